Context: an optimization exercise on an open-source flow, tuned for small area, a short achievable clock period and few clock cycles per item. The choices shown serve that exercise and are no tape-out recipe. Function was checked by simulation only, so behaviour that the tests miss may differ from the original. The runs stand in the order in which they began. Some may have run side by side, so a run need not build on the results above it, and the first need not be the original design. Some runs may be left out. An edit can pass the tests and still lose a function that they never use.

File: design.v
package pdvl_pkg;
   localparam int CmdW     = 16;
   localparam int VelW     = 16;
   localparam int GainW    = 24;
   localparam int ScaleW   = 32;
   localparam int FracW    = 16;
   localparam int MulAW    = 32;
   localparam int MulBW    = 17;
   localparam int ProdW    = MulAW + MulBW;
   localparam int AccW     = 43;
   localparam int WideW    = 34;
   localparam int StepW    = 4;
   localparam int CsrIdxW  = 3;
   localparam int CsrDataW = 32;
   localparam logic [StepW-1:0] StepOutX = 4'd5;
   localparam logic [StepW-1:0] StepOutY = 4'd11;
   typedef enum logic [1:0] {
      MUL_NONE,
      MUL_SCALE,
      MUL_KP,
      MUL_KD
   } mul_sel_type;
   typedef enum logic [1:0] {
      ACC_HOLD,
      ACC_LOAD,
      ACC_ADD
   } acc_op_type;
   typedef enum logic [CsrIdxW-1:0] {
      CSR_KP_X,
      CSR_KP_Y,
      CSR_KD_X,
      CSR_KD_Y,
      CSR_SCALE_X,
      CSR_SCALE_Y,
      CSR_DERIV_EN
   } csr_idx_type;
   typedef struct packed {
      mul_sel_type      mul_sel;
      acc_op_type       acc_op;
      logic             err_load;
      logic             prev_load;
      logic             out_load;
      logic             axis;
      logic             jmp_nod;
      logic [StepW-1:0] target;
      logic             last;
   } ctl_type;
   typedef struct packed {
      logic busy;
      logic done;
   } seq_stat_type;
endpackage
module pdvl_st1 (
   input  logic [15:0] cmd,
   input  logic [15:0] vel,
   input  logic [31:0] scale,
   output logic [15:0] err,
   output logic        clip
);
   logic t_one1;
   logic t_two2;
   logic t_neg3;
   logic t_p4;
   logic t_p5;
   logic t_p6;
   logic t_p7;
   logic t_p8;
   logic t_p9;
   logic t_p10;
   logic t_p11;
   logic t_p12;
   logic t_p13;
   logic t_p14;
   logic t_p15;
   logic t_p16;
   logic t_p17;
   logic t_p18;
   logic t_p19;
   logic t_p20;
   logic t_p21;
   logic t_p22;
   logic t_p23;
   logic t_p24;
   logic t_p25;
   logic t_p26;
   logic t_p27;
   logic t_p28;
   logic t_p29;
   logic t_p30;
   logic t_p31;
   logic t_p32;
   logic t_p33;
   logic t_p34;
   logic t_p35;
   logic t_p36;
   logic t_one37;
   logic t_two38;
   logic t_neg39;
   logic t_p40;
   logic t_p41;
   logic t_p42;
   logic t_p43;
   logic t_p44;
   logic t_p45;
   logic t_p46;
   logic t_p47;
   logic t_p48;
   logic t_p49;
   logic t_p50;
   logic t_p51;
   logic t_p52;
   logic t_p53;
   logic t_p54;
   logic t_p55;
   logic t_p56;
   logic t_p57;
   logic t_p58;
   logic t_p59;
   logic t_p60;
   logic t_p61;
   logic t_p62;
   logic t_p63;
   logic t_p64;
   logic t_p65;
   logic t_p66;
   logic t_p67;
   logic t_p68;
   logic t_p69;
   logic t_p70;
   logic t_p71;
   logic t_p72;
   logic t_one73;
   logic t_two74;
   logic t_neg75;
   logic t_p76;
   logic t_p77;
   logic t_p78;
   logic t_p79;
   logic t_p80;
   logic t_p81;
   logic t_p82;
   logic t_p83;
   logic t_p84;
   logic t_p85;
   logic t_p86;
   logic t_p87;
   logic t_p88;
   logic t_p89;
   logic t_p90;
   logic t_p91;
   logic t_p92;
   logic t_p93;
   logic t_p94;
   logic t_p95;
   logic t_p96;
   logic t_p97;
   logic t_p98;
   logic t_p99;
   logic t_p100;
   logic t_p101;
   logic t_p102;
   logic t_p103;
   logic t_p104;
   logic t_p105;
   logic t_p106;
   logic t_p107;
   logic t_p108;
   logic t_one109;
   logic t_two110;
   logic t_neg111;
   logic t_p112;
   logic t_p113;
   logic t_p114;
   logic t_p115;
   logic t_p116;
   logic t_p117;
   logic t_p118;
   logic t_p119;
   logic t_p120;
   logic t_p121;
   logic t_p122;
   logic t_p123;
   logic t_p124;
   logic t_p125;
   logic t_p126;
   logic t_p127;
   logic t_p128;
   logic t_p129;
   logic t_p130;
   logic t_p131;
   logic t_p132;
   logic t_p133;
   logic t_p134;
   logic t_p135;
   logic t_p136;
   logic t_p137;
   logic t_p138;
   logic t_p139;
   logic t_p140;
   logic t_p141;
   logic t_p142;
   logic t_p143;
   logic t_p144;
   logic t_one145;
   logic t_two146;
   logic t_neg147;
   logic t_p148;
   logic t_p149;
   logic t_p150;
   logic t_p151;
   logic t_p152;
   logic t_p153;
   logic t_p154;
   logic t_p155;
   logic t_p156;
   logic t_p157;
   logic t_p158;
   logic t_p159;
   logic t_p160;
   logic t_p161;
   logic t_p162;
   logic t_p163;
   logic t_p164;
   logic t_p165;
   logic t_p166;
   logic t_p167;
   logic t_p168;
   logic t_p169;
   logic t_p170;
   logic t_p171;
   logic t_p172;
   logic t_p173;
   logic t_p174;
   logic t_p175;
   logic t_p176;
   logic t_p177;
   logic t_p178;
   logic t_p179;
   logic t_p180;
   logic t_one181;
   logic t_two182;
   logic t_neg183;
   logic t_p184;
   logic t_p185;
   logic t_p186;
   logic t_p187;
   logic t_p188;
   logic t_p189;
   logic t_p190;
   logic t_p191;
   logic t_p192;
   logic t_p193;
   logic t_p194;
   logic t_p195;
   logic t_p196;
   logic t_p197;
   logic t_p198;
   logic t_p199;
   logic t_p200;
   logic t_p201;
   logic t_p202;
   logic t_p203;
   logic t_p204;
   logic t_p205;
   logic t_p206;
   logic t_p207;
   logic t_p208;
   logic t_p209;
   logic t_p210;
   logic t_p211;
   logic t_p212;
   logic t_p213;
   logic t_p214;
   logic t_p215;
   logic t_p216;
   logic t_one217;
   logic t_two218;
   logic t_neg219;
   logic t_p220;
   logic t_p221;
   logic t_p222;
   logic t_p223;
   logic t_p224;
   logic t_p225;
   logic t_p226;
   logic t_p227;
   logic t_p228;
   logic t_p229;
   logic t_p230;
   logic t_p231;
   logic t_p232;
   logic t_p233;
   logic t_p234;
   logic t_p235;
   logic t_p236;
   logic t_p237;
   logic t_p238;
   logic t_p239;
   logic t_p240;
   logic t_p241;
   logic t_p242;
   logic t_p243;
   logic t_p244;
   logic t_p245;
   logic t_p246;
   logic t_p247;
   logic t_p248;
   logic t_p249;
   logic t_p250;
   logic t_p251;
   logic t_p252;
   logic t_one253;
   logic t_two254;
   logic t_neg255;
   logic t_p256;
   logic t_p257;
   logic t_p258;
   logic t_p259;
   logic t_p260;
   logic t_p261;
   logic t_p262;
   logic t_p263;
   logic t_p264;
   logic t_p265;
   logic t_p266;
   logic t_p267;
   logic t_p268;
   logic t_p269;
   logic t_p270;
   logic t_p271;
   logic t_p272;
   logic t_p273;
   logic t_p274;
   logic t_p275;
   logic t_p276;
   logic t_p277;
   logic t_p278;
   logic t_p279;
   logic t_p280;
   logic t_p281;
   logic t_p282;
   logic t_p283;
   logic t_p284;
   logic t_p285;
   logic t_p286;
   logic t_p287;
   logic t_p288;
   logic t_s289;
   logic t_c290;
   logic t_s291;
   logic t_c292;
   logic t_s293;
   logic t_c294;
   logic t_s295;
   logic t_c296;
   logic t_s297;
   logic t_c298;
   logic t_s299;
   logic t_c300;
   logic t_s301;
   logic t_c302;
   logic t_s303;
   logic t_c304;
   logic t_s305;
   logic t_c306;
   logic t_s307;
   logic t_c308;
   logic t_s309;
   logic t_c310;
   logic t_s311;
   logic t_c312;
   logic t_s313;
   logic t_c314;
   logic t_s315;
   logic t_c316;
   logic t_s317;
   logic t_c318;
   logic t_s319;
   logic t_c320;
   logic t_s321;
   logic t_c322;
   logic t_s323;
   logic t_c324;
   logic t_s325;
   logic t_c326;
   logic t_s327;
   logic t_c328;
   logic t_s329;
   logic t_c330;
   logic t_s331;
   logic t_c332;
   logic t_s333;
   logic t_c334;
   logic t_s335;
   logic t_c336;
   logic t_s337;
   logic t_c338;
   logic t_s339;
   logic t_c340;
   logic t_s341;
   logic t_c342;
   logic t_s343;
   logic t_c344;
   logic t_s345;
   logic t_c346;
   logic t_s347;
   logic t_c348;
   logic t_s349;
   logic t_c350;
   logic t_s351;
   logic t_c352;
   logic t_s353;
   logic t_c354;
   logic t_s355;
   logic t_c356;
   logic t_s357;
   logic t_c358;
   logic t_s359;
   logic t_c360;
   logic t_s361;
   logic t_c362;
   logic t_s363;
   logic t_c364;
   logic t_s365;
   logic t_c366;
   logic t_s367;
   logic t_c368;
   logic t_s369;
   logic t_c370;
   logic t_s371;
   logic t_c372;
   logic t_s373;
   logic t_c374;
   logic t_s375;
   logic t_c376;
   logic t_s377;
   logic t_c378;
   logic t_s379;
   logic t_c380;
   logic t_s381;
   logic t_c382;
   logic t_s383;
   logic t_c384;
   logic t_s385;
   logic t_c386;
   logic t_s387;
   logic t_c388;
   logic t_s389;
   logic t_c390;
   logic t_s391;
   logic t_c392;
   logic t_s393;
   logic t_c394;
   logic t_s395;
   logic t_c396;
   logic t_s397;
   logic t_c398;
   logic t_s399;
   logic t_c400;
   logic t_s401;
   logic t_c402;
   logic t_s403;
   logic t_c404;
   logic t_s405;
   logic t_c406;
   logic t_s407;
   logic t_c408;
   logic t_s409;
   logic t_c410;
   logic t_s411;
   logic t_c412;
   logic t_s413;
   logic t_c414;
   logic t_s415;
   logic t_c416;
   logic t_s417;
   logic t_c418;
   logic t_s419;
   logic t_c420;
   logic t_s421;
   logic t_c422;
   logic t_s423;
   logic t_c424;
   logic t_s425;
   logic t_c426;
   logic t_s427;
   logic t_c428;
   logic t_s429;
   logic t_c430;
   logic t_s431;
   logic t_c432;
   logic t_s433;
   logic t_c434;
   logic t_s435;
   logic t_c436;
   logic t_s437;
   logic t_c438;
   logic t_s439;
   logic t_c440;
   logic t_s441;
   logic t_c442;
   logic t_s443;
   logic t_c444;
   logic t_s445;
   logic t_c446;
   logic t_s447;
   logic t_c448;
   logic t_s449;
   logic t_c450;
   logic t_s451;
   logic t_c452;
   logic t_s453;
   logic t_c454;
   logic t_s455;
   logic t_c456;
   logic t_s457;
   logic t_c458;
   logic t_s459;
   logic t_c460;
   logic t_s461;
   logic t_c462;
   logic t_s463;
   logic t_c464;
   logic t_s465;
   logic t_c466;
   logic t_s467;
   logic t_c468;
   logic t_s469;
   logic t_c470;
   logic t_s471;
   logic t_c472;
   logic t_s473;
   logic t_c474;
   logic t_s475;
   logic t_c476;
   logic t_s477;
   logic t_c478;
   logic t_s479;
   logic t_c480;
   logic t_s481;
   logic t_c482;
   logic t_s483;
   logic t_c484;
   logic t_s485;
   logic t_c486;
   logic t_s487;
   logic t_c488;
   logic t_s489;
   logic t_c490;
   logic t_s491;
   logic t_c492;
   logic t_s493;
   logic t_c494;
   logic t_s495;
   logic t_c496;
   logic t_s497;
   logic t_c498;
   logic t_s499;
   logic t_c500;
   logic t_s501;
   logic t_c502;
   logic t_s503;
   logic t_c504;
   logic t_s505;
   logic t_c506;
   logic t_s507;
   logic t_c508;
   logic t_s509;
   logic t_c510;
   logic t_s511;
   logic t_c512;
   logic t_s513;
   logic t_c514;
   logic t_s515;
   logic t_c516;
   logic t_s517;
   logic t_c518;
   logic t_s519;
   logic t_c520;
   logic t_s521;
   logic t_c522;
   logic t_s523;
   logic t_c524;
   logic t_s525;
   logic t_c526;
   logic t_s527;
   logic t_c528;
   logic t_s529;
   logic t_c530;
   logic t_s531;
   logic t_c532;
   logic t_s533;
   logic t_c534;
   logic t_s535;
   logic t_c536;
   logic t_s537;
   logic t_c538;
   logic t_s539;
   logic t_c540;
   logic t_s541;
   logic t_c542;
   logic t_s543;
   logic t_c544;
   logic t_s545;
   logic t_c546;
   logic t_s547;
   logic t_c548;
   logic t_s549;
   logic t_c550;
   logic t_s551;
   logic t_c552;
   logic t_s553;
   logic t_c554;
   logic t_s555;
   logic t_c556;
   logic t_s557;
   logic t_c558;
   logic t_s559;
   logic t_c560;
   logic t_s561;
   logic t_c562;
   logic t_s563;
   logic t_c564;
   logic t_s565;
   logic t_c566;
   logic t_s567;
   logic t_c568;
   logic t_s569;
   logic t_c570;
   logic t_s571;
   logic t_c572;
   logic t_s573;
   logic t_c574;
   logic t_s575;
   logic t_c576;
   logic t_s577;
   logic t_c578;
   logic t_s579;
   logic t_c580;
   logic t_s581;
   logic t_c582;
   logic t_s583;
   logic t_c584;
   logic t_s585;
   logic t_c586;
   logic t_s587;
   logic t_c588;
   logic t_s589;
   logic t_c590;
   logic t_s591;
   logic t_c592;
   logic t_s593;
   logic t_c594;
   logic t_s595;
   logic t_c596;
   logic t_s597;
   logic t_c598;
   logic t_s599;
   logic t_c600;
   logic t_s601;
   logic t_c602;
   logic t_s603;
   logic t_c604;
   logic t_s605;
   logic t_c606;
   logic t_s607;
   logic t_c608;
   logic t_s609;
   logic t_c610;
   logic t_s611;
   logic t_c612;
   logic t_s613;
   logic t_c614;
   logic t_s615;
   logic t_c616;
   logic t_s617;
   logic t_c618;
   logic t_s619;
   logic t_c620;
   logic t_s621;
   logic t_c622;
   logic t_s623;
   logic t_c624;
   logic t_s625;
   logic t_c626;
   logic t_s627;
   logic t_c628;
   logic t_s629;
   logic t_c630;
   logic t_s631;
   logic t_c632;
   logic t_s633;
   logic t_c634;
   logic t_s635;
   logic t_c636;
   logic t_s637;
   logic t_c638;
   logic t_s639;
   logic t_c640;
   logic t_s641;
   logic t_c642;
   logic t_s643;
   logic t_c644;
   logic t_s645;
   logic t_c646;
   logic t_s647;
   logic t_c648;
   logic t_s649;
   logic t_c650;
   logic t_s651;
   logic t_c652;
   logic t_s653;
   logic t_c654;
   logic t_s655;
   logic t_c656;
   logic t_s657;
   logic t_c658;
   logic t_s659;
   logic t_c660;
   logic t_s661;
   logic t_c662;
   logic t_s663;
   logic t_c664;
   logic t_s665;
   logic t_c666;
   logic t_s667;
   logic t_c668;
   logic t_s669;
   logic t_c670;
   logic t_s671;
   logic t_c672;
   logic t_s673;
   logic t_c674;
   logic t_s675;
   logic t_c676;
   logic t_s677;
   logic t_c678;
   logic t_s679;
   logic t_c680;
   logic t_s681;
   logic t_c682;
   logic t_s683;
   logic t_c684;
   logic t_s685;
   logic t_c686;
   logic t_s687;
   logic t_c688;
   logic t_s689;
   logic t_c690;
   logic t_s691;
   logic t_c692;
   logic t_s693;
   logic t_c694;
   logic t_s695;
   logic t_c696;
   logic t_s697;
   logic t_c698;
   logic t_s699;
   logic t_c700;
   logic t_s701;
   logic t_c702;
   logic t_s703;
   logic t_c704;
   logic t_s705;
   logic t_c706;
   logic t_s707;
   logic t_c708;
   logic t_s709;
   logic t_c710;
   logic t_s711;
   logic t_c712;
   logic t_s713;
   logic t_c714;
   logic t_s715;
   logic t_c716;
   logic t_s717;
   logic t_c718;
   logic t_s719;
   logic t_c720;
   logic t_s721;
   logic t_c722;
   logic t_s723;
   logic t_c724;
   logic t_s725;
   logic t_c726;
   logic t_s727;
   logic t_c728;
   logic t_s729;
   logic t_c730;
   logic t_s731;
   logic t_c732;
   logic t_s733;
   logic t_c734;
   logic t_s735;
   logic t_c736;
   logic t_s737;
   logic t_c738;
   logic t_s739;
   logic t_c740;
   logic t_s741;
   logic t_c742;
   logic t_s743;
   logic t_c744;
   logic t_s745;
   logic t_c746;
   logic t_s747;
   logic t_c748;
   logic t_s749;
   logic t_c750;
   logic t_s751;
   logic t_c752;
   logic t_s753;
   logic t_c754;
   logic t_s755;
   logic t_c756;
   logic t_s757;
   logic t_c758;
   logic t_s759;
   logic t_c760;
   logic t_s761;
   logic t_c762;
   logic t_s763;
   logic t_c764;
   logic t_s765;
   logic t_c766;
   logic t_s767;
   logic t_c768;
   logic ta_g0;
   logic ta_p0;
   logic ta_g1;
   logic ta_p1;
   logic ta_g2;
   logic ta_p2;
   logic ta_g3;
   logic ta_p3;
   logic ta_g4;
   logic ta_p4;
   logic ta_g5;
   logic ta_p5;
   logic ta_g6;
   logic ta_p6;
   logic ta_g7;
   logic ta_p7;
   logic ta_g8;
   logic ta_p8;
   logic ta_g9;
   logic ta_p9;
   logic ta_g10;
   logic ta_p10;
   logic ta_g11;
   logic ta_p11;
   logic ta_g12;
   logic ta_p12;
   logic ta_g13;
   logic ta_p13;
   logic ta_g14;
   logic ta_p14;
   logic ta_g15;
   logic ta_p15;
   logic ta_g16;
   logic ta_p16;
   logic ta_g17;
   logic ta_p17;
   logic ta_g18;
   logic ta_p18;
   logic ta_g19;
   logic ta_p19;
   logic ta_g20;
   logic ta_p20;
   logic ta_g21;
   logic ta_p21;
   logic ta_g22;
   logic ta_p22;
   logic ta_g23;
   logic ta_p23;
   logic ta_g24;
   logic ta_p24;
   logic ta_g25;
   logic ta_p25;
   logic ta_g26;
   logic ta_p26;
   logic ta_g27;
   logic ta_p27;
   logic ta_g28;
   logic ta_p28;
   logic ta_g29;
   logic ta_p29;
   logic ta_g30;
   logic ta_p30;
   logic ta_g31;
   logic ta_p31;
   logic ta_g32;
   logic ta_p32;
   logic ta_g33;
   logic ta_p33;
   logic ta_g34;
   logic ta_p34;
   logic ta_g35;
   logic ta_p35;
   logic ta_g36;
   logic ta_p36;
   logic ta_g37;
   logic ta_p37;
   logic ta_g38;
   logic ta_p38;
   logic ta_g39;
   logic ta_p39;
   logic ta_g40;
   logic ta_p40;
   logic ta_g41;
   logic ta_p41;
   logic ta_g42;
   logic ta_p42;
   logic ta_g43;
   logic ta_p43;
   logic ta_g44;
   logic ta_p44;
   logic ta_g45;
   logic ta_p45;
   logic ta_g46;
   logic ta_p46;
   logic ta_g47;
   logic ta_p47;
   logic ta_G1;
   logic ta_P1;
   logic ta_G2;
   logic ta_P2;
   logic ta_G3;
   logic ta_P3;
   logic ta_G4;
   logic ta_P4;
   logic ta_G5;
   logic ta_P5;
   logic ta_G6;
   logic ta_P6;
   logic ta_G7;
   logic ta_P7;
   logic ta_G8;
   logic ta_P8;
   logic ta_G9;
   logic ta_P9;
   logic ta_G10;
   logic ta_P10;
   logic ta_G11;
   logic ta_P11;
   logic ta_G12;
   logic ta_P12;
   logic ta_G13;
   logic ta_P13;
   logic ta_G14;
   logic ta_P14;
   logic ta_G15;
   logic ta_P15;
   logic ta_G16;
   logic ta_P16;
   logic ta_G17;
   logic ta_P17;
   logic ta_G18;
   logic ta_P18;
   logic ta_G19;
   logic ta_P19;
   logic ta_G20;
   logic ta_P20;
   logic ta_G21;
   logic ta_P21;
   logic ta_G22;
   logic ta_P22;
   logic ta_G23;
   logic ta_P23;
   logic ta_G24;
   logic ta_P24;
   logic ta_G25;
   logic ta_P25;
   logic ta_G26;
   logic ta_P26;
   logic ta_G27;
   logic ta_P27;
   logic ta_G28;
   logic ta_P28;
   logic ta_G29;
   logic ta_P29;
   logic ta_G30;
   logic ta_P30;
   logic ta_G31;
   logic ta_P31;
   logic ta_G32;
   logic ta_P32;
   logic ta_G33;
   logic ta_P33;
   logic ta_G34;
   logic ta_P34;
   logic ta_G35;
   logic ta_P35;
   logic ta_G36;
   logic ta_P36;
   logic ta_G37;
   logic ta_P37;
   logic ta_G38;
   logic ta_P38;
   logic ta_G39;
   logic ta_P39;
   logic ta_G40;
   logic ta_P40;
   logic ta_G41;
   logic ta_P41;
   logic ta_G42;
   logic ta_P42;
   logic ta_G43;
   logic ta_P43;
   logic ta_G44;
   logic ta_P44;
   logic ta_G45;
   logic ta_P45;
   logic ta_G46;
   logic ta_P46;
   logic ta_G47;
   logic ta_P47;
   logic ta_G48;
   logic ta_P48;
   logic ta_G49;
   logic ta_P49;
   logic ta_G50;
   logic ta_P50;
   logic ta_G51;
   logic ta_P51;
   logic ta_G52;
   logic ta_P52;
   logic ta_G53;
   logic ta_P53;
   logic ta_G54;
   logic ta_P54;
   logic ta_G55;
   logic ta_P55;
   logic ta_G56;
   logic ta_P56;
   logic ta_G57;
   logic ta_P57;
   logic ta_G58;
   logic ta_P58;
   logic ta_G59;
   logic ta_P59;
   logic ta_G60;
   logic ta_P60;
   logic ta_G61;
   logic ta_P61;
   logic ta_G62;
   logic ta_P62;
   logic ta_G63;
   logic ta_P63;
   logic ta_G64;
   logic ta_P64;
   logic ta_G65;
   logic ta_P65;
   logic ta_G66;
   logic ta_P66;
   logic ta_G67;
   logic ta_P67;
   logic ta_G68;
   logic ta_P68;
   logic ta_G69;
   logic ta_P69;
   logic ta_G70;
   logic ta_P70;
   logic ta_G71;
   logic ta_P71;
   logic ta_G72;
   logic ta_P72;
   logic ta_G73;
   logic ta_P73;
   logic ta_G74;
   logic ta_P74;
   logic ta_G75;
   logic ta_P75;
   logic ta_G76;
   logic ta_P76;
   logic ta_G77;
   logic ta_P77;
   logic ta_G78;
   logic ta_P78;
   logic ta_G79;
   logic ta_P79;
   logic ta_G80;
   logic ta_P80;
   logic ta_G81;
   logic ta_P81;
   logic ta_G82;
   logic ta_P82;
   logic ta_G83;
   logic ta_P83;
   logic ta_G84;
   logic ta_P84;
   logic ta_G85;
   logic ta_P85;
   logic ta_G86;
   logic ta_P86;
   logic ta_G87;
   logic ta_P87;
   logic ta_G88;
   logic ta_P88;
   logic ta_s0;
   logic ta_s1;
   logic ta_s2;
   logic ta_s3;
   logic ta_s4;
   logic ta_s5;
   logic ta_s6;
   logic ta_s7;
   logic ta_s8;
   logic ta_s9;
   logic ta_s10;
   logic ta_s11;
   logic ta_s12;
   logic ta_s13;
   logic ta_s14;
   logic ta_s15;
   logic ta_s16;
   logic ta_s17;
   logic ta_s18;
   logic ta_s19;
   logic ta_s20;
   logic ta_s21;
   logic ta_s22;
   logic ta_s23;
   logic ta_s24;
   logic ta_s25;
   logic ta_s26;
   logic ta_s27;
   logic ta_s28;
   logic ta_s29;
   logic ta_s30;
   logic ta_s31;
   logic ta_s32;
   logic ta_s33;
   logic ta_s34;
   logic ta_s35;
   logic ta_s36;
   logic ta_s37;
   logic ta_s38;
   logic ta_s39;
   logic ta_s40;
   logic ta_s41;
   logic ta_s42;
   logic ta_s43;
   logic ta_s44;
   logic ta_s45;
   logic ta_s46;
   logic ta_s47;
   logic [47:0] x;
   assign t_one1 = vel[0] ^ 1'b0;
   assign t_two2 = (vel[1] & ~vel[0] & ~1'b0) | (~vel[1] & vel[0] & 1'b0);
   assign t_neg3 = ~vel[1];
   assign t_p4 = (t_one1 & scale[0]) ^ t_neg3;
   assign t_p5 = ((t_one1 & scale[1]) | (t_two2 & scale[0])) ^ t_neg3;
   assign t_p6 = ((t_one1 & scale[2]) | (t_two2 & scale[1])) ^ t_neg3;
   assign t_p7 = ((t_one1 & scale[3]) | (t_two2 & scale[2])) ^ t_neg3;
   assign t_p8 = ((t_one1 & scale[4]) | (t_two2 & scale[3])) ^ t_neg3;
   assign t_p9 = ((t_one1 & scale[5]) | (t_two2 & scale[4])) ^ t_neg3;
   assign t_p10 = ((t_one1 & scale[6]) | (t_two2 & scale[5])) ^ t_neg3;
   assign t_p11 = ((t_one1 & scale[7]) | (t_two2 & scale[6])) ^ t_neg3;
   assign t_p12 = ((t_one1 & scale[8]) | (t_two2 & scale[7])) ^ t_neg3;
   assign t_p13 = ((t_one1 & scale[9]) | (t_two2 & scale[8])) ^ t_neg3;
   assign t_p14 = ((t_one1 & scale[10]) | (t_two2 & scale[9])) ^ t_neg3;
   assign t_p15 = ((t_one1 & scale[11]) | (t_two2 & scale[10])) ^ t_neg3;
   assign t_p16 = ((t_one1 & scale[12]) | (t_two2 & scale[11])) ^ t_neg3;
   assign t_p17 = ((t_one1 & scale[13]) | (t_two2 & scale[12])) ^ t_neg3;
   assign t_p18 = ((t_one1 & scale[14]) | (t_two2 & scale[13])) ^ t_neg3;
   assign t_p19 = ((t_one1 & scale[15]) | (t_two2 & scale[14])) ^ t_neg3;
   assign t_p20 = ((t_one1 & scale[16]) | (t_two2 & scale[15])) ^ t_neg3;
   assign t_p21 = ((t_one1 & scale[17]) | (t_two2 & scale[16])) ^ t_neg3;
   assign t_p22 = ((t_one1 & scale[18]) | (t_two2 & scale[17])) ^ t_neg3;
   assign t_p23 = ((t_one1 & scale[19]) | (t_two2 & scale[18])) ^ t_neg3;
   assign t_p24 = ((t_one1 & scale[20]) | (t_two2 & scale[19])) ^ t_neg3;
   assign t_p25 = ((t_one1 & scale[21]) | (t_two2 & scale[20])) ^ t_neg3;
   assign t_p26 = ((t_one1 & scale[22]) | (t_two2 & scale[21])) ^ t_neg3;
   assign t_p27 = ((t_one1 & scale[23]) | (t_two2 & scale[22])) ^ t_neg3;
   assign t_p28 = ((t_one1 & scale[24]) | (t_two2 & scale[23])) ^ t_neg3;
   assign t_p29 = ((t_one1 & scale[25]) | (t_two2 & scale[24])) ^ t_neg3;
   assign t_p30 = ((t_one1 & scale[26]) | (t_two2 & scale[25])) ^ t_neg3;
   assign t_p31 = ((t_one1 & scale[27]) | (t_two2 & scale[26])) ^ t_neg3;
   assign t_p32 = ((t_one1 & scale[28]) | (t_two2 & scale[27])) ^ t_neg3;
   assign t_p33 = ((t_one1 & scale[29]) | (t_two2 & scale[28])) ^ t_neg3;
   assign t_p34 = ((t_one1 & scale[30]) | (t_two2 & scale[29])) ^ t_neg3;
   assign t_p35 = ((t_one1 & scale[31]) | (t_two2 & scale[30])) ^ t_neg3;
   assign t_p36 = ((t_one1 & scale[31]) | (t_two2 & scale[31])) ^ t_neg3;
   assign t_one37 = vel[2] ^ vel[1];
   assign t_two38 = (vel[3] & ~vel[2] & ~vel[1]) | (~vel[3] & vel[2] & vel[1]);
   assign t_neg39 = ~vel[3];
   assign t_p40 = (t_one37 & scale[0]) ^ t_neg39;
   assign t_p41 = ((t_one37 & scale[1]) | (t_two38 & scale[0])) ^ t_neg39;
   assign t_p42 = ((t_one37 & scale[2]) | (t_two38 & scale[1])) ^ t_neg39;
   assign t_p43 = ((t_one37 & scale[3]) | (t_two38 & scale[2])) ^ t_neg39;
   assign t_p44 = ((t_one37 & scale[4]) | (t_two38 & scale[3])) ^ t_neg39;
   assign t_p45 = ((t_one37 & scale[5]) | (t_two38 & scale[4])) ^ t_neg39;
   assign t_p46 = ((t_one37 & scale[6]) | (t_two38 & scale[5])) ^ t_neg39;
   assign t_p47 = ((t_one37 & scale[7]) | (t_two38 & scale[6])) ^ t_neg39;
   assign t_p48 = ((t_one37 & scale[8]) | (t_two38 & scale[7])) ^ t_neg39;
   assign t_p49 = ((t_one37 & scale[9]) | (t_two38 & scale[8])) ^ t_neg39;
   assign t_p50 = ((t_one37 & scale[10]) | (t_two38 & scale[9])) ^ t_neg39;
   assign t_p51 = ((t_one37 & scale[11]) | (t_two38 & scale[10])) ^ t_neg39;
   assign t_p52 = ((t_one37 & scale[12]) | (t_two38 & scale[11])) ^ t_neg39;
   assign t_p53 = ((t_one37 & scale[13]) | (t_two38 & scale[12])) ^ t_neg39;
   assign t_p54 = ((t_one37 & scale[14]) | (t_two38 & scale[13])) ^ t_neg39;
   assign t_p55 = ((t_one37 & scale[15]) | (t_two38 & scale[14])) ^ t_neg39;
   assign t_p56 = ((t_one37 & scale[16]) | (t_two38 & scale[15])) ^ t_neg39;
   assign t_p57 = ((t_one37 & scale[17]) | (t_two38 & scale[16])) ^ t_neg39;
   assign t_p58 = ((t_one37 & scale[18]) | (t_two38 & scale[17])) ^ t_neg39;
   assign t_p59 = ((t_one37 & scale[19]) | (t_two38 & scale[18])) ^ t_neg39;
   assign t_p60 = ((t_one37 & scale[20]) | (t_two38 & scale[19])) ^ t_neg39;
   assign t_p61 = ((t_one37 & scale[21]) | (t_two38 & scale[20])) ^ t_neg39;
   assign t_p62 = ((t_one37 & scale[22]) | (t_two38 & scale[21])) ^ t_neg39;
   assign t_p63 = ((t_one37 & scale[23]) | (t_two38 & scale[22])) ^ t_neg39;
   assign t_p64 = ((t_one37 & scale[24]) | (t_two38 & scale[23])) ^ t_neg39;
   assign t_p65 = ((t_one37 & scale[25]) | (t_two38 & scale[24])) ^ t_neg39;
   assign t_p66 = ((t_one37 & scale[26]) | (t_two38 & scale[25])) ^ t_neg39;
   assign t_p67 = ((t_one37 & scale[27]) | (t_two38 & scale[26])) ^ t_neg39;
   assign t_p68 = ((t_one37 & scale[28]) | (t_two38 & scale[27])) ^ t_neg39;
   assign t_p69 = ((t_one37 & scale[29]) | (t_two38 & scale[28])) ^ t_neg39;
   assign t_p70 = ((t_one37 & scale[30]) | (t_two38 & scale[29])) ^ t_neg39;
   assign t_p71 = ((t_one37 & scale[31]) | (t_two38 & scale[30])) ^ t_neg39;
   assign t_p72 = ((t_one37 & scale[31]) | (t_two38 & scale[31])) ^ t_neg39;
   assign t_one73 = vel[4] ^ vel[3];
   assign t_two74 = (vel[5] & ~vel[4] & ~vel[3]) | (~vel[5] & vel[4] & vel[3]);
   assign t_neg75 = ~vel[5];
   assign t_p76 = (t_one73 & scale[0]) ^ t_neg75;
   assign t_p77 = ((t_one73 & scale[1]) | (t_two74 & scale[0])) ^ t_neg75;
   assign t_p78 = ((t_one73 & scale[2]) | (t_two74 & scale[1])) ^ t_neg75;
   assign t_p79 = ((t_one73 & scale[3]) | (t_two74 & scale[2])) ^ t_neg75;
   assign t_p80 = ((t_one73 & scale[4]) | (t_two74 & scale[3])) ^ t_neg75;
   assign t_p81 = ((t_one73 & scale[5]) | (t_two74 & scale[4])) ^ t_neg75;
   assign t_p82 = ((t_one73 & scale[6]) | (t_two74 & scale[5])) ^ t_neg75;
   assign t_p83 = ((t_one73 & scale[7]) | (t_two74 & scale[6])) ^ t_neg75;
   assign t_p84 = ((t_one73 & scale[8]) | (t_two74 & scale[7])) ^ t_neg75;
   assign t_p85 = ((t_one73 & scale[9]) | (t_two74 & scale[8])) ^ t_neg75;
   assign t_p86 = ((t_one73 & scale[10]) | (t_two74 & scale[9])) ^ t_neg75;
   assign t_p87 = ((t_one73 & scale[11]) | (t_two74 & scale[10])) ^ t_neg75;
   assign t_p88 = ((t_one73 & scale[12]) | (t_two74 & scale[11])) ^ t_neg75;
   assign t_p89 = ((t_one73 & scale[13]) | (t_two74 & scale[12])) ^ t_neg75;
   assign t_p90 = ((t_one73 & scale[14]) | (t_two74 & scale[13])) ^ t_neg75;
   assign t_p91 = ((t_one73 & scale[15]) | (t_two74 & scale[14])) ^ t_neg75;
   assign t_p92 = ((t_one73 & scale[16]) | (t_two74 & scale[15])) ^ t_neg75;
   assign t_p93 = ((t_one73 & scale[17]) | (t_two74 & scale[16])) ^ t_neg75;
   assign t_p94 = ((t_one73 & scale[18]) | (t_two74 & scale[17])) ^ t_neg75;
   assign t_p95 = ((t_one73 & scale[19]) | (t_two74 & scale[18])) ^ t_neg75;
   assign t_p96 = ((t_one73 & scale[20]) | (t_two74 & scale[19])) ^ t_neg75;
   assign t_p97 = ((t_one73 & scale[21]) | (t_two74 & scale[20])) ^ t_neg75;
   assign t_p98 = ((t_one73 & scale[22]) | (t_two74 & scale[21])) ^ t_neg75;
   assign t_p99 = ((t_one73 & scale[23]) | (t_two74 & scale[22])) ^ t_neg75;
   assign t_p100 = ((t_one73 & scale[24]) | (t_two74 & scale[23])) ^ t_neg75;
   assign t_p101 = ((t_one73 & scale[25]) | (t_two74 & scale[24])) ^ t_neg75;
   assign t_p102 = ((t_one73 & scale[26]) | (t_two74 & scale[25])) ^ t_neg75;
   assign t_p103 = ((t_one73 & scale[27]) | (t_two74 & scale[26])) ^ t_neg75;
   assign t_p104 = ((t_one73 & scale[28]) | (t_two74 & scale[27])) ^ t_neg75;
   assign t_p105 = ((t_one73 & scale[29]) | (t_two74 & scale[28])) ^ t_neg75;
   assign t_p106 = ((t_one73 & scale[30]) | (t_two74 & scale[29])) ^ t_neg75;
   assign t_p107 = ((t_one73 & scale[31]) | (t_two74 & scale[30])) ^ t_neg75;
   assign t_p108 = ((t_one73 & scale[31]) | (t_two74 & scale[31])) ^ t_neg75;
   assign t_one109 = vel[6] ^ vel[5];
   assign t_two110 = (vel[7] & ~vel[6] & ~vel[5]) | (~vel[7] & vel[6] & vel[5]);
   assign t_neg111 = ~vel[7];
   assign t_p112 = (t_one109 & scale[0]) ^ t_neg111;
   assign t_p113 = ((t_one109 & scale[1]) | (t_two110 & scale[0])) ^ t_neg111;
   assign t_p114 = ((t_one109 & scale[2]) | (t_two110 & scale[1])) ^ t_neg111;
   assign t_p115 = ((t_one109 & scale[3]) | (t_two110 & scale[2])) ^ t_neg111;
   assign t_p116 = ((t_one109 & scale[4]) | (t_two110 & scale[3])) ^ t_neg111;
   assign t_p117 = ((t_one109 & scale[5]) | (t_two110 & scale[4])) ^ t_neg111;
   assign t_p118 = ((t_one109 & scale[6]) | (t_two110 & scale[5])) ^ t_neg111;
   assign t_p119 = ((t_one109 & scale[7]) | (t_two110 & scale[6])) ^ t_neg111;
   assign t_p120 = ((t_one109 & scale[8]) | (t_two110 & scale[7])) ^ t_neg111;
   assign t_p121 = ((t_one109 & scale[9]) | (t_two110 & scale[8])) ^ t_neg111;
   assign t_p122 = ((t_one109 & scale[10]) | (t_two110 & scale[9])) ^ t_neg111;
   assign t_p123 = ((t_one109 & scale[11]) | (t_two110 & scale[10])) ^ t_neg111;
   assign t_p124 = ((t_one109 & scale[12]) | (t_two110 & scale[11])) ^ t_neg111;
   assign t_p125 = ((t_one109 & scale[13]) | (t_two110 & scale[12])) ^ t_neg111;
   assign t_p126 = ((t_one109 & scale[14]) | (t_two110 & scale[13])) ^ t_neg111;
   assign t_p127 = ((t_one109 & scale[15]) | (t_two110 & scale[14])) ^ t_neg111;
   assign t_p128 = ((t_one109 & scale[16]) | (t_two110 & scale[15])) ^ t_neg111;
   assign t_p129 = ((t_one109 & scale[17]) | (t_two110 & scale[16])) ^ t_neg111;
   assign t_p130 = ((t_one109 & scale[18]) | (t_two110 & scale[17])) ^ t_neg111;
   assign t_p131 = ((t_one109 & scale[19]) | (t_two110 & scale[18])) ^ t_neg111;
   assign t_p132 = ((t_one109 & scale[20]) | (t_two110 & scale[19])) ^ t_neg111;
   assign t_p133 = ((t_one109 & scale[21]) | (t_two110 & scale[20])) ^ t_neg111;
   assign t_p134 = ((t_one109 & scale[22]) | (t_two110 & scale[21])) ^ t_neg111;
   assign t_p135 = ((t_one109 & scale[23]) | (t_two110 & scale[22])) ^ t_neg111;
   assign t_p136 = ((t_one109 & scale[24]) | (t_two110 & scale[23])) ^ t_neg111;
   assign t_p137 = ((t_one109 & scale[25]) | (t_two110 & scale[24])) ^ t_neg111;
   assign t_p138 = ((t_one109 & scale[26]) | (t_two110 & scale[25])) ^ t_neg111;
   assign t_p139 = ((t_one109 & scale[27]) | (t_two110 & scale[26])) ^ t_neg111;
   assign t_p140 = ((t_one109 & scale[28]) | (t_two110 & scale[27])) ^ t_neg111;
   assign t_p141 = ((t_one109 & scale[29]) | (t_two110 & scale[28])) ^ t_neg111;
   assign t_p142 = ((t_one109 & scale[30]) | (t_two110 & scale[29])) ^ t_neg111;
   assign t_p143 = ((t_one109 & scale[31]) | (t_two110 & scale[30])) ^ t_neg111;
   assign t_p144 = ((t_one109 & scale[31]) | (t_two110 & scale[31])) ^ t_neg111;
   assign t_one145 = vel[8] ^ vel[7];
   assign t_two146 = (vel[9] & ~vel[8] & ~vel[7]) | (~vel[9] & vel[8] & vel[7]);
   assign t_neg147 = ~vel[9];
   assign t_p148 = (t_one145 & scale[0]) ^ t_neg147;
   assign t_p149 = ((t_one145 & scale[1]) | (t_two146 & scale[0])) ^ t_neg147;
   assign t_p150 = ((t_one145 & scale[2]) | (t_two146 & scale[1])) ^ t_neg147;
   assign t_p151 = ((t_one145 & scale[3]) | (t_two146 & scale[2])) ^ t_neg147;
   assign t_p152 = ((t_one145 & scale[4]) | (t_two146 & scale[3])) ^ t_neg147;
   assign t_p153 = ((t_one145 & scale[5]) | (t_two146 & scale[4])) ^ t_neg147;
   assign t_p154 = ((t_one145 & scale[6]) | (t_two146 & scale[5])) ^ t_neg147;
   assign t_p155 = ((t_one145 & scale[7]) | (t_two146 & scale[6])) ^ t_neg147;
   assign t_p156 = ((t_one145 & scale[8]) | (t_two146 & scale[7])) ^ t_neg147;
   assign t_p157 = ((t_one145 & scale[9]) | (t_two146 & scale[8])) ^ t_neg147;
   assign t_p158 = ((t_one145 & scale[10]) | (t_two146 & scale[9])) ^ t_neg147;
   assign t_p159 = ((t_one145 & scale[11]) | (t_two146 & scale[10])) ^ t_neg147;
   assign t_p160 = ((t_one145 & scale[12]) | (t_two146 & scale[11])) ^ t_neg147;
   assign t_p161 = ((t_one145 & scale[13]) | (t_two146 & scale[12])) ^ t_neg147;
   assign t_p162 = ((t_one145 & scale[14]) | (t_two146 & scale[13])) ^ t_neg147;
   assign t_p163 = ((t_one145 & scale[15]) | (t_two146 & scale[14])) ^ t_neg147;
   assign t_p164 = ((t_one145 & scale[16]) | (t_two146 & scale[15])) ^ t_neg147;
   assign t_p165 = ((t_one145 & scale[17]) | (t_two146 & scale[16])) ^ t_neg147;
   assign t_p166 = ((t_one145 & scale[18]) | (t_two146 & scale[17])) ^ t_neg147;
   assign t_p167 = ((t_one145 & scale[19]) | (t_two146 & scale[18])) ^ t_neg147;
   assign t_p168 = ((t_one145 & scale[20]) | (t_two146 & scale[19])) ^ t_neg147;
   assign t_p169 = ((t_one145 & scale[21]) | (t_two146 & scale[20])) ^ t_neg147;
   assign t_p170 = ((t_one145 & scale[22]) | (t_two146 & scale[21])) ^ t_neg147;
   assign t_p171 = ((t_one145 & scale[23]) | (t_two146 & scale[22])) ^ t_neg147;
   assign t_p172 = ((t_one145 & scale[24]) | (t_two146 & scale[23])) ^ t_neg147;
   assign t_p173 = ((t_one145 & scale[25]) | (t_two146 & scale[24])) ^ t_neg147;
   assign t_p174 = ((t_one145 & scale[26]) | (t_two146 & scale[25])) ^ t_neg147;
   assign t_p175 = ((t_one145 & scale[27]) | (t_two146 & scale[26])) ^ t_neg147;
   assign t_p176 = ((t_one145 & scale[28]) | (t_two146 & scale[27])) ^ t_neg147;
   assign t_p177 = ((t_one145 & scale[29]) | (t_two146 & scale[28])) ^ t_neg147;
   assign t_p178 = ((t_one145 & scale[30]) | (t_two146 & scale[29])) ^ t_neg147;
   assign t_p179 = ((t_one145 & scale[31]) | (t_two146 & scale[30])) ^ t_neg147;
   assign t_p180 = ((t_one145 & scale[31]) | (t_two146 & scale[31])) ^ t_neg147;
   assign t_one181 = vel[10] ^ vel[9];
   assign t_two182 = (vel[11] & ~vel[10] & ~vel[9]) | (~vel[11] & vel[10] & vel[9]);
   assign t_neg183 = ~vel[11];
   assign t_p184 = (t_one181 & scale[0]) ^ t_neg183;
   assign t_p185 = ((t_one181 & scale[1]) | (t_two182 & scale[0])) ^ t_neg183;
   assign t_p186 = ((t_one181 & scale[2]) | (t_two182 & scale[1])) ^ t_neg183;
   assign t_p187 = ((t_one181 & scale[3]) | (t_two182 & scale[2])) ^ t_neg183;
   assign t_p188 = ((t_one181 & scale[4]) | (t_two182 & scale[3])) ^ t_neg183;
   assign t_p189 = ((t_one181 & scale[5]) | (t_two182 & scale[4])) ^ t_neg183;
   assign t_p190 = ((t_one181 & scale[6]) | (t_two182 & scale[5])) ^ t_neg183;
   assign t_p191 = ((t_one181 & scale[7]) | (t_two182 & scale[6])) ^ t_neg183;
   assign t_p192 = ((t_one181 & scale[8]) | (t_two182 & scale[7])) ^ t_neg183;
   assign t_p193 = ((t_one181 & scale[9]) | (t_two182 & scale[8])) ^ t_neg183;
   assign t_p194 = ((t_one181 & scale[10]) | (t_two182 & scale[9])) ^ t_neg183;
   assign t_p195 = ((t_one181 & scale[11]) | (t_two182 & scale[10])) ^ t_neg183;
   assign t_p196 = ((t_one181 & scale[12]) | (t_two182 & scale[11])) ^ t_neg183;
   assign t_p197 = ((t_one181 & scale[13]) | (t_two182 & scale[12])) ^ t_neg183;
   assign t_p198 = ((t_one181 & scale[14]) | (t_two182 & scale[13])) ^ t_neg183;
   assign t_p199 = ((t_one181 & scale[15]) | (t_two182 & scale[14])) ^ t_neg183;
   assign t_p200 = ((t_one181 & scale[16]) | (t_two182 & scale[15])) ^ t_neg183;
   assign t_p201 = ((t_one181 & scale[17]) | (t_two182 & scale[16])) ^ t_neg183;
   assign t_p202 = ((t_one181 & scale[18]) | (t_two182 & scale[17])) ^ t_neg183;
   assign t_p203 = ((t_one181 & scale[19]) | (t_two182 & scale[18])) ^ t_neg183;
   assign t_p204 = ((t_one181 & scale[20]) | (t_two182 & scale[19])) ^ t_neg183;
   assign t_p205 = ((t_one181 & scale[21]) | (t_two182 & scale[20])) ^ t_neg183;
   assign t_p206 = ((t_one181 & scale[22]) | (t_two182 & scale[21])) ^ t_neg183;
   assign t_p207 = ((t_one181 & scale[23]) | (t_two182 & scale[22])) ^ t_neg183;
   assign t_p208 = ((t_one181 & scale[24]) | (t_two182 & scale[23])) ^ t_neg183;
   assign t_p209 = ((t_one181 & scale[25]) | (t_two182 & scale[24])) ^ t_neg183;
   assign t_p210 = ((t_one181 & scale[26]) | (t_two182 & scale[25])) ^ t_neg183;
   assign t_p211 = ((t_one181 & scale[27]) | (t_two182 & scale[26])) ^ t_neg183;
   assign t_p212 = ((t_one181 & scale[28]) | (t_two182 & scale[27])) ^ t_neg183;
   assign t_p213 = ((t_one181 & scale[29]) | (t_two182 & scale[28])) ^ t_neg183;
   assign t_p214 = ((t_one181 & scale[30]) | (t_two182 & scale[29])) ^ t_neg183;
   assign t_p215 = ((t_one181 & scale[31]) | (t_two182 & scale[30])) ^ t_neg183;
   assign t_p216 = ((t_one181 & scale[31]) | (t_two182 & scale[31])) ^ t_neg183;
   assign t_one217 = vel[12] ^ vel[11];
   assign t_two218 = (vel[13] & ~vel[12] & ~vel[11]) | (~vel[13] & vel[12] & vel[11]);
   assign t_neg219 = ~vel[13];
   assign t_p220 = (t_one217 & scale[0]) ^ t_neg219;
   assign t_p221 = ((t_one217 & scale[1]) | (t_two218 & scale[0])) ^ t_neg219;
   assign t_p222 = ((t_one217 & scale[2]) | (t_two218 & scale[1])) ^ t_neg219;
   assign t_p223 = ((t_one217 & scale[3]) | (t_two218 & scale[2])) ^ t_neg219;
   assign t_p224 = ((t_one217 & scale[4]) | (t_two218 & scale[3])) ^ t_neg219;
   assign t_p225 = ((t_one217 & scale[5]) | (t_two218 & scale[4])) ^ t_neg219;
   assign t_p226 = ((t_one217 & scale[6]) | (t_two218 & scale[5])) ^ t_neg219;
   assign t_p227 = ((t_one217 & scale[7]) | (t_two218 & scale[6])) ^ t_neg219;
   assign t_p228 = ((t_one217 & scale[8]) | (t_two218 & scale[7])) ^ t_neg219;
   assign t_p229 = ((t_one217 & scale[9]) | (t_two218 & scale[8])) ^ t_neg219;
   assign t_p230 = ((t_one217 & scale[10]) | (t_two218 & scale[9])) ^ t_neg219;
   assign t_p231 = ((t_one217 & scale[11]) | (t_two218 & scale[10])) ^ t_neg219;
   assign t_p232 = ((t_one217 & scale[12]) | (t_two218 & scale[11])) ^ t_neg219;
   assign t_p233 = ((t_one217 & scale[13]) | (t_two218 & scale[12])) ^ t_neg219;
   assign t_p234 = ((t_one217 & scale[14]) | (t_two218 & scale[13])) ^ t_neg219;
   assign t_p235 = ((t_one217 & scale[15]) | (t_two218 & scale[14])) ^ t_neg219;
   assign t_p236 = ((t_one217 & scale[16]) | (t_two218 & scale[15])) ^ t_neg219;
   assign t_p237 = ((t_one217 & scale[17]) | (t_two218 & scale[16])) ^ t_neg219;
   assign t_p238 = ((t_one217 & scale[18]) | (t_two218 & scale[17])) ^ t_neg219;
   assign t_p239 = ((t_one217 & scale[19]) | (t_two218 & scale[18])) ^ t_neg219;
   assign t_p240 = ((t_one217 & scale[20]) | (t_two218 & scale[19])) ^ t_neg219;
   assign t_p241 = ((t_one217 & scale[21]) | (t_two218 & scale[20])) ^ t_neg219;
   assign t_p242 = ((t_one217 & scale[22]) | (t_two218 & scale[21])) ^ t_neg219;
   assign t_p243 = ((t_one217 & scale[23]) | (t_two218 & scale[22])) ^ t_neg219;
   assign t_p244 = ((t_one217 & scale[24]) | (t_two218 & scale[23])) ^ t_neg219;
   assign t_p245 = ((t_one217 & scale[25]) | (t_two218 & scale[24])) ^ t_neg219;
   assign t_p246 = ((t_one217 & scale[26]) | (t_two218 & scale[25])) ^ t_neg219;
   assign t_p247 = ((t_one217 & scale[27]) | (t_two218 & scale[26])) ^ t_neg219;
   assign t_p248 = ((t_one217 & scale[28]) | (t_two218 & scale[27])) ^ t_neg219;
   assign t_p249 = ((t_one217 & scale[29]) | (t_two218 & scale[28])) ^ t_neg219;
   assign t_p250 = ((t_one217 & scale[30]) | (t_two218 & scale[29])) ^ t_neg219;
   assign t_p251 = ((t_one217 & scale[31]) | (t_two218 & scale[30])) ^ t_neg219;
   assign t_p252 = ((t_one217 & scale[31]) | (t_two218 & scale[31])) ^ t_neg219;
   assign t_one253 = vel[14] ^ vel[13];
   assign t_two254 = (vel[15] & ~vel[14] & ~vel[13]) | (~vel[15] & vel[14] & vel[13]);
   assign t_neg255 = ~vel[15];
   assign t_p256 = (t_one253 & scale[0]) ^ t_neg255;
   assign t_p257 = ((t_one253 & scale[1]) | (t_two254 & scale[0])) ^ t_neg255;
   assign t_p258 = ((t_one253 & scale[2]) | (t_two254 & scale[1])) ^ t_neg255;
   assign t_p259 = ((t_one253 & scale[3]) | (t_two254 & scale[2])) ^ t_neg255;
   assign t_p260 = ((t_one253 & scale[4]) | (t_two254 & scale[3])) ^ t_neg255;
   assign t_p261 = ((t_one253 & scale[5]) | (t_two254 & scale[4])) ^ t_neg255;
   assign t_p262 = ((t_one253 & scale[6]) | (t_two254 & scale[5])) ^ t_neg255;
   assign t_p263 = ((t_one253 & scale[7]) | (t_two254 & scale[6])) ^ t_neg255;
   assign t_p264 = ((t_one253 & scale[8]) | (t_two254 & scale[7])) ^ t_neg255;
   assign t_p265 = ((t_one253 & scale[9]) | (t_two254 & scale[8])) ^ t_neg255;
   assign t_p266 = ((t_one253 & scale[10]) | (t_two254 & scale[9])) ^ t_neg255;
   assign t_p267 = ((t_one253 & scale[11]) | (t_two254 & scale[10])) ^ t_neg255;
   assign t_p268 = ((t_one253 & scale[12]) | (t_two254 & scale[11])) ^ t_neg255;
   assign t_p269 = ((t_one253 & scale[13]) | (t_two254 & scale[12])) ^ t_neg255;
   assign t_p270 = ((t_one253 & scale[14]) | (t_two254 & scale[13])) ^ t_neg255;
   assign t_p271 = ((t_one253 & scale[15]) | (t_two254 & scale[14])) ^ t_neg255;
   assign t_p272 = ((t_one253 & scale[16]) | (t_two254 & scale[15])) ^ t_neg255;
   assign t_p273 = ((t_one253 & scale[17]) | (t_two254 & scale[16])) ^ t_neg255;
   assign t_p274 = ((t_one253 & scale[18]) | (t_two254 & scale[17])) ^ t_neg255;
   assign t_p275 = ((t_one253 & scale[19]) | (t_two254 & scale[18])) ^ t_neg255;
   assign t_p276 = ((t_one253 & scale[20]) | (t_two254 & scale[19])) ^ t_neg255;
   assign t_p277 = ((t_one253 & scale[21]) | (t_two254 & scale[20])) ^ t_neg255;
   assign t_p278 = ((t_one253 & scale[22]) | (t_two254 & scale[21])) ^ t_neg255;
   assign t_p279 = ((t_one253 & scale[23]) | (t_two254 & scale[22])) ^ t_neg255;
   assign t_p280 = ((t_one253 & scale[24]) | (t_two254 & scale[23])) ^ t_neg255;
   assign t_p281 = ((t_one253 & scale[25]) | (t_two254 & scale[24])) ^ t_neg255;
   assign t_p282 = ((t_one253 & scale[26]) | (t_two254 & scale[25])) ^ t_neg255;
   assign t_p283 = ((t_one253 & scale[27]) | (t_two254 & scale[26])) ^ t_neg255;
   assign t_p284 = ((t_one253 & scale[28]) | (t_two254 & scale[27])) ^ t_neg255;
   assign t_p285 = ((t_one253 & scale[29]) | (t_two254 & scale[28])) ^ t_neg255;
   assign t_p286 = ((t_one253 & scale[30]) | (t_two254 & scale[29])) ^ t_neg255;
   assign t_p287 = ((t_one253 & scale[31]) | (t_two254 & scale[30])) ^ t_neg255;
   assign t_p288 = ((t_one253 & scale[31]) | (t_two254 & scale[31])) ^ t_neg255;
   assign t_s289 = t_p18 ^ t_p52;
   assign t_c290 = t_p18 & t_p52;
   assign t_s291 = ~cmd[15] ^ t_p35;
   assign t_c292 = ~cmd[15] & t_p35;
   assign t_s293 = t_p12 ^ t_p46;
   assign t_c294 = t_p12 & t_p46;
   assign t_s295 = t_p13 ^ t_p47;
   assign t_c296 = t_p13 & t_p47;
   assign {t_c298, t_s297} = {1'b0, t_p14} + {1'b0, t_p48} + {1'b0, t_p82};
   assign t_s299 = t_p116 ^ t_p150;
   assign t_c300 = t_p116 & t_p150;
   assign {t_c302, t_s301} = {1'b0, t_p15} + {1'b0, t_p49} + {1'b0, t_p83};
   assign t_s303 = t_p117 ^ t_p151;
   assign t_c304 = t_p117 & t_p151;
   assign {t_c306, t_s305} = {1'b0, t_p16} + {1'b0, t_p50} + {1'b0, t_p84};
   assign {t_c308, t_s307} = {1'b0, t_p118} + {1'b0, t_p152} + {1'b0, t_p186};
   assign t_s309 = t_p220 ^ t_neg219;
   assign t_c310 = t_p220 & t_neg219;
   assign {t_c312, t_s311} = {1'b0, t_p17} + {1'b0, t_p51} + {1'b0, t_p85};
   assign {t_c314, t_s313} = {1'b0, t_p119} + {1'b0, t_p153} + {1'b0, t_p187};
   assign t_s315 = t_p221 ^ 1'b1;
   assign t_c316 = t_p221 & 1'b1;
   assign {t_c318, t_s317} = {1'b0, t_s289} + {1'b0, t_p86} + {1'b0, t_p120};
   assign {t_c320, t_s319} = {1'b0, t_p154} + {1'b0, t_p188} + {1'b0, t_p222};
   assign {t_c322, t_s321} = {1'b0, t_p256} + {1'b0, t_neg255} + {1'b0, 1'b1};
   assign {t_c324, t_s323} = {1'b0, t_c290} + {1'b0, t_p19} + {1'b0, t_p53};
   assign {t_c326, t_s325} = {1'b0, t_p87} + {1'b0, t_p121} + {1'b0, t_p155};
   assign {t_c328, t_s327} = {1'b0, t_p189} + {1'b0, t_p223} + {1'b0, t_p257};
   assign {t_c330, t_s329} = {1'b0, cmd[0]} + {1'b0, t_p20} + {1'b0, t_p54};
   assign {t_c332, t_s331} = {1'b0, t_p88} + {1'b0, t_p122} + {1'b0, t_p156};
   assign {t_c334, t_s333} = {1'b0, t_p190} + {1'b0, t_p224} + {1'b0, t_p258};
   assign {t_c336, t_s335} = {1'b0, cmd[1]} + {1'b0, t_p21} + {1'b0, t_p55};
   assign {t_c338, t_s337} = {1'b0, t_p89} + {1'b0, t_p123} + {1'b0, t_p157};
   assign {t_c340, t_s339} = {1'b0, t_p191} + {1'b0, t_p225} + {1'b0, t_p259};
   assign {t_c342, t_s341} = {1'b0, cmd[2]} + {1'b0, t_p22} + {1'b0, t_p56};
   assign {t_c344, t_s343} = {1'b0, t_p90} + {1'b0, t_p124} + {1'b0, t_p158};
   assign {t_c346, t_s345} = {1'b0, t_p192} + {1'b0, t_p226} + {1'b0, t_p260};
   assign {t_c348, t_s347} = {1'b0, cmd[3]} + {1'b0, t_p23} + {1'b0, t_p57};
   assign {t_c350, t_s349} = {1'b0, t_p91} + {1'b0, t_p125} + {1'b0, t_p159};
   assign {t_c352, t_s351} = {1'b0, t_p193} + {1'b0, t_p227} + {1'b0, t_p261};
   assign {t_c354, t_s353} = {1'b0, cmd[4]} + {1'b0, t_p24} + {1'b0, t_p58};
   assign {t_c356, t_s355} = {1'b0, t_p92} + {1'b0, t_p126} + {1'b0, t_p160};
   assign {t_c358, t_s357} = {1'b0, t_p194} + {1'b0, t_p228} + {1'b0, t_p262};
   assign {t_c360, t_s359} = {1'b0, cmd[5]} + {1'b0, t_p25} + {1'b0, t_p59};
   assign {t_c362, t_s361} = {1'b0, t_p93} + {1'b0, t_p127} + {1'b0, t_p161};
   assign {t_c364, t_s363} = {1'b0, t_p195} + {1'b0, t_p229} + {1'b0, t_p263};
   assign {t_c366, t_s365} = {1'b0, cmd[6]} + {1'b0, t_p26} + {1'b0, t_p60};
   assign {t_c368, t_s367} = {1'b0, t_p94} + {1'b0, t_p128} + {1'b0, t_p162};
   assign {t_c370, t_s369} = {1'b0, t_p196} + {1'b0, t_p230} + {1'b0, t_p264};
   assign {t_c372, t_s371} = {1'b0, cmd[7]} + {1'b0, t_p27} + {1'b0, t_p61};
   assign {t_c374, t_s373} = {1'b0, t_p95} + {1'b0, t_p129} + {1'b0, t_p163};
   assign {t_c376, t_s375} = {1'b0, t_p197} + {1'b0, t_p231} + {1'b0, t_p265};
   assign {t_c378, t_s377} = {1'b0, cmd[8]} + {1'b0, t_p28} + {1'b0, t_p62};
   assign {t_c380, t_s379} = {1'b0, t_p96} + {1'b0, t_p130} + {1'b0, t_p164};
   assign {t_c382, t_s381} = {1'b0, t_p198} + {1'b0, t_p232} + {1'b0, t_p266};
   assign {t_c384, t_s383} = {1'b0, cmd[9]} + {1'b0, t_p29} + {1'b0, t_p63};
   assign {t_c386, t_s385} = {1'b0, t_p97} + {1'b0, t_p131} + {1'b0, t_p165};
   assign {t_c388, t_s387} = {1'b0, t_p199} + {1'b0, t_p233} + {1'b0, t_p267};
   assign {t_c390, t_s389} = {1'b0, cmd[10]} + {1'b0, t_p30} + {1'b0, t_p64};
   assign {t_c392, t_s391} = {1'b0, t_p98} + {1'b0, t_p132} + {1'b0, t_p166};
   assign {t_c394, t_s393} = {1'b0, t_p200} + {1'b0, t_p234} + {1'b0, t_p268};
   assign {t_c396, t_s395} = {1'b0, cmd[11]} + {1'b0, t_p31} + {1'b0, t_p65};
   assign {t_c398, t_s397} = {1'b0, t_p99} + {1'b0, t_p133} + {1'b0, t_p167};
   assign {t_c400, t_s399} = {1'b0, t_p201} + {1'b0, t_p235} + {1'b0, t_p269};
   assign {t_c402, t_s401} = {1'b0, cmd[12]} + {1'b0, t_p32} + {1'b0, t_p66};
   assign {t_c404, t_s403} = {1'b0, t_p100} + {1'b0, t_p134} + {1'b0, t_p168};
   assign {t_c406, t_s405} = {1'b0, t_p202} + {1'b0, t_p236} + {1'b0, t_p270};
   assign {t_c408, t_s407} = {1'b0, cmd[13]} + {1'b0, t_p33} + {1'b0, t_p67};
   assign {t_c410, t_s409} = {1'b0, t_p101} + {1'b0, t_p135} + {1'b0, t_p169};
   assign {t_c412, t_s411} = {1'b0, t_p203} + {1'b0, t_p237} + {1'b0, t_p271};
   assign {t_c414, t_s413} = {1'b0, cmd[14]} + {1'b0, t_p34} + {1'b0, t_p68};
   assign {t_c416, t_s415} = {1'b0, t_p102} + {1'b0, t_p136} + {1'b0, t_p170};
   assign {t_c418, t_s417} = {1'b0, t_p204} + {1'b0, t_p238} + {1'b0, t_p272};
   assign {t_c420, t_s419} = {1'b0, t_s291} + {1'b0, t_p69} + {1'b0, t_p103};
   assign {t_c422, t_s421} = {1'b0, t_p137} + {1'b0, t_p171} + {1'b0, t_p205};
   assign {t_c424, t_s423} = {1'b0, t_p239} + {1'b0, t_p273} + {1'b0, 1'b1};
   assign {t_c426, t_s425} = {1'b0, t_c292} + {1'b0, ~t_p36} + {1'b0, t_p70};
   assign {t_c428, t_s427} = {1'b0, t_p104} + {1'b0, t_p138} + {1'b0, t_p172};
   assign {t_c430, t_s429} = {1'b0, t_p206} + {1'b0, t_p240} + {1'b0, t_p274};
   assign {t_c432, t_s431} = {1'b0, t_p71} + {1'b0, t_p105} + {1'b0, t_p139};
   assign {t_c434, t_s433} = {1'b0, t_p173} + {1'b0, t_p207} + {1'b0, t_p241};
   assign t_s435 = t_p275 ^ 1'b1;
   assign t_c436 = t_p275 & 1'b1;
   assign {t_c438, t_s437} = {1'b0, ~t_p72} + {1'b0, t_p106} + {1'b0, t_p140};
   assign {t_c440, t_s439} = {1'b0, t_p174} + {1'b0, t_p208} + {1'b0, t_p242};
   assign {t_c442, t_s441} = {1'b0, t_p107} + {1'b0, t_p141} + {1'b0, t_p175};
   assign t_s443 = t_p209 ^ t_p243;
   assign t_c444 = t_p209 & t_p243;
   assign {t_c446, t_s445} = {1'b0, ~t_p108} + {1'b0, t_p142} + {1'b0, t_p176};
   assign t_s447 = t_p143 ^ t_p177;
   assign t_c448 = t_p143 & t_p177;
   assign t_s449 = t_p8 ^ t_p42;
   assign t_c450 = t_p8 & t_p42;
   assign t_s451 = t_p9 ^ t_p43;
   assign t_c452 = t_p9 & t_p43;
   assign {t_c454, t_s453} = {1'b0, t_p10} + {1'b0, t_p44} + {1'b0, t_p78};
   assign t_s455 = t_p112 ^ t_neg111;
   assign t_c456 = t_p112 & t_neg111;
   assign {t_c458, t_s457} = {1'b0, t_p11} + {1'b0, t_p45} + {1'b0, t_p79};
   assign t_s459 = t_p113 ^ 1'b1;
   assign t_c460 = t_p113 & 1'b1;
   assign {t_c462, t_s461} = {1'b0, t_s293} + {1'b0, t_p80} + {1'b0, t_p114};
   assign {t_c464, t_s463} = {1'b0, t_p148} + {1'b0, t_neg147} + {1'b0, 1'b1};
   assign {t_c466, t_s465} = {1'b0, t_c294} + {1'b0, t_s295} + {1'b0, t_p81};
   assign {t_c468, t_s467} = {1'b0, t_p115} + {1'b0, t_p149} + {1'b0, 1'b1};
   assign {t_c470, t_s469} = {1'b0, t_c296} + {1'b0, t_s297} + {1'b0, t_s299};
   assign {t_c472, t_s471} = {1'b0, t_p184} + {1'b0, t_neg183} + {1'b0, 1'b1};
   assign {t_c474, t_s473} = {1'b0, t_c298} + {1'b0, t_c300} + {1'b0, t_s301};
   assign {t_c476, t_s475} = {1'b0, t_s303} + {1'b0, t_p185} + {1'b0, 1'b1};
   assign {t_c478, t_s477} = {1'b0, t_c302} + {1'b0, t_c304} + {1'b0, t_s305};
   assign {t_c480, t_s479} = {1'b0, t_s307} + {1'b0, t_s309} + {1'b0, 1'b1};
   assign {t_c482, t_s481} = {1'b0, t_c306} + {1'b0, t_c308} + {1'b0, t_c310};
   assign {t_c484, t_s483} = {1'b0, t_s311} + {1'b0, t_s313} + {1'b0, t_s315};
   assign {t_c486, t_s485} = {1'b0, t_c312} + {1'b0, t_c314} + {1'b0, t_c316};
   assign {t_c488, t_s487} = {1'b0, t_s317} + {1'b0, t_s319} + {1'b0, t_s321};
   assign {t_c490, t_s489} = {1'b0, t_c318} + {1'b0, t_c320} + {1'b0, t_c322};
   assign {t_c492, t_s491} = {1'b0, t_s323} + {1'b0, t_s325} + {1'b0, t_s327};
   assign {t_c494, t_s493} = {1'b0, t_c324} + {1'b0, t_c326} + {1'b0, t_c328};
   assign {t_c496, t_s495} = {1'b0, t_s329} + {1'b0, t_s331} + {1'b0, t_s333};
   assign {t_c498, t_s497} = {1'b0, t_c330} + {1'b0, t_c332} + {1'b0, t_c334};
   assign {t_c500, t_s499} = {1'b0, t_s335} + {1'b0, t_s337} + {1'b0, t_s339};
   assign {t_c502, t_s501} = {1'b0, t_c336} + {1'b0, t_c338} + {1'b0, t_c340};
   assign {t_c504, t_s503} = {1'b0, t_s341} + {1'b0, t_s343} + {1'b0, t_s345};
   assign {t_c506, t_s505} = {1'b0, t_c342} + {1'b0, t_c344} + {1'b0, t_c346};
   assign {t_c508, t_s507} = {1'b0, t_s347} + {1'b0, t_s349} + {1'b0, t_s351};
   assign {t_c510, t_s509} = {1'b0, t_c348} + {1'b0, t_c350} + {1'b0, t_c352};
   assign {t_c512, t_s511} = {1'b0, t_s353} + {1'b0, t_s355} + {1'b0, t_s357};
   assign {t_c514, t_s513} = {1'b0, t_c354} + {1'b0, t_c356} + {1'b0, t_c358};
   assign {t_c516, t_s515} = {1'b0, t_s359} + {1'b0, t_s361} + {1'b0, t_s363};
   assign {t_c518, t_s517} = {1'b0, t_c360} + {1'b0, t_c362} + {1'b0, t_c364};
   assign {t_c520, t_s519} = {1'b0, t_s365} + {1'b0, t_s367} + {1'b0, t_s369};
   assign {t_c522, t_s521} = {1'b0, t_c366} + {1'b0, t_c368} + {1'b0, t_c370};
   assign {t_c524, t_s523} = {1'b0, t_s371} + {1'b0, t_s373} + {1'b0, t_s375};
   assign {t_c526, t_s525} = {1'b0, t_c372} + {1'b0, t_c374} + {1'b0, t_c376};
   assign {t_c528, t_s527} = {1'b0, t_s377} + {1'b0, t_s379} + {1'b0, t_s381};
   assign {t_c530, t_s529} = {1'b0, t_c378} + {1'b0, t_c380} + {1'b0, t_c382};
   assign {t_c532, t_s531} = {1'b0, t_s383} + {1'b0, t_s385} + {1'b0, t_s387};
   assign {t_c534, t_s533} = {1'b0, t_c384} + {1'b0, t_c386} + {1'b0, t_c388};
   assign {t_c536, t_s535} = {1'b0, t_s389} + {1'b0, t_s391} + {1'b0, t_s393};
   assign {t_c538, t_s537} = {1'b0, t_c390} + {1'b0, t_c392} + {1'b0, t_c394};
   assign {t_c540, t_s539} = {1'b0, t_s395} + {1'b0, t_s397} + {1'b0, t_s399};
   assign {t_c542, t_s541} = {1'b0, t_c396} + {1'b0, t_c398} + {1'b0, t_c400};
   assign {t_c544, t_s543} = {1'b0, t_s401} + {1'b0, t_s403} + {1'b0, t_s405};
   assign {t_c546, t_s545} = {1'b0, t_c402} + {1'b0, t_c404} + {1'b0, t_c406};
   assign {t_c548, t_s547} = {1'b0, t_s407} + {1'b0, t_s409} + {1'b0, t_s411};
   assign {t_c550, t_s549} = {1'b0, t_c408} + {1'b0, t_c410} + {1'b0, t_c412};
   assign {t_c552, t_s551} = {1'b0, t_s413} + {1'b0, t_s415} + {1'b0, t_s417};
   assign {t_c554, t_s553} = {1'b0, t_c414} + {1'b0, t_c416} + {1'b0, t_c418};
   assign {t_c556, t_s555} = {1'b0, t_s419} + {1'b0, t_s421} + {1'b0, t_s423};
   assign {t_c558, t_s557} = {1'b0, t_c420} + {1'b0, t_c422} + {1'b0, t_c424};
   assign {t_c560, t_s559} = {1'b0, t_s425} + {1'b0, t_s427} + {1'b0, t_s429};
   assign {t_c562, t_s561} = {1'b0, t_c426} + {1'b0, t_c428} + {1'b0, t_c430};
   assign {t_c564, t_s563} = {1'b0, t_s431} + {1'b0, t_s433} + {1'b0, t_s435};
   assign {t_c566, t_s565} = {1'b0, t_c432} + {1'b0, t_c434} + {1'b0, t_c436};
   assign {t_c568, t_s567} = {1'b0, t_s437} + {1'b0, t_s439} + {1'b0, t_p276};
   assign {t_c570, t_s569} = {1'b0, t_c438} + {1'b0, t_c440} + {1'b0, t_s441};
   assign {t_c572, t_s571} = {1'b0, t_s443} + {1'b0, t_p277} + {1'b0, 1'b1};
   assign {t_c574, t_s573} = {1'b0, t_c442} + {1'b0, t_c444} + {1'b0, t_s445};
   assign {t_c576, t_s575} = {1'b0, t_p210} + {1'b0, t_p244} + {1'b0, t_p278};
   assign {t_c578, t_s577} = {1'b0, t_c446} + {1'b0, t_s447} + {1'b0, t_p211};
   assign {t_c580, t_s579} = {1'b0, t_p245} + {1'b0, t_p279} + {1'b0, 1'b1};
   assign {t_c582, t_s581} = {1'b0, t_c448} + {1'b0, ~t_p144} + {1'b0, t_p178};
   assign {t_c584, t_s583} = {1'b0, t_p212} + {1'b0, t_p246} + {1'b0, t_p280};
   assign {t_c586, t_s585} = {1'b0, t_p179} + {1'b0, t_p213} + {1'b0, t_p247};
   assign t_s587 = t_p281 ^ 1'b1;
   assign t_c588 = t_p281 & 1'b1;
   assign {t_c590, t_s589} = {1'b0, ~t_p180} + {1'b0, t_p214} + {1'b0, t_p248};
   assign t_s591 = t_p215 ^ t_p249;
   assign t_c592 = t_p215 & t_p249;
   assign t_s593 = t_p6 ^ t_p40;
   assign t_c594 = t_p6 & t_p40;
   assign t_s595 = t_p7 ^ t_p41;
   assign t_c596 = t_p7 & t_p41;
   assign {t_c598, t_s597} = {1'b0, t_s449} + {1'b0, t_p76} + {1'b0, t_neg75};
   assign {t_c600, t_s599} = {1'b0, t_c450} + {1'b0, t_s451} + {1'b0, t_p77};
   assign {t_c602, t_s601} = {1'b0, t_c452} + {1'b0, t_s453} + {1'b0, t_s455};
   assign {t_c604, t_s603} = {1'b0, t_c454} + {1'b0, t_c456} + {1'b0, t_s457};
   assign {t_c606, t_s605} = {1'b0, t_c458} + {1'b0, t_c460} + {1'b0, t_s461};
   assign {t_c608, t_s607} = {1'b0, t_c462} + {1'b0, t_c464} + {1'b0, t_s465};
   assign {t_c610, t_s609} = {1'b0, t_c466} + {1'b0, t_c468} + {1'b0, t_s469};
   assign {t_c612, t_s611} = {1'b0, t_c470} + {1'b0, t_c472} + {1'b0, t_s473};
   assign {t_c614, t_s613} = {1'b0, t_c474} + {1'b0, t_c476} + {1'b0, t_s477};
   assign {t_c616, t_s615} = {1'b0, t_c478} + {1'b0, t_c480} + {1'b0, t_s481};
   assign {t_c618, t_s617} = {1'b0, t_c482} + {1'b0, t_c484} + {1'b0, t_s485};
   assign {t_c620, t_s619} = {1'b0, t_c486} + {1'b0, t_c488} + {1'b0, t_s489};
   assign {t_c622, t_s621} = {1'b0, t_c490} + {1'b0, t_c492} + {1'b0, t_s493};
   assign {t_c624, t_s623} = {1'b0, t_c494} + {1'b0, t_c496} + {1'b0, t_s497};
   assign {t_c626, t_s625} = {1'b0, t_c498} + {1'b0, t_c500} + {1'b0, t_s501};
   assign {t_c628, t_s627} = {1'b0, t_c502} + {1'b0, t_c504} + {1'b0, t_s505};
   assign {t_c630, t_s629} = {1'b0, t_c506} + {1'b0, t_c508} + {1'b0, t_s509};
   assign {t_c632, t_s631} = {1'b0, t_c510} + {1'b0, t_c512} + {1'b0, t_s513};
   assign {t_c634, t_s633} = {1'b0, t_c514} + {1'b0, t_c516} + {1'b0, t_s517};
   assign {t_c636, t_s635} = {1'b0, t_c518} + {1'b0, t_c520} + {1'b0, t_s521};
   assign {t_c638, t_s637} = {1'b0, t_c522} + {1'b0, t_c524} + {1'b0, t_s525};
   assign {t_c640, t_s639} = {1'b0, t_c526} + {1'b0, t_c528} + {1'b0, t_s529};
   assign {t_c642, t_s641} = {1'b0, t_c530} + {1'b0, t_c532} + {1'b0, t_s533};
   assign {t_c644, t_s643} = {1'b0, t_c534} + {1'b0, t_c536} + {1'b0, t_s537};
   assign {t_c646, t_s645} = {1'b0, t_c538} + {1'b0, t_c540} + {1'b0, t_s541};
   assign {t_c648, t_s647} = {1'b0, t_c542} + {1'b0, t_c544} + {1'b0, t_s545};
   assign {t_c650, t_s649} = {1'b0, t_c546} + {1'b0, t_c548} + {1'b0, t_s549};
   assign {t_c652, t_s651} = {1'b0, t_c550} + {1'b0, t_c552} + {1'b0, t_s553};
   assign {t_c654, t_s653} = {1'b0, t_c554} + {1'b0, t_c556} + {1'b0, t_s557};
   assign {t_c656, t_s655} = {1'b0, t_c558} + {1'b0, t_c560} + {1'b0, t_s561};
   assign {t_c658, t_s657} = {1'b0, t_c562} + {1'b0, t_c564} + {1'b0, t_s565};
   assign {t_c660, t_s659} = {1'b0, t_c566} + {1'b0, t_c568} + {1'b0, t_s569};
   assign {t_c662, t_s661} = {1'b0, t_c570} + {1'b0, t_c572} + {1'b0, t_s573};
   assign {t_c664, t_s663} = {1'b0, t_c574} + {1'b0, t_c576} + {1'b0, t_s577};
   assign {t_c666, t_s665} = {1'b0, t_c578} + {1'b0, t_c580} + {1'b0, t_s581};
   assign {t_c668, t_s667} = {1'b0, t_c582} + {1'b0, t_c584} + {1'b0, t_s585};
   assign {t_c670, t_s669} = {1'b0, t_c586} + {1'b0, t_c588} + {1'b0, t_s589};
   assign {t_c672, t_s671} = {1'b0, t_c590} + {1'b0, t_s591} + {1'b0, t_p283};
   assign {t_c674, t_s673} = {1'b0, t_c592} + {1'b0, ~t_p216} + {1'b0, t_p250};
   assign t_s675 = t_p251 ^ t_p285;
   assign t_c676 = t_p251 & t_p285;
   assign t_s677 = t_p4 ^ t_neg3;
   assign t_c678 = t_p4 & t_neg3;
   assign t_s679 = t_p5 ^ 1'b1;
   assign t_c680 = t_p5 & 1'b1;
   assign {t_c682, t_s681} = {1'b0, t_s593} + {1'b0, t_neg39} + {1'b0, 1'b1};
   assign {t_c684, t_s683} = {1'b0, t_c594} + {1'b0, t_s595} + {1'b0, 1'b1};
   assign {t_c686, t_s685} = {1'b0, t_c596} + {1'b0, t_s597} + {1'b0, 1'b1};
   assign {t_c688, t_s687} = {1'b0, t_c598} + {1'b0, t_s599} + {1'b0, 1'b1};
   assign {t_c690, t_s689} = {1'b0, t_c600} + {1'b0, t_s601} + {1'b0, 1'b1};
   assign {t_c692, t_s691} = {1'b0, t_c602} + {1'b0, t_s603} + {1'b0, t_s459};
   assign {t_c694, t_s693} = {1'b0, t_c604} + {1'b0, t_s605} + {1'b0, t_s463};
   assign {t_c696, t_s695} = {1'b0, t_c606} + {1'b0, t_s607} + {1'b0, t_s467};
   assign {t_c698, t_s697} = {1'b0, t_c608} + {1'b0, t_s609} + {1'b0, t_s471};
   assign {t_c700, t_s699} = {1'b0, t_c610} + {1'b0, t_s611} + {1'b0, t_s475};
   assign {t_c702, t_s701} = {1'b0, t_c612} + {1'b0, t_s613} + {1'b0, t_s479};
   assign {t_c704, t_s703} = {1'b0, t_c614} + {1'b0, t_s615} + {1'b0, t_s483};
   assign {t_c706, t_s705} = {1'b0, t_c616} + {1'b0, t_s617} + {1'b0, t_s487};
   assign {t_c708, t_s707} = {1'b0, t_c618} + {1'b0, t_s619} + {1'b0, t_s491};
   assign {t_c710, t_s709} = {1'b0, t_c620} + {1'b0, t_s621} + {1'b0, t_s495};
   assign {t_c712, t_s711} = {1'b0, t_c622} + {1'b0, t_s623} + {1'b0, t_s499};
   assign {t_c714, t_s713} = {1'b0, t_c624} + {1'b0, t_s625} + {1'b0, t_s503};
   assign {t_c716, t_s715} = {1'b0, t_c626} + {1'b0, t_s627} + {1'b0, t_s507};
   assign {t_c718, t_s717} = {1'b0, t_c628} + {1'b0, t_s629} + {1'b0, t_s511};
   assign {t_c720, t_s719} = {1'b0, t_c630} + {1'b0, t_s631} + {1'b0, t_s515};
   assign {t_c722, t_s721} = {1'b0, t_c632} + {1'b0, t_s633} + {1'b0, t_s519};
   assign {t_c724, t_s723} = {1'b0, t_c634} + {1'b0, t_s635} + {1'b0, t_s523};
   assign {t_c726, t_s725} = {1'b0, t_c636} + {1'b0, t_s637} + {1'b0, t_s527};
   assign {t_c728, t_s727} = {1'b0, t_c638} + {1'b0, t_s639} + {1'b0, t_s531};
   assign {t_c730, t_s729} = {1'b0, t_c640} + {1'b0, t_s641} + {1'b0, t_s535};
   assign {t_c732, t_s731} = {1'b0, t_c642} + {1'b0, t_s643} + {1'b0, t_s539};
   assign {t_c734, t_s733} = {1'b0, t_c644} + {1'b0, t_s645} + {1'b0, t_s543};
   assign {t_c736, t_s735} = {1'b0, t_c646} + {1'b0, t_s647} + {1'b0, t_s547};
   assign {t_c738, t_s737} = {1'b0, t_c648} + {1'b0, t_s649} + {1'b0, t_s551};
   assign {t_c740, t_s739} = {1'b0, t_c650} + {1'b0, t_s651} + {1'b0, t_s555};
   assign {t_c742, t_s741} = {1'b0, t_c652} + {1'b0, t_s653} + {1'b0, t_s559};
   assign {t_c744, t_s743} = {1'b0, t_c654} + {1'b0, t_s655} + {1'b0, t_s563};
   assign {t_c746, t_s745} = {1'b0, t_c656} + {1'b0, t_s657} + {1'b0, t_s567};
   assign {t_c748, t_s747} = {1'b0, t_c658} + {1'b0, t_s659} + {1'b0, t_s571};
   assign {t_c750, t_s749} = {1'b0, t_c660} + {1'b0, t_s661} + {1'b0, t_s575};
   assign {t_c752, t_s751} = {1'b0, t_c662} + {1'b0, t_s663} + {1'b0, t_s579};
   assign {t_c754, t_s753} = {1'b0, t_c664} + {1'b0, t_s665} + {1'b0, t_s583};
   assign {t_c756, t_s755} = {1'b0, t_c666} + {1'b0, t_s667} + {1'b0, t_s587};
   assign {t_c758, t_s757} = {1'b0, t_c668} + {1'b0, t_s669} + {1'b0, t_p282};
   assign {t_c760, t_s759} = {1'b0, t_c670} + {1'b0, t_s671} + {1'b0, 1'b1};
   assign {t_c762, t_s761} = {1'b0, t_c672} + {1'b0, t_s673} + {1'b0, t_p284};
   assign {t_c764, t_s763} = {1'b0, t_c674} + {1'b0, t_s675} + {1'b0, 1'b1};
   assign {t_c766, t_s765} = {1'b0, t_c676} + {1'b0, ~t_p252} + {1'b0, t_p286};
   assign t_s767 = t_p287 ^ 1'b1;
   assign t_c768 = t_p287 & 1'b1;
   assign ta_g0 = t_s677 & 1'b1;
   assign ta_p0 = t_s677 ^ 1'b1;
   assign ta_g1 = t_c678 & t_s679;
   assign ta_p1 = t_c678 ^ t_s679;
   assign ta_g2 = t_c680 & t_s681;
   assign ta_p2 = t_c680 ^ t_s681;
   assign ta_g3 = t_c682 & t_s683;
   assign ta_p3 = t_c682 ^ t_s683;
   assign ta_g4 = t_c684 & t_s685;
   assign ta_p4 = t_c684 ^ t_s685;
   assign ta_g5 = t_c686 & t_s687;
   assign ta_p5 = t_c686 ^ t_s687;
   assign ta_g6 = t_c688 & t_s689;
   assign ta_p6 = t_c688 ^ t_s689;
   assign ta_g7 = t_c690 & t_s691;
   assign ta_p7 = t_c690 ^ t_s691;
   assign ta_g8 = t_c692 & t_s693;
   assign ta_p8 = t_c692 ^ t_s693;
   assign ta_g9 = t_c694 & t_s695;
   assign ta_p9 = t_c694 ^ t_s695;
   assign ta_g10 = t_c696 & t_s697;
   assign ta_p10 = t_c696 ^ t_s697;
   assign ta_g11 = t_c698 & t_s699;
   assign ta_p11 = t_c698 ^ t_s699;
   assign ta_g12 = t_c700 & t_s701;
   assign ta_p12 = t_c700 ^ t_s701;
   assign ta_g13 = t_c702 & t_s703;
   assign ta_p13 = t_c702 ^ t_s703;
   assign ta_g14 = t_c704 & t_s705;
   assign ta_p14 = t_c704 ^ t_s705;
   assign ta_g15 = t_c706 & t_s707;
   assign ta_p15 = t_c706 ^ t_s707;
   assign ta_g16 = t_c708 & t_s709;
   assign ta_p16 = t_c708 ^ t_s709;
   assign ta_g17 = t_c710 & t_s711;
   assign ta_p17 = t_c710 ^ t_s711;
   assign ta_g18 = t_c712 & t_s713;
   assign ta_p18 = t_c712 ^ t_s713;
   assign ta_g19 = t_c714 & t_s715;
   assign ta_p19 = t_c714 ^ t_s715;
   assign ta_g20 = t_c716 & t_s717;
   assign ta_p20 = t_c716 ^ t_s717;
   assign ta_g21 = t_c718 & t_s719;
   assign ta_p21 = t_c718 ^ t_s719;
   assign ta_g22 = t_c720 & t_s721;
   assign ta_p22 = t_c720 ^ t_s721;
   assign ta_g23 = t_c722 & t_s723;
   assign ta_p23 = t_c722 ^ t_s723;
   assign ta_g24 = t_c724 & t_s725;
   assign ta_p24 = t_c724 ^ t_s725;
   assign ta_g25 = t_c726 & t_s727;
   assign ta_p25 = t_c726 ^ t_s727;
   assign ta_g26 = t_c728 & t_s729;
   assign ta_p26 = t_c728 ^ t_s729;
   assign ta_g27 = t_c730 & t_s731;
   assign ta_p27 = t_c730 ^ t_s731;
   assign ta_g28 = t_c732 & t_s733;
   assign ta_p28 = t_c732 ^ t_s733;
   assign ta_g29 = t_c734 & t_s735;
   assign ta_p29 = t_c734 ^ t_s735;
   assign ta_g30 = t_c736 & t_s737;
   assign ta_p30 = t_c736 ^ t_s737;
   assign ta_g31 = t_c738 & t_s739;
   assign ta_p31 = t_c738 ^ t_s739;
   assign ta_g32 = t_c740 & t_s741;
   assign ta_p32 = t_c740 ^ t_s741;
   assign ta_g33 = t_c742 & t_s743;
   assign ta_p33 = t_c742 ^ t_s743;
   assign ta_g34 = t_c744 & t_s745;
   assign ta_p34 = t_c744 ^ t_s745;
   assign ta_g35 = t_c746 & t_s747;
   assign ta_p35 = t_c746 ^ t_s747;
   assign ta_g36 = t_c748 & t_s749;
   assign ta_p36 = t_c748 ^ t_s749;
   assign ta_g37 = t_c750 & t_s751;
   assign ta_p37 = t_c750 ^ t_s751;
   assign ta_g38 = t_c752 & t_s753;
   assign ta_p38 = t_c752 ^ t_s753;
   assign ta_g39 = t_c754 & t_s755;
   assign ta_p39 = t_c754 ^ t_s755;
   assign ta_g40 = t_c756 & t_s757;
   assign ta_p40 = t_c756 ^ t_s757;
   assign ta_g41 = t_c758 & t_s759;
   assign ta_p41 = t_c758 ^ t_s759;
   assign ta_g42 = t_c760 & t_s761;
   assign ta_p42 = t_c760 ^ t_s761;
   assign ta_g43 = t_c762 & t_s763;
   assign ta_p43 = t_c762 ^ t_s763;
   assign ta_g44 = t_c764 & t_s765;
   assign ta_p44 = t_c764 ^ t_s765;
   assign ta_g45 = t_c766 & t_s767;
   assign ta_p45 = t_c766 ^ t_s767;
   assign ta_g46 = t_c768 & ~t_p288;
   assign ta_p46 = t_c768 ^ ~t_p288;
   assign ta_g47 = 1'b1 & 1'b0;
   assign ta_p47 = 1'b1 ^ 1'b0;
   assign ta_G1 = ta_g1 | (ta_p1 & ta_g0);
   assign ta_P1 = ta_p1 & ta_p0;
   assign ta_G2 = ta_g3 | (ta_p3 & ta_g2);
   assign ta_P2 = ta_p3 & ta_p2;
   assign ta_G3 = ta_g5 | (ta_p5 & ta_g4);
   assign ta_P3 = ta_p5 & ta_p4;
   assign ta_G4 = ta_g7 | (ta_p7 & ta_g6);
   assign ta_P4 = ta_p7 & ta_p6;
   assign ta_G5 = ta_g9 | (ta_p9 & ta_g8);
   assign ta_P5 = ta_p9 & ta_p8;
   assign ta_G6 = ta_g11 | (ta_p11 & ta_g10);
   assign ta_P6 = ta_p11 & ta_p10;
   assign ta_G7 = ta_g13 | (ta_p13 & ta_g12);
   assign ta_P7 = ta_p13 & ta_p12;
   assign ta_G8 = ta_g15 | (ta_p15 & ta_g14);
   assign ta_P8 = ta_p15 & ta_p14;
   assign ta_G9 = ta_g17 | (ta_p17 & ta_g16);
   assign ta_P9 = ta_p17 & ta_p16;
   assign ta_G10 = ta_g19 | (ta_p19 & ta_g18);
   assign ta_P10 = ta_p19 & ta_p18;
   assign ta_G11 = ta_g21 | (ta_p21 & ta_g20);
   assign ta_P11 = ta_p21 & ta_p20;
   assign ta_G12 = ta_g23 | (ta_p23 & ta_g22);
   assign ta_P12 = ta_p23 & ta_p22;
   assign ta_G13 = ta_g25 | (ta_p25 & ta_g24);
   assign ta_P13 = ta_p25 & ta_p24;
   assign ta_G14 = ta_g27 | (ta_p27 & ta_g26);
   assign ta_P14 = ta_p27 & ta_p26;
   assign ta_G15 = ta_g29 | (ta_p29 & ta_g28);
   assign ta_P15 = ta_p29 & ta_p28;
   assign ta_G16 = ta_g31 | (ta_p31 & ta_g30);
   assign ta_P16 = ta_p31 & ta_p30;
   assign ta_G17 = ta_g33 | (ta_p33 & ta_g32);
   assign ta_P17 = ta_p33 & ta_p32;
   assign ta_G18 = ta_g35 | (ta_p35 & ta_g34);
   assign ta_P18 = ta_p35 & ta_p34;
   assign ta_G19 = ta_g37 | (ta_p37 & ta_g36);
   assign ta_P19 = ta_p37 & ta_p36;
   assign ta_G20 = ta_g39 | (ta_p39 & ta_g38);
   assign ta_P20 = ta_p39 & ta_p38;
   assign ta_G21 = ta_g41 | (ta_p41 & ta_g40);
   assign ta_P21 = ta_p41 & ta_p40;
   assign ta_G22 = ta_g43 | (ta_p43 & ta_g42);
   assign ta_P22 = ta_p43 & ta_p42;
   assign ta_G23 = ta_g45 | (ta_p45 & ta_g44);
   assign ta_P23 = ta_p45 & ta_p44;
   assign ta_G24 = ta_g47 | (ta_p47 & ta_g46);
   assign ta_P24 = ta_p47 & ta_p46;
   assign ta_G25 = ta_G2 | (ta_P2 & ta_G1);
   assign ta_P25 = ta_P2 & ta_P1;
   assign ta_G26 = ta_G4 | (ta_P4 & ta_G3);
   assign ta_P26 = ta_P4 & ta_P3;
   assign ta_G27 = ta_G6 | (ta_P6 & ta_G5);
   assign ta_P27 = ta_P6 & ta_P5;
   assign ta_G28 = ta_G8 | (ta_P8 & ta_G7);
   assign ta_P28 = ta_P8 & ta_P7;
   assign ta_G29 = ta_G10 | (ta_P10 & ta_G9);
   assign ta_P29 = ta_P10 & ta_P9;
   assign ta_G30 = ta_G12 | (ta_P12 & ta_G11);
   assign ta_P30 = ta_P12 & ta_P11;
   assign ta_G31 = ta_G14 | (ta_P14 & ta_G13);
   assign ta_P31 = ta_P14 & ta_P13;
   assign ta_G32 = ta_G16 | (ta_P16 & ta_G15);
   assign ta_P32 = ta_P16 & ta_P15;
   assign ta_G33 = ta_G18 | (ta_P18 & ta_G17);
   assign ta_P33 = ta_P18 & ta_P17;
   assign ta_G34 = ta_G20 | (ta_P20 & ta_G19);
   assign ta_P34 = ta_P20 & ta_P19;
   assign ta_G35 = ta_G22 | (ta_P22 & ta_G21);
   assign ta_P35 = ta_P22 & ta_P21;
   assign ta_G36 = ta_G24 | (ta_P24 & ta_G23);
   assign ta_P36 = ta_P24 & ta_P23;
   assign ta_G37 = ta_G26 | (ta_P26 & ta_G25);
   assign ta_P37 = ta_P26 & ta_P25;
   assign ta_G38 = ta_G28 | (ta_P28 & ta_G27);
   assign ta_P38 = ta_P28 & ta_P27;
   assign ta_G39 = ta_G30 | (ta_P30 & ta_G29);
   assign ta_P39 = ta_P30 & ta_P29;
   assign ta_G40 = ta_G32 | (ta_P32 & ta_G31);
   assign ta_P40 = ta_P32 & ta_P31;
   assign ta_G41 = ta_G34 | (ta_P34 & ta_G33);
   assign ta_P41 = ta_P34 & ta_P33;
   assign ta_G42 = ta_G36 | (ta_P36 & ta_G35);
   assign ta_P42 = ta_P36 & ta_P35;
   assign ta_G43 = ta_G38 | (ta_P38 & ta_G37);
   assign ta_P43 = ta_P38 & ta_P37;
   assign ta_G44 = ta_G40 | (ta_P40 & ta_G39);
   assign ta_P44 = ta_P40 & ta_P39;
   assign ta_G45 = ta_G42 | (ta_P42 & ta_G41);
   assign ta_P45 = ta_P42 & ta_P41;
   assign ta_G46 = ta_G44 | (ta_P44 & ta_G43);
   assign ta_P46 = ta_P44 & ta_P43;
   assign ta_G47 = ta_G45 | (ta_P45 & ta_G46);
   assign ta_P47 = ta_P45 & ta_P46;
   assign ta_G48 = ta_G39 | (ta_P39 & ta_G43);
   assign ta_P48 = ta_P39 & ta_P43;
   assign ta_G49 = ta_G41 | (ta_P41 & ta_G46);
   assign ta_P49 = ta_P41 & ta_P46;
   assign ta_G50 = ta_G27 | (ta_P27 & ta_G37);
   assign ta_P50 = ta_P27 & ta_P37;
   assign ta_G51 = ta_G29 | (ta_P29 & ta_G43);
   assign ta_P51 = ta_P29 & ta_P43;
   assign ta_G52 = ta_G31 | (ta_P31 & ta_G48);
   assign ta_P52 = ta_P31 & ta_P48;
   assign ta_G53 = ta_G33 | (ta_P33 & ta_G46);
   assign ta_P53 = ta_P33 & ta_P46;
   assign ta_G54 = ta_G35 | (ta_P35 & ta_G49);
   assign ta_P54 = ta_P35 & ta_P49;
   assign ta_G55 = ta_G3 | (ta_P3 & ta_G25);
   assign ta_P55 = ta_P3 & ta_P25;
   assign ta_G56 = ta_G5 | (ta_P5 & ta_G37);
   assign ta_P56 = ta_P5 & ta_P37;
   assign ta_G57 = ta_G7 | (ta_P7 & ta_G50);
   assign ta_P57 = ta_P7 & ta_P50;
   assign ta_G58 = ta_G9 | (ta_P9 & ta_G43);
   assign ta_P58 = ta_P9 & ta_P43;
   assign ta_G59 = ta_G11 | (ta_P11 & ta_G51);
   assign ta_P59 = ta_P11 & ta_P51;
   assign ta_G60 = ta_G13 | (ta_P13 & ta_G48);
   assign ta_P60 = ta_P13 & ta_P48;
   assign ta_G61 = ta_G15 | (ta_P15 & ta_G52);
   assign ta_P61 = ta_P15 & ta_P52;
   assign ta_G62 = ta_G17 | (ta_P17 & ta_G46);
   assign ta_P62 = ta_P17 & ta_P46;
   assign ta_G63 = ta_G19 | (ta_P19 & ta_G53);
   assign ta_P63 = ta_P19 & ta_P53;
   assign ta_G64 = ta_G21 | (ta_P21 & ta_G49);
   assign ta_P64 = ta_P21 & ta_P49;
   assign ta_G65 = ta_G23 | (ta_P23 & ta_G54);
   assign ta_P65 = ta_P23 & ta_P54;
   assign ta_G66 = ta_g2 | (ta_p2 & ta_G1);
   assign ta_P66 = ta_p2 & ta_P1;
   assign ta_G67 = ta_g4 | (ta_p4 & ta_G25);
   assign ta_P67 = ta_p4 & ta_P25;
   assign ta_G68 = ta_g6 | (ta_p6 & ta_G55);
   assign ta_P68 = ta_p6 & ta_P55;
   assign ta_G69 = ta_g8 | (ta_p8 & ta_G37);
   assign ta_P69 = ta_p8 & ta_P37;
   assign ta_G70 = ta_g10 | (ta_p10 & ta_G56);
   assign ta_P70 = ta_p10 & ta_P56;
   assign ta_G71 = ta_g12 | (ta_p12 & ta_G50);
   assign ta_P71 = ta_p12 & ta_P50;
   assign ta_G72 = ta_g14 | (ta_p14 & ta_G57);
   assign ta_P72 = ta_p14 & ta_P57;
   assign ta_G73 = ta_g16 | (ta_p16 & ta_G43);
   assign ta_P73 = ta_p16 & ta_P43;
   assign ta_G74 = ta_g18 | (ta_p18 & ta_G58);
   assign ta_P74 = ta_p18 & ta_P58;
   assign ta_G75 = ta_g20 | (ta_p20 & ta_G51);
   assign ta_P75 = ta_p20 & ta_P51;
   assign ta_G76 = ta_g22 | (ta_p22 & ta_G59);
   assign ta_P76 = ta_p22 & ta_P59;
   assign ta_G77 = ta_g24 | (ta_p24 & ta_G48);
   assign ta_P77 = ta_p24 & ta_P48;
   assign ta_G78 = ta_g26 | (ta_p26 & ta_G60);
   assign ta_P78 = ta_p26 & ta_P60;
   assign ta_G79 = ta_g28 | (ta_p28 & ta_G52);
   assign ta_P79 = ta_p28 & ta_P52;
   assign ta_G80 = ta_g30 | (ta_p30 & ta_G61);
   assign ta_P80 = ta_p30 & ta_P61;
   assign ta_G81 = ta_g32 | (ta_p32 & ta_G46);
   assign ta_P81 = ta_p32 & ta_P46;
   assign ta_G82 = ta_g34 | (ta_p34 & ta_G62);
   assign ta_P82 = ta_p34 & ta_P62;
   assign ta_G83 = ta_g36 | (ta_p36 & ta_G53);
   assign ta_P83 = ta_p36 & ta_P53;
   assign ta_G84 = ta_g38 | (ta_p38 & ta_G63);
   assign ta_P84 = ta_p38 & ta_P63;
   assign ta_G85 = ta_g40 | (ta_p40 & ta_G49);
   assign ta_P85 = ta_p40 & ta_P49;
   assign ta_G86 = ta_g42 | (ta_p42 & ta_G64);
   assign ta_P86 = ta_p42 & ta_P64;
   assign ta_G87 = ta_g44 | (ta_p44 & ta_G54);
   assign ta_P87 = ta_p44 & ta_P54;
   assign ta_G88 = ta_g46 | (ta_p46 & ta_G65);
   assign ta_P88 = ta_p46 & ta_P65;
   assign ta_s0 = ta_p0;
   assign ta_s1 = ta_p1 ^ ta_g0;
   assign ta_s2 = ta_p2 ^ ta_G1;
   assign ta_s3 = ta_p3 ^ ta_G66;
   assign ta_s4 = ta_p4 ^ ta_G25;
   assign ta_s5 = ta_p5 ^ ta_G67;
   assign ta_s6 = ta_p6 ^ ta_G55;
   assign ta_s7 = ta_p7 ^ ta_G68;
   assign ta_s8 = ta_p8 ^ ta_G37;
   assign ta_s9 = ta_p9 ^ ta_G69;
   assign ta_s10 = ta_p10 ^ ta_G56;
   assign ta_s11 = ta_p11 ^ ta_G70;
   assign ta_s12 = ta_p12 ^ ta_G50;
   assign ta_s13 = ta_p13 ^ ta_G71;
   assign ta_s14 = ta_p14 ^ ta_G57;
   assign ta_s15 = ta_p15 ^ ta_G72;
   assign ta_s16 = ta_p16 ^ ta_G43;
   assign ta_s17 = ta_p17 ^ ta_G73;
   assign ta_s18 = ta_p18 ^ ta_G58;
   assign ta_s19 = ta_p19 ^ ta_G74;
   assign ta_s20 = ta_p20 ^ ta_G51;
   assign ta_s21 = ta_p21 ^ ta_G75;
   assign ta_s22 = ta_p22 ^ ta_G59;
   assign ta_s23 = ta_p23 ^ ta_G76;
   assign ta_s24 = ta_p24 ^ ta_G48;
   assign ta_s25 = ta_p25 ^ ta_G77;
   assign ta_s26 = ta_p26 ^ ta_G60;
   assign ta_s27 = ta_p27 ^ ta_G78;
   assign ta_s28 = ta_p28 ^ ta_G52;
   assign ta_s29 = ta_p29 ^ ta_G79;
   assign ta_s30 = ta_p30 ^ ta_G61;
   assign ta_s31 = ta_p31 ^ ta_G80;
   assign ta_s32 = ta_p32 ^ ta_G46;
   assign ta_s33 = ta_p33 ^ ta_G81;
   assign ta_s34 = ta_p34 ^ ta_G62;
   assign ta_s35 = ta_p35 ^ ta_G82;
   assign ta_s36 = ta_p36 ^ ta_G53;
   assign ta_s37 = ta_p37 ^ ta_G83;
   assign ta_s38 = ta_p38 ^ ta_G63;
   assign ta_s39 = ta_p39 ^ ta_G84;
   assign ta_s40 = ta_p40 ^ ta_G49;
   assign ta_s41 = ta_p41 ^ ta_G85;
   assign ta_s42 = ta_p42 ^ ta_G64;
   assign ta_s43 = ta_p43 ^ ta_G86;
   assign ta_s44 = ta_p44 ^ ta_G54;
   assign ta_s45 = ta_p45 ^ ta_G87;
   assign ta_s46 = ta_p46 ^ ta_G65;
   assign ta_s47 = ta_p47 ^ ta_G88;
   assign x = {ta_s47, ta_s46, ta_s45, ta_s44, ta_s43, ta_s42, ta_s41, ta_s40, ta_s39, ta_s38, ta_s37, ta_s36, ta_s35, ta_s34, ta_s33, ta_s32, ta_s31, ta_s30, ta_s29, ta_s28, ta_s27, ta_s26, ta_s25, ta_s24, ta_s23, ta_s22, ta_s21, ta_s20, ta_s19, ta_s18, ta_s17, ta_s16, ta_s15, ta_s14, ta_s13, ta_s12, ta_s11, ta_s10, ta_s9, ta_s8, ta_s7, ta_s6, ta_s5, ta_s4, ta_s3, ta_s2, ta_s1, ta_s0};
   always_comb begin
      clip = !(&x[47:31] || !(|x[47:31]));
      if (!clip)        err = x[31:16];
      else if (x[47])   err = 16'h8000;
      else              err = 16'h7fff;
   end
endmodule
module pdvl_st2 (
   input  logic [15:0] cmd,
   input  logic [15:0] err,
   input  logic [15:0] prev,
   input  logic [24:0] k1,
   input  logic [23:0] k2,
   output logic [15:0] out,
   output logic        clip
);
   logic t_pone1;
   logic t_ptwo2;
   logic t_pneg3;
   logic t_pp4;
   logic t_pp5;
   logic t_pp6;
   logic t_pp7;
   logic t_pp8;
   logic t_pp9;
   logic t_pp10;
   logic t_pp11;
   logic t_pp12;
   logic t_pp13;
   logic t_pp14;
   logic t_pp15;
   logic t_pp16;
   logic t_pp17;
   logic t_pp18;
   logic t_pp19;
   logic t_pp20;
   logic t_pp21;
   logic t_pp22;
   logic t_pp23;
   logic t_pp24;
   logic t_pp25;
   logic t_pp26;
   logic t_pp27;
   logic t_pp28;
   logic t_pp29;
   logic t_pone30;
   logic t_ptwo31;
   logic t_pneg32;
   logic t_pp33;
   logic t_pp34;
   logic t_pp35;
   logic t_pp36;
   logic t_pp37;
   logic t_pp38;
   logic t_pp39;
   logic t_pp40;
   logic t_pp41;
   logic t_pp42;
   logic t_pp43;
   logic t_pp44;
   logic t_pp45;
   logic t_pp46;
   logic t_pp47;
   logic t_pp48;
   logic t_pp49;
   logic t_pp50;
   logic t_pp51;
   logic t_pp52;
   logic t_pp53;
   logic t_pp54;
   logic t_pp55;
   logic t_pp56;
   logic t_pp57;
   logic t_pp58;
   logic t_pone59;
   logic t_ptwo60;
   logic t_pneg61;
   logic t_pp62;
   logic t_pp63;
   logic t_pp64;
   logic t_pp65;
   logic t_pp66;
   logic t_pp67;
   logic t_pp68;
   logic t_pp69;
   logic t_pp70;
   logic t_pp71;
   logic t_pp72;
   logic t_pp73;
   logic t_pp74;
   logic t_pp75;
   logic t_pp76;
   logic t_pp77;
   logic t_pp78;
   logic t_pp79;
   logic t_pp80;
   logic t_pp81;
   logic t_pp82;
   logic t_pp83;
   logic t_pp84;
   logic t_pp85;
   logic t_pp86;
   logic t_pp87;
   logic t_pone88;
   logic t_ptwo89;
   logic t_pneg90;
   logic t_pp91;
   logic t_pp92;
   logic t_pp93;
   logic t_pp94;
   logic t_pp95;
   logic t_pp96;
   logic t_pp97;
   logic t_pp98;
   logic t_pp99;
   logic t_pp100;
   logic t_pp101;
   logic t_pp102;
   logic t_pp103;
   logic t_pp104;
   logic t_pp105;
   logic t_pp106;
   logic t_pp107;
   logic t_pp108;
   logic t_pp109;
   logic t_pp110;
   logic t_pp111;
   logic t_pp112;
   logic t_pp113;
   logic t_pp114;
   logic t_pp115;
   logic t_pp116;
   logic t_pone117;
   logic t_ptwo118;
   logic t_pneg119;
   logic t_pp120;
   logic t_pp121;
   logic t_pp122;
   logic t_pp123;
   logic t_pp124;
   logic t_pp125;
   logic t_pp126;
   logic t_pp127;
   logic t_pp128;
   logic t_pp129;
   logic t_pp130;
   logic t_pp131;
   logic t_pp132;
   logic t_pp133;
   logic t_pp134;
   logic t_pp135;
   logic t_pp136;
   logic t_pp137;
   logic t_pp138;
   logic t_pp139;
   logic t_pp140;
   logic t_pp141;
   logic t_pp142;
   logic t_pp143;
   logic t_pp144;
   logic t_pp145;
   logic t_pone146;
   logic t_ptwo147;
   logic t_pneg148;
   logic t_pp149;
   logic t_pp150;
   logic t_pp151;
   logic t_pp152;
   logic t_pp153;
   logic t_pp154;
   logic t_pp155;
   logic t_pp156;
   logic t_pp157;
   logic t_pp158;
   logic t_pp159;
   logic t_pp160;
   logic t_pp161;
   logic t_pp162;
   logic t_pp163;
   logic t_pp164;
   logic t_pp165;
   logic t_pp166;
   logic t_pp167;
   logic t_pp168;
   logic t_pp169;
   logic t_pp170;
   logic t_pp171;
   logic t_pp172;
   logic t_pp173;
   logic t_pp174;
   logic t_pone175;
   logic t_ptwo176;
   logic t_pneg177;
   logic t_pp178;
   logic t_pp179;
   logic t_pp180;
   logic t_pp181;
   logic t_pp182;
   logic t_pp183;
   logic t_pp184;
   logic t_pp185;
   logic t_pp186;
   logic t_pp187;
   logic t_pp188;
   logic t_pp189;
   logic t_pp190;
   logic t_pp191;
   logic t_pp192;
   logic t_pp193;
   logic t_pp194;
   logic t_pp195;
   logic t_pp196;
   logic t_pp197;
   logic t_pp198;
   logic t_pp199;
   logic t_pp200;
   logic t_pp201;
   logic t_pp202;
   logic t_pp203;
   logic t_pone204;
   logic t_ptwo205;
   logic t_pneg206;
   logic t_pp207;
   logic t_pp208;
   logic t_pp209;
   logic t_pp210;
   logic t_pp211;
   logic t_pp212;
   logic t_pp213;
   logic t_pp214;
   logic t_pp215;
   logic t_pp216;
   logic t_pp217;
   logic t_pp218;
   logic t_pp219;
   logic t_pp220;
   logic t_pp221;
   logic t_pp222;
   logic t_pp223;
   logic t_pp224;
   logic t_pp225;
   logic t_pp226;
   logic t_pp227;
   logic t_pp228;
   logic t_pp229;
   logic t_pp230;
   logic t_pp231;
   logic t_pp232;
   logic t_done233;
   logic t_dtwo234;
   logic t_dneg235;
   logic t_dp236;
   logic t_dp237;
   logic t_dp238;
   logic t_dp239;
   logic t_dp240;
   logic t_dp241;
   logic t_dp242;
   logic t_dp243;
   logic t_dp244;
   logic t_dp245;
   logic t_dp246;
   logic t_dp247;
   logic t_dp248;
   logic t_dp249;
   logic t_dp250;
   logic t_dp251;
   logic t_dp252;
   logic t_dp253;
   logic t_dp254;
   logic t_dp255;
   logic t_dp256;
   logic t_dp257;
   logic t_dp258;
   logic t_dp259;
   logic t_dp260;
   logic t_done261;
   logic t_dtwo262;
   logic t_dneg263;
   logic t_dp264;
   logic t_dp265;
   logic t_dp266;
   logic t_dp267;
   logic t_dp268;
   logic t_dp269;
   logic t_dp270;
   logic t_dp271;
   logic t_dp272;
   logic t_dp273;
   logic t_dp274;
   logic t_dp275;
   logic t_dp276;
   logic t_dp277;
   logic t_dp278;
   logic t_dp279;
   logic t_dp280;
   logic t_dp281;
   logic t_dp282;
   logic t_dp283;
   logic t_dp284;
   logic t_dp285;
   logic t_dp286;
   logic t_dp287;
   logic t_dp288;
   logic t_done289;
   logic t_dtwo290;
   logic t_dneg291;
   logic t_dp292;
   logic t_dp293;
   logic t_dp294;
   logic t_dp295;
   logic t_dp296;
   logic t_dp297;
   logic t_dp298;
   logic t_dp299;
   logic t_dp300;
   logic t_dp301;
   logic t_dp302;
   logic t_dp303;
   logic t_dp304;
   logic t_dp305;
   logic t_dp306;
   logic t_dp307;
   logic t_dp308;
   logic t_dp309;
   logic t_dp310;
   logic t_dp311;
   logic t_dp312;
   logic t_dp313;
   logic t_dp314;
   logic t_dp315;
   logic t_dp316;
   logic t_done317;
   logic t_dtwo318;
   logic t_dneg319;
   logic t_dp320;
   logic t_dp321;
   logic t_dp322;
   logic t_dp323;
   logic t_dp324;
   logic t_dp325;
   logic t_dp326;
   logic t_dp327;
   logic t_dp328;
   logic t_dp329;
   logic t_dp330;
   logic t_dp331;
   logic t_dp332;
   logic t_dp333;
   logic t_dp334;
   logic t_dp335;
   logic t_dp336;
   logic t_dp337;
   logic t_dp338;
   logic t_dp339;
   logic t_dp340;
   logic t_dp341;
   logic t_dp342;
   logic t_dp343;
   logic t_dp344;
   logic t_done345;
   logic t_dtwo346;
   logic t_dneg347;
   logic t_dp348;
   logic t_dp349;
   logic t_dp350;
   logic t_dp351;
   logic t_dp352;
   logic t_dp353;
   logic t_dp354;
   logic t_dp355;
   logic t_dp356;
   logic t_dp357;
   logic t_dp358;
   logic t_dp359;
   logic t_dp360;
   logic t_dp361;
   logic t_dp362;
   logic t_dp363;
   logic t_dp364;
   logic t_dp365;
   logic t_dp366;
   logic t_dp367;
   logic t_dp368;
   logic t_dp369;
   logic t_dp370;
   logic t_dp371;
   logic t_dp372;
   logic t_done373;
   logic t_dtwo374;
   logic t_dneg375;
   logic t_dp376;
   logic t_dp377;
   logic t_dp378;
   logic t_dp379;
   logic t_dp380;
   logic t_dp381;
   logic t_dp382;
   logic t_dp383;
   logic t_dp384;
   logic t_dp385;
   logic t_dp386;
   logic t_dp387;
   logic t_dp388;
   logic t_dp389;
   logic t_dp390;
   logic t_dp391;
   logic t_dp392;
   logic t_dp393;
   logic t_dp394;
   logic t_dp395;
   logic t_dp396;
   logic t_dp397;
   logic t_dp398;
   logic t_dp399;
   logic t_dp400;
   logic t_done401;
   logic t_dtwo402;
   logic t_dneg403;
   logic t_dp404;
   logic t_dp405;
   logic t_dp406;
   logic t_dp407;
   logic t_dp408;
   logic t_dp409;
   logic t_dp410;
   logic t_dp411;
   logic t_dp412;
   logic t_dp413;
   logic t_dp414;
   logic t_dp415;
   logic t_dp416;
   logic t_dp417;
   logic t_dp418;
   logic t_dp419;
   logic t_dp420;
   logic t_dp421;
   logic t_dp422;
   logic t_dp423;
   logic t_dp424;
   logic t_dp425;
   logic t_dp426;
   logic t_dp427;
   logic t_dp428;
   logic t_done429;
   logic t_dtwo430;
   logic t_dneg431;
   logic t_dp432;
   logic t_dp433;
   logic t_dp434;
   logic t_dp435;
   logic t_dp436;
   logic t_dp437;
   logic t_dp438;
   logic t_dp439;
   logic t_dp440;
   logic t_dp441;
   logic t_dp442;
   logic t_dp443;
   logic t_dp444;
   logic t_dp445;
   logic t_dp446;
   logic t_dp447;
   logic t_dp448;
   logic t_dp449;
   logic t_dp450;
   logic t_dp451;
   logic t_dp452;
   logic t_dp453;
   logic t_dp454;
   logic t_dp455;
   logic t_dp456;
   logic t_s457;
   logic t_c458;
   logic t_s459;
   logic t_c460;
   logic t_s461;
   logic t_c462;
   logic t_s463;
   logic t_c464;
   logic t_s465;
   logic t_c466;
   logic t_s467;
   logic t_c468;
   logic t_s469;
   logic t_c470;
   logic t_s471;
   logic t_c472;
   logic t_s473;
   logic t_c474;
   logic t_s475;
   logic t_c476;
   logic t_s477;
   logic t_c478;
   logic t_s479;
   logic t_c480;
   logic t_s481;
   logic t_c482;
   logic t_s483;
   logic t_c484;
   logic t_s485;
   logic t_c486;
   logic t_s487;
   logic t_c488;
   logic t_s489;
   logic t_c490;
   logic t_s491;
   logic t_c492;
   logic t_s493;
   logic t_c494;
   logic t_s495;
   logic t_c496;
   logic t_s497;
   logic t_c498;
   logic t_s499;
   logic t_c500;
   logic t_s501;
   logic t_c502;
   logic t_s503;
   logic t_c504;
   logic t_s505;
   logic t_c506;
   logic t_s507;
   logic t_c508;
   logic t_s509;
   logic t_c510;
   logic t_s511;
   logic t_c512;
   logic t_s513;
   logic t_c514;
   logic t_s515;
   logic t_c516;
   logic t_s517;
   logic t_c518;
   logic t_s519;
   logic t_c520;
   logic t_s521;
   logic t_c522;
   logic t_s523;
   logic t_c524;
   logic t_s525;
   logic t_c526;
   logic t_s527;
   logic t_c528;
   logic t_s529;
   logic t_c530;
   logic t_s531;
   logic t_c532;
   logic t_s533;
   logic t_c534;
   logic t_s535;
   logic t_c536;
   logic t_s537;
   logic t_c538;
   logic t_s539;
   logic t_c540;
   logic t_s541;
   logic t_c542;
   logic t_s543;
   logic t_c544;
   logic t_s545;
   logic t_c546;
   logic t_s547;
   logic t_c548;
   logic t_s549;
   logic t_c550;
   logic t_s551;
   logic t_c552;
   logic t_s553;
   logic t_c554;
   logic t_s555;
   logic t_c556;
   logic t_s557;
   logic t_c558;
   logic t_s559;
   logic t_c560;
   logic t_s561;
   logic t_c562;
   logic t_s563;
   logic t_c564;
   logic t_s565;
   logic t_c566;
   logic t_s567;
   logic t_c568;
   logic t_s569;
   logic t_c570;
   logic t_s571;
   logic t_c572;
   logic t_s573;
   logic t_c574;
   logic t_s575;
   logic t_c576;
   logic t_s577;
   logic t_c578;
   logic t_s579;
   logic t_c580;
   logic t_s581;
   logic t_c582;
   logic t_s583;
   logic t_c584;
   logic t_s585;
   logic t_c586;
   logic t_s587;
   logic t_c588;
   logic t_s589;
   logic t_c590;
   logic t_s591;
   logic t_c592;
   logic t_s593;
   logic t_c594;
   logic t_s595;
   logic t_c596;
   logic t_s597;
   logic t_c598;
   logic t_s599;
   logic t_c600;
   logic t_s601;
   logic t_c602;
   logic t_s603;
   logic t_c604;
   logic t_s605;
   logic t_c606;
   logic t_s607;
   logic t_c608;
   logic t_s609;
   logic t_c610;
   logic t_s611;
   logic t_c612;
   logic t_s613;
   logic t_c614;
   logic t_s615;
   logic t_c616;
   logic t_s617;
   logic t_c618;
   logic t_s619;
   logic t_c620;
   logic t_s621;
   logic t_c622;
   logic t_s623;
   logic t_c624;
   logic t_s625;
   logic t_c626;
   logic t_s627;
   logic t_c628;
   logic t_s629;
   logic t_c630;
   logic t_s631;
   logic t_c632;
   logic t_s633;
   logic t_c634;
   logic t_s635;
   logic t_c636;
   logic t_s637;
   logic t_c638;
   logic t_s639;
   logic t_c640;
   logic t_s641;
   logic t_c642;
   logic t_s643;
   logic t_c644;
   logic t_s645;
   logic t_c646;
   logic t_s647;
   logic t_c648;
   logic t_s649;
   logic t_c650;
   logic t_s651;
   logic t_c652;
   logic t_s653;
   logic t_c654;
   logic t_s655;
   logic t_c656;
   logic t_s657;
   logic t_c658;
   logic t_s659;
   logic t_c660;
   logic t_s661;
   logic t_c662;
   logic t_s663;
   logic t_c664;
   logic t_s665;
   logic t_c666;
   logic t_s667;
   logic t_c668;
   logic t_s669;
   logic t_c670;
   logic t_s671;
   logic t_c672;
   logic t_s673;
   logic t_c674;
   logic t_s675;
   logic t_c676;
   logic t_s677;
   logic t_c678;
   logic t_s679;
   logic t_c680;
   logic t_s681;
   logic t_c682;
   logic t_s683;
   logic t_c684;
   logic t_s685;
   logic t_c686;
   logic t_s687;
   logic t_c688;
   logic t_s689;
   logic t_c690;
   logic t_s691;
   logic t_c692;
   logic t_s693;
   logic t_c694;
   logic t_s695;
   logic t_c696;
   logic t_s697;
   logic t_c698;
   logic t_s699;
   logic t_c700;
   logic t_s701;
   logic t_c702;
   logic t_s703;
   logic t_c704;
   logic t_s705;
   logic t_c706;
   logic t_s707;
   logic t_c708;
   logic t_s709;
   logic t_c710;
   logic t_s711;
   logic t_c712;
   logic t_s713;
   logic t_c714;
   logic t_s715;
   logic t_c716;
   logic t_s717;
   logic t_c718;
   logic t_s719;
   logic t_c720;
   logic t_s721;
   logic t_c722;
   logic t_s723;
   logic t_c724;
   logic t_s725;
   logic t_c726;
   logic t_s727;
   logic t_c728;
   logic t_s729;
   logic t_c730;
   logic t_s731;
   logic t_c732;
   logic t_s733;
   logic t_c734;
   logic t_s735;
   logic t_c736;
   logic t_s737;
   logic t_c738;
   logic t_s739;
   logic t_c740;
   logic t_s741;
   logic t_c742;
   logic t_s743;
   logic t_c744;
   logic t_s745;
   logic t_c746;
   logic t_s747;
   logic t_c748;
   logic t_s749;
   logic t_c750;
   logic t_s751;
   logic t_c752;
   logic t_s753;
   logic t_c754;
   logic t_s755;
   logic t_c756;
   logic t_s757;
   logic t_c758;
   logic t_s759;
   logic t_c760;
   logic t_s761;
   logic t_c762;
   logic t_s763;
   logic t_c764;
   logic t_s765;
   logic t_c766;
   logic t_s767;
   logic t_c768;
   logic t_s769;
   logic t_c770;
   logic t_s771;
   logic t_c772;
   logic t_s773;
   logic t_c774;
   logic t_s775;
   logic t_c776;
   logic t_s777;
   logic t_c778;
   logic t_s779;
   logic t_c780;
   logic t_s781;
   logic t_c782;
   logic t_s783;
   logic t_c784;
   logic t_s785;
   logic t_c786;
   logic t_s787;
   logic t_c788;
   logic t_s789;
   logic t_c790;
   logic t_s791;
   logic t_c792;
   logic t_s793;
   logic t_c794;
   logic t_s795;
   logic t_c796;
   logic t_s797;
   logic t_c798;
   logic t_s799;
   logic t_c800;
   logic t_s801;
   logic t_c802;
   logic t_s803;
   logic t_c804;
   logic t_s805;
   logic t_c806;
   logic t_s807;
   logic t_c808;
   logic t_s809;
   logic t_c810;
   logic t_s811;
   logic t_c812;
   logic t_s813;
   logic t_c814;
   logic t_s815;
   logic t_c816;
   logic t_s817;
   logic t_c818;
   logic t_s819;
   logic t_c820;
   logic t_s821;
   logic t_c822;
   logic t_s823;
   logic t_c824;
   logic t_s825;
   logic t_c826;
   logic t_s827;
   logic t_c828;
   logic t_s829;
   logic t_c830;
   logic t_s831;
   logic t_c832;
   logic t_s833;
   logic t_c834;
   logic t_s835;
   logic t_c836;
   logic t_s837;
   logic t_c838;
   logic t_s839;
   logic t_c840;
   logic t_s841;
   logic t_c842;
   logic t_s843;
   logic t_c844;
   logic t_s845;
   logic t_c846;
   logic t_s847;
   logic t_c848;
   logic t_s849;
   logic t_c850;
   logic t_s851;
   logic t_c852;
   logic t_s853;
   logic t_c854;
   logic t_s855;
   logic t_c856;
   logic t_s857;
   logic t_c858;
   logic t_s859;
   logic t_c860;
   logic t_s861;
   logic t_c862;
   logic t_s863;
   logic t_c864;
   logic t_s865;
   logic t_c866;
   logic t_s867;
   logic t_c868;
   logic t_s869;
   logic t_c870;
   logic t_s871;
   logic t_c872;
   logic t_s873;
   logic t_c874;
   logic t_s875;
   logic t_c876;
   logic t_s877;
   logic t_c878;
   logic t_s879;
   logic t_c880;
   logic t_s881;
   logic t_c882;
   logic t_s883;
   logic t_c884;
   logic t_s885;
   logic t_c886;
   logic t_s887;
   logic t_c888;
   logic t_s889;
   logic t_c890;
   logic t_s891;
   logic t_c892;
   logic t_s893;
   logic t_c894;
   logic t_s895;
   logic t_c896;
   logic t_s897;
   logic t_c898;
   logic t_s899;
   logic t_c900;
   logic t_s901;
   logic t_c902;
   logic t_s903;
   logic t_c904;
   logic t_s905;
   logic t_c906;
   logic t_s907;
   logic t_c908;
   logic t_s909;
   logic t_c910;
   logic t_s911;
   logic t_c912;
   logic t_s913;
   logic t_c914;
   logic t_s915;
   logic t_c916;
   logic t_s917;
   logic t_c918;
   logic t_s919;
   logic t_c920;
   logic t_s921;
   logic t_c922;
   logic t_s923;
   logic t_c924;
   logic t_s925;
   logic t_c926;
   logic t_s927;
   logic t_c928;
   logic t_s929;
   logic t_c930;
   logic t_s931;
   logic t_c932;
   logic t_s933;
   logic t_c934;
   logic t_s935;
   logic t_c936;
   logic t_s937;
   logic t_c938;
   logic t_s939;
   logic t_c940;
   logic t_s941;
   logic t_c942;
   logic t_s943;
   logic t_c944;
   logic t_s945;
   logic t_c946;
   logic t_s947;
   logic t_c948;
   logic t_s949;
   logic t_c950;
   logic t_s951;
   logic t_c952;
   logic t_s953;
   logic t_c954;
   logic t_s955;
   logic t_c956;
   logic t_s957;
   logic t_c958;
   logic t_s959;
   logic t_c960;
   logic t_s961;
   logic t_c962;
   logic t_s963;
   logic t_c964;
   logic t_s965;
   logic t_c966;
   logic t_s967;
   logic t_c968;
   logic t_s969;
   logic t_c970;
   logic t_s971;
   logic t_c972;
   logic t_s973;
   logic t_c974;
   logic t_s975;
   logic t_c976;
   logic t_s977;
   logic t_c978;
   logic t_s979;
   logic t_c980;
   logic t_s981;
   logic t_c982;
   logic t_s983;
   logic t_c984;
   logic t_s985;
   logic t_c986;
   logic t_s987;
   logic t_c988;
   logic t_s989;
   logic t_c990;
   logic t_s991;
   logic t_c992;
   logic t_s993;
   logic t_c994;
   logic t_s995;
   logic t_c996;
   logic t_s997;
   logic t_c998;
   logic t_s999;
   logic t_c1000;
   logic t_s1001;
   logic t_c1002;
   logic t_s1003;
   logic t_c1004;
   logic t_s1005;
   logic t_c1006;
   logic t_s1007;
   logic t_c1008;
   logic t_s1009;
   logic t_c1010;
   logic t_s1011;
   logic t_c1012;
   logic t_s1013;
   logic t_c1014;
   logic t_s1015;
   logic t_c1016;
   logic t_s1017;
   logic t_c1018;
   logic t_s1019;
   logic t_c1020;
   logic t_s1021;
   logic t_c1022;
   logic t_s1023;
   logic t_c1024;
   logic t_s1025;
   logic t_c1026;
   logic t_s1027;
   logic t_c1028;
   logic t_s1029;
   logic t_c1030;
   logic t_s1031;
   logic t_c1032;
   logic t_s1033;
   logic t_c1034;
   logic t_s1035;
   logic t_c1036;
   logic t_s1037;
   logic t_c1038;
   logic t_s1039;
   logic t_c1040;
   logic t_s1041;
   logic t_c1042;
   logic t_s1043;
   logic t_c1044;
   logic t_s1045;
   logic t_c1046;
   logic t_s1047;
   logic t_c1048;
   logic t_s1049;
   logic t_c1050;
   logic t_s1051;
   logic t_c1052;
   logic t_s1053;
   logic t_c1054;
   logic t_s1055;
   logic t_c1056;
   logic t_s1057;
   logic t_c1058;
   logic t_s1059;
   logic t_c1060;
   logic t_s1061;
   logic t_c1062;
   logic t_s1063;
   logic t_c1064;
   logic t_s1065;
   logic t_c1066;
   logic t_s1067;
   logic t_c1068;
   logic t_s1069;
   logic t_c1070;
   logic t_s1071;
   logic t_c1072;
   logic t_s1073;
   logic t_c1074;
   logic t_s1075;
   logic t_c1076;
   logic t_s1077;
   logic t_c1078;
   logic t_s1079;
   logic t_c1080;
   logic t_s1081;
   logic t_c1082;
   logic t_s1083;
   logic t_c1084;
   logic t_s1085;
   logic t_c1086;
   logic t_s1087;
   logic t_c1088;
   logic t_s1089;
   logic t_c1090;
   logic t_s1091;
   logic t_c1092;
   logic t_s1093;
   logic t_c1094;
   logic t_s1095;
   logic t_c1096;
   logic t_s1097;
   logic t_c1098;
   logic t_s1099;
   logic t_c1100;
   logic t_s1101;
   logic t_c1102;
   logic t_s1103;
   logic t_c1104;
   logic t_s1105;
   logic t_c1106;
   logic t_s1107;
   logic t_c1108;
   logic t_s1109;
   logic t_c1110;
   logic t_s1111;
   logic t_c1112;
   logic t_s1113;
   logic t_c1114;
   logic t_s1115;
   logic t_c1116;
   logic t_s1117;
   logic t_c1118;
   logic t_s1119;
   logic t_c1120;
   logic t_s1121;
   logic t_c1122;
   logic t_s1123;
   logic t_c1124;
   logic t_s1125;
   logic t_c1126;
   logic t_s1127;
   logic t_c1128;
   logic t_s1129;
   logic t_c1130;
   logic t_s1131;
   logic t_c1132;
   logic t_s1133;
   logic t_c1134;
   logic t_s1135;
   logic t_c1136;
   logic t_s1137;
   logic t_c1138;
   logic t_s1139;
   logic t_c1140;
   logic t_s1141;
   logic t_c1142;
   logic t_s1143;
   logic t_c1144;
   logic t_s1145;
   logic t_c1146;
   logic t_s1147;
   logic t_c1148;
   logic t_s1149;
   logic t_c1150;
   logic t_s1151;
   logic t_c1152;
   logic t_s1153;
   logic t_c1154;
   logic t_s1155;
   logic t_c1156;
   logic t_s1157;
   logic t_c1158;
   logic t_s1159;
   logic t_c1160;
   logic t_s1161;
   logic t_c1162;
   logic t_s1163;
   logic t_c1164;
   logic t_s1165;
   logic t_c1166;
   logic t_s1167;
   logic t_c1168;
   logic t_s1169;
   logic t_c1170;
   logic t_s1171;
   logic t_c1172;
   logic t_s1173;
   logic t_c1174;
   logic t_s1175;
   logic t_c1176;
   logic t_s1177;
   logic t_c1178;
   logic t_s1179;
   logic t_c1180;
   logic t_s1181;
   logic t_c1182;
   logic t_s1183;
   logic t_c1184;
   logic t_s1185;
   logic t_c1186;
   logic t_s1187;
   logic t_c1188;
   logic t_s1189;
   logic t_c1190;
   logic t_s1191;
   logic t_c1192;
   logic t_s1193;
   logic t_c1194;
   logic t_s1195;
   logic t_c1196;
   logic t_s1197;
   logic t_c1198;
   logic t_s1199;
   logic t_c1200;
   logic t_s1201;
   logic t_c1202;
   logic t_s1203;
   logic t_c1204;
   logic t_s1205;
   logic t_c1206;
   logic t_s1207;
   logic t_c1208;
   logic t_s1209;
   logic t_c1210;
   logic t_s1211;
   logic t_c1212;
   logic t_s1213;
   logic t_c1214;
   logic t_s1215;
   logic t_c1216;
   logic t_s1217;
   logic t_c1218;
   logic t_s1219;
   logic t_c1220;
   logic t_s1221;
   logic t_c1222;
   logic t_s1223;
   logic t_c1224;
   logic t_s1225;
   logic t_c1226;
   logic t_s1227;
   logic t_c1228;
   logic t_s1229;
   logic t_c1230;
   logic t_s1231;
   logic t_c1232;
   logic t_s1233;
   logic t_c1234;
   logic t_s1235;
   logic t_c1236;
   logic t_s1237;
   logic t_c1238;
   logic t_s1239;
   logic t_c1240;
   logic t_s1241;
   logic t_c1242;
   logic t_s1243;
   logic t_c1244;
   logic ta_g0;
   logic ta_p0;
   logic ta_g1;
   logic ta_p1;
   logic ta_g2;
   logic ta_p2;
   logic ta_g3;
   logic ta_p3;
   logic ta_g4;
   logic ta_p4;
   logic ta_g5;
   logic ta_p5;
   logic ta_g6;
   logic ta_p6;
   logic ta_g7;
   logic ta_p7;
   logic ta_g8;
   logic ta_p8;
   logic ta_g9;
   logic ta_p9;
   logic ta_g10;
   logic ta_p10;
   logic ta_g11;
   logic ta_p11;
   logic ta_g12;
   logic ta_p12;
   logic ta_g13;
   logic ta_p13;
   logic ta_g14;
   logic ta_p14;
   logic ta_g15;
   logic ta_p15;
   logic ta_g16;
   logic ta_p16;
   logic ta_g17;
   logic ta_p17;
   logic ta_g18;
   logic ta_p18;
   logic ta_g19;
   logic ta_p19;
   logic ta_g20;
   logic ta_p20;
   logic ta_g21;
   logic ta_p21;
   logic ta_g22;
   logic ta_p22;
   logic ta_g23;
   logic ta_p23;
   logic ta_g24;
   logic ta_p24;
   logic ta_g25;
   logic ta_p25;
   logic ta_g26;
   logic ta_p26;
   logic ta_g27;
   logic ta_p27;
   logic ta_g28;
   logic ta_p28;
   logic ta_g29;
   logic ta_p29;
   logic ta_g30;
   logic ta_p30;
   logic ta_g31;
   logic ta_p31;
   logic ta_g32;
   logic ta_p32;
   logic ta_g33;
   logic ta_p33;
   logic ta_g34;
   logic ta_p34;
   logic ta_g35;
   logic ta_p35;
   logic ta_g36;
   logic ta_p36;
   logic ta_g37;
   logic ta_p37;
   logic ta_g38;
   logic ta_p38;
   logic ta_g39;
   logic ta_p39;
   logic ta_g40;
   logic ta_p40;
   logic ta_g41;
   logic ta_p41;
   logic ta_G1;
   logic ta_P1;
   logic ta_G2;
   logic ta_P2;
   logic ta_G3;
   logic ta_P3;
   logic ta_G4;
   logic ta_P4;
   logic ta_G5;
   logic ta_P5;
   logic ta_G6;
   logic ta_P6;
   logic ta_G7;
   logic ta_P7;
   logic ta_G8;
   logic ta_P8;
   logic ta_G9;
   logic ta_P9;
   logic ta_G10;
   logic ta_P10;
   logic ta_G11;
   logic ta_P11;
   logic ta_G12;
   logic ta_P12;
   logic ta_G13;
   logic ta_P13;
   logic ta_G14;
   logic ta_P14;
   logic ta_G15;
   logic ta_P15;
   logic ta_G16;
   logic ta_P16;
   logic ta_G17;
   logic ta_P17;
   logic ta_G18;
   logic ta_P18;
   logic ta_G19;
   logic ta_P19;
   logic ta_G20;
   logic ta_P20;
   logic ta_G21;
   logic ta_P21;
   logic ta_G22;
   logic ta_P22;
   logic ta_G23;
   logic ta_P23;
   logic ta_G24;
   logic ta_P24;
   logic ta_G25;
   logic ta_P25;
   logic ta_G26;
   logic ta_P26;
   logic ta_G27;
   logic ta_P27;
   logic ta_G28;
   logic ta_P28;
   logic ta_G29;
   logic ta_P29;
   logic ta_G30;
   logic ta_P30;
   logic ta_G31;
   logic ta_P31;
   logic ta_G32;
   logic ta_P32;
   logic ta_G33;
   logic ta_P33;
   logic ta_G34;
   logic ta_P34;
   logic ta_G35;
   logic ta_P35;
   logic ta_G36;
   logic ta_P36;
   logic ta_G37;
   logic ta_P37;
   logic ta_G38;
   logic ta_P38;
   logic ta_G39;
   logic ta_P39;
   logic ta_G40;
   logic ta_P40;
   logic ta_G41;
   logic ta_P41;
   logic ta_G42;
   logic ta_P42;
   logic ta_G43;
   logic ta_P43;
   logic ta_G44;
   logic ta_P44;
   logic ta_G45;
   logic ta_P45;
   logic ta_G46;
   logic ta_P46;
   logic ta_G47;
   logic ta_P47;
   logic ta_G48;
   logic ta_P48;
   logic ta_G49;
   logic ta_P49;
   logic ta_G50;
   logic ta_P50;
   logic ta_G51;
   logic ta_P51;
   logic ta_G52;
   logic ta_P52;
   logic ta_G53;
   logic ta_P53;
   logic ta_G54;
   logic ta_P54;
   logic ta_G55;
   logic ta_P55;
   logic ta_G56;
   logic ta_P56;
   logic ta_G57;
   logic ta_P57;
   logic ta_G58;
   logic ta_P58;
   logic ta_G59;
   logic ta_P59;
   logic ta_G60;
   logic ta_P60;
   logic ta_G61;
   logic ta_P61;
   logic ta_G62;
   logic ta_P62;
   logic ta_G63;
   logic ta_P63;
   logic ta_G64;
   logic ta_P64;
   logic ta_G65;
   logic ta_P65;
   logic ta_G66;
   logic ta_P66;
   logic ta_G67;
   logic ta_P67;
   logic ta_G68;
   logic ta_P68;
   logic ta_G69;
   logic ta_P69;
   logic ta_G70;
   logic ta_P70;
   logic ta_G71;
   logic ta_P71;
   logic ta_G72;
   logic ta_P72;
   logic ta_G73;
   logic ta_P73;
   logic ta_G74;
   logic ta_P74;
   logic ta_G75;
   logic ta_P75;
   logic ta_s0;
   logic ta_s1;
   logic ta_s2;
   logic ta_s3;
   logic ta_s4;
   logic ta_s5;
   logic ta_s6;
   logic ta_s7;
   logic ta_s8;
   logic ta_s9;
   logic ta_s10;
   logic ta_s11;
   logic ta_s12;
   logic ta_s13;
   logic ta_s14;
   logic ta_s15;
   logic ta_s16;
   logic ta_s17;
   logic ta_s18;
   logic ta_s19;
   logic ta_s20;
   logic ta_s21;
   logic ta_s22;
   logic ta_s23;
   logic ta_s24;
   logic ta_s25;
   logic ta_s26;
   logic ta_s27;
   logic ta_s28;
   logic ta_s29;
   logic ta_s30;
   logic ta_s31;
   logic ta_s32;
   logic ta_s33;
   logic ta_s34;
   logic ta_s35;
   logic ta_s36;
   logic ta_s37;
   logic ta_s38;
   logic ta_s39;
   logic ta_s40;
   logic ta_s41;
   logic [41:0] x;
   assign t_pone1 = err[0] ^ 1'b0;
   assign t_ptwo2 = (err[1] & ~err[0] & ~1'b0) | (~err[1] & err[0] & 1'b0);
   assign t_pneg3 = err[1];
   assign t_pp4 = (t_pone1 & k1[0]) ^ t_pneg3;
   assign t_pp5 = ((t_pone1 & k1[1]) | (t_ptwo2 & k1[0])) ^ t_pneg3;
   assign t_pp6 = ((t_pone1 & k1[2]) | (t_ptwo2 & k1[1])) ^ t_pneg3;
   assign t_pp7 = ((t_pone1 & k1[3]) | (t_ptwo2 & k1[2])) ^ t_pneg3;
   assign t_pp8 = ((t_pone1 & k1[4]) | (t_ptwo2 & k1[3])) ^ t_pneg3;
   assign t_pp9 = ((t_pone1 & k1[5]) | (t_ptwo2 & k1[4])) ^ t_pneg3;
   assign t_pp10 = ((t_pone1 & k1[6]) | (t_ptwo2 & k1[5])) ^ t_pneg3;
   assign t_pp11 = ((t_pone1 & k1[7]) | (t_ptwo2 & k1[6])) ^ t_pneg3;
   assign t_pp12 = ((t_pone1 & k1[8]) | (t_ptwo2 & k1[7])) ^ t_pneg3;
   assign t_pp13 = ((t_pone1 & k1[9]) | (t_ptwo2 & k1[8])) ^ t_pneg3;
   assign t_pp14 = ((t_pone1 & k1[10]) | (t_ptwo2 & k1[9])) ^ t_pneg3;
   assign t_pp15 = ((t_pone1 & k1[11]) | (t_ptwo2 & k1[10])) ^ t_pneg3;
   assign t_pp16 = ((t_pone1 & k1[12]) | (t_ptwo2 & k1[11])) ^ t_pneg3;
   assign t_pp17 = ((t_pone1 & k1[13]) | (t_ptwo2 & k1[12])) ^ t_pneg3;
   assign t_pp18 = ((t_pone1 & k1[14]) | (t_ptwo2 & k1[13])) ^ t_pneg3;
   assign t_pp19 = ((t_pone1 & k1[15]) | (t_ptwo2 & k1[14])) ^ t_pneg3;
   assign t_pp20 = ((t_pone1 & k1[16]) | (t_ptwo2 & k1[15])) ^ t_pneg3;
   assign t_pp21 = ((t_pone1 & k1[17]) | (t_ptwo2 & k1[16])) ^ t_pneg3;
   assign t_pp22 = ((t_pone1 & k1[18]) | (t_ptwo2 & k1[17])) ^ t_pneg3;
   assign t_pp23 = ((t_pone1 & k1[19]) | (t_ptwo2 & k1[18])) ^ t_pneg3;
   assign t_pp24 = ((t_pone1 & k1[20]) | (t_ptwo2 & k1[19])) ^ t_pneg3;
   assign t_pp25 = ((t_pone1 & k1[21]) | (t_ptwo2 & k1[20])) ^ t_pneg3;
   assign t_pp26 = ((t_pone1 & k1[22]) | (t_ptwo2 & k1[21])) ^ t_pneg3;
   assign t_pp27 = ((t_pone1 & k1[23]) | (t_ptwo2 & k1[22])) ^ t_pneg3;
   assign t_pp28 = ((t_pone1 & k1[24]) | (t_ptwo2 & k1[23])) ^ t_pneg3;
   assign t_pp29 = ((t_pone1 & k1[24]) | (t_ptwo2 & k1[24])) ^ t_pneg3;
   assign t_pone30 = err[2] ^ err[1];
   assign t_ptwo31 = (err[3] & ~err[2] & ~err[1]) | (~err[3] & err[2] & err[1]);
   assign t_pneg32 = err[3];
   assign t_pp33 = (t_pone30 & k1[0]) ^ t_pneg32;
   assign t_pp34 = ((t_pone30 & k1[1]) | (t_ptwo31 & k1[0])) ^ t_pneg32;
   assign t_pp35 = ((t_pone30 & k1[2]) | (t_ptwo31 & k1[1])) ^ t_pneg32;
   assign t_pp36 = ((t_pone30 & k1[3]) | (t_ptwo31 & k1[2])) ^ t_pneg32;
   assign t_pp37 = ((t_pone30 & k1[4]) | (t_ptwo31 & k1[3])) ^ t_pneg32;
   assign t_pp38 = ((t_pone30 & k1[5]) | (t_ptwo31 & k1[4])) ^ t_pneg32;
   assign t_pp39 = ((t_pone30 & k1[6]) | (t_ptwo31 & k1[5])) ^ t_pneg32;
   assign t_pp40 = ((t_pone30 & k1[7]) | (t_ptwo31 & k1[6])) ^ t_pneg32;
   assign t_pp41 = ((t_pone30 & k1[8]) | (t_ptwo31 & k1[7])) ^ t_pneg32;
   assign t_pp42 = ((t_pone30 & k1[9]) | (t_ptwo31 & k1[8])) ^ t_pneg32;
   assign t_pp43 = ((t_pone30 & k1[10]) | (t_ptwo31 & k1[9])) ^ t_pneg32;
   assign t_pp44 = ((t_pone30 & k1[11]) | (t_ptwo31 & k1[10])) ^ t_pneg32;
   assign t_pp45 = ((t_pone30 & k1[12]) | (t_ptwo31 & k1[11])) ^ t_pneg32;
   assign t_pp46 = ((t_pone30 & k1[13]) | (t_ptwo31 & k1[12])) ^ t_pneg32;
   assign t_pp47 = ((t_pone30 & k1[14]) | (t_ptwo31 & k1[13])) ^ t_pneg32;
   assign t_pp48 = ((t_pone30 & k1[15]) | (t_ptwo31 & k1[14])) ^ t_pneg32;
   assign t_pp49 = ((t_pone30 & k1[16]) | (t_ptwo31 & k1[15])) ^ t_pneg32;
   assign t_pp50 = ((t_pone30 & k1[17]) | (t_ptwo31 & k1[16])) ^ t_pneg32;
   assign t_pp51 = ((t_pone30 & k1[18]) | (t_ptwo31 & k1[17])) ^ t_pneg32;
   assign t_pp52 = ((t_pone30 & k1[19]) | (t_ptwo31 & k1[18])) ^ t_pneg32;
   assign t_pp53 = ((t_pone30 & k1[20]) | (t_ptwo31 & k1[19])) ^ t_pneg32;
   assign t_pp54 = ((t_pone30 & k1[21]) | (t_ptwo31 & k1[20])) ^ t_pneg32;
   assign t_pp55 = ((t_pone30 & k1[22]) | (t_ptwo31 & k1[21])) ^ t_pneg32;
   assign t_pp56 = ((t_pone30 & k1[23]) | (t_ptwo31 & k1[22])) ^ t_pneg32;
   assign t_pp57 = ((t_pone30 & k1[24]) | (t_ptwo31 & k1[23])) ^ t_pneg32;
   assign t_pp58 = ((t_pone30 & k1[24]) | (t_ptwo31 & k1[24])) ^ t_pneg32;
   assign t_pone59 = err[4] ^ err[3];
   assign t_ptwo60 = (err[5] & ~err[4] & ~err[3]) | (~err[5] & err[4] & err[3]);
   assign t_pneg61 = err[5];
   assign t_pp62 = (t_pone59 & k1[0]) ^ t_pneg61;
   assign t_pp63 = ((t_pone59 & k1[1]) | (t_ptwo60 & k1[0])) ^ t_pneg61;
   assign t_pp64 = ((t_pone59 & k1[2]) | (t_ptwo60 & k1[1])) ^ t_pneg61;
   assign t_pp65 = ((t_pone59 & k1[3]) | (t_ptwo60 & k1[2])) ^ t_pneg61;
   assign t_pp66 = ((t_pone59 & k1[4]) | (t_ptwo60 & k1[3])) ^ t_pneg61;
   assign t_pp67 = ((t_pone59 & k1[5]) | (t_ptwo60 & k1[4])) ^ t_pneg61;
   assign t_pp68 = ((t_pone59 & k1[6]) | (t_ptwo60 & k1[5])) ^ t_pneg61;
   assign t_pp69 = ((t_pone59 & k1[7]) | (t_ptwo60 & k1[6])) ^ t_pneg61;
   assign t_pp70 = ((t_pone59 & k1[8]) | (t_ptwo60 & k1[7])) ^ t_pneg61;
   assign t_pp71 = ((t_pone59 & k1[9]) | (t_ptwo60 & k1[8])) ^ t_pneg61;
   assign t_pp72 = ((t_pone59 & k1[10]) | (t_ptwo60 & k1[9])) ^ t_pneg61;
   assign t_pp73 = ((t_pone59 & k1[11]) | (t_ptwo60 & k1[10])) ^ t_pneg61;
   assign t_pp74 = ((t_pone59 & k1[12]) | (t_ptwo60 & k1[11])) ^ t_pneg61;
   assign t_pp75 = ((t_pone59 & k1[13]) | (t_ptwo60 & k1[12])) ^ t_pneg61;
   assign t_pp76 = ((t_pone59 & k1[14]) | (t_ptwo60 & k1[13])) ^ t_pneg61;
   assign t_pp77 = ((t_pone59 & k1[15]) | (t_ptwo60 & k1[14])) ^ t_pneg61;
   assign t_pp78 = ((t_pone59 & k1[16]) | (t_ptwo60 & k1[15])) ^ t_pneg61;
   assign t_pp79 = ((t_pone59 & k1[17]) | (t_ptwo60 & k1[16])) ^ t_pneg61;
   assign t_pp80 = ((t_pone59 & k1[18]) | (t_ptwo60 & k1[17])) ^ t_pneg61;
   assign t_pp81 = ((t_pone59 & k1[19]) | (t_ptwo60 & k1[18])) ^ t_pneg61;
   assign t_pp82 = ((t_pone59 & k1[20]) | (t_ptwo60 & k1[19])) ^ t_pneg61;
   assign t_pp83 = ((t_pone59 & k1[21]) | (t_ptwo60 & k1[20])) ^ t_pneg61;
   assign t_pp84 = ((t_pone59 & k1[22]) | (t_ptwo60 & k1[21])) ^ t_pneg61;
   assign t_pp85 = ((t_pone59 & k1[23]) | (t_ptwo60 & k1[22])) ^ t_pneg61;
   assign t_pp86 = ((t_pone59 & k1[24]) | (t_ptwo60 & k1[23])) ^ t_pneg61;
   assign t_pp87 = ((t_pone59 & k1[24]) | (t_ptwo60 & k1[24])) ^ t_pneg61;
   assign t_pone88 = err[6] ^ err[5];
   assign t_ptwo89 = (err[7] & ~err[6] & ~err[5]) | (~err[7] & err[6] & err[5]);
   assign t_pneg90 = err[7];
   assign t_pp91 = (t_pone88 & k1[0]) ^ t_pneg90;
   assign t_pp92 = ((t_pone88 & k1[1]) | (t_ptwo89 & k1[0])) ^ t_pneg90;
   assign t_pp93 = ((t_pone88 & k1[2]) | (t_ptwo89 & k1[1])) ^ t_pneg90;
   assign t_pp94 = ((t_pone88 & k1[3]) | (t_ptwo89 & k1[2])) ^ t_pneg90;
   assign t_pp95 = ((t_pone88 & k1[4]) | (t_ptwo89 & k1[3])) ^ t_pneg90;
   assign t_pp96 = ((t_pone88 & k1[5]) | (t_ptwo89 & k1[4])) ^ t_pneg90;
   assign t_pp97 = ((t_pone88 & k1[6]) | (t_ptwo89 & k1[5])) ^ t_pneg90;
   assign t_pp98 = ((t_pone88 & k1[7]) | (t_ptwo89 & k1[6])) ^ t_pneg90;
   assign t_pp99 = ((t_pone88 & k1[8]) | (t_ptwo89 & k1[7])) ^ t_pneg90;
   assign t_pp100 = ((t_pone88 & k1[9]) | (t_ptwo89 & k1[8])) ^ t_pneg90;
   assign t_pp101 = ((t_pone88 & k1[10]) | (t_ptwo89 & k1[9])) ^ t_pneg90;
   assign t_pp102 = ((t_pone88 & k1[11]) | (t_ptwo89 & k1[10])) ^ t_pneg90;
   assign t_pp103 = ((t_pone88 & k1[12]) | (t_ptwo89 & k1[11])) ^ t_pneg90;
   assign t_pp104 = ((t_pone88 & k1[13]) | (t_ptwo89 & k1[12])) ^ t_pneg90;
   assign t_pp105 = ((t_pone88 & k1[14]) | (t_ptwo89 & k1[13])) ^ t_pneg90;
   assign t_pp106 = ((t_pone88 & k1[15]) | (t_ptwo89 & k1[14])) ^ t_pneg90;
   assign t_pp107 = ((t_pone88 & k1[16]) | (t_ptwo89 & k1[15])) ^ t_pneg90;
   assign t_pp108 = ((t_pone88 & k1[17]) | (t_ptwo89 & k1[16])) ^ t_pneg90;
   assign t_pp109 = ((t_pone88 & k1[18]) | (t_ptwo89 & k1[17])) ^ t_pneg90;
   assign t_pp110 = ((t_pone88 & k1[19]) | (t_ptwo89 & k1[18])) ^ t_pneg90;
   assign t_pp111 = ((t_pone88 & k1[20]) | (t_ptwo89 & k1[19])) ^ t_pneg90;
   assign t_pp112 = ((t_pone88 & k1[21]) | (t_ptwo89 & k1[20])) ^ t_pneg90;
   assign t_pp113 = ((t_pone88 & k1[22]) | (t_ptwo89 & k1[21])) ^ t_pneg90;
   assign t_pp114 = ((t_pone88 & k1[23]) | (t_ptwo89 & k1[22])) ^ t_pneg90;
   assign t_pp115 = ((t_pone88 & k1[24]) | (t_ptwo89 & k1[23])) ^ t_pneg90;
   assign t_pp116 = ((t_pone88 & k1[24]) | (t_ptwo89 & k1[24])) ^ t_pneg90;
   assign t_pone117 = err[8] ^ err[7];
   assign t_ptwo118 = (err[9] & ~err[8] & ~err[7]) | (~err[9] & err[8] & err[7]);
   assign t_pneg119 = err[9];
   assign t_pp120 = (t_pone117 & k1[0]) ^ t_pneg119;
   assign t_pp121 = ((t_pone117 & k1[1]) | (t_ptwo118 & k1[0])) ^ t_pneg119;
   assign t_pp122 = ((t_pone117 & k1[2]) | (t_ptwo118 & k1[1])) ^ t_pneg119;
   assign t_pp123 = ((t_pone117 & k1[3]) | (t_ptwo118 & k1[2])) ^ t_pneg119;
   assign t_pp124 = ((t_pone117 & k1[4]) | (t_ptwo118 & k1[3])) ^ t_pneg119;
   assign t_pp125 = ((t_pone117 & k1[5]) | (t_ptwo118 & k1[4])) ^ t_pneg119;
   assign t_pp126 = ((t_pone117 & k1[6]) | (t_ptwo118 & k1[5])) ^ t_pneg119;
   assign t_pp127 = ((t_pone117 & k1[7]) | (t_ptwo118 & k1[6])) ^ t_pneg119;
   assign t_pp128 = ((t_pone117 & k1[8]) | (t_ptwo118 & k1[7])) ^ t_pneg119;
   assign t_pp129 = ((t_pone117 & k1[9]) | (t_ptwo118 & k1[8])) ^ t_pneg119;
   assign t_pp130 = ((t_pone117 & k1[10]) | (t_ptwo118 & k1[9])) ^ t_pneg119;
   assign t_pp131 = ((t_pone117 & k1[11]) | (t_ptwo118 & k1[10])) ^ t_pneg119;
   assign t_pp132 = ((t_pone117 & k1[12]) | (t_ptwo118 & k1[11])) ^ t_pneg119;
   assign t_pp133 = ((t_pone117 & k1[13]) | (t_ptwo118 & k1[12])) ^ t_pneg119;
   assign t_pp134 = ((t_pone117 & k1[14]) | (t_ptwo118 & k1[13])) ^ t_pneg119;
   assign t_pp135 = ((t_pone117 & k1[15]) | (t_ptwo118 & k1[14])) ^ t_pneg119;
   assign t_pp136 = ((t_pone117 & k1[16]) | (t_ptwo118 & k1[15])) ^ t_pneg119;
   assign t_pp137 = ((t_pone117 & k1[17]) | (t_ptwo118 & k1[16])) ^ t_pneg119;
   assign t_pp138 = ((t_pone117 & k1[18]) | (t_ptwo118 & k1[17])) ^ t_pneg119;
   assign t_pp139 = ((t_pone117 & k1[19]) | (t_ptwo118 & k1[18])) ^ t_pneg119;
   assign t_pp140 = ((t_pone117 & k1[20]) | (t_ptwo118 & k1[19])) ^ t_pneg119;
   assign t_pp141 = ((t_pone117 & k1[21]) | (t_ptwo118 & k1[20])) ^ t_pneg119;
   assign t_pp142 = ((t_pone117 & k1[22]) | (t_ptwo118 & k1[21])) ^ t_pneg119;
   assign t_pp143 = ((t_pone117 & k1[23]) | (t_ptwo118 & k1[22])) ^ t_pneg119;
   assign t_pp144 = ((t_pone117 & k1[24]) | (t_ptwo118 & k1[23])) ^ t_pneg119;
   assign t_pp145 = ((t_pone117 & k1[24]) | (t_ptwo118 & k1[24])) ^ t_pneg119;
   assign t_pone146 = err[10] ^ err[9];
   assign t_ptwo147 = (err[11] & ~err[10] & ~err[9]) | (~err[11] & err[10] & err[9]);
   assign t_pneg148 = err[11];
   assign t_pp149 = (t_pone146 & k1[0]) ^ t_pneg148;
   assign t_pp150 = ((t_pone146 & k1[1]) | (t_ptwo147 & k1[0])) ^ t_pneg148;
   assign t_pp151 = ((t_pone146 & k1[2]) | (t_ptwo147 & k1[1])) ^ t_pneg148;
   assign t_pp152 = ((t_pone146 & k1[3]) | (t_ptwo147 & k1[2])) ^ t_pneg148;
   assign t_pp153 = ((t_pone146 & k1[4]) | (t_ptwo147 & k1[3])) ^ t_pneg148;
   assign t_pp154 = ((t_pone146 & k1[5]) | (t_ptwo147 & k1[4])) ^ t_pneg148;
   assign t_pp155 = ((t_pone146 & k1[6]) | (t_ptwo147 & k1[5])) ^ t_pneg148;
   assign t_pp156 = ((t_pone146 & k1[7]) | (t_ptwo147 & k1[6])) ^ t_pneg148;
   assign t_pp157 = ((t_pone146 & k1[8]) | (t_ptwo147 & k1[7])) ^ t_pneg148;
   assign t_pp158 = ((t_pone146 & k1[9]) | (t_ptwo147 & k1[8])) ^ t_pneg148;
   assign t_pp159 = ((t_pone146 & k1[10]) | (t_ptwo147 & k1[9])) ^ t_pneg148;
   assign t_pp160 = ((t_pone146 & k1[11]) | (t_ptwo147 & k1[10])) ^ t_pneg148;
   assign t_pp161 = ((t_pone146 & k1[12]) | (t_ptwo147 & k1[11])) ^ t_pneg148;
   assign t_pp162 = ((t_pone146 & k1[13]) | (t_ptwo147 & k1[12])) ^ t_pneg148;
   assign t_pp163 = ((t_pone146 & k1[14]) | (t_ptwo147 & k1[13])) ^ t_pneg148;
   assign t_pp164 = ((t_pone146 & k1[15]) | (t_ptwo147 & k1[14])) ^ t_pneg148;
   assign t_pp165 = ((t_pone146 & k1[16]) | (t_ptwo147 & k1[15])) ^ t_pneg148;
   assign t_pp166 = ((t_pone146 & k1[17]) | (t_ptwo147 & k1[16])) ^ t_pneg148;
   assign t_pp167 = ((t_pone146 & k1[18]) | (t_ptwo147 & k1[17])) ^ t_pneg148;
   assign t_pp168 = ((t_pone146 & k1[19]) | (t_ptwo147 & k1[18])) ^ t_pneg148;
   assign t_pp169 = ((t_pone146 & k1[20]) | (t_ptwo147 & k1[19])) ^ t_pneg148;
   assign t_pp170 = ((t_pone146 & k1[21]) | (t_ptwo147 & k1[20])) ^ t_pneg148;
   assign t_pp171 = ((t_pone146 & k1[22]) | (t_ptwo147 & k1[21])) ^ t_pneg148;
   assign t_pp172 = ((t_pone146 & k1[23]) | (t_ptwo147 & k1[22])) ^ t_pneg148;
   assign t_pp173 = ((t_pone146 & k1[24]) | (t_ptwo147 & k1[23])) ^ t_pneg148;
   assign t_pp174 = ((t_pone146 & k1[24]) | (t_ptwo147 & k1[24])) ^ t_pneg148;
   assign t_pone175 = err[12] ^ err[11];
   assign t_ptwo176 = (err[13] & ~err[12] & ~err[11]) | (~err[13] & err[12] & err[11]);
   assign t_pneg177 = err[13];
   assign t_pp178 = (t_pone175 & k1[0]) ^ t_pneg177;
   assign t_pp179 = ((t_pone175 & k1[1]) | (t_ptwo176 & k1[0])) ^ t_pneg177;
   assign t_pp180 = ((t_pone175 & k1[2]) | (t_ptwo176 & k1[1])) ^ t_pneg177;
   assign t_pp181 = ((t_pone175 & k1[3]) | (t_ptwo176 & k1[2])) ^ t_pneg177;
   assign t_pp182 = ((t_pone175 & k1[4]) | (t_ptwo176 & k1[3])) ^ t_pneg177;
   assign t_pp183 = ((t_pone175 & k1[5]) | (t_ptwo176 & k1[4])) ^ t_pneg177;
   assign t_pp184 = ((t_pone175 & k1[6]) | (t_ptwo176 & k1[5])) ^ t_pneg177;
   assign t_pp185 = ((t_pone175 & k1[7]) | (t_ptwo176 & k1[6])) ^ t_pneg177;
   assign t_pp186 = ((t_pone175 & k1[8]) | (t_ptwo176 & k1[7])) ^ t_pneg177;
   assign t_pp187 = ((t_pone175 & k1[9]) | (t_ptwo176 & k1[8])) ^ t_pneg177;
   assign t_pp188 = ((t_pone175 & k1[10]) | (t_ptwo176 & k1[9])) ^ t_pneg177;
   assign t_pp189 = ((t_pone175 & k1[11]) | (t_ptwo176 & k1[10])) ^ t_pneg177;
   assign t_pp190 = ((t_pone175 & k1[12]) | (t_ptwo176 & k1[11])) ^ t_pneg177;
   assign t_pp191 = ((t_pone175 & k1[13]) | (t_ptwo176 & k1[12])) ^ t_pneg177;
   assign t_pp192 = ((t_pone175 & k1[14]) | (t_ptwo176 & k1[13])) ^ t_pneg177;
   assign t_pp193 = ((t_pone175 & k1[15]) | (t_ptwo176 & k1[14])) ^ t_pneg177;
   assign t_pp194 = ((t_pone175 & k1[16]) | (t_ptwo176 & k1[15])) ^ t_pneg177;
   assign t_pp195 = ((t_pone175 & k1[17]) | (t_ptwo176 & k1[16])) ^ t_pneg177;
   assign t_pp196 = ((t_pone175 & k1[18]) | (t_ptwo176 & k1[17])) ^ t_pneg177;
   assign t_pp197 = ((t_pone175 & k1[19]) | (t_ptwo176 & k1[18])) ^ t_pneg177;
   assign t_pp198 = ((t_pone175 & k1[20]) | (t_ptwo176 & k1[19])) ^ t_pneg177;
   assign t_pp199 = ((t_pone175 & k1[21]) | (t_ptwo176 & k1[20])) ^ t_pneg177;
   assign t_pp200 = ((t_pone175 & k1[22]) | (t_ptwo176 & k1[21])) ^ t_pneg177;
   assign t_pp201 = ((t_pone175 & k1[23]) | (t_ptwo176 & k1[22])) ^ t_pneg177;
   assign t_pp202 = ((t_pone175 & k1[24]) | (t_ptwo176 & k1[23])) ^ t_pneg177;
   assign t_pp203 = ((t_pone175 & k1[24]) | (t_ptwo176 & k1[24])) ^ t_pneg177;
   assign t_pone204 = err[14] ^ err[13];
   assign t_ptwo205 = (err[15] & ~err[14] & ~err[13]) | (~err[15] & err[14] & err[13]);
   assign t_pneg206 = err[15];
   assign t_pp207 = (t_pone204 & k1[0]) ^ t_pneg206;
   assign t_pp208 = ((t_pone204 & k1[1]) | (t_ptwo205 & k1[0])) ^ t_pneg206;
   assign t_pp209 = ((t_pone204 & k1[2]) | (t_ptwo205 & k1[1])) ^ t_pneg206;
   assign t_pp210 = ((t_pone204 & k1[3]) | (t_ptwo205 & k1[2])) ^ t_pneg206;
   assign t_pp211 = ((t_pone204 & k1[4]) | (t_ptwo205 & k1[3])) ^ t_pneg206;
   assign t_pp212 = ((t_pone204 & k1[5]) | (t_ptwo205 & k1[4])) ^ t_pneg206;
   assign t_pp213 = ((t_pone204 & k1[6]) | (t_ptwo205 & k1[5])) ^ t_pneg206;
   assign t_pp214 = ((t_pone204 & k1[7]) | (t_ptwo205 & k1[6])) ^ t_pneg206;
   assign t_pp215 = ((t_pone204 & k1[8]) | (t_ptwo205 & k1[7])) ^ t_pneg206;
   assign t_pp216 = ((t_pone204 & k1[9]) | (t_ptwo205 & k1[8])) ^ t_pneg206;
   assign t_pp217 = ((t_pone204 & k1[10]) | (t_ptwo205 & k1[9])) ^ t_pneg206;
   assign t_pp218 = ((t_pone204 & k1[11]) | (t_ptwo205 & k1[10])) ^ t_pneg206;
   assign t_pp219 = ((t_pone204 & k1[12]) | (t_ptwo205 & k1[11])) ^ t_pneg206;
   assign t_pp220 = ((t_pone204 & k1[13]) | (t_ptwo205 & k1[12])) ^ t_pneg206;
   assign t_pp221 = ((t_pone204 & k1[14]) | (t_ptwo205 & k1[13])) ^ t_pneg206;
   assign t_pp222 = ((t_pone204 & k1[15]) | (t_ptwo205 & k1[14])) ^ t_pneg206;
   assign t_pp223 = ((t_pone204 & k1[16]) | (t_ptwo205 & k1[15])) ^ t_pneg206;
   assign t_pp224 = ((t_pone204 & k1[17]) | (t_ptwo205 & k1[16])) ^ t_pneg206;
   assign t_pp225 = ((t_pone204 & k1[18]) | (t_ptwo205 & k1[17])) ^ t_pneg206;
   assign t_pp226 = ((t_pone204 & k1[19]) | (t_ptwo205 & k1[18])) ^ t_pneg206;
   assign t_pp227 = ((t_pone204 & k1[20]) | (t_ptwo205 & k1[19])) ^ t_pneg206;
   assign t_pp228 = ((t_pone204 & k1[21]) | (t_ptwo205 & k1[20])) ^ t_pneg206;
   assign t_pp229 = ((t_pone204 & k1[22]) | (t_ptwo205 & k1[21])) ^ t_pneg206;
   assign t_pp230 = ((t_pone204 & k1[23]) | (t_ptwo205 & k1[22])) ^ t_pneg206;
   assign t_pp231 = ((t_pone204 & k1[24]) | (t_ptwo205 & k1[23])) ^ t_pneg206;
   assign t_pp232 = ((t_pone204 & k1[24]) | (t_ptwo205 & k1[24])) ^ t_pneg206;
   assign t_done233 = prev[0] ^ 1'b0;
   assign t_dtwo234 = (prev[1] & ~prev[0] & ~1'b0) | (~prev[1] & prev[0] & 1'b0);
   assign t_dneg235 = ~prev[1];
   assign t_dp236 = (t_done233 & k2[0]) ^ t_dneg235;
   assign t_dp237 = ((t_done233 & k2[1]) | (t_dtwo234 & k2[0])) ^ t_dneg235;
   assign t_dp238 = ((t_done233 & k2[2]) | (t_dtwo234 & k2[1])) ^ t_dneg235;
   assign t_dp239 = ((t_done233 & k2[3]) | (t_dtwo234 & k2[2])) ^ t_dneg235;
   assign t_dp240 = ((t_done233 & k2[4]) | (t_dtwo234 & k2[3])) ^ t_dneg235;
   assign t_dp241 = ((t_done233 & k2[5]) | (t_dtwo234 & k2[4])) ^ t_dneg235;
   assign t_dp242 = ((t_done233 & k2[6]) | (t_dtwo234 & k2[5])) ^ t_dneg235;
   assign t_dp243 = ((t_done233 & k2[7]) | (t_dtwo234 & k2[6])) ^ t_dneg235;
   assign t_dp244 = ((t_done233 & k2[8]) | (t_dtwo234 & k2[7])) ^ t_dneg235;
   assign t_dp245 = ((t_done233 & k2[9]) | (t_dtwo234 & k2[8])) ^ t_dneg235;
   assign t_dp246 = ((t_done233 & k2[10]) | (t_dtwo234 & k2[9])) ^ t_dneg235;
   assign t_dp247 = ((t_done233 & k2[11]) | (t_dtwo234 & k2[10])) ^ t_dneg235;
   assign t_dp248 = ((t_done233 & k2[12]) | (t_dtwo234 & k2[11])) ^ t_dneg235;
   assign t_dp249 = ((t_done233 & k2[13]) | (t_dtwo234 & k2[12])) ^ t_dneg235;
   assign t_dp250 = ((t_done233 & k2[14]) | (t_dtwo234 & k2[13])) ^ t_dneg235;
   assign t_dp251 = ((t_done233 & k2[15]) | (t_dtwo234 & k2[14])) ^ t_dneg235;
   assign t_dp252 = ((t_done233 & k2[16]) | (t_dtwo234 & k2[15])) ^ t_dneg235;
   assign t_dp253 = ((t_done233 & k2[17]) | (t_dtwo234 & k2[16])) ^ t_dneg235;
   assign t_dp254 = ((t_done233 & k2[18]) | (t_dtwo234 & k2[17])) ^ t_dneg235;
   assign t_dp255 = ((t_done233 & k2[19]) | (t_dtwo234 & k2[18])) ^ t_dneg235;
   assign t_dp256 = ((t_done233 & k2[20]) | (t_dtwo234 & k2[19])) ^ t_dneg235;
   assign t_dp257 = ((t_done233 & k2[21]) | (t_dtwo234 & k2[20])) ^ t_dneg235;
   assign t_dp258 = ((t_done233 & k2[22]) | (t_dtwo234 & k2[21])) ^ t_dneg235;
   assign t_dp259 = ((t_done233 & k2[23]) | (t_dtwo234 & k2[22])) ^ t_dneg235;
   assign t_dp260 = ((t_done233 & k2[23]) | (t_dtwo234 & k2[23])) ^ t_dneg235;
   assign t_done261 = prev[2] ^ prev[1];
   assign t_dtwo262 = (prev[3] & ~prev[2] & ~prev[1]) | (~prev[3] & prev[2] & prev[1]);
   assign t_dneg263 = ~prev[3];
   assign t_dp264 = (t_done261 & k2[0]) ^ t_dneg263;
   assign t_dp265 = ((t_done261 & k2[1]) | (t_dtwo262 & k2[0])) ^ t_dneg263;
   assign t_dp266 = ((t_done261 & k2[2]) | (t_dtwo262 & k2[1])) ^ t_dneg263;
   assign t_dp267 = ((t_done261 & k2[3]) | (t_dtwo262 & k2[2])) ^ t_dneg263;
   assign t_dp268 = ((t_done261 & k2[4]) | (t_dtwo262 & k2[3])) ^ t_dneg263;
   assign t_dp269 = ((t_done261 & k2[5]) | (t_dtwo262 & k2[4])) ^ t_dneg263;
   assign t_dp270 = ((t_done261 & k2[6]) | (t_dtwo262 & k2[5])) ^ t_dneg263;
   assign t_dp271 = ((t_done261 & k2[7]) | (t_dtwo262 & k2[6])) ^ t_dneg263;
   assign t_dp272 = ((t_done261 & k2[8]) | (t_dtwo262 & k2[7])) ^ t_dneg263;
   assign t_dp273 = ((t_done261 & k2[9]) | (t_dtwo262 & k2[8])) ^ t_dneg263;
   assign t_dp274 = ((t_done261 & k2[10]) | (t_dtwo262 & k2[9])) ^ t_dneg263;
   assign t_dp275 = ((t_done261 & k2[11]) | (t_dtwo262 & k2[10])) ^ t_dneg263;
   assign t_dp276 = ((t_done261 & k2[12]) | (t_dtwo262 & k2[11])) ^ t_dneg263;
   assign t_dp277 = ((t_done261 & k2[13]) | (t_dtwo262 & k2[12])) ^ t_dneg263;
   assign t_dp278 = ((t_done261 & k2[14]) | (t_dtwo262 & k2[13])) ^ t_dneg263;
   assign t_dp279 = ((t_done261 & k2[15]) | (t_dtwo262 & k2[14])) ^ t_dneg263;
   assign t_dp280 = ((t_done261 & k2[16]) | (t_dtwo262 & k2[15])) ^ t_dneg263;
   assign t_dp281 = ((t_done261 & k2[17]) | (t_dtwo262 & k2[16])) ^ t_dneg263;
   assign t_dp282 = ((t_done261 & k2[18]) | (t_dtwo262 & k2[17])) ^ t_dneg263;
   assign t_dp283 = ((t_done261 & k2[19]) | (t_dtwo262 & k2[18])) ^ t_dneg263;
   assign t_dp284 = ((t_done261 & k2[20]) | (t_dtwo262 & k2[19])) ^ t_dneg263;
   assign t_dp285 = ((t_done261 & k2[21]) | (t_dtwo262 & k2[20])) ^ t_dneg263;
   assign t_dp286 = ((t_done261 & k2[22]) | (t_dtwo262 & k2[21])) ^ t_dneg263;
   assign t_dp287 = ((t_done261 & k2[23]) | (t_dtwo262 & k2[22])) ^ t_dneg263;
   assign t_dp288 = ((t_done261 & k2[23]) | (t_dtwo262 & k2[23])) ^ t_dneg263;
   assign t_done289 = prev[4] ^ prev[3];
   assign t_dtwo290 = (prev[5] & ~prev[4] & ~prev[3]) | (~prev[5] & prev[4] & prev[3]);
   assign t_dneg291 = ~prev[5];
   assign t_dp292 = (t_done289 & k2[0]) ^ t_dneg291;
   assign t_dp293 = ((t_done289 & k2[1]) | (t_dtwo290 & k2[0])) ^ t_dneg291;
   assign t_dp294 = ((t_done289 & k2[2]) | (t_dtwo290 & k2[1])) ^ t_dneg291;
   assign t_dp295 = ((t_done289 & k2[3]) | (t_dtwo290 & k2[2])) ^ t_dneg291;
   assign t_dp296 = ((t_done289 & k2[4]) | (t_dtwo290 & k2[3])) ^ t_dneg291;
   assign t_dp297 = ((t_done289 & k2[5]) | (t_dtwo290 & k2[4])) ^ t_dneg291;
   assign t_dp298 = ((t_done289 & k2[6]) | (t_dtwo290 & k2[5])) ^ t_dneg291;
   assign t_dp299 = ((t_done289 & k2[7]) | (t_dtwo290 & k2[6])) ^ t_dneg291;
   assign t_dp300 = ((t_done289 & k2[8]) | (t_dtwo290 & k2[7])) ^ t_dneg291;
   assign t_dp301 = ((t_done289 & k2[9]) | (t_dtwo290 & k2[8])) ^ t_dneg291;
   assign t_dp302 = ((t_done289 & k2[10]) | (t_dtwo290 & k2[9])) ^ t_dneg291;
   assign t_dp303 = ((t_done289 & k2[11]) | (t_dtwo290 & k2[10])) ^ t_dneg291;
   assign t_dp304 = ((t_done289 & k2[12]) | (t_dtwo290 & k2[11])) ^ t_dneg291;
   assign t_dp305 = ((t_done289 & k2[13]) | (t_dtwo290 & k2[12])) ^ t_dneg291;
   assign t_dp306 = ((t_done289 & k2[14]) | (t_dtwo290 & k2[13])) ^ t_dneg291;
   assign t_dp307 = ((t_done289 & k2[15]) | (t_dtwo290 & k2[14])) ^ t_dneg291;
   assign t_dp308 = ((t_done289 & k2[16]) | (t_dtwo290 & k2[15])) ^ t_dneg291;
   assign t_dp309 = ((t_done289 & k2[17]) | (t_dtwo290 & k2[16])) ^ t_dneg291;
   assign t_dp310 = ((t_done289 & k2[18]) | (t_dtwo290 & k2[17])) ^ t_dneg291;
   assign t_dp311 = ((t_done289 & k2[19]) | (t_dtwo290 & k2[18])) ^ t_dneg291;
   assign t_dp312 = ((t_done289 & k2[20]) | (t_dtwo290 & k2[19])) ^ t_dneg291;
   assign t_dp313 = ((t_done289 & k2[21]) | (t_dtwo290 & k2[20])) ^ t_dneg291;
   assign t_dp314 = ((t_done289 & k2[22]) | (t_dtwo290 & k2[21])) ^ t_dneg291;
   assign t_dp315 = ((t_done289 & k2[23]) | (t_dtwo290 & k2[22])) ^ t_dneg291;
   assign t_dp316 = ((t_done289 & k2[23]) | (t_dtwo290 & k2[23])) ^ t_dneg291;
   assign t_done317 = prev[6] ^ prev[5];
   assign t_dtwo318 = (prev[7] & ~prev[6] & ~prev[5]) | (~prev[7] & prev[6] & prev[5]);
   assign t_dneg319 = ~prev[7];
   assign t_dp320 = (t_done317 & k2[0]) ^ t_dneg319;
   assign t_dp321 = ((t_done317 & k2[1]) | (t_dtwo318 & k2[0])) ^ t_dneg319;
   assign t_dp322 = ((t_done317 & k2[2]) | (t_dtwo318 & k2[1])) ^ t_dneg319;
   assign t_dp323 = ((t_done317 & k2[3]) | (t_dtwo318 & k2[2])) ^ t_dneg319;
   assign t_dp324 = ((t_done317 & k2[4]) | (t_dtwo318 & k2[3])) ^ t_dneg319;
   assign t_dp325 = ((t_done317 & k2[5]) | (t_dtwo318 & k2[4])) ^ t_dneg319;
   assign t_dp326 = ((t_done317 & k2[6]) | (t_dtwo318 & k2[5])) ^ t_dneg319;
   assign t_dp327 = ((t_done317 & k2[7]) | (t_dtwo318 & k2[6])) ^ t_dneg319;
   assign t_dp328 = ((t_done317 & k2[8]) | (t_dtwo318 & k2[7])) ^ t_dneg319;
   assign t_dp329 = ((t_done317 & k2[9]) | (t_dtwo318 & k2[8])) ^ t_dneg319;
   assign t_dp330 = ((t_done317 & k2[10]) | (t_dtwo318 & k2[9])) ^ t_dneg319;
   assign t_dp331 = ((t_done317 & k2[11]) | (t_dtwo318 & k2[10])) ^ t_dneg319;
   assign t_dp332 = ((t_done317 & k2[12]) | (t_dtwo318 & k2[11])) ^ t_dneg319;
   assign t_dp333 = ((t_done317 & k2[13]) | (t_dtwo318 & k2[12])) ^ t_dneg319;
   assign t_dp334 = ((t_done317 & k2[14]) | (t_dtwo318 & k2[13])) ^ t_dneg319;
   assign t_dp335 = ((t_done317 & k2[15]) | (t_dtwo318 & k2[14])) ^ t_dneg319;
   assign t_dp336 = ((t_done317 & k2[16]) | (t_dtwo318 & k2[15])) ^ t_dneg319;
   assign t_dp337 = ((t_done317 & k2[17]) | (t_dtwo318 & k2[16])) ^ t_dneg319;
   assign t_dp338 = ((t_done317 & k2[18]) | (t_dtwo318 & k2[17])) ^ t_dneg319;
   assign t_dp339 = ((t_done317 & k2[19]) | (t_dtwo318 & k2[18])) ^ t_dneg319;
   assign t_dp340 = ((t_done317 & k2[20]) | (t_dtwo318 & k2[19])) ^ t_dneg319;
   assign t_dp341 = ((t_done317 & k2[21]) | (t_dtwo318 & k2[20])) ^ t_dneg319;
   assign t_dp342 = ((t_done317 & k2[22]) | (t_dtwo318 & k2[21])) ^ t_dneg319;
   assign t_dp343 = ((t_done317 & k2[23]) | (t_dtwo318 & k2[22])) ^ t_dneg319;
   assign t_dp344 = ((t_done317 & k2[23]) | (t_dtwo318 & k2[23])) ^ t_dneg319;
   assign t_done345 = prev[8] ^ prev[7];
   assign t_dtwo346 = (prev[9] & ~prev[8] & ~prev[7]) | (~prev[9] & prev[8] & prev[7]);
   assign t_dneg347 = ~prev[9];
   assign t_dp348 = (t_done345 & k2[0]) ^ t_dneg347;
   assign t_dp349 = ((t_done345 & k2[1]) | (t_dtwo346 & k2[0])) ^ t_dneg347;
   assign t_dp350 = ((t_done345 & k2[2]) | (t_dtwo346 & k2[1])) ^ t_dneg347;
   assign t_dp351 = ((t_done345 & k2[3]) | (t_dtwo346 & k2[2])) ^ t_dneg347;
   assign t_dp352 = ((t_done345 & k2[4]) | (t_dtwo346 & k2[3])) ^ t_dneg347;
   assign t_dp353 = ((t_done345 & k2[5]) | (t_dtwo346 & k2[4])) ^ t_dneg347;
   assign t_dp354 = ((t_done345 & k2[6]) | (t_dtwo346 & k2[5])) ^ t_dneg347;
   assign t_dp355 = ((t_done345 & k2[7]) | (t_dtwo346 & k2[6])) ^ t_dneg347;
   assign t_dp356 = ((t_done345 & k2[8]) | (t_dtwo346 & k2[7])) ^ t_dneg347;
   assign t_dp357 = ((t_done345 & k2[9]) | (t_dtwo346 & k2[8])) ^ t_dneg347;
   assign t_dp358 = ((t_done345 & k2[10]) | (t_dtwo346 & k2[9])) ^ t_dneg347;
   assign t_dp359 = ((t_done345 & k2[11]) | (t_dtwo346 & k2[10])) ^ t_dneg347;
   assign t_dp360 = ((t_done345 & k2[12]) | (t_dtwo346 & k2[11])) ^ t_dneg347;
   assign t_dp361 = ((t_done345 & k2[13]) | (t_dtwo346 & k2[12])) ^ t_dneg347;
   assign t_dp362 = ((t_done345 & k2[14]) | (t_dtwo346 & k2[13])) ^ t_dneg347;
   assign t_dp363 = ((t_done345 & k2[15]) | (t_dtwo346 & k2[14])) ^ t_dneg347;
   assign t_dp364 = ((t_done345 & k2[16]) | (t_dtwo346 & k2[15])) ^ t_dneg347;
   assign t_dp365 = ((t_done345 & k2[17]) | (t_dtwo346 & k2[16])) ^ t_dneg347;
   assign t_dp366 = ((t_done345 & k2[18]) | (t_dtwo346 & k2[17])) ^ t_dneg347;
   assign t_dp367 = ((t_done345 & k2[19]) | (t_dtwo346 & k2[18])) ^ t_dneg347;
   assign t_dp368 = ((t_done345 & k2[20]) | (t_dtwo346 & k2[19])) ^ t_dneg347;
   assign t_dp369 = ((t_done345 & k2[21]) | (t_dtwo346 & k2[20])) ^ t_dneg347;
   assign t_dp370 = ((t_done345 & k2[22]) | (t_dtwo346 & k2[21])) ^ t_dneg347;
   assign t_dp371 = ((t_done345 & k2[23]) | (t_dtwo346 & k2[22])) ^ t_dneg347;
   assign t_dp372 = ((t_done345 & k2[23]) | (t_dtwo346 & k2[23])) ^ t_dneg347;
   assign t_done373 = prev[10] ^ prev[9];
   assign t_dtwo374 = (prev[11] & ~prev[10] & ~prev[9]) | (~prev[11] & prev[10] & prev[9]);
   assign t_dneg375 = ~prev[11];
   assign t_dp376 = (t_done373 & k2[0]) ^ t_dneg375;
   assign t_dp377 = ((t_done373 & k2[1]) | (t_dtwo374 & k2[0])) ^ t_dneg375;
   assign t_dp378 = ((t_done373 & k2[2]) | (t_dtwo374 & k2[1])) ^ t_dneg375;
   assign t_dp379 = ((t_done373 & k2[3]) | (t_dtwo374 & k2[2])) ^ t_dneg375;
   assign t_dp380 = ((t_done373 & k2[4]) | (t_dtwo374 & k2[3])) ^ t_dneg375;
   assign t_dp381 = ((t_done373 & k2[5]) | (t_dtwo374 & k2[4])) ^ t_dneg375;
   assign t_dp382 = ((t_done373 & k2[6]) | (t_dtwo374 & k2[5])) ^ t_dneg375;
   assign t_dp383 = ((t_done373 & k2[7]) | (t_dtwo374 & k2[6])) ^ t_dneg375;
   assign t_dp384 = ((t_done373 & k2[8]) | (t_dtwo374 & k2[7])) ^ t_dneg375;
   assign t_dp385 = ((t_done373 & k2[9]) | (t_dtwo374 & k2[8])) ^ t_dneg375;
   assign t_dp386 = ((t_done373 & k2[10]) | (t_dtwo374 & k2[9])) ^ t_dneg375;
   assign t_dp387 = ((t_done373 & k2[11]) | (t_dtwo374 & k2[10])) ^ t_dneg375;
   assign t_dp388 = ((t_done373 & k2[12]) | (t_dtwo374 & k2[11])) ^ t_dneg375;
   assign t_dp389 = ((t_done373 & k2[13]) | (t_dtwo374 & k2[12])) ^ t_dneg375;
   assign t_dp390 = ((t_done373 & k2[14]) | (t_dtwo374 & k2[13])) ^ t_dneg375;
   assign t_dp391 = ((t_done373 & k2[15]) | (t_dtwo374 & k2[14])) ^ t_dneg375;
   assign t_dp392 = ((t_done373 & k2[16]) | (t_dtwo374 & k2[15])) ^ t_dneg375;
   assign t_dp393 = ((t_done373 & k2[17]) | (t_dtwo374 & k2[16])) ^ t_dneg375;
   assign t_dp394 = ((t_done373 & k2[18]) | (t_dtwo374 & k2[17])) ^ t_dneg375;
   assign t_dp395 = ((t_done373 & k2[19]) | (t_dtwo374 & k2[18])) ^ t_dneg375;
   assign t_dp396 = ((t_done373 & k2[20]) | (t_dtwo374 & k2[19])) ^ t_dneg375;
   assign t_dp397 = ((t_done373 & k2[21]) | (t_dtwo374 & k2[20])) ^ t_dneg375;
   assign t_dp398 = ((t_done373 & k2[22]) | (t_dtwo374 & k2[21])) ^ t_dneg375;
   assign t_dp399 = ((t_done373 & k2[23]) | (t_dtwo374 & k2[22])) ^ t_dneg375;
   assign t_dp400 = ((t_done373 & k2[23]) | (t_dtwo374 & k2[23])) ^ t_dneg375;
   assign t_done401 = prev[12] ^ prev[11];
   assign t_dtwo402 = (prev[13] & ~prev[12] & ~prev[11]) | (~prev[13] & prev[12] & prev[11]);
   assign t_dneg403 = ~prev[13];
   assign t_dp404 = (t_done401 & k2[0]) ^ t_dneg403;
   assign t_dp405 = ((t_done401 & k2[1]) | (t_dtwo402 & k2[0])) ^ t_dneg403;
   assign t_dp406 = ((t_done401 & k2[2]) | (t_dtwo402 & k2[1])) ^ t_dneg403;
   assign t_dp407 = ((t_done401 & k2[3]) | (t_dtwo402 & k2[2])) ^ t_dneg403;
   assign t_dp408 = ((t_done401 & k2[4]) | (t_dtwo402 & k2[3])) ^ t_dneg403;
   assign t_dp409 = ((t_done401 & k2[5]) | (t_dtwo402 & k2[4])) ^ t_dneg403;
   assign t_dp410 = ((t_done401 & k2[6]) | (t_dtwo402 & k2[5])) ^ t_dneg403;
   assign t_dp411 = ((t_done401 & k2[7]) | (t_dtwo402 & k2[6])) ^ t_dneg403;
   assign t_dp412 = ((t_done401 & k2[8]) | (t_dtwo402 & k2[7])) ^ t_dneg403;
   assign t_dp413 = ((t_done401 & k2[9]) | (t_dtwo402 & k2[8])) ^ t_dneg403;
   assign t_dp414 = ((t_done401 & k2[10]) | (t_dtwo402 & k2[9])) ^ t_dneg403;
   assign t_dp415 = ((t_done401 & k2[11]) | (t_dtwo402 & k2[10])) ^ t_dneg403;
   assign t_dp416 = ((t_done401 & k2[12]) | (t_dtwo402 & k2[11])) ^ t_dneg403;
   assign t_dp417 = ((t_done401 & k2[13]) | (t_dtwo402 & k2[12])) ^ t_dneg403;
   assign t_dp418 = ((t_done401 & k2[14]) | (t_dtwo402 & k2[13])) ^ t_dneg403;
   assign t_dp419 = ((t_done401 & k2[15]) | (t_dtwo402 & k2[14])) ^ t_dneg403;
   assign t_dp420 = ((t_done401 & k2[16]) | (t_dtwo402 & k2[15])) ^ t_dneg403;
   assign t_dp421 = ((t_done401 & k2[17]) | (t_dtwo402 & k2[16])) ^ t_dneg403;
   assign t_dp422 = ((t_done401 & k2[18]) | (t_dtwo402 & k2[17])) ^ t_dneg403;
   assign t_dp423 = ((t_done401 & k2[19]) | (t_dtwo402 & k2[18])) ^ t_dneg403;
   assign t_dp424 = ((t_done401 & k2[20]) | (t_dtwo402 & k2[19])) ^ t_dneg403;
   assign t_dp425 = ((t_done401 & k2[21]) | (t_dtwo402 & k2[20])) ^ t_dneg403;
   assign t_dp426 = ((t_done401 & k2[22]) | (t_dtwo402 & k2[21])) ^ t_dneg403;
   assign t_dp427 = ((t_done401 & k2[23]) | (t_dtwo402 & k2[22])) ^ t_dneg403;
   assign t_dp428 = ((t_done401 & k2[23]) | (t_dtwo402 & k2[23])) ^ t_dneg403;
   assign t_done429 = prev[14] ^ prev[13];
   assign t_dtwo430 = (prev[15] & ~prev[14] & ~prev[13]) | (~prev[15] & prev[14] & prev[13]);
   assign t_dneg431 = ~prev[15];
   assign t_dp432 = (t_done429 & k2[0]) ^ t_dneg431;
   assign t_dp433 = ((t_done429 & k2[1]) | (t_dtwo430 & k2[0])) ^ t_dneg431;
   assign t_dp434 = ((t_done429 & k2[2]) | (t_dtwo430 & k2[1])) ^ t_dneg431;
   assign t_dp435 = ((t_done429 & k2[3]) | (t_dtwo430 & k2[2])) ^ t_dneg431;
   assign t_dp436 = ((t_done429 & k2[4]) | (t_dtwo430 & k2[3])) ^ t_dneg431;
   assign t_dp437 = ((t_done429 & k2[5]) | (t_dtwo430 & k2[4])) ^ t_dneg431;
   assign t_dp438 = ((t_done429 & k2[6]) | (t_dtwo430 & k2[5])) ^ t_dneg431;
   assign t_dp439 = ((t_done429 & k2[7]) | (t_dtwo430 & k2[6])) ^ t_dneg431;
   assign t_dp440 = ((t_done429 & k2[8]) | (t_dtwo430 & k2[7])) ^ t_dneg431;
   assign t_dp441 = ((t_done429 & k2[9]) | (t_dtwo430 & k2[8])) ^ t_dneg431;
   assign t_dp442 = ((t_done429 & k2[10]) | (t_dtwo430 & k2[9])) ^ t_dneg431;
   assign t_dp443 = ((t_done429 & k2[11]) | (t_dtwo430 & k2[10])) ^ t_dneg431;
   assign t_dp444 = ((t_done429 & k2[12]) | (t_dtwo430 & k2[11])) ^ t_dneg431;
   assign t_dp445 = ((t_done429 & k2[13]) | (t_dtwo430 & k2[12])) ^ t_dneg431;
   assign t_dp446 = ((t_done429 & k2[14]) | (t_dtwo430 & k2[13])) ^ t_dneg431;
   assign t_dp447 = ((t_done429 & k2[15]) | (t_dtwo430 & k2[14])) ^ t_dneg431;
   assign t_dp448 = ((t_done429 & k2[16]) | (t_dtwo430 & k2[15])) ^ t_dneg431;
   assign t_dp449 = ((t_done429 & k2[17]) | (t_dtwo430 & k2[16])) ^ t_dneg431;
   assign t_dp450 = ((t_done429 & k2[18]) | (t_dtwo430 & k2[17])) ^ t_dneg431;
   assign t_dp451 = ((t_done429 & k2[19]) | (t_dtwo430 & k2[18])) ^ t_dneg431;
   assign t_dp452 = ((t_done429 & k2[20]) | (t_dtwo430 & k2[19])) ^ t_dneg431;
   assign t_dp453 = ((t_done429 & k2[21]) | (t_dtwo430 & k2[20])) ^ t_dneg431;
   assign t_dp454 = ((t_done429 & k2[22]) | (t_dtwo430 & k2[21])) ^ t_dneg431;
   assign t_dp455 = ((t_done429 & k2[23]) | (t_dtwo430 & k2[22])) ^ t_dneg431;
   assign t_dp456 = ((t_done429 & k2[23]) | (t_dtwo430 & k2[23])) ^ t_dneg431;
   assign t_s457 = t_pp14 ^ t_pp41;
   assign t_c458 = t_pp14 & t_pp41;
   assign {t_c460, t_s459} = {1'b0, t_pp16} + {1'b0, t_pp43} + {1'b0, t_pp70};
   assign t_s461 = t_pp97 ^ t_pp124;
   assign t_c462 = t_pp97 & t_pp124;
   assign {t_c464, t_s463} = {1'b0, t_pp17} + {1'b0, t_pp44} + {1'b0, t_pp71};
   assign t_s465 = t_pp98 ^ t_pp125;
   assign t_c466 = t_pp98 & t_pp125;
   assign {t_c468, t_s467} = {1'b0, t_pp18} + {1'b0, t_pp45} + {1'b0, t_pp72};
   assign {t_c470, t_s469} = {1'b0, t_pp99} + {1'b0, t_pp126} + {1'b0, t_pp153};
   assign {t_c472, t_s471} = {1'b0, t_pp180} + {1'b0, t_pp207} + {1'b0, t_pneg206};
   assign t_s473 = t_dp250 ^ t_dp276;
   assign t_c474 = t_dp250 & t_dp276;
   assign {t_c476, t_s475} = {1'b0, t_pp19} + {1'b0, t_pp46} + {1'b0, t_pp73};
   assign {t_c478, t_s477} = {1'b0, t_pp100} + {1'b0, t_pp127} + {1'b0, t_pp154};
   assign {t_c480, t_s479} = {1'b0, t_pp181} + {1'b0, t_pp208} + {1'b0, t_dp251};
   assign {t_c482, t_s481} = {1'b0, t_dp277} + {1'b0, t_dp303} + {1'b0, t_dp329};
   assign {t_c484, t_s483} = {1'b0, cmd[0]} + {1'b0, t_pp20} + {1'b0, t_pp47};
   assign {t_c486, t_s485} = {1'b0, t_pp74} + {1'b0, t_pp101} + {1'b0, t_pp128};
   assign {t_c488, t_s487} = {1'b0, t_pp155} + {1'b0, t_pp182} + {1'b0, t_pp209};
   assign {t_c490, t_s489} = {1'b0, t_dp252} + {1'b0, t_dp278} + {1'b0, t_dp304};
   assign {t_c492, t_s491} = {1'b0, cmd[1]} + {1'b0, t_pp21} + {1'b0, t_pp48};
   assign {t_c494, t_s493} = {1'b0, t_pp75} + {1'b0, t_pp102} + {1'b0, t_pp129};
   assign {t_c496, t_s495} = {1'b0, t_pp156} + {1'b0, t_pp183} + {1'b0, t_pp210};
   assign {t_c498, t_s497} = {1'b0, t_dp253} + {1'b0, t_dp279} + {1'b0, t_dp305};
   assign {t_c500, t_s499} = {1'b0, cmd[2]} + {1'b0, t_pp22} + {1'b0, t_pp49};
   assign {t_c502, t_s501} = {1'b0, t_pp76} + {1'b0, t_pp103} + {1'b0, t_pp130};
   assign {t_c504, t_s503} = {1'b0, t_pp157} + {1'b0, t_pp184} + {1'b0, t_pp211};
   assign {t_c506, t_s505} = {1'b0, t_dp254} + {1'b0, t_dp280} + {1'b0, t_dp306};
   assign {t_c508, t_s507} = {1'b0, cmd[3]} + {1'b0, t_pp23} + {1'b0, t_pp50};
   assign {t_c510, t_s509} = {1'b0, t_pp77} + {1'b0, t_pp104} + {1'b0, t_pp131};
   assign {t_c512, t_s511} = {1'b0, t_pp158} + {1'b0, t_pp185} + {1'b0, t_pp212};
   assign {t_c514, t_s513} = {1'b0, t_dp255} + {1'b0, t_dp281} + {1'b0, t_dp307};
   assign {t_c516, t_s515} = {1'b0, cmd[4]} + {1'b0, t_pp24} + {1'b0, t_pp51};
   assign {t_c518, t_s517} = {1'b0, t_pp78} + {1'b0, t_pp105} + {1'b0, t_pp132};
   assign {t_c520, t_s519} = {1'b0, t_pp159} + {1'b0, t_pp186} + {1'b0, t_pp213};
   assign {t_c522, t_s521} = {1'b0, t_dp256} + {1'b0, t_dp282} + {1'b0, t_dp308};
   assign {t_c524, t_s523} = {1'b0, cmd[5]} + {1'b0, t_pp25} + {1'b0, t_pp52};
   assign {t_c526, t_s525} = {1'b0, t_pp79} + {1'b0, t_pp106} + {1'b0, t_pp133};
   assign {t_c528, t_s527} = {1'b0, t_pp160} + {1'b0, t_pp187} + {1'b0, t_pp214};
   assign {t_c530, t_s529} = {1'b0, t_dp257} + {1'b0, t_dp283} + {1'b0, t_dp309};
   assign {t_c532, t_s531} = {1'b0, cmd[6]} + {1'b0, t_pp26} + {1'b0, t_pp53};
   assign {t_c534, t_s533} = {1'b0, t_pp80} + {1'b0, t_pp107} + {1'b0, t_pp134};
   assign {t_c536, t_s535} = {1'b0, t_pp161} + {1'b0, t_pp188} + {1'b0, t_pp215};
   assign {t_c538, t_s537} = {1'b0, t_dp258} + {1'b0, t_dp284} + {1'b0, t_dp310};
   assign {t_c540, t_s539} = {1'b0, cmd[7]} + {1'b0, t_pp27} + {1'b0, t_pp54};
   assign {t_c542, t_s541} = {1'b0, t_pp81} + {1'b0, t_pp108} + {1'b0, t_pp135};
   assign {t_c544, t_s543} = {1'b0, t_pp162} + {1'b0, t_pp189} + {1'b0, t_pp216};
   assign {t_c546, t_s545} = {1'b0, t_dp259} + {1'b0, t_dp285} + {1'b0, t_dp311};
   assign {t_c548, t_s547} = {1'b0, cmd[8]} + {1'b0, t_pp28} + {1'b0, t_pp55};
   assign {t_c550, t_s549} = {1'b0, t_pp82} + {1'b0, t_pp109} + {1'b0, t_pp136};
   assign {t_c552, t_s551} = {1'b0, t_pp163} + {1'b0, t_pp190} + {1'b0, t_pp217};
   assign {t_c554, t_s553} = {1'b0, ~t_dp260} + {1'b0, t_dp286} + {1'b0, t_dp312};
   assign t_s555 = t_dp338 ^ t_dp364;
   assign t_c556 = t_dp338 & t_dp364;
   assign {t_c558, t_s557} = {1'b0, cmd[9]} + {1'b0, ~t_pp29} + {1'b0, t_pp56};
   assign {t_c560, t_s559} = {1'b0, t_pp83} + {1'b0, t_pp110} + {1'b0, t_pp137};
   assign {t_c562, t_s561} = {1'b0, t_pp164} + {1'b0, t_pp191} + {1'b0, t_pp218};
   assign {t_c564, t_s563} = {1'b0, t_dp287} + {1'b0, t_dp313} + {1'b0, t_dp339};
   assign {t_c566, t_s565} = {1'b0, cmd[10]} + {1'b0, t_pp57} + {1'b0, t_pp84};
   assign {t_c568, t_s567} = {1'b0, t_pp111} + {1'b0, t_pp138} + {1'b0, t_pp165};
   assign {t_c570, t_s569} = {1'b0, t_pp192} + {1'b0, t_pp219} + {1'b0, ~t_dp288};
   assign {t_c572, t_s571} = {1'b0, cmd[11]} + {1'b0, ~t_pp58} + {1'b0, t_pp85};
   assign {t_c574, t_s573} = {1'b0, t_pp112} + {1'b0, t_pp139} + {1'b0, t_pp166};
   assign {t_c576, t_s575} = {1'b0, cmd[12]} + {1'b0, t_pp86} + {1'b0, t_pp113};
   assign t_s577 = t_pp10 ^ t_pp37;
   assign t_c578 = t_pp10 & t_pp37;
   assign {t_c580, t_s579} = {1'b0, t_pp12} + {1'b0, t_pp39} + {1'b0, t_pp66};
   assign t_s581 = t_pp93 ^ t_pp120;
   assign t_c582 = t_pp93 & t_pp120;
   assign {t_c584, t_s583} = {1'b0, t_pp13} + {1'b0, t_pp40} + {1'b0, t_pp67};
   assign t_s585 = t_pp94 ^ t_pp121;
   assign t_c586 = t_pp94 & t_pp121;
   assign {t_c588, t_s587} = {1'b0, t_s457} + {1'b0, t_pp68} + {1'b0, t_pp95};
   assign {t_c590, t_s589} = {1'b0, t_pp122} + {1'b0, t_pp149} + {1'b0, t_pneg148};
   assign {t_c592, t_s591} = {1'b0, t_dp246} + {1'b0, t_dp272} + {1'b0, t_dp298};
   assign {t_c594, t_s593} = {1'b0, t_c458} + {1'b0, t_pp15} + {1'b0, t_pp42};
   assign {t_c596, t_s595} = {1'b0, t_pp69} + {1'b0, t_pp96} + {1'b0, t_pp123};
   assign {t_c598, t_s597} = {1'b0, t_pp150} + {1'b0, t_dp247} + {1'b0, t_dp273};
   assign t_s599 = t_dp299 ^ t_dp325;
   assign t_c600 = t_dp299 & t_dp325;
   assign {t_c602, t_s601} = {1'b0, t_s459} + {1'b0, t_s461} + {1'b0, t_pp151};
   assign {t_c604, t_s603} = {1'b0, t_pp178} + {1'b0, t_pneg177} + {1'b0, t_dp248};
   assign {t_c606, t_s605} = {1'b0, t_dp274} + {1'b0, t_dp300} + {1'b0, t_dp326};
   assign {t_c608, t_s607} = {1'b0, t_dp352} + {1'b0, t_dp378} + {1'b0, t_dp404};
   assign {t_c610, t_s609} = {1'b0, t_c460} + {1'b0, t_c462} + {1'b0, t_s463};
   assign {t_c612, t_s611} = {1'b0, t_s465} + {1'b0, t_pp152} + {1'b0, t_pp179};
   assign {t_c614, t_s613} = {1'b0, t_dp249} + {1'b0, t_dp275} + {1'b0, t_dp301};
   assign {t_c616, t_s615} = {1'b0, t_dp327} + {1'b0, t_dp353} + {1'b0, t_dp379};
   assign {t_c618, t_s617} = {1'b0, t_c464} + {1'b0, t_c466} + {1'b0, t_s467};
   assign {t_c620, t_s619} = {1'b0, t_s469} + {1'b0, t_s471} + {1'b0, t_s473};
   assign {t_c622, t_s621} = {1'b0, t_dp302} + {1'b0, t_dp328} + {1'b0, t_dp354};
   assign {t_c624, t_s623} = {1'b0, t_dp380} + {1'b0, t_dp406} + {1'b0, t_dp432};
   assign {t_c626, t_s625} = {1'b0, t_c468} + {1'b0, t_c470} + {1'b0, t_c472};
   assign {t_c628, t_s627} = {1'b0, t_c474} + {1'b0, t_s475} + {1'b0, t_s477};
   assign {t_c630, t_s629} = {1'b0, t_s479} + {1'b0, t_s481} + {1'b0, t_dp355};
   assign {t_c632, t_s631} = {1'b0, t_dp381} + {1'b0, t_dp407} + {1'b0, t_dp433};
   assign {t_c634, t_s633} = {1'b0, t_c476} + {1'b0, t_c478} + {1'b0, t_c480};
   assign {t_c636, t_s635} = {1'b0, t_c482} + {1'b0, t_s483} + {1'b0, t_s485};
   assign {t_c638, t_s637} = {1'b0, t_s487} + {1'b0, t_s489} + {1'b0, t_dp330};
   assign {t_c640, t_s639} = {1'b0, t_dp356} + {1'b0, t_dp382} + {1'b0, t_dp408};
   assign {t_c642, t_s641} = {1'b0, t_c484} + {1'b0, t_c486} + {1'b0, t_c488};
   assign {t_c644, t_s643} = {1'b0, t_c490} + {1'b0, t_s491} + {1'b0, t_s493};
   assign {t_c646, t_s645} = {1'b0, t_s495} + {1'b0, t_s497} + {1'b0, t_dp331};
   assign {t_c648, t_s647} = {1'b0, t_dp357} + {1'b0, t_dp383} + {1'b0, t_dp409};
   assign {t_c650, t_s649} = {1'b0, t_c492} + {1'b0, t_c494} + {1'b0, t_c496};
   assign {t_c652, t_s651} = {1'b0, t_c498} + {1'b0, t_s499} + {1'b0, t_s501};
   assign {t_c654, t_s653} = {1'b0, t_s503} + {1'b0, t_s505} + {1'b0, t_dp332};
   assign {t_c656, t_s655} = {1'b0, t_dp358} + {1'b0, t_dp384} + {1'b0, t_dp410};
   assign {t_c658, t_s657} = {1'b0, t_c500} + {1'b0, t_c502} + {1'b0, t_c504};
   assign {t_c660, t_s659} = {1'b0, t_c506} + {1'b0, t_s507} + {1'b0, t_s509};
   assign {t_c662, t_s661} = {1'b0, t_s511} + {1'b0, t_s513} + {1'b0, t_dp333};
   assign {t_c664, t_s663} = {1'b0, t_dp359} + {1'b0, t_dp385} + {1'b0, t_dp411};
   assign {t_c666, t_s665} = {1'b0, t_c508} + {1'b0, t_c510} + {1'b0, t_c512};
   assign {t_c668, t_s667} = {1'b0, t_c514} + {1'b0, t_s515} + {1'b0, t_s517};
   assign {t_c670, t_s669} = {1'b0, t_s519} + {1'b0, t_s521} + {1'b0, t_dp334};
   assign {t_c672, t_s671} = {1'b0, t_dp360} + {1'b0, t_dp386} + {1'b0, t_dp412};
   assign {t_c674, t_s673} = {1'b0, t_c516} + {1'b0, t_c518} + {1'b0, t_c520};
   assign {t_c676, t_s675} = {1'b0, t_c522} + {1'b0, t_s523} + {1'b0, t_s525};
   assign {t_c678, t_s677} = {1'b0, t_s527} + {1'b0, t_s529} + {1'b0, t_dp335};
   assign {t_c680, t_s679} = {1'b0, t_dp361} + {1'b0, t_dp387} + {1'b0, t_dp413};
   assign {t_c682, t_s681} = {1'b0, t_c524} + {1'b0, t_c526} + {1'b0, t_c528};
   assign {t_c684, t_s683} = {1'b0, t_c530} + {1'b0, t_s531} + {1'b0, t_s533};
   assign {t_c686, t_s685} = {1'b0, t_s535} + {1'b0, t_s537} + {1'b0, t_dp336};
   assign {t_c688, t_s687} = {1'b0, t_dp362} + {1'b0, t_dp388} + {1'b0, t_dp414};
   assign {t_c690, t_s689} = {1'b0, t_c532} + {1'b0, t_c534} + {1'b0, t_c536};
   assign {t_c692, t_s691} = {1'b0, t_c538} + {1'b0, t_s539} + {1'b0, t_s541};
   assign {t_c694, t_s693} = {1'b0, t_s543} + {1'b0, t_s545} + {1'b0, t_dp337};
   assign {t_c696, t_s695} = {1'b0, t_dp363} + {1'b0, t_dp389} + {1'b0, t_dp415};
   assign {t_c698, t_s697} = {1'b0, t_c540} + {1'b0, t_c542} + {1'b0, t_c544};
   assign {t_c700, t_s699} = {1'b0, t_c546} + {1'b0, t_s547} + {1'b0, t_s549};
   assign {t_c702, t_s701} = {1'b0, t_s551} + {1'b0, t_s553} + {1'b0, t_s555};
   assign {t_c704, t_s703} = {1'b0, t_dp390} + {1'b0, t_dp416} + {1'b0, t_dp442};
   assign {t_c706, t_s705} = {1'b0, t_c548} + {1'b0, t_c550} + {1'b0, t_c552};
   assign {t_c708, t_s707} = {1'b0, t_c554} + {1'b0, t_c556} + {1'b0, t_s557};
   assign {t_c710, t_s709} = {1'b0, t_s559} + {1'b0, t_s561} + {1'b0, t_s563};
   assign {t_c712, t_s711} = {1'b0, t_dp365} + {1'b0, t_dp391} + {1'b0, t_dp417};
   assign {t_c714, t_s713} = {1'b0, t_c558} + {1'b0, t_c560} + {1'b0, t_c562};
   assign {t_c716, t_s715} = {1'b0, t_c564} + {1'b0, t_s565} + {1'b0, t_s567};
   assign {t_c718, t_s717} = {1'b0, t_s569} + {1'b0, t_dp314} + {1'b0, t_dp340};
   assign {t_c720, t_s719} = {1'b0, t_dp366} + {1'b0, t_dp392} + {1'b0, t_dp418};
   assign {t_c722, t_s721} = {1'b0, t_c566} + {1'b0, t_c568} + {1'b0, t_c570};
   assign {t_c724, t_s723} = {1'b0, t_s571} + {1'b0, t_s573} + {1'b0, t_pp193};
   assign {t_c726, t_s725} = {1'b0, t_pp220} + {1'b0, t_dp315} + {1'b0, t_dp341};
   assign {t_c728, t_s727} = {1'b0, t_dp367} + {1'b0, t_dp393} + {1'b0, t_dp419};
   assign {t_c730, t_s729} = {1'b0, t_c572} + {1'b0, t_c574} + {1'b0, t_s575};
   assign {t_c732, t_s731} = {1'b0, t_pp140} + {1'b0, t_pp167} + {1'b0, t_pp194};
   assign {t_c734, t_s733} = {1'b0, t_pp221} + {1'b0, ~t_dp316} + {1'b0, t_dp342};
   assign {t_c736, t_s735} = {1'b0, t_dp368} + {1'b0, t_dp394} + {1'b0, t_dp420};
   assign {t_c738, t_s737} = {1'b0, t_c576} + {1'b0, cmd[13]} + {1'b0, ~t_pp87};
   assign {t_c740, t_s739} = {1'b0, t_pp114} + {1'b0, t_pp141} + {1'b0, t_pp168};
   assign {t_c742, t_s741} = {1'b0, t_pp195} + {1'b0, t_pp222} + {1'b0, t_dp343};
   assign {t_c744, t_s743} = {1'b0, t_dp369} + {1'b0, t_dp395} + {1'b0, t_dp421};
   assign {t_c746, t_s745} = {1'b0, cmd[14]} + {1'b0, t_pp115} + {1'b0, t_pp142};
   assign {t_c748, t_s747} = {1'b0, t_pp169} + {1'b0, t_pp196} + {1'b0, t_pp223};
   assign {t_c750, t_s749} = {1'b0, ~t_dp344} + {1'b0, t_dp370} + {1'b0, t_dp396};
   assign {t_c752, t_s751} = {1'b0, ~cmd[15]} + {1'b0, ~t_pp116} + {1'b0, t_pp143};
   assign {t_c754, t_s753} = {1'b0, t_pp170} + {1'b0, t_pp197} + {1'b0, t_pp224};
   assign t_s755 = t_dp371 ^ t_dp397;
   assign t_c756 = t_dp371 & t_dp397;
   assign {t_c758, t_s757} = {1'b0, t_pp144} + {1'b0, t_pp171} + {1'b0, t_pp198};
   assign t_s759 = t_pp225 ^ ~t_dp372;
   assign t_c760 = t_pp225 & ~t_dp372;
   assign t_s761 = ~t_pp145 ^ t_pp172;
   assign t_c762 = ~t_pp145 & t_pp172;
   assign {t_c764, t_s763} = {1'b0, t_pp8} + {1'b0, t_pp35} + {1'b0, t_pp62};
   assign t_s765 = t_pp9 ^ t_pp36;
   assign t_c766 = t_pp9 & t_pp36;
   assign {t_c768, t_s767} = {1'b0, t_s577} + {1'b0, t_pp64} + {1'b0, t_pp91};
   assign {t_c770, t_s769} = {1'b0, t_pneg90} + {1'b0, t_dp242} + {1'b0, t_dp268};
   assign {t_c772, t_s771} = {1'b0, t_c578} + {1'b0, t_pp11} + {1'b0, t_pp38};
   assign {t_c774, t_s773} = {1'b0, t_pp65} + {1'b0, t_pp92} + {1'b0, t_dp243};
   assign t_s775 = t_dp269 ^ t_dp295;
   assign t_c776 = t_dp269 & t_dp295;
   assign {t_c778, t_s777} = {1'b0, t_s579} + {1'b0, t_s581} + {1'b0, t_pneg119};
   assign {t_c780, t_s779} = {1'b0, t_dp244} + {1'b0, t_dp270} + {1'b0, t_dp296};
   assign {t_c782, t_s781} = {1'b0, t_dp322} + {1'b0, t_dp348} + {1'b0, t_dneg347};
   assign {t_c784, t_s783} = {1'b0, t_c580} + {1'b0, t_c582} + {1'b0, t_s583};
   assign {t_c786, t_s785} = {1'b0, t_s585} + {1'b0, t_dp245} + {1'b0, t_dp271};
   assign {t_c788, t_s787} = {1'b0, t_dp297} + {1'b0, t_dp323} + {1'b0, t_dp349};
   assign {t_c790, t_s789} = {1'b0, t_c584} + {1'b0, t_c586} + {1'b0, t_s587};
   assign {t_c792, t_s791} = {1'b0, t_s589} + {1'b0, t_s591} + {1'b0, t_dp324};
   assign {t_c794, t_s793} = {1'b0, t_dp350} + {1'b0, t_dp376} + {1'b0, t_dneg375};
   assign {t_c796, t_s795} = {1'b0, t_c588} + {1'b0, t_c590} + {1'b0, t_c592};
   assign {t_c798, t_s797} = {1'b0, t_s593} + {1'b0, t_s595} + {1'b0, t_s597};
   assign {t_c800, t_s799} = {1'b0, t_s599} + {1'b0, t_dp351} + {1'b0, t_dp377};
   assign {t_c802, t_s801} = {1'b0, t_c594} + {1'b0, t_c596} + {1'b0, t_c598};
   assign {t_c804, t_s803} = {1'b0, t_c600} + {1'b0, t_s601} + {1'b0, t_s603};
   assign {t_c806, t_s805} = {1'b0, t_s605} + {1'b0, t_s607} + {1'b0, t_dneg403};
   assign {t_c808, t_s807} = {1'b0, t_c602} + {1'b0, t_c604} + {1'b0, t_c606};
   assign {t_c810, t_s809} = {1'b0, t_c608} + {1'b0, t_s609} + {1'b0, t_s611};
   assign {t_c812, t_s811} = {1'b0, t_s613} + {1'b0, t_s615} + {1'b0, t_dp405};
   assign {t_c814, t_s813} = {1'b0, t_c610} + {1'b0, t_c612} + {1'b0, t_c614};
   assign {t_c816, t_s815} = {1'b0, t_c616} + {1'b0, t_s617} + {1'b0, t_s619};
   assign {t_c818, t_s817} = {1'b0, t_s621} + {1'b0, t_s623} + {1'b0, t_dneg431};
   assign {t_c820, t_s819} = {1'b0, t_c618} + {1'b0, t_c620} + {1'b0, t_c622};
   assign {t_c822, t_s821} = {1'b0, t_c624} + {1'b0, t_s625} + {1'b0, t_s627};
   assign {t_c824, t_s823} = {1'b0, t_s629} + {1'b0, t_s631} + {1'b0, 1'b1};
   assign {t_c826, t_s825} = {1'b0, t_c626} + {1'b0, t_c628} + {1'b0, t_c630};
   assign {t_c828, t_s827} = {1'b0, t_c632} + {1'b0, t_s633} + {1'b0, t_s635};
   assign {t_c830, t_s829} = {1'b0, t_s637} + {1'b0, t_s639} + {1'b0, t_dp434};
   assign {t_c832, t_s831} = {1'b0, t_c634} + {1'b0, t_c636} + {1'b0, t_c638};
   assign {t_c834, t_s833} = {1'b0, t_c640} + {1'b0, t_s641} + {1'b0, t_s643};
   assign {t_c836, t_s835} = {1'b0, t_s645} + {1'b0, t_s647} + {1'b0, t_dp435};
   assign {t_c838, t_s837} = {1'b0, t_c642} + {1'b0, t_c644} + {1'b0, t_c646};
   assign {t_c840, t_s839} = {1'b0, t_c648} + {1'b0, t_s649} + {1'b0, t_s651};
   assign {t_c842, t_s841} = {1'b0, t_s653} + {1'b0, t_s655} + {1'b0, t_dp436};
   assign {t_c844, t_s843} = {1'b0, t_c650} + {1'b0, t_c652} + {1'b0, t_c654};
   assign {t_c846, t_s845} = {1'b0, t_c656} + {1'b0, t_s657} + {1'b0, t_s659};
   assign {t_c848, t_s847} = {1'b0, t_s661} + {1'b0, t_s663} + {1'b0, t_dp437};
   assign {t_c850, t_s849} = {1'b0, t_c658} + {1'b0, t_c660} + {1'b0, t_c662};
   assign {t_c852, t_s851} = {1'b0, t_c664} + {1'b0, t_s665} + {1'b0, t_s667};
   assign {t_c854, t_s853} = {1'b0, t_s669} + {1'b0, t_s671} + {1'b0, t_dp438};
   assign {t_c856, t_s855} = {1'b0, t_c666} + {1'b0, t_c668} + {1'b0, t_c670};
   assign {t_c858, t_s857} = {1'b0, t_c672} + {1'b0, t_s673} + {1'b0, t_s675};
   assign {t_c860, t_s859} = {1'b0, t_s677} + {1'b0, t_s679} + {1'b0, t_dp439};
   assign {t_c862, t_s861} = {1'b0, t_c674} + {1'b0, t_c676} + {1'b0, t_c678};
   assign {t_c864, t_s863} = {1'b0, t_c680} + {1'b0, t_s681} + {1'b0, t_s683};
   assign {t_c866, t_s865} = {1'b0, t_s685} + {1'b0, t_s687} + {1'b0, t_dp440};
   assign {t_c868, t_s867} = {1'b0, t_c682} + {1'b0, t_c684} + {1'b0, t_c686};
   assign {t_c870, t_s869} = {1'b0, t_c688} + {1'b0, t_s689} + {1'b0, t_s691};
   assign {t_c872, t_s871} = {1'b0, t_s693} + {1'b0, t_s695} + {1'b0, t_dp441};
   assign {t_c874, t_s873} = {1'b0, t_c690} + {1'b0, t_c692} + {1'b0, t_c694};
   assign {t_c876, t_s875} = {1'b0, t_c696} + {1'b0, t_s697} + {1'b0, t_s699};
   assign {t_c878, t_s877} = {1'b0, t_s701} + {1'b0, t_s703} + {1'b0, 1'b1};
   assign {t_c880, t_s879} = {1'b0, t_c698} + {1'b0, t_c700} + {1'b0, t_c702};
   assign {t_c882, t_s881} = {1'b0, t_c704} + {1'b0, t_s705} + {1'b0, t_s707};
   assign {t_c884, t_s883} = {1'b0, t_s709} + {1'b0, t_s711} + {1'b0, t_dp443};
   assign {t_c886, t_s885} = {1'b0, t_c706} + {1'b0, t_c708} + {1'b0, t_c710};
   assign {t_c888, t_s887} = {1'b0, t_c712} + {1'b0, t_s713} + {1'b0, t_s715};
   assign {t_c890, t_s889} = {1'b0, t_s717} + {1'b0, t_s719} + {1'b0, t_dp444};
   assign {t_c892, t_s891} = {1'b0, t_c714} + {1'b0, t_c716} + {1'b0, t_c718};
   assign {t_c894, t_s893} = {1'b0, t_c720} + {1'b0, t_s721} + {1'b0, t_s723};
   assign {t_c896, t_s895} = {1'b0, t_s725} + {1'b0, t_s727} + {1'b0, t_dp445};
   assign {t_c898, t_s897} = {1'b0, t_c722} + {1'b0, t_c724} + {1'b0, t_c726};
   assign {t_c900, t_s899} = {1'b0, t_c728} + {1'b0, t_s729} + {1'b0, t_s731};
   assign {t_c902, t_s901} = {1'b0, t_s733} + {1'b0, t_s735} + {1'b0, t_dp446};
   assign {t_c904, t_s903} = {1'b0, t_c730} + {1'b0, t_c732} + {1'b0, t_c734};
   assign {t_c906, t_s905} = {1'b0, t_c736} + {1'b0, t_s737} + {1'b0, t_s739};
   assign {t_c908, t_s907} = {1'b0, t_s741} + {1'b0, t_s743} + {1'b0, t_dp447};
   assign {t_c910, t_s909} = {1'b0, t_c738} + {1'b0, t_c740} + {1'b0, t_c742};
   assign {t_c912, t_s911} = {1'b0, t_c744} + {1'b0, t_s745} + {1'b0, t_s747};
   assign {t_c914, t_s913} = {1'b0, t_s749} + {1'b0, t_dp422} + {1'b0, t_dp448};
   assign {t_c916, t_s915} = {1'b0, t_c746} + {1'b0, t_c748} + {1'b0, t_c750};
   assign {t_c918, t_s917} = {1'b0, t_s751} + {1'b0, t_s753} + {1'b0, t_s755};
   assign {t_c920, t_s919} = {1'b0, t_dp423} + {1'b0, t_dp449} + {1'b0, 1'b1};
   assign {t_c922, t_s921} = {1'b0, t_c752} + {1'b0, t_c754} + {1'b0, t_c756};
   assign {t_c924, t_s923} = {1'b0, t_s757} + {1'b0, t_s759} + {1'b0, t_dp398};
   assign {t_c926, t_s925} = {1'b0, t_dp424} + {1'b0, t_dp450} + {1'b0, 1'b1};
   assign {t_c928, t_s927} = {1'b0, t_c758} + {1'b0, t_c760} + {1'b0, t_s761};
   assign {t_c930, t_s929} = {1'b0, t_pp199} + {1'b0, t_pp226} + {1'b0, t_dp399};
   assign {t_c932, t_s931} = {1'b0, t_dp425} + {1'b0, t_dp451} + {1'b0, 1'b1};
   assign {t_c934, t_s933} = {1'b0, t_c762} + {1'b0, t_pp173} + {1'b0, t_pp200};
   assign {t_c936, t_s935} = {1'b0, t_pp227} + {1'b0, ~t_dp400} + {1'b0, t_dp426};
   assign t_s937 = t_dp452 ^ 1'b1;
   assign t_c938 = t_dp452 & 1'b1;
   assign {t_c940, t_s939} = {1'b0, ~t_pp174} + {1'b0, t_pp201} + {1'b0, t_pp228};
   assign t_s941 = t_dp427 ^ t_dp453;
   assign t_c942 = t_dp427 & t_dp453;
   assign t_s943 = t_pp202 ^ t_pp229;
   assign t_c944 = t_pp202 & t_pp229;
   assign {t_c946, t_s945} = {1'b0, t_pp6} + {1'b0, t_pp33} + {1'b0, t_pneg32};
   assign t_s947 = t_pp7 ^ t_pp34;
   assign t_c948 = t_pp7 & t_pp34;
   assign {t_c950, t_s949} = {1'b0, t_s763} + {1'b0, t_pneg61} + {1'b0, t_dp240};
   assign t_s951 = t_dp266 ^ t_dp292;
   assign t_c952 = t_dp266 & t_dp292;
   assign {t_c954, t_s953} = {1'b0, t_c764} + {1'b0, t_s765} + {1'b0, t_pp63};
   assign {t_c956, t_s955} = {1'b0, t_dp241} + {1'b0, t_dp267} + {1'b0, t_dp293};
   assign {t_c958, t_s957} = {1'b0, t_c766} + {1'b0, t_s767} + {1'b0, t_s769};
   assign {t_c960, t_s959} = {1'b0, t_dp294} + {1'b0, t_dp320} + {1'b0, t_dneg319};
   assign {t_c962, t_s961} = {1'b0, t_c768} + {1'b0, t_c770} + {1'b0, t_s771};
   assign {t_c964, t_s963} = {1'b0, t_s773} + {1'b0, t_s775} + {1'b0, t_dp321};
   assign {t_c966, t_s965} = {1'b0, t_c772} + {1'b0, t_c774} + {1'b0, t_c776};
   assign {t_c968, t_s967} = {1'b0, t_s777} + {1'b0, t_s779} + {1'b0, t_s781};
   assign {t_c970, t_s969} = {1'b0, t_c778} + {1'b0, t_c780} + {1'b0, t_c782};
   assign {t_c972, t_s971} = {1'b0, t_s783} + {1'b0, t_s785} + {1'b0, t_s787};
   assign {t_c974, t_s973} = {1'b0, t_c784} + {1'b0, t_c786} + {1'b0, t_c788};
   assign {t_c976, t_s975} = {1'b0, t_s789} + {1'b0, t_s791} + {1'b0, t_s793};
   assign {t_c978, t_s977} = {1'b0, t_c790} + {1'b0, t_c792} + {1'b0, t_c794};
   assign {t_c980, t_s979} = {1'b0, t_s795} + {1'b0, t_s797} + {1'b0, t_s799};
   assign {t_c982, t_s981} = {1'b0, t_c796} + {1'b0, t_c798} + {1'b0, t_c800};
   assign {t_c984, t_s983} = {1'b0, t_s801} + {1'b0, t_s803} + {1'b0, t_s805};
   assign {t_c986, t_s985} = {1'b0, t_c802} + {1'b0, t_c804} + {1'b0, t_c806};
   assign {t_c988, t_s987} = {1'b0, t_s807} + {1'b0, t_s809} + {1'b0, t_s811};
   assign {t_c990, t_s989} = {1'b0, t_c808} + {1'b0, t_c810} + {1'b0, t_c812};
   assign {t_c992, t_s991} = {1'b0, t_s813} + {1'b0, t_s815} + {1'b0, t_s817};
   assign {t_c994, t_s993} = {1'b0, t_c814} + {1'b0, t_c816} + {1'b0, t_c818};
   assign {t_c996, t_s995} = {1'b0, t_s819} + {1'b0, t_s821} + {1'b0, t_s823};
   assign {t_c998, t_s997} = {1'b0, t_c820} + {1'b0, t_c822} + {1'b0, t_c824};
   assign {t_c1000, t_s999} = {1'b0, t_s825} + {1'b0, t_s827} + {1'b0, t_s829};
   assign {t_c1002, t_s1001} = {1'b0, t_c826} + {1'b0, t_c828} + {1'b0, t_c830};
   assign {t_c1004, t_s1003} = {1'b0, t_s831} + {1'b0, t_s833} + {1'b0, t_s835};
   assign {t_c1006, t_s1005} = {1'b0, t_c832} + {1'b0, t_c834} + {1'b0, t_c836};
   assign {t_c1008, t_s1007} = {1'b0, t_s837} + {1'b0, t_s839} + {1'b0, t_s841};
   assign {t_c1010, t_s1009} = {1'b0, t_c838} + {1'b0, t_c840} + {1'b0, t_c842};
   assign {t_c1012, t_s1011} = {1'b0, t_s843} + {1'b0, t_s845} + {1'b0, t_s847};
   assign {t_c1014, t_s1013} = {1'b0, t_c844} + {1'b0, t_c846} + {1'b0, t_c848};
   assign {t_c1016, t_s1015} = {1'b0, t_s849} + {1'b0, t_s851} + {1'b0, t_s853};
   assign {t_c1018, t_s1017} = {1'b0, t_c850} + {1'b0, t_c852} + {1'b0, t_c854};
   assign {t_c1020, t_s1019} = {1'b0, t_s855} + {1'b0, t_s857} + {1'b0, t_s859};
   assign {t_c1022, t_s1021} = {1'b0, t_c856} + {1'b0, t_c858} + {1'b0, t_c860};
   assign {t_c1024, t_s1023} = {1'b0, t_s861} + {1'b0, t_s863} + {1'b0, t_s865};
   assign {t_c1026, t_s1025} = {1'b0, t_c862} + {1'b0, t_c864} + {1'b0, t_c866};
   assign {t_c1028, t_s1027} = {1'b0, t_s867} + {1'b0, t_s869} + {1'b0, t_s871};
   assign {t_c1030, t_s1029} = {1'b0, t_c868} + {1'b0, t_c870} + {1'b0, t_c872};
   assign {t_c1032, t_s1031} = {1'b0, t_s873} + {1'b0, t_s875} + {1'b0, t_s877};
   assign {t_c1034, t_s1033} = {1'b0, t_c874} + {1'b0, t_c876} + {1'b0, t_c878};
   assign {t_c1036, t_s1035} = {1'b0, t_s879} + {1'b0, t_s881} + {1'b0, t_s883};
   assign {t_c1038, t_s1037} = {1'b0, t_c880} + {1'b0, t_c882} + {1'b0, t_c884};
   assign {t_c1040, t_s1039} = {1'b0, t_s885} + {1'b0, t_s887} + {1'b0, t_s889};
   assign {t_c1042, t_s1041} = {1'b0, t_c886} + {1'b0, t_c888} + {1'b0, t_c890};
   assign {t_c1044, t_s1043} = {1'b0, t_s891} + {1'b0, t_s893} + {1'b0, t_s895};
   assign {t_c1046, t_s1045} = {1'b0, t_c892} + {1'b0, t_c894} + {1'b0, t_c896};
   assign {t_c1048, t_s1047} = {1'b0, t_s897} + {1'b0, t_s899} + {1'b0, t_s901};
   assign {t_c1050, t_s1049} = {1'b0, t_c898} + {1'b0, t_c900} + {1'b0, t_c902};
   assign {t_c1052, t_s1051} = {1'b0, t_s903} + {1'b0, t_s905} + {1'b0, t_s907};
   assign {t_c1054, t_s1053} = {1'b0, t_c904} + {1'b0, t_c906} + {1'b0, t_c908};
   assign {t_c1056, t_s1055} = {1'b0, t_s909} + {1'b0, t_s911} + {1'b0, t_s913};
   assign {t_c1058, t_s1057} = {1'b0, t_c910} + {1'b0, t_c912} + {1'b0, t_c914};
   assign {t_c1060, t_s1059} = {1'b0, t_s915} + {1'b0, t_s917} + {1'b0, t_s919};
   assign {t_c1062, t_s1061} = {1'b0, t_c916} + {1'b0, t_c918} + {1'b0, t_c920};
   assign {t_c1064, t_s1063} = {1'b0, t_s921} + {1'b0, t_s923} + {1'b0, t_s925};
   assign {t_c1066, t_s1065} = {1'b0, t_c922} + {1'b0, t_c924} + {1'b0, t_c926};
   assign {t_c1068, t_s1067} = {1'b0, t_s927} + {1'b0, t_s929} + {1'b0, t_s931};
   assign {t_c1070, t_s1069} = {1'b0, t_c928} + {1'b0, t_c930} + {1'b0, t_c932};
   assign {t_c1072, t_s1071} = {1'b0, t_s933} + {1'b0, t_s935} + {1'b0, t_s937};
   assign {t_c1074, t_s1073} = {1'b0, t_c934} + {1'b0, t_c936} + {1'b0, t_c938};
   assign {t_c1076, t_s1075} = {1'b0, t_s939} + {1'b0, t_s941} + {1'b0, 1'b1};
   assign {t_c1078, t_s1077} = {1'b0, t_c940} + {1'b0, t_c942} + {1'b0, t_s943};
   assign {t_c1080, t_s1079} = {1'b0, ~t_dp428} + {1'b0, t_dp454} + {1'b0, 1'b1};
   assign {t_c1082, t_s1081} = {1'b0, t_c944} + {1'b0, ~t_pp203} + {1'b0, t_pp230};
   assign t_s1083 = t_dp455 ^ 1'b1;
   assign t_c1084 = t_dp455 & 1'b1;
   assign t_s1085 = t_pp231 ^ ~t_dp456;
   assign t_c1086 = t_pp231 & ~t_dp456;
   assign t_s1087 = t_pp4 ^ t_pneg3;
   assign t_c1088 = t_pp4 & t_pneg3;
   assign t_s1089 = t_s945 ^ t_dp238;
   assign t_c1090 = t_s945 & t_dp238;
   assign {t_c1092, t_s1091} = {1'b0, t_c946} + {1'b0, t_s947} + {1'b0, t_dp239};
   assign {t_c1094, t_s1093} = {1'b0, t_c948} + {1'b0, t_s949} + {1'b0, t_s951};
   assign {t_c1096, t_s1095} = {1'b0, t_c950} + {1'b0, t_c952} + {1'b0, t_s953};
   assign {t_c1098, t_s1097} = {1'b0, t_c954} + {1'b0, t_c956} + {1'b0, t_s957};
   assign {t_c1100, t_s1099} = {1'b0, t_c958} + {1'b0, t_c960} + {1'b0, t_s961};
   assign {t_c1102, t_s1101} = {1'b0, t_c962} + {1'b0, t_c964} + {1'b0, t_s965};
   assign {t_c1104, t_s1103} = {1'b0, t_c966} + {1'b0, t_c968} + {1'b0, t_s969};
   assign {t_c1106, t_s1105} = {1'b0, t_c970} + {1'b0, t_c972} + {1'b0, t_s973};
   assign {t_c1108, t_s1107} = {1'b0, t_c974} + {1'b0, t_c976} + {1'b0, t_s977};
   assign {t_c1110, t_s1109} = {1'b0, t_c978} + {1'b0, t_c980} + {1'b0, t_s981};
   assign {t_c1112, t_s1111} = {1'b0, t_c982} + {1'b0, t_c984} + {1'b0, t_s985};
   assign {t_c1114, t_s1113} = {1'b0, t_c986} + {1'b0, t_c988} + {1'b0, t_s989};
   assign {t_c1116, t_s1115} = {1'b0, t_c990} + {1'b0, t_c992} + {1'b0, t_s993};
   assign {t_c1118, t_s1117} = {1'b0, t_c994} + {1'b0, t_c996} + {1'b0, t_s997};
   assign {t_c1120, t_s1119} = {1'b0, t_c998} + {1'b0, t_c1000} + {1'b0, t_s1001};
   assign {t_c1122, t_s1121} = {1'b0, t_c1002} + {1'b0, t_c1004} + {1'b0, t_s1005};
   assign {t_c1124, t_s1123} = {1'b0, t_c1006} + {1'b0, t_c1008} + {1'b0, t_s1009};
   assign {t_c1126, t_s1125} = {1'b0, t_c1010} + {1'b0, t_c1012} + {1'b0, t_s1013};
   assign {t_c1128, t_s1127} = {1'b0, t_c1014} + {1'b0, t_c1016} + {1'b0, t_s1017};
   assign {t_c1130, t_s1129} = {1'b0, t_c1018} + {1'b0, t_c1020} + {1'b0, t_s1021};
   assign {t_c1132, t_s1131} = {1'b0, t_c1022} + {1'b0, t_c1024} + {1'b0, t_s1025};
   assign {t_c1134, t_s1133} = {1'b0, t_c1026} + {1'b0, t_c1028} + {1'b0, t_s1029};
   assign {t_c1136, t_s1135} = {1'b0, t_c1030} + {1'b0, t_c1032} + {1'b0, t_s1033};
   assign {t_c1138, t_s1137} = {1'b0, t_c1034} + {1'b0, t_c1036} + {1'b0, t_s1037};
   assign {t_c1140, t_s1139} = {1'b0, t_c1038} + {1'b0, t_c1040} + {1'b0, t_s1041};
   assign {t_c1142, t_s1141} = {1'b0, t_c1042} + {1'b0, t_c1044} + {1'b0, t_s1045};
   assign {t_c1144, t_s1143} = {1'b0, t_c1046} + {1'b0, t_c1048} + {1'b0, t_s1049};
   assign {t_c1146, t_s1145} = {1'b0, t_c1050} + {1'b0, t_c1052} + {1'b0, t_s1053};
   assign {t_c1148, t_s1147} = {1'b0, t_c1054} + {1'b0, t_c1056} + {1'b0, t_s1057};
   assign {t_c1150, t_s1149} = {1'b0, t_c1058} + {1'b0, t_c1060} + {1'b0, t_s1061};
   assign {t_c1152, t_s1151} = {1'b0, t_c1062} + {1'b0, t_c1064} + {1'b0, t_s1065};
   assign {t_c1154, t_s1153} = {1'b0, t_c1066} + {1'b0, t_c1068} + {1'b0, t_s1069};
   assign {t_c1156, t_s1155} = {1'b0, t_c1070} + {1'b0, t_c1072} + {1'b0, t_s1073};
   assign {t_c1158, t_s1157} = {1'b0, t_c1074} + {1'b0, t_c1076} + {1'b0, t_s1077};
   assign {t_c1160, t_s1159} = {1'b0, t_c1078} + {1'b0, t_c1080} + {1'b0, t_s1081};
   assign {t_c1162, t_s1161} = {1'b0, t_c1082} + {1'b0, t_c1084} + {1'b0, t_s1085};
   assign t_s1163 = t_c1086 ^ ~t_pp232;
   assign t_c1164 = t_c1086 & ~t_pp232;
   assign t_s1165 = t_s1087 ^ t_dp236;
   assign t_c1166 = t_s1087 & t_dp236;
   assign {t_c1168, t_s1167} = {1'b0, t_c1088} + {1'b0, t_pp5} + {1'b0, t_dp237};
   assign {t_c1170, t_s1169} = {1'b0, t_s1089} + {1'b0, t_dp264} + {1'b0, t_dneg263};
   assign {t_c1172, t_s1171} = {1'b0, t_c1090} + {1'b0, t_s1091} + {1'b0, t_dp265};
   assign {t_c1174, t_s1173} = {1'b0, t_c1092} + {1'b0, t_s1093} + {1'b0, t_dneg291};
   assign {t_c1176, t_s1175} = {1'b0, t_c1094} + {1'b0, t_s1095} + {1'b0, t_s955};
   assign {t_c1178, t_s1177} = {1'b0, t_c1096} + {1'b0, t_s1097} + {1'b0, t_s959};
   assign {t_c1180, t_s1179} = {1'b0, t_c1098} + {1'b0, t_s1099} + {1'b0, t_s963};
   assign {t_c1182, t_s1181} = {1'b0, t_c1100} + {1'b0, t_s1101} + {1'b0, t_s967};
   assign {t_c1184, t_s1183} = {1'b0, t_c1102} + {1'b0, t_s1103} + {1'b0, t_s971};
   assign {t_c1186, t_s1185} = {1'b0, t_c1104} + {1'b0, t_s1105} + {1'b0, t_s975};
   assign {t_c1188, t_s1187} = {1'b0, t_c1106} + {1'b0, t_s1107} + {1'b0, t_s979};
   assign {t_c1190, t_s1189} = {1'b0, t_c1108} + {1'b0, t_s1109} + {1'b0, t_s983};
   assign {t_c1192, t_s1191} = {1'b0, t_c1110} + {1'b0, t_s1111} + {1'b0, t_s987};
   assign {t_c1194, t_s1193} = {1'b0, t_c1112} + {1'b0, t_s1113} + {1'b0, t_s991};
   assign {t_c1196, t_s1195} = {1'b0, t_c1114} + {1'b0, t_s1115} + {1'b0, t_s995};
   assign {t_c1198, t_s1197} = {1'b0, t_c1116} + {1'b0, t_s1117} + {1'b0, t_s999};
   assign {t_c1200, t_s1199} = {1'b0, t_c1118} + {1'b0, t_s1119} + {1'b0, t_s1003};
   assign {t_c1202, t_s1201} = {1'b0, t_c1120} + {1'b0, t_s1121} + {1'b0, t_s1007};
   assign {t_c1204, t_s1203} = {1'b0, t_c1122} + {1'b0, t_s1123} + {1'b0, t_s1011};
   assign {t_c1206, t_s1205} = {1'b0, t_c1124} + {1'b0, t_s1125} + {1'b0, t_s1015};
   assign {t_c1208, t_s1207} = {1'b0, t_c1126} + {1'b0, t_s1127} + {1'b0, t_s1019};
   assign {t_c1210, t_s1209} = {1'b0, t_c1128} + {1'b0, t_s1129} + {1'b0, t_s1023};
   assign {t_c1212, t_s1211} = {1'b0, t_c1130} + {1'b0, t_s1131} + {1'b0, t_s1027};
   assign {t_c1214, t_s1213} = {1'b0, t_c1132} + {1'b0, t_s1133} + {1'b0, t_s1031};
   assign {t_c1216, t_s1215} = {1'b0, t_c1134} + {1'b0, t_s1135} + {1'b0, t_s1035};
   assign {t_c1218, t_s1217} = {1'b0, t_c1136} + {1'b0, t_s1137} + {1'b0, t_s1039};
   assign {t_c1220, t_s1219} = {1'b0, t_c1138} + {1'b0, t_s1139} + {1'b0, t_s1043};
   assign {t_c1222, t_s1221} = {1'b0, t_c1140} + {1'b0, t_s1141} + {1'b0, t_s1047};
   assign {t_c1224, t_s1223} = {1'b0, t_c1142} + {1'b0, t_s1143} + {1'b0, t_s1051};
   assign {t_c1226, t_s1225} = {1'b0, t_c1144} + {1'b0, t_s1145} + {1'b0, t_s1055};
   assign {t_c1228, t_s1227} = {1'b0, t_c1146} + {1'b0, t_s1147} + {1'b0, t_s1059};
   assign {t_c1230, t_s1229} = {1'b0, t_c1148} + {1'b0, t_s1149} + {1'b0, t_s1063};
   assign {t_c1232, t_s1231} = {1'b0, t_c1150} + {1'b0, t_s1151} + {1'b0, t_s1067};
   assign {t_c1234, t_s1233} = {1'b0, t_c1152} + {1'b0, t_s1153} + {1'b0, t_s1071};
   assign {t_c1236, t_s1235} = {1'b0, t_c1154} + {1'b0, t_s1155} + {1'b0, t_s1075};
   assign {t_c1238, t_s1237} = {1'b0, t_c1156} + {1'b0, t_s1157} + {1'b0, t_s1079};
   assign {t_c1240, t_s1239} = {1'b0, t_c1158} + {1'b0, t_s1159} + {1'b0, t_s1083};
   assign {t_c1242, t_s1241} = {1'b0, t_c1160} + {1'b0, t_s1161} + {1'b0, 1'b1};
   assign {t_c1244, t_s1243} = {1'b0, t_c1162} + {1'b0, t_s1163} + {1'b0, 1'b1};
   assign ta_g0 = t_s1165 & t_dneg235;
   assign ta_p0 = t_s1165 ^ t_dneg235;
   assign ta_g1 = t_c1166 & t_s1167;
   assign ta_p1 = t_c1166 ^ t_s1167;
   assign ta_g2 = t_c1168 & t_s1169;
   assign ta_p2 = t_c1168 ^ t_s1169;
   assign ta_g3 = t_c1170 & t_s1171;
   assign ta_p3 = t_c1170 ^ t_s1171;
   assign ta_g4 = t_c1172 & t_s1173;
   assign ta_p4 = t_c1172 ^ t_s1173;
   assign ta_g5 = t_c1174 & t_s1175;
   assign ta_p5 = t_c1174 ^ t_s1175;
   assign ta_g6 = t_c1176 & t_s1177;
   assign ta_p6 = t_c1176 ^ t_s1177;
   assign ta_g7 = t_c1178 & t_s1179;
   assign ta_p7 = t_c1178 ^ t_s1179;
   assign ta_g8 = t_c1180 & t_s1181;
   assign ta_p8 = t_c1180 ^ t_s1181;
   assign ta_g9 = t_c1182 & t_s1183;
   assign ta_p9 = t_c1182 ^ t_s1183;
   assign ta_g10 = t_c1184 & t_s1185;
   assign ta_p10 = t_c1184 ^ t_s1185;
   assign ta_g11 = t_c1186 & t_s1187;
   assign ta_p11 = t_c1186 ^ t_s1187;
   assign ta_g12 = t_c1188 & t_s1189;
   assign ta_p12 = t_c1188 ^ t_s1189;
   assign ta_g13 = t_c1190 & t_s1191;
   assign ta_p13 = t_c1190 ^ t_s1191;
   assign ta_g14 = t_c1192 & t_s1193;
   assign ta_p14 = t_c1192 ^ t_s1193;
   assign ta_g15 = t_c1194 & t_s1195;
   assign ta_p15 = t_c1194 ^ t_s1195;
   assign ta_g16 = t_c1196 & t_s1197;
   assign ta_p16 = t_c1196 ^ t_s1197;
   assign ta_g17 = t_c1198 & t_s1199;
   assign ta_p17 = t_c1198 ^ t_s1199;
   assign ta_g18 = t_c1200 & t_s1201;
   assign ta_p18 = t_c1200 ^ t_s1201;
   assign ta_g19 = t_c1202 & t_s1203;
   assign ta_p19 = t_c1202 ^ t_s1203;
   assign ta_g20 = t_c1204 & t_s1205;
   assign ta_p20 = t_c1204 ^ t_s1205;
   assign ta_g21 = t_c1206 & t_s1207;
   assign ta_p21 = t_c1206 ^ t_s1207;
   assign ta_g22 = t_c1208 & t_s1209;
   assign ta_p22 = t_c1208 ^ t_s1209;
   assign ta_g23 = t_c1210 & t_s1211;
   assign ta_p23 = t_c1210 ^ t_s1211;
   assign ta_g24 = t_c1212 & t_s1213;
   assign ta_p24 = t_c1212 ^ t_s1213;
   assign ta_g25 = t_c1214 & t_s1215;
   assign ta_p25 = t_c1214 ^ t_s1215;
   assign ta_g26 = t_c1216 & t_s1217;
   assign ta_p26 = t_c1216 ^ t_s1217;
   assign ta_g27 = t_c1218 & t_s1219;
   assign ta_p27 = t_c1218 ^ t_s1219;
   assign ta_g28 = t_c1220 & t_s1221;
   assign ta_p28 = t_c1220 ^ t_s1221;
   assign ta_g29 = t_c1222 & t_s1223;
   assign ta_p29 = t_c1222 ^ t_s1223;
   assign ta_g30 = t_c1224 & t_s1225;
   assign ta_p30 = t_c1224 ^ t_s1225;
   assign ta_g31 = t_c1226 & t_s1227;
   assign ta_p31 = t_c1226 ^ t_s1227;
   assign ta_g32 = t_c1228 & t_s1229;
   assign ta_p32 = t_c1228 ^ t_s1229;
   assign ta_g33 = t_c1230 & t_s1231;
   assign ta_p33 = t_c1230 ^ t_s1231;
   assign ta_g34 = t_c1232 & t_s1233;
   assign ta_p34 = t_c1232 ^ t_s1233;
   assign ta_g35 = t_c1234 & t_s1235;
   assign ta_p35 = t_c1234 ^ t_s1235;
   assign ta_g36 = t_c1236 & t_s1237;
   assign ta_p36 = t_c1236 ^ t_s1237;
   assign ta_g37 = t_c1238 & t_s1239;
   assign ta_p37 = t_c1238 ^ t_s1239;
   assign ta_g38 = t_c1240 & t_s1241;
   assign ta_p38 = t_c1240 ^ t_s1241;
   assign ta_g39 = t_c1242 & t_s1243;
   assign ta_p39 = t_c1242 ^ t_s1243;
   assign ta_g40 = t_c1244 & t_c1164;
   assign ta_p40 = t_c1244 ^ t_c1164;
   assign ta_g41 = 1'b1 & 1'b0;
   assign ta_p41 = 1'b1 ^ 1'b0;
   assign ta_G1 = ta_g1 | (ta_p1 & ta_g0);
   assign ta_P1 = ta_p1 & ta_p0;
   assign ta_G2 = ta_g3 | (ta_p3 & ta_g2);
   assign ta_P2 = ta_p3 & ta_p2;
   assign ta_G3 = ta_g5 | (ta_p5 & ta_g4);
   assign ta_P3 = ta_p5 & ta_p4;
   assign ta_G4 = ta_g7 | (ta_p7 & ta_g6);
   assign ta_P4 = ta_p7 & ta_p6;
   assign ta_G5 = ta_g9 | (ta_p9 & ta_g8);
   assign ta_P5 = ta_p9 & ta_p8;
   assign ta_G6 = ta_g11 | (ta_p11 & ta_g10);
   assign ta_P6 = ta_p11 & ta_p10;
   assign ta_G7 = ta_g13 | (ta_p13 & ta_g12);
   assign ta_P7 = ta_p13 & ta_p12;
   assign ta_G8 = ta_g15 | (ta_p15 & ta_g14);
   assign ta_P8 = ta_p15 & ta_p14;
   assign ta_G9 = ta_g17 | (ta_p17 & ta_g16);
   assign ta_P9 = ta_p17 & ta_p16;
   assign ta_G10 = ta_g19 | (ta_p19 & ta_g18);
   assign ta_P10 = ta_p19 & ta_p18;
   assign ta_G11 = ta_g21 | (ta_p21 & ta_g20);
   assign ta_P11 = ta_p21 & ta_p20;
   assign ta_G12 = ta_g23 | (ta_p23 & ta_g22);
   assign ta_P12 = ta_p23 & ta_p22;
   assign ta_G13 = ta_g25 | (ta_p25 & ta_g24);
   assign ta_P13 = ta_p25 & ta_p24;
   assign ta_G14 = ta_g27 | (ta_p27 & ta_g26);
   assign ta_P14 = ta_p27 & ta_p26;
   assign ta_G15 = ta_g29 | (ta_p29 & ta_g28);
   assign ta_P15 = ta_p29 & ta_p28;
   assign ta_G16 = ta_g31 | (ta_p31 & ta_g30);
   assign ta_P16 = ta_p31 & ta_p30;
   assign ta_G17 = ta_g33 | (ta_p33 & ta_g32);
   assign ta_P17 = ta_p33 & ta_p32;
   assign ta_G18 = ta_g35 | (ta_p35 & ta_g34);
   assign ta_P18 = ta_p35 & ta_p34;
   assign ta_G19 = ta_g37 | (ta_p37 & ta_g36);
   assign ta_P19 = ta_p37 & ta_p36;
   assign ta_G20 = ta_g39 | (ta_p39 & ta_g38);
   assign ta_P20 = ta_p39 & ta_p38;
   assign ta_G21 = ta_g41 | (ta_p41 & ta_g40);
   assign ta_P21 = ta_p41 & ta_p40;
   assign ta_G22 = ta_G2 | (ta_P2 & ta_G1);
   assign ta_P22 = ta_P2 & ta_P1;
   assign ta_G23 = ta_G4 | (ta_P4 & ta_G3);
   assign ta_P23 = ta_P4 & ta_P3;
   assign ta_G24 = ta_G6 | (ta_P6 & ta_G5);
   assign ta_P24 = ta_P6 & ta_P5;
   assign ta_G25 = ta_G8 | (ta_P8 & ta_G7);
   assign ta_P25 = ta_P8 & ta_P7;
   assign ta_G26 = ta_G10 | (ta_P10 & ta_G9);
   assign ta_P26 = ta_P10 & ta_P9;
   assign ta_G27 = ta_G12 | (ta_P12 & ta_G11);
   assign ta_P27 = ta_P12 & ta_P11;
   assign ta_G28 = ta_G14 | (ta_P14 & ta_G13);
   assign ta_P28 = ta_P14 & ta_P13;
   assign ta_G29 = ta_G16 | (ta_P16 & ta_G15);
   assign ta_P29 = ta_P16 & ta_P15;
   assign ta_G30 = ta_G18 | (ta_P18 & ta_G17);
   assign ta_P30 = ta_P18 & ta_P17;
   assign ta_G31 = ta_G20 | (ta_P20 & ta_G19);
   assign ta_P31 = ta_P20 & ta_P19;
   assign ta_G32 = ta_G23 | (ta_P23 & ta_G22);
   assign ta_P32 = ta_P23 & ta_P22;
   assign ta_G33 = ta_G25 | (ta_P25 & ta_G24);
   assign ta_P33 = ta_P25 & ta_P24;
   assign ta_G34 = ta_G27 | (ta_P27 & ta_G26);
   assign ta_P34 = ta_P27 & ta_P26;
   assign ta_G35 = ta_G29 | (ta_P29 & ta_G28);
   assign ta_P35 = ta_P29 & ta_P28;
   assign ta_G36 = ta_G31 | (ta_P31 & ta_G30);
   assign ta_P36 = ta_P31 & ta_P30;
   assign ta_G37 = ta_G33 | (ta_P33 & ta_G32);
   assign ta_P37 = ta_P33 & ta_P32;
   assign ta_G38 = ta_G35 | (ta_P35 & ta_G34);
   assign ta_P38 = ta_P35 & ta_P34;
   assign ta_G39 = ta_G38 | (ta_P38 & ta_G37);
   assign ta_P39 = ta_P38 & ta_P37;
   assign ta_G40 = ta_G34 | (ta_P34 & ta_G37);
   assign ta_P40 = ta_P34 & ta_P37;
   assign ta_G41 = ta_G36 | (ta_P36 & ta_G39);
   assign ta_P41 = ta_P36 & ta_P39;
   assign ta_G42 = ta_G24 | (ta_P24 & ta_G32);
   assign ta_P42 = ta_P24 & ta_P32;
   assign ta_G43 = ta_G26 | (ta_P26 & ta_G37);
   assign ta_P43 = ta_P26 & ta_P37;
   assign ta_G44 = ta_G28 | (ta_P28 & ta_G40);
   assign ta_P44 = ta_P28 & ta_P40;
   assign ta_G45 = ta_G30 | (ta_P30 & ta_G39);
   assign ta_P45 = ta_P30 & ta_P39;
   assign ta_G46 = ta_G3 | (ta_P3 & ta_G22);
   assign ta_P46 = ta_P3 & ta_P22;
   assign ta_G47 = ta_G5 | (ta_P5 & ta_G32);
   assign ta_P47 = ta_P5 & ta_P32;
   assign ta_G48 = ta_G7 | (ta_P7 & ta_G42);
   assign ta_P48 = ta_P7 & ta_P42;
   assign ta_G49 = ta_G9 | (ta_P9 & ta_G37);
   assign ta_P49 = ta_P9 & ta_P37;
   assign ta_G50 = ta_G11 | (ta_P11 & ta_G43);
   assign ta_P50 = ta_P11 & ta_P43;
   assign ta_G51 = ta_G13 | (ta_P13 & ta_G40);
   assign ta_P51 = ta_P13 & ta_P40;
   assign ta_G52 = ta_G15 | (ta_P15 & ta_G44);
   assign ta_P52 = ta_P15 & ta_P44;
   assign ta_G53 = ta_G17 | (ta_P17 & ta_G39);
   assign ta_P53 = ta_P17 & ta_P39;
   assign ta_G54 = ta_G19 | (ta_P19 & ta_G45);
   assign ta_P54 = ta_P19 & ta_P45;
   assign ta_G55 = ta_G21 | (ta_P21 & ta_G41);
   assign ta_P55 = ta_P21 & ta_P41;
   assign ta_G56 = ta_g2 | (ta_p2 & ta_G1);
   assign ta_P56 = ta_p2 & ta_P1;
   assign ta_G57 = ta_g4 | (ta_p4 & ta_G22);
   assign ta_P57 = ta_p4 & ta_P22;
   assign ta_G58 = ta_g6 | (ta_p6 & ta_G46);
   assign ta_P58 = ta_p6 & ta_P46;
   assign ta_G59 = ta_g8 | (ta_p8 & ta_G32);
   assign ta_P59 = ta_p8 & ta_P32;
   assign ta_G60 = ta_g10 | (ta_p10 & ta_G47);
   assign ta_P60 = ta_p10 & ta_P47;
   assign ta_G61 = ta_g12 | (ta_p12 & ta_G42);
   assign ta_P61 = ta_p12 & ta_P42;
   assign ta_G62 = ta_g14 | (ta_p14 & ta_G48);
   assign ta_P62 = ta_p14 & ta_P48;
   assign ta_G63 = ta_g16 | (ta_p16 & ta_G37);
   assign ta_P63 = ta_p16 & ta_P37;
   assign ta_G64 = ta_g18 | (ta_p18 & ta_G49);
   assign ta_P64 = ta_p18 & ta_P49;
   assign ta_G65 = ta_g20 | (ta_p20 & ta_G43);
   assign ta_P65 = ta_p20 & ta_P43;
   assign ta_G66 = ta_g22 | (ta_p22 & ta_G50);
   assign ta_P66 = ta_p22 & ta_P50;
   assign ta_G67 = ta_g24 | (ta_p24 & ta_G40);
   assign ta_P67 = ta_p24 & ta_P40;
   assign ta_G68 = ta_g26 | (ta_p26 & ta_G51);
   assign ta_P68 = ta_p26 & ta_P51;
   assign ta_G69 = ta_g28 | (ta_p28 & ta_G44);
   assign ta_P69 = ta_p28 & ta_P44;
   assign ta_G70 = ta_g30 | (ta_p30 & ta_G52);
   assign ta_P70 = ta_p30 & ta_P52;
   assign ta_G71 = ta_g32 | (ta_p32 & ta_G39);
   assign ta_P71 = ta_p32 & ta_P39;
   assign ta_G72 = ta_g34 | (ta_p34 & ta_G53);
   assign ta_P72 = ta_p34 & ta_P53;
   assign ta_G73 = ta_g36 | (ta_p36 & ta_G45);
   assign ta_P73 = ta_p36 & ta_P45;
   assign ta_G74 = ta_g38 | (ta_p38 & ta_G54);
   assign ta_P74 = ta_p38 & ta_P54;
   assign ta_G75 = ta_g40 | (ta_p40 & ta_G41);
   assign ta_P75 = ta_p40 & ta_P41;
   assign ta_s0 = ta_p0;
   assign ta_s1 = ta_p1 ^ ta_g0;
   assign ta_s2 = ta_p2 ^ ta_G1;
   assign ta_s3 = ta_p3 ^ ta_G56;
   assign ta_s4 = ta_p4 ^ ta_G22;
   assign ta_s5 = ta_p5 ^ ta_G57;
   assign ta_s6 = ta_p6 ^ ta_G46;
   assign ta_s7 = ta_p7 ^ ta_G58;
   assign ta_s8 = ta_p8 ^ ta_G32;
   assign ta_s9 = ta_p9 ^ ta_G59;
   assign ta_s10 = ta_p10 ^ ta_G47;
   assign ta_s11 = ta_p11 ^ ta_G60;
   assign ta_s12 = ta_p12 ^ ta_G42;
   assign ta_s13 = ta_p13 ^ ta_G61;
   assign ta_s14 = ta_p14 ^ ta_G48;
   assign ta_s15 = ta_p15 ^ ta_G62;
   assign ta_s16 = ta_p16 ^ ta_G37;
   assign ta_s17 = ta_p17 ^ ta_G63;
   assign ta_s18 = ta_p18 ^ ta_G49;
   assign ta_s19 = ta_p19 ^ ta_G64;
   assign ta_s20 = ta_p20 ^ ta_G43;
   assign ta_s21 = ta_p21 ^ ta_G65;
   assign ta_s22 = ta_p22 ^ ta_G50;
   assign ta_s23 = ta_p23 ^ ta_G66;
   assign ta_s24 = ta_p24 ^ ta_G40;
   assign ta_s25 = ta_p25 ^ ta_G67;
   assign ta_s26 = ta_p26 ^ ta_G51;
   assign ta_s27 = ta_p27 ^ ta_G68;
   assign ta_s28 = ta_p28 ^ ta_G44;
   assign ta_s29 = ta_p29 ^ ta_G69;
   assign ta_s30 = ta_p30 ^ ta_G52;
   assign ta_s31 = ta_p31 ^ ta_G70;
   assign ta_s32 = ta_p32 ^ ta_G39;
   assign ta_s33 = ta_p33 ^ ta_G71;
   assign ta_s34 = ta_p34 ^ ta_G53;
   assign ta_s35 = ta_p35 ^ ta_G72;
   assign ta_s36 = ta_p36 ^ ta_G45;
   assign ta_s37 = ta_p37 ^ ta_G73;
   assign ta_s38 = ta_p38 ^ ta_G54;
   assign ta_s39 = ta_p39 ^ ta_G74;
   assign ta_s40 = ta_p40 ^ ta_G41;
   assign ta_s41 = ta_p41 ^ ta_G75;
   assign x = {ta_s41, ta_s40, ta_s39, ta_s38, ta_s37, ta_s36, ta_s35, ta_s34, ta_s33, ta_s32, ta_s31, ta_s30, ta_s29, ta_s28, ta_s27, ta_s26, ta_s25, ta_s24, ta_s23, ta_s22, ta_s21, ta_s20, ta_s19, ta_s18, ta_s17, ta_s16, ta_s15, ta_s14, ta_s13, ta_s12, ta_s11, ta_s10, ta_s9, ta_s8, ta_s7, ta_s6, ta_s5, ta_s4, ta_s3, ta_s2, ta_s1, ta_s0};
   always_comb begin
      clip = !(&x[41:31] || !(|x[41:31]));
      if (!clip)        out = x[31:16];
      else if (x[41])   out = 16'h8000;
      else              out = 16'h7fff;
   end
endmodule
module pdvl_ksum (
   input  logic [23:0] a,
   input  logic [23:0] b,
   output logic [24:0] y
);
   logic k_g0;
   logic k_p0;
   logic k_g1;
   logic k_p1;
   logic k_g2;
   logic k_p2;
   logic k_g3;
   logic k_p3;
   logic k_g4;
   logic k_p4;
   logic k_g5;
   logic k_p5;
   logic k_g6;
   logic k_p6;
   logic k_g7;
   logic k_p7;
   logic k_g8;
   logic k_p8;
   logic k_g9;
   logic k_p9;
   logic k_g10;
   logic k_p10;
   logic k_g11;
   logic k_p11;
   logic k_g12;
   logic k_p12;
   logic k_g13;
   logic k_p13;
   logic k_g14;
   logic k_p14;
   logic k_g15;
   logic k_p15;
   logic k_g16;
   logic k_p16;
   logic k_g17;
   logic k_p17;
   logic k_g18;
   logic k_p18;
   logic k_g19;
   logic k_p19;
   logic k_g20;
   logic k_p20;
   logic k_g21;
   logic k_p21;
   logic k_g22;
   logic k_p22;
   logic k_g23;
   logic k_p23;
   logic k_g24;
   logic k_p24;
   logic k_G1;
   logic k_P1;
   logic k_G2;
   logic k_P2;
   logic k_G3;
   logic k_P3;
   logic k_G4;
   logic k_P4;
   logic k_G5;
   logic k_P5;
   logic k_G6;
   logic k_P6;
   logic k_G7;
   logic k_P7;
   logic k_G8;
   logic k_P8;
   logic k_G9;
   logic k_P9;
   logic k_G10;
   logic k_P10;
   logic k_G11;
   logic k_P11;
   logic k_G12;
   logic k_P12;
   logic k_G13;
   logic k_P13;
   logic k_G14;
   logic k_P14;
   logic k_G15;
   logic k_P15;
   logic k_G16;
   logic k_P16;
   logic k_G17;
   logic k_P17;
   logic k_G18;
   logic k_P18;
   logic k_G19;
   logic k_P19;
   logic k_G20;
   logic k_P20;
   logic k_G21;
   logic k_P21;
   logic k_G22;
   logic k_P22;
   logic k_G23;
   logic k_P23;
   logic k_G24;
   logic k_P24;
   logic k_G25;
   logic k_P25;
   logic k_G26;
   logic k_P26;
   logic k_G27;
   logic k_P27;
   logic k_G28;
   logic k_P28;
   logic k_G29;
   logic k_P29;
   logic k_G30;
   logic k_P30;
   logic k_G31;
   logic k_P31;
   logic k_G32;
   logic k_P32;
   logic k_G33;
   logic k_P33;
   logic k_G34;
   logic k_P34;
   logic k_G35;
   logic k_P35;
   logic k_G36;
   logic k_P36;
   logic k_G37;
   logic k_P37;
   logic k_G38;
   logic k_P38;
   logic k_G39;
   logic k_P39;
   logic k_G40;
   logic k_P40;
   logic k_G41;
   logic k_P41;
   logic k_G42;
   logic k_P42;
   logic k_s0;
   logic k_s1;
   logic k_s2;
   logic k_s3;
   logic k_s4;
   logic k_s5;
   logic k_s6;
   logic k_s7;
   logic k_s8;
   logic k_s9;
   logic k_s10;
   logic k_s11;
   logic k_s12;
   logic k_s13;
   logic k_s14;
   logic k_s15;
   logic k_s16;
   logic k_s17;
   logic k_s18;
   logic k_s19;
   logic k_s20;
   logic k_s21;
   logic k_s22;
   logic k_s23;
   logic k_s24;
   assign k_g0 = a[0] & b[0];
   assign k_p0 = a[0] ^ b[0];
   assign k_g1 = a[1] & b[1];
   assign k_p1 = a[1] ^ b[1];
   assign k_g2 = a[2] & b[2];
   assign k_p2 = a[2] ^ b[2];
   assign k_g3 = a[3] & b[3];
   assign k_p3 = a[3] ^ b[3];
   assign k_g4 = a[4] & b[4];
   assign k_p4 = a[4] ^ b[4];
   assign k_g5 = a[5] & b[5];
   assign k_p5 = a[5] ^ b[5];
   assign k_g6 = a[6] & b[6];
   assign k_p6 = a[6] ^ b[6];
   assign k_g7 = a[7] & b[7];
   assign k_p7 = a[7] ^ b[7];
   assign k_g8 = a[8] & b[8];
   assign k_p8 = a[8] ^ b[8];
   assign k_g9 = a[9] & b[9];
   assign k_p9 = a[9] ^ b[9];
   assign k_g10 = a[10] & b[10];
   assign k_p10 = a[10] ^ b[10];
   assign k_g11 = a[11] & b[11];
   assign k_p11 = a[11] ^ b[11];
   assign k_g12 = a[12] & b[12];
   assign k_p12 = a[12] ^ b[12];
   assign k_g13 = a[13] & b[13];
   assign k_p13 = a[13] ^ b[13];
   assign k_g14 = a[14] & b[14];
   assign k_p14 = a[14] ^ b[14];
   assign k_g15 = a[15] & b[15];
   assign k_p15 = a[15] ^ b[15];
   assign k_g16 = a[16] & b[16];
   assign k_p16 = a[16] ^ b[16];
   assign k_g17 = a[17] & b[17];
   assign k_p17 = a[17] ^ b[17];
   assign k_g18 = a[18] & b[18];
   assign k_p18 = a[18] ^ b[18];
   assign k_g19 = a[19] & b[19];
   assign k_p19 = a[19] ^ b[19];
   assign k_g20 = a[20] & b[20];
   assign k_p20 = a[20] ^ b[20];
   assign k_g21 = a[21] & b[21];
   assign k_p21 = a[21] ^ b[21];
   assign k_g22 = a[22] & b[22];
   assign k_p22 = a[22] ^ b[22];
   assign k_g23 = a[23] & b[23];
   assign k_p23 = a[23] ^ b[23];
   assign k_g24 = a[23] & b[23];
   assign k_p24 = a[23] ^ b[23];
   assign k_G1 = k_g1 | (k_p1 & k_g0);
   assign k_P1 = k_p1 & k_p0;
   assign k_G2 = k_g3 | (k_p3 & k_g2);
   assign k_P2 = k_p3 & k_p2;
   assign k_G3 = k_g5 | (k_p5 & k_g4);
   assign k_P3 = k_p5 & k_p4;
   assign k_G4 = k_g7 | (k_p7 & k_g6);
   assign k_P4 = k_p7 & k_p6;
   assign k_G5 = k_g9 | (k_p9 & k_g8);
   assign k_P5 = k_p9 & k_p8;
   assign k_G6 = k_g11 | (k_p11 & k_g10);
   assign k_P6 = k_p11 & k_p10;
   assign k_G7 = k_g13 | (k_p13 & k_g12);
   assign k_P7 = k_p13 & k_p12;
   assign k_G8 = k_g15 | (k_p15 & k_g14);
   assign k_P8 = k_p15 & k_p14;
   assign k_G9 = k_g17 | (k_p17 & k_g16);
   assign k_P9 = k_p17 & k_p16;
   assign k_G10 = k_g19 | (k_p19 & k_g18);
   assign k_P10 = k_p19 & k_p18;
   assign k_G11 = k_g21 | (k_p21 & k_g20);
   assign k_P11 = k_p21 & k_p20;
   assign k_G12 = k_g23 | (k_p23 & k_g22);
   assign k_P12 = k_p23 & k_p22;
   assign k_G13 = k_G2 | (k_P2 & k_G1);
   assign k_P13 = k_P2 & k_P1;
   assign k_G14 = k_G4 | (k_P4 & k_G3);
   assign k_P14 = k_P4 & k_P3;
   assign k_G15 = k_G6 | (k_P6 & k_G5);
   assign k_P15 = k_P6 & k_P5;
   assign k_G16 = k_G8 | (k_P8 & k_G7);
   assign k_P16 = k_P8 & k_P7;
   assign k_G17 = k_G10 | (k_P10 & k_G9);
   assign k_P17 = k_P10 & k_P9;
   assign k_G18 = k_G12 | (k_P12 & k_G11);
   assign k_P18 = k_P12 & k_P11;
   assign k_G19 = k_G14 | (k_P14 & k_G13);
   assign k_P19 = k_P14 & k_P13;
   assign k_G20 = k_G16 | (k_P16 & k_G15);
   assign k_P20 = k_P16 & k_P15;
   assign k_G21 = k_G18 | (k_P18 & k_G17);
   assign k_P21 = k_P18 & k_P17;
   assign k_G22 = k_G20 | (k_P20 & k_G19);
   assign k_P22 = k_P20 & k_P19;
   assign k_G23 = k_G21 | (k_P21 & k_G22);
   assign k_P23 = k_P21 & k_P22;
   assign k_G24 = k_G15 | (k_P15 & k_G19);
   assign k_P24 = k_P15 & k_P19;
   assign k_G25 = k_G17 | (k_P17 & k_G22);
   assign k_P25 = k_P17 & k_P22;
   assign k_G26 = k_G3 | (k_P3 & k_G13);
   assign k_P26 = k_P3 & k_P13;
   assign k_G27 = k_G5 | (k_P5 & k_G19);
   assign k_P27 = k_P5 & k_P19;
   assign k_G28 = k_G7 | (k_P7 & k_G24);
   assign k_P28 = k_P7 & k_P24;
   assign k_G29 = k_G9 | (k_P9 & k_G22);
   assign k_P29 = k_P9 & k_P22;
   assign k_G30 = k_G11 | (k_P11 & k_G25);
   assign k_P30 = k_P11 & k_P25;
   assign k_G31 = k_g2 | (k_p2 & k_G1);
   assign k_P31 = k_p2 & k_P1;
   assign k_G32 = k_g4 | (k_p4 & k_G13);
   assign k_P32 = k_p4 & k_P13;
   assign k_G33 = k_g6 | (k_p6 & k_G26);
   assign k_P33 = k_p6 & k_P26;
   assign k_G34 = k_g8 | (k_p8 & k_G19);
   assign k_P34 = k_p8 & k_P19;
   assign k_G35 = k_g10 | (k_p10 & k_G27);
   assign k_P35 = k_p10 & k_P27;
   assign k_G36 = k_g12 | (k_p12 & k_G24);
   assign k_P36 = k_p12 & k_P24;
   assign k_G37 = k_g14 | (k_p14 & k_G28);
   assign k_P37 = k_p14 & k_P28;
   assign k_G38 = k_g16 | (k_p16 & k_G22);
   assign k_P38 = k_p16 & k_P22;
   assign k_G39 = k_g18 | (k_p18 & k_G29);
   assign k_P39 = k_p18 & k_P29;
   assign k_G40 = k_g20 | (k_p20 & k_G25);
   assign k_P40 = k_p20 & k_P25;
   assign k_G41 = k_g22 | (k_p22 & k_G30);
   assign k_P41 = k_p22 & k_P30;
   assign k_G42 = k_g24 | (k_p24 & k_G23);
   assign k_P42 = k_p24 & k_P23;
   assign k_s0 = k_p0;
   assign k_s1 = k_p1 ^ k_g0;
   assign k_s2 = k_p2 ^ k_G1;
   assign k_s3 = k_p3 ^ k_G31;
   assign k_s4 = k_p4 ^ k_G13;
   assign k_s5 = k_p5 ^ k_G32;
   assign k_s6 = k_p6 ^ k_G26;
   assign k_s7 = k_p7 ^ k_G33;
   assign k_s8 = k_p8 ^ k_G19;
   assign k_s9 = k_p9 ^ k_G34;
   assign k_s10 = k_p10 ^ k_G27;
   assign k_s11 = k_p11 ^ k_G35;
   assign k_s12 = k_p12 ^ k_G24;
   assign k_s13 = k_p13 ^ k_G36;
   assign k_s14 = k_p14 ^ k_G28;
   assign k_s15 = k_p15 ^ k_G37;
   assign k_s16 = k_p16 ^ k_G22;
   assign k_s17 = k_p17 ^ k_G38;
   assign k_s18 = k_p18 ^ k_G29;
   assign k_s19 = k_p19 ^ k_G39;
   assign k_s20 = k_p20 ^ k_G25;
   assign k_s21 = k_p21 ^ k_G40;
   assign k_s22 = k_p22 ^ k_G30;
   assign k_s23 = k_p23 ^ k_G41;
   assign k_s24 = k_p24 ^ k_G23;
   assign y = {k_s24, k_s23, k_s22, k_s21, k_s20, k_s19, k_s18, k_s17, k_s16, k_s15, k_s14, k_s13, k_s12, k_s11, k_s10, k_s9, k_s8, k_s7, k_s6, k_s5, k_s4, k_s3, k_s2, k_s1, k_s0};
endmodule
module dual_axis_pd_velocity_loop (
   input  logic         clock,
   input  logic         reset,
   input  logic         req_valid,
   output logic         req_ready,
   input  logic [15:0]  req_cmd_x,
   input  logic [15:0]  req_cmd_y,
   input  logic [15:0]  req_vel_x,
   input  logic [15:0]  req_vel_y,
   output logic         rsp_valid,
   input  logic         rsp_ready,
   output logic [15:0]  rsp_out_x,
   output logic [15:0]  rsp_out_y,
   output logic         rsp_clipped,
   input  logic         csr_valid,
   output logic         csr_ready,
   input  logic [2:0]   csr_index,
   input  logic [31:0]  csr_data
);
   logic [23:0] kp_x_ff, kp_y_ff, kd_x_ff, kd_y_ff;
   logic [31:0] scale_x_ff, scale_y_ff;
   logic        deriv_en_ff;
   logic        adv, start;
   logic        v0_ff, v1_ff, rsp_valid_ff;
   logic [15:0] cmd_x0_ff, cmd_y0_ff, vel_x0_ff, vel_y0_ff;
   logic [15:0] cmd_x1_ff, cmd_y1_ff, err_x_ff, err_y_ff;
   logic [15:0] prev_x_ff, prev_y_ff;
   logic        clip1_ff;
   logic [15:0] out_x_ff, out_y_ff;
   logic        clip_ff;
   logic [15:0] e_x, e_y, o_x, o_y;
   logic        ce_x, ce_y, co_x, co_y;
   logic [23:0] kd_x_en, kd_y_en;
   logic [24:0] k1_x, k1_y, k1_x_ff, k1_y_ff;
   assign adv       = !rsp_valid_ff || rsp_ready;
   assign req_ready = adv;
   assign start     = req_valid && adv;
   assign csr_ready = 1'b1;
   always_ff @(posedge clock) begin
      if (reset) begin
         kp_x_ff     <= '0;
         kp_y_ff     <= '0;
         kd_x_ff     <= '0;
         kd_y_ff     <= '0;
         scale_x_ff  <= '0;
         scale_y_ff  <= '0;
         deriv_en_ff <= 1'b1;
      end else if (csr_valid) begin
         case (csr_index)
            3'd0: kp_x_ff     <= csr_data[23:0];
            3'd1: kp_y_ff     <= csr_data[23:0];
            3'd2: kd_x_ff     <= csr_data[23:0];
            3'd3: kd_y_ff     <= csr_data[23:0];
            3'd4: scale_x_ff  <= csr_data;
            3'd5: scale_y_ff  <= csr_data;
            3'd6: deriv_en_ff <= csr_data[0];
            default: ;
         endcase
      end
   end
   assign kd_x_en = deriv_en_ff ? kd_x_ff : 24'd0;
   assign kd_y_en = deriv_en_ff ? kd_y_ff : 24'd0;
   pdvl_ksum u_kx (.a(kp_x_ff), .b(kd_x_en), .y(k1_x));
   pdvl_ksum u_ky (.a(kp_y_ff), .b(kd_y_en), .y(k1_y));
   always_ff @(posedge clock) begin
      k1_x_ff <= k1_x;
      k1_y_ff <= k1_y;
   end
   pdvl_st1 u_x1 (.cmd(cmd_x0_ff), .vel(vel_x0_ff), .scale(scale_x_ff), .err(e_x), .clip(ce_x));
   pdvl_st1 u_y1 (.cmd(cmd_y0_ff), .vel(vel_y0_ff), .scale(scale_y_ff), .err(e_y), .clip(ce_y));
   pdvl_st2 u_x2 (.cmd(cmd_x1_ff), .err(err_x_ff), .prev(prev_x_ff), .k1(k1_x_ff),
                  .k2(kd_x_en), .out(o_x), .clip(co_x));
   pdvl_st2 u_y2 (.cmd(cmd_y1_ff), .err(err_y_ff), .prev(prev_y_ff), .k1(k1_y_ff),
                  .k2(kd_y_en), .out(o_y), .clip(co_y));
   always_ff @(posedge clock) begin
      if (reset) begin
         v0_ff        <= 1'b0;
         v1_ff        <= 1'b0;
         rsp_valid_ff <= 1'b0;
      end else if (adv) begin
         v0_ff        <= start;
         v1_ff        <= v0_ff;
         rsp_valid_ff <= v1_ff;
      end
   end
   always_ff @(posedge clock) begin
      if (reset) begin
         prev_x_ff <= '0;
         prev_y_ff <= '0;
      end else if (adv && v1_ff && deriv_en_ff) begin
         prev_x_ff <= err_x_ff;
         prev_y_ff <= err_y_ff;
      end
   end
   always_ff @(posedge clock) begin
      if (adv) begin
         cmd_x0_ff <= req_cmd_x;
         cmd_y0_ff <= req_cmd_y;
         vel_x0_ff <= req_vel_x;
         vel_y0_ff <= req_vel_y;
         cmd_x1_ff <= cmd_x0_ff;
         cmd_y1_ff <= cmd_y0_ff;
         err_x_ff  <= e_x;
         err_y_ff  <= e_y;
         clip1_ff  <= ce_x | ce_y;
         out_x_ff  <= o_x;
         out_y_ff  <= o_y;
         clip_ff   <= clip1_ff | co_x | co_y;
      end
   end
   assign rsp_valid   = rsp_valid_ff;
   assign rsp_out_x   = out_x_ff;
   assign rsp_out_y   = out_y_ff;
   assign rsp_clipped = clip_ff;
endmodule
File: run.sh
#!/bin/bash
# synth_recipe.tcl (not shown) runs the flow's synth.tcl, then flattens the netlist and writes it again
# the make line also repeats each setting of config.mk as NAME=value (left out here)
make -C /OpenROAD-flow-scripts/flow DESIGN_CONFIG=/design/flow/config.mk WORK_HOME=/design/flow/orfs CLKGATE_MAP_FILE= SYNTH_SCRIPT=/design/flow/synth_recipe.tcl finish
File: config.mk
export PLATFORM = sky130hd
export DESIGN_NAME = dual_axis_pd_velocity_loop
export DESIGN_NICKNAME = dual_axis_pd_velocity_loop
export VERILOG_FILES = /design/flow/design.v
export SDC_FILE = /design/flow/constraint.sdc
export NUM_CORES = 4
export LEC_CHECK = 0
export ABC_AREA = 1
export CAP_MARGIN = 20
export CORE_MARGIN = 2
export CORE_UTILIZATION = 30
export SETUP_SLACK_MARGIN = 4.0
export SLEW_MARGIN = 20
File: constraint.sdc
create_clock -name core_clock -period 11.0 [get_ports {clock}]
set_input_delay 2.2000 -clock core_clock [delete_from_list [all_inputs] [get_ports {clock}]]
set_output_delay 2.2000 -clock core_clock [all_outputs]
set_load 0.01 [all_outputs]
==> flow_metrics.tcl, run 1 <==
set metrics [dict create \
    synth_commonest_cells "1289 x xor2_1, 1219 x o22ai_1, 1186 x fa_1, 984 x inv_1, 502 x nand2_1" \
    synth_cells 7908 \
    grt_use_total 0.223 \
    fillers 23300 \
    cp_max_fo 8 \
    ant_nets 0 \
    place_area_um2 76100 \
    worst_slack_ns 3.20 \
    yosysTopAreaCell "fa_1" \
    grt_pass1_wl_um 414000 \
    synth_seq_area_share 0.137 \
    via_per_inst 5.63 \
    yosysWarnings 3 \
    core_um2 238000 \
    max_slew_margin 0.261 \
    ys_ff_latch 408 \
    cap_violations 0 \
    rows 179 \
    worstPathArrival_ns 8.25 \
    die_y_um 493 \
    drive_above_1_share 0.179 \
    die-width_um 493 \
    syn_nets 9542 \
    clk_pin_slew_worst_paths_ns 0.06 \
    yosysMostFrequentCell "xor2_1" \
    ios 140 \
    remaining_drc_errors 0 \
    endpoint_kind "flip-flop" \
    syn_avg_cell_area_um2 9.06 \
    cp_slowest_cell "fa_2" \
    cts-htree-levels 2 \
    cts_tree "done" \
    holdBufCountCts 0 \
    cts-root-buf "clkbuf_16" \
    cpMostUsedCell "fa_2" \
    gp_congestion 0.963 \
    timing.fmax_mhz 128 \
    synthDistinctLibCells 48 \
    wl_per_cell_um 25.0 \
    start_util 0.302 \
    synth_top_cell_area_share 0.331 \
    synth_edf_count 162 \
    synth_area_um2 71700 \
    finalCritPeriodShare 0.709 \
    fin_nets 9734 \
    setup_viol 0 \
    dieArea_um2 243000 \
    ys_top_cells_by_area "fa_1 33%, xor2_1 16%, o22ai_1 11%" \
    via_count 63700 \
    drt-initial-drc-count 7372 \
    tightest_slew_ns 1.11 \
    period_needed_ns 7.80 \
    finalSetupTns_ns 0 \
    cp-start-kind "flip-flop" \
    wirelength_um 283000 \
    dr.pass1.iters 8 \
    status "finished clean" \
    hold_path.class "reg -> reg" \
    skew_ns 0.0294 \
    maxSlewViolCount 0 \
    fin_util 0.368 \
    ys.flop_type "dfxtp_1" \
    grt_max_degree 128 \
    clock_sinks 408 \
    synthArstFlopShare 0 \
    area_growth_syn_to_layout_pct 22.0 \
    critPathKind "reg -> reg" \
    grt_overflow_total 0 \
    clockBufferDepth 3 \
    stdcell_area_um2 87500 \
    rsz0062_at_grt "yes" \
    dp_hpwl_um 189000 \
    antenna_found_initial 7 \
    cts_buffers 51 \
    finalHoldViolCount 0 \
    cpPeakStageDelay_ns 0.60 \
    pre_cts_slack_ns 1.68 \
    clk_latency_ns 0.71 \
    io_buffers 138 \
    grt_pass1_vias 65000 \
    crit_required_ns 11.45 \
]
-- cell type report --
class / count / area [um^2] / area share
Antenna cell: 4 / 10.0 / 0.000114
Clock buffer: 69 / 1450 / 0.0166
Clock inverter: 26 / 288 / 0.00329
Inverter: 1084 / 4460 / 0.0510
Multi-Input combinational cell: 5813 / 59100 / 0.675
Sequential cell: 408 / 9820 / 0.112
Tap cell: 3167 / 3960 / 0.0453
Timing Repair Buffer: 733 / 8320 / 0.0952
Timing Repair inverter: 9 / 77.6 / 0.000887
-- cells in the final DEF, fill, tap and decap left out, types with 53 or more instances in the layout --
cell type        Yosys  layout
xor2_1            1289    1275
o21ai_0            334     275
inv_1              984     906
buf_6                2      63
clkbuf_16            0      74
buf_12               0      91
fa_1              1186    1016
o22ai_1           1219    1172
inv_2               23      62
nand2_2              7      71
nor2_1             337     293
nand2_4              2      56
edfxtp_1           162     162
clkdlybuf4s50_1      0     138
nand3_1             86      76
buf_4                6     381
clkinv_1            77      53
ha_1               344     303
a21oi_1            220     192
dfxtp_1            246     236
fa_2                 0     170
nand2_1            502     367
-- kinds of logic after synthesis --
kind of cell	count (synthesis)	synth area share
adder cells (fa/ha/maj)	1530	0.391
multiplexers	2	0.000279
other	1	0.0000523
AND/OR/NAND/NOR	1007	0.0570
AO/OA/AOI/OAI	1919	0.159
XOR/XNOR	1334	0.163
flip-flops	408	0.137
buffers and inverters	1707	0.0923
-- worst max-delay path, delay by kind of cell (launching register included) --
family	cells	cell delay [ns]
AO/OA/AOI/OAI	4	0.53
XOR/XNOR	2	0.38
adder cells (fa/ha/maj)	8	3.61
buffers and inverters	10	1.02
flip-flops	1	0.39
AND/OR/NAND/NOR	11	1.60
-- path summary, 6_finish.rpt --
check                     start  slack (ns)  cells past startpoint       endpoint
hold reg to reg   cmd_x0_ff[15]        0.48                      0  cmd_x1_ff[15]
hold / removal    cmd_x0_ff[15]        0.48                      0  cmd_x1_ff[15]
setup reg to reg    err_y_ff[3]        3.20                     35    out_y_ff[2]
setup / recovery    err_y_ff[3]        3.20                     35    out_y_ff[2]
-- flip-flops by register name (all words and copies together), names as in the netlist, 24 cells and up --
signal and flops:
kp_x_ff 24, kp_y_ff 24, kd_y_ff 24, kd_x_ff 24, scale_y_ff 32, scale_x_ff 32, k1_y_ff 25, k1_x_ff 25
-- per-stage QoR --
step | std cells | hold slack [ns]
after floorplan | 7908 | 0.426
after global placement | 10800 | 0.442
after detailed placement | 10800 | 0.462
after CTS | 11100 | 0.479
after global routing | 11300 | 0.490
final | 11300 | 0.477
-- routing by layer --
layer / global-route usage / part of all wire / up-vias
met5: 0 / 0.000092 / -
met4: 0.126 / 0.070 / 4
met3: 0.0543 / 0.11 / 1085
met2: 0.346 / 0.44 / 4211
met1: 0.282 / 0.38 / 31700
li1: - / - / 26700
-- timing repair --
item / CTS / global route
pin swaps: 173 / 260
cloned: 57 / 23
endpoints found under the setup margin: 66 / 62
setup buffers: 239 / 138
resized for setup: 707 / 511
Testbench counts, summed over its fixed seeds: cycles 2,144, items 2,048.
Power of run 1 is left out: the tool's default activity adds up to more than one toggle a clock period on the data nets, which glitch-free logic cannot reach.
==> run 2, diff against run 1 <==
--- a/design.v
+++ b/design.v
@@ -51,10 +51,11 @@
    } seq_stat_type;
 endpackage
-module pdvl_st1 (
+module pdvl_st1a (
    input  logic [15:0] cmd,
    input  logic [15:0] vel,
    input  logic [31:0] scale,
-   output logic [15:0] err,
-   output logic        clip
+   output logic [31:0] hi_a,
+   output logic [31:0] hi_b,
+   output logic        lo_c
 );
    logic t_one1;
@@ -826,325 +827,66 @@
    logic t_s767;
    logic t_c768;
-   logic ta_g0;
-   logic ta_p0;
-   logic ta_g1;
-   logic ta_p1;
-   logic ta_g2;
-   logic ta_p2;
-   logic ta_g3;
-   logic ta_p3;
-   logic ta_g4;
-   logic ta_p4;
-   logic ta_g5;
-   logic ta_p5;
-   logic ta_g6;
-   logic ta_p6;
-   logic ta_g7;
-   logic ta_p7;
-   logic ta_g8;
-   logic ta_p8;
-   logic ta_g9;
-   logic ta_p9;
-   logic ta_g10;
-   logic ta_p10;
-   logic ta_g11;
-   logic ta_p11;
-   logic ta_g12;
-   logic ta_p12;
-   logic ta_g13;
-   logic ta_p13;
-   logic ta_g14;
-   logic ta_p14;
-   logic ta_g15;
-   logic ta_p15;
-   logic ta_g16;
-   logic ta_p16;
-   logic ta_g17;
-   logic ta_p17;
-   logic ta_g18;
-   logic ta_p18;
-   logic ta_g19;
-   logic ta_p19;
-   logic ta_g20;
-   logic ta_p20;
-   logic ta_g21;
-   logic ta_p21;
-   logic ta_g22;
-   logic ta_p22;
-   logic ta_g23;
-   logic ta_p23;
-   logic ta_g24;
-   logic ta_p24;
-   logic ta_g25;
-   logic ta_p25;
-   logic ta_g26;
-   logic ta_p26;
-   logic ta_g27;
-   logic ta_p27;
-   logic ta_g28;
-   logic ta_p28;
-   logic ta_g29;
-   logic ta_p29;
-   logic ta_g30;
-   logic ta_p30;
-   logic ta_g31;
-   logic ta_p31;
-   logic ta_g32;
-   logic ta_p32;
-   logic ta_g33;
-   logic ta_p33;
-   logic ta_g34;
-   logic ta_p34;
-   logic ta_g35;
-   logic ta_p35;
-   logic ta_g36;
-   logic ta_p36;
-   logic ta_g37;
-   logic ta_p37;
-   logic ta_g38;
-   logic ta_p38;
-   logic ta_g39;
-   logic ta_p39;
-   logic ta_g40;
-   logic ta_p40;
-   logic ta_g41;
-   logic ta_p41;
-   logic ta_g42;
-   logic ta_p42;
-   logic ta_g43;
-   logic ta_p43;
-   logic ta_g44;
-   logic ta_p44;
-   logic ta_g45;
-   logic ta_p45;
-   logic ta_g46;
-   logic ta_p46;
-   logic ta_g47;
-   logic ta_p47;
-   logic ta_G1;
-   logic ta_P1;
-   logic ta_G2;
-   logic ta_P2;
-   logic ta_G3;
-   logic ta_P3;
-   logic ta_G4;
-   logic ta_P4;
-   logic ta_G5;
-   logic ta_P5;
-   logic ta_G6;
-   logic ta_P6;
-   logic ta_G7;
-   logic ta_P7;
-   logic ta_G8;
-   logic ta_P8;
-   logic ta_G9;
-   logic ta_P9;
-   logic ta_G10;
-   logic ta_P10;
-   logic ta_G11;
-   logic ta_P11;
-   logic ta_G12;
-   logic ta_P12;
-   logic ta_G13;
-   logic ta_P13;
-   logic ta_G14;
-   logic ta_P14;
-   logic ta_G15;
-   logic ta_P15;
-   logic ta_G16;
-   logic ta_P16;
-   logic ta_G17;
-   logic ta_P17;
-   logic ta_G18;
-   logic ta_P18;
-   logic ta_G19;
-   logic ta_P19;
-   logic ta_G20;
-   logic ta_P20;
-   logic ta_G21;
-   logic ta_P21;
-   logic ta_G22;
-   logic ta_P22;
-   logic ta_G23;
-   logic ta_P23;
-   logic ta_G24;
-   logic ta_P24;
-   logic ta_G25;
-   logic ta_P25;
-   logic ta_G26;
-   logic ta_P26;
-   logic ta_G27;
-   logic ta_P27;
-   logic ta_G28;
-   logic ta_P28;
-   logic ta_G29;
-   logic ta_P29;
-   logic ta_G30;
-   logic ta_P30;
-   logic ta_G31;
-   logic ta_P31;
-   logic ta_G32;
-   logic ta_P32;
-   logic ta_G33;
-   logic ta_P33;
-   logic ta_G34;
-   logic ta_P34;
-   logic ta_G35;
-   logic ta_P35;
-   logic ta_G36;
-   logic ta_P36;
-   logic ta_G37;
-   logic ta_P37;
-   logic ta_G38;
-   logic ta_P38;
-   logic ta_G39;
-   logic ta_P39;
-   logic ta_G40;
-   logic ta_P40;
-   logic ta_G41;
-   logic ta_P41;
-   logic ta_G42;
-   logic ta_P42;
-   logic ta_G43;
-   logic ta_P43;
-   logic ta_G44;
-   logic ta_P44;
-   logic ta_G45;
-   logic ta_P45;
-   logic ta_G46;
-   logic ta_P46;
-   logic ta_G47;
-   logic ta_P47;
-   logic ta_G48;
-   logic ta_P48;
-   logic ta_G49;
-   logic ta_P49;
-   logic ta_G50;
-   logic ta_P50;
-   logic ta_G51;
-   logic ta_P51;
-   logic ta_G52;
-   logic ta_P52;
-   logic ta_G53;
-   logic ta_P53;
-   logic ta_G54;
-   logic ta_P54;
-   logic ta_G55;
-   logic ta_P55;
-   logic ta_G56;
-   logic ta_P56;
-   logic ta_G57;
-   logic ta_P57;
-   logic ta_G58;
-   logic ta_P58;
-   logic ta_G59;
-   logic ta_P59;
-   logic ta_G60;
-   logic ta_P60;
-   logic ta_G61;
-   logic ta_P61;
-   logic ta_G62;
-   logic ta_P62;
-   logic ta_G63;
-   logic ta_P63;
-   logic ta_G64;
-   logic ta_P64;
-   logic ta_G65;
-   logic ta_P65;
-   logic ta_G66;
-   logic ta_P66;
-   logic ta_G67;
-   logic ta_P67;
-   logic ta_G68;
-   logic ta_P68;
-   logic ta_G69;
-   logic ta_P69;
-   logic ta_G70;
-   logic ta_P70;
-   logic ta_G71;
-   logic ta_P71;
-   logic ta_G72;
-   logic ta_P72;
-   logic ta_G73;
-   logic ta_P73;
-   logic ta_G74;
-   logic ta_P74;
-   logic ta_G75;
-   logic ta_P75;
-   logic ta_G76;
-   logic ta_P76;
-   logic ta_G77;
-   logic ta_P77;
-   logic ta_G78;
-   logic ta_P78;
-   logic ta_G79;
-   logic ta_P79;
-   logic ta_G80;
-   logic ta_P80;
-   logic ta_G81;
-   logic ta_P81;
-   logic ta_G82;
-   logic ta_P82;
-   logic ta_G83;
-   logic ta_P83;
-   logic ta_G84;
-   logic ta_P84;
-   logic ta_G85;
-   logic ta_P85;
-   logic ta_G86;
-   logic ta_P86;
-   logic ta_G87;
-   logic ta_P87;
-   logic ta_G88;
-   logic ta_P88;
-   logic ta_s0;
-   logic ta_s1;
-   logic ta_s2;
-   logic ta_s3;
-   logic ta_s4;
-   logic ta_s5;
-   logic ta_s6;
-   logic ta_s7;
-   logic ta_s8;
-   logic ta_s9;
-   logic ta_s10;
-   logic ta_s11;
-   logic ta_s12;
-   logic ta_s13;
-   logic ta_s14;
-   logic ta_s15;
-   logic ta_s16;
-   logic ta_s17;
-   logic ta_s18;
-   logic ta_s19;
-   logic ta_s20;
-   logic ta_s21;
-   logic ta_s22;
-   logic ta_s23;
-   logic ta_s24;
-   logic ta_s25;
-   logic ta_s26;
-   logic ta_s27;
-   logic ta_s28;
-   logic ta_s29;
-   logic ta_s30;
-   logic ta_s31;
-   logic ta_s32;
-   logic ta_s33;
-   logic ta_s34;
-   logic ta_s35;
-   logic ta_s36;
-   logic ta_s37;
-   logic ta_s38;
-   logic ta_s39;
-   logic ta_s40;
-   logic ta_s41;
-   logic ta_s42;
-   logic ta_s43;
-   logic ta_s44;
-   logic ta_s45;
-   logic ta_s46;
-   logic ta_s47;
-   logic [47:0] x;
+   logic tc_g0;
+   logic tc_p0;
+   logic tc_g1;
+   logic tc_p1;
+   logic tc_g2;
+   logic tc_p2;
+   logic tc_g3;
+   logic tc_p3;
+   logic tc_g4;
+   logic tc_p4;
+   logic tc_g5;
+   logic tc_p5;
+   logic tc_g6;
+   logic tc_p6;
+   logic tc_g7;
+   logic tc_p7;
+   logic tc_g8;
+   logic tc_p8;
+   logic tc_g9;
+   logic tc_p9;
+   logic tc_g10;
+   logic tc_p10;
+   logic tc_g11;
+   logic tc_p11;
+   logic tc_g12;
+   logic tc_p12;
+   logic tc_g13;
+   logic tc_p13;
+   logic tc_g14;
+   logic tc_p14;
+   logic tc_g15;
+   logic tc_p15;
+   logic tc_G1;
+   logic tc_P1;
+   logic tc_G2;
+   logic tc_P2;
+   logic tc_G3;
+   logic tc_P3;
+   logic tc_G4;
+   logic tc_P4;
+   logic tc_G5;
+   logic tc_P5;
+   logic tc_G6;
+   logic tc_P6;
+   logic tc_G7;
+   logic tc_P7;
+   logic tc_G8;
+   logic tc_P8;
+   logic tc_G9;
+   logic tc_P9;
+   logic tc_G10;
+   logic tc_P10;
+   logic tc_G11;
+   logic tc_P11;
+   logic tc_G12;
+   logic tc_P12;
+   logic tc_G13;
+   logic tc_P13;
+   logic tc_G14;
+   logic tc_P14;
+   logic tc_G15;
+   logic tc_P15;
    assign t_one1 = vel[0] ^ 1'b0;
    assign t_two2 = (vel[1] & ~vel[0] & ~1'b0) | (~vel[1] & vel[0] & 1'b0);
@@ -1698,333 +1440,517 @@
    assign t_s767 = t_p287 ^ 1'b1;
    assign t_c768 = t_p287 & 1'b1;
-   assign ta_g0 = t_s677 & 1'b1;
-   assign ta_p0 = t_s677 ^ 1'b1;
-   assign ta_g1 = t_c678 & t_s679;
-   assign ta_p1 = t_c678 ^ t_s679;
-   assign ta_g2 = t_c680 & t_s681;
-   assign ta_p2 = t_c680 ^ t_s681;
-   assign ta_g3 = t_c682 & t_s683;
-   assign ta_p3 = t_c682 ^ t_s683;
-   assign ta_g4 = t_c684 & t_s685;
-   assign ta_p4 = t_c684 ^ t_s685;
-   assign ta_g5 = t_c686 & t_s687;
-   assign ta_p5 = t_c686 ^ t_s687;
-   assign ta_g6 = t_c688 & t_s689;
-   assign ta_p6 = t_c688 ^ t_s689;
-   assign ta_g7 = t_c690 & t_s691;
-   assign ta_p7 = t_c690 ^ t_s691;
-   assign ta_g8 = t_c692 & t_s693;
-   assign ta_p8 = t_c692 ^ t_s693;
-   assign ta_g9 = t_c694 & t_s695;
-   assign ta_p9 = t_c694 ^ t_s695;
-   assign ta_g10 = t_c696 & t_s697;
-   assign ta_p10 = t_c696 ^ t_s697;
-   assign ta_g11 = t_c698 & t_s699;
-   assign ta_p11 = t_c698 ^ t_s699;
-   assign ta_g12 = t_c700 & t_s701;
-   assign ta_p12 = t_c700 ^ t_s701;
-   assign ta_g13 = t_c702 & t_s703;
-   assign ta_p13 = t_c702 ^ t_s703;
-   assign ta_g14 = t_c704 & t_s705;
-   assign ta_p14 = t_c704 ^ t_s705;
-   assign ta_g15 = t_c706 & t_s707;
-   assign ta_p15 = t_c706 ^ t_s707;
-   assign ta_g16 = t_c708 & t_s709;
-   assign ta_p16 = t_c708 ^ t_s709;
-   assign ta_g17 = t_c710 & t_s711;
-   assign ta_p17 = t_c710 ^ t_s711;
-   assign ta_g18 = t_c712 & t_s713;
-   assign ta_p18 = t_c712 ^ t_s713;
-   assign ta_g19 = t_c714 & t_s715;
-   assign ta_p19 = t_c714 ^ t_s715;
-   assign ta_g20 = t_c716 & t_s717;
-   assign ta_p20 = t_c716 ^ t_s717;
-   assign ta_g21 = t_c718 & t_s719;
-   assign ta_p21 = t_c718 ^ t_s719;
-   assign ta_g22 = t_c720 & t_s721;
-   assign ta_p22 = t_c720 ^ t_s721;
-   assign ta_g23 = t_c722 & t_s723;
-   assign ta_p23 = t_c722 ^ t_s723;
-   assign ta_g24 = t_c724 & t_s725;
-   assign ta_p24 = t_c724 ^ t_s725;
-   assign ta_g25 = t_c726 & t_s727;
-   assign ta_p25 = t_c726 ^ t_s727;
-   assign ta_g26 = t_c728 & t_s729;
-   assign ta_p26 = t_c728 ^ t_s729;
-   assign ta_g27 = t_c730 & t_s731;
-   assign ta_p27 = t_c730 ^ t_s731;
-   assign ta_g28 = t_c732 & t_s733;
-   assign ta_p28 = t_c732 ^ t_s733;
-   assign ta_g29 = t_c734 & t_s735;
-   assign ta_p29 = t_c734 ^ t_s735;
-   assign ta_g30 = t_c736 & t_s737;
-   assign ta_p30 = t_c736 ^ t_s737;
-   assign ta_g31 = t_c738 & t_s739;
-   assign ta_p31 = t_c738 ^ t_s739;
-   assign ta_g32 = t_c740 & t_s741;
-   assign ta_p32 = t_c740 ^ t_s741;
-   assign ta_g33 = t_c742 & t_s743;
-   assign ta_p33 = t_c742 ^ t_s743;
-   assign ta_g34 = t_c744 & t_s745;
-   assign ta_p34 = t_c744 ^ t_s745;
-   assign ta_g35 = t_c746 & t_s747;
-   assign ta_p35 = t_c746 ^ t_s747;
-   assign ta_g36 = t_c748 & t_s749;
-   assign ta_p36 = t_c748 ^ t_s749;
-   assign ta_g37 = t_c750 & t_s751;
-   assign ta_p37 = t_c750 ^ t_s751;
-   assign ta_g38 = t_c752 & t_s753;
-   assign ta_p38 = t_c752 ^ t_s753;
-   assign ta_g39 = t_c754 & t_s755;
-   assign ta_p39 = t_c754 ^ t_s755;
-   assign ta_g40 = t_c756 & t_s757;
-   assign ta_p40 = t_c756 ^ t_s757;
-   assign ta_g41 = t_c758 & t_s759;
-   assign ta_p41 = t_c758 ^ t_s759;
-   assign ta_g42 = t_c760 & t_s761;
-   assign ta_p42 = t_c760 ^ t_s761;
-   assign ta_g43 = t_c762 & t_s763;
-   assign ta_p43 = t_c762 ^ t_s763;
-   assign ta_g44 = t_c764 & t_s765;
-   assign ta_p44 = t_c764 ^ t_s765;
-   assign ta_g45 = t_c766 & t_s767;
-   assign ta_p45 = t_c766 ^ t_s767;
-   assign ta_g46 = t_c768 & ~t_p288;
-   assign ta_p46 = t_c768 ^ ~t_p288;
-   assign ta_g47 = 1'b1 & 1'b0;
-   assign ta_p47 = 1'b1 ^ 1'b0;
-   assign ta_G1 = ta_g1 | (ta_p1 & ta_g0);
-   assign ta_P1 = ta_p1 & ta_p0;
-   assign ta_G2 = ta_g3 | (ta_p3 & ta_g2);
-   assign ta_P2 = ta_p3 & ta_p2;
-   assign ta_G3 = ta_g5 | (ta_p5 & ta_g4);
-   assign ta_P3 = ta_p5 & ta_p4;
-   assign ta_G4 = ta_g7 | (ta_p7 & ta_g6);
-   assign ta_P4 = ta_p7 & ta_p6;
-   assign ta_G5 = ta_g9 | (ta_p9 & ta_g8);
-   assign ta_P5 = ta_p9 & ta_p8;
-   assign ta_G6 = ta_g11 | (ta_p11 & ta_g10);
-   assign ta_P6 = ta_p11 & ta_p10;
-   assign ta_G7 = ta_g13 | (ta_p13 & ta_g12);
-   assign ta_P7 = ta_p13 & ta_p12;
-   assign ta_G8 = ta_g15 | (ta_p15 & ta_g14);
-   assign ta_P8 = ta_p15 & ta_p14;
-   assign ta_G9 = ta_g17 | (ta_p17 & ta_g16);
-   assign ta_P9 = ta_p17 & ta_p16;
-   assign ta_G10 = ta_g19 | (ta_p19 & ta_g18);
-   assign ta_P10 = ta_p19 & ta_p18;
-   assign ta_G11 = ta_g21 | (ta_p21 & ta_g20);
-   assign ta_P11 = ta_p21 & ta_p20;
-   assign ta_G12 = ta_g23 | (ta_p23 & ta_g22);
-   assign ta_P12 = ta_p23 & ta_p22;
-   assign ta_G13 = ta_g25 | (ta_p25 & ta_g24);
-   assign ta_P13 = ta_p25 & ta_p24;
-   assign ta_G14 = ta_g27 | (ta_p27 & ta_g26);
-   assign ta_P14 = ta_p27 & ta_p26;
-   assign ta_G15 = ta_g29 | (ta_p29 & ta_g28);
-   assign ta_P15 = ta_p29 & ta_p28;
-   assign ta_G16 = ta_g31 | (ta_p31 & ta_g30);
-   assign ta_P16 = ta_p31 & ta_p30;
-   assign ta_G17 = ta_g33 | (ta_p33 & ta_g32);
-   assign ta_P17 = ta_p33 & ta_p32;
-   assign ta_G18 = ta_g35 | (ta_p35 & ta_g34);
-   assign ta_P18 = ta_p35 & ta_p34;
-   assign ta_G19 = ta_g37 | (ta_p37 & ta_g36);
-   assign ta_P19 = ta_p37 & ta_p36;
-   assign ta_G20 = ta_g39 | (ta_p39 & ta_g38);
-   assign ta_P20 = ta_p39 & ta_p38;
-   assign ta_G21 = ta_g41 | (ta_p41 & ta_g40);
-   assign ta_P21 = ta_p41 & ta_p40;
-   assign ta_G22 = ta_g43 | (ta_p43 & ta_g42);
-   assign ta_P22 = ta_p43 & ta_p42;
-   assign ta_G23 = ta_g45 | (ta_p45 & ta_g44);
-   assign ta_P23 = ta_p45 & ta_p44;
-   assign ta_G24 = ta_g47 | (ta_p47 & ta_g46);
-   assign ta_P24 = ta_p47 & ta_p46;
-   assign ta_G25 = ta_G2 | (ta_P2 & ta_G1);
-   assign ta_P25 = ta_P2 & ta_P1;
-   assign ta_G26 = ta_G4 | (ta_P4 & ta_G3);
-   assign ta_P26 = ta_P4 & ta_P3;
-   assign ta_G27 = ta_G6 | (ta_P6 & ta_G5);
-   assign ta_P27 = ta_P6 & ta_P5;
-   assign ta_G28 = ta_G8 | (ta_P8 & ta_G7);
-   assign ta_P28 = ta_P8 & ta_P7;
-   assign ta_G29 = ta_G10 | (ta_P10 & ta_G9);
-   assign ta_P29 = ta_P10 & ta_P9;
-   assign ta_G30 = ta_G12 | (ta_P12 & ta_G11);
-   assign ta_P30 = ta_P12 & ta_P11;
-   assign ta_G31 = ta_G14 | (ta_P14 & ta_G13);
-   assign ta_P31 = ta_P14 & ta_P13;
-   assign ta_G32 = ta_G16 | (ta_P16 & ta_G15);
-   assign ta_P32 = ta_P16 & ta_P15;
-   assign ta_G33 = ta_G18 | (ta_P18 & ta_G17);
-   assign ta_P33 = ta_P18 & ta_P17;
-   assign ta_G34 = ta_G20 | (ta_P20 & ta_G19);
-   assign ta_P34 = ta_P20 & ta_P19;
-   assign ta_G35 = ta_G22 | (ta_P22 & ta_G21);
-   assign ta_P35 = ta_P22 & ta_P21;
-   assign ta_G36 = ta_G24 | (ta_P24 & ta_G23);
-   assign ta_P36 = ta_P24 & ta_P23;
-   assign ta_G37 = ta_G26 | (ta_P26 & ta_G25);
-   assign ta_P37 = ta_P26 & ta_P25;
-   assign ta_G38 = ta_G28 | (ta_P28 & ta_G27);
-   assign ta_P38 = ta_P28 & ta_P27;
-   assign ta_G39 = ta_G30 | (ta_P30 & ta_G29);
-   assign ta_P39 = ta_P30 & ta_P29;
-   assign ta_G40 = ta_G32 | (ta_P32 & ta_G31);
-   assign ta_P40 = ta_P32 & ta_P31;
-   assign ta_G41 = ta_G34 | (ta_P34 & ta_G33);
-   assign ta_P41 = ta_P34 & ta_P33;
-   assign ta_G42 = ta_G36 | (ta_P36 & ta_G35);
-   assign ta_P42 = ta_P36 & ta_P35;
-   assign ta_G43 = ta_G38 | (ta_P38 & ta_G37);
-   assign ta_P43 = ta_P38 & ta_P37;
-   assign ta_G44 = ta_G40 | (ta_P40 & ta_G39);
-   assign ta_P44 = ta_P40 & ta_P39;
-   assign ta_G45 = ta_G42 | (ta_P42 & ta_G41);
-   assign ta_P45 = ta_P42 & ta_P41;
-   assign ta_G46 = ta_G44 | (ta_P44 & ta_G43);
-   assign ta_P46 = ta_P44 & ta_P43;
-   assign ta_G47 = ta_G45 | (ta_P45 & ta_G46);
-   assign ta_P47 = ta_P45 & ta_P46;
-   assign ta_G48 = ta_G39 | (ta_P39 & ta_G43);
-   assign ta_P48 = ta_P39 & ta_P43;
-   assign ta_G49 = ta_G41 | (ta_P41 & ta_G46);
-   assign ta_P49 = ta_P41 & ta_P46;
-   assign ta_G50 = ta_G27 | (ta_P27 & ta_G37);
-   assign ta_P50 = ta_P27 & ta_P37;
-   assign ta_G51 = ta_G29 | (ta_P29 & ta_G43);
-   assign ta_P51 = ta_P29 & ta_P43;
-   assign ta_G52 = ta_G31 | (ta_P31 & ta_G48);
-   assign ta_P52 = ta_P31 & ta_P48;
-   assign ta_G53 = ta_G33 | (ta_P33 & ta_G46);
-   assign ta_P53 = ta_P33 & ta_P46;
-   assign ta_G54 = ta_G35 | (ta_P35 & ta_G49);
-   assign ta_P54 = ta_P35 & ta_P49;
-   assign ta_G55 = ta_G3 | (ta_P3 & ta_G25);
-   assign ta_P55 = ta_P3 & ta_P25;
-   assign ta_G56 = ta_G5 | (ta_P5 & ta_G37);
-   assign ta_P56 = ta_P5 & ta_P37;
-   assign ta_G57 = ta_G7 | (ta_P7 & ta_G50);
-   assign ta_P57 = ta_P7 & ta_P50;
-   assign ta_G58 = ta_G9 | (ta_P9 & ta_G43);
-   assign ta_P58 = ta_P9 & ta_P43;
-   assign ta_G59 = ta_G11 | (ta_P11 & ta_G51);
-   assign ta_P59 = ta_P11 & ta_P51;
-   assign ta_G60 = ta_G13 | (ta_P13 & ta_G48);
-   assign ta_P60 = ta_P13 & ta_P48;
-   assign ta_G61 = ta_G15 | (ta_P15 & ta_G52);
-   assign ta_P61 = ta_P15 & ta_P52;
-   assign ta_G62 = ta_G17 | (ta_P17 & ta_G46);
-   assign ta_P62 = ta_P17 & ta_P46;
-   assign ta_G63 = ta_G19 | (ta_P19 & ta_G53);
-   assign ta_P63 = ta_P19 & ta_P53;
-   assign ta_G64 = ta_G21 | (ta_P21 & ta_G49);
-   assign ta_P64 = ta_P21 & ta_P49;
-   assign ta_G65 = ta_G23 | (ta_P23 & ta_G54);
-   assign ta_P65 = ta_P23 & ta_P54;
-   assign ta_G66 = ta_g2 | (ta_p2 & ta_G1);
-   assign ta_P66 = ta_p2 & ta_P1;
-   assign ta_G67 = ta_g4 | (ta_p4 & ta_G25);
-   assign ta_P67 = ta_p4 & ta_P25;
-   assign ta_G68 = ta_g6 | (ta_p6 & ta_G55);
-   assign ta_P68 = ta_p6 & ta_P55;
-   assign ta_G69 = ta_g8 | (ta_p8 & ta_G37);
-   assign ta_P69 = ta_p8 & ta_P37;
-   assign ta_G70 = ta_g10 | (ta_p10 & ta_G56);
-   assign ta_P70 = ta_p10 & ta_P56;
-   assign ta_G71 = ta_g12 | (ta_p12 & ta_G50);
-   assign ta_P71 = ta_p12 & ta_P50;
-   assign ta_G72 = ta_g14 | (ta_p14 & ta_G57);
-   assign ta_P72 = ta_p14 & ta_P57;
-   assign ta_G73 = ta_g16 | (ta_p16 & ta_G43);
-   assign ta_P73 = ta_p16 & ta_P43;
-   assign ta_G74 = ta_g18 | (ta_p18 & ta_G58);
-   assign ta_P74 = ta_p18 & ta_P58;
-   assign ta_G75 = ta_g20 | (ta_p20 & ta_G51);
-   assign ta_P75 = ta_p20 & ta_P51;
-   assign ta_G76 = ta_g22 | (ta_p22 & ta_G59);
-   assign ta_P76 = ta_p22 & ta_P59;
-   assign ta_G77 = ta_g24 | (ta_p24 & ta_G48);
-   assign ta_P77 = ta_p24 & ta_P48;
-   assign ta_G78 = ta_g26 | (ta_p26 & ta_G60);
-   assign ta_P78 = ta_p26 & ta_P60;
-   assign ta_G79 = ta_g28 | (ta_p28 & ta_G52);
-   assign ta_P79 = ta_p28 & ta_P52;
-   assign ta_G80 = ta_g30 | (ta_p30 & ta_G61);
-   assign ta_P80 = ta_p30 & ta_P61;
-   assign ta_G81 = ta_g32 | (ta_p32 & ta_G46);
-   assign ta_P81 = ta_p32 & ta_P46;
-   assign ta_G82 = ta_g34 | (ta_p34 & ta_G62);
-   assign ta_P82 = ta_p34 & ta_P62;
-   assign ta_G83 = ta_g36 | (ta_p36 & ta_G53);
-   assign ta_P83 = ta_p36 & ta_P53;
-   assign ta_G84 = ta_g38 | (ta_p38 & ta_G63);
-   assign ta_P84 = ta_p38 & ta_P63;
-   assign ta_G85 = ta_g40 | (ta_p40 & ta_G49);
-   assign ta_P85 = ta_p40 & ta_P49;
-   assign ta_G86 = ta_g42 | (ta_p42 & ta_G64);
-   assign ta_P86 = ta_p42 & ta_P64;
-   assign ta_G87 = ta_g44 | (ta_p44 & ta_G54);
-   assign ta_P87 = ta_p44 & ta_P54;
-   assign ta_G88 = ta_g46 | (ta_p46 & ta_G65);
-   assign ta_P88 = ta_p46 & ta_P65;
-   assign ta_s0 = ta_p0;
-   assign ta_s1 = ta_p1 ^ ta_g0;
-   assign ta_s2 = ta_p2 ^ ta_G1;
-   assign ta_s3 = ta_p3 ^ ta_G66;
-   assign ta_s4 = ta_p4 ^ ta_G25;
-   assign ta_s5 = ta_p5 ^ ta_G67;
-   assign ta_s6 = ta_p6 ^ ta_G55;
-   assign ta_s7 = ta_p7 ^ ta_G68;
-   assign ta_s8 = ta_p8 ^ ta_G37;
-   assign ta_s9 = ta_p9 ^ ta_G69;
-   assign ta_s10 = ta_p10 ^ ta_G56;
-   assign ta_s11 = ta_p11 ^ ta_G70;
-   assign ta_s12 = ta_p12 ^ ta_G50;
-   assign ta_s13 = ta_p13 ^ ta_G71;
-   assign ta_s14 = ta_p14 ^ ta_G57;
-   assign ta_s15 = ta_p15 ^ ta_G72;
-   assign ta_s16 = ta_p16 ^ ta_G43;
-   assign ta_s17 = ta_p17 ^ ta_G73;
-   assign ta_s18 = ta_p18 ^ ta_G58;
-   assign ta_s19 = ta_p19 ^ ta_G74;
-   assign ta_s20 = ta_p20 ^ ta_G51;
-   assign ta_s21 = ta_p21 ^ ta_G75;
-   assign ta_s22 = ta_p22 ^ ta_G59;
-   assign ta_s23 = ta_p23 ^ ta_G76;
-   assign ta_s24 = ta_p24 ^ ta_G48;
-   assign ta_s25 = ta_p25 ^ ta_G77;
-   assign ta_s26 = ta_p26 ^ ta_G60;
-   assign ta_s27 = ta_p27 ^ ta_G78;
-   assign ta_s28 = ta_p28 ^ ta_G52;
-   assign ta_s29 = ta_p29 ^ ta_G79;
-   assign ta_s30 = ta_p30 ^ ta_G61;
-   assign ta_s31 = ta_p31 ^ ta_G80;
-   assign ta_s32 = ta_p32 ^ ta_G46;
-   assign ta_s33 = ta_p33 ^ ta_G81;
-   assign ta_s34 = ta_p34 ^ ta_G62;
-   assign ta_s35 = ta_p35 ^ ta_G82;
-   assign ta_s36 = ta_p36 ^ ta_G53;
-   assign ta_s37 = ta_p37 ^ ta_G83;
-   assign ta_s38 = ta_p38 ^ ta_G63;
-   assign ta_s39 = ta_p39 ^ ta_G84;
-   assign ta_s40 = ta_p40 ^ ta_G49;
-   assign ta_s41 = ta_p41 ^ ta_G85;
-   assign ta_s42 = ta_p42 ^ ta_G64;
-   assign ta_s43 = ta_p43 ^ ta_G86;
-   assign ta_s44 = ta_p44 ^ ta_G54;
-   assign ta_s45 = ta_p45 ^ ta_G87;
-   assign ta_s46 = ta_p46 ^ ta_G65;
-   assign ta_s47 = ta_p47 ^ ta_G88;
-   assign x = {ta_s47, ta_s46, ta_s45, ta_s44, ta_s43, ta_s42, ta_s41, ta_s40, ta_s39, ta_s38, ta_s37, ta_s36, ta_s35, ta_s34, ta_s33, ta_s32, ta_s31, ta_s30, ta_s29, ta_s28, ta_s27, ta_s26, ta_s25, ta_s24, ta_s23, ta_s22, ta_s21, ta_s20, ta_s19, ta_s18, ta_s17, ta_s16, ta_s15, ta_s14, ta_s13, ta_s12, ta_s11, ta_s10, ta_s9, ta_s8, ta_s7, ta_s6, ta_s5, ta_s4, ta_s3, ta_s2, ta_s1, ta_s0};
+   assign tc_g0 = t_s677 & 1'b1;
+   assign tc_p0 = t_s677 | 1'b1;
+   assign tc_g1 = t_c678 & t_s679;
+   assign tc_p1 = t_c678 | t_s679;
+   assign tc_g2 = t_c680 & t_s681;
+   assign tc_p2 = t_c680 | t_s681;
+   assign tc_g3 = t_c682 & t_s683;
+   assign tc_p3 = t_c682 | t_s683;
+   assign tc_g4 = t_c684 & t_s685;
+   assign tc_p4 = t_c684 | t_s685;
+   assign tc_g5 = t_c686 & t_s687;
+   assign tc_p5 = t_c686 | t_s687;
+   assign tc_g6 = t_c688 & t_s689;
+   assign tc_p6 = t_c688 | t_s689;
+   assign tc_g7 = t_c690 & t_s691;
+   assign tc_p7 = t_c690 | t_s691;
+   assign tc_g8 = t_c692 & t_s693;
+   assign tc_p8 = t_c692 | t_s693;
+   assign tc_g9 = t_c694 & t_s695;
+   assign tc_p9 = t_c694 | t_s695;
+   assign tc_g10 = t_c696 & t_s697;
+   assign tc_p10 = t_c696 | t_s697;
+   assign tc_g11 = t_c698 & t_s699;
+   assign tc_p11 = t_c698 | t_s699;
+   assign tc_g12 = t_c700 & t_s701;
+   assign tc_p12 = t_c700 | t_s701;
+   assign tc_g13 = t_c702 & t_s703;
+   assign tc_p13 = t_c702 | t_s703;
+   assign tc_g14 = t_c704 & t_s705;
+   assign tc_p14 = t_c704 | t_s705;
+   assign tc_g15 = t_c706 & t_s707;
+   assign tc_p15 = t_c706 | t_s707;
+   assign tc_G1 = tc_g1 | (tc_p1 & tc_g0);
+   assign tc_P1 = tc_p1 & tc_p0;
+   assign tc_G2 = tc_g3 | (tc_p3 & tc_g2);
+   assign tc_P2 = tc_p3 & tc_p2;
+   assign tc_G3 = tc_g5 | (tc_p5 & tc_g4);
+   assign tc_P3 = tc_p5 & tc_p4;
+   assign tc_G4 = tc_g7 | (tc_p7 & tc_g6);
+   assign tc_P4 = tc_p7 & tc_p6;
+   assign tc_G5 = tc_g9 | (tc_p9 & tc_g8);
+   assign tc_P5 = tc_p9 & tc_p8;
+   assign tc_G6 = tc_g11 | (tc_p11 & tc_g10);
+   assign tc_P6 = tc_p11 & tc_p10;
+   assign tc_G7 = tc_g13 | (tc_p13 & tc_g12);
+   assign tc_P7 = tc_p13 & tc_p12;
+   assign tc_G8 = tc_g15 | (tc_p15 & tc_g14);
+   assign tc_P8 = tc_p15 & tc_p14;
+   assign tc_G9 = tc_G2 | (tc_P2 & tc_G1);
+   assign tc_P9 = tc_P2 & tc_P1;
+   assign tc_G10 = tc_G4 | (tc_P4 & tc_G3);
+   assign tc_P10 = tc_P4 & tc_P3;
+   assign tc_G11 = tc_G6 | (tc_P6 & tc_G5);
+   assign tc_P11 = tc_P6 & tc_P5;
+   assign tc_G12 = tc_G8 | (tc_P8 & tc_G7);
+   assign tc_P12 = tc_P8 & tc_P7;
+   assign tc_G13 = tc_G10 | (tc_P10 & tc_G9);
+   assign tc_P13 = tc_P10 & tc_P9;
+   assign tc_G14 = tc_G12 | (tc_P12 & tc_G11);
+   assign tc_P14 = tc_P12 & tc_P11;
+   assign tc_G15 = tc_G14 | (tc_P14 & tc_G13);
+   assign tc_P15 = tc_P14 & tc_P13;
+   assign hi_a = {1'b1, t_c768, t_c766, t_c764, t_c762, t_c760, t_c758, t_c756, t_c754, t_c752, t_c750, t_c748, t_c746, t_c744, t_c742, t_c740, t_c738, t_c736, t_c734, t_c732, t_c730, t_c728, t_c726, t_c724, t_c722, t_c720, t_c718, t_c716, t_c714, t_c712, t_c710, t_c708};
+   assign hi_b = {1'b0, ~t_p288, t_s767, t_s765, t_s763, t_s761, t_s759, t_s757, t_s755, t_s753, t_s751, t_s749, t_s747, t_s745, t_s743, t_s741, t_s739, t_s737, t_s735, t_s733, t_s731, t_s729, t_s727, t_s725, t_s723, t_s721, t_s719, t_s717, t_s715, t_s713, t_s711, t_s709};
+   assign lo_c = tc_G15;
+endmodule
+module pdvl_fin32 (
+   input  logic [31:0] hi_a,
+   input  logic [31:0] hi_b,
+   input  logic        lo_c,
+   output logic [15:0] y,
+   output logic        clip
+);
+   logic f_g0;
+   logic f_p0;
+   logic f_g1;
+   logic f_p1;
+   logic f_g2;
+   logic f_p2;
+   logic f_g3;
+   logic f_p3;
+   logic f_g4;
+   logic f_p4;
+   logic f_g5;
+   logic f_p5;
+   logic f_g6;
+   logic f_p6;
+   logic f_g7;
+   logic f_p7;
+   logic f_g8;
+   logic f_p8;
+   logic f_g9;
+   logic f_p9;
+   logic f_g10;
+   logic f_p10;
+   logic f_g11;
+   logic f_p11;
+   logic f_g12;
+   logic f_p12;
+   logic f_g13;
+   logic f_p13;
+   logic f_g14;
+   logic f_p14;
+   logic f_g15;
+   logic f_p15;
+   logic f_g16;
+   logic f_p16;
+   logic f_g17;
+   logic f_p17;
+   logic f_g18;
+   logic f_p18;
+   logic f_g19;
+   logic f_p19;
+   logic f_g20;
+   logic f_p20;
+   logic f_g21;
+   logic f_p21;
+   logic f_g22;
+   logic f_p22;
+   logic f_g23;
+   logic f_p23;
+   logic f_g24;
+   logic f_p24;
+   logic f_g25;
+   logic f_p25;
+   logic f_g26;
+   logic f_p26;
+   logic f_g27;
+   logic f_p27;
+   logic f_g28;
+   logic f_p28;
+   logic f_g29;
+   logic f_p29;
+   logic f_g30;
+   logic f_p30;
+   logic f_g31;
+   logic f_p31;
+   logic f_g32;
+   logic f_p32;
+   logic f_G1;
+   logic f_P1;
+   logic f_G2;
+   logic f_P2;
+   logic f_G3;
+   logic f_P3;
+   logic f_G4;
+   logic f_P4;
+   logic f_G5;
+   logic f_P5;
+   logic f_G6;
+   logic f_P6;
+   logic f_G7;
+   logic f_P7;
+   logic f_G8;
+   logic f_P8;
+   logic f_G9;
+   logic f_P9;
+   logic f_G10;
+   logic f_P10;
+   logic f_G11;
+   logic f_P11;
+   logic f_G12;
+   logic f_P12;
+   logic f_G13;
+   logic f_P13;
+   logic f_G14;
+   logic f_P14;
+   logic f_G15;
+   logic f_P15;
+   logic f_G16;
+   logic f_P16;
+   logic f_G17;
+   logic f_P17;
+   logic f_G18;
+   logic f_P18;
+   logic f_G19;
+   logic f_P19;
+   logic f_G20;
+   logic f_P20;
+   logic f_G21;
+   logic f_P21;
+   logic f_G22;
+   logic f_P22;
+   logic f_G23;
+   logic f_P23;
+   logic f_G24;
+   logic f_P24;
+   logic f_G25;
+   logic f_P25;
+   logic f_G26;
+   logic f_P26;
+   logic f_G27;
+   logic f_P27;
+   logic f_G28;
+   logic f_P28;
+   logic f_G29;
+   logic f_P29;
+   logic f_G30;
+   logic f_P30;
+   logic f_G31;
+   logic f_P31;
+   logic f_G32;
+   logic f_P32;
+   logic f_G33;
+   logic f_P33;
+   logic f_G34;
+   logic f_P34;
+   logic f_G35;
+   logic f_P35;
+   logic f_G36;
+   logic f_P36;
+   logic f_G37;
+   logic f_P37;
+   logic f_G38;
+   logic f_P38;
+   logic f_G39;
+   logic f_P39;
+   logic f_G40;
+   logic f_P40;
+   logic f_G41;
+   logic f_P41;
+   logic f_G42;
+   logic f_P42;
+   logic f_G43;
+   logic f_P43;
+   logic f_G44;
+   logic f_P44;
+   logic f_G45;
+   logic f_P45;
+   logic f_G46;
+   logic f_P46;
+   logic f_G47;
+   logic f_P47;
+   logic f_G48;
+   logic f_P48;
+   logic f_G49;
+   logic f_P49;
+   logic f_G50;
+   logic f_P50;
+   logic f_G51;
+   logic f_P51;
+   logic f_G52;
+   logic f_P52;
+   logic f_G53;
+   logic f_P53;
+   logic f_G54;
+   logic f_P54;
+   logic f_G55;
+   logic f_P55;
+   logic f_G56;
+   logic f_P56;
+   logic f_G57;
+   logic f_P57;
+   logic f_G58;
+   logic f_P58;
+   logic f_s0;
+   logic f_s1;
+   logic f_s2;
+   logic f_s3;
+   logic f_s4;
+   logic f_s5;
+   logic f_s6;
+   logic f_s7;
+   logic f_s8;
+   logic f_s9;
+   logic f_s10;
+   logic f_s11;
+   logic f_s12;
+   logic f_s13;
+   logic f_s14;
+   logic f_s15;
+   logic f_s16;
+   logic f_s17;
+   logic f_s18;
+   logic f_s19;
+   logic f_s20;
+   logic f_s21;
+   logic f_s22;
+   logic f_s23;
+   logic f_s24;
+   logic f_s25;
+   logic f_s26;
+   logic f_s27;
+   logic f_s28;
+   logic f_s29;
+   logic f_s30;
+   logic f_s31;
+   logic f_s32;
+   assign f_g0 = lo_c & lo_c;
+   assign f_p0 = lo_c ^ lo_c;
+   assign f_g1 = hi_a[0] & hi_b[0];
+   assign f_p1 = hi_a[0] ^ hi_b[0];
+   assign f_g2 = hi_a[1] & hi_b[1];
+   assign f_p2 = hi_a[1] ^ hi_b[1];
+   assign f_g3 = hi_a[2] & hi_b[2];
+   assign f_p3 = hi_a[2] ^ hi_b[2];
+   assign f_g4 = hi_a[3] & hi_b[3];
+   assign f_p4 = hi_a[3] ^ hi_b[3];
+   assign f_g5 = hi_a[4] & hi_b[4];
+   assign f_p5 = hi_a[4] ^ hi_b[4];
+   assign f_g6 = hi_a[5] & hi_b[5];
+   assign f_p6 = hi_a[5] ^ hi_b[5];
+   assign f_g7 = hi_a[6] & hi_b[6];
+   assign f_p7 = hi_a[6] ^ hi_b[6];
+   assign f_g8 = hi_a[7] & hi_b[7];
+   assign f_p8 = hi_a[7] ^ hi_b[7];
+   assign f_g9 = hi_a[8] & hi_b[8];
+   assign f_p9 = hi_a[8] ^ hi_b[8];
+   assign f_g10 = hi_a[9] & hi_b[9];
+   assign f_p10 = hi_a[9] ^ hi_b[9];
+   assign f_g11 = hi_a[10] & hi_b[10];
+   assign f_p11 = hi_a[10] ^ hi_b[10];
+   assign f_g12 = hi_a[11] & hi_b[11];
+   assign f_p12 = hi_a[11] ^ hi_b[11];
+   assign f_g13 = hi_a[12] & hi_b[12];
+   assign f_p13 = hi_a[12] ^ hi_b[12];
+   assign f_g14 = hi_a[13] & hi_b[13];
+   assign f_p14 = hi_a[13] ^ hi_b[13];
+   assign f_g15 = hi_a[14] & hi_b[14];
+   assign f_p15 = hi_a[14] ^ hi_b[14];
+   assign f_g16 = hi_a[15] & hi_b[15];
+   assign f_p16 = hi_a[15] ^ hi_b[15];
+   assign f_g17 = hi_a[16] & hi_b[16];
+   assign f_p17 = hi_a[16] ^ hi_b[16];
+   assign f_g18 = hi_a[17] & hi_b[17];
+   assign f_p18 = hi_a[17] ^ hi_b[17];
+   assign f_g19 = hi_a[18] & hi_b[18];
+   assign f_p19 = hi_a[18] ^ hi_b[18];
+   assign f_g20 = hi_a[19] & hi_b[19];
+   assign f_p20 = hi_a[19] ^ hi_b[19];
+   assign f_g21 = hi_a[20] & hi_b[20];
+   assign f_p21 = hi_a[20] ^ hi_b[20];
+   assign f_g22 = hi_a[21] & hi_b[21];
+   assign f_p22 = hi_a[21] ^ hi_b[21];
+   assign f_g23 = hi_a[22] & hi_b[22];
+   assign f_p23 = hi_a[22] ^ hi_b[22];
+   assign f_g24 = hi_a[23] & hi_b[23];
+   assign f_p24 = hi_a[23] ^ hi_b[23];
+   assign f_g25 = hi_a[24] & hi_b[24];
+   assign f_p25 = hi_a[24] ^ hi_b[24];
+   assign f_g26 = hi_a[25] & hi_b[25];
+   assign f_p26 = hi_a[25] ^ hi_b[25];
+   assign f_g27 = hi_a[26] & hi_b[26];
+   assign f_p27 = hi_a[26] ^ hi_b[26];
+   assign f_g28 = hi_a[27] & hi_b[27];
+   assign f_p28 = hi_a[27] ^ hi_b[27];
+   assign f_g29 = hi_a[28] & hi_b[28];
+   assign f_p29 = hi_a[28] ^ hi_b[28];
+   assign f_g30 = hi_a[29] & hi_b[29];
+   assign f_p30 = hi_a[29] ^ hi_b[29];
+   assign f_g31 = hi_a[30] & hi_b[30];
+   assign f_p31 = hi_a[30] ^ hi_b[30];
+   assign f_g32 = hi_a[31] & hi_b[31];
+   assign f_p32 = hi_a[31] ^ hi_b[31];
+   assign f_G1 = f_g1 | (f_p1 & f_g0);
+   assign f_P1 = f_p1 & f_p0;
+   assign f_G2 = f_g3 | (f_p3 & f_g2);
+   assign f_P2 = f_p3 & f_p2;
+   assign f_G3 = f_g5 | (f_p5 & f_g4);
+   assign f_P3 = f_p5 & f_p4;
+   assign f_G4 = f_g7 | (f_p7 & f_g6);
+   assign f_P4 = f_p7 & f_p6;
+   assign f_G5 = f_g9 | (f_p9 & f_g8);
+   assign f_P5 = f_p9 & f_p8;
+   assign f_G6 = f_g11 | (f_p11 & f_g10);
+   assign f_P6 = f_p11 & f_p10;
+   assign f_G7 = f_g13 | (f_p13 & f_g12);
+   assign f_P7 = f_p13 & f_p12;
+   assign f_G8 = f_g15 | (f_p15 & f_g14);
+   assign f_P8 = f_p15 & f_p14;
+   assign f_G9 = f_g17 | (f_p17 & f_g16);
+   assign f_P9 = f_p17 & f_p16;
+   assign f_G10 = f_g19 | (f_p19 & f_g18);
+   assign f_P10 = f_p19 & f_p18;
+   assign f_G11 = f_g21 | (f_p21 & f_g20);
+   assign f_P11 = f_p21 & f_p20;
+   assign f_G12 = f_g23 | (f_p23 & f_g22);
+   assign f_P12 = f_p23 & f_p22;
+   assign f_G13 = f_g25 | (f_p25 & f_g24);
+   assign f_P13 = f_p25 & f_p24;
+   assign f_G14 = f_g27 | (f_p27 & f_g26);
+   assign f_P14 = f_p27 & f_p26;
+   assign f_G15 = f_g29 | (f_p29 & f_g28);
+   assign f_P15 = f_p29 & f_p28;
+   assign f_G16 = f_g31 | (f_p31 & f_g30);
+   assign f_P16 = f_p31 & f_p30;
+   assign f_G17 = f_G2 | (f_P2 & f_G1);
+   assign f_P17 = f_P2 & f_P1;
+   assign f_G18 = f_G4 | (f_P4 & f_G3);
+   assign f_P18 = f_P4 & f_P3;
+   assign f_G19 = f_G6 | (f_P6 & f_G5);
+   assign f_P19 = f_P6 & f_P5;
+   assign f_G20 = f_G8 | (f_P8 & f_G7);
+   assign f_P20 = f_P8 & f_P7;
+   assign f_G21 = f_G10 | (f_P10 & f_G9);
+   assign f_P21 = f_P10 & f_P9;
+   assign f_G22 = f_G12 | (f_P12 & f_G11);
+   assign f_P22 = f_P12 & f_P11;
+   assign f_G23 = f_G14 | (f_P14 & f_G13);
+   assign f_P23 = f_P14 & f_P13;
+   assign f_G24 = f_G16 | (f_P16 & f_G15);
+   assign f_P24 = f_P16 & f_P15;
+   assign f_G25 = f_G18 | (f_P18 & f_G17);
+   assign f_P25 = f_P18 & f_P17;
+   assign f_G26 = f_G20 | (f_P20 & f_G19);
+   assign f_P26 = f_P20 & f_P19;
+   assign f_G27 = f_G22 | (f_P22 & f_G21);
+   assign f_P27 = f_P22 & f_P21;
+   assign f_G28 = f_G24 | (f_P24 & f_G23);
+   assign f_P28 = f_P24 & f_P23;
+   assign f_G29 = f_G26 | (f_P26 & f_G25);
+   assign f_P29 = f_P26 & f_P25;
+   assign f_G30 = f_G28 | (f_P28 & f_G27);
+   assign f_P30 = f_P28 & f_P27;
+   assign f_G31 = f_G30 | (f_P30 & f_G29);
+   assign f_P31 = f_P30 & f_P29;
+   assign f_G32 = f_G27 | (f_P27 & f_G29);
+   assign f_P32 = f_P27 & f_P29;
+   assign f_G33 = f_G19 | (f_P19 & f_G25);
+   assign f_P33 = f_P19 & f_P25;
+   assign f_G34 = f_G21 | (f_P21 & f_G29);
+   assign f_P34 = f_P21 & f_P29;
+   assign f_G35 = f_G23 | (f_P23 & f_G32);
+   assign f_P35 = f_P23 & f_P32;
+   assign f_G36 = f_G3 | (f_P3 & f_G17);
+   assign f_P36 = f_P3 & f_P17;
+   assign f_G37 = f_G5 | (f_P5 & f_G25);
+   assign f_P37 = f_P5 & f_P25;
+   assign f_G38 = f_G7 | (f_P7 & f_G33);
+   assign f_P38 = f_P7 & f_P33;
+   assign f_G39 = f_G9 | (f_P9 & f_G29);
+   assign f_P39 = f_P9 & f_P29;
+   assign f_G40 = f_G11 | (f_P11 & f_G34);
+   assign f_P40 = f_P11 & f_P34;
+   assign f_G41 = f_G13 | (f_P13 & f_G32);
+   assign f_P41 = f_P13 & f_P32;
+   assign f_G42 = f_G15 | (f_P15 & f_G35);
+   assign f_P42 = f_P15 & f_P35;
+   assign f_G43 = f_g2 | (f_p2 & f_G1);
+   assign f_P43 = f_p2 & f_P1;
+   assign f_G44 = f_g4 | (f_p4 & f_G17);
+   assign f_P44 = f_p4 & f_P17;
+   assign f_G45 = f_g6 | (f_p6 & f_G36);
+   assign f_P45 = f_p6 & f_P36;
+   assign f_G46 = f_g8 | (f_p8 & f_G25);
+   assign f_P46 = f_p8 & f_P25;
+   assign f_G47 = f_g10 | (f_p10 & f_G37);
+   assign f_P47 = f_p10 & f_P37;
+   assign f_G48 = f_g12 | (f_p12 & f_G33);
+   assign f_P48 = f_p12 & f_P33;
+   assign f_G49 = f_g14 | (f_p14 & f_G38);
+   assign f_P49 = f_p14 & f_P38;
+   assign f_G50 = f_g16 | (f_p16 & f_G29);
+   assign f_P50 = f_p16 & f_P29;
+   assign f_G51 = f_g18 | (f_p18 & f_G39);
+   assign f_P51 = f_p18 & f_P39;
+   assign f_G52 = f_g20 | (f_p20 & f_G34);
+   assign f_P52 = f_p20 & f_P34;
+   assign f_G53 = f_g22 | (f_p22 & f_G40);
+   assign f_P53 = f_p22 & f_P40;
+   assign f_G54 = f_g24 | (f_p24 & f_G32);
+   assign f_P54 = f_p24 & f_P32;
+   assign f_G55 = f_g26 | (f_p26 & f_G41);
+   assign f_P55 = f_p26 & f_P41;
+   assign f_G56 = f_g28 | (f_p28 & f_G35);
+   assign f_P56 = f_p28 & f_P35;
+   assign f_G57 = f_g30 | (f_p30 & f_G42);
+   assign f_P57 = f_p30 & f_P42;
+   assign f_G58 = f_g32 | (f_p32 & f_G31);
+   assign f_P58 = f_p32 & f_P31;
+   assign f_s0 = f_p0;
+   assign f_s1 = f_p1 ^ f_g0;
+   assign f_s2 = f_p2 ^ f_G1;
+   assign f_s3 = f_p3 ^ f_G43;
+   assign f_s4 = f_p4 ^ f_G17;
+   assign f_s5 = f_p5 ^ f_G44;
+   assign f_s6 = f_p6 ^ f_G36;
+   assign f_s7 = f_p7 ^ f_G45;
+   assign f_s8 = f_p8 ^ f_G25;
+   assign f_s9 = f_p9 ^ f_G46;
+   assign f_s10 = f_p10 ^ f_G37;
+   assign f_s11 = f_p11 ^ f_G47;
+   assign f_s12 = f_p12 ^ f_G33;
+   assign f_s13 = f_p13 ^ f_G48;
+   assign f_s14 = f_p14 ^ f_G38;
+   assign f_s15 = f_p15 ^ f_G49;
+   assign f_s16 = f_p16 ^ f_G29;
+   assign f_s17 = f_p17 ^ f_G50;
+   assign f_s18 = f_p18 ^ f_G39;
+   assign f_s19 = f_p19 ^ f_G51;
+   assign f_s20 = f_p20 ^ f_G34;
+   assign f_s21 = f_p21 ^ f_G52;
+   assign f_s22 = f_p22 ^ f_G40;
+   assign f_s23 = f_p23 ^ f_G53;
+   assign f_s24 = f_p24 ^ f_G32;
+   assign f_s25 = f_p25 ^ f_G54;
+   assign f_s26 = f_p26 ^ f_G41;
+   assign f_s27 = f_p27 ^ f_G55;
+   assign f_s28 = f_p28 ^ f_G35;
+   assign f_s29 = f_p29 ^ f_G56;
+   assign f_s30 = f_p30 ^ f_G42;
+   assign f_s31 = f_p31 ^ f_G57;
+   assign f_s32 = f_p32 ^ f_G31;
+   logic [31:0] x;
+   assign x = {f_s32, f_s31, f_s30, f_s29, f_s28, f_s27, f_s26, f_s25, f_s24, f_s23, f_s22, f_s21, f_s20, f_s19, f_s18, f_s17, f_s16, f_s15, f_s14, f_s13, f_s12, f_s11, f_s10, f_s9, f_s8, f_s7, f_s6, f_s5, f_s4, f_s3, f_s2, f_s1};
    always_comb begin
-      clip = !(&x[47:31] || !(|x[47:31]));
-      if (!clip)        err = x[31:16];
-      else if (x[47])   err = 16'h8000;
-      else              err = 16'h7fff;
+      clip = !(&x[31:15] || !(|x[31:15]));
+      if (!clip)         y = x[15:0];
+      else if (x[31])    y = 16'h8000;
+      else               y = 16'h7fff;
    end
 endmodule
-module pdvl_st2 (
+module pdvl_st2a (
    input  logic [15:0] cmd,
    input  logic [15:0] err,
@@ -2032,6 +1958,7 @@
    input  logic [24:0] k1,
    input  logic [23:0] k2,
-   output logic [15:0] out,
-   output logic        clip
+   output logic [25:0] hi_a,
+   output logic [25:0] hi_b,
+   output logic        lo_c
 );
    logic t_pone1;
@@ -3279,281 +3206,66 @@
    logic t_s1243;
    logic t_c1244;
-   logic ta_g0;
-   logic ta_p0;
-   logic ta_g1;
-   logic ta_p1;
-   logic ta_g2;
-   logic ta_p2;
-   logic ta_g3;
-   logic ta_p3;
-   logic ta_g4;
-   logic ta_p4;
-   logic ta_g5;
-   logic ta_p5;
-   logic ta_g6;
-   logic ta_p6;
-   logic ta_g7;
-   logic ta_p7;
-   logic ta_g8;
-   logic ta_p8;
-   logic ta_g9;
-   logic ta_p9;
-   logic ta_g10;
-   logic ta_p10;
-   logic ta_g11;
-   logic ta_p11;
-   logic ta_g12;
-   logic ta_p12;
-   logic ta_g13;
-   logic ta_p13;
-   logic ta_g14;
-   logic ta_p14;
-   logic ta_g15;
-   logic ta_p15;
-   logic ta_g16;
-   logic ta_p16;
-   logic ta_g17;
-   logic ta_p17;
-   logic ta_g18;
-   logic ta_p18;
-   logic ta_g19;
-   logic ta_p19;
-   logic ta_g20;
-   logic ta_p20;
-   logic ta_g21;
-   logic ta_p21;
-   logic ta_g22;
-   logic ta_p22;
-   logic ta_g23;
-   logic ta_p23;
-   logic ta_g24;
-   logic ta_p24;
-   logic ta_g25;
-   logic ta_p25;
-   logic ta_g26;
-   logic ta_p26;
-   logic ta_g27;
-   logic ta_p27;
-   logic ta_g28;
-   logic ta_p28;
-   logic ta_g29;
-   logic ta_p29;
-   logic ta_g30;
-   logic ta_p30;
-   logic ta_g31;
-   logic ta_p31;
-   logic ta_g32;
-   logic ta_p32;
-   logic ta_g33;
-   logic ta_p33;
-   logic ta_g34;
-   logic ta_p34;
-   logic ta_g35;
-   logic ta_p35;
-   logic ta_g36;
-   logic ta_p36;
-   logic ta_g37;
-   logic ta_p37;
-   logic ta_g38;
-   logic ta_p38;
-   logic ta_g39;
-   logic ta_p39;
-   logic ta_g40;
-   logic ta_p40;
-   logic ta_g41;
-   logic ta_p41;
-   logic ta_G1;
-   logic ta_P1;
-   logic ta_G2;
-   logic ta_P2;
-   logic ta_G3;
-   logic ta_P3;
-   logic ta_G4;
-   logic ta_P4;
-   logic ta_G5;
-   logic ta_P5;
-   logic ta_G6;
-   logic ta_P6;
-   logic ta_G7;
-   logic ta_P7;
-   logic ta_G8;
-   logic ta_P8;
-   logic ta_G9;
-   logic ta_P9;
-   logic ta_G10;
-   logic ta_P10;
-   logic ta_G11;
-   logic ta_P11;
-   logic ta_G12;
-   logic ta_P12;
-   logic ta_G13;
-   logic ta_P13;
-   logic ta_G14;
-   logic ta_P14;
-   logic ta_G15;
-   logic ta_P15;
-   logic ta_G16;
-   logic ta_P16;
-   logic ta_G17;
-   logic ta_P17;
-   logic ta_G18;
-   logic ta_P18;
-   logic ta_G19;
-   logic ta_P19;
-   logic ta_G20;
-   logic ta_P20;
-   logic ta_G21;
-   logic ta_P21;
-   logic ta_G22;
-   logic ta_P22;
-   logic ta_G23;
-   logic ta_P23;
-   logic ta_G24;
-   logic ta_P24;
-   logic ta_G25;
-   logic ta_P25;
-   logic ta_G26;
-   logic ta_P26;
-   logic ta_G27;
-   logic ta_P27;
-   logic ta_G28;
-   logic ta_P28;
-   logic ta_G29;
-   logic ta_P29;
-   logic ta_G30;
-   logic ta_P30;
-   logic ta_G31;
-   logic ta_P31;
-   logic ta_G32;
-   logic ta_P32;
-   logic ta_G33;
-   logic ta_P33;
-   logic ta_G34;
-   logic ta_P34;
-   logic ta_G35;
-   logic ta_P35;
-   logic ta_G36;
-   logic ta_P36;
-   logic ta_G37;
-   logic ta_P37;
-   logic ta_G38;
-   logic ta_P38;
-   logic ta_G39;
-   logic ta_P39;
-   logic ta_G40;
-   logic ta_P40;
-   logic ta_G41;
-   logic ta_P41;
-   logic ta_G42;
-   logic ta_P42;
-   logic ta_G43;
-   logic ta_P43;
-   logic ta_G44;
-   logic ta_P44;
-   logic ta_G45;
-   logic ta_P45;
-   logic ta_G46;
-   logic ta_P46;
-   logic ta_G47;
-   logic ta_P47;
-   logic ta_G48;
-   logic ta_P48;
-   logic ta_G49;
-   logic ta_P49;
-   logic ta_G50;
-   logic ta_P50;
-   logic ta_G51;
-   logic ta_P51;
-   logic ta_G52;
-   logic ta_P52;
-   logic ta_G53;
-   logic ta_P53;
-   logic ta_G54;
-   logic ta_P54;
-   logic ta_G55;
-   logic ta_P55;
-   logic ta_G56;
-   logic ta_P56;
-   logic ta_G57;
-   logic ta_P57;
-   logic ta_G58;
-   logic ta_P58;
-   logic ta_G59;
-   logic ta_P59;
-   logic ta_G60;
-   logic ta_P60;
-   logic ta_G61;
-   logic ta_P61;
-   logic ta_G62;
-   logic ta_P62;
-   logic ta_G63;
-   logic ta_P63;
-   logic ta_G64;
-   logic ta_P64;
-   logic ta_G65;
-   logic ta_P65;
-   logic ta_G66;
-   logic ta_P66;
-   logic ta_G67;
-   logic ta_P67;
-   logic ta_G68;
-   logic ta_P68;
-   logic ta_G69;
-   logic ta_P69;
-   logic ta_G70;
-   logic ta_P70;
-   logic ta_G71;
-   logic ta_P71;
-   logic ta_G72;
-   logic ta_P72;
-   logic ta_G73;
-   logic ta_P73;
-   logic ta_G74;
-   logic ta_P74;
-   logic ta_G75;
-   logic ta_P75;
-   logic ta_s0;
-   logic ta_s1;
-   logic ta_s2;
-   logic ta_s3;
-   logic ta_s4;
-   logic ta_s5;
-   logic ta_s6;
-   logic ta_s7;
-   logic ta_s8;
-   logic ta_s9;
-   logic ta_s10;
-   logic ta_s11;
-   logic ta_s12;
-   logic ta_s13;
-   logic ta_s14;
-   logic ta_s15;
-   logic ta_s16;
-   logic ta_s17;
-   logic ta_s18;
-   logic ta_s19;
-   logic ta_s20;
-   logic ta_s21;
-   logic ta_s22;
-   logic ta_s23;
-   logic ta_s24;
-   logic ta_s25;
-   logic ta_s26;
-   logic ta_s27;
-   logic ta_s28;
-   logic ta_s29;
-   logic ta_s30;
-   logic ta_s31;
-   logic ta_s32;
-   logic ta_s33;
-   logic ta_s34;
-   logic ta_s35;
-   logic ta_s36;
-   logic ta_s37;
-   logic ta_s38;
-   logic ta_s39;
-   logic ta_s40;
-   logic ta_s41;
-   logic [41:0] x;
+   logic tc_g0;
+   logic tc_p0;
+   logic tc_g1;
+   logic tc_p1;
+   logic tc_g2;
+   logic tc_p2;
+   logic tc_g3;
+   logic tc_p3;
+   logic tc_g4;
+   logic tc_p4;
+   logic tc_g5;
+   logic tc_p5;
+   logic tc_g6;
+   logic tc_p6;
+   logic tc_g7;
+   logic tc_p7;
+   logic tc_g8;
+   logic tc_p8;
+   logic tc_g9;
+   logic tc_p9;
+   logic tc_g10;
+   logic tc_p10;
+   logic tc_g11;
+   logic tc_p11;
+   logic tc_g12;
+   logic tc_p12;
+   logic tc_g13;
+   logic tc_p13;
+   logic tc_g14;
+   logic tc_p14;
+   logic tc_g15;
+   logic tc_p15;
+   logic tc_G1;
+   logic tc_P1;
+   logic tc_G2;
+   logic tc_P2;
+   logic tc_G3;
+   logic tc_P3;
+   logic tc_G4;
+   logic tc_P4;
+   logic tc_G5;
+   logic tc_P5;
+   logic tc_G6;
+   logic tc_P6;
+   logic tc_G7;
+   logic tc_P7;
+   logic tc_G8;
+   logic tc_P8;
+   logic tc_G9;
+   logic tc_P9;
+   logic tc_G10;
+   logic tc_P10;
+   logic tc_G11;
+   logic tc_P11;
+   logic tc_G12;
+   logic tc_P12;
+   logic tc_G13;
+   logic tc_P13;
+   logic tc_G14;
+   logic tc_P14;
+   logic tc_G15;
+   logic tc_P15;
    assign t_pone1 = err[0] ^ 1'b0;
    assign t_ptwo2 = (err[1] & ~err[0] & ~1'b0) | (~err[1] & err[0] & 1'b0);
@@ -4431,286 +4143,426 @@
    assign {t_c1242, t_s1241} = {1'b0, t_c1160} + {1'b0, t_s1161} + {1'b0, 1'b1};
    assign {t_c1244, t_s1243} = {1'b0, t_c1162} + {1'b0, t_s1163} + {1'b0, 1'b1};
-   assign ta_g0 = t_s1165 & t_dneg235;
-   assign ta_p0 = t_s1165 ^ t_dneg235;
-   assign ta_g1 = t_c1166 & t_s1167;
-   assign ta_p1 = t_c1166 ^ t_s1167;
-   assign ta_g2 = t_c1168 & t_s1169;
-   assign ta_p2 = t_c1168 ^ t_s1169;
-   assign ta_g3 = t_c1170 & t_s1171;
-   assign ta_p3 = t_c1170 ^ t_s1171;
-   assign ta_g4 = t_c1172 & t_s1173;
-   assign ta_p4 = t_c1172 ^ t_s1173;
-   assign ta_g5 = t_c1174 & t_s1175;
-   assign ta_p5 = t_c1174 ^ t_s1175;
-   assign ta_g6 = t_c1176 & t_s1177;
-   assign ta_p6 = t_c1176 ^ t_s1177;
-   assign ta_g7 = t_c1178 & t_s1179;
-   assign ta_p7 = t_c1178 ^ t_s1179;
-   assign ta_g8 = t_c1180 & t_s1181;
-   assign ta_p8 = t_c1180 ^ t_s1181;
-   assign ta_g9 = t_c1182 & t_s1183;
-   assign ta_p9 = t_c1182 ^ t_s1183;
-   assign ta_g10 = t_c1184 & t_s1185;
-   assign ta_p10 = t_c1184 ^ t_s1185;
-   assign ta_g11 = t_c1186 & t_s1187;
-   assign ta_p11 = t_c1186 ^ t_s1187;
-   assign ta_g12 = t_c1188 & t_s1189;
-   assign ta_p12 = t_c1188 ^ t_s1189;
-   assign ta_g13 = t_c1190 & t_s1191;
-   assign ta_p13 = t_c1190 ^ t_s1191;
-   assign ta_g14 = t_c1192 & t_s1193;
-   assign ta_p14 = t_c1192 ^ t_s1193;
-   assign ta_g15 = t_c1194 & t_s1195;
-   assign ta_p15 = t_c1194 ^ t_s1195;
-   assign ta_g16 = t_c1196 & t_s1197;
-   assign ta_p16 = t_c1196 ^ t_s1197;
-   assign ta_g17 = t_c1198 & t_s1199;
-   assign ta_p17 = t_c1198 ^ t_s1199;
-   assign ta_g18 = t_c1200 & t_s1201;
-   assign ta_p18 = t_c1200 ^ t_s1201;
-   assign ta_g19 = t_c1202 & t_s1203;
-   assign ta_p19 = t_c1202 ^ t_s1203;
-   assign ta_g20 = t_c1204 & t_s1205;
-   assign ta_p20 = t_c1204 ^ t_s1205;
-   assign ta_g21 = t_c1206 & t_s1207;
-   assign ta_p21 = t_c1206 ^ t_s1207;
-   assign ta_g22 = t_c1208 & t_s1209;
-   assign ta_p22 = t_c1208 ^ t_s1209;
-   assign ta_g23 = t_c1210 & t_s1211;
-   assign ta_p23 = t_c1210 ^ t_s1211;
-   assign ta_g24 = t_c1212 & t_s1213;
-   assign ta_p24 = t_c1212 ^ t_s1213;
-   assign ta_g25 = t_c1214 & t_s1215;
-   assign ta_p25 = t_c1214 ^ t_s1215;
-   assign ta_g26 = t_c1216 & t_s1217;
-   assign ta_p26 = t_c1216 ^ t_s1217;
-   assign ta_g27 = t_c1218 & t_s1219;
-   assign ta_p27 = t_c1218 ^ t_s1219;
-   assign ta_g28 = t_c1220 & t_s1221;
-   assign ta_p28 = t_c1220 ^ t_s1221;
-   assign ta_g29 = t_c1222 & t_s1223;
-   assign ta_p29 = t_c1222 ^ t_s1223;
-   assign ta_g30 = t_c1224 & t_s1225;
-   assign ta_p30 = t_c1224 ^ t_s1225;
-   assign ta_g31 = t_c1226 & t_s1227;
-   assign ta_p31 = t_c1226 ^ t_s1227;
-   assign ta_g32 = t_c1228 & t_s1229;
-   assign ta_p32 = t_c1228 ^ t_s1229;
-   assign ta_g33 = t_c1230 & t_s1231;
-   assign ta_p33 = t_c1230 ^ t_s1231;
-   assign ta_g34 = t_c1232 & t_s1233;
-   assign ta_p34 = t_c1232 ^ t_s1233;
-   assign ta_g35 = t_c1234 & t_s1235;
-   assign ta_p35 = t_c1234 ^ t_s1235;
-   assign ta_g36 = t_c1236 & t_s1237;
-   assign ta_p36 = t_c1236 ^ t_s1237;
-   assign ta_g37 = t_c1238 & t_s1239;
-   assign ta_p37 = t_c1238 ^ t_s1239;
-   assign ta_g38 = t_c1240 & t_s1241;
-   assign ta_p38 = t_c1240 ^ t_s1241;
-   assign ta_g39 = t_c1242 & t_s1243;
-   assign ta_p39 = t_c1242 ^ t_s1243;
-   assign ta_g40 = t_c1244 & t_c1164;
-   assign ta_p40 = t_c1244 ^ t_c1164;
-   assign ta_g41 = 1'b1 & 1'b0;
-   assign ta_p41 = 1'b1 ^ 1'b0;
-   assign ta_G1 = ta_g1 | (ta_p1 & ta_g0);
-   assign ta_P1 = ta_p1 & ta_p0;
-   assign ta_G2 = ta_g3 | (ta_p3 & ta_g2);
-   assign ta_P2 = ta_p3 & ta_p2;
-   assign ta_G3 = ta_g5 | (ta_p5 & ta_g4);
-   assign ta_P3 = ta_p5 & ta_p4;
-   assign ta_G4 = ta_g7 | (ta_p7 & ta_g6);
-   assign ta_P4 = ta_p7 & ta_p6;
-   assign ta_G5 = ta_g9 | (ta_p9 & ta_g8);
-   assign ta_P5 = ta_p9 & ta_p8;
-   assign ta_G6 = ta_g11 | (ta_p11 & ta_g10);
-   assign ta_P6 = ta_p11 & ta_p10;
-   assign ta_G7 = ta_g13 | (ta_p13 & ta_g12);
-   assign ta_P7 = ta_p13 & ta_p12;
-   assign ta_G8 = ta_g15 | (ta_p15 & ta_g14);
-   assign ta_P8 = ta_p15 & ta_p14;
-   assign ta_G9 = ta_g17 | (ta_p17 & ta_g16);
-   assign ta_P9 = ta_p17 & ta_p16;
-   assign ta_G10 = ta_g19 | (ta_p19 & ta_g18);
-   assign ta_P10 = ta_p19 & ta_p18;
-   assign ta_G11 = ta_g21 | (ta_p21 & ta_g20);
-   assign ta_P11 = ta_p21 & ta_p20;
-   assign ta_G12 = ta_g23 | (ta_p23 & ta_g22);
-   assign ta_P12 = ta_p23 & ta_p22;
-   assign ta_G13 = ta_g25 | (ta_p25 & ta_g24);
-   assign ta_P13 = ta_p25 & ta_p24;
-   assign ta_G14 = ta_g27 | (ta_p27 & ta_g26);
-   assign ta_P14 = ta_p27 & ta_p26;
-   assign ta_G15 = ta_g29 | (ta_p29 & ta_g28);
-   assign ta_P15 = ta_p29 & ta_p28;
-   assign ta_G16 = ta_g31 | (ta_p31 & ta_g30);
-   assign ta_P16 = ta_p31 & ta_p30;
-   assign ta_G17 = ta_g33 | (ta_p33 & ta_g32);
-   assign ta_P17 = ta_p33 & ta_p32;
-   assign ta_G18 = ta_g35 | (ta_p35 & ta_g34);
-   assign ta_P18 = ta_p35 & ta_p34;
-   assign ta_G19 = ta_g37 | (ta_p37 & ta_g36);
-   assign ta_P19 = ta_p37 & ta_p36;
-   assign ta_G20 = ta_g39 | (ta_p39 & ta_g38);
-   assign ta_P20 = ta_p39 & ta_p38;
-   assign ta_G21 = ta_g41 | (ta_p41 & ta_g40);
-   assign ta_P21 = ta_p41 & ta_p40;
-   assign ta_G22 = ta_G2 | (ta_P2 & ta_G1);
-   assign ta_P22 = ta_P2 & ta_P1;
-   assign ta_G23 = ta_G4 | (ta_P4 & ta_G3);
-   assign ta_P23 = ta_P4 & ta_P3;
-   assign ta_G24 = ta_G6 | (ta_P6 & ta_G5);
-   assign ta_P24 = ta_P6 & ta_P5;
-   assign ta_G25 = ta_G8 | (ta_P8 & ta_G7);
-   assign ta_P25 = ta_P8 & ta_P7;
-   assign ta_G26 = ta_G10 | (ta_P10 & ta_G9);
-   assign ta_P26 = ta_P10 & ta_P9;
-   assign ta_G27 = ta_G12 | (ta_P12 & ta_G11);
-   assign ta_P27 = ta_P12 & ta_P11;
-   assign ta_G28 = ta_G14 | (ta_P14 & ta_G13);
-   assign ta_P28 = ta_P14 & ta_P13;
-   assign ta_G29 = ta_G16 | (ta_P16 & ta_G15);
-   assign ta_P29 = ta_P16 & ta_P15;
-   assign ta_G30 = ta_G18 | (ta_P18 & ta_G17);
-   assign ta_P30 = ta_P18 & ta_P17;
-   assign ta_G31 = ta_G20 | (ta_P20 & ta_G19);
-   assign ta_P31 = ta_P20 & ta_P19;
-   assign ta_G32 = ta_G23 | (ta_P23 & ta_G22);
-   assign ta_P32 = ta_P23 & ta_P22;
-   assign ta_G33 = ta_G25 | (ta_P25 & ta_G24);
-   assign ta_P33 = ta_P25 & ta_P24;
-   assign ta_G34 = ta_G27 | (ta_P27 & ta_G26);
-   assign ta_P34 = ta_P27 & ta_P26;
-   assign ta_G35 = ta_G29 | (ta_P29 & ta_G28);
-   assign ta_P35 = ta_P29 & ta_P28;
-   assign ta_G36 = ta_G31 | (ta_P31 & ta_G30);
-   assign ta_P36 = ta_P31 & ta_P30;
-   assign ta_G37 = ta_G33 | (ta_P33 & ta_G32);
-   assign ta_P37 = ta_P33 & ta_P32;
-   assign ta_G38 = ta_G35 | (ta_P35 & ta_G34);
-   assign ta_P38 = ta_P35 & ta_P34;
-   assign ta_G39 = ta_G38 | (ta_P38 & ta_G37);
-   assign ta_P39 = ta_P38 & ta_P37;
-   assign ta_G40 = ta_G34 | (ta_P34 & ta_G37);
-   assign ta_P40 = ta_P34 & ta_P37;
-   assign ta_G41 = ta_G36 | (ta_P36 & ta_G39);
-   assign ta_P41 = ta_P36 & ta_P39;
-   assign ta_G42 = ta_G24 | (ta_P24 & ta_G32);
-   assign ta_P42 = ta_P24 & ta_P32;
-   assign ta_G43 = ta_G26 | (ta_P26 & ta_G37);
-   assign ta_P43 = ta_P26 & ta_P37;
-   assign ta_G44 = ta_G28 | (ta_P28 & ta_G40);
-   assign ta_P44 = ta_P28 & ta_P40;
-   assign ta_G45 = ta_G30 | (ta_P30 & ta_G39);
-   assign ta_P45 = ta_P30 & ta_P39;
-   assign ta_G46 = ta_G3 | (ta_P3 & ta_G22);
-   assign ta_P46 = ta_P3 & ta_P22;
-   assign ta_G47 = ta_G5 | (ta_P5 & ta_G32);
-   assign ta_P47 = ta_P5 & ta_P32;
-   assign ta_G48 = ta_G7 | (ta_P7 & ta_G42);
-   assign ta_P48 = ta_P7 & ta_P42;
-   assign ta_G49 = ta_G9 | (ta_P9 & ta_G37);
-   assign ta_P49 = ta_P9 & ta_P37;
-   assign ta_G50 = ta_G11 | (ta_P11 & ta_G43);
-   assign ta_P50 = ta_P11 & ta_P43;
-   assign ta_G51 = ta_G13 | (ta_P13 & ta_G40);
-   assign ta_P51 = ta_P13 & ta_P40;
-   assign ta_G52 = ta_G15 | (ta_P15 & ta_G44);
-   assign ta_P52 = ta_P15 & ta_P44;
-   assign ta_G53 = ta_G17 | (ta_P17 & ta_G39);
-   assign ta_P53 = ta_P17 & ta_P39;
-   assign ta_G54 = ta_G19 | (ta_P19 & ta_G45);
-   assign ta_P54 = ta_P19 & ta_P45;
-   assign ta_G55 = ta_G21 | (ta_P21 & ta_G41);
-   assign ta_P55 = ta_P21 & ta_P41;
-   assign ta_G56 = ta_g2 | (ta_p2 & ta_G1);
-   assign ta_P56 = ta_p2 & ta_P1;
-   assign ta_G57 = ta_g4 | (ta_p4 & ta_G22);
-   assign ta_P57 = ta_p4 & ta_P22;
-   assign ta_G58 = ta_g6 | (ta_p6 & ta_G46);
-   assign ta_P58 = ta_p6 & ta_P46;
-   assign ta_G59 = ta_g8 | (ta_p8 & ta_G32);
-   assign ta_P59 = ta_p8 & ta_P32;
-   assign ta_G60 = ta_g10 | (ta_p10 & ta_G47);
-   assign ta_P60 = ta_p10 & ta_P47;
-   assign ta_G61 = ta_g12 | (ta_p12 & ta_G42);
-   assign ta_P61 = ta_p12 & ta_P42;
-   assign ta_G62 = ta_g14 | (ta_p14 & ta_G48);
-   assign ta_P62 = ta_p14 & ta_P48;
-   assign ta_G63 = ta_g16 | (ta_p16 & ta_G37);
-   assign ta_P63 = ta_p16 & ta_P37;
-   assign ta_G64 = ta_g18 | (ta_p18 & ta_G49);
-   assign ta_P64 = ta_p18 & ta_P49;
-   assign ta_G65 = ta_g20 | (ta_p20 & ta_G43);
-   assign ta_P65 = ta_p20 & ta_P43;
-   assign ta_G66 = ta_g22 | (ta_p22 & ta_G50);
-   assign ta_P66 = ta_p22 & ta_P50;
-   assign ta_G67 = ta_g24 | (ta_p24 & ta_G40);
-   assign ta_P67 = ta_p24 & ta_P40;
-   assign ta_G68 = ta_g26 | (ta_p26 & ta_G51);
-   assign ta_P68 = ta_p26 & ta_P51;
-   assign ta_G69 = ta_g28 | (ta_p28 & ta_G44);
-   assign ta_P69 = ta_p28 & ta_P44;
-   assign ta_G70 = ta_g30 | (ta_p30 & ta_G52);
-   assign ta_P70 = ta_p30 & ta_P52;
-   assign ta_G71 = ta_g32 | (ta_p32 & ta_G39);
-   assign ta_P71 = ta_p32 & ta_P39;
-   assign ta_G72 = ta_g34 | (ta_p34 & ta_G53);
-   assign ta_P72 = ta_p34 & ta_P53;
-   assign ta_G73 = ta_g36 | (ta_p36 & ta_G45);
-   assign ta_P73 = ta_p36 & ta_P45;
-   assign ta_G74 = ta_g38 | (ta_p38 & ta_G54);
-   assign ta_P74 = ta_p38 & ta_P54;
-   assign ta_G75 = ta_g40 | (ta_p40 & ta_G41);
-   assign ta_P75 = ta_p40 & ta_P41;
-   assign ta_s0 = ta_p0;
-   assign ta_s1 = ta_p1 ^ ta_g0;
-   assign ta_s2 = ta_p2 ^ ta_G1;
-   assign ta_s3 = ta_p3 ^ ta_G56;
-   assign ta_s4 = ta_p4 ^ ta_G22;
-   assign ta_s5 = ta_p5 ^ ta_G57;
-   assign ta_s6 = ta_p6 ^ ta_G46;
-   assign ta_s7 = ta_p7 ^ ta_G58;
-   assign ta_s8 = ta_p8 ^ ta_G32;
-   assign ta_s9 = ta_p9 ^ ta_G59;
-   assign ta_s10 = ta_p10 ^ ta_G47;
-   assign ta_s11 = ta_p11 ^ ta_G60;
-   assign ta_s12 = ta_p12 ^ ta_G42;
-   assign ta_s13 = ta_p13 ^ ta_G61;
-   assign ta_s14 = ta_p14 ^ ta_G48;
-   assign ta_s15 = ta_p15 ^ ta_G62;
-   assign ta_s16 = ta_p16 ^ ta_G37;
-   assign ta_s17 = ta_p17 ^ ta_G63;
-   assign ta_s18 = ta_p18 ^ ta_G49;
-   assign ta_s19 = ta_p19 ^ ta_G64;
-   assign ta_s20 = ta_p20 ^ ta_G43;
-   assign ta_s21 = ta_p21 ^ ta_G65;
-   assign ta_s22 = ta_p22 ^ ta_G50;
-   assign ta_s23 = ta_p23 ^ ta_G66;
-   assign ta_s24 = ta_p24 ^ ta_G40;
-   assign ta_s25 = ta_p25 ^ ta_G67;
-   assign ta_s26 = ta_p26 ^ ta_G51;
-   assign ta_s27 = ta_p27 ^ ta_G68;
-   assign ta_s28 = ta_p28 ^ ta_G44;
-   assign ta_s29 = ta_p29 ^ ta_G69;
-   assign ta_s30 = ta_p30 ^ ta_G52;
-   assign ta_s31 = ta_p31 ^ ta_G70;
-   assign ta_s32 = ta_p32 ^ ta_G39;
-   assign ta_s33 = ta_p33 ^ ta_G71;
-   assign ta_s34 = ta_p34 ^ ta_G53;
-   assign ta_s35 = ta_p35 ^ ta_G72;
-   assign ta_s36 = ta_p36 ^ ta_G45;
-   assign ta_s37 = ta_p37 ^ ta_G73;
-   assign ta_s38 = ta_p38 ^ ta_G54;
-   assign ta_s39 = ta_p39 ^ ta_G74;
-   assign ta_s40 = ta_p40 ^ ta_G41;
-   assign ta_s41 = ta_p41 ^ ta_G75;
-   assign x = {ta_s41, ta_s40, ta_s39, ta_s38, ta_s37, ta_s36, ta_s35, ta_s34, ta_s33, ta_s32, ta_s31, ta_s30, ta_s29, ta_s28, ta_s27, ta_s26, ta_s25, ta_s24, ta_s23, ta_s22, ta_s21, ta_s20, ta_s19, ta_s18, ta_s17, ta_s16, ta_s15, ta_s14, ta_s13, ta_s12, ta_s11, ta_s10, ta_s9, ta_s8, ta_s7, ta_s6, ta_s5, ta_s4, ta_s3, ta_s2, ta_s1, ta_s0};
+   assign tc_g0 = t_s1165 & t_dneg235;
+   assign tc_p0 = t_s1165 | t_dneg235;
+   assign tc_g1 = t_c1166 & t_s1167;
+   assign tc_p1 = t_c1166 | t_s1167;
+   assign tc_g2 = t_c1168 & t_s1169;
+   assign tc_p2 = t_c1168 | t_s1169;
+   assign tc_g3 = t_c1170 & t_s1171;
+   assign tc_p3 = t_c1170 | t_s1171;
+   assign tc_g4 = t_c1172 & t_s1173;
+   assign tc_p4 = t_c1172 | t_s1173;
+   assign tc_g5 = t_c1174 & t_s1175;
+   assign tc_p5 = t_c1174 | t_s1175;
+   assign tc_g6 = t_c1176 & t_s1177;
+   assign tc_p6 = t_c1176 | t_s1177;
+   assign tc_g7 = t_c1178 & t_s1179;
+   assign tc_p7 = t_c1178 | t_s1179;
+   assign tc_g8 = t_c1180 & t_s1181;
+   assign tc_p8 = t_c1180 | t_s1181;
+   assign tc_g9 = t_c1182 & t_s1183;
+   assign tc_p9 = t_c1182 | t_s1183;
+   assign tc_g10 = t_c1184 & t_s1185;
+   assign tc_p10 = t_c1184 | t_s1185;
+   assign tc_g11 = t_c1186 & t_s1187;
+   assign tc_p11 = t_c1186 | t_s1187;
+   assign tc_g12 = t_c1188 & t_s1189;
+   assign tc_p12 = t_c1188 | t_s1189;
+   assign tc_g13 = t_c1190 & t_s1191;
+   assign tc_p13 = t_c1190 | t_s1191;
+   assign tc_g14 = t_c1192 & t_s1193;
+   assign tc_p14 = t_c1192 | t_s1193;
+   assign tc_g15 = t_c1194 & t_s1195;
+   assign tc_p15 = t_c1194 | t_s1195;
+   assign tc_G1 = tc_g1 | (tc_p1 & tc_g0);
+   assign tc_P1 = tc_p1 & tc_p0;
+   assign tc_G2 = tc_g3 | (tc_p3 & tc_g2);
+   assign tc_P2 = tc_p3 & tc_p2;
+   assign tc_G3 = tc_g5 | (tc_p5 & tc_g4);
+   assign tc_P3 = tc_p5 & tc_p4;
+   assign tc_G4 = tc_g7 | (tc_p7 & tc_g6);
+   assign tc_P4 = tc_p7 & tc_p6;
+   assign tc_G5 = tc_g9 | (tc_p9 & tc_g8);
+   assign tc_P5 = tc_p9 & tc_p8;
+   assign tc_G6 = tc_g11 | (tc_p11 & tc_g10);
+   assign tc_P6 = tc_p11 & tc_p10;
+   assign tc_G7 = tc_g13 | (tc_p13 & tc_g12);
+   assign tc_P7 = tc_p13 & tc_p12;
+   assign tc_G8 = tc_g15 | (tc_p15 & tc_g14);
+   assign tc_P8 = tc_p15 & tc_p14;
+   assign tc_G9 = tc_G2 | (tc_P2 & tc_G1);
+   assign tc_P9 = tc_P2 & tc_P1;
+   assign tc_G10 = tc_G4 | (tc_P4 & tc_G3);
+   assign tc_P10 = tc_P4 & tc_P3;
+   assign tc_G11 = tc_G6 | (tc_P6 & tc_G5);
+   assign tc_P11 = tc_P6 & tc_P5;
+   assign tc_G12 = tc_G8 | (tc_P8 & tc_G7);
+   assign tc_P12 = tc_P8 & tc_P7;
+   assign tc_G13 = tc_G10 | (tc_P10 & tc_G9);
+   assign tc_P13 = tc_P10 & tc_P9;
+   assign tc_G14 = tc_G12 | (tc_P12 & tc_G11);
+   assign tc_P14 = tc_P12 & tc_P11;
+   assign tc_G15 = tc_G14 | (tc_P14 & tc_G13);
+   assign tc_P15 = tc_P14 & tc_P13;
+   assign hi_a = {1'b1, t_c1244, t_c1242, t_c1240, t_c1238, t_c1236, t_c1234, t_c1232, t_c1230, t_c1228, t_c1226, t_c1224, t_c1222, t_c1220, t_c1218, t_c1216, t_c1214, t_c1212, t_c1210, t_c1208, t_c1206, t_c1204, t_c1202, t_c1200, t_c1198, t_c1196};
+   assign hi_b = {1'b0, t_c1164, t_s1243, t_s1241, t_s1239, t_s1237, t_s1235, t_s1233, t_s1231, t_s1229, t_s1227, t_s1225, t_s1223, t_s1221, t_s1219, t_s1217, t_s1215, t_s1213, t_s1211, t_s1209, t_s1207, t_s1205, t_s1203, t_s1201, t_s1199, t_s1197};
+   assign lo_c = tc_G15;
+endmodule
+module pdvl_fin26 (
+   input  logic [25:0] hi_a,
+   input  logic [25:0] hi_b,
+   input  logic        lo_c,
+   output logic [15:0] y,
+   output logic        clip
+);
+   logic f_g0;
+   logic f_p0;
+   logic f_g1;
+   logic f_p1;
+   logic f_g2;
+   logic f_p2;
+   logic f_g3;
+   logic f_p3;
+   logic f_g4;
+   logic f_p4;
+   logic f_g5;
+   logic f_p5;
+   logic f_g6;
+   logic f_p6;
+   logic f_g7;
+   logic f_p7;
+   logic f_g8;
+   logic f_p8;
+   logic f_g9;
+   logic f_p9;
+   logic f_g10;
+   logic f_p10;
+   logic f_g11;
+   logic f_p11;
+   logic f_g12;
+   logic f_p12;
+   logic f_g13;
+   logic f_p13;
+   logic f_g14;
+   logic f_p14;
+   logic f_g15;
+   logic f_p15;
+   logic f_g16;
+   logic f_p16;
+   logic f_g17;
+   logic f_p17;
+   logic f_g18;
+   logic f_p18;
+   logic f_g19;
+   logic f_p19;
+   logic f_g20;
+   logic f_p20;
+   logic f_g21;
+   logic f_p21;
+   logic f_g22;
+   logic f_p22;
+   logic f_g23;
+   logic f_p23;
+   logic f_g24;
+   logic f_p24;
+   logic f_g25;
+   logic f_p25;
+   logic f_g26;
+   logic f_p26;
+   logic f_G1;
+   logic f_P1;
+   logic f_G2;
+   logic f_P2;
+   logic f_G3;
+   logic f_P3;
+   logic f_G4;
+   logic f_P4;
+   logic f_G5;
+   logic f_P5;
+   logic f_G6;
+   logic f_P6;
+   logic f_G7;
+   logic f_P7;
+   logic f_G8;
+   logic f_P8;
+   logic f_G9;
+   logic f_P9;
+   logic f_G10;
+   logic f_P10;
+   logic f_G11;
+   logic f_P11;
+   logic f_G12;
+   logic f_P12;
+   logic f_G13;
+   logic f_P13;
+   logic f_G14;
+   logic f_P14;
+   logic f_G15;
+   logic f_P15;
+   logic f_G16;
+   logic f_P16;
+   logic f_G17;
+   logic f_P17;
+   logic f_G18;
+   logic f_P18;
+   logic f_G19;
+   logic f_P19;
+   logic f_G20;
+   logic f_P20;
+   logic f_G21;
+   logic f_P21;
+   logic f_G22;
+   logic f_P22;
+   logic f_G23;
+   logic f_P23;
+   logic f_G24;
+   logic f_P24;
+   logic f_G25;
+   logic f_P25;
+   logic f_G26;
+   logic f_P26;
+   logic f_G27;
+   logic f_P27;
+   logic f_G28;
+   logic f_P28;
+   logic f_G29;
+   logic f_P29;
+   logic f_G30;
+   logic f_P30;
+   logic f_G31;
+   logic f_P31;
+   logic f_G32;
+   logic f_P32;
+   logic f_G33;
+   logic f_P33;
+   logic f_G34;
+   logic f_P34;
+   logic f_G35;
+   logic f_P35;
+   logic f_G36;
+   logic f_P36;
+   logic f_G37;
+   logic f_P37;
+   logic f_G38;
+   logic f_P38;
+   logic f_G39;
+   logic f_P39;
+   logic f_G40;
+   logic f_P40;
+   logic f_G41;
+   logic f_P41;
+   logic f_G42;
+   logic f_P42;
+   logic f_G43;
+   logic f_P43;
+   logic f_G44;
+   logic f_P44;
+   logic f_G45;
+   logic f_P45;
+   logic f_s0;
+   logic f_s1;
+   logic f_s2;
+   logic f_s3;
+   logic f_s4;
+   logic f_s5;
+   logic f_s6;
+   logic f_s7;
+   logic f_s8;
+   logic f_s9;
+   logic f_s10;
+   logic f_s11;
+   logic f_s12;
+   logic f_s13;
+   logic f_s14;
+   logic f_s15;
+   logic f_s16;
+   logic f_s17;
+   logic f_s18;
+   logic f_s19;
+   logic f_s20;
+   logic f_s21;
+   logic f_s22;
+   logic f_s23;
+   logic f_s24;
+   logic f_s25;
+   logic f_s26;
+   assign f_g0 = lo_c & lo_c;
+   assign f_p0 = lo_c ^ lo_c;
+   assign f_g1 = hi_a[0] & hi_b[0];
+   assign f_p1 = hi_a[0] ^ hi_b[0];
+   assign f_g2 = hi_a[1] & hi_b[1];
+   assign f_p2 = hi_a[1] ^ hi_b[1];
+   assign f_g3 = hi_a[2] & hi_b[2];
+   assign f_p3 = hi_a[2] ^ hi_b[2];
+   assign f_g4 = hi_a[3] & hi_b[3];
+   assign f_p4 = hi_a[3] ^ hi_b[3];
+   assign f_g5 = hi_a[4] & hi_b[4];
+   assign f_p5 = hi_a[4] ^ hi_b[4];
+   assign f_g6 = hi_a[5] & hi_b[5];
+   assign f_p6 = hi_a[5] ^ hi_b[5];
+   assign f_g7 = hi_a[6] & hi_b[6];
+   assign f_p7 = hi_a[6] ^ hi_b[6];
+   assign f_g8 = hi_a[7] & hi_b[7];
+   assign f_p8 = hi_a[7] ^ hi_b[7];
+   assign f_g9 = hi_a[8] & hi_b[8];
+   assign f_p9 = hi_a[8] ^ hi_b[8];
+   assign f_g10 = hi_a[9] & hi_b[9];
+   assign f_p10 = hi_a[9] ^ hi_b[9];
+   assign f_g11 = hi_a[10] & hi_b[10];
+   assign f_p11 = hi_a[10] ^ hi_b[10];
+   assign f_g12 = hi_a[11] & hi_b[11];
+   assign f_p12 = hi_a[11] ^ hi_b[11];
+   assign f_g13 = hi_a[12] & hi_b[12];
+   assign f_p13 = hi_a[12] ^ hi_b[12];
+   assign f_g14 = hi_a[13] & hi_b[13];
+   assign f_p14 = hi_a[13] ^ hi_b[13];
+   assign f_g15 = hi_a[14] & hi_b[14];
+   assign f_p15 = hi_a[14] ^ hi_b[14];
+   assign f_g16 = hi_a[15] & hi_b[15];
+   assign f_p16 = hi_a[15] ^ hi_b[15];
+   assign f_g17 = hi_a[16] & hi_b[16];
+   assign f_p17 = hi_a[16] ^ hi_b[16];
+   assign f_g18 = hi_a[17] & hi_b[17];
+   assign f_p18 = hi_a[17] ^ hi_b[17];
+   assign f_g19 = hi_a[18] & hi_b[18];
+   assign f_p19 = hi_a[18] ^ hi_b[18];
+   assign f_g20 = hi_a[19] & hi_b[19];
+   assign f_p20 = hi_a[19] ^ hi_b[19];
+   assign f_g21 = hi_a[20] & hi_b[20];
+   assign f_p21 = hi_a[20] ^ hi_b[20];
+   assign f_g22 = hi_a[21] & hi_b[21];
+   assign f_p22 = hi_a[21] ^ hi_b[21];
+   assign f_g23 = hi_a[22] & hi_b[22];
+   assign f_p23 = hi_a[22] ^ hi_b[22];
+   assign f_g24 = hi_a[23] & hi_b[23];
+   assign f_p24 = hi_a[23] ^ hi_b[23];
+   assign f_g25 = hi_a[24] & hi_b[24];
+   assign f_p25 = hi_a[24] ^ hi_b[24];
+   assign f_g26 = hi_a[25] & hi_b[25];
+   assign f_p26 = hi_a[25] ^ hi_b[25];
+   assign f_G1 = f_g1 | (f_p1 & f_g0);
+   assign f_P1 = f_p1 & f_p0;
+   assign f_G2 = f_g3 | (f_p3 & f_g2);
+   assign f_P2 = f_p3 & f_p2;
+   assign f_G3 = f_g5 | (f_p5 & f_g4);
+   assign f_P3 = f_p5 & f_p4;
+   assign f_G4 = f_g7 | (f_p7 & f_g6);
+   assign f_P4 = f_p7 & f_p6;
+   assign f_G5 = f_g9 | (f_p9 & f_g8);
+   assign f_P5 = f_p9 & f_p8;
+   assign f_G6 = f_g11 | (f_p11 & f_g10);
+   assign f_P6 = f_p11 & f_p10;
+   assign f_G7 = f_g13 | (f_p13 & f_g12);
+   assign f_P7 = f_p13 & f_p12;
+   assign f_G8 = f_g15 | (f_p15 & f_g14);
+   assign f_P8 = f_p15 & f_p14;
+   assign f_G9 = f_g17 | (f_p17 & f_g16);
+   assign f_P9 = f_p17 & f_p16;
+   assign f_G10 = f_g19 | (f_p19 & f_g18);
+   assign f_P10 = f_p19 & f_p18;
+   assign f_G11 = f_g21 | (f_p21 & f_g20);
+   assign f_P11 = f_p21 & f_p20;
+   assign f_G12 = f_g23 | (f_p23 & f_g22);
+   assign f_P12 = f_p23 & f_p22;
+   assign f_G13 = f_g25 | (f_p25 & f_g24);
+   assign f_P13 = f_p25 & f_p24;
+   assign f_G14 = f_G2 | (f_P2 & f_G1);
+   assign f_P14 = f_P2 & f_P1;
+   assign f_G15 = f_G4 | (f_P4 & f_G3);
+   assign f_P15 = f_P4 & f_P3;
+   assign f_G16 = f_G6 | (f_P6 & f_G5);
+   assign f_P16 = f_P6 & f_P5;
+   assign f_G17 = f_G8 | (f_P8 & f_G7);
+   assign f_P17 = f_P8 & f_P7;
+   assign f_G18 = f_G10 | (f_P10 & f_G9);
+   assign f_P18 = f_P10 & f_P9;
+   assign f_G19 = f_G12 | (f_P12 & f_G11);
+   assign f_P19 = f_P12 & f_P11;
+   assign f_G20 = f_G15 | (f_P15 & f_G14);
+   assign f_P20 = f_P15 & f_P14;
+   assign f_G21 = f_G17 | (f_P17 & f_G16);
+   assign f_P21 = f_P17 & f_P16;
+   assign f_G22 = f_G19 | (f_P19 & f_G18);
+   assign f_P22 = f_P19 & f_P18;
+   assign f_G23 = f_G21 | (f_P21 & f_G20);
+   assign f_P23 = f_P21 & f_P20;
+   assign f_G24 = f_G22 | (f_P22 & f_G23);
+   assign f_P24 = f_P22 & f_P23;
+   assign f_G25 = f_G16 | (f_P16 & f_G20);
+   assign f_P25 = f_P16 & f_P20;
+   assign f_G26 = f_G18 | (f_P18 & f_G23);
+   assign f_P26 = f_P18 & f_P23;
+   assign f_G27 = f_G3 | (f_P3 & f_G14);
+   assign f_P27 = f_P3 & f_P14;
+   assign f_G28 = f_G5 | (f_P5 & f_G20);
+   assign f_P28 = f_P5 & f_P20;
+   assign f_G29 = f_G7 | (f_P7 & f_G25);
+   assign f_P29 = f_P7 & f_P25;
+   assign f_G30 = f_G9 | (f_P9 & f_G23);
+   assign f_P30 = f_P9 & f_P23;
+   assign f_G31 = f_G11 | (f_P11 & f_G26);
+   assign f_P31 = f_P11 & f_P26;
+   assign f_G32 = f_G13 | (f_P13 & f_G24);
+   assign f_P32 = f_P13 & f_P24;
+   assign f_G33 = f_g2 | (f_p2 & f_G1);
+   assign f_P33 = f_p2 & f_P1;
+   assign f_G34 = f_g4 | (f_p4 & f_G14);
+   assign f_P34 = f_p4 & f_P14;
+   assign f_G35 = f_g6 | (f_p6 & f_G27);
+   assign f_P35 = f_p6 & f_P27;
+   assign f_G36 = f_g8 | (f_p8 & f_G20);
+   assign f_P36 = f_p8 & f_P20;
+   assign f_G37 = f_g10 | (f_p10 & f_G28);
+   assign f_P37 = f_p10 & f_P28;
+   assign f_G38 = f_g12 | (f_p12 & f_G25);
+   assign f_P38 = f_p12 & f_P25;
+   assign f_G39 = f_g14 | (f_p14 & f_G29);
+   assign f_P39 = f_p14 & f_P29;
+   assign f_G40 = f_g16 | (f_p16 & f_G23);
+   assign f_P40 = f_p16 & f_P23;
+   assign f_G41 = f_g18 | (f_p18 & f_G30);
+   assign f_P41 = f_p18 & f_P30;
+   assign f_G42 = f_g20 | (f_p20 & f_G26);
+   assign f_P42 = f_p20 & f_P26;
+   assign f_G43 = f_g22 | (f_p22 & f_G31);
+   assign f_P43 = f_p22 & f_P31;
+   assign f_G44 = f_g24 | (f_p24 & f_G24);
+   assign f_P44 = f_p24 & f_P24;
+   assign f_G45 = f_g26 | (f_p26 & f_G32);
+   assign f_P45 = f_p26 & f_P32;
+   assign f_s0 = f_p0;
+   assign f_s1 = f_p1 ^ f_g0;
+   assign f_s2 = f_p2 ^ f_G1;
+   assign f_s3 = f_p3 ^ f_G33;
+   assign f_s4 = f_p4 ^ f_G14;
+   assign f_s5 = f_p5 ^ f_G34;
+   assign f_s6 = f_p6 ^ f_G27;
+   assign f_s7 = f_p7 ^ f_G35;
+   assign f_s8 = f_p8 ^ f_G20;
+   assign f_s9 = f_p9 ^ f_G36;
+   assign f_s10 = f_p10 ^ f_G28;
+   assign f_s11 = f_p11 ^ f_G37;
+   assign f_s12 = f_p12 ^ f_G25;
+   assign f_s13 = f_p13 ^ f_G38;
+   assign f_s14 = f_p14 ^ f_G29;
+   assign f_s15 = f_p15 ^ f_G39;
+   assign f_s16 = f_p16 ^ f_G23;
+   assign f_s17 = f_p17 ^ f_G40;
+   assign f_s18 = f_p18 ^ f_G30;
+   assign f_s19 = f_p19 ^ f_G41;
+   assign f_s20 = f_p20 ^ f_G26;
+   assign f_s21 = f_p21 ^ f_G42;
+   assign f_s22 = f_p22 ^ f_G31;
+   assign f_s23 = f_p23 ^ f_G43;
+   assign f_s24 = f_p24 ^ f_G24;
+   assign f_s25 = f_p25 ^ f_G44;
+   assign f_s26 = f_p26 ^ f_G32;
+   logic [25:0] x;
+   assign x = {f_s26, f_s25, f_s24, f_s23, f_s22, f_s21, f_s20, f_s19, f_s18, f_s17, f_s16, f_s15, f_s14, f_s13, f_s12, f_s11, f_s10, f_s9, f_s8, f_s7, f_s6, f_s5, f_s4, f_s3, f_s2, f_s1};
    always_comb begin
-      clip = !(&x[41:31] || !(|x[41:31]));
-      if (!clip)        out = x[31:16];
-      else if (x[41])   out = 16'h8000;
-      else              out = 16'h7fff;
+      clip = !(&x[25:15] || !(|x[25:15]));
+      if (!clip)         y = x[15:0];
+      else if (x[25])    y = 16'h8000;
+      else               y = 16'h7fff;
    end
 endmodule
@@ -5063,11 +4915,20 @@
    logic        deriv_en_ff;
    logic        adv, start;
-   logic        v0_ff, v1_ff, rsp_valid_ff;
-   logic [15:0] cmd_x0_ff, cmd_y0_ff, vel_x0_ff, vel_y0_ff;
-   logic [15:0] cmd_x1_ff, cmd_y1_ff, err_x_ff, err_y_ff;
+   logic        v1_ff, v2_ff, v3_ff, rsp_valid_ff;
+   logic [31:0] a1_x_ff, a1_y_ff, b1_x_ff, b1_y_ff;
+   logic        c1_x_ff, c1_y_ff;
+   logic [15:0] cmd_x1_ff, cmd_y1_ff;
+   logic [15:0] cmd_x2_ff, cmd_y2_ff, err_x_ff, err_y_ff;
+   logic        clip2_ff;
+   logic [25:0] a3_x_ff, a3_y_ff, b3_x_ff, b3_y_ff;
+   logic        c3_x_ff, c3_y_ff;
+   logic        clip3_ff;
    logic [15:0] prev_x_ff, prev_y_ff;
-   logic        clip1_ff;
    logic [15:0] out_x_ff, out_y_ff;
    logic        clip_ff;
+   logic [31:0] a1_x, a1_y, b1_x, b1_y;
+   logic        c1_x, c1_y;
+   logic [25:0] a3_x, a3_y, b3_x, b3_y;
+   logic        c3_x, c3_y;
    logic [15:0] e_x, e_y, o_x, o_y;
    logic        ce_x, ce_y, co_x, co_y;
@@ -5108,19 +4969,27 @@
       k1_y_ff <= k1_y;
    end
-   pdvl_st1 u_x1 (.cmd(cmd_x0_ff), .vel(vel_x0_ff), .scale(scale_x_ff), .err(e_x), .clip(ce_x));
-   pdvl_st1 u_y1 (.cmd(cmd_y0_ff), .vel(vel_y0_ff), .scale(scale_y_ff), .err(e_y), .clip(ce_y));
-   pdvl_st2 u_x2 (.cmd(cmd_x1_ff), .err(err_x_ff), .prev(prev_x_ff), .k1(k1_x_ff),
-                  .k2(kd_x_en), .out(o_x), .clip(co_x));
-   pdvl_st2 u_y2 (.cmd(cmd_y1_ff), .err(err_y_ff), .prev(prev_y_ff), .k1(k1_y_ff),
-                  .k2(kd_y_en), .out(o_y), .clip(co_y));
+   pdvl_st1a u_x1a (.cmd(req_cmd_x), .vel(req_vel_x), .scale(scale_x_ff),
+                    .hi_a(a1_x), .hi_b(b1_x), .lo_c(c1_x));
+   pdvl_st1a u_y1a (.cmd(req_cmd_y), .vel(req_vel_y), .scale(scale_y_ff),
+                    .hi_a(a1_y), .hi_b(b1_y), .lo_c(c1_y));
+   pdvl_fin32 u_x1b (.hi_a(a1_x_ff), .hi_b(b1_x_ff), .lo_c(c1_x_ff), .y(e_x), .clip(ce_x));
+   pdvl_fin32 u_y1b (.hi_a(a1_y_ff), .hi_b(b1_y_ff), .lo_c(c1_y_ff), .y(e_y), .clip(ce_y));
+   pdvl_st2a u_x2a (.cmd(cmd_x2_ff), .err(err_x_ff), .prev(prev_x_ff), .k1(k1_x_ff),
+                    .k2(kd_x_en), .hi_a(a3_x), .hi_b(b3_x), .lo_c(c3_x));
+   pdvl_st2a u_y2a (.cmd(cmd_y2_ff), .err(err_y_ff), .prev(prev_y_ff), .k1(k1_y_ff),
+                    .k2(kd_y_en), .hi_a(a3_y), .hi_b(b3_y), .lo_c(c3_y));
+   pdvl_fin26 u_x2b (.hi_a(a3_x_ff), .hi_b(b3_x_ff), .lo_c(c3_x_ff), .y(o_x), .clip(co_x));
+   pdvl_fin26 u_y2b (.hi_a(a3_y_ff), .hi_b(b3_y_ff), .lo_c(c3_y_ff), .y(o_y), .clip(co_y));
    always_ff @(posedge clock) begin
       if (reset) begin
-         v0_ff        <= 1'b0;
          v1_ff        <= 1'b0;
+         v2_ff        <= 1'b0;
+         v3_ff        <= 1'b0;
          rsp_valid_ff <= 1'b0;
       end else if (adv) begin
-         v0_ff        <= start;
-         v1_ff        <= v0_ff;
-         rsp_valid_ff <= v1_ff;
+         v1_ff        <= start;
+         v2_ff        <= v1_ff;
+         v3_ff        <= v2_ff;
+         rsp_valid_ff <= v3_ff;
       end
    end
@@ -5129,5 +4998,5 @@
          prev_x_ff <= '0;
          prev_y_ff <= '0;
-      end else if (adv && v1_ff && deriv_en_ff) begin
+      end else if (adv && v2_ff && deriv_en_ff) begin
          prev_x_ff <= err_x_ff;
          prev_y_ff <= err_y_ff;
@@ -5136,16 +5005,27 @@
    always_ff @(posedge clock) begin
       if (adv) begin
-         cmd_x0_ff <= req_cmd_x;
-         cmd_y0_ff <= req_cmd_y;
-         vel_x0_ff <= req_vel_x;
-         vel_y0_ff <= req_vel_y;
-         cmd_x1_ff <= cmd_x0_ff;
-         cmd_y1_ff <= cmd_y0_ff;
+         a1_x_ff   <= a1_x;
+         a1_y_ff   <= a1_y;
+         b1_x_ff   <= b1_x;
+         b1_y_ff   <= b1_y;
+         c1_x_ff   <= c1_x;
+         c1_y_ff   <= c1_y;
+         cmd_x1_ff <= req_cmd_x;
+         cmd_y1_ff <= req_cmd_y;
+         cmd_x2_ff <= cmd_x1_ff;
+         cmd_y2_ff <= cmd_y1_ff;
          err_x_ff  <= e_x;
          err_y_ff  <= e_y;
-         clip1_ff  <= ce_x | ce_y;
+         clip2_ff  <= ce_x | ce_y;
+         a3_x_ff   <= a3_x;
+         a3_y_ff   <= a3_y;
+         b3_x_ff   <= b3_x;
+         b3_y_ff   <= b3_y;
+         c3_x_ff   <= c3_x;
+         c3_y_ff   <= c3_y;
+         clip3_ff  <= clip2_ff;
          out_x_ff  <= o_x;
          out_y_ff  <= o_y;
-         clip_ff   <= clip1_ff | co_x | co_y;
+         clip_ff   <= clip3_ff | co_x | co_y;
       end
    end
--- a/config.mk
+++ b/config.mk
@@ -10,4 +10,4 @@
 export CORE_MARGIN = 2
 export CORE_UTILIZATION = 30
-export SETUP_SLACK_MARGIN = 4.0
+export SETUP_SLACK_MARGIN = 5.0
 export SLEW_MARGIN = 20
==> run 2 against run 1 <==
  * Clock skew up 0.031 ns
  * Final cell count up 2.8%
  * Hold slack worse by 0.071 ns
  * Routed wire length down 7.8%
  * Critical path depth down 23
  * Final area down 1.3%
  * Die area up 8.6%
  * Sequential share of layout area up 7.0 points
==> flow_metrics.tcl, run 2 <==
set metrics [dict create \
    die-width_um 514 \
    cp_slowest_cell "nand2_1" \
    area_growth_syn_to_layout_pct 10.9 \
    synthArstFlopShare 0 \
    skew_ns 0.0605 \
    clk_pin_slew_worst_paths_ns 0.06 \
    final_cells 11600 \
    reg2reg_slack_ns 5.03 \
    synth_commonest_cells "1314 x xor2_1, 1250 x o22ai_1, 1224 x inv_1, 1186 x fa_1, 546 x nand2_1" \
    yosysWarnings 3 \
    clk_latency_ns 0.72 \
    critPathLaunch "deriv_en_ff" \
    wl_met2_um 118000 \
    grt_pass1_vias 63700 \
    r2r-start "deriv_en_ff" \
    cpPeakStageDelay_ns 0.72 \
    rsz0062_at_grt "yes" \
    die_y_um 514 \
    r2r_cells 12 \
    finalSetupTns_ns 0 \
    ant_nets 0 \
    cpMostUsedCell "fa_1" \
    cts_buffers 73 \
    worstHoldStart "cmd_y1_ff[12]" \
    remaining_drc_errors 0 \
    fin_util 0.333 \
    hold_path.class "reg -> reg" \
    yosysMostFrequentCell "xor2_1" \
    worst_slack_ns 5.03 \
    grt_use_total 0.194 \
    cts-root-buf "clkbuf_16" \
    drt-met1-wl_um 108000 \
    reg_top3 "scale_x_ff (32), scale_y_ff (32)" \
    cp-start-kind "flip-flop" \
    synth_area_um2 77900 \
    wl_per_cell_um 22.4 \
    cts-htree-levels 3 \
    clock_sinks 606 \
    ios 140 \
    mostFrequentLayoutCells "1313 x xor2_1, 1247 x o22ai_1, 1209 x inv_1" \
    core_um2 259000 \
    final_common_cell "xor2_1" \
    syn_avg_cell_area_um2 9.37 \
    dp.cells 11400 \
    ys.flop_type "edfxtp_1" \
    cap_violations 0 \
    timing.fmax_mhz 167 \
    fillers 26200 \
    max_slew_margin 0.271 \
    crit_required_ns 11.41 \
    clockBufferDepth 3 \
    gp_congestion 0.942 \
    antenna_found_initial 16 \
    worstPathArrival_ns 6.38 \
    critPathKind "reg -> reg" \
    tightest_slew_ns 1.09 \
    grt_max_degree 103 \
    ys_ff_latch 606 \
    io_buffers 138 \
    synth_seq_area_share 0.202 \
    yosysTopAreaCell "fa_1" \
    status "finished clean" \
    min_to "cmd_y2_ff[12]" \
    synthDistinctLibCells 56 \
    dieArea_um2 264000 \
    path_cells "buf_4, nand2_1, inv_1, nand2_1, a21oi_1, fa_1, fa_1, fa_1, fa_1, inv_1, fa_1, fa_1" \
    start_util 0.301 \
    finalHoldViolCount 0 \
    finalCritPeriodShare 0.543 \
    dr.pass1.iters 8 \
    min_path_cells 0 \
    rows 187 \
    ys_top_cells_by_area "fa_1 30%, xor2_1 15%, edfxtp_1 14%" \
    worstReg2RegEnd "b3_y_ff[1]" \
    maxSlewViolCount 0 \
    fin_nets 9737 \
    via_count 62000 \
    synth_cells 8313 \
    cp_max_fo 34 \
    dr.max_layer_used "met5" \
    grt_pass1_wl_um 399000 \
    wirelength_um 261000 \
    endpoint_kind "flip-flop" \
    grt_overflow_total 0 \
    holdBufCountCts 0 \
    drive_above_1_share 0.0649 \
    dp_hpwl_um 190000 \
    synth_top_cell_area_share 0.305 \
    via_per_inst 5.33 \
    synth_edf_count 359 \
    cts_tree "done" \
    pre_cts_slack_ns 3.05 \
    setup_viol 0 \
    drt-initial-drc-count 7261 \
    period_needed_ns 5.97 \
    dr_wl_met3_um 24100 \
    syn_nets 9887 \
]
==> run 2: cell types whose count changed in the layout (fill, tap and decap cells not counted), sizes merged, moves of 22 or more <==
cell and change:
inv +231, edfxtp +197, o21ai -42, clkdlybuf4s50 -22, bufbuf -24, o22ai +31
clkinv +26, buf -300, xor2 +25, nand2 +41, ha -60
==> run 2: per-layer routing <==
layer  track usage  up-vias
met5             0        -
met4        0.0696        2
met3        0.0388      624
met2         0.310     3433
met1         0.261    30900
li1              -    27000
==> run 2: worst max-delay path: cells and delay by family (launching register included) <==
family	cells	cell delay, ns
buffers and inverters	3	0.80
AO/OA/AOI/OAI	1	0.48
adder cells (fa/ha/maj)	6	2.99
flip-flops	1	0.55
AND/OR/NAND/NOR	2	0.83
==> run 2: what timing repair did <==
action                     CTS  global route
setup endpoints to repair   91            31
gates resized for setup    100            97
pin swaps                    9             9
gates cloned                10             6
setup buffers               30            27
==> run 2: worst max-delay path by stage <==
stage,to,slack (ns),cells past startpoint
final,b3_y_ff[1],5.03,12
after global routing,c3_x_ff,4.85,17
after floorplan,prev_y_ff[10],2.13,6
after CTS,c1_y_ff,4.96,19
after detailed placement,c1_y_ff,3.05,17
after global placement,c1_x_ff,3.06,19
==> run 2: metrics by stage <==
step | area (um^2) | hold slack, ns
2_1_floorplan | 78200 | 0.400
3_3_place_gp | 82600 | 0.403
3_5_place_dp | 82600 | 0.405
4_1_cts | 85700 | 0.385
5_1_grt | 86400 | 0.399
6_report | 86400 | 0.406
==> run 2: layout make-up <==
type / instances / area [um^2] / share of cell area
multi-input combinational: 5777 / 55300 / 0.640
sequential: 606 / 15700 / 0.182
inverter: 1319 / 5080 / 0.0589
tap: 3402 / 4260 / 0.0493
timing repair buffer: 381 / 3480 / 0.0403
clock buffer: 98 / 2040 / 0.0236
clock inverter: 38 / 473 / 0.00548
timing repair inverter: 5 / 28.8 / 0.000333
antenna: 7 / 17.5 / 0.000203
==> run 2: cell families (layout without fill, tap and decap cells) <==
family          Yosys count  after routing  share of synthesized area
simple gates           1048           1051                     0.0548
other cells               1              8                  0.0000481
compound gates         1897           1900                      0.145
xor+xnor               1355           1355                      0.152
buf+inv                1936           1841                     0.0951
fa+ha+maj              1470           1470                      0.350
flops                   606            606                      0.202
Testbench counts for the RTL of run 2, summed over its fixed seeds: cycles 2,176, items 2,048.
Power of run 2 is left out for the same reason.
==> run 3, diff against run 2 <==
--- a/design.v
+++ b/design.v
@@ -4567,328 +4567,19 @@
    end
 endmodule
-module pdvl_ksum (
-   input  logic [23:0] a,
-   input  logic [23:0] b,
-   output logic [24:0] y
+module pdvl_radd #(
+   parameter int W = 12
+) (
+   input  logic [W-1:0] a,
+   input  logic [W-1:0] b,
+   input  logic         ci,
+   output logic [W-1:0] s,
+   output logic         co
 );
-   logic k_g0;
-   logic k_p0;
-   logic k_g1;
-   logic k_p1;
-   logic k_g2;
-   logic k_p2;
-   logic k_g3;
-   logic k_p3;
-   logic k_g4;
-   logic k_p4;
-   logic k_g5;
-   logic k_p5;
-   logic k_g6;
-   logic k_p6;
-   logic k_g7;
-   logic k_p7;
-   logic k_g8;
-   logic k_p8;
-   logic k_g9;
-   logic k_p9;
-   logic k_g10;
-   logic k_p10;
-   logic k_g11;
-   logic k_p11;
-   logic k_g12;
-   logic k_p12;
-   logic k_g13;
-   logic k_p13;
-   logic k_g14;
-   logic k_p14;
-   logic k_g15;
-   logic k_p15;
-   logic k_g16;
-   logic k_p16;
-   logic k_g17;
-   logic k_p17;
-   logic k_g18;
-   logic k_p18;
-   logic k_g19;
-   logic k_p19;
-   logic k_g20;
-   logic k_p20;
-   logic k_g21;
-   logic k_p21;
-   logic k_g22;
-   logic k_p22;
-   logic k_g23;
-   logic k_p23;
-   logic k_g24;
-   logic k_p24;
-   logic k_G1;
-   logic k_P1;
-   logic k_G2;
-   logic k_P2;
-   logic k_G3;
-   logic k_P3;
-   logic k_G4;
-   logic k_P4;
-   logic k_G5;
-   logic k_P5;
-   logic k_G6;
-   logic k_P6;
-   logic k_G7;
-   logic k_P7;
-   logic k_G8;
-   logic k_P8;
-   logic k_G9;
-   logic k_P9;
-   logic k_G10;
-   logic k_P10;
-   logic k_G11;
-   logic k_P11;
-   logic k_G12;
-   logic k_P12;
-   logic k_G13;
-   logic k_P13;
-   logic k_G14;
-   logic k_P14;
-   logic k_G15;
-   logic k_P15;
-   logic k_G16;
-   logic k_P16;
-   logic k_G17;
-   logic k_P17;
-   logic k_G18;
-   logic k_P18;
-   logic k_G19;
-   logic k_P19;
-   logic k_G20;
-   logic k_P20;
-   logic k_G21;
-   logic k_P21;
-   logic k_G22;
-   logic k_P22;
-   logic k_G23;
-   logic k_P23;
-   logic k_G24;
-   logic k_P24;
-   logic k_G25;
-   logic k_P25;
-   logic k_G26;
-   logic k_P26;
-   logic k_G27;
-   logic k_P27;
-   logic k_G28;
-   logic k_P28;
-   logic k_G29;
-   logic k_P29;
-   logic k_G30;
-   logic k_P30;
-   logic k_G31;
-   logic k_P31;
-   logic k_G32;
-   logic k_P32;
-   logic k_G33;
-   logic k_P33;
-   logic k_G34;
-   logic k_P34;
-   logic k_G35;
-   logic k_P35;
-   logic k_G36;
-   logic k_P36;
-   logic k_G37;
-   logic k_P37;
-   logic k_G38;
-   logic k_P38;
-   logic k_G39;
-   logic k_P39;
-   logic k_G40;
-   logic k_P40;
-   logic k_G41;
-   logic k_P41;
-   logic k_G42;
-   logic k_P42;
-   logic k_s0;
-   logic k_s1;
-   logic k_s2;
-   logic k_s3;
-   logic k_s4;
-   logic k_s5;
-   logic k_s6;
-   logic k_s7;
-   logic k_s8;
-   logic k_s9;
-   logic k_s10;
-   logic k_s11;
-   logic k_s12;
-   logic k_s13;
-   logic k_s14;
-   logic k_s15;
-   logic k_s16;
-   logic k_s17;
-   logic k_s18;
-   logic k_s19;
-   logic k_s20;
-   logic k_s21;
-   logic k_s22;
-   logic k_s23;
-   logic k_s24;
-   assign k_g0 = a[0] & b[0];
-   assign k_p0 = a[0] ^ b[0];
-   assign k_g1 = a[1] & b[1];
-   assign k_p1 = a[1] ^ b[1];
-   assign k_g2 = a[2] & b[2];
-   assign k_p2 = a[2] ^ b[2];
-   assign k_g3 = a[3] & b[3];
-   assign k_p3 = a[3] ^ b[3];
-   assign k_g4 = a[4] & b[4];
-   assign k_p4 = a[4] ^ b[4];
-   assign k_g5 = a[5] & b[5];
-   assign k_p5 = a[5] ^ b[5];
-   assign k_g6 = a[6] & b[6];
-   assign k_p6 = a[6] ^ b[6];
-   assign k_g7 = a[7] & b[7];
-   assign k_p7 = a[7] ^ b[7];
-   assign k_g8 = a[8] & b[8];
-   assign k_p8 = a[8] ^ b[8];
-   assign k_g9 = a[9] & b[9];
-   assign k_p9 = a[9] ^ b[9];
-   assign k_g10 = a[10] & b[10];
-   assign k_p10 = a[10] ^ b[10];
-   assign k_g11 = a[11] & b[11];
-   assign k_p11 = a[11] ^ b[11];
-   assign k_g12 = a[12] & b[12];
-   assign k_p12 = a[12] ^ b[12];
-   assign k_g13 = a[13] & b[13];
-   assign k_p13 = a[13] ^ b[13];
-   assign k_g14 = a[14] & b[14];
-   assign k_p14 = a[14] ^ b[14];
-   assign k_g15 = a[15] & b[15];
-   assign k_p15 = a[15] ^ b[15];
-   assign k_g16 = a[16] & b[16];
-   assign k_p16 = a[16] ^ b[16];
-   assign k_g17 = a[17] & b[17];
-   assign k_p17 = a[17] ^ b[17];
-   assign k_g18 = a[18] & b[18];
-   assign k_p18 = a[18] ^ b[18];
-   assign k_g19 = a[19] & b[19];
-   assign k_p19 = a[19] ^ b[19];
-   assign k_g20 = a[20] & b[20];
-   assign k_p20 = a[20] ^ b[20];
-   assign k_g21 = a[21] & b[21];
-   assign k_p21 = a[21] ^ b[21];
-   assign k_g22 = a[22] & b[22];
-   assign k_p22 = a[22] ^ b[22];
-   assign k_g23 = a[23] & b[23];
-   assign k_p23 = a[23] ^ b[23];
-   assign k_g24 = a[23] & b[23];
-   assign k_p24 = a[23] ^ b[23];
-   assign k_G1 = k_g1 | (k_p1 & k_g0);
-   assign k_P1 = k_p1 & k_p0;
-   assign k_G2 = k_g3 | (k_p3 & k_g2);
-   assign k_P2 = k_p3 & k_p2;
-   assign k_G3 = k_g5 | (k_p5 & k_g4);
-   assign k_P3 = k_p5 & k_p4;
-   assign k_G4 = k_g7 | (k_p7 & k_g6);
-   assign k_P4 = k_p7 & k_p6;
-   assign k_G5 = k_g9 | (k_p9 & k_g8);
-   assign k_P5 = k_p9 & k_p8;
-   assign k_G6 = k_g11 | (k_p11 & k_g10);
-   assign k_P6 = k_p11 & k_p10;
-   assign k_G7 = k_g13 | (k_p13 & k_g12);
-   assign k_P7 = k_p13 & k_p12;
-   assign k_G8 = k_g15 | (k_p15 & k_g14);
-   assign k_P8 = k_p15 & k_p14;
-   assign k_G9 = k_g17 | (k_p17 & k_g16);
-   assign k_P9 = k_p17 & k_p16;
-   assign k_G10 = k_g19 | (k_p19 & k_g18);
-   assign k_P10 = k_p19 & k_p18;
-   assign k_G11 = k_g21 | (k_p21 & k_g20);
-   assign k_P11 = k_p21 & k_p20;
-   assign k_G12 = k_g23 | (k_p23 & k_g22);
-   assign k_P12 = k_p23 & k_p22;
-   assign k_G13 = k_G2 | (k_P2 & k_G1);
-   assign k_P13 = k_P2 & k_P1;
-   assign k_G14 = k_G4 | (k_P4 & k_G3);
-   assign k_P14 = k_P4 & k_P3;
-   assign k_G15 = k_G6 | (k_P6 & k_G5);
-   assign k_P15 = k_P6 & k_P5;
-   assign k_G16 = k_G8 | (k_P8 & k_G7);
-   assign k_P16 = k_P8 & k_P7;
-   assign k_G17 = k_G10 | (k_P10 & k_G9);
-   assign k_P17 = k_P10 & k_P9;
-   assign k_G18 = k_G12 | (k_P12 & k_G11);
-   assign k_P18 = k_P12 & k_P11;
-   assign k_G19 = k_G14 | (k_P14 & k_G13);
-   assign k_P19 = k_P14 & k_P13;
-   assign k_G20 = k_G16 | (k_P16 & k_G15);
-   assign k_P20 = k_P16 & k_P15;
-   assign k_G21 = k_G18 | (k_P18 & k_G17);
-   assign k_P21 = k_P18 & k_P17;
-   assign k_G22 = k_G20 | (k_P20 & k_G19);
-   assign k_P22 = k_P20 & k_P19;
-   assign k_G23 = k_G21 | (k_P21 & k_G22);
-   assign k_P23 = k_P21 & k_P22;
-   assign k_G24 = k_G15 | (k_P15 & k_G19);
-   assign k_P24 = k_P15 & k_P19;
-   assign k_G25 = k_G17 | (k_P17 & k_G22);
-   assign k_P25 = k_P17 & k_P22;
-   assign k_G26 = k_G3 | (k_P3 & k_G13);
-   assign k_P26 = k_P3 & k_P13;
-   assign k_G27 = k_G5 | (k_P5 & k_G19);
-   assign k_P27 = k_P5 & k_P19;
-   assign k_G28 = k_G7 | (k_P7 & k_G24);
-   assign k_P28 = k_P7 & k_P24;
-   assign k_G29 = k_G9 | (k_P9 & k_G22);
-   assign k_P29 = k_P9 & k_P22;
-   assign k_G30 = k_G11 | (k_P11 & k_G25);
-   assign k_P30 = k_P11 & k_P25;
-   assign k_G31 = k_g2 | (k_p2 & k_G1);
-   assign k_P31 = k_p2 & k_P1;
-   assign k_G32 = k_g4 | (k_p4 & k_G13);
-   assign k_P32 = k_p4 & k_P13;
-   assign k_G33 = k_g6 | (k_p6 & k_G26);
-   assign k_P33 = k_p6 & k_P26;
-   assign k_G34 = k_g8 | (k_p8 & k_G19);
-   assign k_P34 = k_p8 & k_P19;
-   assign k_G35 = k_g10 | (k_p10 & k_G27);
-   assign k_P35 = k_p10 & k_P27;
-   assign k_G36 = k_g12 | (k_p12 & k_G24);
-   assign k_P36 = k_p12 & k_P24;
-   assign k_G37 = k_g14 | (k_p14 & k_G28);
-   assign k_P37 = k_p14 & k_P28;
-   assign k_G38 = k_g16 | (k_p16 & k_G22);
-   assign k_P38 = k_p16 & k_P22;
-   assign k_G39 = k_g18 | (k_p18 & k_G29);
-   assign k_P39 = k_p18 & k_P29;
-   assign k_G40 = k_g20 | (k_p20 & k_G25);
-   assign k_P40 = k_p20 & k_P25;
-   assign k_G41 = k_g22 | (k_p22 & k_G30);
-   assign k_P41 = k_p22 & k_P30;
-   assign k_G42 = k_g24 | (k_p24 & k_G23);
-   assign k_P42 = k_p24 & k_P23;
-   assign k_s0 = k_p0;
-   assign k_s1 = k_p1 ^ k_g0;
-   assign k_s2 = k_p2 ^ k_G1;
-   assign k_s3 = k_p3 ^ k_G31;
-   assign k_s4 = k_p4 ^ k_G13;
-   assign k_s5 = k_p5 ^ k_G32;
-   assign k_s6 = k_p6 ^ k_G26;
-   assign k_s7 = k_p7 ^ k_G33;
-   assign k_s8 = k_p8 ^ k_G19;
-   assign k_s9 = k_p9 ^ k_G34;
-   assign k_s10 = k_p10 ^ k_G27;
-   assign k_s11 = k_p11 ^ k_G35;
-   assign k_s12 = k_p12 ^ k_G24;
-   assign k_s13 = k_p13 ^ k_G36;
-   assign k_s14 = k_p14 ^ k_G28;
-   assign k_s15 = k_p15 ^ k_G37;
-   assign k_s16 = k_p16 ^ k_G22;
-   assign k_s17 = k_p17 ^ k_G38;
-   assign k_s18 = k_p18 ^ k_G29;
-   assign k_s19 = k_p19 ^ k_G39;
-   assign k_s20 = k_p20 ^ k_G25;
-   assign k_s21 = k_p21 ^ k_G40;
-   assign k_s22 = k_p22 ^ k_G30;
-   assign k_s23 = k_p23 ^ k_G41;
-   assign k_s24 = k_p24 ^ k_G23;
-   assign y = {k_s24, k_s23, k_s22, k_s21, k_s20, k_s19, k_s18, k_s17, k_s16, k_s15, k_s14, k_s13, k_s12, k_s11, k_s10, k_s9, k_s8, k_s7, k_s6, k_s5, k_s4, k_s3, k_s2, k_s1, k_s0};
+   logic [W:0] c;
+   assign c[0] = ci;
+   for (genvar i = 0; i < W; i++) begin : g_bit
+      assign {c[i+1], s[i]} = {1'b0, a[i]} + {1'b0, b[i]} + {1'b0, c[i]};
+   end
+   assign co = c[W];
 endmodule
 module dual_axis_pd_velocity_loop (
@@ -4935,4 +4626,5 @@
    logic [23:0] kd_x_en, kd_y_en;
    logic [24:0] k1_x, k1_y, k1_x_ff, k1_y_ff;
+   logic        k1c_x, k1c_y, k1c_x_ff, k1c_y_ff;
    assign adv       = !rsp_valid_ff || rsp_ready;
    assign req_ready = adv;
@@ -4963,9 +4655,19 @@
    assign kd_x_en = deriv_en_ff ? kd_x_ff : 24'd0;
    assign kd_y_en = deriv_en_ff ? kd_y_ff : 24'd0;
-   pdvl_ksum u_kx (.a(kp_x_ff), .b(kd_x_en), .y(k1_x));
-   pdvl_ksum u_ky (.a(kp_y_ff), .b(kd_y_en), .y(k1_y));
+   pdvl_radd #(.W(12)) u_kxl (.a(kp_x_ff[11:0]), .b(kd_x_en[11:0]), .ci(1'b0),
+                              .s(k1_x[11:0]), .co(k1c_x));
+   pdvl_radd #(.W(13)) u_kxh (.a({kp_x_ff[23], kp_x_ff[23:12]}),
+                              .b({kd_x_en[23], kd_x_en[23:12]}), .ci(k1c_x_ff),
+                              .s(k1_x[24:12]), .co());
+   pdvl_radd #(.W(12)) u_kyl (.a(kp_y_ff[11:0]), .b(kd_y_en[11:0]), .ci(1'b0),
+                              .s(k1_y[11:0]), .co(k1c_y));
+   pdvl_radd #(.W(13)) u_kyh (.a({kp_y_ff[23], kp_y_ff[23:12]}),
+                              .b({kd_y_en[23], kd_y_en[23:12]}), .ci(k1c_y_ff),
+                              .s(k1_y[24:12]), .co());
    always_ff @(posedge clock) begin
-      k1_x_ff <= k1_x;
-      k1_y_ff <= k1_y;
+      k1_x_ff  <= k1_x;
+      k1_y_ff  <= k1_y;
+      k1c_x_ff <= k1c_x;
+      k1c_y_ff <= k1c_y;
    end
    pdvl_st1a u_x1a (.cmd(req_cmd_x), .vel(req_vel_x), .scale(scale_x_ff),
--- a/config.mk
+++ b/config.mk
@@ -7,7 +7,9 @@
 export LEC_CHECK = 0
 export ABC_AREA = 1
-export CAP_MARGIN = 20
+export CAP_MARGIN = 10
 export CORE_MARGIN = 2
 export CORE_UTILIZATION = 30
+export CTS_CLUSTER_DIAMETER = 120
+export CTS_CLUSTER_SIZE = 22
 export SETUP_SLACK_MARGIN = 5.0
-export SLEW_MARGIN = 20
+export SLEW_MARGIN = 10
==> run 3 against run 2 <==
  * Register-to-register slack gained 0.13 ns
  * Largest cell class unchanged
  * Global-route usage is essentially flat
  * Clock skew shrank 0.017 ns
  * Final cell count shrank 1.3%
  * Fmax shrank 0.29%
  * Final area shrank 1.0%
  * Critical endpoint is now c1_y_ff
  * Sequential share of layout area grew 0.24 points
==> flow_metrics.tcl, run 3 <==
set metrics [dict create \
    cp_slowest_cell "fa_2" \
    rows 186 \
    clockBufferDepth 3 \
    crit_required_ns 11.43 \
    synth_xor_area_frac 0.149 \
    ys.flop_type "edfxtp_1" \
    path_delay_family "adder cells" \
    critPathKind "in -> reg" \
    multiInputGateArea_um2 54800 \
    grt_max_degree 137 \
    min_path_cells 0 \
    wl_per_cell_um 22.9 \
    fin_nets 9616 \
    synthArstFlopShare 0 \
    reg_top3 "scale_x_ff (32), scale_y_ff (32)" \
    grt_overflow_total 0 \
    setup_viol 0 \
    rsz0062_at_grt "yes" \
    synthDistinctLibCells 50 \
    worstPathArrival_ns 6.42 \
    start_util 0.301 \
    clk_pin_slew_worst_paths_ns 0.10 \
    maxSlewViolCount 0 \
    cts_tree "done" \
    cp-start-kind "input port" \
    yosysMostFrequentCell "xor2_1" \
    finalCritPeriodShare 0.544 \
    ios 140 \
    cts_buffers 40 \
    area_growth_syn_to_layout_pct 10.7 \
    worst_slack_ns 5.01 \
    timing.fmax_mhz 167 \
    dieArea_um2 261000 \
    stdcell_area_um2 85500 \
    gp_congestion 0.936 \
    yosysTopAreaCell "fa_1" \
    fillers 26200 \
    yosysWarnings 3 \
    final_common_cell "xor2_1" \
    path_cells "buf_2, buf_8, inv_4, o21ai_4, buf_12, o22ai_1, xor2_1, fa_1, fa_1, inv_1, fa_1, inv_1, fa_2, nand2_2, o211ai_1, a21oi_2, a221oi_2, nand2_1" \
    drt-initial-drc-count 6753 \
    clock_sinks 608 \
    skew_ns 0.0437 \
    die_y_um 511 \
    cts-root-buf "clkbuf_16" \
    synth_area_um2 77200 \
    finalSetupTns_ns 0 \
    ant_nets 0 \
    die-width_um 511 \
    synth-compound-area-share 0.145 \
    synth-simple-area-share 0.0542 \
    r2r_cells 21 \
    cpMostUsedCell "fa_1" \
    antenna_found_initial 16 \
    cts-htree-levels 2 \
    io_buffers 138 \
    synth_cells 8205 \
    tightest_slew_ns 1.24 \
    wirelength_um 263000 \
    ys_ff_latch 608 \
    pre_cts_slack_ns 2.79 \
    core_um2 256000 \
    worst-path-buf-inv 6 \
    mostFrequentLayoutCells "1290 x xor2_1, 1203 x o22ai_1, 1200 x fa_1" \
    synth-adder-area-share 0.353 \
    max_slew_margin 0.174 \
    grt_pass1_wl_um 395000 \
    status "finished clean" \
    r2r-start "prev_x_ff[1]" \
    grt_use_total 0.195 \
    via_count 61300 \
    cap_violations 0 \
    via_per_inst 5.34 \
    reg2reg_slack_ns 5.16 \
    synth_comb_area_leader "adder cells" \
    syn_avg_cell_area_um2 9.41 \
    synth_mux_area_frac 0 \
    hold_path.class "reg -> reg" \
    finalHoldViolCount 0 \
    synth_commonest_cells "1290 x xor2_1, 1210 x fa_1, 1210 x inv_1, 1210 x o22ai_1, 556 x nand2_1" \
    period_needed_ns 5.99 \
    worstHoldStart "cmd_y1_ff[7]" \
    endpoint_kind "flip-flop" \
    synth_top_cell_area_share 0.314 \
    dp_hpwl_um 190000 \
    seqCellArea_um2 15800 \
    grt_pass1_vias 62200 \
    worstReg2RegEnd "c3_x_ff" \
    cpPeakStageDelay_ns 0.61 \
    remaining_drc_errors 0 \
    place_area_um2 81800 \
    synth_seq_area_share 0.204 \
    syn_nets 9759 \
    synth_edf_count 359 \
    min_to "cmd_y2_ff[7]" \
    clk_latency_ns 0.71 \
    dr.pass1.iters 6 \
    ys_top_cells_by_area "fa_1 31%, xor2_1 15%, edfxtp_1 14%" \
    drive_above_1_share 0.0683 \
    cp_max_fo 32 \
]
## run 3: cell count changes after synthesis, moves of 14 or more
cell / previous run / this run
o211ai_1: 6 / 34
ha_1: 284 / 240
fa_1: 1186 / 1210
o22ai_1: 1250 / 1210
xnor2_1: 41 / 25
inv_1: 1224 / 1210
buf_1: 55 / 80
a21oi_1: 216 / 178
xor2_1: 1314 / 1290
nand3_1: 101 / 86
o21ai_0: 298 / 331
## run 3: final cells by class
cell class	instances	share of cell area
flip-flops and latches	608	0.185
repair inverters	5	0.000381
diodes	10	0.000293
clock inverters	16	0.00282
repair buffers	427	0.0490
well taps	3384	0.0495
multi-input cells	5673	0.641
inverters	1307	0.0596
clock buffers	56	0.0125
## run 3: repair_timing
item / CTS / global route
setup buffers: 53 / 67
endpoints found under the setup margin: 95 / 38
hold buffers: 0 / 0
pin swaps: 10 / 25
gates cloned: 8 / 16
resized for setup: 116 / 191
## run 3: worst max path at each step
stage / start / to / slack [ns] / cells past startpoint
final: req_vel_y[13] / c1_y_ff / 5.01 / 18
after global routing: req_vel_y[5] / c1_y_ff / 4.89 / 21
after CTS: req_vel_y[13] / c1_y_ff / 4.74 / 18
after detailed placement: req_vel_y[0] / c1_y_ff / 2.79 / 18
after global placement: req_vel_y[0] / c1_y_ff / 2.81 / 18
after floorplan: rsp_ready / prev_y_ff[10] / 2.13 / 6
## run 3: metal layers
metal	track usage	routed length [um]
met1	0.263	108000
met4	0.0746	11500
met2	0.308	119000
met5	0	0
met3	0.0356	24900
## run 3: kinds of logic after synthesis
| group | Yosys count |
|---|---|
| compound gates | 1869 |
| other cells | 1 |
| flops | 608 |
| fa+ha+maj | 1450 |
| xor+xnor | 1315 |
| buf+inv | 1930 |
| simple gates | 1032 |
## run 3: stage by stage
step                      utilization  hold slack [ns]  instances
after floorplan                     -            0.400       8205
after global placement          0.319            0.401      11300
after detailed placement        0.319            0.405      11300
after CTS                       0.328            0.421      11400
after global routing            0.333            0.434      11500
final                           0.333            0.423      11500
Testbench counts for the RTL of run 3, summed over its fixed seeds: cycles 2,176, items 2,048.
Power of run 3 is left out for the same reason.
==> run 4, diff against run 3 <==
--- a/config.mk
+++ b/config.mk
@@ -10,6 +10,6 @@
 export CORE_MARGIN = 2
 export CORE_UTILIZATION = 30
-export CTS_CLUSTER_DIAMETER = 120
-export CTS_CLUSTER_SIZE = 22
+export CTS_CLUSTER_DIAMETER = 100
+export CTS_CLUSTER_SIZE = 18
 export SETUP_SLACK_MARGIN = 5.0
 export SLEW_MARGIN = 10
==> run 4 against run 3 <==
  * Area after synthesis did not move
  * Final area up 0.31%
  * First-iteration DRC count increased by 1.1%
  * Critical path type unchanged
  * Register-to-register slack about the same
  * Routed wire length increased by 0.75%
  * Synthesized cell count stayed put
  * Via count up 0.77%
==> flow_metrics.tcl, run 4 <==
set metrics [dict create \
    critPathLaunch "req_vel_y[11]" \
    grt_overflow_total 0 \
    place_area_um2 81800 \
    die_y_um 511 \
    endpoint_kind "flip-flop" \
    synth_area_um2 77200 \
    synthDistinctLibCells 50 \
    syn_avg_cell_area_um2 9.41 \
    grt_max_degree 137 \
    ios 140 \
    syn_nets 9759 \
    rsz0062_at_grt "yes" \
    dr.pass1.iters 6 \
    via_count 61800 \
    period_needed_ns 5.97 \
    finalSetupTns_ns 0 \
    multiInputGateArea_um2 54800 \
    clockBufferDepth 3 \
    core_um2 256000 \
    timing.fmax_mhz 167 \
    drt-initial-drc-count 6824 \
    seqCellArea_um2 15800 \
    critPathCapture "c1_y_ff" \
    dp_hpwl_um 190000 \
    via_per_inst 5.38 \
    ys_ff_latch 608 \
    reg2reg_slack_ns 5.16 \
    ys_top_cells_by_area "fa_1 31%, xor2_1 15%, edfxtp_1 14%" \
    drive_above_1_share 0.0692 \
    ant_nets 0 \
    wirelength_um 265000 \
    antenna_found_initial 16 \
    cts_buffers 49 \
    yosysWarnings 3 \
    wl_per_cell_um 23.1 \
    finalHoldViolCount 0 \
    clk_latency_ns 0.76 \
    cp_max_fo 33 \
    cp-start-kind "input port" \
    reg_top3 "scale_x_ff (32), scale_y_ff (32)" \
    rows 186 \
    cts-root-buf "clkbuf_16" \
    cts_tree "done" \
    synth_top_cell_area_share 0.314 \
    grt_use_total 0.196 \
    finalCritPeriodShare 0.543 \
    tightest_slew_ns 1.29 \
    critPathKind "in -> reg" \
    final_common_cell "xor2_1" \
    yosysMostFrequentCell "xor2_1" \
    synth_commonest_cells "1290 x xor2_1, 1210 x fa_1, 1210 x inv_1, 1210 x o22ai_1, 556 x nand2_1" \
    start_util 0.301 \
    stdcell_area_um2 85700 \
    setup_viol 0 \
    synth_seq_area_share 0.204 \
    worstReg2RegEnd "c3_x_ff" \
    cts-htree-levels 2 \
    synth_cells 8205 \
    holdBufCountCts 0 \
    grt_pass1_vias 62500 \
    grt_pass1_wl_um 397000 \
    worstPathArrival_ns 6.46 \
    fillers 26100 \
    path_cells "buf_2, buf_8, clkinvlp_4, o21ai_4, buf_4, o22ai_1, xor2_1, fa_1, fa_1, inv_1, fa_1, fa_1, o211ai_1, a21oi_2, a221oi_2, nand2_1" \
    area_growth_syn_to_layout_pct 11.0 \
    synth_edf_count 359 \
    cap_violations 0 \
    yosysTopAreaCell "fa_1" \
    skew_ns 0.0809 \
    maxSlewViolCount 0 \
    synthArstFlopShare 0 \
    crit_required_ns 11.49 \
    max_slew_margin 0.138 \
    r2r-start "deriv_en_ff" \
    r2r_cells 18 \
    dieArea_um2 261000 \
    status "finished clean" \
    min_path_cells 0 \
    cpPeakStageDelay_ns 0.58 \
    die-width_um 511 \
    gp_congestion 0.936 \
    cp_slowest_cell "fa_1" \
    io_buffers 138 \
    cpMostUsedCell "fa_1" \
    mostFrequentLayoutCells "1290 x xor2_1, 1202 x o22ai_1, 1202 x fa_1" \
    clock_sinks 608 \
    fin_nets 9622 \
    clk_pin_slew_worst_paths_ns 0.08 \
    remaining_drc_errors 0 \
    hold_path.class "reg -> reg" \
    ys.flop_type "edfxtp_1" \
]
-- run 4: cell counts after synthesis --
Identical to the previous run, type by type.
-- run 4: what timing repair did --
| action | CTS | global route |
|---|---|---|
| setup buffers | 61 | 50 |
| resized for setup | 124 | 166 |
| setup endpoints to repair | 85 | 16 |
| gates cloned | 11 | 19 |
| pin swaps | 18 | 16 |
-- run 4: metal layers --
metal / GRT usage / routed length [um]
met1: 0.264 / 109000
met2: 0.310 / 120000
met3: 0.0376 / 25000
met4: 0.0747 / 11300
met5: 0 / 19
-- run 4: worst min path at each step --
| stage | from | slack, ns | endpoint |
|---|---|---|---|
| 3_5_place_dp | cmd_x1_ff[14] | 0.40 | cmd_x2_ff[14] |
| 6_report | cmd_x1_ff[14] | 0.41 | cmd_x2_ff[14] |
| 2_1_floorplan | clip2_ff | 0.40 | clip3_ff |
| 3_3_place_gp | cmd_y1_ff[9] | 0.40 | cmd_y2_ff[9] |
| 5_1_grt | cmd_y1_ff[11] | 0.42 | cmd_y2_ff[11] |
| 4_1_cts | cmd_x1_ff[14] | 0.42 | cmd_x2_ff[14] |
-- run 4: cells by family after synthesis --
family | after synthesis | share of synthesized area
compound gates | 1869 | 0.145
other cells | 1 | 0.0000486
flops | 608 | 0.204
simple gates | 1032 | 0.0542
fa+ha+maj | 1450 | 0.353
buf+inv | 1930 | 0.0953
xor+xnor | 1315 | 0.149
-- run 4: through the flow --
step | instances | utilization | setup WS (ns) | hold slack (ns)
after floorplan | 8205 | - | 2.13 | 0.400
after global placement | 11300 | 0.319 | 2.81 | 0.401
after detailed placement | 11300 | 0.319 | 2.79 | 0.405
after CTS | 11400 | 0.329 | 4.96 | 0.417
after global routing | 11500 | 0.334 | 4.86 | 0.425
final | 11500 | 0.334 | 5.03 | 0.408
-- run 4: layout make-up --
cell class                 count  share of cell area
multi-input combinational   5674               0.640
sequential                   608               0.184
inverter                    1307              0.0595
tap                         3384              0.0494
timing repair buffer         421              0.0478
clock buffer                  70              0.0155
clock inverter                22             0.00337
timing repair inverter         7            0.000671
antenna                        8            0.000233
-- run 4: critical path: cells and delay by family --
kind	cells	cell delay [ns]
compound gates	5	0.89
xor+xnor	1	0.19
fa+ha+maj	4	2.02
buf+inv	5	1.03
simple gates	1	0.07
Power of run 4 is left out for the same reason.
==> run 5, diff against run 4 <==
--- a/config.mk
+++ b/config.mk
@@ -10,6 +10,7 @@
 export CORE_MARGIN = 2
 export CORE_UTILIZATION = 30
-export CTS_CLUSTER_DIAMETER = 100
-export CTS_CLUSTER_SIZE = 18
+export CTS_CLUSTER_DIAMETER = 120
+export CTS_CLUSTER_SIZE = 22
+export PLACE_DENSITY = 0.72
 export SETUP_SLACK_MARGIN = 5.0
 export SLEW_MARGIN = 10
==> run 5 against run 4 <==
  * Still clean
  * First-iteration DRC count grew 9.4%
  * Hold slack gained 0.0067 ns
  * Global-route usage shrank 1.9 points
  * Area after synthesis is the same
  * Via count shrank 1.8%
  * Non-clock buffer count shrank 44
  * Sequential share of layout area grew 0.23 points
  * Count of clock-buffer cells in the layout shrank 11
  * Critical path type unchanged
  * Final area shrank 1.1%
  * Largest cell class unchanged
==> flow_metrics.tcl, run 5 <==
set metrics [dict create \
    cp-start-kind "input port" \
    yosysTopAreaCell "fa_1" \
    grt_pass1_wl_um 365000 \
    dieArea_um2 261000 \
    finalSetupTns_ns 0 \
    die_y_um 511 \
    hold_path.class "reg -> reg" \
    clockBufferDepth 3 \
    synth_cells 8205 \
    ys_top_cells_by_area "fa_1 31%, xor2_1 15%, edfxtp_1 14%" \
    fin_util 0.331 \
    reg_top3 "scale_x_ff (32), scale_y_ff (32)" \
    drive_above_1_share 0.0593 \
    synth_commonest_cells "1290 x xor2_1, 1210 x fa_1, 1210 x inv_1, 1210 x o22ai_1, 556 x nand2_1" \
    fin_nets 9565 \
    dp_hpwl_um 173000 \
    finalHoldViolCount 0 \
    finalCritPeriodShare 0.537 \
    timing.fmax_mhz 169 \
    io_buffers 138 \
    fillers 26100 \
    grt_use_total 0.177 \
    status "finished clean" \
    synth_top_cell_area_share 0.314 \
    dr.pass1.iters 8 \
    cp_slowest_cell "fa_1" \
    whs_ns 0.415 \
    tightest_slew_ns 1.13 \
    via_per_inst 5.31 \
    gp_congestion 0.960 \
    period_needed_ns 5.90 \
    worstPathArrival_ns 6.34 \
    start_util 0.301 \
    rows 186 \
    synth_area_um2 77200 \
    cpPeakStageDelay_ns 0.55 \
    seqCellArea_um2 15800 \
    yosysWarnings 3 \
    cp_max_fo 13 \
    clk_pin_slew_worst_paths_ns 0.10 \
    syn_nets 9759 \
    yosysMostFrequentCell "xor2_1" \
    critPathKind "in -> reg" \
    final_common_cell "xor2_1" \
    cts_tree "done" \
    crit_required_ns 11.43 \
    max_slew_margin 0.248 \
    cap_violations 0 \
    skew_ns 0.0846 \
    cts-htree-levels 2 \
    core_um2 256000 \
    remaining_drc_errors 0 \
    via_count 60700 \
    area_growth_syn_to_layout_pct 9.76 \
    synth_edf_count 359 \
    syn_avg_cell_area_um2 9.41 \
    die-width_um 511 \
    clk_latency_ns 0.70 \
    setup_viol 0 \
    rsz0062_at_grt "yes" \
    antenna_found_initial 19 \
    cts-root-buf "clkbuf_16" \
    maxSlewViolCount 0 \
    synth_seq_area_share 0.204 \
    ys.flop_type "edfxtp_1" \
    endpoint_kind "flip-flop" \
    ios 140 \
    ys_ff_latch 608 \
    synthArstFlopShare 0 \
    path_cells "clkbuf_4, nand2_1, inv_1, nor2_4, clkinvlp_4, buf_4, o22ai_2, xor2_1, fa_1, inv_1, fa_1, inv_1, fa_1, inv_1, fa_1, or2_4, o21ai_2, o211ai_1, a221oi_2, nand2_1" \
    drt-initial-drc-count 7463 \
    mostFrequentLayoutCells "1290 x xor2_1, 1205 x o22ai_1, 1204 x fa_1" \
    grt_pass1_vias 60300 \
    cts_buffers 38 \
    clock_sinks 608 \
    grt_overflow_total 0 \
    wirelength_um 239000 \
    synthDistinctLibCells 50 \
    ant_nets 0 \
    grt_max_degree 158 \
    wl_per_cell_um 20.9 \
    multiInputGateArea_um2 54700 \
]
run 5: cell counts after synthesis:
No cell type changed its count.
run 5: area by class of cell:
class                   count  area share
multi-input cells        5674       0.646
repair inverters            5    0.000339
flip-flops and latches    608       0.186
inverters                1307      0.0598
clock inverters            11     0.00198
diodes                     10    0.000295
repair buffers            377      0.0433
well taps                3384      0.0499
clock buffers              59      0.0124
run 5: kinds of logic (layout without fill, tap and decap cells):
family | after synthesis | in the layout | synth area share
flops | 608 | 608 | 0.204
other cells | 1 | 11 | 0.0000486
buf+inv | 1930 | 1759 | 0.0953
simple gates | 1032 | 1035 | 0.0542
compound gates | 1869 | 1873 | 0.145
fa+ha+maj | 1450 | 1450 | 0.353
xor+xnor | 1315 | 1315 | 0.149
run 5: critical path: cells and delay by family:
kind                     cells  cell delay (ns)
adder cells (fa/ha/maj)      4             1.95
buffers and inverters        7             0.81
AND/OR/NAND/NOR              4             0.65
AO/OA/AOI/OAI                4             0.58
XOR/XNOR                     1             0.14
run 5: metrics by stage:
stage | setup slack, ns | area [um^2] | cells
CTS | 4.71 | 83600 | 11400
global route | 4.95 | 84800 | 11400
floorplan | 2.13 | 77600 | 8205
finish | 5.10 | 84800 | 11400
detailed placement | 3.10 | 81700 | 11300
global placement | 3.11 | 81700 | 11300
run 5: path summary, 6_finish.rpt:
path                start            to  slack [ns]  cells after the start
min reg2reg  cmd_y1_ff[5]  cmd_y2_ff[5]        0.41                      0
min          cmd_y1_ff[5]  cmd_y2_ff[5]        0.41                      0
max          req_vel_y[1]       c1_y_ff        5.10                     20
max reg2reg   deriv_en_ff    b3_x_ff[9]        5.12                     13
run 5: what timing repair did:
item,CTS,global route
hold buffers,0,0
pin swaps,6,15
endpoints found under the setup margin,112,51
gates resized for setup,82,168
cloned,9,13
setup buffers,41,41
run 5: per-layer routing:
layer | vias up | GRT usage | part of all wire
met4 | 4 | 0.0744 | 0.047
met1 | 29800 | 0.235 | 0.40
met2 | 3685 | 0.275 | 0.44
met3 | 724 | 0.0412 | 0.11
li1 | 26500 | - | -
met5 | - | 0 | 0.00014
Power of run 5 is left out for the same reason.
==> run 6, diff against run 5 <==
--- a/config.mk
+++ b/config.mk
@@ -12,5 +12,5 @@
 export CTS_CLUSTER_DIAMETER = 120
 export CTS_CLUSTER_SIZE = 22
-export PLACE_DENSITY = 0.72
+export PLACE_DENSITY = 0.5
 export SETUP_SLACK_MARGIN = 5.0
 export SLEW_MARGIN = 10
==> run 6 against run 5 <==
  * Flip-flop and latch count did not move
  * Highest routed layer unchanged
  * First-iteration DRC count shrank 22%
  * Hold slack got worse by 0.023 ns
  * Die area stayed put
  * Area after synthesis stayed put
  * Routed wire length is 12% higher
  * Sequential share of layout area is 0.22 points lower
  * Largest cell class unchanged
==> flow_metrics.tcl, run 6 <==
set metrics [dict create \
    grt_max_degree 136 \
    fillers 26400 \
    cap_violations 0 \
    die_y_um 511 \
    finalHoldViolCount 0 \
    skew_ns 0.0930 \
    yosysWarnings 3 \
    dr.pass1.iters 5 \
    hold_path.class "reg -> reg" \
    crit_required_ns 8.80 \
    area_growth_syn_to_layout_pct 11.0 \
    rsz0062_at_grt "yes" \
    reg_top3 "scale_x_ff (32), scale_y_ff (32)" \
    worstHoldStart "cmd_y1_ff[13]" \
    place_area_um2 81900 \
    dieArea_um2 261000 \
    max_slew_margin 0.159 \
    synthArstFlopShare 0 \
    endpoint_kind "primary output" \
    cts-root-buf "clkbuf_16" \
    dp.cells 11300 \
    wirelength_um 268000 \
    grt_pass1_vias 62800 \
    period_needed_ns 5.89 \
    cp_max_fo 12 \
    fin_util 0.334 \
    synth_seq_area_share 0.204 \
    rows 186 \
    maxSlewViolCount 0 \
    status "finished clean" \
    ys_top_cells_by_area "fa_1 31%, xor2_1 15%, edfxtp_1 14%" \
    synthDistinctLibCells 50 \
    finalCritPeriodShare 0.535 \
    drive_above_1_share 0.0695 \
    fin_nets 9620 \
    setup_viol 0 \
    start_util 0.301 \
    ios 140 \
    ys_ff_latch 608 \
    wl_per_cell_um 23.3 \
    yosysTopAreaCell "fa_1" \
    clock_sinks 608 \
    antenna_found_initial 12 \
    reg2reg_slack_ns 5.15 \
    io_buffers 138 \
    yosysMostFrequentCell "xor2_1" \
    cts-htree-levels 2 \
    clk_latency_ns 0.76 \
    synth_top_cell_area_share 0.314 \
    core_um2 256000 \
    via_per_inst 5.27 \
    syn_nets 9759 \
    grt_use_total 0.199 \
    drt-initial-drc-count 5831 \
    worstPathArrival_ns 3.69 \
    r2r_cells 17 \
    critPathCapture "req_ready" \
    dp_hpwl_um 193000 \
    syn_avg_cell_area_um2 9.41 \
    clockBufferDepth 3 \
    via_count 60600 \
    final_cells 11500 \
    tightest_slew_ns 1.26 \
    cp-start-kind "input port" \
    timing.fmax_mhz 170 \
    remaining_drc_errors 0 \
    mostFrequentLayoutCells "1290 x xor2_1, 1207 x fa_1, 1201 x o22ai_1" \
    critPathKind "in -> out" \
    synth_commonest_cells "1290 x xor2_1, 1210 x fa_1, 1210 x inv_1, 1210 x o22ai_1, 556 x nand2_1" \
    ys.flop_type "edfxtp_1" \
    gp_congestion 0.926 \
    final_common_cell "xor2_1" \
    critPathLaunch "rsp_ready" \
    cts_buffers 43 \
    synth_area_um2 77200 \
    finalSetupTns_ns 0 \
    ant_nets 0 \
    r2r-start "deriv_en_ff" \
    synth_cells 8205 \
    grt_overflow_total 0 \
    cts_tree "done" \
    synth_edf_count 359 \
    worstReg2RegEnd "k1_x_ff[11]" \
    clk_pin_slew_worst_paths_ns 0.10 \
    die-width_um 511 \
    grt_pass1_wl_um 401000 \
    stdcell_area_um2 85700 \
]
==> run 6: cell count changes in the layout (fill, tap and decap cells not counted), sizes merged, moves of 2 or more <==
cell,change
buf,+42
clkbuf,+6
clkinv,+5
diode,-5
dlygate4sd2,+3
dlymetal6s2s,-3
inv,+3
nand2,+3
clkinvlp,-2
==> run 6: how the worst min path moves through the flow <==
stage | to | cells after the start | slack, ns
2_1_floorplan | clip3_ff | 0 | 0.40
3_3_place_gp | cmd_x2_ff[3] | 0 | 0.40
5_1_grt | cmd_y2_ff[13] | 0 | 0.40
3_5_place_dp | cmd_x2_ff[9] | 0 | 0.40
6_report | cmd_y2_ff[13] | 0 | 0.39
4_1_cts | cmd_y2_ff[13] | 0 | 0.39
==> run 6: stage by stage <==
step | setup WS, ns | hold slack, ns
6_report | 5.11 | 0.391
5_1_grt | 4.96 | 0.399
4_1_cts | 4.80 | 0.393
3_5_place_dp | 2.76 | 0.405
3_3_place_gp | 2.71 | 0.401
2_1_floorplan | 2.13 | 0.400
==> run 6: logic make-up (layout without fill, tap and decap cells) <==
kind of cell,Yosys count,after routing,share of synthesized area
flops,608,608,0.204
buf+inv,1930,1816,0.0953
xor+xnor,1315,1315,0.149
fa+ha+maj,1450,1450,0.353
other cells,1,6,0.0000486
compound gates,1869,1873,0.145
simple gates,1032,1038,0.0542
==> run 6: area by class of cell <==
cell class                      instances  area [um^2]  area share
Antenna cell                            5         12.5    0.000146
Clock buffer                           60         1170      0.0137
Clock inverter                         20          324     0.00378
Inverter                             1307         5100      0.0596
Multi-Input combinational cell       5677        54900       0.640
Sequential cell                       608        15800       0.184
Tap cell                             3384         4230      0.0494
Timing Repair Buffer                  426         4220      0.0492
Timing Repair inverter                  3         18.8    0.000219
==> run 6: timing repair <==
item                                    4_1_cts  5_1_grt
endpoints found under the setup margin       79       59
cloned                                        8       22
pin swaps                                    13       25
hold buffers                                  0        0
gates resized for setup                     104      218
endpoints found under the hold margin         0        0
setup buffers                                50       50
==> run 6: worst max-delay path, cell delays in order <==
cell and delay, ns:
clkdlybuf4s50_1 0.50, nor2_4 0.06, clkinvlp_4 0.05, buf_4 0.25, clkdlybuf4s50_1 0.60
==> run 6: layer usage <==
metal	share of wire	up-vias	wire length, um	global-route usage
met4	0.031	4	8240	0.0575
met2	0.47	2637	127000	0.331
met5	0.000090	-	24	0
met1	0.42	30800	113000	0.265
met3	0.074	476	19800	0.0302
li1	-	26600	-	-
Power of run 6 is left out for the same reason.
==> run 7, diff against run 6 <==
==> flow/run.sh (new file) <==
#!/bin/bash
# The standard layout, with one step added after synthesis: flow/polarity.py
# moves inverters through the full-adder cells of the synthesized netlist
# (a full adder with all inputs inverted gives both outputs inverted), which
# leaves fewer inverters. Registers and the rest of the netlist are unchanged.
set -euo pipefail
cp standard.sh standard_sh.log
bash standard.sh synth > synth.log 2>&1
R=orfs/results/${FLOW_PLATFORM}/dual_axis_pd_velocity_loop/base
python3 flow/polarity.py "$R/1_2_yosys.v" "$R/1_2_yosys.pol.v" > polarity.log 2>&1
mv "$R/1_2_yosys.pol.v" "$R/1_2_yosys.v"
rm -f "$R/1_synth.odb" "$R/1_synth.sdc"
bash standard.sh > layout.log 2>&1
==> flow/polarity.py (new file) <==
#!/usr/bin/env python3
"""Moves inverters through full-adder cells of a mapped sky130 netlist.

A full adder is self-dual: FA(~a, ~b, ~c) = (~sum, ~cout). Each fa cell may so
be "flipped" (its inputs and outputs taken in the opposite polarity) without
changing the logic. This picks flips that leave the fewest inverters, then
rebuilds every inverter tree it touched with at most one inverter per signal.
Usage: polarity.py IN.v OUT.v
"""
import re, sys, collections

src = open(sys.argv[1]).read()

inst_re = re.compile(r'^(\s*)(sky130_fd_sc_hd__\w+)\s+(\\\S+\s|\S+)\s*\((.*?)\);\s*$', re.S | re.M)
pin_re = re.compile(r'\.(\w+)\(\s*(\\\S+\s|[^\s(),]+(?:\s*\[\d+\])?)\s*\)')

OUTPINS = {'X', 'Y', 'Q', 'Q_N', 'COUT', 'SUM', 'HI', 'LO'}
INV = re.compile(r'sky130_fd_sc_hd__(clk)?inv_\d+$')

cells = []   # [type, name, pins(dict pin->net), span]
for m in inst_re.finditer(src):
    typ, name, body = m.group(2), m.group(3), m.group(4)
    pins = {p: n.strip() for p, n in pin_re.findall(body)}
    cells.append([typ, name.strip(), pins, (m.start(), m.end())])

def norm(n):
    return n.strip()

driver = {}
loads = collections.defaultdict(list)
for i, (typ, name, pins, _) in enumerate(cells):
    for p, n in pins.items():
        if p in OUTPINS:
            driver[n] = (i, p)
        else:
            loads[n].append((i, p))

hdr = src[:src.index(');') + 2]
ports = set()
for m in re.finditer(r'^\s*(input|output|inout)\s*(\[\d+:\d+\])?\s*([^;]+);', src, re.M):
    rng, names = m.group(2), [x.strip() for x in m.group(3).split(',')]
    for nm in names:
        if rng:
            hi, lo = map(int, rng[1:-1].split(':'))
            for b in range(min(hi, lo), max(hi, lo) + 1):
                ports.add('%s[%d]' % (nm, b))
        ports.add(nm)
assign_nets = set()
for m in re.finditer(r'^\s*assign\s+(.*?);', src, re.M | re.S):
    for tok in re.findall(r'\\\S+\s|[A-Za-z_][\w$]*(?:\s*\[\d+\])?', m.group(1)):
        assign_nets.add(tok.strip())
fixed_net = ports | assign_nets

is_inv = [bool(INV.match(c[0])) for c in cells]
is_fa = [c[0].startswith('sky130_fd_sc_hd__fa_') for c in cells]

# root of each net and parity through inverter chains
def root(n):
    par = 0
    seen = 0
    while n in driver and is_inv[driver[n][0]] and seen < 100:
        i = driver[n][0]
        n = cells[i][2]['A']
        par ^= 1
        seen += 1
    return n, par

# terminal loads per root: (cell, pin, parity)
term = collections.defaultdict(list)
tree_invs = collections.defaultdict(set)
frozen = set()
for i, c in enumerate(cells):
    if is_inv[i]:
        continue
    for p, n in c[2].items():
        if p in OUTPINS:
            continue
        r, q = root(n)
        term[r].append((i, p, q))
        # walk back to collect the inverters of this path
        m = n
        while m in driver and is_inv[driver[m][0]]:
            tree_invs[r].add(driver[m][0])
            if m in fixed_net:
                frozen.add(r)
            m = cells[driver[m][0]][2]['A']
# inverters whose outputs reach a fixed net (port or assign) or nothing
for i, c in enumerate(cells):
    if is_inv[i]:
        y = c[2].get('Y')
        r, q = root(c[2]['A'])
        tree_invs[r].add(i)
        if y in fixed_net or not loads.get(y):
            frozen.add(r)

# flip variables
flip = [0] * len(cells)
can_flip = [is_fa[i] for i in range(len(cells))]
def drv_cell(r):
    d = driver.get(r)
    return d[0] if d else None
for r in frozen:
    d = drv_cell(r)
    if d is not None:
        can_flip[d] = False
    for (i, p, q) in term[r]:
        can_flip[i] = False

def cost_root(r):
    if r in frozen:
        return len(tree_invs[r])
    d = drv_cell(r)
    xd = flip[d] if d is not None else 0
    for (i, p, q) in term[r]:
        if q ^ flip[i] ^ xd:
            return 1
    return 0

roots_of = collections.defaultdict(set)
for r in term:
    d = drv_cell(r)
    if d is not None:
        roots_of[d].add(r)
    for (i, p, q) in term[r]:
        roots_of[i].add(r)

before = sum(len(tree_invs[r]) for r in tree_invs)
for it in range(20):
    changed = 0
    for i in range(len(cells)):
        if not can_flip[i]:
            continue
        rs = roots_of[i]
        c0 = sum(cost_root(r) for r in rs)
        flip[i] ^= 1
        c1 = sum(cost_root(r) for r in rs)
        if c1 < c0:
            changed += 1
        else:
            flip[i] ^= 1
    if not changed:
        break
after = sum(cost_root(r) for r in set(term) | set(tree_invs))
print("inverters before %d, after %d, flipped %d fa cells" % (before, after, sum(flip)))

# rebuild: rewire terminal loads of non-frozen roots
remove = set()
newcells = []
newwires = []
rewire = {}   # (cell, pin) -> net
cnt = 0
for r in set(term) | set(tree_invs):
    if r in frozen:
        continue
    remove |= tree_invs[r]
    d = drv_cell(r)
    xd = flip[d] if d is not None else 0
    need = [(i, p) for (i, p, q) in term[r] if q ^ flip[i] ^ xd]
    keep = [(i, p) for (i, p, q) in term[r] if not (q ^ flip[i] ^ xd)]
    for (i, p) in keep:
        rewire[(i, p)] = r
    if need:
        cnt += 1
        nn = "_polinv%d_" % cnt
        newwires.append(nn)
        newcells.append("  sky130_fd_sc_hd__inv_1 _polinv_cell%d_ (\n    .A(%s),\n    .Y(%s)\n  );\n" % (cnt, r + (' ' if r.startswith('\\') else ''), nn))
        for (i, p) in need:
            rewire[(i, p)] = nn

def fmt(n):
    return n + ' ' if n.startswith('\\') else n

out = []
pos = 0
for i, (typ, name, pins, (s, e)) in enumerate(cells):
    out.append(src[pos:s])
    pos = e
    if i in remove:
        continue
    text = src[s:e]
    if any((i, p) in rewire for p in pins):
        def sub(m):
            p = m.group(1)
            if (i, p) in rewire:
                return '.%s(%s)' % (p, fmt(rewire[(i, p)]))
            return m.group(0)
        text = pin_re.sub(sub, text)
    out.append(text)
tail = src[pos:]
k = tail.rindex('endmodule')
out.append(tail[:k] + "".join(newcells) + tail[k:])
res = "".join(out)
# declare new wires after the module header
j = res.index(');', res.index('module ')) + 2
res = res[:j] + "\n" + "".join("  wire %s;\n" % w for w in newwires) + res[j:]
open(sys.argv[2], 'w').write(res)
==> standard.sh (new file) <==
#!/bin/bash
# synth_recipe.tcl (not shown) runs the flow's synth.tcl, then flattens the netlist and writes it again
# the make line also repeats each setting of config.mk as NAME=value (left out here)
make -C /OpenROAD-flow-scripts/flow DESIGN_CONFIG=/design/flow/config.mk WORK_HOME=/design/flow/orfs CLKGATE_MAP_FILE= SYNTH_SCRIPT=/design/flow/synth_recipe.tcl "${@:-finish}"
--- a/config.mk
+++ b/config.mk
@@ -12,5 +12,4 @@
 export CTS_CLUSTER_DIAMETER = 120
 export CTS_CLUSTER_SIZE = 22
-export PLACE_DENSITY = 0.5
 export SETUP_SLACK_MARGIN = 5.0
 export SLEW_MARGIN = 10
removed: run.sh
==> run 7 against run 6 <==
  * Hold slack better by 0.033 ns
  * Area after synthesis down 1.7%
  * Sequential share of layout area up 0.45 points
  * Critical path depth up 12
  * Via count down 1.2%
  * Global-route usage down 0.090 points
  * Non-clock buffer count down 27
  * Routed wire length down 3.3%
  * Synthesized cell count down 4.3%
  * Flip-flop and latch count unchanged
  * Final area down 2.4%
==> flow_metrics.tcl, run 7 <==
set metrics [dict create \
    fin_util 0.333 \
    status "finished clean" \
    timing.fmax_mhz 167 \
    cp-start-kind "input port" \
    worstPathArrival_ns 6.43 \
    grt_pass1_vias 61800 \
    cp_slowest_cell "fa_1" \
    grt_use_total 0.198 \
    clk_latency_ns 0.71 \
    die_y_um 507 \
    path_cells "buf_2, buf_12, inv_4, o21ai_4, buf_4, o22ai_1, xor2_1, fa_1, fa_1, fa_1, fa_1, inv_1, or2_2, o21ai_1, o211ai_1, a221oi_1, nand2_1" \
    clockBufferDepth 3 \
    start_util 0.302 \
    cap_violations 0 \
    crit_required_ns 11.46 \
    synth_cells 7854 \
    grt_max_degree 159 \
    grt_overflow_total 0 \
    endpoint_kind "flip-flop" \
    die-width_um 507 \
    syn_nets 9408 \
    via_per_inst 5.41 \
    cts-root-buf "clkbuf_16" \
    period_needed_ns 5.97 \
    cpPeakStageDelay_ns 0.56 \
    cts_tree "done" \
    antenna_found_initial 12 \
    cp_max_fo 35 \
    via_count 59800 \
    setup_viol 0 \
    worst_slack_ns 5.03 \
    drt-initial-drc-count 6248 \
    core_um2 251000 \
    reg_top3 "scale_x_ff (32), scale_y_ff (32)" \
    gp_congestion 0.951 \
    max_slew_margin 0.241 \
    holdBufCountCts 0 \
    remaining_drc_errors 0 \
    wl_per_cell_um 23.4 \
    hold_path.class "reg -> reg" \
    ios 140 \
    synth_area_um2 75900 \
    dp_hpwl_um 188000 \
    tightest_slew_ns 1.14 \
    finalSetupTns_ns 0 \
    skew_ns 0.0658 \
    pre_cts_slack_ns 2.35 \
    fin_nets 9234 \
    ant_nets 0 \
    area_growth_syn_to_layout_pct 10.2 \
    finalHoldViolCount 0 \
    dr.pass1.iters 8 \
    final_common_cell "xor2_1" \
    rsz0062_at_grt "yes" \
    critPathKind "in -> reg" \
    cts-htree-levels 2 \
    clock_sinks 608 \
    syn_avg_cell_area_um2 9.67 \
    finalCritPeriodShare 0.543 \
    cts_buffers 41 \
    drive_above_1_share 0.0631 \
    yosysWarnings 3 \
    clk_pin_slew_worst_paths_ns 0.10 \
    dieArea_um2 257000 \
    cpMostUsedCell "fa_1" \
    grt_pass1_wl_um 392000 \
    io_buffers 138 \
    mostFrequentLayoutCells "1287 x xor2_1, 1204 x o22ai_1, 1195 x fa_1" \
    wirelength_um 259000 \
    rows 184 \
    maxSlewViolCount 0 \
]
-- run 7: metrics by stage --
stage | hold WS (ns) | area [um^2] | cells
global placement | 0.401 | 80400 | 10900
finish | 0.424 | 83700 | 11100
CTS | 0.421 | 82500 | 11000
detailed placement | 0.405 | 80400 | 10900
floorplan | 0.400 | 76100 | 7854
global route | 0.435 | 83700 | 11100
-- run 7: layout make-up --
| class | instances | area [um^2] |
|---|---|---|
| multi-input cells | 5670 | 54700 |
| flip-flops and latches | 608 | 15800 |
| inverters | 956 | 3670 |
| clock buffers | 59 | 1150 |
| repair inverters | 4 | 23.8 |
| clock inverters | 16 | 256 |
| diodes | 7 | 17.5 |
| fillers | 25600 | 168000 |
| repair buffers | 399 | 3880 |
| well taps | 3348 | 4190 |
-- run 7: what timing repair did --
item                                    in CTS  in global routing
cloned                                       8                  7
setup buffers                               30                 47
gates resized for setup                     98                171
pin swaps                                    8                 34
endpoints found under the setup margin      96                 34
-- run 7: per-layer routing --
metal,GRT usage,share of wire,vias up
met5,0,0,-
met1,0.265,0.41,30100
met3,0.0358,0.088,659
met2,0.311,0.45,3276
met4,0.0875,0.049,0
li1,-,-,25800
-- run 7: worst max-delay path: cells and delay by family --
family	cells	cell delay (ns)
fa+ha+maj	4	1.94
simple gates	2	0.39
buf+inv	5	0.78
compound gates	5	0.87
xor+xnor	1	0.20
-- run 7: path summary, 6_finish.rpt --
kind                  end  depth (start not counted)          from  slack (ns)
max               c1_y_ff                         17  req_vel_y[5]        5.03
min          cmd_x2_ff[0]                          0  cmd_x1_ff[0]        0.42
max reg2reg   k1_x_ff[23]                         14   kd_x_ff[12]        5.18
min reg2reg  cmd_x2_ff[0]                          0  cmd_x1_ff[0]        0.42
Power of run 7 is left out for the same reason.
==> run 8, diff against run 7 <==
--- a/config.mk
+++ b/config.mk
@@ -12,4 +12,5 @@
 export CTS_CLUSTER_DIAMETER = 120
 export CTS_CLUSTER_SIZE = 22
+export PLACE_DENSITY = 0.72
 export SETUP_SLACK_MARGIN = 5.0
 export SLEW_MARGIN = 10
==> run 8 against run 7 <==
  * Still clean
  * Clock skew shrank 0.0026 ns
  * Area after synthesis unchanged
  * Hold slack worse by 0.0060 ns
  * Worst setup slack gained 0.023 ns
  * Final area decreased by 0.73%
  * Non-clock buffer count fell by 37
  * Fmax up 0.39%
  * Synthesized cell count stayed put
  * Flip-flop and latch count did not move
  * First-iteration DRC count increased by 21%
  * Routed wire length shrank 8.9%
  * Global-route usage shrank 1.8 points
  * Critical endpoint is now c1_x_ff
==> flow_metrics.tcl, run 8 <==
set metrics [dict create \
    status "finished clean" \
    cp-start-kind "input port" \
    cpPeakStageDelay_ns 0.52 \
    wirelength_um 236000 \
    clock_sinks 608 \
    clockBufferDepth 3 \
    critPathKind "in -> reg" \
    cts-root-buf "clkbuf_16" \
    dp_hpwl_um 173000 \
    io_buffers 138 \
    wl_per_cell_um 21.4 \
    final_cells 11000 \
    finalSetupTns_ns 0 \
    dieArea_um2 257000 \
    endpoint_kind "flip-flop" \
    hold_path.class "reg -> reg" \
    syn_avg_cell_area_um2 9.67 \
    maxSlewViolCount 0 \
    via_count 59400 \
    dp.cells 10900 \
    area_growth_syn_to_layout_pct 9.39 \
    grt_use_total 0.179 \
    gp_congestion 0.983 \
    crit_required_ns 11.41 \
    fin_nets 9198 \
    yosysWarnings 3 \
    die-width_um 507 \
    grt_pass1_vias 59400 \
    core_um2 251000 \
    holdBufCountCts 0 \
    syn_nets 9408 \
    reg_top3 "scale_x_ff (32), scale_y_ff (32)" \
    die_y_um 507 \
    fillers 25400 \
    grt_pass1_wl_um 362000 \
    cts-htree-levels 2 \
    ios 140 \
    via_per_inst 5.38 \
    remaining_drc_errors 0 \
    setup_viol 0 \
    mostFrequentLayoutCells "1290 x xor2_1, 1206 x o22ai_1, 1203 x fa_1" \
    grt_max_degree 113 \
    rows 184 \
    dr.pass1.iters 9 \
    ant_nets 0 \
    worstPathArrival_ns 6.36 \
    grt_overflow_total 0 \
    finalCritPeriodShare 0.541 \
    final_common_cell "xor2_1" \
    cp_max_fo 31 \
    cts_tree "done" \
    clk_pin_slew_worst_paths_ns 0.09 \
    cts_buffers 42 \
    synth_cells 7854 \
    clk_latency_ns 0.69 \
    path_cells "clkdlybuf4s50_1, nand2_2, nand2_1, o21ai_2, buf_6, o22ai_1, xor2_1, fa_1, fa_1, fa_1, fa_1, inv_1, or2_2, o21ai_1, o211ai_1, a221oi_1, nand2_1" \
    tightest_slew_ns 1.07 \
    antenna_found_initial 21 \
    cpMostUsedCell "fa_1" \
    skew_ns 0.0633 \
    drt-initial-drc-count 7588 \
    finalHoldViolCount 0 \
    synth_area_um2 75900 \
    start_util 0.302 \
    timing.fmax_mhz 168 \
    drive_above_1_share 0.0569 \
    rsz0062_at_grt "yes" \
    cap_violations 0 \
    period_needed_ns 5.95 \
    cp_slowest_cell "fa_1" \
    max_slew_margin 0.282 \
]
[run 8: per-layer routing]
metal / share of wire / up-vias / GRT usage
li1: - / 25700 / -
met1: 0.39 / 29100 / 0.239
met2: 0.45 / 3808 / 0.284
met3: 0.11 / 734 / 0.0392
met4: 0.046 / 0 / 0.0691
met5: 0 / - / 0
[run 8: through the flow]
stage | instance area (um^2) | utilization | setup slack (ns) | hold slack [ns]
after floorplan | 76100 | - | 2.13 | 0.400
after global placement | 80300 | 0.319 | 2.88 | 0.400
after detailed placement | 80300 | 0.319 | 2.82 | 0.405
after CTS | 82200 | 0.327 | 4.70 | 0.418
after global routing | 83000 | 0.330 | 4.88 | 0.424
final | 83000 | 0.330 | 5.05 | 0.418
[run 8: final timing paths]
check	from	end	slack, ns	depth (start not counted)
worst max-delay path	req_vel_x[4]	c1_x_ff	5.05	17
worst min-delay path	cmd_x1_ff[10]	cmd_x2_ff[10]	0.42	0
worst max register to register	err_x_ff[5]	c3_x_ff	5.07	17
worst min register to register	cmd_x1_ff[10]	cmd_x2_ff[10]	0.42	0
[run 8: area by class of cell]
type / instances / area [um^2] / share of cell area
flip-flops and latches: 608 / 15800 / 0.190
repair inverters: 4 / 20.0 / 0.000241
diodes: 8 / 20.0 / 0.000241
repair buffers: 362 / 3370 / 0.0406
well taps: 3348 / 4190 / 0.0504
clock inverters: 17 / 274 / 0.00330
clock buffers: 59 / 1110 / 0.0134
inverters: 956 / 3690 / 0.0444
multi-input cells: 5670 / 54600 / 0.657
[run 8: critical path: cells and delay by family]
kind | cells | cell delay (ns)
fa+ha+maj | 4 | 1.93
compound gates | 5 | 0.64
simple gates | 4 | 0.60
buf+inv | 3 | 0.78
xor+xnor | 1 | 0.20
[run 8: repair_timing]
action                     in CTS  in global routing
pin swaps                      10                  8
gates resized for setup       100                101
setup buffers                  23                 41
cloned                          6                  6
setup endpoints to repair     118                 24
Power of run 8 is left out for the same reason.
==> run 9, diff against run 8 <==
--- a/config.mk
+++ b/config.mk
@@ -12,5 +12,5 @@
 export CTS_CLUSTER_DIAMETER = 120
 export CTS_CLUSTER_SIZE = 22
-export PLACE_DENSITY = 0.72
+export PLACE_DENSITY = 0.5
 export SETUP_SLACK_MARGIN = 5.0
 export SLEW_MARGIN = 10
==> run 9 against run 8 <==
  * Global-route usage up 2.1 points
  * Via count down 0.71%
  * Final cell count up 0.50%
  * Hold slack worse by 0.011 ns
  * Critical endpoint is now c1_y_ff
  * Clock skew down 0.014 ns
  * Register-to-register slack better by 0.03 ns
  * Count of clock-buffer cells in the layout unchanged
  * Routed wire length up 11%
  * Flip-flop and latch count unchanged
  * First-iteration DRC count down 29%
  * Utilization up 0.29 points
==> flow_metrics.tcl, run 9 <==
set metrics [dict create \
    worst-path-buf-inv 3 \
    cp_max_fo 10 \
    synth_cells 7854 \
    status "finished clean" \
    core_um2 251000 \
    min_to "cmd_y2_ff[11]" \
    skew_ns 0.0497 \
    synth_area_um2 75900 \
    drt-initial-drc-count 5362 \
    worstPathArrival_ns 6.40 \
    grt_pass1_vias 61300 \
    cts-htree-levels 2 \
    dp_hpwl_um 191000 \
    grt_pass1_wl_um 396000 \
    grt_use_total 0.201 \
    worstHoldStart "cmd_y1_ff[11]" \
    max_slew_margin 0.197 \
    area_growth_syn_to_layout_pct 10.3 \
    path_cells "clkdlybuf4s50_1, nand2_4, nand2_2, o21ai_4, buf_12, o22ai_1, xor2_1, fa_1, fa_1, fa_1, fa_1, inv_1, or2_2, o21ai_1, o211ai_1, a221oi_2, nand2_1" \
    cts_buffers 41 \
    die_y_um 507 \
    period_needed_ns 5.96 \
    maxSlewViolCount 0 \
    path_delay_family "adder cells" \
    rows 184 \
    via_count 59000 \
    wirelength_um 263000 \
    start_util 0.302 \
    finalSetupTns_ns 0 \
    reg2reg_slack_ns 5.10 \
    clockBufferDepth 3 \
    top_usage_layer "met2" \
    cts_tree "done" \
    grt_overflow_total 0 \
    ant_nets 0 \
    mostFrequentLayoutCells "1286 x xor2_1, 1202 x o22ai_1, 1196 x fa_1" \
    endpoint_kind "flip-flop" \
    cp_slowest_cell "clkdlybuf4s50_1" \
    gp_congestion 0.922 \
    whs_ns 0.407 \
    hold_path.class "reg -> reg" \
    timing.fmax_mhz 168 \
    rsz0062_at_grt "yes" \
    r2r-start "prev_x_ff[7]" \
    final_common_cell "xor2_1" \
    worstReg2RegEnd "c3_x_ff" \
    syn_nets 9408 \
    cts-root-buf "clkbuf_16" \
    grt_max_degree 140 \
    reg_top3 "scale_x_ff (32), scale_y_ff (32)" \
    ios 140 \
    tightest_slew_ns 1.20 \
    finalCritPeriodShare 0.542 \
    setup_viol 0 \
    antenna_found_initial 7 \
    holdBufCountCts 0 \
    finalHoldViolCount 0 \
    r2r_cells 17 \
    cpPeakStageDelay_ns 0.58 \
    grtUsageMet3 0.0290 \
    cap_violations 0 \
    fillers 25800 \
    clock_sinks 608 \
    die-width_um 507 \
    cpMostUsedCell "fa_1" \
    drive_above_1_share 0.0661 \
    remaining_drc_errors 0 \
    cp-start-kind "input port" \
    clk_pin_slew_worst_paths_ns 0.10 \
    crit_required_ns 11.44 \
    min_path_cells 0 \
    yosysWarnings 3 \
    critPathKind "in -> reg" \
    via_per_inst 5.32 \
    met1_usage 0.270 \
    met2_usage 0.331 \
    fin_nets 9256 \
    dr.pass1.iters 8 \
    clk_latency_ns 0.73 \
    dieArea_um2 257000 \
    io_buffers 138 \
    wl_per_cell_um 23.7 \
    syn_avg_cell_area_um2 9.67 \
]
[run 9: through the flow]
stage | util | instance area (um^2) | instances | worst slack [ns]
finish | 0.333 | 83800 | 11100 | 5.04
global route | 0.333 | 83800 | 11100 | 4.93
CTS | 0.328 | 82600 | 11000 | 4.77
detailed placement | 0.320 | 80500 | 10900 | 3.13
global placement | 0.320 | 80500 | 10900 | 3.14
floorplan | - | 76100 | 7854 | 2.13
[run 9: worst reg2reg max path, delay by kind of cell (launching register included)]
kind	cells	cell delay, ns
XOR/XNOR	1	0.24
AO/OA/AOI/OAI	5	0.90
adder cells (fa/ha/maj)	5	2.57
flip-flops	1	0.32
AND/OR/NAND/NOR	3	0.41
buffers and inverters	3	1.14
[run 9: what timing repair did]
item	in CTS	in global routing
gates resized for setup	103	150
gates cloned	6	10
setup buffers	29	57
pin swaps	7	30
endpoints found under the setup margin	73	11
[run 9: worst max path at each step]
stage | start | end | cells after the start
after floorplan | rsp_ready | prev_y_ff[10] | 6
after global placement | req_vel_y[1] | c1_y_ff | 17
after detailed placement | req_vel_y[1] | c1_y_ff | 17
after CTS | req_vel_y[3] | c1_y_ff | 17
after global routing | req_vel_y[4] | c1_y_ff | 17
final | req_vel_y[4] | c1_y_ff | 17
[run 9: area by class of cell]
| cell class | count | area [um^2] | share of cell area |
|---|---|---|---|
| inverter | 956 | 3700 | 0.0442 |
| sequential | 608 | 15800 | 0.188 |
| tap | 3348 | 4190 | 0.0500 |
| clock buffer | 59 | 1150 | 0.0137 |
| clock inverter | 17 | 225 | 0.00269 |
| multi-input combinational | 5672 | 54700 | 0.653 |
| antenna | 4 | 10.0 | 0.000119 |
| timing repair buffer | 421 | 4010 | 0.0478 |
| timing repair inverter | 2 | 16.3 | 0.000194 |
[run 9: per-layer routing]
metal / vias to the layer above / part of all wire
li1: 25900 / -
met1: 30000 / 0.42
met2: 2625 / 0.47
met3: 503 / 0.072
met4: 2 / 0.039
met5: - / 0.000049
Power of run 9 is left out for the same reason.
==> run 10, diff against run 9 <==
--- a/config.mk
+++ b/config.mk
@@ -12,5 +12,5 @@
 export CTS_CLUSTER_DIAMETER = 120
 export CTS_CLUSTER_SIZE = 22
-export PLACE_DENSITY = 0.5
+export PLACE_DENSITY = 0.8
 export SETUP_SLACK_MARGIN = 5.0
 export SLEW_MARGIN = 10
==> run 10 against run 9 <==
  * Non-clock buffer count is 58 lower
  * Flip-flop and latch count stayed put
  * Area after synthesis stayed put
  * Synthesized cell count stayed put
  * Routed wire length is 9.4% lower
  * Register-to-register slack better by 0.02 ns
  * Utilization is 0.31 points lower
  * Critical path depth is 1 lower
  * Global-route usage is 2.0 points lower
  * Hold slack better by 0.0092 ns
  * Largest cell class unchanged
==> flow_metrics.tcl, run 10 <==
set metrics [dict create \
    via_per_inst 5.51 \
    dieArea_um2 257000 \
    remaining_drc_errors 0 \
    core_um2 251000 \
    antenna_found_initial 31 \
    fin_nets 9196 \
    mostFrequentLayoutCells "1289 x xor2_1, 1206 x o22ai_1, 1203 x fa_1" \
    drt-initial-drc-count 8407 \
    dr.pass1.iters 7 \
    start_util 0.302 \
    syn_avg_cell_area_um2 9.67 \
    period_needed_ns 5.88 \
    yosysWarnings 3 \
    status "finished clean" \
    rows 184 \
    ant_nets 0 \
    endpoint_kind "flip-flop" \
    wl_per_cell_um 21.6 \
    tightest_slew_ns 1.18 \
    maxSlewViolCount 0 \
    cpMostUsedCell "fa_1" \
    finalSetupTns_ns 0 \
    cts-root-buf "clkbuf_16" \
    area_growth_syn_to_layout_pct 9.31 \
    fillers 25100 \
    reg_top3 "scale_x_ff (32), scale_y_ff (32)" \
    ios 140 \
    timing.fmax_mhz 170 \
    holdBufCountCts 0 \
    setup_viol 0 \
    synth_area_um2 75900 \
    finalHoldViolCount 0 \
    grt_pass1_wl_um 366000 \
    path_cells "inv_1, o21ai_2, buf_4, o22ai_1, xor2_1, fa_1, fa_1, fa_1, fa_1, fa_1, nand2_1, a21boi_1, nand3_1, a21oi_2, a31oi_1, nand3_1" \
    final_common_cell "xor2_1" \
    finalCritPeriodShare 0.535 \
    gp_congestion 0.982 \
    critPathKind "reg -> reg" \
    via_count 60800 \
    grt_pass1_vias 61900 \
    syn_nets 9408 \
    dp_hpwl_um 174000 \
    max_slew_margin 0.212 \
    cp_max_fo 25 \
    clk_pin_slew_worst_paths_ns 0.10 \
    die_y_um 507 \
    worstPathArrival_ns 6.30 \
    cts_buffers 39 \
    drive_above_1_share 0.0563 \
    cap_violations 0 \
    clock_sinks 608 \
    cts-htree-levels 2 \
    cpPeakStageDelay_ns 0.69 \
    grt_max_degree 95 \
    grt_overflow_total 0 \
    grt_use_total 0.181 \
    io_buffers 138 \
    clockBufferDepth 3 \
    wirelength_um 238000 \
    cts_tree "done" \
    clk_latency_ns 0.70 \
    hold_path.class "reg -> reg" \
    synth_cells 7854 \
    cp-start-kind "flip-flop" \
    die-width_um 507 \
    crit_required_ns 11.42 \
    rsz0062_at_grt "yes" \
    cp_slowest_cell "dfxtp_4" \
    skew_ns 0.0811 \
]
-- run 10: critical path, delay by kind of cell, from the launching register on --
| family | cells | cell delay, ns |
|---|---|---|
| adder cells (fa/ha/maj) | 5 | 2.59 |
| XOR/XNOR | 1 | 0.22 |
| buffers and inverters | 2 | 0.74 |
| AO/OA/AOI/OAI | 5 | 0.95 |
| AND/OR/NAND/NOR | 3 | 0.43 |
| flip-flops | 1 | 0.69 |
-- run 10: worst paths after layout --
kind | from | to | slack (ns) | cells past startpoint
setup reg to reg | prev_x_ff[7] | c3_x_ff | 5.12 | 16
setup / recovery | prev_x_ff[7] | c3_x_ff | 5.12 | 16
hold reg to reg | cmd_x1_ff[11] | cmd_x2_ff[11] | 0.42 | 0
hold / removal | cmd_x1_ff[11] | cmd_x2_ff[11] | 0.42 | 0
-- run 10: per-stage QoR --
step	worst slack, ns	hold slack (ns)	cell area [um^2]	instances	util
2_1_floorplan	2.13	0.400	76100	7854	-
3_3_place_gp	3.10	0.401	80300	10900	0.319
3_5_place_dp	3.04	0.405	80300	10900	0.319
4_1_cts	4.91	0.401	82200	11000	0.327
5_1_grt	4.95	0.431	83000	11000	0.330
6_report	5.12	0.417	83000	11000	0.330
-- run 10: layout make-up --
cell class / instances / area (um^2) / area share
timing repair buffer: 363 / 3380 / 0.0408
clock buffer: 57 / 1050 / 0.0127
clock inverter: 15 / 216 / 0.00261
antenna: 6 / 15.0 / 0.000181
sequential: 608 / 15800 / 0.190
multi-input combinational: 5670 / 54600 / 0.658
timing repair inverter: 4 / 26.3 / 0.000317
tap: 3348 / 4190 / 0.0505
inverter: 956 / 3700 / 0.0446
-- run 10: repair_timing --
action / CTS / global route
endpoints found under the setup margin: 107 / 9
cloned: 7 / 3
setup buffers: 31 / 32
resized for setup: 97 / 130
pin swaps: 11 / 12
-- run 10: per-layer routing --
metal | GRT usage | wire length (um)
met5 | 0.00111 | 98
met1 | 0.229 | 88500
met2 | 0.287 | 107000
met3 | 0.0517 | 30200
met4 | 0.0799 | 12700
Power of run 10 is left out for the same reason.
==> run 11, diff against run 10 <==
--- a/config.mk
+++ b/config.mk
@@ -12,5 +12,5 @@
 export CTS_CLUSTER_DIAMETER = 120
 export CTS_CLUSTER_SIZE = 22
-export PLACE_DENSITY = 0.8
+export PLACE_DENSITY = 0.9
 export SETUP_SLACK_MARGIN = 5.0
 export SLEW_MARGIN = 10
==> run 11 against run 10 <==
  * Still clean on timing, DRC and antenna
  * Count of clock-buffer cells in the layout fell by 2
  * Flip-flop and latch count did not move
  * Die area did not move
  * Non-clock buffer count rose by 30
  * Register-to-register slack barely moved
  * Final area rose by 0.38%
  * Critical endpoint is now req_ready
  * Largest cell class unchanged
==> flow_metrics.tcl, run 11 <==
set metrics [dict create \
    reg_top3 "scale_x_ff (32), scale_y_ff (32)" \
    final_common_cell "xor2_1" \
    mostFrequentLayoutCells "1289 x xor2_1, 1207 x o22ai_1, 1199 x fa_1" \
    cp-start-kind "input port" \
    ant_nets 0 \
    dr.pass1.iters 9 \
    remaining_drc_errors 0 \
    skew_ns 0.0869 \
    fillers 24600 \
    cpPeakStageDelay_ns 0.60 \
    cts-root-buf "clkbuf_16" \
    io_buffers 138 \
    status "finished clean" \
    dp_hpwl_um 176000 \
    start_util 0.302 \
    wirelength_um 243000 \
    area_growth_syn_to_layout_pct 9.73 \
    cts_buffers 38 \
    ios 140 \
    seqCellArea_um2 15800 \
    via_count 62400 \
    reg2reg_slack_ns 5.11 \
    tightest_slew_ns 1.15 \
    critPathKind "in -> out" \
    grt_pass1_wl_um 371000 \
    synth_cells 7854 \
    max_slew_margin 0.229 \
    worstPathArrival_ns 3.74 \
    rows 184 \
    rsz0062_at_grt "yes" \
    clock_sinks 608 \
    via_per_inst 5.64 \
    grt_max_degree 145 \
    wl_per_cell_um 22.0 \
    antenna_found_initial 42 \
    grt_use_total 0.183 \
    cpMostUsedCell "clkdlybuf4s50_1" \
    die_y_um 507 \
    cp_slowest_cell "clkdlybuf4s50_1" \
    grt_overflow_total 0 \
    path_cells "clkdlybuf4s50_1, nor2_4, clkinvlp_4, clkdlybuf4s50_1" \
    dieArea_um2 257000 \
    timing.fmax_mhz 168 \
    place_area_um2 80300 \
    yosysWarnings 3 \
    cts-htree-levels 2 \
    core_um2 251000 \
    endpoint_kind "primary output" \
    setup_viol 0 \
    die-width_um 507 \
    cap_violations 0 \
    gp_congestion 0.998 \
    worst-path-buf-inv 3 \
    finalHoldViolCount 0 \
    stdcell_area_um2 83300 \
    synth_area_um2 75900 \
    finalCritPeriodShare 0.540 \
    grt_pass1_vias 63400 \
    drive_above_1_share 0.0605 \
    maxSlewViolCount 0 \
    path_delay_family "buffers and inverters" \
    clockBufferDepth 3 \
    drt-initial-drc-count 10300 \
    cp_max_fo 8 \
    syn_nets 9408 \
    clk_latency_ns 0.69 \
    multiInputGateArea_um2 54700 \
    fin_util 0.331 \
    syn_avg_cell_area_um2 9.67 \
    fin_nets 9229 \
    crit_required_ns 8.80 \
    clk_pin_slew_worst_paths_ns 0.09 \
    finalSetupTns_ns 0 \
    cts_tree "done" \
    period_needed_ns 5.94 \
    hold_path.class "reg -> reg" \
]
## run 11: path summary, 6_finish.rpt
check | end | start | depth (start not counted)
setup / recovery | req_ready | rsp_ready | 4
hold / removal | cmd_y2_ff[5] | cmd_y1_ff[5] | 0
setup reg to reg | c3_x_ff | err_x_ff[3] | 18
hold reg to reg | cmd_y2_ff[5] | cmd_y1_ff[5] | 0
## run 11: layer usage
layer  wire length, um  GRT usage
met3             35800     0.0600
met4             15300     0.0908
met2            107000      0.286
met5                82          0
met1             85500      0.225
## run 11: final cells by class
cell class | instances | area share
Antenna cell | 8 | 0.000240
Clock buffer | 55 | 0.0122
Clock inverter | 15 | 0.00273
Inverter | 956 | 0.0443
Multi-Input combinational cell | 5673 | 0.656
Sequential cell | 608 | 0.189
Tap cell | 3348 | 0.0503
Timing Repair Buffer | 393 | 0.0445
Timing Repair inverter | 5 | 0.000361
## run 11: repair_timing
action | CTS | global route
hold buffers | 0 | 0
resized for setup | 112 | 115
pin swaps | 13 | 21
setup buffers | 22 | 64
gates cloned | 13 | 3
setup endpoints to repair | 98 | 16
## run 11: worst reg2reg max path: stages, from the launching register on
cell,delay [ns]
edfxtp_1,0.35
buf_6,0.27
clkinvlp_4,0.28
o21ai_4,0.27
buf_6,0.23
o22ai_1,0.12
xor2_1,0.21
fa_1,0.47
fa_1,0.54
fa_1,0.40
fa_1,0.48
fa_1,0.54
fa_2,0.67
nand2_1,0.09
a21boi_1,0.15
nand3_1,0.12
a21oi_1,0.07
a31oi_1,0.18
nand3_2,0.19
## run 11: per-stage QoR
stage                     instances  hold slack [ns]  setup WS, ns
final                         11100            0.421          5.06
after global routing          11100            0.428          4.91
after CTS                     11000            0.422          4.78
after detailed placement      10900            0.405          2.77
after global placement        10900            0.401          2.77
after floorplan                7854            0.400          2.13
Power of run 11 is left out for the same reason.
==> run 12, diff against run 11 <==
--- a/config.mk
+++ b/config.mk
@@ -12,5 +12,5 @@
 export CTS_CLUSTER_DIAMETER = 120
 export CTS_CLUSTER_SIZE = 22
-export PLACE_DENSITY = 0.9
+export PLACE_DENSITY = 0.85
 export SETUP_SLACK_MARGIN = 5.0
 export SLEW_MARGIN = 10
==> run 12 against run 11 <==
  * Hold slack lost 0.047 ns
  * Critical path depth up 14
  * Utilization about the same
  * Flip-flop and latch count unchanged
  * Critical path type is now reg -> reg
==> flow_metrics.tcl, run 12 <==
set metrics [dict create \
    grt_pass1_wl_um 368000 \
    cp-start-kind "flip-flop" \
    final_common_cell "xor2_1" \
    finalCritPeriodShare 0.562 \
    synth_area_um2 75900 \
    grt_max_degree 94 \
    synth_cells 7854 \
    fin_nets 9225 \
    worstReg2RegEnd "c3_x_ff" \
    cp_max_fo 24 \
    ios 140 \
    rsz0062_at_grt "yes" \
    grt_use_total 0.182 \
    gp_congestion 0.989 \
    timing.fmax_mhz 162 \
    worstPathArrival_ns 6.54 \
    rows 184 \
    clk_pin_slew_worst_paths_ns 0.09 \
    cts-root-buf "clkbuf_16" \
    wirelength_um 243000 \
    period_needed_ns 6.19 \
    reg_top3 "scale_x_ff (32), scale_y_ff (32)" \
    r2r_cells 18 \
    fillers 24800 \
    ant_nets 0 \
    reg2reg_slack_ns 4.81 \
    setup_viol 0 \
    remaining_drc_errors 0 \
    endpoint_kind "flip-flop" \
    io_buffers 138 \
    clockBufferDepth 3 \
    min_to "cmd_y2_ff[2]" \
    drt-initial-drc-count 8602 \
    cts_tree "done" \
    status "finished clean" \
    clock_sinks 608 \
    antenna_found_initial 32 \
    critPathKind "reg -> reg" \
    dp_hpwl_um 175000 \
    maxSlewViolCount 0 \
    via_per_inst 5.58 \
    die_y_um 507 \
    skew_ns 0.0811 \
    max_slew_margin 0.216 \
    grt_pass1_vias 62400 \
    cap_violations 0 \
    grt_overflow_total 0 \
    cts-htree-levels 2 \
    crit_required_ns 11.35 \
    dieArea_um2 257000 \
    r2r-start "prev_x_ff[3]" \
    min_path_cells 0 \
    finalSetupTns_ns 0 \
    syn_nets 9408 \
    cts_buffers 39 \
    area_growth_syn_to_layout_pct 9.82 \
    yosysWarnings 3 \
    mostFrequentLayoutCells "1289 x xor2_1, 1203 x fa_1, 1202 x o22ai_1" \
    multiInputGateArea_um2 54700 \
    seqCellArea_um2 15800 \
    finalHoldViolCount 0 \
    die-width_um 507 \
    syn_avg_cell_area_um2 9.67 \
    wl_per_cell_um 22.0 \
    hold_path.class "reg -> reg" \
    clk_latency_ns 0.71 \
    tightest_slew_ns 1.17 \
    dr.pass1.iters 12 \
    core_um2 251000 \
    via_count 61700 \
    drive_above_1_share 0.0612 \
    start_util 0.302 \
    worstHoldStart "cmd_y1_ff[2]" \
]
[run 12: timing repair]
| action | CTS | global route |
|---|---|---|
| endpoints found under the setup margin | 94 | 13 |
| pin swaps | 8 | 19 |
| cloned | 8 | 10 |
| gates resized for setup | 99 | 155 |
| setup buffers | 26 | 56 |
| hold buffers | 0 | 0 |
| hold endpoints to repair | 0 | 0 |
[run 12: how the worst max path moves through the flow]
stage                     slack [ns]  cells past startpoint       endpoint    startpoint
after floorplan                 2.13                      6  prev_y_ff[10]     rsp_ready
after global placement          2.94                     16        c1_y_ff  req_vel_y[0]
after detailed placement        2.95                     16        c1_y_ff  req_vel_y[0]
after CTS                       4.95                     16        c1_y_ff  req_vel_y[4]
after global routing            4.81                     19        c3_x_ff   err_x_ff[9]
final                           4.81                     18        c3_x_ff  prev_x_ff[3]
[run 12: metrics by stage]
step,utilization,setup slack [ns],std cells,hold WS (ns),instance area (um^2)
2_1_floorplan,-,2.13,7854,0.400,76100
3_3_place_gp,0.319,2.94,10900,0.400,80300
3_5_place_dp,0.319,2.95,10900,0.405,80300
4_1_cts,0.327,4.95,11000,0.376,82200
5_1_grt,0.332,4.81,11100,0.404,83400
6_report,0.332,4.81,11100,0.374,83400
[run 12: area by class of cell]
cell class,instances,share of cell area
tap,3348,0.0502
timing repair buffer,388,0.0448
inverter,956,0.0443
multi-input combinational,5671,0.656
sequential,608,0.189
timing repair inverter,7,0.000540
clock buffer,57,0.0128
antenna,7,0.000210
clock inverter,14,0.00227
[run 12: metal layers]
metal / GRT usage / vias to the layer above / share of wire
met3: 0.0542 / 1128 / 0.14
met4: 0.0854 / 10 / 0.056
met2: 0.287 / 4756 / 0.44
met1: 0.228 / 30000 / 0.36
li1: - / 25800 / -
met5: 0 / - / 0.00028
[run 12: worst max-delay path: stages (launching register included)]
cell and delay (ns):
dfxtp_4 0.68, inv_1 0.34, o21ai_1 0.20, buf_4 0.41
o22ai_1 0.18, xor2_1 0.28, ha_1 0.29, inv_1 0.10
fa_1 0.43, fa_1 0.45, fa_1 0.47, fa_1 0.50
fa_1 0.63, nand2_1 0.10, a21boi_0 0.15, nand3_1 0.11
a21oi_1 0.05, a31oi_1 0.18, nand3_1 0.30
Power of run 12 is left out for the same reason.
==> run 13, diff against run 12 <==
--- a/config.mk
+++ b/config.mk
@@ -9,8 +9,8 @@
 export CAP_MARGIN = 10
 export CORE_MARGIN = 2
-export CORE_UTILIZATION = 30
+export CORE_UTILIZATION = 50
 export CTS_CLUSTER_DIAMETER = 120
 export CTS_CLUSTER_SIZE = 22
-export PLACE_DENSITY = 0.85
+export PLACE_DENSITY = 0.8
 export SETUP_SLACK_MARGIN = 5.0
 export SLEW_MARGIN = 10
==> run 13 against run 12 <==
  * Still clean on timing, DRC and antenna
  * Non-clock buffer count decreased by 27
  * Count of clock-buffer cells in the layout increased by 1
  * Fmax increased by 2.5%
==> flow_metrics.tcl, run 13 <==
set metrics [dict create \
    rsz0062_at_grt "yes" \
    wirelength_um 236000 \
    cap_violations 0 \
    status "finished clean" \
    finalSetupTns_ns 0 \
    grt_use_total 0.297 \
    r2r_cells 18 \
    gp_congestion 1.00 \
    final_cells 9697 \
    timing.fmax_mhz 166 \
    grt_overflow_total 0 \
    clock_sinks 608 \
    setup_viol 0 \
    cts_tree "done" \
    stdcell_area_um2 81300 \
    cts-root-buf "clkbuf_16" \
    critPathKind "in -> reg" \
    cts-htree-levels 2 \
    die_y_um 394 \
    grt_max_degree 153 \
    reg_top3 "scale_x_ff (32), scale_y_ff (32)" \
    worst_slack_ns 4.96 \
    yosysWarnings 3 \
    io_buffers 138 \
    clk_latency_ns 0.67 \
    area_growth_syn_to_layout_pct 7.04 \
    crit_required_ns 11.42 \
    via_count 61000 \
    die-width_um 394 \
    period_needed_ns 6.04 \
    cts_buffers 39 \
    cp-start-kind "input port" \
    syn_nets 9408 \
    synth_cells 7854 \
    rows 142 \
    cp_max_fo 8 \
    skew_ns 0.0283 \
    dieArea_um2 155000 \
    fillers 12900 \
    dp_hpwl_um 172000 \
    drive_above_1_share 0.0543 \
    grt_pass1_vias 62400 \
    fin_nets 9197 \
    start_util 0.505 \
    finalHoldViolCount 0 \
    clockBufferDepth 3 \
    tightest_slew_ns 1.27 \
    wl_per_cell_um 24.3 \
    ios 140 \
    hold_path.class "reg -> reg" \
    core_um2 150000 \
    pre_cts_slack_ns 2.86 \
    final_common_cell "xor2_1" \
    dr.pass1.iters 7 \
    place_area_um2 78500 \
    drt-initial-drc-count 7932 \
    synth_area_um2 75900 \
    via_per_inst 6.29 \
    remaining_drc_errors 0 \
    mostFrequentLayoutCells "1290 x xor2_1, 1206 x o22ai_1, 1201 x fa_1" \
    max_slew_margin 0.152 \
    worstPathArrival_ns 6.46 \
    clk_pin_slew_worst_paths_ns 0.08 \
    syn_avg_cell_area_um2 9.67 \
    grt_pass1_wl_um 363000 \
    finalCritPeriodShare 0.549 \
    dp.cells 9530 \
    maxSlewViolCount 0 \
    endpoint_kind "flip-flop" \
    min_path_cells 0 \
    antenna_found_initial 16 \
    ant_nets 0 \
]
run 13: cell type report:
cell class | instances | area, um^2 | share of cell area
timing repair buffer | 361 | 3400 | 0.0418
tap | 2016 | 2520 | 0.0310
inverter | 956 | 3670 | 0.0452
sequential | 608 | 15800 | 0.194
antenna | 7 | 17.5 | 0.000216
timing repair inverter | 5 | 25.0 | 0.000308
clock buffer | 58 | 1090 | 0.0134
clock inverter | 14 | 219 | 0.00269
multi-input combinational | 5672 | 54500 | 0.671
run 13: metrics by stage:
stage / utilization / hold WS [ns]
2_1_floorplan: - / 0.400
3_3_place_gp: 0.522 / 0.401
3_5_place_dp: 0.522 / 0.405
4_1_cts: 0.535 / 0.426
5_1_grt: 0.540 / 0.434
6_report: 0.541 / 0.426
run 13: worst paths after layout:
check        slack (ns)         start      endpoint
min reg2reg        0.43  cmd_x1_ff[7]  cmd_x2_ff[7]
max reg2reg        5.16  prev_y_ff[3]       c3_y_ff
max                4.96  req_vel_x[4]       c1_x_ff
min                0.43  cmd_x1_ff[7]  cmd_x2_ff[7]
run 13: per-layer routing:
metal | track usage | up-vias | part of all wire
met5 | 0 | - | 0.00039
met4 | 0.128 | 18 | 0.048
met3 | 0.0973 | 870 | 0.13
met2 | 0.458 | 4433 | 0.45
met1 | 0.385 | 30000 | 0.37
li1 | - | 25700 | -
run 13: timing repair:
item | CTS | global route
hold endpoints to repair | 0 | 0
resized for setup | 75 | 108
setup buffers | 25 | 48
pin swaps | 11 | 10
hold buffers | 0 | 0
gates cloned | 7 | 8
endpoints found under the setup margin | 123 | 41
run 13: critical path: stages:
cell	delay, ns
clkdlybuf4s50_1	0.52
nand2_4	0.20
nand2_2	0.08
o21ai_4	0.12
buf_12	0.16
o22ai_1	0.07
xor2_1	0.22
fa_1	0.62
fa_2	0.47
fa_2	0.36
fa_1	0.54
inv_1	0.06
or2_2	0.30
o21ai_1	0.11
o211ai_1	0.11
a221oi_1	0.24
nand2_1	0.08
Power of run 13 is left out for the same reason.

[static timing again, ports no longer ideal]
How much do the figures lean on ideal ports? The routed layouts below were timed once more, with nothing changed but the port constraints.
Step 1 assumes that a clkbuf_16 drives the clock port and a buf_2 every other input.
Step 2, shift: input delay + t, output delay - t, t = (earliest + latest rising clock arrival at the registers) / 2. This alone moves slack from input paths to output paths.
Three values: ideal ports, drivers, drivers and shift; two values: the first two.
run | t, ns | slack for setup (ns) | latest minus earliest clock arrival (ns) | worst slew at a driven data input, ns
run 1 | 0.781 | 3.196 / 3.196 / 3.196 | 0.031 / 0.032 | 0.20
run 2 | 0.795 | 5.028 / 5.028 / 4.418 | 0.080 / 0.081 | 0.27
run 3 | 0.782 | 5.011 / 5.060 / 4.277 | 0.045 / 0.045 | 0.21
run 4 | 0.821 | 5.027 / 5.077 / 4.256 | 0.083 / 0.084 | 0.19
run 5 | 0.754 | 5.096 / 5.085 / 4.417 | 0.086 / 0.086 | 0.22
run 6 | 0.808 | 5.111 / 5.087 / 4.402 | 0.098 / 0.098 | 0.18
run 7 | 0.771 | 5.026 / 5.071 / 4.300 | 0.068 / 0.068 | 0.20
run 8 | 0.751 | 5.049 / 5.069 / 4.352 | 0.064 / 0.064 | 0.22
run 9 | 0.797 | 5.036 / 5.099 / 4.309 | 0.056 / 0.055 | 0.13
run 10 | 0.754 | 5.119 / 5.119 / 4.419 | 0.081 / 0.081 | 0.25
run 11 | 0.728 | 5.059 / 5.038 / 4.348 | 0.087 / 0.087 | 0.22
run 12 | 0.746 | 4.814 / 4.814 / 4.430 | 0.081 / 0.082 | 0.23
run 13 | 0.739 | 4.963 / 5.021 / 4.282 | 0.033 / 0.032 | 0.25
After both steps every run listed still meets setup and hold. For run 4, which loses most, drivers alone change the setup slack by +0.050 ns; drivers and shift together by -0.771 ns.
